Background: an optimization exercise with open tools, aiming at small area and few clock cycles per item. Do not read the settings as production practice. Where RTL was checked, it was by simulation tests only, not by an equivalence proof against the original. The runs stand in the order in which they began. Some may have run side by side, so a run need not build on the results above it, and the first need not be the original design. Not every run is shown, and edits may drop behaviour that the tests do not exercise. Function not checked in runs 2 to 4 and 12: the RTL went through the layout flow alone.

### design/flow/design.v
package srgbxy_pkg;
  localparam int LIN_W  = 16;
  localparam int COEF_W = 20;
  localparam int PROD_W = LIN_W + COEF_W;
  localparam int SUM_W  = 38;
  localparam int OUT_W  = 16;
  localparam longint unsigned COEF_SCALE = 64'd1048576;
  localparam longint unsigned COEF_HALF  = 64'd500000;
  localparam longint unsigned COEF_DEN   = 64'd1000000;
  typedef logic [LIN_W-1:0]  lin_t;
  typedef logic [COEF_W-1:0] coef_t;
  typedef logic [PROD_W-1:0] prod_t;
  typedef logic [SUM_W-1:0]  sum_t;
  localparam coef_t M00 = coef_t'((64'd664511 * COEF_SCALE + COEF_HALF) / COEF_DEN);
  localparam coef_t M01 = coef_t'((64'd154324 * COEF_SCALE + COEF_HALF) / COEF_DEN);
  localparam coef_t M02 = coef_t'((64'd162028 * COEF_SCALE + COEF_HALF) / COEF_DEN);
  localparam coef_t M10 = coef_t'((64'd283881 * COEF_SCALE + COEF_HALF) / COEF_DEN);
  localparam coef_t M11 = coef_t'((64'd668433 * COEF_SCALE + COEF_HALF) / COEF_DEN);
  localparam coef_t M12 = coef_t'((64'd47685  * COEF_SCALE + COEF_HALF) / COEF_DEN);
  localparam coef_t M20 = coef_t'((64'd88     * COEF_SCALE + COEF_HALF) / COEF_DEN);
  localparam coef_t M21 = coef_t'((64'd72310  * COEF_SCALE + COEF_HALF) / COEF_DEN);
  localparam coef_t M22 = coef_t'((64'd986039 * COEF_SCALE + COEF_HALF) / COEF_DEN);
endpackage
module srgbxy_lin_rom (
  input  logic       clk,
  input  logic       en,
  input  logic [7:0] code,
  output srgbxy_pkg::lin_t lin
);
  typedef srgbxy_pkg::lin_t lin_t;
  lin_t rom_data [0:255];
  initial begin
    $readmemh("srgbxy_lin.hex", rom_data);
  end
  always_ff @(posedge clk) begin
    if (en) begin
      lin <= rom_data[code];
    end
  end
endmodule
module srgbxy_div #(
  parameter int FRAC_BITS = 16
) (
  input  logic               clk,
  input  logic               en,
  input  srgbxy_pkg::sum_t  num,
  input  srgbxy_pkg::sum_t  sum,
  output logic [FRAC_BITS:0] quo
);
  localparam int SUM_W = srgbxy_pkg::SUM_W;
  typedef srgbxy_pkg::sum_t sum_t;
  localparam int QW = FRAC_BITS + 1;
  localparam int NW = SUM_W + QW;
  logic [NW-1:0] dividend;
  sum_t          rem0;
  logic [QW-1:0] low0;
  logic [QW-1:0] qacc0;
  sum_t          dsum0;
  assign dividend = NW'({num, {FRAC_BITS{1'b0}}}) + NW'(sum >> 1);
  always_ff @(posedge clk) begin
    if (en) begin
      rem0  <= dividend[NW-1:QW];
      low0  <= dividend[QW-1:0];
      qacc0 <= '0;
      dsum0 <= sum;
    end
  end
  for (genvar k = 0; k < QW; k++) begin : g_step
    sum_t           rem_i;
    logic [QW-1:0]  low_i;
    logic [QW-1:0]  qacc_i;
    sum_t           dsum_i;
    sum_t           rem_o;
    logic [QW-1:0]  low_o;
    logic [QW-1:0]  qacc_o;
    sum_t           dsum_o;
    logic [SUM_W:0] trial;
    logic [SUM_W:0] diff;
    logic           ge;
    if (k == 0) begin : g_first
      assign rem_i  = rem0;
      assign low_i  = low0;
      assign qacc_i = qacc0;
      assign dsum_i = dsum0;
    end else begin : g_next
      assign rem_i  = g_step[k-1].rem_o;
      assign low_i  = g_step[k-1].low_o;
      assign qacc_i = g_step[k-1].qacc_o;
      assign dsum_i = g_step[k-1].dsum_o;
    end
    assign trial = {rem_i, low_i[QW-1]};
    assign ge    = trial >= {1'b0, dsum_i};
    assign diff  = trial - {1'b0, dsum_i};
    always_ff @(posedge clk) begin
      if (en) begin
        rem_o  <= ge ? diff[SUM_W-1:0] : trial[SUM_W-1:0];
        low_o  <= low_i << 1;
        qacc_o <= {qacc_i[QW-2:0], ge};
        dsum_o <= dsum_i;
      end
    end
  end
  assign quo = g_step[QW-1].qacc_o;
endmodule
module srgb_to_xy_chromaticity #(
  parameter int COMPONENT_BITS  = 8,
  parameter int COORD_FRAC_BITS = 16
) (
  input  logic                      clk,
  input  logic                      rst,
  input  logic                      in_valid,
  output logic                      in_ready,
  input  logic [COMPONENT_BITS-1:0] red,
  input  logic [COMPONENT_BITS-1:0] green,
  input  logic [COMPONENT_BITS-1:0] blue,
  output logic                      out_valid,
  input  logic                      out_ready,
  output logic [srgbxy_pkg::OUT_W-1:0] chroma_x,
  output logic [srgbxy_pkg::OUT_W-1:0] chroma_y,
  output logic                      black_input
);
  localparam int OUT_W  = srgbxy_pkg::OUT_W;
  localparam int SUM_W  = srgbxy_pkg::SUM_W;
  localparam int PROD_W = srgbxy_pkg::PROD_W;
  typedef srgbxy_pkg::lin_t  lin_t;
  typedef srgbxy_pkg::prod_t prod_t;
  typedef srgbxy_pkg::sum_t  sum_t;
  localparam int QW       = COORD_FRAC_BITS + 1;
  localparam int DivLat   = QW + 1;
  localparam int PipeLen  = 4 + DivLat;
  localparam logic [QW-1:0] Limit = (COORD_FRAC_BITS > 16) ? QW'(65535) :
                                    QW'((64'd1 << COORD_FRAC_BITS) - 64'd1);
  logic               en;
  logic [PipeLen-1:0] vld;
  logic [DivLat-1:0]  blk;
  lin_t               lin_r, lin_g, lin_b;
  prod_t              p00, p01, p02, p10, p11, p12, p20, p21, p22;
  sum_t               xyz_x, xyz_y, xyz_z;
  sum_t               xnum;
  sum_t               ynum;
  sum_t               total;
  logic [QW-1:0]      qx;
  logic [QW-1:0]      qy;
  logic [QW-1:0]      qx_sat;
  logic [QW-1:0]      qy_sat;
  logic [OUT_W-1:0]   fin_x, fin_y;
  logic               fin_black;
  logic [OUT_W-1:0]   skid_x, skid_y;
  logic               skid_black;
  logic               skid_valid;
  assign en       = ~skid_valid;
  assign in_ready = en;
  srgbxy_lin_rom u_lin_r (.clk(clk), .en(en), .code(red),   .lin(lin_r));
  srgbxy_lin_rom u_lin_g (.clk(clk), .en(en), .code(green), .lin(lin_g));
  srgbxy_lin_rom u_lin_b (.clk(clk), .en(en), .code(blue),  .lin(lin_b));
  always_ff @(posedge clk) begin
    if (en) begin
      p00 <= PROD_W'(lin_r) * PROD_W'(srgbxy_pkg::M00);
      p01 <= PROD_W'(lin_g) * PROD_W'(srgbxy_pkg::M01);
      p02 <= PROD_W'(lin_b) * PROD_W'(srgbxy_pkg::M02);
      p10 <= PROD_W'(lin_r) * PROD_W'(srgbxy_pkg::M10);
      p11 <= PROD_W'(lin_g) * PROD_W'(srgbxy_pkg::M11);
      p12 <= PROD_W'(lin_b) * PROD_W'(srgbxy_pkg::M12);
      p20 <= PROD_W'(lin_r) * PROD_W'(srgbxy_pkg::M20);
      p21 <= PROD_W'(lin_g) * PROD_W'(srgbxy_pkg::M21);
      p22 <= PROD_W'(lin_b) * PROD_W'(srgbxy_pkg::M22);
      xyz_x <= SUM_W'(p00) + SUM_W'(p01) + SUM_W'(p02);
      xyz_y <= SUM_W'(p10) + SUM_W'(p11) + SUM_W'(p12);
      xyz_z <= SUM_W'(p20) + SUM_W'(p21) + SUM_W'(p22);
      xnum  <= xyz_x;
      ynum  <= xyz_y;
      total <= xyz_x + xyz_y + xyz_z;
      blk   <= {blk[DivLat-2:0], total == '0};
    end
  end
  srgbxy_div #(
    .FRAC_BITS(COORD_FRAC_BITS)
  ) u_div_x (
    .clk(clk),
    .en (en),
    .num(xnum),
    .sum(total),
    .quo(qx)
  );
  srgbxy_div #(
    .FRAC_BITS(COORD_FRAC_BITS)
  ) u_div_y (
    .clk(clk),
    .en (en),
    .num(ynum),
    .sum(total),
    .quo(qy)
  );
  always_ff @(posedge clk) begin
    if (rst) begin
      vld <= '0;
    end else if (en) begin
      vld <= {vld[PipeLen-2:0], in_valid};
    end
  end
  assign qx_sat = (qx > Limit) ? Limit : qx;
  assign qy_sat = (qy > Limit) ? Limit : qy;
  assign fin_black = blk[DivLat-1];
  assign fin_x     = fin_black ? '0 : OUT_W'(qx_sat);
  assign fin_y     = fin_black ? '0 : OUT_W'(qy_sat);
  always_ff @(posedge clk) begin
    if (rst) begin
      out_valid  <= 1'b0;
      skid_valid <= 1'b0;
    end else if (skid_valid) begin
      if (out_ready) begin
        chroma_x    <= skid_x;
        chroma_y    <= skid_y;
        black_input <= skid_black;
        skid_valid  <= 1'b0;
      end
    end else if (vld[PipeLen-1]) begin
      if (~out_valid | out_ready) begin
        out_valid   <= 1'b1;
        chroma_x    <= fin_x;
        chroma_y    <= fin_y;
        black_input <= fin_black;
      end else begin
        skid_valid <= 1'b1;
        skid_x     <= fin_x;
        skid_y     <= fin_y;
        skid_black <= fin_black;
      end
    end else if (out_ready) begin
      out_valid <= 1'b0;
    end
  end
endmodule
### design/flow/srgbxy_lin.hex
0000
0014
0028
003c
0050
0063
0077
008b
009f
00b3
00c7
00db
00f1
0108
0120
0139
0154
016f
018c
01ab
01ca
01eb
020e
0232
0257
027d
02a5
02ce
02f9
0325
0353
0382
03b3
03e5
0418
044d
0484
04bc
04f6
0532
056f
05ad
05ed
062f
0673
06b8
06ff
0747
0791
07dd
082a
087a
08ca
091d
0972
09c8
0a20
0a79
0ad5
0b32
0b91
0bf2
0c55
0cba
0d20
0d88
0df2
0e5e
0ecc
0f3c
0fae
1021
1097
110e
1188
1203
1280
1300
1381
1404
1489
1510
159a
1625
16b2
1741
17d3
1866
18fb
1993
1a2d
1ac8
1b66
1c06
1ca8
1d4c
1df2
1e9a
1f44
1ff1
20a0
2151
2204
22b9
2370
242a
24e6
25a4
2664
2726
27eb
28b2
297b
2a46
2b14
2be4
2cb6
2d8a
2e61
2f3a
3015
30f3
31d2
32b5
3399
3480
3569
3655
3743
3833
3925
3a1a
3b12
3c0c
3d08
3e06
3f07
400a
4110
4218
4323
4430
453f
4651
4766
487c
4996
4ab1
4bd0
4cf0
4e14
4f39
5062
518c
52ba
53e9
551c
5650
5788
58c2
59fe
5b3d
5c7f
5dc3
5f09
6053
619f
62ed
643e
6592
66e8
6841
699c
6afb
6c5b
6dbf
6f25
708d
71f9
7367
74d7
764b
77c1
7939
7ab5
7c33
7db4
7f37
80bd
8246
83d2
8560
86f1
8885
8a1b
8bb5
8d51
8eef
9091
9235
93dc
9586
9733
98e2
9a94
9c49
9e01
9fbc
a179
a33a
a4fd
a6c3
a88b
aa57
ac25
adf6
afcb
b1a2
b37b
b558
b738
b91a
baff
bce8
bed3
c0c1
c2b2
c4a6
c69c
c896
ca93
cc92
ce94
d09a
d2a2
d4ad
d6bc
d8cd
dae1
dcf8
df12
e12f
e34f
e572
e798
e9c1
ebed
ee1c
f04e
f283
f4bb
f6f6
f934
fb75
fdb9
ffff
### design/flow/run.sh
#!/bin/bash
# synth_recipe.tcl (not shown) runs the flow's synth.tcl, then flattens the netlist and writes it again
# the make line also repeats each setting of config.mk as NAME=value (left out here)
make -C /OpenROAD-flow-scripts/flow DESIGN_CONFIG=/design/flow/config.mk WORK_HOME=/design/flow/orfs CLKGATE_MAP_FILE= SYNTH_SCRIPT=/design/flow/synth_recipe.tcl finish
### design/flow/config.mk
export PLATFORM = sky130hd
export DESIGN_NAME = srgb_to_xy_chromaticity
export DESIGN_NICKNAME = srgb_to_xy_chromaticity
export VERILOG_FILES = /design/flow/design.v
export SDC_FILE = /design/flow/constraint.sdc
export NUM_CORES = 8
export LEC_CHECK = 0
export CAP_MARGIN = 20
export CORE_MARGIN = 2
export CORE_UTILIZATION = 40
export SLEW_MARGIN = 20
### design/flow/constraint.sdc
create_clock -name core_clock -period 8.0 [get_ports {clk}]
set_input_delay 1.6000 -clock core_clock [delete_from_list [all_inputs] [get_ports {clk}]]
set_output_delay 1.6000 -clock core_clock [all_outputs]
set_load 0.01 [all_outputs]
==> results.rst, run 1 <==
.. list-table::
   :header-rows: 1

   * - Metric
     - Value
   * - Status
     - timing/DRC/antenna clean
   * - Fin Setup TNS
     - 0 ns
   * - Top achievable clock speed
     - 141 MHz
   * - Worst hold path cell count
     - 0
   * - Via count
     - 176173
   * - Post-Synthesis Mean Instance Area
     - 10.1 sq um
   * - Width of the die
     - 765 um
   * - Root buffer selected by CTS
     - sky130_fd_sc_hd__clkbuf_16
   * - Required arrival time at the worst endpoint
     - 8.69 ns
   * - Count of non-filler cells in the finished layout
     - 30806
   * - Commonest register cell after synthesis
     - sky130_fd_sc_hd__edfxtp_1
   * - Post-synth ARST share
     - 0
   * - Total Die Area
     - 0.585 sq mm
   * - Max-slew headroom
     - 0.180
   * - Yosys warning count
     - 3
   * - Origin of the critical flop-to-flop path
     - u_lin_b.lin[1]
   * - Largest fanout on the critical path
     - 7
   * - Hold Crit Endpoint
     - blk[9]
   * - Placer Congestion
     - 0.968
   * - Post-synth EDFFs
     - 2877
   * - Synthesis-to-layout area growth
     - 8.92%
   * - CORE AREA
     - 0.577 sq mm
   * - Min cycle time layout
     - 7.08 ns
   * - R2R cell count
     - 22
   * - TritonCTS Buffers
     - 334
   * - Type of the most critical hold path
     - flop to flop
   * - Share of post-route cells with drive strength above 1
     - 0.0616
   * - Post-synthesis sequential element count
     - 2901
   * - Post-synthesis instance area
     - 0.232 sq mm
   * - Crit-path leading delay family
     - adder cells
   * - Netlist cell types
     - 99
   * - Most frequent cell after synthesis
     - sky130_fd_sc_hd__edfxtp_1
   * - WS Path Type
     - flop to flop
   * - Iteration-0 DRC Markers
     - 17830
   * - Sequential-to-total area share from yosys stat
     - 0.375
   * - Wire length per cell after detailed routing
     - 23.8 um
   * - Hold-fix buffers, CTS
     - 0
   * - Simple-gate area share of the yosys netlist
     - 0.105
   * - Ordered list of cells on the worst path
     - fa_1, ha_1, fa_1, inv_1, fa_1, inv_1, fa_1, inv_1, fa_1, inv_1, ha_1, a21oi_1, o22ai_1, or3_1, o221ai_1, a31oi_1, a311oi_1, o31ai_1, a31o_2, a221o_1, a21oi_1, xnor2_1
   * - Post-route clock skew
     - 0.0759 ns
   * - Global-route wire length before repair
     - 1090000 um
   * - Number of placed I/O pins
     - 63
   * - Number of global-route vias before repair
     - 168663
   * - Pin count of the biggest net entering global routing
     - 185
   * - Post-detailed-routing wire length
     - 733000 um
   * - Hold Path Origin
     - blk[8]
   * - Antenna violation net count after detailed routing
     - 0
   * - Placed Instances
     - 30185
   * - Setup-violating endpoint count in the final report
     - 0
   * - Number of core rows
     - 279
   * - Clock tree from TritonCTS
     - done
   * - Share of the synthesized netlist area taken by xor and xnor gates
     - 0.0545
   * - Filler instances
     - 55302
   * - Max-capacitance violation count
     - 0
   * - Number of clock sinks seen by CTS
     - 2901
   * - Crit path DAT
     - 7.76 ns
   * - Area fraction in compound gates after synthesis
     - 0.173
   * - Count of buffers added by post-CTS timing repair for setup
     - 0
   * - DP Wirelength
     - 585000 um
   * - Count of cells resized by post-cts repair
     - 0
   * - Endpoint kind of the worst setup timing path
     - flop
   * - First-pass iteration count of the detailed router
     - 7
   * - Slowest cell on the critical path
     - sky130_fd_sc_hd__fa_1
   * - Ratio of final minimum period to clock period
     - 0.885
   * - Most numerous cell types in the synthesized netlist
     - sky130_fd_sc_hd__edfxtp_1 (2877), sky130_fd_sc_hd__ha_1 (2593), sky130_fd_sc_hd__inv_1 (2320), sky130_fd_sc_hd__a21oi_1 (2048), sky130_fd_sc_hd__nor2_1 (1606)
   * - Proportion of synthesized area in mux cells
     - 0.0281
   * - Top-area cell type share of the netlist area
     - 0.373
   * - Reg2Reg Capture Point
     - p02[33]
   * - Count of buffer and inverter cells on the critical path
     - 4
   * - Post-Synthesis Cells
     - 22915
   * - Total number of nets in the final design
     - 26271
   * - Antenna violations before repair
     - 26
   * - Startpoint type of the worst setup path
     - flop
   * - Least-Margin Pin Slew
     - 1.21 ns
   * - Register-to-Register Setup Slack
     - 0.92 ns
   * - Number of buffers on the longest clock path
     - 4
   * - Dominant cells by area after synthesis
     - sky130_fd_sc_hd__edfxtp_1 (37%), sky130_fd_sc_hd__ha_1 (14%), sky130_fd_sc_hd__fa_1 (7.4%)
   * - I/O Buffers
     - 62
   * - Largest area contributor in the synthesized netlist
     - sky130_fd_sc_hd__edfxtp_1
   * - Die height
     - 765 um
   * - Post-detailed-route DRC marker count
     - 0
   * - Global routing usage summed across all routing layers
     - 0.244
   * - Max H-tree Level
     - 5
   * - Delay of the slowest critical-path stage
     - 0.85 ns
   * - RSZ-0062 raised after global routing
     - no
   * - Vias per cell
     - 5.72
   * - Remaining global-route overflow
     - 0
   * - Number of hold violations in the final report
     - 0
   * - CP most frequent cell
     - sky130_fd_sc_hd__fa_1
   * - Worst skew pair latency
     - 0.99 ns
   * - Clock-pin slew of the registers on the worst-case setup and hold paths
     - 0.06 ns
   * - Fin. max-slew vios
     - 0
   * - Share of synthesized cell area in full adder, half adder and majority cells
     - 0.214
   * - Main combinational cell family by area after synthesis
     - adder cells
   * - Starting density of the core
     - 0.401
## sequential cells by signal, indices dropped and copies added (netlist names), 38 cells and up
| name | cells |
|---|---|
| u_div_x.g_step.rem_o | 608 |
| u_div_y.g_step.rem_o | 608 |
| u_div_x.g_step.dsum_o | 342 |
| u_div_y.g_step.dsum_o | 266 |
| u_div_x.g_step.qacc_o | 153 |
| u_div_y.g_step.qacc_o | 153 |
| total | 38 |
| u_div_y.dsum0 | 38 |
## routing by layer
layer  track usage  share of wire  vias up
met5             0       0.000096        -
met4        0.0647          0.031       10
met3        0.0298          0.065     1094
met2         0.395           0.46     5933
met1         0.345           0.45    85974
li1              -              -    83162
## per-stage QoR
stage / setup slack (ns) / utilization / instance area (sq um) / hold WS (ns)
3_3_place_gp: 0.952 / 0.417 / 241000 / 0.400
4_1_cts: 0.903 / 0.437 / 252000 / 0.339
6_report: 0.921 / 0.437 / 252000 / 0.345
2_1_floorplan: -35.32 / - / 232000 / 0.400
3_5_place_dp: 0.946 / 0.417 / 241000 / 0.405
5_1_grt: 0.609 / 0.437 / 252000 / 0.369
## placed cells by master (no fill, tap or decap), types with 854 or more instances in the layout
master	synthesis	routed
sky130_fd_sc_hd__ha_1	2593	2593
sky130_fd_sc_hd__inv_1	2320	2318
sky130_fd_sc_hd__fa_1	854	854
sky130_fd_sc_hd__nor2_1	1606	1606
sky130_fd_sc_hd__a21o_1	897	895
sky130_fd_sc_hd__o21ai_0	1305	1305
sky130_fd_sc_hd__a21oi_1	2048	2045
sky130_fd_sc_hd__xnor2_1	938	938
sky130_fd_sc_hd__edfxtp_1	2877	2877
sky130_fd_sc_hd__nand2_1	1345	1345
## final cells by class
cell class	count	area, sq um	area share
multi-input combinational	16944	133000	0.528
sequential	2901	86900	0.345
tap	7727	9670	0.0383
clock buffer	396	8820	0.0350
inverter	2335	8770	0.0348
clock inverter	217	2410	0.00956
timing repair buffer	280	2410	0.00955
antenna	6	15.0	0.0000595
## worst max-delay path by stage
stage	start	endpoint	slack, ns	depth (start not counted)
after detailed placement	u_lin_b.lin[1]	p02[33]	0.95	22
final	u_lin_b.lin[1]	p02[33]	0.92	22
after CTS	u_lin_b.lin[1]	p02[33]	0.90	22
after floorplan	skid_valid	blk[0]	-35.32	2
after global placement	u_lin_b.lin[1]	p02[33]	0.95	22
after global routing	u_lin_b.lin[1]	p02[33]	0.61	22
## logic make-up after synthesis
kind of cell	count (synthesis)
muxes	560
AOI/OAI and AO/OA	6338
and+or+nand+nor	5159
adders and majority gates	3447
buffers and inverters	3070
xor gates and xnor gates	1440
DFF	2901
Testbench counts, summed over its fixed seeds: cycles 16,184, items 16,000.
Power of run 1 is left out: the tool's default activity adds up to more than one toggle a clock period on the data nets, which glitch-free logic cannot reach.
==> inputs of run 2 (changes only) <==
==> design/flow/design.v (replaced) <==
package srgbxy_pkg;
  localparam int LIN_W  = 16;
  localparam int COEF_W = 20;
  localparam int PROD_W = LIN_W + COEF_W;
  localparam int SUM_W  = 38;
  localparam int OUT_W  = 16;
  localparam longint unsigned COEF_SCALE = 64'd1048576;
  localparam longint unsigned COEF_HALF  = 64'd500000;
  localparam longint unsigned COEF_DEN   = 64'd1000000;
  typedef logic [LIN_W-1:0]  lin_t;
  typedef logic [COEF_W-1:0] coef_t;
  typedef logic [PROD_W-1:0] prod_t;
  typedef logic [SUM_W-1:0]  sum_t;
  localparam coef_t M00 = coef_t'((64'd664511 * COEF_SCALE + COEF_HALF) / COEF_DEN);
  localparam coef_t M01 = coef_t'((64'd154324 * COEF_SCALE + COEF_HALF) / COEF_DEN);
  localparam coef_t M02 = coef_t'((64'd162028 * COEF_SCALE + COEF_HALF) / COEF_DEN);
  localparam coef_t M10 = coef_t'((64'd283881 * COEF_SCALE + COEF_HALF) / COEF_DEN);
  localparam coef_t M11 = coef_t'((64'd668433 * COEF_SCALE + COEF_HALF) / COEF_DEN);
  localparam coef_t M12 = coef_t'((64'd47685  * COEF_SCALE + COEF_HALF) / COEF_DEN);
  localparam coef_t M20 = coef_t'((64'd88     * COEF_SCALE + COEF_HALF) / COEF_DEN);
  localparam coef_t M21 = coef_t'((64'd72310  * COEF_SCALE + COEF_HALF) / COEF_DEN);
  localparam coef_t M22 = coef_t'((64'd986039 * COEF_SCALE + COEF_HALF) / COEF_DEN);
endpackage
module srgbxy_lin_rom (
  input  logic [7:0] code,
  output srgbxy_pkg::lin_t lin
);
  typedef srgbxy_pkg::lin_t lin_t;
  lin_t rom_data [0:255];
  initial begin
    $readmemh("srgbxy_lin.hex", rom_data);
  end
  assign lin = rom_data[code];
endmodule
module srgbxy_div (
  input  logic [40:0] a,
  input  logic [40:0] b,
  input  logic [37:0] tn,
  output logic [40:0] s,
  output logic [40:0] c,
  output logic        qneg,    
  output logic        qm1,     
  output logic        qm2      
);
  logic signed [6:0] est;
  logic signed [6:0] t2, t1, t0, tm1;
  logic              ge2, ge1, ge0, gem1;
  logic [40:0]       mag, op;
  logic [40:0]       tn1, tn2;
  assign est = a[40:34] + b[40:34];
  always_comb begin
    case (tn[36:34])
      3'd0:    begin t2 = 7'sd12; t1 = 7'sd4; t0 = -7'sd4; tm1 = -7'sd13; end
      3'd1:    begin t2 = 7'sd14; t1 = 7'sd4; t0 = -7'sd6; tm1 = -7'sd15; end
      3'd2:    begin t2 = 7'sd15; t1 = 7'sd4; t0 = -7'sd6; tm1 = -7'sd16; end
      3'd3:    begin t2 = 7'sd16; t1 = 7'sd4; t0 = -7'sd6; tm1 = -7'sd18; end
      3'd4:    begin t2 = 7'sd18; t1 = 7'sd6; t0 = -7'sd8; tm1 = -7'sd20; end
      3'd5:    begin t2 = 7'sd20; t1 = 7'sd6; t0 = -7'sd8; tm1 = -7'sd20; end
      3'd6:    begin t2 = 7'sd20; t1 = 7'sd8; t0 = -7'sd8; tm1 = -7'sd22; end
      default: begin t2 = 7'sd24; t1 = 7'sd8; t0 = -7'sd8; tm1 = -7'sd24; end
    endcase
  end
  assign ge2  = est >= t2;
  assign ge1  = est >= t1;
  assign ge0  = est >= t0;
  assign gem1 = est >= tm1;
  assign qneg = ~ge0;
  assign qm2  = ge2 | ~gem1;
  assign qm1  = (ge1 & ~ge2) | (gem1 & ~ge0);
  assign tn1 = {3'b000, tn};
  assign tn2 = {2'b00, tn, 1'b0};
  assign mag = ({41{qm1}} & tn1) | ({41{qm2}} & tn2);
  assign op  = mag ^ {41{ge1}};
  assign s = a ^ b ^ op;
  assign c = {(a[39:0] & b[39:0]) | (a[39:0] & op[39:0]) | (b[39:0] & op[39:0]), ge1};
endmodule
module srgb_to_xy_chromaticity #(
  parameter int COMPONENT_BITS  = 8,
  parameter int COORD_FRAC_BITS = 16
) (
  input  logic                      clk,
  input  logic                      rst,
  input  logic                      in_valid,
  output logic                      in_ready,
  input  logic [COMPONENT_BITS-1:0] red,
  input  logic [COMPONENT_BITS-1:0] green,
  input  logic [COMPONENT_BITS-1:0] blue,
  output logic                      out_valid,
  input  logic                      out_ready,
  output logic [srgbxy_pkg::OUT_W-1:0] chroma_x,
  output logic [srgbxy_pkg::OUT_W-1:0] chroma_y,
  output logic                      black_input
);
  localparam logic [7:0] REGS = 8'b1010_1010;
  logic        recirc, in_order, take, skip;
  logic        fin_v, fin_head, fin_blk;
  logic [23:0] fin_pix;
  logic [15:0] fin_x, fin_y;
  assign in_order = ~skip | fin_head;
  assign take     = fin_v & in_order & (~out_valid | out_ready);
  assign recirc   = fin_v & ~take;
  assign in_ready = ~recirc & ~skip;
  always_ff @(posedge clk) begin
    if (rst) begin
      skip <= 1'b0;
    end else if (fin_v) begin
      skip <= recirc;
    end
  end
  always_ff @(posedge clk) begin
    if (rst) begin
      out_valid <= 1'b0;
    end else if (take) begin
      out_valid <= 1'b1;
    end else if (out_ready) begin
      out_valid <= 1'b0;
    end
  end
  always_ff @(posedge clk) begin
    if (take) begin
      chroma_x    <= fin_x;
      chroma_y    <= fin_y;
      black_input <= fin_blk;
    end
  end
  logic [23:0] pix0;
  logic        v0, head0;
  logic [15:0] l0_r, l0_g, l0_b, l0_or;
  logic [3:0]  s0;
  assign pix0  = recirc ? fin_pix : {red, green, blue};
  assign v0    = recirc | (in_valid & ~skip);
  assign head0 = recirc & in_order;
  srgbxy_lin_rom u_lin_r (.code(pix0[23:16]), .lin(l0_r));
  srgbxy_lin_rom u_lin_g (.code(pix0[15:8]),  .lin(l0_g));
  srgbxy_lin_rom u_lin_b (.code(pix0[7:0]),   .lin(l0_b));
  assign l0_or = l0_r | l0_g | l0_b;
  always_comb begin
    s0 = 4'd15;
    for (int k = 0; k < 16; k++) begin
      if (l0_or[k]) s0 = 4'(15 - k);
    end
  end
  logic [15:0] r1_r, r1_g, r1_b;
  logic [3:0]  r1_s0;
  logic        r1_blk, r1_v, r1_head;
  logic [23:0] r1_pix;
  always_ff @(posedge clk) begin
    r1_r   <= l0_r << s0;
    r1_g   <= l0_g << s0;
    r1_b   <= l0_b << s0;
    r1_s0  <= s0;
    r1_blk <= l0_or == 16'd0;
    r1_pix <= pix0;
    r1_head <= head0;
  end
  always_ff @(posedge clk) begin
    if (rst) r1_v <= 1'b0;
    else     r1_v <= v0;
  end
  logic [15:0] m1_r, m1_g, m1_b;
  logic [17:0] m3_r, m3_g, m3_b;
  logic [18:0] m5_r, m5_g, m5_b;
  logic [18:0] m7_r, m7_g, m7_b;
  logic [40:0] xs1, ys1, ts1;
  assign m1_r = r1_r;
  assign m1_g = r1_g;
  assign m1_b = r1_b;
  assign m3_r = 18'(r1_r) + 18'({r1_r, 1'b0});
  assign m3_g = 18'(r1_g) + 18'({r1_g, 1'b0});
  assign m3_b = 18'(r1_b) + 18'({r1_b, 1'b0});
  assign m5_r = 19'(r1_r) + 19'({r1_r, 2'b0});
  assign m5_g = 19'(r1_g) + 19'({r1_g, 2'b0});
  assign m5_b = 19'(r1_b) + 19'({r1_b, 2'b0});
  assign m7_r = 19'({r1_r, 3'b0}) - 19'(r1_r);
  assign m7_g = 19'({r1_g, 3'b0}) - 19'(r1_g);
  assign m7_b = 19'({r1_b, 3'b0}) - 19'(r1_b);
  assign xs1 = 41'(41'({~m1_r}) + 41'({m3_r, 5'd0}) + 41'({~m3_r, 9'd0}) + 41'({~m5_r, 13'd0}) + 41'({m7_r, 18'd0}) + 41'({~m1_g, 1'd0}) + 41'({~m7_g, 6'd0}) + 41'({~m7_g, 12'd0}) + 41'({~m1_g, 18'd0}) + 41'({~m1_b}) + 41'({~m1_b, 5'd0}) + 41'({~m3_b, 8'd0}) + 41'({~m3_b, 14'd0}) + 41'({~m1_b, 19'd0}) + 41'h1f171e87364);
  assign ys1 = 41'(41'({~m1_r}) + 41'({~m7_r, 2'd0}) + 41'({~m7_r, 6'd0}) + 41'({m3_r, 16'd0}) + 41'({~m3_g, 1'd0}) + 41'({m7_g, 4'd0}) + 41'({m5_g, 8'd0}) + 41'({m7_g, 12'd0}) + 41'({m7_g, 18'd0}) + 41'({~m1_b}) + 41'({~m1_b, 3'd0}) + 41'({~m1_b, 7'd0}) + 41'({~m5_b, 10'd0}) + 41'({~m1_b, 20'd0}) + 41'h1efdd5e04d0);
  assign ts1 = 41'(41'({~m7_r}) + 41'({m1_r, 8'd0}) + 41'({m3_r, 10'd0}) + 41'({~m7_r, 13'd0}) + 41'({m1_r, 20'd0}) + 41'({m1_g, 1'd0}) + 41'({m3_g, 4'd0}) + 41'({m1_g, 9'd0}) + 41'({m5_g, 12'd0}) + 41'({m7_g, 17'd0}) + 41'(m1_b) + 41'({m3_b, 2'd0}) + 41'({m7_b, 6'd0}) + 41'({~m7_b, 13'd0}) + 41'({m5_b, 18'd0}) + 41'h1fdfff84001);
  logic [39:0] r2_x, r2_y;
  logic [37:0] r2_t;
  logic [3:0]  r2_s0;
  logic        r2_blk, r2_v, r2_head;
  logic [23:0] r2_pix;
  always_ff @(posedge clk) begin
    r2_x    <= xs1[39:0];
    r2_y    <= ys1[39:0];
    r2_t    <= ts1[37:0];
    r2_s0   <= r1_s0;
    r2_blk  <= r1_blk;
    r2_pix  <= r1_pix;
    r2_head <= r1_head;
  end
  always_ff @(posedge clk) begin
    if (rst) r2_v <= 1'b0;
    else     r2_v <= r1_v;
  end
  logic [1:0]  s1;
  logic [37:0] tn2;
  logic [40:0] xn2, yn2;
  logic [4:0]  sh2;
  always_comb begin
    if (r2_t[37])      s1 = 2'd0;
    else if (r2_t[36]) s1 = 2'd1;
    else if (r2_t[35]) s1 = 2'd2;
    else               s1 = 2'd3;
  end
  assign tn2 = r2_t << s1;
  assign xn2 = {r2_x[39], r2_x} << s1;
  assign yn2 = {r2_y[39], r2_y} << s1;
  assign sh2 = 5'(r2_s0) + 5'(s1);
  for (genvar j = 0; j <= 8; j++) begin : g_pt
    logic [40:0] sx, cx, sy, cy;    
    logic [37:0] tn;
    logic [4:0]  sh;
    logic [23:0] dx, dy;            
    logic        blk, v, head;
    logic [23:0] pix;
  end
  assign g_pt[0].sx   = xn2;
  assign g_pt[0].cx   = '0;
  assign g_pt[0].sy   = yn2;
  assign g_pt[0].cy   = '0;
  assign g_pt[0].tn   = tn2;
  assign g_pt[0].sh   = sh2;
  assign g_pt[0].dx   = '0;
  assign g_pt[0].dy   = '0;
  assign g_pt[0].blk  = r2_blk;
  assign g_pt[0].v    = r2_v;
  assign g_pt[0].head = r2_head;
  assign g_pt[0].pix  = r2_pix;
  for (genvar j = 0; j < 8; j++) begin : g_step
    logic [1:0]  inj;
    logic [40:0] ax, bx, ay, by;
    logic [40:0] sx, cx, sy, cy;
    logic        nx, m1x, m2x, ny, m1y, m2y;
    logic [23:0] dx, dy;
    assign inj[1] = g_pt[j].tn[16-2*j] & (g_pt[j].sh != 5'(16-2*j));
    assign inj[0] = g_pt[j].tn[15-2*j] & (g_pt[j].sh != 5'(15-2*j));
    if (j == 0) begin : g_first
      assign ax = g_pt[0].sx;
      assign bx = {18'd0, g_pt[0].tn[37:17], inj};
      assign ay = g_pt[0].sy;
      assign by = {18'd0, g_pt[0].tn[37:17], inj};
    end else begin : g_next
      assign ax = {g_pt[j].sx[38:0], inj};
      assign bx = {g_pt[j].cx[38:0], 2'b00};
      assign ay = {g_pt[j].sy[38:0], inj};
      assign by = {g_pt[j].cy[38:0], 2'b00};
    end
    srgbxy_div u_x (.a(ax), .b(bx), .tn(g_pt[j].tn), .s(sx), .c(cx),
                    .qneg(nx), .qm1(m1x), .qm2(m2x));
    srgbxy_div u_y (.a(ay), .b(by), .tn(g_pt[j].tn), .s(sy), .c(cy),
                    .qneg(ny), .qm1(m1y), .qm2(m2y));
    always_comb begin
      dx = g_pt[j].dx;
      dy = g_pt[j].dy;
      dx[3*(7-j) +: 3] = {nx, m2x, m1x};
      dy[3*(7-j) +: 3] = {ny, m2y, m1y};
    end
    if (REGS[j]) begin : g_reg
      always_ff @(posedge clk) begin
        g_pt[j+1].sx   <= sx;
        g_pt[j+1].cx   <= cx;
        g_pt[j+1].sy   <= sy;
        g_pt[j+1].cy   <= cy;
        g_pt[j+1].tn   <= g_pt[j].tn;
        g_pt[j+1].sh   <= g_pt[j].sh;
        g_pt[j+1].dx   <= dx;
        g_pt[j+1].dy   <= dy;
        g_pt[j+1].blk  <= g_pt[j].blk;
        g_pt[j+1].head <= g_pt[j].head;
        g_pt[j+1].pix  <= g_pt[j].pix;
      end
      always_ff @(posedge clk) begin
        if (rst) g_pt[j+1].v <= 1'b0;
        else     g_pt[j+1].v <= g_pt[j].v;
      end
    end else begin : g_wire
      assign g_pt[j+1].sx   = sx;
      assign g_pt[j+1].cx   = cx;
      assign g_pt[j+1].sy   = sy;
      assign g_pt[j+1].cy   = cy;
      assign g_pt[j+1].tn   = g_pt[j].tn;
      assign g_pt[j+1].sh   = g_pt[j].sh;
      assign g_pt[j+1].dx   = dx;
      assign g_pt[j+1].dy   = dy;
      assign g_pt[j+1].blk  = g_pt[j].blk;
      assign g_pt[j+1].v    = g_pt[j].v;
      assign g_pt[j+1].head = g_pt[j].head;
      assign g_pt[j+1].pix  = g_pt[j].pix;
    end
  end
  logic [40:0] rx, ry;
  logic [15:0] px, nx_, py, ny_;
  assign rx = g_pt[8].sx + g_pt[8].cx;
  assign ry = g_pt[8].sy + g_pt[8].cy;
  always_comb begin
    for (int k = 0; k < 8; k++) begin
      px[2*k +: 2]  = g_pt[8].dx[3*k+2] ? 2'b00 : g_pt[8].dx[3*k +: 2];
      nx_[2*k +: 2] = g_pt[8].dx[3*k+2] ? g_pt[8].dx[3*k +: 2] : 2'b00;
      py[2*k +: 2]  = g_pt[8].dy[3*k+2] ? 2'b00 : g_pt[8].dy[3*k +: 2];
      ny_[2*k +: 2] = g_pt[8].dy[3*k+2] ? g_pt[8].dy[3*k +: 2] : 2'b00;
    end
  end
  assign fin_x    = g_pt[8].blk ? 16'd0 : 16'(px - nx_ + 16'h4000 - 16'(rx[40]));
  assign fin_y    = g_pt[8].blk ? 16'd0 : 16'(py - ny_ + 16'h4000 - 16'(ry[40]));
  assign fin_blk  = g_pt[8].blk;
  assign fin_v    = g_pt[8].v;
  assign fin_head = g_pt[8].head;
  assign fin_pix  = g_pt[8].pix;
endmodule
==> results.rst, run 2 <==
.. list-table::
   :header-rows: 1

   * - Metric
     - Value
   * - Top achievable clock speed
     - 121 MHz (-14%)
   * - Post-Synthesis Mean Instance Area
     - 9.80 sq um (-3.0%)
   * - Clock tree from TritonCTS
     - done
   * - Max-capacitance violation count
     - 0 (unchanged)
   * - Min cycle time layout
     - 8.27 ns (+1.20 ns)
   * - Top-area cell type share of the netlist area
     - 0.225 (-0.148)
   * - Number of clock sinks seen by CTS
     - 1250 (-57%)
   * - Number of placed I/O pins
     - 63 (unchanged)
   * - Via count
     - 92177 (-48%)
   * - Post-Synthesis Cells
     - 11063 (-52%)
   * - Post-synth ARST share
     - 0 (unchanged)
   * - Endpoint kind of the worst setup timing path
     - flop
   * - CORE AREA
     - 0.270 sq mm (-53%)
   * - Max H-tree Level
     - 4 (-1)
   * - Fin. max-slew vios
     - 0 (unchanged)
   * - Remaining global-route overflow
     - 0 (unchanged)
   * - Commonest non-fill, non-tap cells in the layout
     - sky130_fd_sc_hd__buf_4 (1655), sky130_fd_sc_hd__dfxtp_1 (1205), sky130_fd_sc_hd__fa_1 (1096)
   * - Worst skew pair latency
     - 0.87 ns (-0.12 ns)
   * - CP most frequent cell
     - sky130_fd_sc_hd__a21oi_2
   * - Antenna violation net count after detailed routing
     - 0 (unchanged)
   * - Global-route wire length before repair
     - 690000 um (-37%)
   * - Reg2Reg Capture Point
     - r2_y[38]
   * - Synthesis-to-layout area growth
     - 21.2%
   * - Wire length per cell after detailed routing
     - 29.9 um (+26%)
   * - Most frequent standard cell in the layout excluding fill and tap cells
     - sky130_fd_sc_hd__buf_4
   * - Yosys warning count
     - 3 (unchanged)
   * - WS Path Type
     - flop to flop
   * - Least-Margin Pin Slew
     - 1.24 ns (+0.0256 ns)
   * - Largest fanout on the critical path
     - 3 (-4)
   * - Origin of the critical flop-to-flop path
     - r1_g[1]
   * - Status
     - finished with violations
   * - Vias per cell
     - 5.75 (+0.51%)
   * - Delay of the slowest critical-path stage
     - 0.58 ns (-0.27 ns)
   * - Most numerous cell types in the synthesized netlist
     - sky130_fd_sc_hd__dfxtp_1 (1217), sky130_fd_sc_hd__fa_1 (1119), sky130_fd_sc_hd__ha_1 (1098), sky130_fd_sc_hd__inv_1 (1052), sky130_fd_sc_hd__xnor2_1 (933)
   * - Type of the most critical hold path
     - flop to flop
   * - Required arrival time at the worst endpoint
     - 8.69 ns (about the same)
   * - Number of core rows
     - 191 (-32%)
   * - Antenna violations before repair
     - 22 (-15%)
   * - Placement Setup Slack
     - -0.980 ns (-1.93 ns)
   * - Max-slew headroom
     - 0.169 (-0.0107)
   * - TritonCTS Buffers
     - 147 (-56%)
   * - Starting density of the core
     - 0.401 (about the same)
   * - Commonest register cell after synthesis
     - sky130_fd_sc_hd__dfxtp_1
   * - Crit path DAT
     - 8.96 ns (+1.20 ns)
   * - Netlist cell types
     - 105 (+6.1%)
   * - Number of hold violations in the final report
     - 0 (unchanged)
   * - Iteration-0 DRC Markers
     - 7871 (-56%)
   * - Dominant cells by area after synthesis
     - sky130_fd_sc_hd__dfxtp_1 (22%), sky130_fd_sc_hd__fa_1 (21%), sky130_fd_sc_hd__ha_1 (13%)
   * - Sequential-to-total area share from yosys stat
     - 0.234 (-0.141)
   * - Slowest cell on the critical path
     - sky130_fd_sc_hd__fa_1
   * - Reasons for failing layout checks
     - negative setup slack
   * - Global routing usage summed across all routing layers
     - 0.341 (+0.0977)
   * - Total number of nets in the final design
     - 14576 (-45%)
   * - Placer Congestion
     - 1.06 (+9.3%)
   * - I/O Buffers
     - 62 (unchanged)
   * - Worst Setup EP
     - r2_y[38]
   * - RSZ-0062 raised after global routing
     - yes
   * - R2R cell count
     - 40 (+82%)
   * - First-pass iteration count of the detailed router
     - 8 (+1)
   * - Post-synthesis sequential element count
     - 1250 (-57%)
   * - Share of post-route cells with drive strength above 1
     - 0.195 (+0.134)
   * - Root buffer selected by CTS
     - sky130_fd_sc_hd__clkbuf_16
   * - Die height
     - 525 um (-31%)
   * - Number of buffers on the longest clock path
     - 4 (unchanged)
   * - DP Wirelength
     - 395000 um (-32%)
   * - Number of global-route vias before repair
     - 96333 (-43%)
   * - Clock-pin slew of the registers on the worst-case setup and hold paths
     - 0.07 ns (about the same)
   * - Total Die Area
     - 0.275 sq mm (-53%)
   * - Post-detailed-route DRC marker count
     - 0 (unchanged)
   * - Crit path from
     - r1_g[1]
   * - Most frequent cell after synthesis
     - sky130_fd_sc_hd__dfxtp_1
   * - Register-to-Register Setup Slack
     - -0.27 ns (-1.20 ns)
   * - Post-synth EDFFs
     - 33 (-99%)
   * - Post-route clock skew
     - 0.108 ns (+0.0321 ns)
   * - Largest area contributor in the synthesized netlist
     - sky130_fd_sc_hd__dfxtp_1
   * - Post-detailed-routing wire length
     - 480000 um (-34%)
   * - Width of the die
     - 525 um (-31%)
   * - Setup-violating endpoint count in the final report
     - 18 (+18)
   * - Startpoint type of the worst setup path
     - flop
   * - Setup WS post-layout
     - -0.275 ns (-1.20 ns)
   * - Post-synthesis instance area
     - 0.108 sq mm (-53%)
   * - Pin count of the biggest net entering global routing
     - 92 (-50%)
   * - Fin Setup TNS
     - -2.74 ns (-2.74 ns)
   * - Ratio of final minimum period to clock period
     - 1.03 (+0.149)
   * - Worst hold slack
     - 0.302 ns (-0.0421 ns)
## run 2: cell count changes in the layout (fill, tap and decap cells not counted), moves of 883 or more
cell,delta
sky130_fd_sc_hd__edfxtp_1,-2844
sky130_fd_sc_hd__a21oi_1,-1579
sky130_fd_sc_hd__ha_1,-1518
sky130_fd_sc_hd__buf_4,+1447
sky130_fd_sc_hd__inv_1,-1284
sky130_fd_sc_hd__dfxtp_1,+1182
sky130_fd_sc_hd__nor2_1,-1152
sky130_fd_sc_hd__o21ai_0,-988
sky130_fd_sc_hd__nand2_1,-883
## run 2: logic make-up after synthesis
kind of cell | share of synthesized area
AOI/OAI and AO/OA | 0.174
adders and majority gates | 0.333
buffers and inverters | 0.0657
and+or+nand+nor | 0.0743
DFF | 0.234
xor gates and xnor gates | 0.0818
muxes | 0.0373
## run 2: area by class of cell
type / instances / area [sq um]
Sequential cell: 1250 / 25400
Multi-Input combinational cell: 8044 / 77800
Fill cell: 25104 / 139000
Clock inverter: 68 / 772
Timing Repair Buffer: 1806 / 14700
Clock buffer: 191 / 4160
Antenna cell: 26 / 65.1
Inverter: 1082 / 4070
Tap cell: 3570 / 4470
## run 2: layer usage
| layer | wire length (um) | part of all wire | track usage |
|---|---|---|---|
| met5 | 23 | 0.000048 | 0 |
| met4 | 37700 | 0.078 | 0.224 |
| met3 | 27400 | 0.057 | 0.0435 |
| met2 | 229000 | 0.48 | 0.577 |
| met1 | 187000 | 0.39 | 0.407 |
## run 2: critical path: cells and delay by family, from the launching register on
| family | cells | cell delay (ns) |
|---|---|---|
| buffers and inverters | 4 | 0.31 |
| xor gates and xnor gates | 2 | 0.31 |
| AOI/OAI and AO/OA | 17 | 2.74 |
| adders and majority gates | 7 | 3.08 |
| and+or+nand+nor | 10 | 1.32 |
| DFF | 1 | 0.36 |
## run 2: stage by stage
stage	std cells	area, sq um	utilization
6_report	16037	131000	0.486
5_1_grt	16029	131000	0.486
4_1_cts	15987	131000	0.483
3_5_place_dp	15670	124000	0.460
3_3_place_gp	15670	124000	0.460
2_1_floorplan	11063	108000	-
## run 2: how the worst min path moves through the flow
stage	startpoint	endpoint	slack, ns	cells past startpoint
final	g_pt[4].dy[17]	g_pt[6].dy[17]	0.30	0
after global routing	g_pt[4].dy[17]	g_pt[6].dy[17]	0.31	0
after CTS	g_pt[4].dy[17]	g_pt[6].dy[17]	0.31	0
after detailed placement	r2_pix[12]	g_pt[2].pix[12]	0.31	0
after global placement	g_pt[2].pix[0]	g_pt[4].pix[0]	0.31	0
after floorplan	r2_blk	g_pt[2].blk	0.31	0
## run 2: repair_timing
| item | 4_1_cts | 5_1_grt |
|---|---|---|
| resized for setup | 209 | 125 |
| pin swaps | 149 | 86 |
| hold buffers | 0 | 0 |
| hold endpoints to repair | 0 | 0 |
| setup buffers | 67 | 23 |
| setup endpoints to repair | 191 | 351 |
Power of run 2 is left out for the same reason.
--- run 3: outline of the changes from run 2 ---
design/flow/design.v: 312 -> 2990 lines; modules unchanged: 1
  srgbxy_div: edited, 42 -> 28 lines
  srgbxy_sel: new, 31 lines
  srgbxy_csa: new, 12 lines
  srgbxy_fa: new, 10 lines
  srgbxy_ha: new, 9 lines
  srgbxy_han: new, 9 lines
  srgbxy_fa1: new, 9 lines
  srgbxy_fa1n: new, 9 lines
  srgbxy_cpa_tx: new, 312 lines, not shown
  srgbxy_cpa_ty: new, 312 lines, not shown
  srgbxy_cpa_tt: new, 291 lines, not shown
  srgbxy_mul3: new, 116 lines
  srgbxy_mul5: new, 122 lines
  srgbxy_mul7: new, 124 lines
  srgbxy_sign41: new, 318 lines, not shown
  srgbxy_qsum: new, 111 lines
  srgb_to_xy_chromaticity: edited, 236 -> 1133 lines, shown in part
==> module srgbxy_div as of run 3 <==
module srgbxy_div (
  input  logic [40:0] a,
  input  logic [40:0] b,
  input  logic [37:0] tn,
  output logic [40:0] s,
  output logic [40:0] c,
  output logic        qneg,    
  output logic        qm1,     
  output logic        qm2      
);
  logic        qpos;
  logic [40:0] tn1, tn2, mag, op, co;
  srgbxy_sel u_sel (
    .a   (a[40:34]),
    .b   (b[40:34]),
    .i   (tn[36:34]),
    .pos (qpos),
    .neg (qneg),
    .m1  (qm1),
    .m2  (qm2)
  );
  assign tn1 = {3'b000, tn};
  assign tn2 = {2'b00, tn, 1'b0};
  assign mag = ({41{qm1}} & tn1) | ({41{qm2}} & tn2);
  assign op  = mag ^ {41{qpos}};
  srgbxy_csa #(.W(41)) u_csa (.a(a), .b(b), .c(op), .s(s), .co(co));
  assign c = {co[39:0], qpos};
endmodule
==> module srgbxy_sel as of run 3 <==
module srgbxy_sel (
  input  logic [6:0] a,
  input  logic [6:0] b,
  input  logic [2:0] i,
  output logic       pos,
  output logic       neg,
  output logic       m1,
  output logic       m2
);
  logic signed [6:0] est;
  logic              ge2, ge1, ge0, gem1;
  assign est = a + b;
  always_comb begin
    case (i)
      3'd0:    begin ge2 = est >= 7'sd12; gem1 = est >= -7'sd13; end
      3'd1:    begin ge2 = est >= 7'sd14; gem1 = est >= -7'sd15; end
      3'd2:    begin ge2 = est >= 7'sd15; gem1 = est >= -7'sd16; end
      3'd3:    begin ge2 = est >= 7'sd16; gem1 = est >= -7'sd17; end
      3'd4:    begin ge2 = est >= 7'sd18; gem1 = est >= -7'sd19; end
      3'd5:    begin ge2 = est >= 7'sd20; gem1 = est >= -7'sd20; end
      3'd6:    begin ge2 = est >= 7'sd20; gem1 = est >= -7'sd21; end
      default: begin ge2 = est >= 7'sd24; gem1 = est >= -7'sd24; end
    endcase
  end
  assign ge1 = i[2] ? (est >= 7'sd6) : (est >= 7'sd4);
  assign ge0 = (i == 3'd0) ? (est >= -7'sd4) : i[2] ? (est >= -7'sd8) : (est >= -7'sd6);
  assign pos = ge1;
  assign neg = ~ge0;
  assign m2  = ge2 | ~gem1;
  assign m1  = (ge1 & ~ge2) | (gem1 & ~ge0);
endmodule
==> module srgbxy_csa as of run 3 <==
module srgbxy_csa #(
  parameter int W = 8
) (
  input  logic [W-1:0] a,
  input  logic [W-1:0] b,
  input  logic [W-1:0] c,
  output logic [W-1:0] s,
  output logic [W-1:0] co
);
  assign s  = a ^ b ^ c;
  assign co = (a & b) | (a & c) | (b & c);
endmodule
==> module srgbxy_fa as of run 3 <==
module srgbxy_fa (
  input  logic a,
  input  logic b,
  input  logic c,
  output logic s,
  output logic co
);
  assign s  = a ^ b ^ c;
  assign co = (a & b) | (a & c) | (b & c);
endmodule
==> module srgbxy_ha as of run 3 <==
module srgbxy_ha (
  input  logic a,
  input  logic b,
  output logic s,
  output logic co
);
  assign s  = a ^ b;
  assign co = a & b;
endmodule
==> module srgbxy_han as of run 3 <==
module srgbxy_han (
  input  logic a,
  input  logic b,
  output logic s,
  output logic co
);
  assign s  = a ^ b;
  assign co = ~(a | b);
endmodule
==> module srgbxy_fa1 as of run 3 <==
module srgbxy_fa1 (
  input  logic a,
  input  logic b,
  output logic s,
  output logic co
);
  assign s  = ~(a ^ b);
  assign co = a | b;
endmodule
==> module srgbxy_fa1n as of run 3 <==
module srgbxy_fa1n (
  input  logic a,
  input  logic b,
  output logic s,
  output logic co
);
  assign s  = ~(a ^ b);
  assign co = ~(a & b);
endmodule
==> module srgbxy_mul3 as of run 3 <==
module srgbxy_mul3 (
  input  logic [15:0] l,
  output logic [17:0] y
);
  logic [17:0] aa, bb, g0, p0;
  assign aa = {2'b00, l};
  assign bb = {1'b0, l, 1'b0};
  assign g0 = aa & bb;
  assign p0 = aa ^ bb;
  logic g1_1, p1_1;
  assign g1_1 = g0[1] | (p0[1] & g0[0]);
  assign p1_1 = p0[1] & p0[0];
  logic g1_3, p1_3;
  assign g1_3 = g0[3] | (p0[3] & g0[2]);
  assign p1_3 = p0[3] & p0[2];
  logic g1_5, p1_5;
  assign g1_5 = g0[5] | (p0[5] & g0[4]);
  assign p1_5 = p0[5] & p0[4];
  logic g1_7, p1_7;
  assign g1_7 = g0[7] | (p0[7] & g0[6]);
  assign p1_7 = p0[7] & p0[6];
  logic g1_9, p1_9;
  assign g1_9 = g0[9] | (p0[9] & g0[8]);
  assign p1_9 = p0[9] & p0[8];
  logic g1_11, p1_11;
  assign g1_11 = g0[11] | (p0[11] & g0[10]);
  assign p1_11 = p0[11] & p0[10];
  logic g1_13, p1_13;
  assign g1_13 = g0[13] | (p0[13] & g0[12]);
  assign p1_13 = p0[13] & p0[12];
  logic g1_15, p1_15;
  assign g1_15 = g0[15] | (p0[15] & g0[14]);
  assign p1_15 = p0[15] & p0[14];
  logic g1_17, p1_17;
  assign g1_17 = g0[17] | (p0[17] & g0[16]);
  assign p1_17 = p0[17] & p0[16];
  logic g2_2, p2_2;
  assign g2_2 = g0[2] | (p0[2] & g1_1);
  assign p2_2 = p0[2] & p1_1;
  logic g2_3, p2_3;
  assign g2_3 = g1_3 | (p1_3 & g1_1);
  assign p2_3 = p1_3 & p1_1;
  logic g2_6, p2_6;
  assign g2_6 = g0[6] | (p0[6] & g1_5);
  assign p2_6 = p0[6] & p1_5;
  logic g2_7, p2_7;
  assign g2_7 = g1_7 | (p1_7 & g1_5);
  assign p2_7 = p1_7 & p1_5;
  logic g2_10, p2_10;
  assign g2_10 = g0[10] | (p0[10] & g1_9);
  assign p2_10 = p0[10] & p1_9;
  logic g2_11, p2_11;
  assign g2_11 = g1_11 | (p1_11 & g1_9);
  assign p2_11 = p1_11 & p1_9;
  logic g2_14, p2_14;
  assign g2_14 = g0[14] | (p0[14] & g1_13);
  assign p2_14 = p0[14] & p1_13;
  logic g2_15, p2_15;
  assign g2_15 = g1_15 | (p1_15 & g1_13);
  assign p2_15 = p1_15 & p1_13;
  logic g3_4, p3_4;
  assign g3_4 = g0[4] | (p0[4] & g2_3);
  assign p3_4 = p0[4] & p2_3;
  logic g3_5, p3_5;
  assign g3_5 = g1_5 | (p1_5 & g2_3);
  assign p3_5 = p1_5 & p2_3;
  logic g3_6, p3_6;
  assign g3_6 = g2_6 | (p2_6 & g2_3);
  assign p3_6 = p2_6 & p2_3;
  logic g3_7, p3_7;
  assign g3_7 = g2_7 | (p2_7 & g2_3);
  assign p3_7 = p2_7 & p2_3;
  logic g3_12, p3_12;
  assign g3_12 = g0[12] | (p0[12] & g2_11);
  assign p3_12 = p0[12] & p2_11;
  logic g3_13, p3_13;
  assign g3_13 = g1_13 | (p1_13 & g2_11);
  assign p3_13 = p1_13 & p2_11;
  logic g3_14, p3_14;
  assign g3_14 = g2_14 | (p2_14 & g2_11);
  assign p3_14 = p2_14 & p2_11;
  logic g3_15, p3_15;
  assign g3_15 = g2_15 | (p2_15 & g2_11);
  assign p3_15 = p2_15 & p2_11;
  logic g4_8, p4_8;
  assign g4_8 = g0[8] | (p0[8] & g3_7);
  assign p4_8 = p0[8] & p3_7;
  logic g4_9, p4_9;
  assign g4_9 = g1_9 | (p1_9 & g3_7);
  assign p4_9 = p1_9 & p3_7;
  logic g4_10, p4_10;
  assign g4_10 = g2_10 | (p2_10 & g3_7);
  assign p4_10 = p2_10 & p3_7;
  logic g4_11, p4_11;
  assign g4_11 = g2_11 | (p2_11 & g3_7);
  assign p4_11 = p2_11 & p3_7;
  logic g4_12, p4_12;
  assign g4_12 = g3_12 | (p3_12 & g3_7);
  assign p4_12 = p3_12 & p3_7;
  logic g4_13, p4_13;
  assign g4_13 = g3_13 | (p3_13 & g3_7);
  assign p4_13 = p3_13 & p3_7;
  logic g4_14, p4_14;
  assign g4_14 = g3_14 | (p3_14 & g3_7);
  assign p4_14 = p3_14 & p3_7;
  logic g4_15, p4_15;
  assign g4_15 = g3_15 | (p3_15 & g3_7);
  assign p4_15 = p3_15 & p3_7;
  logic g5_16, p5_16;
  assign g5_16 = g0[16] | (p0[16] & g4_15);
  assign p5_16 = p0[16] & p4_15;
  logic g5_17, p5_17;
  assign g5_17 = g1_17 | (p1_17 & g4_15);
  assign p5_17 = p1_17 & p4_15;
  assign y = p0 ^ {g5_16, g4_15, g4_14, g4_13, g4_12, g4_11, g4_10, g4_9, g4_8, g3_7, g3_6, g3_5, g3_4, g2_3, g2_2, g1_1, g0[0], 1'b0};
endmodule
==> module srgbxy_mul5 as of run 3 <==
module srgbxy_mul5 (
  input  logic [15:0] l,
  output logic [18:0] y
);
  logic [18:0] aa, bb, g0, p0;
  assign aa = {3'b000, l};
  assign bb = {1'b0, l, 2'b00};
  assign g0 = aa & bb;
  assign p0 = aa ^ bb;
  logic g1_1, p1_1;
  assign g1_1 = g0[1] | (p0[1] & g0[0]);
  assign p1_1 = p0[1] & p0[0];
  logic g1_3, p1_3;
  assign g1_3 = g0[3] | (p0[3] & g0[2]);
  assign p1_3 = p0[3] & p0[2];
  logic g1_5, p1_5;
  assign g1_5 = g0[5] | (p0[5] & g0[4]);
  assign p1_5 = p0[5] & p0[4];
  logic g1_7, p1_7;
  assign g1_7 = g0[7] | (p0[7] & g0[6]);
  assign p1_7 = p0[7] & p0[6];
  logic g1_9, p1_9;
  assign g1_9 = g0[9] | (p0[9] & g0[8]);
  assign p1_9 = p0[9] & p0[8];
  logic g1_11, p1_11;
  assign g1_11 = g0[11] | (p0[11] & g0[10]);
  assign p1_11 = p0[11] & p0[10];
  logic g1_13, p1_13;
  assign g1_13 = g0[13] | (p0[13] & g0[12]);
  assign p1_13 = p0[13] & p0[12];
  logic g1_15, p1_15;
  assign g1_15 = g0[15] | (p0[15] & g0[14]);
  assign p1_15 = p0[15] & p0[14];
  logic g1_17, p1_17;
  assign g1_17 = g0[17] | (p0[17] & g0[16]);
  assign p1_17 = p0[17] & p0[16];
  logic g2_2, p2_2;
  assign g2_2 = g0[2] | (p0[2] & g1_1);
  assign p2_2 = p0[2] & p1_1;
  logic g2_3, p2_3;
  assign g2_3 = g1_3 | (p1_3 & g1_1);
  assign p2_3 = p1_3 & p1_1;
  logic g2_6, p2_6;
  assign g2_6 = g0[6] | (p0[6] & g1_5);
  assign p2_6 = p0[6] & p1_5;
  logic g2_7, p2_7;
  assign g2_7 = g1_7 | (p1_7 & g1_5);
  assign p2_7 = p1_7 & p1_5;
  logic g2_10, p2_10;
  assign g2_10 = g0[10] | (p0[10] & g1_9);
  assign p2_10 = p0[10] & p1_9;
  logic g2_11, p2_11;
  assign g2_11 = g1_11 | (p1_11 & g1_9);
  assign p2_11 = p1_11 & p1_9;
  logic g2_14, p2_14;
  assign g2_14 = g0[14] | (p0[14] & g1_13);
  assign p2_14 = p0[14] & p1_13;
  logic g2_15, p2_15;
  assign g2_15 = g1_15 | (p1_15 & g1_13);
  assign p2_15 = p1_15 & p1_13;
  logic g2_18, p2_18;
  assign g2_18 = g0[18] | (p0[18] & g1_17);
  assign p2_18 = p0[18] & p1_17;
  logic g3_4, p3_4;
  assign g3_4 = g0[4] | (p0[4] & g2_3);
  assign p3_4 = p0[4] & p2_3;
  logic g3_5, p3_5;
  assign g3_5 = g1_5 | (p1_5 & g2_3);
  assign p3_5 = p1_5 & p2_3;
  logic g3_6, p3_6;
  assign g3_6 = g2_6 | (p2_6 & g2_3);
  assign p3_6 = p2_6 & p2_3;
  logic g3_7, p3_7;
  assign g3_7 = g2_7 | (p2_7 & g2_3);
  assign p3_7 = p2_7 & p2_3;
  logic g3_12, p3_12;
  assign g3_12 = g0[12] | (p0[12] & g2_11);
  assign p3_12 = p0[12] & p2_11;
  logic g3_13, p3_13;
  assign g3_13 = g1_13 | (p1_13 & g2_11);
  assign p3_13 = p1_13 & p2_11;
  logic g3_14, p3_14;
  assign g3_14 = g2_14 | (p2_14 & g2_11);
  assign p3_14 = p2_14 & p2_11;
  logic g3_15, p3_15;
  assign g3_15 = g2_15 | (p2_15 & g2_11);
  assign p3_15 = p2_15 & p2_11;
  logic g4_8, p4_8;
  assign g4_8 = g0[8] | (p0[8] & g3_7);
  assign p4_8 = p0[8] & p3_7;
  logic g4_9, p4_9;
  assign g4_9 = g1_9 | (p1_9 & g3_7);
  assign p4_9 = p1_9 & p3_7;
  logic g4_10, p4_10;
  assign g4_10 = g2_10 | (p2_10 & g3_7);
  assign p4_10 = p2_10 & p3_7;
  logic g4_11, p4_11;
  assign g4_11 = g2_11 | (p2_11 & g3_7);
  assign p4_11 = p2_11 & p3_7;
  logic g4_12, p4_12;
  assign g4_12 = g3_12 | (p3_12 & g3_7);
  assign p4_12 = p3_12 & p3_7;
  logic g4_13, p4_13;
  assign g4_13 = g3_13 | (p3_13 & g3_7);
  assign p4_13 = p3_13 & p3_7;
  logic g4_14, p4_14;
  assign g4_14 = g3_14 | (p3_14 & g3_7);
  assign p4_14 = p3_14 & p3_7;
  logic g4_15, p4_15;
  assign g4_15 = g3_15 | (p3_15 & g3_7);
  assign p4_15 = p3_15 & p3_7;
  logic g5_16, p5_16;
  assign g5_16 = g0[16] | (p0[16] & g4_15);
  assign p5_16 = p0[16] & p4_15;
  logic g5_17, p5_17;
  assign g5_17 = g1_17 | (p1_17 & g4_15);
  assign p5_17 = p1_17 & p4_15;
  logic g5_18, p5_18;
  assign g5_18 = g2_18 | (p2_18 & g4_15);
  assign p5_18 = p2_18 & p4_15;
  assign y = p0 ^ {g5_17, g5_16, g4_15, g4_14, g4_13, g4_12, g4_11, g4_10, g4_9, g4_8, g3_7, g3_6, g3_5, g3_4, g2_3, g2_2, g1_1, g0[0], 1'b0};
endmodule
==> module srgbxy_mul7 as of run 3 <==
module srgbxy_mul7 (
  input  logic [15:0] l,
  output logic [18:0] y
);
  logic [18:0] aa, bb, g0, p0;
  assign aa = {l, 3'b000};
  assign bb = {3'b111, ~l};
  assign g0 = aa & bb;
  assign p0 = aa ^ bb;
  logic gc0;
  assign gc0 = g0[0] | (p0[0] & 1'b1);
  logic g1_1, p1_1;
  assign g1_1 = g0[1] | (p0[1] & gc0);
  assign p1_1 = p0[1] & p0[0];
  logic g1_3, p1_3;
  assign g1_3 = g0[3] | (p0[3] & g0[2]);
  assign p1_3 = p0[3] & p0[2];
  logic g1_5, p1_5;
  assign g1_5 = g0[5] | (p0[5] & g0[4]);
  assign p1_5 = p0[5] & p0[4];
  logic g1_7, p1_7;
  assign g1_7 = g0[7] | (p0[7] & g0[6]);
  assign p1_7 = p0[7] & p0[6];
  logic g1_9, p1_9;
  assign g1_9 = g0[9] | (p0[9] & g0[8]);
  assign p1_9 = p0[9] & p0[8];
  logic g1_11, p1_11;
  assign g1_11 = g0[11] | (p0[11] & g0[10]);
  assign p1_11 = p0[11] & p0[10];
  logic g1_13, p1_13;
  assign g1_13 = g0[13] | (p0[13] & g0[12]);
  assign p1_13 = p0[13] & p0[12];
  logic g1_15, p1_15;
  assign g1_15 = g0[15] | (p0[15] & g0[14]);
  assign p1_15 = p0[15] & p0[14];
  logic g1_17, p1_17;
  assign g1_17 = g0[17] | (p0[17] & g0[16]);
  assign p1_17 = p0[17] & p0[16];
  logic g2_2, p2_2;
  assign g2_2 = g0[2] | (p0[2] & g1_1);
  assign p2_2 = p0[2] & p1_1;
  logic g2_3, p2_3;
  assign g2_3 = g1_3 | (p1_3 & g1_1);
  assign p2_3 = p1_3 & p1_1;
  logic g2_6, p2_6;
  assign g2_6 = g0[6] | (p0[6] & g1_5);
  assign p2_6 = p0[6] & p1_5;
  logic g2_7, p2_7;
  assign g2_7 = g1_7 | (p1_7 & g1_5);
  assign p2_7 = p1_7 & p1_5;
  logic g2_10, p2_10;
  assign g2_10 = g0[10] | (p0[10] & g1_9);
  assign p2_10 = p0[10] & p1_9;
  logic g2_11, p2_11;
  assign g2_11 = g1_11 | (p1_11 & g1_9);
  assign p2_11 = p1_11 & p1_9;
  logic g2_14, p2_14;
  assign g2_14 = g0[14] | (p0[14] & g1_13);
  assign p2_14 = p0[14] & p1_13;
  logic g2_15, p2_15;
  assign g2_15 = g1_15 | (p1_15 & g1_13);
  assign p2_15 = p1_15 & p1_13;
  logic g2_18, p2_18;
  assign g2_18 = g0[18] | (p0[18] & g1_17);
  assign p2_18 = p0[18] & p1_17;
  logic g3_4, p3_4;
  assign g3_4 = g0[4] | (p0[4] & g2_3);
  assign p3_4 = p0[4] & p2_3;
  logic g3_5, p3_5;
  assign g3_5 = g1_5 | (p1_5 & g2_3);
  assign p3_5 = p1_5 & p2_3;
  logic g3_6, p3_6;
  assign g3_6 = g2_6 | (p2_6 & g2_3);
  assign p3_6 = p2_6 & p2_3;
  logic g3_7, p3_7;
  assign g3_7 = g2_7 | (p2_7 & g2_3);
  assign p3_7 = p2_7 & p2_3;
  logic g3_12, p3_12;
  assign g3_12 = g0[12] | (p0[12] & g2_11);
  assign p3_12 = p0[12] & p2_11;
  logic g3_13, p3_13;
  assign g3_13 = g1_13 | (p1_13 & g2_11);
  assign p3_13 = p1_13 & p2_11;
  logic g3_14, p3_14;
  assign g3_14 = g2_14 | (p2_14 & g2_11);
  assign p3_14 = p2_14 & p2_11;
  logic g3_15, p3_15;
  assign g3_15 = g2_15 | (p2_15 & g2_11);
  assign p3_15 = p2_15 & p2_11;
  logic g4_8, p4_8;
  assign g4_8 = g0[8] | (p0[8] & g3_7);
  assign p4_8 = p0[8] & p3_7;
  logic g4_9, p4_9;
  assign g4_9 = g1_9 | (p1_9 & g3_7);
  assign p4_9 = p1_9 & p3_7;
  logic g4_10, p4_10;
  assign g4_10 = g2_10 | (p2_10 & g3_7);
  assign p4_10 = p2_10 & p3_7;
  logic g4_11, p4_11;
  assign g4_11 = g2_11 | (p2_11 & g3_7);
  assign p4_11 = p2_11 & p3_7;
  logic g4_12, p4_12;
  assign g4_12 = g3_12 | (p3_12 & g3_7);
  assign p4_12 = p3_12 & p3_7;
  logic g4_13, p4_13;
  assign g4_13 = g3_13 | (p3_13 & g3_7);
  assign p4_13 = p3_13 & p3_7;
  logic g4_14, p4_14;
  assign g4_14 = g3_14 | (p3_14 & g3_7);
  assign p4_14 = p3_14 & p3_7;
  logic g4_15, p4_15;
  assign g4_15 = g3_15 | (p3_15 & g3_7);
  assign p4_15 = p3_15 & p3_7;
  logic g5_16, p5_16;
  assign g5_16 = g0[16] | (p0[16] & g4_15);
  assign p5_16 = p0[16] & p4_15;
  logic g5_17, p5_17;
  assign g5_17 = g1_17 | (p1_17 & g4_15);
  assign p5_17 = p1_17 & p4_15;
  logic g5_18, p5_18;
  assign g5_18 = g2_18 | (p2_18 & g4_15);
  assign p5_18 = p2_18 & p4_15;
  assign y = p0 ^ {g5_17, g5_16, g4_15, g4_14, g4_13, g4_12, g4_11, g4_10, g4_9, g4_8, g3_7, g3_6, g3_5, g3_4, g2_3, g2_2, g1_1, gc0, 1'b1};
endmodule
==> module srgbxy_qsum as of run 3 <==
module srgbxy_qsum (
  input  logic [15:0] p,
  input  logic [15:0] n,
  input  logic neg,
  output logic [15:0] y
);
  logic [15:0] aa, bb, g0, p0;
  assign aa = {p[15:14] + 2'd1, p[13:0]};
  assign bb = ~n;
  assign g0 = aa & bb;
  assign p0 = aa ^ bb;
  logic gc0;
  assign gc0 = g0[0] | (p0[0] & ~neg);
  logic g1_1, p1_1;
  assign g1_1 = g0[1] | (p0[1] & gc0);
  assign p1_1 = p0[1] & p0[0];
  logic g1_3, p1_3;
  assign g1_3 = g0[3] | (p0[3] & g0[2]);
  assign p1_3 = p0[3] & p0[2];
  logic g1_5, p1_5;
  assign g1_5 = g0[5] | (p0[5] & g0[4]);
  assign p1_5 = p0[5] & p0[4];
  logic g1_7, p1_7;
  assign g1_7 = g0[7] | (p0[7] & g0[6]);
  assign p1_7 = p0[7] & p0[6];
  logic g1_9, p1_9;
  assign g1_9 = g0[9] | (p0[9] & g0[8]);
  assign p1_9 = p0[9] & p0[8];
  logic g1_11, p1_11;
  assign g1_11 = g0[11] | (p0[11] & g0[10]);
  assign p1_11 = p0[11] & p0[10];
  logic g1_13, p1_13;
  assign g1_13 = g0[13] | (p0[13] & g0[12]);
  assign p1_13 = p0[13] & p0[12];
  logic g1_15, p1_15;
  assign g1_15 = g0[15] | (p0[15] & g0[14]);
  assign p1_15 = p0[15] & p0[14];
  logic g2_2, p2_2;
  assign g2_2 = g0[2] | (p0[2] & g1_1);
  assign p2_2 = p0[2] & p1_1;
  logic g2_3, p2_3;
  assign g2_3 = g1_3 | (p1_3 & g1_1);
  assign p2_3 = p1_3 & p1_1;
  logic g2_6, p2_6;
  assign g2_6 = g0[6] | (p0[6] & g1_5);
  assign p2_6 = p0[6] & p1_5;
  logic g2_7, p2_7;
  assign g2_7 = g1_7 | (p1_7 & g1_5);
  assign p2_7 = p1_7 & p1_5;
  logic g2_10, p2_10;
  assign g2_10 = g0[10] | (p0[10] & g1_9);
  assign p2_10 = p0[10] & p1_9;
  logic g2_11, p2_11;
  assign g2_11 = g1_11 | (p1_11 & g1_9);
  assign p2_11 = p1_11 & p1_9;
  logic g2_14, p2_14;
  assign g2_14 = g0[14] | (p0[14] & g1_13);
  assign p2_14 = p0[14] & p1_13;
  logic g2_15, p2_15;
  assign g2_15 = g1_15 | (p1_15 & g1_13);
  assign p2_15 = p1_15 & p1_13;
  logic g3_4, p3_4;
  assign g3_4 = g0[4] | (p0[4] & g2_3);
  assign p3_4 = p0[4] & p2_3;
  logic g3_5, p3_5;
  assign g3_5 = g1_5 | (p1_5 & g2_3);
  assign p3_5 = p1_5 & p2_3;
  logic g3_6, p3_6;
  assign g3_6 = g2_6 | (p2_6 & g2_3);
  assign p3_6 = p2_6 & p2_3;
  logic g3_7, p3_7;
  assign g3_7 = g2_7 | (p2_7 & g2_3);
  assign p3_7 = p2_7 & p2_3;
  logic g3_12, p3_12;
  assign g3_12 = g0[12] | (p0[12] & g2_11);
  assign p3_12 = p0[12] & p2_11;
  logic g3_13, p3_13;
  assign g3_13 = g1_13 | (p1_13 & g2_11);
  assign p3_13 = p1_13 & p2_11;
  logic g3_14, p3_14;
  assign g3_14 = g2_14 | (p2_14 & g2_11);
  assign p3_14 = p2_14 & p2_11;
  logic g3_15, p3_15;
  assign g3_15 = g2_15 | (p2_15 & g2_11);
  assign p3_15 = p2_15 & p2_11;
  logic g4_8, p4_8;
  assign g4_8 = g0[8] | (p0[8] & g3_7);
  assign p4_8 = p0[8] & p3_7;
  logic g4_9, p4_9;
  assign g4_9 = g1_9 | (p1_9 & g3_7);
  assign p4_9 = p1_9 & p3_7;
  logic g4_10, p4_10;
  assign g4_10 = g2_10 | (p2_10 & g3_7);
  assign p4_10 = p2_10 & p3_7;
  logic g4_11, p4_11;
  assign g4_11 = g2_11 | (p2_11 & g3_7);
  assign p4_11 = p2_11 & p3_7;
  logic g4_12, p4_12;
  assign g4_12 = g3_12 | (p3_12 & g3_7);
  assign p4_12 = p3_12 & p3_7;
  logic g4_13, p4_13;
  assign g4_13 = g3_13 | (p3_13 & g3_7);
  assign p4_13 = p3_13 & p3_7;
  logic g4_14, p4_14;
  assign g4_14 = g3_14 | (p3_14 & g3_7);
  assign p4_14 = p3_14 & p3_7;
  logic g4_15, p4_15;
  assign g4_15 = g3_15 | (p3_15 & g3_7);
  assign p4_15 = p3_15 & p3_7;
  assign y = p0 ^ {g4_14, g4_13, g4_12, g4_11, g4_10, g4_9, g4_8, g3_7, g3_6, g3_5, g3_4, g2_3, g2_2, g1_1, gc0, ~neg};
endmodule
==> module srgb_to_xy_chromaticity, changes in run 3, first 57 of 1004 lines <==
@@ -17,3 +17,3 @@
 );
-  localparam logic [7:0] REGS = 8'b1010_1010;
+  localparam logic [7:0] REGS = 8'b0101_0101;
   logic        recirc, in_order, take, skip;
@@ -49,12 +49,17 @@
   end
-  logic [23:0] pix0;
-  logic        v0, head0;
+  logic [23:0] r0_pix;
+  logic        r0_v, r0_head;
+  always_ff @(posedge clk) begin
+    r0_pix  <= recirc ? fin_pix : {red, green, blue};
+    r0_head <= recirc & in_order;
+  end
+  always_ff @(posedge clk) begin
+    if (rst) r0_v <= 1'b0;
+    else     r0_v <= recirc | (in_valid & ~skip);
+  end
   logic [15:0] l0_r, l0_g, l0_b, l0_or;
   logic [3:0]  s0;
-  assign pix0  = recirc ? fin_pix : {red, green, blue};
-  assign v0    = recirc | (in_valid & ~skip);
-  assign head0 = recirc & in_order;
-  srgbxy_lin_rom u_lin_r (.code(pix0[23:16]), .lin(l0_r));
-  srgbxy_lin_rom u_lin_g (.code(pix0[15:8]),  .lin(l0_g));
-  srgbxy_lin_rom u_lin_b (.code(pix0[7:0]),   .lin(l0_b));
+  srgbxy_lin_rom u_lin_r (.code(r0_pix[23:16]), .lin(l0_r));
+  srgbxy_lin_rom u_lin_g (.code(r0_pix[15:8]),  .lin(l0_g));
+  srgbxy_lin_rom u_lin_b (.code(r0_pix[7:0]),   .lin(l0_b));
   assign l0_or = l0_r | l0_g | l0_b;
@@ -71,9 +76,9 @@
   always_ff @(posedge clk) begin
-    r1_r   <= l0_r << s0;
-    r1_g   <= l0_g << s0;
-    r1_b   <= l0_b << s0;
-    r1_s0  <= s0;
-    r1_blk <= l0_or == 16'd0;
-    r1_pix <= pix0;
-    r1_head <= head0;
+    r1_r    <= l0_r << s0;
+    r1_g    <= l0_g << s0;
+    r1_b    <= l0_b << s0;
+    r1_s0   <= s0;
+    r1_blk  <= l0_or == 16'd0;
+    r1_pix  <= r0_pix;
+    r1_head <= r0_head;
   end
@@ -81,3 +86,3 @@
     if (rst) r1_v <= 1'b0;
-    else     r1_v <= v0;
+    else     r1_v <= r0_v;
   end
@@ -87,3 +92,4 @@
   logic [18:0] m7_r, m7_g, m7_b;
-  logic [40:0] xs1, ys1, ts1;
+  logic [39:0] xs1, ys1;
--- a/design/flow/config.mk
+++ b/design/flow/config.mk
@@ -9,3 +9,5 @@
 export CORE_MARGIN = 2
-export CORE_UTILIZATION = 40
+export CORE_UTILIZATION = 55
+export GPL_TIMING_DRIVEN = 0
 export SLEW_MARGIN = 20
+export SYNTH_HIERARCHICAL = 1
==> results.rst, run 3 <==
.. list-table::
   :header-rows: 1

   * - Metric
     - Value
   * - Status
     - finished with violations
   * - Reasons for failing layout checks
     - negative setup slack
   * - Hold-fix buffers, CTS
     - 0 (unchanged)
   * - Hold Crit Endpoint
     - g_pt[7].dx[9]
   * - I/O Buffers
     - 62 (unchanged)
   * - Required arrival time at the worst endpoint
     - 8.56 ns (-0.13 ns)
   * - Worst hold path cell count
     - 0 (unchanged)
   * - Wire length per cell after detailed routing
     - 33.7 um (+12%)
   * - Least-Margin Pin Slew
     - 1.32 ns (+0.0822 ns)
   * - Post-synthesis instance area
     - 0.112 sq mm (+3.6%)
   * - Placer Congestion
     - 1.09 (+3.3%)
   * - GRT met2 Usage
     - 0.679 (+0.101)
   * - Number of buffers on the longest clock path
     - 3 (-1)
   * - Iteration-0 DRC Markers
     - 12555 (+60%)
   * - Starting density of the core
     - 0.555 (+0.154)
   * - First-pass iteration count of the detailed router
     - 8 (unchanged)
   * - Endpoint kind of the worst setup timing path
     - flop
   * - Top achievable clock speed
     - 119 MHz (-1.7%)
   * - Met1 track demand over resource
     - 0.513 (+0.106)
   * - Reg2Reg Capture Point
     - chroma_x[9]
   * - WS Path Type
     - flop to flop
   * - Post-detailed-routing wire length
     - 480000 um (-0.15%)
   * - Register-to-Register Setup Slack
     - -0.42 ns (-0.14 ns)
   * - Most frequent standard cell in the layout excluding fill and tap cells
     - sky130_fd_sc_hd__fa_1
   * - Fin Setup TNS
     - -2.76 ns (-0.0187 ns)
   * - Placed Instances
     - 13798 (-12%)
   * - Remaining global-route overflow
     - 0 (unchanged)
   * - Post-Synthesis Cells
     - 10952 (-1.0%)
   * - Global routing usage summed across all routing layers
     - 0.440 (+0.0989)
   * - Origin of the critical flop-to-flop path
     - g_pt[7].cx[32]
   * - Global routing met3 resource utilization
     - 0.126 (+0.0823)
   * - Max-capacitance violation count
     - 0 (unchanged)
   * - Number of hold violations in the final report
     - 0 (unchanged)
   * - Max-slew headroom
     - 0.117 (-0.0527)
   * - Number of placed I/O pins
     - 63 (unchanged)
   * - Total number of nets in the final design
     - 13314 (-8.7%)
   * - Root buffer selected by CTS
     - sky130_fd_sc_hd__clkbuf_16
   * - Post-route clock skew
     - 0.0806 ns (-0.0273 ns)
   * - Yosys warning count
     - 9 (+6)
   * - Antenna violations before repair
     - 29 (+32%)
   * - Most utilized layer in the global route result
     - met2
   * - Setup WS post-layout
     - -0.416 ns (-0.142 ns)
   * - Largest fanout on the critical path
     - 10 (+7)
   * - Pin count of the biggest net entering global routing
     - 34 (-63%)
   * - Setup-violating endpoint count in the final report
     - 22 (+4)
   * - Crit path from
     - g_pt[7].cx[32]
   * - Die height
     - 456 um (-13%)
   * - Post-detailed-route DRC marker count
     - 0 (unchanged)
   * - CP most frequent cell
     - sky130_fd_sc_hd__fa_2
   * - Min cycle time layout
     - 8.42 ns (+0.142 ns)
   * - Count of non-filler cells in the finished layout
     - 14235 (-11%)
   * - Delay of the slowest critical-path stage
     - 0.82 ns (+0.24 ns)
   * - Commonest non-fill, non-tap cells in the layout
     - sky130_fd_sc_hd__fa_1 (1221), sky130_fd_sc_hd__dfxtp_1 (1190), sky130_fd_sc_hd__inv_1 (749)
   * - Number of global-route vias before repair
     - 98967 (+2.7%)
   * - Share of post-route cells with drive strength above 1
     - 0.173 (-0.0223)
   * - Width of the die
     - 456 um (-13%)
   * - Via count
     - 98350 (+6.7%)
   * - Worst skew pair latency
     - 0.87 ns (about the same)
   * - Hold Path Origin
     - g_pt[5].dx[9]
   * - Ratio of final minimum period to clock period
     - 1.05 (+0.0177)
   * - Slowest cell on the critical path
     - sky130_fd_sc_hd__a221oi_4
   * - Post-Synthesis Mean Instance Area
     - 10.3 sq um (+4.7%)
   * - Vias per cell
     - 6.91 (+20%)
   * - Max H-tree Level
     - 4 (unchanged)
   * - Synthesis-to-layout area growth
     - 11.6%
   * - Number of core rows
     - 165 (-14%)
   * - RSZ-0062 raised after global routing
     - yes
   * - R2R cell count
     - 31 (-23%)
   * - Global-route wire length before repair
     - 675000 um (-2.1%)
   * - Startpoint type of the worst setup path
     - flop
   * - TritonCTS Buffers
     - 137 (-6.8%)
   * - Clock-pin slew of the registers on the worst-case setup and hold paths
     - 0.06 ns (about the same)
   * - Crit path DAT
     - 8.97 ns (about the same)
   * - DP Wirelength
     - 350000 um (-11%)
   * - Number of clock sinks seen by CTS
     - 1289 (+3.1%)
   * - Type of the most critical hold path
     - flop to flop
   * - Total Die Area
     - 0.208 sq mm (-24%)
   * - Fin. max-slew vios
     - 0 (unchanged)
   * - CORE AREA
     - 0.203 sq mm (-25%)
   * - Clock tree from TritonCTS
     - done
   * - Antenna violation net count after detailed routing
     - 0 (unchanged)
## run 3: final cells by class
type,instances,area (sq um)
antenna,19,47.5
buffer,670,4210
clock buffer,189,3900
clock inverter,63,1160
fill,15479,77200
inverter,764,2890
multi-input combinational,8296,81000
sequential,1289,26300
tap,2672,3340
timing repair buffer,273,2450
## run 3: worst max-delay path by stage
stage / to / cells after the start
final: chroma_x[9] / 31
after global routing: chroma_x[9] / 31
after CTS: chroma_y[8] / 32
after detailed placement: chroma_x[9] / 29
after global placement: r2_x[27] / 26
after floorplan: chroma_x[8] / 30
## run 3: repair_timing
action | CTS | global route
setup buffers | 73 | 108
endpoints found under the setup margin | 550 | 469
pin swaps | 79 | 90
cloned | 0 | 1
gates resized for setup | 174 | 160
## run 3: worst max-delay path: cells and delay by family, from the launching register on
family	cells	cell delay, ns
and+or+nand+nor	3	0.37
AOI/OAI and AO/OA	16	3.86
buffers and inverters	3	0.51
adders and majority gates	7	2.63
DFF	1	0.36
xor gates and xnor gates	2	0.39
## run 3: metal layers
metal / vias to the layer above / part of all wire
met1: 48261 / 0.35
met2: 7644 / 0.43
met3: 2663 / 0.11
met5: - / 0.00025
li1: 39762 / -
met4: 20 / 0.10
## run 3: through the flow
stage / setup slack, ns / util / area (sq um) / hold WS (ns)
CTS: -0.0182 / 0.611 / 124000 / 0.307
floorplan: 0.758 / - / 113000 / 0.310
global route: -0.453 / 0.619 / 125000 / 0.316
finish: -0.416 / 0.619 / 125000 / 0.306
global placement: -1.38 / 0.576 / 117000 / 0.309
detailed placement: -1.25 / 0.579 / 117000 / 0.312
Power of run 3 is left out for the same reason.
==> inputs of run 4 (changes only) <==
==> design/flow/design.v: back to that of run 2 <==
--- a/design/flow/config.mk
+++ b/design/flow/config.mk
@@ -12,2 +12 @@
 export SLEW_MARGIN = 20
-export SYNTH_HIERARCHICAL = 1
==> results.rst, run 4 <==
.. list-table::
   :header-rows: 1

   * - Metric
     - Value
   * - Hold-fix buffers, CTS
     - 0 (unchanged)
   * - Pin count of the biggest net entering global routing
     - 30
   * - Status
     - stopped before the end
   * - I/O Buffers
     - 59 (-4.8%)
   * - Sequential-to-total area share from yosys stat
     - 0.234
   * - Number of core rows
     - 162 (-1.8%)
   * - Top-area cell type share of the netlist area
     - 0.225
   * - Post-synth ARST share
     - 0
   * - Post-synth EDFFs
     - 33
   * - Number of placed I/O pins
     - 63 (unchanged)
   * - Type of pin the worst path ends at
     - register input
   * - Number of clock sinks seen by CTS
     - 1250 (-3.0%)
   * - Remaining global-route overflow
     - 7
   * - Width of the die
     - 448 um (-1.8%)
   * - Commonest register cell after synthesis
     - sky130_fd_sc_hd__dfxtp_1
   * - Netlist cell types
     - 105
   * - DP Wirelength
     - 389000 um (+11%)
   * - Dominant cells by area after synthesis
     - sky130_fd_sc_hd__dfxtp_1 (22%), sky130_fd_sc_hd__fa_1 (21%), sky130_fd_sc_hd__ha_1 (13%)
   * - Number of buffers on the longest clock path
     - 3 (unchanged)
   * - First error
     - [ERROR GRT-0232] Routing congestion too high. Check the congestion heatmap in the GUI.
   * - Placer Congestion
     - 1.13 (+3.1%)
   * - Placed Instances
     - 13792 (-0.043%)
   * - Die height
     - 448 um (-1.8%)
   * - Post-Synthesis Cells
     - 11063 (+1.0%)
   * - Post-Synthesis Mean Instance Area
     - 9.80 sq um (-4.5%)
   * - Largest area contributor in the synthesized netlist
     - sky130_fd_sc_hd__dfxtp_1
   * - Starting density of the core
     - 0.555 (about the same)
   * - Global routing usage summed across all routing layers
     - 0.660
   * - Last step reached
     - 5_1_grt
   * - Post-synthesis instance area
     - 0.108 sq mm (-3.5%)
   * - Most frequent cell after synthesis
     - sky130_fd_sc_hd__dfxtp_1
   * - Grt repair worst endpoint
     - r2_t[30]$_DFF_P_/D
   * - Yosys warning count
     - 3 (-6)
   * - Post-synthesis sequential element count
     - 1250
   * - Root buffer selected by CTS
     - sky130_fd_sc_hd__clkbuf_16
   * - Max H-tree Level
     - 4 (unchanged)
   * - TritonCTS Buffers
     - 131 (-4.4%)
   * - Most numerous cell types in the synthesized netlist
     - sky130_fd_sc_hd__dfxtp_1 (1217), sky130_fd_sc_hd__fa_1 (1119), sky130_fd_sc_hd__ha_1 (1098), sky130_fd_sc_hd__inv_1 (1052), sky130_fd_sc_hd__xnor2_1 (933)
run 4: worst max path at each step:
stage                    end  slack [ns]  cells after the start
detailed placement  r1_r[12]       -3.76                     28
floorplan           r2_x[38]       -0.03                     35
CTS                 r2_y[38]       -0.43                     43
global placement    r1_r[15]       -4.68                     26
run 4: kinds of logic after synthesis:
group | count (synthesis) | share of synthesized area
muxes | 388 | 0.0373
buffers and inverters | 1769 | 0.0657
xor gates and xnor gates | 1013 | 0.0818
AOI/OAI and AO/OA | 2726 | 0.174
adders and majority gates | 2217 | 0.333
and+or+nand+nor | 1700 | 0.0743
DFF | 1250 | 0.234
run 4: per-stage QoR:
stage / TNS (ns) / worst slack, ns / instance area, sq um
floorplan: -0.0429 / -0.0257 / 108000
global placement: -1640.90 / -4.68 / 112000
detailed placement: -1330.77 / -3.76 / 113000
CTS: -2.85 / -0.431 / 125000
run 4: layer usage:
layer / global-route usage / overflow
met4: 0.546 / 4
met2: 0.781 / 3
met5: 0.325 / 0
met3: 0.525 / 0
met1: 0.719 / 0
run 4: what timing repair did:
item | CTS
gates cloned | 0
pin swaps | 285
resized for setup | 1062
setup buffers | 323
endpoints found under the setup margin | 769
--- run 5: outline of the changes from run 4 ---
design/flow/design.v: 312 -> 4192 lines; modules unchanged: 0
  srgbxy_lin_rom: edited, 11 -> 1164 lines, not shown
  srgbxy_div: edited, 42 -> 28 lines
  srgbxy_sel: new, 216 lines
  srgbxy_csa: new, 12 lines
  srgbxy_fa: new, 10 lines
  srgbxy_ha: new, 9 lines
  srgbxy_han: new, 9 lines
  srgbxy_fa1: new, 9 lines
  srgbxy_fa1n: new, 9 lines
  srgbxy_xor2: new, 3 lines
  srgbxy_xnor2: new, 3 lines
  srgbxy_or2: new, 3 lines
  srgbxy_nor2: new, 3 lines
  srgbxy_nand2: new, 3 lines
  srgbxy_cpa_tx: new, 312 lines, not shown
  srgbxy_cpa_ty: new, 312 lines, not shown
  srgbxy_cpa_tt: new, 291 lines, not shown
  srgbxy_mul3: new, 12 lines
  srgbxy_sign41: new, 318 lines, not shown
  srgbxy_qsum: new, 110 lines
  srgb_to_xy_chromaticity: edited, 236 -> 1333 lines, shown in part
==> module srgbxy_div as of run 5 <==
module srgbxy_div (
  input  logic [40:0] a,
  input  logic [40:0] b,
  input  logic [37:0] tn,
  output logic [40:0] s,
  output logic [40:0] c,
  output logic        qneg,    
  output logic        qm1,     
  output logic        qm2      
);
  logic        qpos;
  logic [40:0] tn1, tn2, mag, op, co;
  srgbxy_sel u_sel (
    .a   (a[40:34]),
    .b   (b[40:34]),
    .i   (tn[36:34]),
    .pos (qpos),
    .neg (qneg),
    .m1  (qm1),
    .m2  (qm2)
  );
  assign tn1 = {3'b000, tn};
  assign tn2 = {2'b00, tn, 1'b0};
  assign mag = ({41{qm1}} & tn1) | ({41{qm2}} & tn2);
  assign op  = mag ^ {41{qpos}};
  srgbxy_csa #(.W(41)) u_csa (.a(a), .b(b), .c(op), .s(s), .co(co));
  assign c = {co[39:0], qpos};
endmodule
==> module srgbxy_sel as of run 5 <==
module srgbxy_sel(a, b, i, pos, neg, m1, m2);
  input [6:0] a;
  wire [6:0] a;
  input [6:0] b;
  wire [6:0] b;
  input [2:0] i;
  wire [2:0] i;
  output pos;
  wire pos;
  output neg;
  wire neg;
  output m1;
  wire m1;
  output m2;
  wire m2;
  wire _000_;
  wire _001_;
  wire _002_;
  wire _003_;
  wire _004_;
  wire _005_;
  wire _006_;
  wire _007_;
  wire _008_;
  wire _009_;
  wire _010_;
  wire _011_;
  wire _012_;
  wire _013_;
  wire _014_;
  wire _015_;
  wire _016_;
  wire _017_;
  wire _018_;
  wire _019_;
  wire _020_;
  wire _021_;
  wire _022_;
  wire _023_;
  wire _024_;
  wire _025_;
  wire _026_;
  wire _027_;
  wire _028_;
  wire _029_;
  wire _030_;
  wire _031_;
  wire _032_;
  wire _033_;
  wire _034_;
  wire _035_;
  wire _036_;
  wire _037_;
  wire _038_;
  wire _039_;
  wire _040_;
  wire _041_;
  wire _042_;
  wire _043_;
  wire _044_;
  wire _045_;
  wire _046_;
  wire _047_;
  wire _048_;
  wire _049_;
  wire _050_;
  wire _051_;
  wire _052_;
  wire _053_;
  wire _054_;
  wire _055_;
  wire _056_;
  wire _057_;
  wire _058_;
  wire _059_;
  wire _060_;
  wire _061_;
  wire _062_;
  wire _063_;
  wire _064_;
  wire _065_;
  wire _066_;
  wire _067_;
  wire _068_;
  wire _069_;
  wire _070_;
  wire _071_;
  wire _072_;
  wire _073_;
  wire _074_;
  wire _075_;
  wire _076_;
  wire _077_;
  wire _078_;
  wire _079_;
  wire _080_;
  wire _081_;
  wire _082_;
  wire _083_;
  wire _084_;
  wire _085_;
  wire _086_;
  wire _087_;
  wire _088_;
  wire _089_;
  wire _090_;
  wire _091_;
  wire _092_;
  wire _093_;
  wire _094_;
  wire _095_;
  wire _096_;
  wire ge1;
  assign _026_ = 4'h6 >> { a[4], b[4] };
  assign _027_ = 4'h7 >> { a[1], b[1] };
  assign _028_ = 4'h8 >> { a[0], b[0] };
  assign _029_ = 4'h9 >> { a[1], b[1] };
  assign _030_ = 4'h4 >> { _028_, _029_ };
  assign _031_ = 4'hb >> { _027_, _030_ };
  assign _032_ = 4'h9 >> { a[2], b[2] };
  assign _033_ = 4'h6 >> { a[3], b[3] };
  assign _034_ = 4'hb >> { _033_, _032_ };
  assign _035_ = 4'hb >> { _031_, _034_ };
  assign _036_ = 4'h8 >> { a[3], b[3] };
  assign _037_ = 4'h7 >> { a[2], b[2] };
  assign _038_ = 4'h4 >> { _033_, _037_ };
  assign _039_ = 4'he >> { _036_, _038_ };
  assign _040_ = 4'h4 >> { _035_, _039_ };
  assign _041_ = 4'h6 >> { _026_, _040_ };
  assign _042_ = 4'h8 >> { a[4], b[4] };
  assign _043_ = 4'h4 >> { _026_, _040_ };
  assign _044_ = 4'h1 >> { _042_, _043_ };
  assign _045_ = 4'h9 >> { a[5], b[5] };
  assign _046_ = 4'h6 >> { _044_, _045_ };
  assign _047_ = 4'hb >> { _046_, _041_ };
  assign _048_ = 4'he >> i[2:1];
  assign _049_ = 4'h1 >> { _048_, i[0] };
  assign _050_ = 4'h4 >> { _031_, _032_ };
  assign _051_ = 4'h4 >> { _037_, _050_ };
  assign _052_ = 4'h6 >> { _033_, _051_ };
  assign _053_ = 4'h6 >> { _031_, _032_ };
  assign _054_ = 4'he >> { _052_, _053_ };
  assign _055_ = 4'he >> { _054_, _047_ };
  assign _056_ = 4'h4 >> { _046_, _052_ };
  assign _057_ = 4'h6 >> { _028_, _029_ };
  assign _058_ = 4'h8 >> { _057_, _053_ };
  assign _059_ = 4'h4 >> { _058_, i[2] };
  assign _060_ = 4'he >> { _041_, _049_ };
  assign _061_ = 4'he >> { _059_, _060_ };
  assign _062_ = 4'h4 >> { _056_, _061_ };
  assign _063_ = 4'h8 >> { a[5], b[5] };
  assign _064_ = 4'h4 >> { _042_, _045_ };
  assign _065_ = 4'he >> { _063_, _064_ };
  assign _066_ = 4'h4 >> { _026_, _045_ };
  assign _067_ = 4'h4 >> { _066_, _040_ };
  assign _068_ = 4'he >> { _065_, _067_ };
  assign _069_ = 4'h6 >> { a[6], b[6] };
  assign _070_ = 4'h9 >> { _068_, _069_ };
  assign _071_ = 4'he >> { _062_, _070_ };
  assign neg = 4'h4 >> { _055_, _071_ };
  assign _072_ = 4'h4 >> { _047_, _070_ };
  assign _073_ = 4'h7 >> i[1:0];
  assign _074_ = 4'hb >> { i[2], _073_ };
  assign _075_ = 4'hb >> i[1:0];
  assign _076_ = 4'hb >> { i[2], _075_ };
  assign _077_ = 4'h9 >> { a[0], b[0] };
  assign _078_ = 4'h1 >> { _029_, _077_ };
  assign _079_ = 4'h4 >> { _078_, _076_ };
  assign _080_ = 4'h4 >> { _053_, _079_ };
  assign _081_ = 4'h8 >> { _057_, _077_ };
  assign _082_ = 4'hb >> i[2:1];
  assign _083_ = 4'he >> { i[0], _082_ };
  assign _084_ = 4'he >> { _081_, _083_ };
  assign _085_ = 4'h4 >> { i[0], _082_ };
  assign _086_ = 4'hb >> { _076_, _085_ };
  assign _087_ = 4'h4 >> { _078_, _073_ };
  assign _088_ = 4'he >> { _086_, _087_ };
  assign _089_ = 4'h4 >> { _084_, _088_ };
  assign _090_ = 4'he >> { _080_, _089_ };
  assign _091_ = 4'h4 >> { _041_, _090_ };
  assign _092_ = 4'h4 >> { _074_, _091_ };
  assign _093_ = 4'h4 >> { _056_, _092_ };
  assign _094_ = 4'h4 >> { _072_, _093_ };
  assign _095_ = 4'h8 >> { _052_, _053_ };
  assign _096_ = 4'h4 >> { _095_, _070_ };
  assign _000_ = 4'hb >> { i[0], _048_ };
  assign _001_ = 4'h1 >> { _081_, _000_ };
  assign _002_ = 4'he >> { _078_, _048_ };
  assign _003_ = 4'he >> { _001_, _002_ };
  assign _004_ = 4'h4 >> { _096_, _003_ };
  assign _005_ = 4'he >> { _094_, _004_ };
  assign _006_ = 4'h4 >> { neg, _005_ };
  assign _007_ = 4'h8 >> { i[2], _052_ };
  assign _008_ = 4'h8 >> { _057_, _007_ };
  assign _009_ = 4'he >> { _095_, _008_ };
  assign _010_ = 4'hb >> { _041_, _046_ };
  assign _011_ = 4'h4 >> { _009_, _010_ };
  assign pos = 4'h4 >> { _070_, _011_ };
  assign _012_ = 4'h4 >> { _086_, _053_ };
  assign _013_ = 4'h1 >> { _083_, _058_ };
  assign _014_ = 4'he >> { _012_, _013_ };
  assign _015_ = 4'h4 >> { _007_, _014_ };
  assign _016_ = 4'he >> { _041_, _015_ };
  assign _017_ = 4'he >> { _057_, _000_ };
  assign _018_ = 4'h8 >> { _089_, _078_ };
  assign _019_ = 4'he >> { _049_, _018_ };
  assign _020_ = 4'h4 >> { _017_, _019_ };
  assign _021_ = 4'he >> { _054_, _020_ };
  assign _022_ = 4'hb >> { _021_, _046_ };
  assign _023_ = 4'h4 >> { _016_, _022_ };
  assign _024_ = 4'h8 >> { pos, _023_ };
  assign m1 = 4'he >> { _006_, _024_ };
  assign _025_ = 4'h4 >> { _070_, _023_ };
  assign m2 = 4'he >> { _005_, _025_ };
  assign ge1 = pos;
endmodule
==> module srgbxy_csa as of run 5 <==
module srgbxy_csa #(
  parameter int W = 8
) (
  input  logic [W-1:0] a,
  input  logic [W-1:0] b,
  input  logic [W-1:0] c,
  output logic [W-1:0] s,
  output logic [W-1:0] co
);
  assign s  = a ^ b ^ c;
  assign co = (a & b) | (a & c) | (b & c);
endmodule
==> module srgbxy_fa as of run 5 <==
module srgbxy_fa (
  input  logic a,
  input  logic b,
  input  logic c,
  output logic s,
  output logic co
);
  assign s  = a ^ b ^ c;
  assign co = (a & b) | (a & c) | (b & c);
endmodule
==> module srgbxy_ha as of run 5 <==
module srgbxy_ha (
  input  logic a,
  input  logic b,
  output logic s,
  output logic co
);
  assign s  = a ^ b;
  assign co = a & b;
endmodule
==> module srgbxy_han as of run 5 <==
module srgbxy_han (
  input  logic a,
  input  logic b,
  output logic s,
  output logic co
);
  srgbxy_xor2 u_s (.a(a), .b(b), .y(s));
  srgbxy_nor2 u_c (.a(a), .b(b), .y(co));
endmodule
==> module srgbxy_fa1 as of run 5 <==
module srgbxy_fa1 (
  input  logic a,
  input  logic b,
  output logic s,
  output logic co
);
  srgbxy_xnor2 u_s (.a(a), .b(b), .y(s));
  srgbxy_or2   u_c (.a(a), .b(b), .y(co));
endmodule
==> module srgbxy_fa1n as of run 5 <==
module srgbxy_fa1n (
  input  logic a,
  input  logic b,
  output logic s,
  output logic co
);
  srgbxy_xnor2 u_s (.a(a), .b(b), .y(s));
  srgbxy_nand2 u_c (.a(a), .b(b), .y(co));
endmodule
==> module srgbxy_xor2 as of run 5 <==
module srgbxy_xor2 (input logic a, input logic b, output logic y);
  assign y = a ^ b;
endmodule
==> module srgbxy_xnor2 as of run 5 <==
module srgbxy_xnor2 (input logic a, input logic b, output logic y);
  assign y = ~(a ^ b);
endmodule
==> module srgbxy_or2 as of run 5 <==
module srgbxy_or2 (input logic a, input logic b, output logic y);
  assign y = a | b;
endmodule
==> module srgbxy_nor2 as of run 5 <==
module srgbxy_nor2 (input logic a, input logic b, output logic y);
  assign y = ~(a | b);
endmodule
==> module srgbxy_nand2 as of run 5 <==
module srgbxy_nand2 (input logic a, input logic b, output logic y);
  assign y = ~(a & b);
endmodule
==> module srgbxy_mul3 as of run 5 <==
module srgbxy_mul3 (
  input  logic [15:0] l,
  output logic [17:0] y
);
  logic [17:0] aa, bb;
  logic [18:0] cc;
  assign aa = {2'b00, l};
  assign bb = {1'b0, l, 1'b0};
  assign cc[0] = 1'b0;
  assign y = aa ^ bb ^ cc[17:0];
  assign cc[18:1] = (aa & bb) | (aa & cc[17:0]) | (bb & cc[17:0]);
endmodule
==> module srgbxy_qsum as of run 5 <==
module srgbxy_qsum (
  input  logic [15:0] p,
  input  logic [15:0] n,
  output logic [15:0] y
);
  logic [15:0] aa, bb, g0, p0;
  assign aa = {p[15:14] + 2'd1, p[13:0]};
  assign bb = ~n;
  assign g0 = aa & bb;
  assign p0 = aa ^ bb;
  logic gc0;
  assign gc0 = g0[0] | (p0[0] & 1'b1);
  logic g1_1, p1_1;
  assign g1_1 = g0[1] | (p0[1] & gc0);
  assign p1_1 = p0[1] & p0[0];
  logic g1_3, p1_3;
  assign g1_3 = g0[3] | (p0[3] & g0[2]);
  assign p1_3 = p0[3] & p0[2];
  logic g1_5, p1_5;
  assign g1_5 = g0[5] | (p0[5] & g0[4]);
  assign p1_5 = p0[5] & p0[4];
  logic g1_7, p1_7;
  assign g1_7 = g0[7] | (p0[7] & g0[6]);
  assign p1_7 = p0[7] & p0[6];
  logic g1_9, p1_9;
  assign g1_9 = g0[9] | (p0[9] & g0[8]);
  assign p1_9 = p0[9] & p0[8];
  logic g1_11, p1_11;
  assign g1_11 = g0[11] | (p0[11] & g0[10]);
  assign p1_11 = p0[11] & p0[10];
  logic g1_13, p1_13;
  assign g1_13 = g0[13] | (p0[13] & g0[12]);
  assign p1_13 = p0[13] & p0[12];
  logic g1_15, p1_15;
  assign g1_15 = g0[15] | (p0[15] & g0[14]);
  assign p1_15 = p0[15] & p0[14];
  logic g2_2, p2_2;
  assign g2_2 = g0[2] | (p0[2] & g1_1);
  assign p2_2 = p0[2] & p1_1;
  logic g2_3, p2_3;
  assign g2_3 = g1_3 | (p1_3 & g1_1);
  assign p2_3 = p1_3 & p1_1;
  logic g2_6, p2_6;
  assign g2_6 = g0[6] | (p0[6] & g1_5);
  assign p2_6 = p0[6] & p1_5;
  logic g2_7, p2_7;
  assign g2_7 = g1_7 | (p1_7 & g1_5);
  assign p2_7 = p1_7 & p1_5;
  logic g2_10, p2_10;
  assign g2_10 = g0[10] | (p0[10] & g1_9);
  assign p2_10 = p0[10] & p1_9;
  logic g2_11, p2_11;
  assign g2_11 = g1_11 | (p1_11 & g1_9);
  assign p2_11 = p1_11 & p1_9;
  logic g2_14, p2_14;
  assign g2_14 = g0[14] | (p0[14] & g1_13);
  assign p2_14 = p0[14] & p1_13;
  logic g2_15, p2_15;
  assign g2_15 = g1_15 | (p1_15 & g1_13);
  assign p2_15 = p1_15 & p1_13;
  logic g3_4, p3_4;
  assign g3_4 = g0[4] | (p0[4] & g2_3);
  assign p3_4 = p0[4] & p2_3;
  logic g3_5, p3_5;
  assign g3_5 = g1_5 | (p1_5 & g2_3);
  assign p3_5 = p1_5 & p2_3;
  logic g3_6, p3_6;
  assign g3_6 = g2_6 | (p2_6 & g2_3);
  assign p3_6 = p2_6 & p2_3;
  logic g3_7, p3_7;
  assign g3_7 = g2_7 | (p2_7 & g2_3);
  assign p3_7 = p2_7 & p2_3;
  logic g3_12, p3_12;
  assign g3_12 = g0[12] | (p0[12] & g2_11);
  assign p3_12 = p0[12] & p2_11;
  logic g3_13, p3_13;
  assign g3_13 = g1_13 | (p1_13 & g2_11);
  assign p3_13 = p1_13 & p2_11;
  logic g3_14, p3_14;
  assign g3_14 = g2_14 | (p2_14 & g2_11);
  assign p3_14 = p2_14 & p2_11;
  logic g3_15, p3_15;
  assign g3_15 = g2_15 | (p2_15 & g2_11);
  assign p3_15 = p2_15 & p2_11;
  logic g4_8, p4_8;
  assign g4_8 = g0[8] | (p0[8] & g3_7);
  assign p4_8 = p0[8] & p3_7;
  logic g4_9, p4_9;
  assign g4_9 = g1_9 | (p1_9 & g3_7);
  assign p4_9 = p1_9 & p3_7;
  logic g4_10, p4_10;
  assign g4_10 = g2_10 | (p2_10 & g3_7);
  assign p4_10 = p2_10 & p3_7;
  logic g4_11, p4_11;
  assign g4_11 = g2_11 | (p2_11 & g3_7);
  assign p4_11 = p2_11 & p3_7;
  logic g4_12, p4_12;
  assign g4_12 = g3_12 | (p3_12 & g3_7);
  assign p4_12 = p3_12 & p3_7;
  logic g4_13, p4_13;
  assign g4_13 = g3_13 | (p3_13 & g3_7);
  assign p4_13 = p3_13 & p3_7;
  logic g4_14, p4_14;
  assign g4_14 = g3_14 | (p3_14 & g3_7);
  assign p4_14 = p3_14 & p3_7;
  logic g4_15, p4_15;
  assign g4_15 = g3_15 | (p3_15 & g3_7);
  assign p4_15 = p3_15 & p3_7;
  assign y = p0 ^ {g4_14, g4_13, g4_12, g4_11, g4_10, g4_9, g4_8, g3_7, g3_6, g3_5, g3_4, g2_3, g2_2, g1_1, gc0, 1'b1};
endmodule
==> module srgb_to_xy_chromaticity, changes in run 5, first 46 of 1295 lines <==
@@ -17,3 +17,3 @@
 );
-  localparam logic [7:0] REGS = 8'b1010_1010;
+  localparam logic [7:0] REGS = 8'b0101_0101;
   logic        recirc, in_order, take, skip;
@@ -22,2 +22,3 @@
   logic [15:0] fin_x, fin_y;
+  logic        fin_nx, fin_ny;
   assign in_order = ~skip | fin_head;
@@ -42,6 +43,10 @@
   end
+  logic [15:0] out_qx, out_qy;
+  logic        out_nx, out_ny;
   always_ff @(posedge clk) begin
     if (take) begin
-      chroma_x    <= fin_x;
-      chroma_y    <= fin_y;
+      out_qx      <= fin_x;
+      out_qy      <= fin_y;
+      out_nx      <= fin_nx;
+      out_ny      <= fin_ny;
       black_input <= fin_blk;
@@ -49,9 +54,13 @@
   end
+  assign chroma_x = out_qx - 16'(out_nx);
+  assign chroma_y = out_qy - 16'(out_ny);
   logic [23:0] pix0;
-  logic        v0, head0;
-  logic [15:0] l0_r, l0_g, l0_b, l0_or;
+  logic [10:0] above;
   logic [3:0]  s0;
-  assign pix0  = recirc ? fin_pix : {red, green, blue};
-  assign v0    = recirc | (in_valid & ~skip);
-  assign head0 = recirc & in_order;
+  logic [15:0] l0_r, l0_g, l0_b;
+  logic [23:0] r0_pix;
+  logic [15:0] r0_r, r0_g, r0_b;
+  logic [3:0]  r0_s0;
+  logic        r0_v, r0_head, r0_blk;
+  assign pix0 = recirc ? fin_pix : {red, green, blue};
   srgbxy_lin_rom u_lin_r (.code(pix0[23:16]), .lin(l0_r));
@@ -59,11 +68,36 @@
   srgbxy_lin_rom u_lin_b (.code(pix0[7:0]),   .lin(l0_b));
-  assign l0_or = l0_r | l0_g | l0_b;
+  logic [10:0] above_r, above_g, above_b;
+  assign above_r = {pix0[23:16] >= 8'd188, pix0[23:16] >= 8'd137, pix0[23:16] >= 8'd100, pix0[23:16] >= 8'd71, pix0[23:16] >= 8'd50, pix0[23:16] >= 8'd34, pix0[23:16] >= 8'd22, pix0[23:16] >= 8'd13, pix0[23:16] >= 8'd7, pix0[23:16] >= 8'd4, pix0[23:16] >= 8'd2};
removed: design/flow/srgbxy_lin.hex
--- a/design/flow/config.mk
+++ b/design/flow/config.mk
@@ -9,4 +9,7 @@
 export CORE_MARGIN = 2
-export CORE_UTILIZATION = 55
+export CORE_UTILIZATION = 50
+export CTS_BUF_LIST = sky130_fd_sc_hd__clkbuf_4 sky130_fd_sc_hd__clkbuf_8
 export GPL_TIMING_DRIVEN = 0
+export SETUP_SLACK_MARGIN = 0.1
 export SLEW_MARGIN = 20
+export SYNTH_HIERARCHICAL = 1
==> results.rst, run 5 <==
.. list-table::
   :header-rows: 1

   * - Metric
     - Value
   * - Worst Setup EP
     - g_pt[5].sx[19]
   * - Root buffer selected by CTS
     - sky130_fd_sc_hd__clkbuf_8
   * - Via count
     - 79286
   * - RSZ-0062 raised after global routing
     - yes
   * - Total Die Area
     - 0.215 sq mm
   * - Number of core rows
     - 168 (+3.7%)
   * - Max-slew headroom
     - 0.130
   * - Setup-violating endpoint count in the final report
     - 0
   * - Placement Setup Slack
     - -1.38 ns (+2.38 ns)
   * - Hold-fix buffers, CTS
     - 0 (unchanged)
   * - Placer Congestion
     - 1.04 (-8.1%)
   * - Number of buffers on the longest clock path
     - 3 (unchanged)
   * - Top achievable clock speed
     - 131 MHz
   * - Required arrival time at the worst endpoint
     - 8.91 ns
   * - Largest fanout on the critical path
     - 10
   * - Number of hold violations in the final report
     - 0
   * - CORE AREA
     - 0.210 sq mm
   * - Most frequent standard cell in the layout excluding fill and tap cells
     - sky130_fd_sc_hd__fa_1
   * - Number of clock sinks seen by CTS
     - 1366 (+9.3%)
   * - Post-detailed-route DRC marker count
     - 0
   * - Crit path DAT
     - 8.56 ns
   * - Fin. max-slew vios
     - 0
   * - Yosys warning count
     - 7 (+4)
   * - Remaining global-route overflow
     - 0
   * - Total number of nets in the final design
     - 11814
   * - Filler instances
     - 18147
   * - Die height
     - 463 um (+3.4%)
   * - Status
     - timing/DRC/antenna clean
   * - Reg2Reg Capture Point
     - g_pt[5].sx[19]
   * - Width of the die
     - 463 um (+3.4%)
   * - DP Wirelength
     - 305000 um (-21%)
   * - Worst skew pair latency
     - 1.06 ns
   * - Clock-pin slew of the registers on the worst-case setup and hold paths
     - 0.07 ns
   * - Slowest cell on the critical path
     - sky130_fd_sc_hd__fa_2
   * - Min cycle time layout
     - 7.65 ns
   * - Delay of the slowest critical-path stage
     - 0.61 ns
   * - I/O Buffers
     - 56 (-5.1%)
   * - Antenna violations before repair
     - 25
   * - Commonest non-fill, non-tap cells in the layout
     - sky130_fd_sc_hd__fa_1 (1413), sky130_fd_sc_hd__dfxtp_1 (1276), sky130_fd_sc_hd__xnor2_1 (781)
   * - Synthesis-to-layout area growth
     - 10.7%
   * - Iteration-0 DRC Markers
     - 7435
   * - Post-detailed-routing wire length
     - 392000 um
   * - Number of global-route vias before repair
     - 82680
   * - Startpoint type of the worst setup path
     - flop
   * - Type of the most critical hold path
     - flop to flop
   * - Max-capacitance violation count
     - 0
   * - Ratio of final minimum period to clock period
     - 0.956
   * - Share of post-route cells with drive strength above 1
     - 0.169
   * - First-pass iteration count of the detailed router
     - 6
   * - TritonCTS Buffers
     - 223 (+70%)
   * - Post-route clock skew
     - 0.111 ns
   * - Number of placed I/O pins
     - 63 (unchanged)
   * - Origin of the critical flop-to-flop path
     - g_pt[3].cx[32]
   * - Clock tree from TritonCTS
     - done
   * - Post-Synthesis Cells
     - 9512 (-14%)
   * - Register-to-Register Setup Slack
     - 0.35 ns
   * - Least-Margin Pin Slew
     - 1.30 ns
   * - Post-synthesis instance area
     - 0.106 sq mm (-2.7%)
   * - Endpoint kind of the worst setup timing path
     - flop
   * - WS Path Type
     - flop to flop
   * - Post-Synthesis Mean Instance Area
     - 11.1 sq um (+13%)
   * - Max H-tree Level
     - 4 (unchanged)
   * - Pin count of the biggest net entering global routing
     - 38
   * - Starting density of the core
     - 0.503 (-0.0514)
   * - Vias per cell
     - 6.12
   * - Setup WS post-layout
     - 0.349 ns
   * - R2R cell count
     - 31
   * - Wire length per cell after detailed routing
     - 30.3 um
   * - Global-route wire length before repair
     - 568000 um
   * - Crit path from
     - g_pt[3].cx[32]
   * - Worst hold slack
     - 0.298 ns
   * - Global routing usage summed across all routing layers
     - 0.360
   * - Antenna violation net count after detailed routing
     - 0
[run 5: worst min-delay path by stage]
stage | startpoint | endpoint | slack [ns] | depth (start not counted)
final | g_pt[3].dy[16] | g_pt[5].dy[16] | 0.30 | 0
after global routing | r1_pix[15] | r2_pix[15] | 0.31 | 0
after CTS | g_pt[5].dy[10] | g_pt[7].dy[10] | 0.30 | 0
after detailed placement | r2_blk | g_pt[1].blk | 0.31 | 0
after global placement | r1_pix[11] | r2_pix[11] | 0.31 | 0
after floorplan | r2_blk | g_pt[1].blk | 0.31 | 0
[run 5: routing by layer]
layer  up-vias  track usage  share of wire  routed length (um)
met3      1149       0.0775          0.080               31400
met4        20        0.195          0.062               24400
li1      33801            -              -                   -
met1     40294        0.458           0.40              157000
met5         -            0        0.00034                 134
met2      4022        0.573           0.46              179000
[run 5: through the flow]
step                      instances  utilization  setup TNS (ns)  area [sq um]
after floorplan                9636            -               0        106000
after CTS                     12927        0.554               0        116000
after global placement        12497        0.525         -168.09        110000
after detailed placement      12502        0.526         -212.52        110000
final                         12955        0.558               0        117000
after global routing          12950        0.558               0        117000
[run 5: what timing repair did]
item / CTS / global route
gates cloned: 0 / 0
setup buffers: 8 / 23
gates resized for setup: 48 / 89
pin swaps: 5 / 28
setup endpoints to repair: 439 / 467
[run 5: layout make-up]
type	count	area [sq um]	area share
antenna	6	15.0	0.000128
clock inverter	86	1360	0.0117
sequential	1366	27800	0.238
clock buffer	331	4290	0.0367
multi-input combinational	7159	73200	0.627
tap	2805	3510	0.0300
timing repair buffer	92	851	0.00728
buffer	542	3710	0.0318
inverter	568	2130	0.0182
[run 5: worst max-delay path: cells and delay by family, from the launching register on]
kind / cells / cell delay, ns
XOR/XNOR: 3 / 0.55
AND/OR/NAND/NOR: 5 / 0.69
flip-flops: 1 / 0.37
buffers and inverters: 6 / 0.85
adder cells (fa/ha/maj): 8 / 3.26
multiplexers: 1 / 0.34
AO/OA/AOI/OAI: 8 / 1.52
Testbench counts for the RTL of run 5, summed over its fixed seeds: cycles 16,064, items 16,000.
Power of run 5 is left out for the same reason.
==> inputs of run 6 (changes only) <==
--- a/design/flow/config.mk
+++ b/design/flow/config.mk
@@ -11,2 +11,4 @@
 export CTS_BUF_LIST = sky130_fd_sc_hd__clkbuf_4 sky130_fd_sc_hd__clkbuf_8
+export CTS_CLUSTER_DIAMETER = 60
+export CTS_CLUSTER_SIZE = 16
 export GPL_TIMING_DRIVEN = 0
==> results.rst, run 6 <==
.. list-table::
   :header-rows: 1

   * - Metric
     - Value
   * - Iteration-0 DRC Markers
     - 7147 (-3.9%)
   * - Root buffer selected by CTS
     - sky130_fd_sc_hd__clkbuf_8
   * - Post-detailed-route DRC marker count
     - 0 (unchanged)
   * - I/O Buffers
     - 56 (unchanged)
   * - Post-synthesis instance area
     - 0.106 sq mm (unchanged)
   * - Commonest non-fill, non-tap cells in the layout
     - sky130_fd_sc_hd__fa_1 (1411), sky130_fd_sc_hd__dfxtp_1 (1274), sky130_fd_sc_hd__xnor2_1 (781)
   * - Yosys warning count
     - 7 (unchanged)
   * - Clock-pin slew of the registers on the worst-case setup and hold paths
     - 0.09 ns (+0.02 ns)
   * - Largest fanout on the critical path
     - 10 (unchanged)
   * - WS Path Type
     - flop to flop
   * - Worst skew pair latency
     - 0.98 ns (-0.08 ns)
   * - Global routing usage summed across all routing layers
     - 0.358 (-0.00180)
   * - Remaining global-route overflow
     - 0 (unchanged)
   * - Origin of the critical flop-to-flop path
     - g_pt[3].sy[32]
   * - Least-Margin Pin Slew
     - 1.27 ns (-0.0353 ns)
   * - Setup-violating endpoint count in the final report
     - 0 (unchanged)
   * - Delay of the slowest critical-path stage
     - 0.62 ns (about the same)
   * - Global-route wire length before repair
     - 565000 um (-0.62%)
   * - Max-capacitance violation count
     - 0 (unchanged)
   * - Pin count of the biggest net entering global routing
     - 38 (unchanged)
   * - Number of clock sinks seen by CTS
     - 1366 (unchanged)
   * - Via count
     - 78716 (-0.72%)
   * - Share of post-route cells with drive strength above 1
     - 0.153 (-0.0160)
   * - Min cycle time layout
     - 7.64 ns (-0.0102 ns)
   * - Post-route clock skew
     - 0.0698 ns (-0.0416 ns)
   * - Number of core rows
     - 168 (unchanged)
   * - Number of global-route vias before repair
     - 81738 (-1.1%)
   * - Antenna violation net count after detailed routing
     - 0 (unchanged)
   * - Vias per cell
     - 6.17 (+0.81%)
   * - Post-Synthesis Cells
     - 9512 (unchanged)
   * - Hold Path Origin
     - r1_pix[15]
   * - Type of the most critical hold path
     - flop to flop
   * - DP Wirelength
     - 305000 um (unchanged)
   * - Total number of nets in the final design
     - 11726 (-0.74%)
   * - Number of buffers on the longest clock path
     - 3 (unchanged)
   * - Number of placed I/O pins
     - 63 (unchanged)
   * - Status
     - timing/DRC/antenna clean
   * - Post-detailed-routing wire length
     - 390000 um (-0.48%)
   * - Wire length per cell after detailed routing
     - 30.6 um (+1.0%)
   * - Setup WS post-layout
     - 0.359 ns (+0.0102 ns)
   * - Die height
     - 463 um (unchanged)
   * - Starting density of the core
     - 0.503 (unchanged)
   * - Fin. max-slew vios
     - 0 (unchanged)
   * - First-pass iteration count of the detailed router
     - 9 (+3)
   * - Crit path from
     - g_pt[3].sy[32]
   * - Required arrival time at the worst endpoint
     - 8.82 ns (-0.09 ns)
   * - Fin Setup TNS
     - 0 ns (unchanged)
   * - Startpoint type of the worst setup path
     - flop
   * - Worst hold slack
     - 0.300 ns (+0.00204 ns)
   * - Most frequent standard cell in the layout excluding fill and tap cells
     - sky130_fd_sc_hd__fa_1
   * - Top achievable clock speed
     - 131 MHz (+0.13%)
   * - Crit path DAT
     - 8.46 ns (-0.10 ns)
   * - Synthesis-to-layout area growth
     - 8.13%
   * - Total Die Area
     - 0.215 sq mm (unchanged)
   * - Placement Setup Slack
     - -1.38 ns (unchanged)
   * - TritonCTS Buffers
     - 135 (-39%)
   * - Max H-tree Level
     - 4 (unchanged)
   * - Placer Congestion
     - 1.04 (unchanged)
   * - Number of hold violations in the final report
     - 0 (unchanged)
   * - Antenna violations before repair
     - 23 (-8.0%)
   * - RSZ-0062 raised after global routing
     - no
   * - Max-slew headroom
     - 0.154 (+0.0236)
   * - Endpoint kind of the worst setup timing path
     - flop
   * - Clock tree from TritonCTS
     - done
   * - CORE AREA
     - 0.210 sq mm (unchanged)
   * - Post-Synthesis Mean Instance Area
     - 11.1 sq um (unchanged)
   * - Width of the die
     - 463 um (unchanged)
   * - Ratio of final minimum period to clock period
     - 0.955 (-0.00127)
   * - Slowest cell on the critical path
     - sky130_fd_sc_hd__fa_1
-- run 6: repair_timing --
item                                    CTS  global route
endpoints found under the setup margin  445           467
hold buffers                              0             0
setup buffers                             8            23
endpoints found under the hold margin     0             0
pin swaps                                 5            27
gates resized for setup                  48            86
-- run 6: metal layers --
layer  routed length, um  up-vias  track usage
met1              157000    40032        0.457
met5                 109        -            0
li1                    -    33559            -
met4               24700       14        0.194
met3               30900     1149       0.0739
met2              178000     3962        0.571
-- run 6: critical path, delay by kind of cell (launching register included) --
kind | cells | cell delay, ns
compound gates | 6 | 1.03
xor+xnor | 3 | 0.60
fa+ha+maj | 8 | 3.16
buf+inv | 6 | 0.86
flops | 1 | 0.39
mux | 1 | 0.38
simple gates | 7 | 1.09
-- run 6: through the flow --
step | area [sq um] | instances | util
finish | 114000 | 12759 | 0.544
global route | 114000 | 12753 | 0.544
CTS | 113000 | 12730 | 0.541
detailed placement | 110000 | 12502 | 0.526
global placement | 110000 | 12497 | 0.525
floorplan | 106000 | 9636 | -
-- run 6: path summary, 6_finish.rpt --
kind                            cells past startpoint  slack (ns)             end
worst min-delay path                                0        0.30      r2_pix[15]
worst max-delay path                               31        0.36  g_pt[5].sy[27]
worst min register to register                      0        0.30      r2_pix[15]
worst max register to register                     31        0.36  g_pt[5].sy[27]
-- run 6: layout make-up --
class	count	area [sq um]
buffer	542	3700
timing repair buffer	92	876
antenna	7	17.5
tap	2805	3510
inverter	568	2130
fill	18384	95500
clock inverter	71	880
multi-input combinational	7159	73200
sequential	1366	27800
clock buffer	149	2010
Power of run 6 is left out for the same reason.
==> inputs of run 7 (changes only) <==
--- a/design/flow/design.v
+++ b/design/flow/design.v
@@ -1187,3 +1187,5 @@
 endmodule
-module srgbxy_div (
+module srgbxy_div #(
+  parameter bit FIRST = 1'b0    
+) (
   input  logic [40:0] a,
@@ -1199,11 +1201,26 @@
   logic [40:0] tn1, tn2, mag, op, co;
-  srgbxy_sel u_sel (
-    .a   (a[40:34]),
-    .b   (b[40:34]),
-    .i   (tn[36:34]),
-    .pos (qpos),
-    .neg (qneg),
-    .m1  (qm1),
-    .m2  (qm2)
-  );
+  if (FIRST) begin : g_first
+    srgbxy_sel0 u_sel (
+      .a   (a[40:34]),
+      .i   (tn[36:34]),
+      .pos (qpos),
+      .neg (qneg),
+      .m1  (qm1),
+      .m2  (qm2)
+    );
+    srgbxy_csa #(.W(23)) u_csa (.a(a[22:0]), .b(b[22:0]), .c(op[22:0]), .s(s[22:0]), .co(co[22:0]));
+    srgbxy_hsa #(.W(18)) u_hsa (.a(a[40:23]), .c(op[40:23]), .s(s[40:23]), .co(co[40:23]));
+  end else begin : g_next
+    srgbxy_sel u_sel (
+      .a   (a[40:34]),
+      .b   (b[40:34]),
+      .i   (tn[36:34]),
+      .pos (qpos),
+      .neg (qneg),
+      .m1  (qm1),
+      .m2  (qm2)
+    );
+    srgbxy_csa #(.W(39)) u_csa (.a(a[40:2]), .b(b[40:2]), .c(op[40:2]), .s(s[40:2]), .co(co[40:2]));
+    srgbxy_hsa #(.W(2)) u_hsa (.a(a[1:0]), .c(op[1:0]), .s(s[1:0]), .co(co[1:0]));
+  end
   assign tn1 = {3'b000, tn};
@@ -1212,3 +1229,2 @@
   assign op  = mag ^ {41{qpos}};
-  srgbxy_csa #(.W(41)) u_csa (.a(a), .b(b), .c(op), .s(s), .co(co));
   assign c = {co[39:0], qpos};
@@ -1431,2 +1447,182 @@
 endmodule
+module srgbxy_sel0(a, i, pos, neg, m1, m2);
+  input [6:0] a;
+  wire [6:0] a;
+  input [2:0] i;
+  wire [2:0] i;
+  output pos;
+  wire pos;
+  output neg;
+  wire neg;
+  output m1;
+  wire m1;
+  output m2;
+  wire m2;
+  wire _000_;
+  wire _001_;
+  wire _002_;
+  wire _003_;
+  wire _004_;
+  wire _005_;
+  wire _006_;
+  wire _007_;
+  wire _008_;
+  wire _009_;
+  wire _010_;
+  wire _011_;
+  wire _012_;
+  wire _013_;
+  wire _014_;
+  wire _015_;
+  wire _016_;
+  wire _017_;
+  wire _018_;
+  wire _019_;
+  wire _020_;
+  wire _021_;
+  wire _022_;
+  wire _023_;
+  wire _024_;
+  wire _025_;
+  wire _026_;
+  wire _027_;
+  wire _028_;
+  wire _029_;
+  wire _030_;
+  wire _031_;
+  wire _032_;
+  wire _033_;
+  wire _034_;
+  wire _035_;
+  wire _036_;
+  wire _037_;
+  wire _038_;
+  wire _039_;
+  wire _040_;
+  wire _041_;
+  wire _042_;
+  wire _043_;
+  wire _044_;
+  wire _045_;
+  wire _046_;
+  wire _047_;
+  wire _048_;
+  wire _049_;
+  wire _050_;
+  wire _051_;
+  wire _052_;
+  wire _053_;
+  wire _054_;
+  wire _055_;
+  wire _056_;
+  wire _057_;
+  wire _058_;
+  wire _059_;
+  wire _060_;
+  wire _061_;
+  wire _062_;
+  wire _063_;
+  wire _064_;
+  wire _065_;
+  wire _066_;
+  wire _067_;
+  wire _068_;
+  wire _069_;
+  wire _070_;
+  wire _071_;
+  wire _072_;
+  wire _073_;
+  wire _074_;
+  wire _075_;
+  wire _076_;
+  wire _077_;
+  wire _078_;
+  wire [6:0] est;
+  wire ge1;
+  assign _005_ = 4'he >> { i[0], i[1] };
+  assign _006_ = 4'h1 >> { _005_, i[2] };
+  assign _007_ = 4'h8 >> a[4:3];
+  assign _008_ = 4'h7 >> { a[5], _007_ };
+  assign _009_ = 4'h1 >> { a[2], i[2] };
+  assign _010_ = 4'h4 >> { _009_, a[1] };
+  assign _011_ = 4'he >> { _008_, _010_ };
+  assign _012_ = 4'he >> { _006_, _011_ };
+  assign _013_ = 4'h8 >> a[5:4];
+  assign _014_ = 4'h7 >> a[3:2];
+  assign _015_ = 4'hb >> { _013_, _014_ };
+  assign _016_ = 4'h7 >> { _012_, _015_ };
+  assign neg = 4'h4 >> { a[6], _016_ };
+  assign _017_ = 4'h4 >> { a[6], _013_ };
+  assign _018_ = 4'hb >> i[1:0];
+  assign _019_ = 4'h1 >> { a[0], a[1] };
+  assign _020_ = 4'hb >> { i[0], i[1] };
+  assign _021_ = 4'h8 >> { _019_, _020_ };
+  assign _022_ = 4'hb >> { a[2], _021_ };
+  assign _023_ = 4'h7 >> { _018_, _022_ };
+  assign _024_ = 4'h7 >> { a[0], a[1] };
+  assign _025_ = 4'h8 >> { a[2], i[2] };
+  assign _026_ = 4'h4 >> { _024_, _025_ };
+  assign _027_ = 4'h8 >> { a[5], a[3] };
+  assign _028_ = 4'h1 >> { a[4], _009_ };
+  assign _029_ = 4'h7 >> { _027_, _028_ };
+  assign _030_ = 4'he >> { _026_, _029_ };
+  assign _031_ = 4'h4 >> { _023_, _030_ };
+  assign _032_ = 4'h4 >> { _017_, _031_ };
+  assign _033_ = 4'h7 >> { i[0], i[1] };
+  assign _034_ = 4'h4 >> { i[2], _033_ };
+  assign _035_ = 4'h4 >> { _033_, i[2] };
+  assign _036_ = 4'he >> { _035_, _032_ };
+  assign _037_ = 4'h4 >> { _017_, _027_ };
+  assign _038_ = 4'h4 >> { _034_, _037_ };
+  assign _039_ = 4'hb >> { _006_, _024_ };
+  assign _040_ = 4'he >> { i[2], _020_ };
+  assign _041_ = 4'h1 >> { _019_, _040_ };
+  assign _042_ = 4'h4 >> { _039_, _041_ };
+  assign _043_ = 4'he >> a[3:2];
+  assign _044_ = 4'h4 >> { a[6], i[1] };
+  assign _045_ = 4'h4 >> { _044_, _043_ };
+  assign _046_ = 4'h4 >> { _035_, _045_ };
+  assign _047_ = 4'hb >> { _042_, _046_ };
+  assign _048_ = 4'h4 >> { _047_, _017_ };
+  assign _049_ = 4'he >> { _038_, _048_ };
+  assign _050_ = 4'h4 >> { _036_, _049_ };
+  assign _051_ = 4'h4 >> { neg, _050_ };
+  assign _052_ = 8'h5d >> { a[1], i[2], a[2] };
+  assign _053_ = 4'he >> a[5:4];
+  assign _054_ = 4'he >> { a[3], _053_ };
+  assign _055_ = 4'h4 >> { _052_, _054_ };
+  assign pos = 4'h1 >> { _055_, a[6] };
+  assign _056_ = 4'h4 >> { _014_, _053_ };
+  assign _057_ = 4'h1 >> { _056_, a[6] };
+  assign _058_ = 4'hb >> { a[1], _040_ };
+  assign _059_ = 4'h4 >> { _024_, _053_ };
+  assign _060_ = 4'h4 >> { _035_, _059_ };
+  assign _061_ = 4'he >> { _006_, _060_ };
+  assign _062_ = 4'h4 >> { _058_, _061_ };
+  assign _063_ = 4'h4 >> { _057_, _062_ };
+  assign _064_ = 4'h1 >> { a[5], _007_ };
+  assign _065_ = 4'h1 >> { _064_, a[6] };
+  assign _066_ = 4'he >> a[2:1];
+  assign _067_ = 4'hb >> { a[4], a[6] };
+  assign _068_ = 4'h2 >> { _067_, _066_ };
+  assign _069_ = 4'he >> { _065_, _068_ };
+  assign _070_ = 4'h2 >> { _005_, _069_ };
+  assign _071_ = 4'h4 >> { a[5], a[6] };
+  assign _072_ = 4'hb >> { _067_, _071_ };
+  assign _073_ = 4'he >> { _034_, _072_ };
+  assign _074_ = 4'he >> { _043_, _071_ };
+  assign _075_ = 4'h7 >> { i[2], _005_ };
+  assign _076_ = 4'h4 >> { _074_, _075_ };
+  assign _077_ = 4'h4 >> { _033_, _076_ };
+  assign _078_ = 4'h4 >> { _073_, _077_ };
+  assign _000_ = 4'he >> { _070_, _078_ };
+  assign _001_ = 4'he >> { _063_, _000_ };
+  assign _002_ = 4'h4 >> { _034_, _065_ };
+  assign _003_ = 4'h4 >> { _001_, _002_ };
+  assign _004_ = 4'h4 >> { pos, _003_ };
+  assign m1 = 4'he >> { _051_, _004_ };
+  assign m2 = 4'he >> { _050_, _003_ };
+  assign ge1 = pos;
+  assign est = a;
+endmodule
 module srgbxy_csa #(
@@ -1443,2 +1639,13 @@
 endmodule
+module srgbxy_hsa #(
+  parameter int W = 8
+) (
+  input  logic [W-1:0] a,
+  input  logic [W-1:0] c,
+  output logic [W-1:0] s,
+  output logic [W-1:0] co
+);
+  assign s  = a ^ c;
+  assign co = a & c;
+endmodule
 module srgbxy_fa (
@@ -4128,6 +4335,6 @@
     end
-    srgbxy_div u_x (.a(ax), .b(bx), .tn(tn), .s(sx), .c(cx),
-                    .qneg(nx), .qm1(m1x), .qm2(m2x));
-    srgbxy_div u_y (.a(ay), .b(by), .tn(tn), .s(sy), .c(cy),
-                    .qneg(ny), .qm1(m1y), .qm2(m2y));
+    srgbxy_div #(.FIRST(j == 0)) u_x (.a(ax), .b(bx), .tn(tn), .s(sx), .c(cx),
+                                      .qneg(nx), .qm1(m1x), .qm2(m2x));
+    srgbxy_div #(.FIRST(j == 0)) u_y (.a(ay), .b(by), .tn(tn), .s(sy), .c(cy),
+                                      .qneg(ny), .qm1(m1y), .qm2(m2y));
     always_comb begin
==> results.rst, run 7 <==
.. list-table::
   :header-rows: 1

   * - Metric
     - Value
   * - Clock tree from TritonCTS
     - done
   * - Pin count of the biggest net entering global routing
     - 38 (unchanged)
   * - Iteration-0 DRC Markers
     - 7479 (+4.6%)
   * - Root buffer selected by CTS
     - sky130_fd_sc_hd__clkbuf_8
   * - Number of buffers on the longest clock path
     - 3 (unchanged)
   * - Total number of nets in the final design
     - 11552 (-1.5%)
   * - Max H-tree Level
     - 3 (-1)
   * - Delay of the slowest critical-path stage
     - 0.57 ns (-0.05 ns)
   * - Post-Synthesis Cells
     - 9462 (-0.53%)
   * - Ratio of final minimum period to clock period
     - 0.962 (+0.00672)
   * - CORE AREA
     - 0.208 sq mm (-0.89%)
   * - Endpoint kind of the worst setup timing path
     - flop
   * - Post-synthesis instance area
     - 0.105 sq mm (-0.77%)
   * - Number of placed I/O pins
     - 63 (unchanged)
   * - Filler instances
     - 18204 (-0.98%)
   * - Setup-violating endpoint count in the final report
     - 0 (unchanged)
   * - Max-slew headroom
     - 0.127 (-0.0266)
   * - Share of post-route cells with drive strength above 1
     - 0.155 (+0.00192)
   * - WS Path Type
     - flop to flop
   * - Status
     - timing/DRC/antenna clean
   * - Max-capacitance violation count
     - 0 (unchanged)
   * - Hold Path Origin
     - r0_pix[10]
   * - Placer Congestion
     - 1.03 (-0.95%)
   * - Remaining global-route overflow
     - 0 (unchanged)
   * - DP Wirelength
     - 303000 um (-0.70%)
   * - Clock-pin slew of the registers on the worst-case setup and hold paths
     - 0.09 ns (about the same)
   * - Min cycle time layout
     - 7.69 ns (+0.0538 ns)
   * - Number of global-route vias before repair
     - 80099 (-2.0%)
   * - Number of clock sinks seen by CTS
     - 1366 (unchanged)
   * - Via count
     - 78091 (-0.79%)
   * - Cell area after placement
     - 0.109 sq mm (-0.95%)
   * - Commonest non-fill, non-tap cells in the layout
     - sky130_fd_sc_hd__fa_1 (1348), sky130_fd_sc_hd__dfxtp_1 (1277), sky130_fd_sc_hd__xnor2_1 (788)
   * - Worst skew pair latency
     - 1.04 ns (+0.06 ns)
   * - Hold-fix buffers, CTS
     - 0 (unchanged)
   * - Number of hold violations in the final report
     - 0 (unchanged)
   * - TritonCTS Buffers
     - 121 (-10%)
   * - Post-route clock skew
     - 0.140 ns (+0.0705 ns)
   * - Placement Setup Slack
     - -1.41 ns (-0.0304 ns)
   * - Most frequent standard cell in the layout excluding fill and tap cells
     - sky130_fd_sc_hd__fa_1
   * - Fin Setup TNS
     - 0 ns (unchanged)
   * - Total Die Area
     - 0.213 sq mm (-0.76%)
   * - Type of the most critical hold path
     - flop to flop
   * - Register-to-Register Setup Slack
     - 0.31 ns (-0.05 ns)
   * - Startpoint type of the worst setup path
     - flop
   * - RSZ-0062 raised after global routing
     - no
   * - Worst hold slack
     - 0.320 ns (+0.0205 ns)
   * - Required arrival time at the worst endpoint
     - 8.91 ns (+0.09 ns)
   * - Die height
     - 462 um (-0.38%)
   * - Fin. max-slew vios
     - 0 (unchanged)
   * - R2R cell count
     - 31 (unchanged)
   * - Antenna violations before repair
     - 25 (+8.7%)
   * - Total area of multi-input combinational cells
     - 0.0720 sq mm (-1.6%)
   * - Starting density of the core
     - 0.504 (+0.000640)
   * - Reg2Reg Capture Point
     - g_pt[7].sy[28]
   * - Crit path DAT
     - 8.60 ns (+0.14 ns)
   * - Origin of the critical flop-to-flop path
     - g_pt[5].sy[32]
   * - I/O Buffers
     - 56 (unchanged)
   * - Sequential cell area
     - 0.0278 sq mm (about the same)
   * - Largest fanout on the critical path
     - 10 (unchanged)
   * - Top achievable clock speed
     - 130 MHz (-0.70%)
   * - Post-route cell area
     - 0.113 sq mm (-1.3%)
   * - Synthesis-to-layout area growth
     - 7.52%
   * - CP most frequent cell
     - sky130_fd_sc_hd__fa_1
   * - Post-detailed-route DRC marker count
     - 0 (unchanged)
   * - Wire length per cell after detailed routing
     - 30.7 um (+0.43%)
   * - Least-Margin Pin Slew
     - 1.31 ns (+0.0408 ns)
   * - Setup WS post-layout
     - 0.306 ns (-0.0538 ns)
   * - Post-Synthesis Mean Instance Area
     - 11.1 sq um (-0.24%)
   * - Global-route wire length before repair
     - 555000 um (-1.8%)
   * - Worst hold path cell count
     - 0 (unchanged)
   * - Global routing usage summed across all routing layers
     - 0.358 (-0.000433)
   * - Post-detailed-routing wire length
     - 386000 um (-0.99%)
   * - Hold Crit Endpoint
     - r1_pix[10]
   * - Vias per cell
     - 6.21 (+0.63%)
   * - Width of the die
     - 462 um (-0.38%)
   * - Number of core rows
     - 167 (-0.60%)
   * - Yosys warning count
     - 7 (unchanged)
   * - First-pass iteration count of the detailed router
     - 9 (unchanged)
   * - Slowest cell on the critical path
     - sky130_fd_sc_hd__fa_1
   * - Antenna violation net count after detailed routing
     - 0 (unchanged)
## run 7: worst max-delay path: cells and delay by family (launching register included)
kind                     cells  cell delay [ns]
AO/OA/AOI/OAI                8             0.99
XOR/XNOR                     4             1.12
adder cells (fa/ha/maj)      8             2.95
buffers and inverters        5             0.80
flip-flops                   1             0.39
multiplexers                 1             0.44
AND/OR/NAND/NOR              5             0.86
## run 7: area by class of cell
type,count,area share
diodes,11,0.000245
clock inverters,60,0.00704
inverters,555,0.0185
well taps,2788,0.0310
multi-input cells,7030,0.640
flip-flops and latches,1366,0.247
repair buffers,87,0.00778
plain buffers,547,0.0332
clock buffers,134,0.0159
## run 7: worst max-delay path by stage
stage / slack, ns / from / endpoint / depth (start not counted)
floorplan: 1.15 / r0_s0[0] / r1_m3_b[16] / 22
global placement: -1.32 / g_pt[1].sx[32] / g_pt[3].sx[18] / 32
detailed placement: -1.41 / g_pt[1].sx[32] / g_pt[3].sx[18] / 32
CTS: 0.11 / g_pt[1].sy[32] / g_pt[3].sy[37] / 31
global route: 0.03 / g_pt[5].cx[32] / g_pt[7].sx[35] / 31
finish: 0.31 / g_pt[5].sy[32] / g_pt[7].sy[28] / 31
## run 7: stage by stage
stage,utilization,instances
floorplan,-,9500
global placement,0.524,12344
detailed placement,0.526,12357
CTS,0.539,12554
global route,0.542,12568
finish,0.542,12578
## run 7: what timing repair did
item                                   4_1_cts  5_1_grt
endpoints found under the hold margin        0        0
setup buffers                                3       13
setup endpoints to repair                  252      429
resized for setup                           43       93
cloned                                       0        0
pin swaps                                    1       22
## run 7: per-layer routing
metal / share of wire / global-route usage / wire length [um] / vias to the layer above
met3: 0.088 / 0.0830 / 34100 / 1074
li1: - / - / - / 33321
met2: 0.45 / 0.571 / 175000 / 4062
met1: 0.40 / 0.457 / 155000 / 39616
met4: 0.058 / 0.176 / 22300 / 18
met5: 0.00030 / 0 / 117 / -
Testbench counts for the RTL of run 7, summed over its fixed seeds: cycles 16,064, items 16,000.
Power of run 7 is left out for the same reason.
==> inputs of run 8 (changes only) <==
--- a/design/flow/config.mk
+++ b/design/flow/config.mk
@@ -9,3 +9,3 @@
 export CORE_MARGIN = 2
-export CORE_UTILIZATION = 50
+export CORE_UTILIZATION = 62
 export CTS_BUF_LIST = sky130_fd_sc_hd__clkbuf_4 sky130_fd_sc_hd__clkbuf_8
==> results.rst, run 8 <==
.. list-table::
   :header-rows: 1

   * - Metric
     - Value
   * - Total Die Area
     - 0.172 sq mm (-19%)
   * - Total number of nets in the final design
     - 11546 (-0.052%)
   * - Post-Synthesis Cells
     - 9462 (unchanged)
   * - Max-capacitance violation count
     - 0 (unchanged)
   * - Max H-tree Level
     - 3 (unchanged)
   * - WS Path Type
     - flop to flop
   * - Number of hold violations in the final report
     - 0 (unchanged)
   * - Global-route wire length before repair
     - 543000 um (-2.1%)
   * - DP Wirelength
     - 288000 um (-5.1%)
   * - Post-route clock skew
     - 0.0870 ns (-0.0533 ns)
   * - Number of placed I/O pins
     - 63 (unchanged)
   * - R2R cell count
     - 32 (+3.2%)
   * - Number of global-route vias before repair
     - 83674 (+4.5%)
   * - Max-slew headroom
     - 0.131 (+0.00394)
   * - Least-Margin Pin Slew
     - 1.30 ns (-0.00591 ns)
   * - Hold Crit Endpoint
     - r1_pix[20]
   * - Hold Path Origin
     - r0_pix[20]
   * - Antenna violation net count after detailed routing
     - 0 (unchanged)
   * - Via count
     - 80436 (+3.0%)
   * - Synthesis-to-layout area growth
     - 6.74%
   * - CORE AREA
     - 0.167 sq mm (-19%)
   * - Top achievable clock speed
     - 129 MHz (-0.42%)
   * - Placer Congestion
     - 1.07 (+4.5%)
   * - Number of core rows
     - 150 (-10%)
   * - I/O Buffers
     - 56 (unchanged)
   * - Root buffer selected by CTS
     - sky130_fd_sc_hd__clkbuf_8
   * - Post-Synthesis Mean Instance Area
     - 11.1 sq um (unchanged)
   * - Clock-pin slew of the registers on the worst-case setup and hold paths
     - 0.10 ns (about the same)
   * - First-pass iteration count of the detailed router
     - 7 (-2)
   * - Width of the die
     - 415 um (-10%)
   * - Iteration-0 DRC Markers
     - 9459 (+26%)
   * - Status
     - timing/DRC/antenna clean
   * - Worst hold slack
     - 0.316 ns (-0.00436 ns)
   * - Global routing usage summed across all routing layers
     - 0.426 (+0.0679)
   * - Starting density of the core
     - 0.625 (+0.121)
   * - Yosys warning count
     - 7 (unchanged)
   * - TritonCTS Buffers
     - 115 (-5.0%)
   * - Crit path DAT
     - 8.51 ns (-0.09 ns)
   * - Worst hold path cell count
     - 0 (unchanged)
   * - Vias per cell
     - 6.71 (+8.1%)
   * - Setup WS post-layout
     - 0.273 ns (-0.0327 ns)
   * - Antenna violations before repair
     - 24 (-4.0%)
   * - Post-synthesis instance area
     - 0.105 sq mm (unchanged)
   * - Delay of the slowest critical-path stage
     - 0.59 ns (+0.02 ns)
   * - Register-to-Register Setup Slack
     - 0.27 ns (-0.03 ns)
   * - Slowest cell on the critical path
     - sky130_fd_sc_hd__fa_2
   * - Clock tree from TritonCTS
     - done
   * - Pin count of the biggest net entering global routing
     - 38 (unchanged)
   * - Post-detailed-routing wire length
     - 373000 um (-3.5%)
   * - Required arrival time at the worst endpoint
     - 8.78 ns (-0.13 ns)
   * - Largest fanout on the critical path
     - 10 (unchanged)
   * - Placement Setup Slack
     - -1.05 ns (+0.360 ns)
   * - Share of post-route cells with drive strength above 1
     - 0.155 (about the same)
   * - Post-detailed-route DRC marker count
     - 0 (unchanged)
   * - Ratio of final minimum period to clock period
     - 0.966 (+0.00409)
   * - Number of buffers on the longest clock path
     - 3 (unchanged)
   * - Die height
     - 415 um (-10%)
   * - Setup-violating endpoint count in the final report
     - 0 (unchanged)
   * - Most frequent standard cell in the layout excluding fill and tap cells
     - sky130_fd_sc_hd__fa_1
   * - Number of clock sinks seen by CTS
     - 1366 (unchanged)
   * - Type of the most critical hold path
     - flop to flop
   * - Origin of the critical flop-to-flop path
     - g_pt[3].sx[33]
   * - Reg2Reg Capture Point
     - g_pt[5].sx[26]
   * - Endpoint kind of the worst setup timing path
     - flop
   * - Startpoint type of the worst setup path
     - flop
   * - Remaining global-route overflow
     - 0 (unchanged)
   * - Wire length per cell after detailed routing
     - 31.1 um (+1.3%)
   * - Commonest non-fill, non-tap cells in the layout
     - sky130_fd_sc_hd__fa_1 (1343), sky130_fd_sc_hd__dfxtp_1 (1275), sky130_fd_sc_hd__xnor2_1 (788)
   * - Fin. max-slew vios
     - 0 (unchanged)
   * - Worst skew pair latency
     - 0.97 ns (-0.07 ns)
   * - RSZ-0062 raised after global routing
     - yes
   * - Min cycle time layout
     - 7.73 ns (+0.0327 ns)
[run 8: worst max-delay path by stage]
stage / end / slack, ns / startpoint
final: g_pt[5].sx[26] / 0.27 / g_pt[3].sx[33]
after global routing: g_pt[7].sy[37] / -0.06 / g_pt[5].sy[32]
after CTS: g_pt[3].sy[28] / 0.05 / g_pt[1].cy[32]
after detailed placement: g_pt[3].sy[28] / -1.05 / g_pt[1].sy[32]
after global placement: g_pt[3].sy[28] / -0.94 / g_pt[1].sy[32]
after floorplan: r1_m3_b[16] / 1.15 / r0_s0[0]
[run 8: cell type report]
type	count	area, sq um
Antenna cell	12	30.0
Clock buffer	129	1740
Fill cell	12348	55700
Sequential cell	1366	27800
Tap cell	2204	2760
Inverter	555	2080
Timing Repair Buffer	87	826
Buffer	547	3730
Multi-Input combinational cell	7030	72200
Clock inverter	52	658
[run 8: per-layer routing]
layer / vias to the layer above / part of all wire / wire [um] / track usage
li1: 33303 / - / - / -
met1: 40044 / 0.36 / 133000 / 0.504
met2: 5462 / 0.45 / 167000 / 0.668
met3: 1603 / 0.11 / 41400 / 0.126
met4: 24 / 0.084 / 31500 / 0.293
met5: - / 0.00040 / 148 / 0
[run 8: metrics by stage]
stage	util	std cells	TNS (ns)	cell area [sq um]
floorplan	-	9500	0	105000
global placement	0.646	11760	-133.55	108000
detailed placement	0.647	11767	-189.68	108000
CTS	0.664	11955	0	111000
global route	0.667	11973	-0.0981	112000
finish	0.668	11982	0	112000
[run 8: timing repair]
action | CTS | global route
setup endpoints to repair | 376 | 428
pin swaps | 5 | 32
gates resized for setup | 73 | 86
setup buffers | 7 | 16
hold buffers | 0 | 0
[run 8: worst max-delay path, delay by kind of cell, from the launching register on]
family	cells	cell delay [ns]
flip-flops	1	0.43
adder cells (fa/ha/maj)	7	2.95
AO/OA/AOI/OAI	8	1.30
buffers and inverters	7	0.98
AND/OR/NAND/NOR	6	0.96
XOR/XNOR	4	0.90
Power of run 8 is left out for the same reason.
==> inputs of run 9 (changes only) <==
--- a/design/flow/design.v
+++ b/design/flow/design.v
@@ -1187,3 +1187,3 @@
 endmodule
-module srgbxy_div #(
+module srgbxy_dcsa #(
   parameter bit FIRST = 1'b0    
@@ -1193,7 +1193,5 @@
   input  logic [37:0] tn,
+  input  logic [3:0]  q,       
   output logic [40:0] s,
-  output logic [40:0] c,
-  output logic        qneg,    
-  output logic        qm1,     
-  output logic        qm2      
+  output logic [40:0] c
 );
@@ -1201,11 +1199,8 @@
   logic [40:0] tn1, tn2, mag, op, co;
+  assign qpos = q[3];
+  assign tn1  = {3'b000, tn};
+  assign tn2  = {2'b00, tn, 1'b0};
+  assign mag  = ({41{q[0]}} & tn1) | ({41{q[1]}} & tn2);
+  assign op   = mag ^ {41{qpos}};
   if (FIRST) begin : g_first
-    srgbxy_sel0 u_sel (
-      .a   (a[40:34]),
-      .i   (tn[36:34]),
-      .pos (qpos),
-      .neg (qneg),
-      .m1  (qm1),
-      .m2  (qm2)
-    );
     srgbxy_csa #(.W(23)) u_csa (.a(a[22:0]), .b(b[22:0]), .c(op[22:0]), .s(s[22:0]), .co(co[22:0]));
@@ -1213,11 +1208,2 @@
   end else begin : g_next
-    srgbxy_sel u_sel (
-      .a   (a[40:34]),
-      .b   (b[40:34]),
-      .i   (tn[36:34]),
-      .pos (qpos),
-      .neg (qneg),
-      .m1  (qm1),
-      .m2  (qm2)
-    );
     srgbxy_csa #(.W(39)) u_csa (.a(a[40:2]), .b(b[40:2]), .c(op[40:2]), .s(s[40:2]), .co(co[40:2]));
@@ -1225,403 +1211,104 @@
   end
-  assign tn1 = {3'b000, tn};
-  assign tn2 = {2'b00, tn, 1'b0};
-  assign mag = ({41{qm1}} & tn1) | ({41{qm2}} & tn2);
-  assign op  = mag ^ {41{qpos}};
   assign c = {co[39:0], qpos};
 endmodule
-module srgbxy_sel(a, b, i, pos, neg, m1, m2);
-  input [6:0] a;
-  wire [6:0] a;
-  input [6:0] b;
-  wire [6:0] b;
-  input [2:0] i;
-  wire [2:0] i;
-  output pos;
-  wire pos;
-  output neg;
-  wire neg;
-  output m1;
-  wire m1;
-  output m2;
-  wire m2;
-  wire _000_;
-  wire _001_;
-  wire _002_;
-  wire _003_;
-  wire _004_;
-  wire _005_;
-  wire _006_;
-  wire _007_;
-  wire _008_;
-  wire _009_;
-  wire _010_;
-  wire _011_;
-  wire _012_;
-  wire _013_;
-  wire _014_;
-  wire _015_;
-  wire _016_;
-  wire _017_;
-  wire _018_;
-  wire _019_;
-  wire _020_;
-  wire _021_;
-  wire _022_;
-  wire _023_;
-  wire _024_;
-  wire _025_;
-  wire _026_;
-  wire _027_;
-  wire _028_;
-  wire _029_;
-  wire _030_;
-  wire _031_;
-  wire _032_;
-  wire _033_;
-  wire _034_;
-  wire _035_;
-  wire _036_;
-  wire _037_;
-  wire _038_;
-  wire _039_;
-  wire _040_;
-  wire _041_;
-  wire _042_;
-  wire _043_;
-  wire _044_;
-  wire _045_;
-  wire _046_;
-  wire _047_;
-  wire _048_;
-  wire _049_;
-  wire _050_;
-  wire _051_;
-  wire _052_;
-  wire _053_;
-  wire _054_;
-  wire _055_;
-  wire _056_;
-  wire _057_;
-  wire _058_;
-  wire _059_;
-  wire _060_;
-  wire _061_;
-  wire _062_;
-  wire _063_;
-  wire _064_;
-  wire _065_;
-  wire _066_;
-  wire _067_;
-  wire _068_;
-  wire _069_;
-  wire _070_;
-  wire _071_;
-  wire _072_;
-  wire _073_;
-  wire _074_;
-  wire _075_;
-  wire _076_;
-  wire _077_;
-  wire _078_;
-  wire _079_;
-  wire _080_;
-  wire _081_;
-  wire _082_;
-  wire _083_;
-  wire _084_;
-  wire _085_;
-  wire _086_;
-  wire _087_;
-  wire _088_;
-  wire _089_;
-  wire _090_;
-  wire _091_;
-  wire _092_;
-  wire _093_;
-  wire _094_;
-  wire _095_;
-  wire _096_;
-  wire ge1;
-  assign _026_ = 4'h6 >> { a[4], b[4] };
-  assign _027_ = 4'h7 >> { a[1], b[1] };
-  assign _028_ = 4'h8 >> { a[0], b[0] };
-  assign _029_ = 4'h9 >> { a[1], b[1] };
-  assign _030_ = 4'h4 >> { _028_, _029_ };
-  assign _031_ = 4'hb >> { _027_, _030_ };
-  assign _032_ = 4'h9 >> { a[2], b[2] };
-  assign _033_ = 4'h6 >> { a[3], b[3] };
-  assign _034_ = 4'hb >> { _033_, _032_ };
-  assign _035_ = 4'hb >> { _031_, _034_ };
-  assign _036_ = 4'h8 >> { a[3], b[3] };
-  assign _037_ = 4'h7 >> { a[2], b[2] };
-  assign _038_ = 4'h4 >> { _033_, _037_ };
-  assign _039_ = 4'he >> { _036_, _038_ };
-  assign _040_ = 4'h4 >> { _035_, _039_ };
-  assign _041_ = 4'h6 >> { _026_, _040_ };
-  assign _042_ = 4'h8 >> { a[4], b[4] };
-  assign _043_ = 4'h4 >> { _026_, _040_ };
-  assign _044_ = 4'h1 >> { _042_, _043_ };
-  assign _045_ = 4'h9 >> { a[5], b[5] };
-  assign _046_ = 4'h6 >> { _044_, _045_ };
-  assign _047_ = 4'hb >> { _046_, _041_ };
-  assign _048_ = 4'he >> i[2:1];
-  assign _049_ = 4'h1 >> { _048_, i[0] };
-  assign _050_ = 4'h4 >> { _031_, _032_ };
-  assign _051_ = 4'h4 >> { _037_, _050_ };
-  assign _052_ = 4'h6 >> { _033_, _051_ };
-  assign _053_ = 4'h6 >> { _031_, _032_ };
-  assign _054_ = 4'he >> { _052_, _053_ };
-  assign _055_ = 4'he >> { _054_, _047_ };
-  assign _056_ = 4'h4 >> { _046_, _052_ };
-  assign _057_ = 4'h6 >> { _028_, _029_ };
-  assign _058_ = 4'h8 >> { _057_, _053_ };
-  assign _059_ = 4'h4 >> { _058_, i[2] };
-  assign _060_ = 4'he >> { _041_, _049_ };
-  assign _061_ = 4'he >> { _059_, _060_ };
-  assign _062_ = 4'h4 >> { _056_, _061_ };
-  assign _063_ = 4'h8 >> { a[5], b[5] };
-  assign _064_ = 4'h4 >> { _042_, _045_ };
-  assign _065_ = 4'he >> { _063_, _064_ };
-  assign _066_ = 4'h4 >> { _026_, _045_ };
-  assign _067_ = 4'h4 >> { _066_, _040_ };
-  assign _068_ = 4'he >> { _065_, _067_ };
-  assign _069_ = 4'h6 >> { a[6], b[6] };
-  assign _070_ = 4'h9 >> { _068_, _069_ };
-  assign _071_ = 4'he >> { _062_, _070_ };
-  assign neg = 4'h4 >> { _055_, _071_ };
-  assign _072_ = 4'h4 >> { _047_, _070_ };
-  assign _073_ = 4'h7 >> i[1:0];
-  assign _074_ = 4'hb >> { i[2], _073_ };
-  assign _075_ = 4'hb >> i[1:0];
-  assign _076_ = 4'hb >> { i[2], _075_ };
-  assign _077_ = 4'h9 >> { a[0], b[0] };
-  assign _078_ = 4'h1 >> { _029_, _077_ };
-  assign _079_ = 4'h4 >> { _078_, _076_ };
-  assign _080_ = 4'h4 >> { _053_, _079_ };
-  assign _081_ = 4'h8 >> { _057_, _077_ };
-  assign _082_ = 4'hb >> i[2:1];
-  assign _083_ = 4'he >> { i[0], _082_ };
-  assign _084_ = 4'he >> { _081_, _083_ };
-  assign _085_ = 4'h4 >> { i[0], _082_ };
-  assign _086_ = 4'hb >> { _076_, _085_ };
-  assign _087_ = 4'h4 >> { _078_, _073_ };
-  assign _088_ = 4'he >> { _086_, _087_ };
-  assign _089_ = 4'h4 >> { _084_, _088_ };
-  assign _090_ = 4'he >> { _080_, _089_ };
-  assign _091_ = 4'h4 >> { _041_, _090_ };
-  assign _092_ = 4'h4 >> { _074_, _091_ };
-  assign _093_ = 4'h4 >> { _056_, _092_ };
-  assign _094_ = 4'h4 >> { _072_, _093_ };
-  assign _095_ = 4'h8 >> { _052_, _053_ };
-  assign _096_ = 4'h4 >> { _095_, _070_ };
-  assign _000_ = 4'hb >> { i[0], _048_ };
-  assign _001_ = 4'h1 >> { _081_, _000_ };
-  assign _002_ = 4'he >> { _078_, _048_ };
-  assign _003_ = 4'he >> { _001_, _002_ };
-  assign _004_ = 4'h4 >> { _096_, _003_ };
-  assign _005_ = 4'he >> { _094_, _004_ };
-  assign _006_ = 4'h4 >> { neg, _005_ };
-  assign _007_ = 4'h8 >> { i[2], _052_ };
-  assign _008_ = 4'h8 >> { _057_, _007_ };
-  assign _009_ = 4'he >> { _095_, _008_ };
-  assign _010_ = 4'hb >> { _041_, _046_ };
-  assign _011_ = 4'h4 >> { _009_, _010_ };
-  assign pos = 4'h4 >> { _070_, _011_ };
-  assign _012_ = 4'h4 >> { _086_, _053_ };
-  assign _013_ = 4'h1 >> { _083_, _058_ };
-  assign _014_ = 4'he >> { _012_, _013_ };
-  assign _015_ = 4'h4 >> { _007_, _014_ };
-  assign _016_ = 4'he >> { _041_, _015_ };
-  assign _017_ = 4'he >> { _057_, _000_ };
-  assign _018_ = 4'h8 >> { _089_, _078_ };
-  assign _019_ = 4'he >> { _049_, _018_ };
-  assign _020_ = 4'h4 >> { _017_, _019_ };
-  assign _021_ = 4'he >> { _054_, _020_ };
-  assign _022_ = 4'hb >> { _021_, _046_ };
-  assign _023_ = 4'h4 >> { _016_, _022_ };
-  assign _024_ = 4'h8 >> { pos, _023_ };
-  assign m1 = 4'he >> { _006_, _024_ };
-  assign _025_ = 4'h4 >> { _070_, _023_ };
-  assign m2 = 4'he >> { _005_, _025_ };
-  assign ge1 = pos;
-endmodule
-module srgbxy_sel0(a, i, pos, neg, m1, m2);
-  input [6:0] a;
-  wire [6:0] a;
-  input [2:0] i;
-  wire [2:0] i;
-  output pos;
-  wire pos;
-  output neg;
-  wire neg;
-  output m1;
-  wire m1;
-  output m2;
-  wire m2;
-  wire _000_;
-  wire _001_;
-  wire _002_;
-  wire _003_;
-  wire _004_;
-  wire _005_;
-  wire _006_;
-  wire _007_;
-  wire _008_;
-  wire _009_;
-  wire _010_;
-  wire _011_;
-  wire _012_;
-  wire _013_;
-  wire _014_;
-  wire _015_;
-  wire _016_;
-  wire _017_;
-  wire _018_;
-  wire _019_;
-  wire _020_;
-  wire _021_;
-  wire _022_;
-  wire _023_;
-  wire _024_;
-  wire _025_;
-  wire _026_;
-  wire _027_;
-  wire _028_;
-  wire _029_;
-  wire _030_;
-  wire _031_;
-  wire _032_;
-  wire _033_;
-  wire _034_;
-  wire _035_;
-  wire _036_;
-  wire _037_;
-  wire _038_;
-  wire _039_;
-  wire _040_;
-  wire _041_;
-  wire _042_;
-  wire _043_;
-  wire _044_;
-  wire _045_;
-  wire _046_;
-  wire _047_;
-  wire _048_;
-  wire _049_;
-  wire _050_;
-  wire _051_;
-  wire _052_;
-  wire _053_;
-  wire _054_;
-  wire _055_;
-  wire _056_;
-  wire _057_;
-  wire _058_;
-  wire _059_;
-  wire _060_;
-  wire _061_;
-  wire _062_;
-  wire _063_;
-  wire _064_;
-  wire _065_;
-  wire _066_;
-  wire _067_;
-  wire _068_;
-  wire _069_;
-  wire _070_;
-  wire _071_;
-  wire _072_;
-  wire _073_;
-  wire _074_;
-  wire _075_;
-  wire _076_;
-  wire _077_;
-  wire _078_;
-  wire [6:0] est;
-  wire ge1;
-  assign _005_ = 4'he >> { i[0], i[1] };
-  assign _006_ = 4'h1 >> { _005_, i[2] };
-  assign _007_ = 4'h8 >> a[4:3];
-  assign _008_ = 4'h7 >> { a[5], _007_ };
-  assign _009_ = 4'h1 >> { a[2], i[2] };
-  assign _010_ = 4'h4 >> { _009_, a[1] };
-  assign _011_ = 4'he >> { _008_, _010_ };
-  assign _012_ = 4'he >> { _006_, _011_ };
-  assign _013_ = 4'h8 >> a[5:4];
-  assign _014_ = 4'h7 >> a[3:2];
-  assign _015_ = 4'hb >> { _013_, _014_ };
-  assign _016_ = 4'h7 >> { _012_, _015_ };
-  assign neg = 4'h4 >> { a[6], _016_ };
-  assign _017_ = 4'h4 >> { a[6], _013_ };
-  assign _018_ = 4'hb >> i[1:0];
-  assign _019_ = 4'h1 >> { a[0], a[1] };
-  assign _020_ = 4'hb >> { i[0], i[1] };
-  assign _021_ = 4'h8 >> { _019_, _020_ };
-  assign _022_ = 4'hb >> { a[2], _021_ };
-  assign _023_ = 4'h7 >> { _018_, _022_ };
-  assign _024_ = 4'h7 >> { a[0], a[1] };
-  assign _025_ = 4'h8 >> { a[2], i[2] };
-  assign _026_ = 4'h4 >> { _024_, _025_ };
-  assign _027_ = 4'h8 >> { a[5], a[3] };
-  assign _028_ = 4'h1 >> { a[4], _009_ };
-  assign _029_ = 4'h7 >> { _027_, _028_ };
-  assign _030_ = 4'he >> { _026_, _029_ };
-  assign _031_ = 4'h4 >> { _023_, _030_ };
-  assign _032_ = 4'h4 >> { _017_, _031_ };
-  assign _033_ = 4'h7 >> { i[0], i[1] };
-  assign _034_ = 4'h4 >> { i[2], _033_ };
-  assign _035_ = 4'h4 >> { _033_, i[2] };
-  assign _036_ = 4'he >> { _035_, _032_ };
-  assign _037_ = 4'h4 >> { _017_, _027_ };
-  assign _038_ = 4'h4 >> { _034_, _037_ };
-  assign _039_ = 4'hb >> { _006_, _024_ };
-  assign _040_ = 4'he >> { i[2], _020_ };
-  assign _041_ = 4'h1 >> { _019_, _040_ };
-  assign _042_ = 4'h4 >> { _039_, _041_ };
-  assign _043_ = 4'he >> a[3:2];
-  assign _044_ = 4'h4 >> { a[6], i[1] };
-  assign _045_ = 4'h4 >> { _044_, _043_ };
-  assign _046_ = 4'h4 >> { _035_, _045_ };
-  assign _047_ = 4'hb >> { _042_, _046_ };
-  assign _048_ = 4'h4 >> { _047_, _017_ };
-  assign _049_ = 4'he >> { _038_, _048_ };
-  assign _050_ = 4'h4 >> { _036_, _049_ };
-  assign _051_ = 4'h4 >> { neg, _050_ };
-  assign _052_ = 8'h5d >> { a[1], i[2], a[2] };
-  assign _053_ = 4'he >> a[5:4];
-  assign _054_ = 4'he >> { a[3], _053_ };
-  assign _055_ = 4'h4 >> { _052_, _054_ };
-  assign pos = 4'h1 >> { _055_, a[6] };
-  assign _056_ = 4'h4 >> { _014_, _053_ };
-  assign _057_ = 4'h1 >> { _056_, a[6] };
-  assign _058_ = 4'hb >> { a[1], _040_ };
-  assign _059_ = 4'h4 >> { _024_, _053_ };
-  assign _060_ = 4'h4 >> { _035_, _059_ };
-  assign _061_ = 4'he >> { _006_, _060_ };
-  assign _062_ = 4'h4 >> { _058_, _061_ };
-  assign _063_ = 4'h4 >> { _057_, _062_ };
-  assign _064_ = 4'h1 >> { a[5], _007_ };
-  assign _065_ = 4'h1 >> { _064_, a[6] };
-  assign _066_ = 4'he >> a[2:1];
-  assign _067_ = 4'hb >> { a[4], a[6] };
-  assign _068_ = 4'h2 >> { _067_, _066_ };
-  assign _069_ = 4'he >> { _065_, _068_ };
-  assign _070_ = 4'h2 >> { _005_, _069_ };
-  assign _071_ = 4'h4 >> { a[5], a[6] };
-  assign _072_ = 4'hb >> { _067_, _071_ };
-  assign _073_ = 4'he >> { _034_, _072_ };
-  assign _074_ = 4'he >> { _043_, _071_ };
-  assign _075_ = 4'h7 >> { i[2], _005_ };
-  assign _076_ = 4'h4 >> { _074_, _075_ };
-  assign _077_ = 4'h4 >> { _033_, _076_ };
-  assign _078_ = 4'h4 >> { _073_, _077_ };
-  assign _000_ = 4'he >> { _070_, _078_ };
-  assign _001_ = 4'he >> { _063_, _000_ };
-  assign _002_ = 4'h4 >> { _034_, _065_ };
-  assign _003_ = 4'h4 >> { _001_, _002_ };
-  assign _004_ = 4'h4 >> { pos, _003_ };
-  assign m1 = 4'he >> { _051_, _004_ };
-  assign m2 = 4'he >> { _050_, _003_ };
-  assign ge1 = pos;
-  assign est = a;
+module srgbxy_sel (
+  input  logic [6:0] a,
+  input  logic [6:0] b,
+  input  logic [2:0] i,
+  output logic [3:0] q     
+);
+  logic [6:0] g, p;
+  srgbxy_pg7  u_pg (.a(a), .b(b), .g(g), .p(p));
+  srgbxy_selr u_r  (.g(g), .p(p), .i(i), .q(q));
+endmodule
+module srgbxy_pg7 (
+  input  logic [6:0] a,
+  input  logic [6:0] b,
+  output logic [6:0] g,
+  output logic [6:0] p
+);
+  assign g = a & b;
+  assign p = a ^ b;
+endmodule
+module srgbxy_selr (
+  input  logic [6:0] g,
+  input  logic [6:0] p,
+  input  logic [2:0] i,
+  output logic [3:0] q
+);
+  logic [5:0] g1, p1, g2, p2;
+  logic [6:0] c;
+  assign g1[0] = g[0];
+  assign p1[0] = p[0];
+  for (genvar k = 1; k < 6; k++) begin : g_l1
+    assign g1[k] = g[k] | (p[k] & g[k-1]);
+    assign p1[k] = p[k] & p[k-1];
+  end
+  assign g2[1:0] = g1[1:0];
+  assign p2[1:0] = p1[1:0];
+  for (genvar k = 2; k < 6; k++) begin : g_l2
+    assign g2[k] = g1[k] | (p1[k] & g1[k-2]);
+    assign p2[k] = p1[k] & p1[k-2];
+  end
+  assign c[0]   = 1'b0;
+  assign c[4:1] = g2[3:0];
+  assign c[5]   = g2[4] | (p2[4] & g2[0]);
+  assign c[6]   = g2[5] | (p2[5] & g2[1]);
+  logic [6:0] est;
+  assign est = p ^ c;
+  logic signed [6:0] e;
+  logic              ge2, ge1, ge0, gem1;
+  assign e = est;
+  always_comb begin
+    case (i)
+      3'd0:    begin ge2 = e >= 7'sd12; gem1 = e >= -7'sd13; end
+      3'd1:    begin ge2 = e >= 7'sd14; gem1 = e >= -7'sd15; end
+      3'd2:    begin ge2 = e >= 7'sd15; gem1 = e >= -7'sd16; end
+      3'd3:    begin ge2 = e >= 7'sd16; gem1 = e >= -7'sd17; end
+      3'd4:    begin ge2 = e >= 7'sd18; gem1 = e >= -7'sd19; end
+      3'd5:    begin ge2 = e >= 7'sd20; gem1 = e >= -7'sd20; end
+      3'd6:    begin ge2 = e >= 7'sd20; gem1 = e >= -7'sd21; end
+      default: begin ge2 = e >= 7'sd24; gem1 = e >= -7'sd24; end
+    endcase
+  end
+  assign ge1 = i[2] ? (e >= 7'sd6) : (e >= 7'sd4);
+  assign ge0 = (i == 3'd0) ? (e >= -7'sd4) : i[2] ? (e >= -7'sd8) : (e >= -7'sd6);
+  assign q[3] = ge1;
+  assign q[2] = ~ge0;
+  assign q[1] = ge2 | ~gem1;
+  assign q[0] = (ge1 & ~ge2) | (gem1 & ~ge0);
+endmodule
+module srgbxy_sel0 (
+  input  logic [6:0] a,
+  input  logic [2:0] i,
+  output logic [3:0] q
+);
+  srgbxy_selt u_t (.est(a), .i(i), .q(q));
+endmodule
+module srgbxy_selt (
+  input  logic [6:0] est,
+  input  logic [2:0] i,
+  output logic [3:0] q
+);
+  logic signed [6:0] e;
+  logic              ge2, ge1, ge0, gem1;
+  assign e = est;
+  always_comb begin
+    case (i)
+      3'd0:    begin ge2 = e >= 7'sd12; gem1 = e >= -7'sd13; end
+      3'd1:    begin ge2 = e >= 7'sd14; gem1 = e >= -7'sd15; end
+      3'd2:    begin ge2 = e >= 7'sd15; gem1 = e >= -7'sd16; end
+      3'd3:    begin ge2 = e >= 7'sd16; gem1 = e >= -7'sd17; end
+      3'd4:    begin ge2 = e >= 7'sd18; gem1 = e >= -7'sd19; end
+      3'd5:    begin ge2 = e >= 7'sd20; gem1 = e >= -7'sd20; end
+      3'd6:    begin ge2 = e >= 7'sd20; gem1 = e >= -7'sd21; end
+      default: begin ge2 = e >= 7'sd24; gem1 = e >= -7'sd24; end
+    endcase
+  end
+  assign ge1 = i[2] ? (e >= 7'sd6) : (e >= 7'sd4);
+  assign ge0 = (i == 3'd0) ? (e >= -7'sd4) : i[2] ? (e >= -7'sd8) : (e >= -7'sd6);
+  assign q[3] = ge1;
+  assign q[2] = ~ge0;
+  assign q[1] = ge2 | ~gem1;
+  assign q[0] = (ge1 & ~ge2) | (gem1 & ~ge0);
 endmodule
@@ -4269,4 +3956,16 @@
     .y(ts1));
-  logic [39:0] r2_x, r2_y;
-  logic [37:0] r2_t;
+  logic [1:0]  s1;
+  logic [37:0] tn1;
+  logic [40:0] xn1, yn1;
+  always_comb begin
+    if (ts1[37])      s1 = 2'd0;
+    else if (ts1[36]) s1 = 2'd1;
+    else if (ts1[35]) s1 = 2'd2;
+    else              s1 = 2'd3;
+  end
+  assign tn1 = ts1 << s1;
+  assign xn1 = {xs1[39], xs1} << s1;
+  assign yn1 = {ys1[39], ys1} << s1;
+  logic [40:0] r2_x, r2_y;
+  logic [36:0] r2_t;
   logic        r2_blk, r2_v, r2_head;
@@ -4274,5 +3973,5 @@
   always_ff @(posedge clk) begin
-    r2_x    <= xs1;
-    r2_y    <= ys1;
-    r2_t    <= ts1;
+    r2_x    <= xn1;
+    r2_y    <= yn1;
+    r2_t    <= tn1[36:0];
     r2_blk  <= r1_blk;
@@ -4285,14 +3984,4 @@
   end
-  logic [1:0]  s1;
-  logic [37:0] tn2;
-  logic [40:0] xn2, yn2;
-  always_comb begin
-    if (r2_t[37])      s1 = 2'd0;
-    else if (r2_t[36]) s1 = 2'd1;
-    else if (r2_t[35]) s1 = 2'd2;
-    else               s1 = 2'd3;
-  end
-  assign tn2 = r2_t << s1;
-  assign xn2 = {r2_x[39], r2_x} << s1;
-  assign yn2 = {r2_y[39], r2_y} << s1;
+  localparam logic [7:0] REG_SEL = 8'b0101_0100;
+  localparam logic [7:0] REG_CSA = 8'b0000_0000;
   for (genvar j = 0; j <= 8; j++) begin : g_pt
@@ -4304,7 +3993,15 @@
   end
-  assign g_pt[0].sx   = xn2;
+  for (genvar j = 0; j < 8; j++) begin : g_md
+    logic [40:0] ax, bx, ay, by;    
+    logic [3:0]  qx, qy;            
+    logic [36:0] tn;
+    logic [23:0] dx, dy;            
+    logic        blk, v, head;
+    logic [23:0] pix;
+  end
+  assign g_pt[0].sx   = r2_x;
   assign g_pt[0].cx   = '0;
-  assign g_pt[0].sy   = yn2;
+  assign g_pt[0].sy   = r2_y;
   assign g_pt[0].cy   = '0;
-  assign g_pt[0].tn   = tn2[36:0];
+  assign g_pt[0].tn   = r2_t;
   assign g_pt[0].dx   = '0;
@@ -4317,9 +4014,9 @@
     logic [1:0]  inj;
-    logic [37:0] tn;
+    logic [37:0] tn, tnm;
     logic [40:0] ax, bx, ay, by;
     logic [40:0] sx, cx, sy, cy;
-    logic        nx, m1x, m2x, ny, m1y, m2y;
+    logic [3:0]  qx, qy;
     logic [23:0] dx, dy;
-    assign tn     = {1'b1, g_pt[j].tn};
-    assign inj    = tn[16-2*j -: 2];
+    assign tn  = {1'b1, g_pt[j].tn};
+    assign inj = tn[16-2*j -: 2];
     if (j == 0) begin : g_first
@@ -4329,2 +4026,4 @@
       assign by = {18'd0, tn[37:17], inj};
+      srgbxy_sel0 u_sx (.a(ax[40:34]), .i(tn[36:34]), .q(qx));
+      srgbxy_sel0 u_sy (.a(ay[40:34]), .i(tn[36:34]), .q(qy));
     end else begin : g_next
@@ -4334,7 +4033,5 @@
       assign by = {g_pt[j].cy[38:0], 2'b00};
+      srgbxy_sel u_sx (.a(ax[40:34]), .b(bx[40:34]), .i(tn[36:34]), .q(qx));
+      srgbxy_sel u_sy (.a(ay[40:34]), .b(by[40:34]), .i(tn[36:34]), .q(qy));
     end
-    srgbxy_div #(.FIRST(j == 0)) u_x (.a(ax), .b(bx), .tn(tn), .s(sx), .c(cx),
-                                      .qneg(nx), .qm1(m1x), .qm2(m2x));
-    srgbxy_div #(.FIRST(j == 0)) u_y (.a(ay), .b(by), .tn(tn), .s(sy), .c(cy),
-                                      .qneg(ny), .qm1(m1y), .qm2(m2y));
     always_comb begin
@@ -4342,6 +4039,45 @@
       dy = g_pt[j].dy;
-      dx[3*(7-j) +: 3] = {nx, m2x, m1x};
-      dy[3*(7-j) +: 3] = {ny, m2y, m1y};
+      dx[3*(7-j) +: 3] = qx[2:0];
+      dy[3*(7-j) +: 3] = qy[2:0];
+    end
+    if (REG_SEL[j]) begin : g_rs
+      always_ff @(posedge clk) begin
+        g_md[j].ax   <= ax;
+        g_md[j].bx   <= bx;
+        g_md[j].ay   <= ay;
+        g_md[j].by   <= by;
+        g_md[j].qx   <= qx;
+        g_md[j].qy   <= qy;
+        g_md[j].tn   <= g_pt[j].tn;
+        g_md[j].dx   <= dx;
+        g_md[j].dy   <= dy;
+        g_md[j].blk  <= g_pt[j].blk;
+        g_md[j].head <= g_pt[j].head;
+        g_md[j].pix  <= g_pt[j].pix;
+      end
+      always_ff @(posedge clk) begin
+        if (rst) g_md[j].v <= 1'b0;
+        else     g_md[j].v <= g_pt[j].v;
+      end
+    end else begin : g_ws
+      assign g_md[j].ax   = ax;
+      assign g_md[j].bx   = bx;
+      assign g_md[j].ay   = ay;
+      assign g_md[j].by   = by;
+      assign g_md[j].qx   = qx;
+      assign g_md[j].qy   = qy;
+      assign g_md[j].tn   = g_pt[j].tn;
+      assign g_md[j].dx   = dx;
+      assign g_md[j].dy   = dy;
+      assign g_md[j].blk  = g_pt[j].blk;
+      assign g_md[j].v    = g_pt[j].v;
+      assign g_md[j].head = g_pt[j].head;
+      assign g_md[j].pix  = g_pt[j].pix;
     end
-    if (REGS[j]) begin : g_reg
+    assign tnm = {1'b1, g_md[j].tn};
+    srgbxy_dcsa #(.FIRST(j == 0)) u_x (.a(g_md[j].ax), .b(g_md[j].bx), .tn(tnm), .q(g_md[j].qx),
+                                       .s(sx), .c(cx));
+    srgbxy_dcsa #(.FIRST(j == 0)) u_y (.a(g_md[j].ay), .b(g_md[j].by), .tn(tnm), .q(g_md[j].qy),
+                                       .s(sy), .c(cy));
+    if (REG_CSA[j]) begin : g_rc
       always_ff @(posedge clk) begin
@@ -4351,8 +4087,8 @@
         g_pt[j+1].cy   <= cy;
-        g_pt[j+1].tn   <= g_pt[j].tn;
-        g_pt[j+1].dx   <= dx;
-        g_pt[j+1].dy   <= dy;
-        g_pt[j+1].blk  <= g_pt[j].blk;
-        g_pt[j+1].head <= g_pt[j].head;
-        g_pt[j+1].pix  <= g_pt[j].pix;
+        g_pt[j+1].tn   <= g_md[j].tn;
+        g_pt[j+1].dx   <= g_md[j].dx;
+        g_pt[j+1].dy   <= g_md[j].dy;
+        g_pt[j+1].blk  <= g_md[j].blk;
+        g_pt[j+1].head <= g_md[j].head;
+        g_pt[j+1].pix  <= g_md[j].pix;
       end
@@ -4360,5 +4096,5 @@
         if (rst) g_pt[j+1].v <= 1'b0;
-        else     g_pt[j+1].v <= g_pt[j].v;
+        else     g_pt[j+1].v <= g_md[j].v;
       end
-    end else begin : g_wire
+    end else begin : g_wc
       assign g_pt[j+1].sx   = sx;
@@ -4367,9 +4103,9 @@
       assign g_pt[j+1].cy   = cy;
-      assign g_pt[j+1].tn   = g_pt[j].tn;
-      assign g_pt[j+1].dx   = dx;
-      assign g_pt[j+1].dy   = dy;
-      assign g_pt[j+1].blk  = g_pt[j].blk;
-      assign g_pt[j+1].v    = g_pt[j].v;
-      assign g_pt[j+1].head = g_pt[j].head;
-      assign g_pt[j+1].pix  = g_pt[j].pix;
+      assign g_pt[j+1].tn   = g_md[j].tn;
+      assign g_pt[j+1].dx   = g_md[j].dx;
+      assign g_pt[j+1].dy   = g_md[j].dy;
+      assign g_pt[j+1].blk  = g_md[j].blk;
+      assign g_pt[j+1].v    = g_md[j].v;
+      assign g_pt[j+1].head = g_md[j].head;
+      assign g_pt[j+1].pix  = g_md[j].pix;
     end
--- a/design/flow/config.mk
+++ b/design/flow/config.mk
@@ -9,3 +9,3 @@
 export CORE_MARGIN = 2
-export CORE_UTILIZATION = 62
+export CORE_UTILIZATION = 50
 export CTS_BUF_LIST = sky130_fd_sc_hd__clkbuf_4 sky130_fd_sc_hd__clkbuf_8
==> results.rst, run 9 <==
.. list-table::
   :header-rows: 1

   * - Metric
     - Value
   * - Required arrival time at the worst endpoint
     - 8.83 ns (+0.05 ns)
   * - Yosys warning count
     - 9 (+2)
   * - Number of core rows
     - 165 (+10%)
   * - Core Util, Final
     - 0.541 (-0.127)
   * - Global routing met3 resource utilization
     - 0.0709 (-0.0551)
   * - Synthesis-to-layout area growth
     - 7.57%
   * - Worst skew pair latency
     - 0.98 ns (about the same)
   * - Total number of nets in the final design
     - 11538 (-0.069%)
   * - Most utilized layer in the global route result
     - met2
   * - Delay of the slowest critical-path stage
     - 0.50 ns (-0.09 ns)
   * - Met1 track demand over resource
     - 0.475 (-0.0292)
   * - Placed Instances
     - 12237 (+4.0%)
   * - Hold-fix buffers, CTS
     - 0 (unchanged)
   * - Number of clock sinks seen by CTS
     - 1123 (-18%)
   * - Die height
     - 455 um (+9.5%)
   * - Startpoint type of the worst setup path
     - flop
   * - Number of hold violations in the final report
     - 0 (unchanged)
   * - DP Wirelength
     - 303000 um (+5.4%)
   * - Wire length per cell after detailed routing
     - 31.0 um (-0.27%)
   * - Ratio of final minimum period to clock period
     - 0.974 (+0.00822)
   * - Top achievable clock speed
     - 128 MHz (-0.84%)
   * - Antenna violations before repair
     - 23 (-4.2%)
   * - Remaining global-route overflow
     - 0 (unchanged)
   * - Clock-pin slew of the registers on the worst-case setup and hold paths
     - 0.09 ns (about the same)
   * - Via count
     - 78708 (-2.1%)
   * - Most frequent standard cell in the layout excluding fill and tap cells
     - sky130_fd_sc_hd__fa_1
   * - Endpoint kind of the worst setup timing path
     - flop
   * - Setup-violating endpoint count in the final report
     - 0 (unchanged)
   * - First-pass iteration count of the detailed router
     - 6 (-1)
   * - Iteration-0 DRC Markers
     - 7714 (-18%)
   * - Post-detailed-routing wire length
     - 387000 um (+3.6%)
   * - Filler instances
     - 17680 (+43%)
   * - Global routing usage summed across all routing layers
     - 0.368 (-0.0580)
   * - Fin Setup TNS
     - 0 ns (unchanged)
   * - Fin. max-slew vios
     - 0 (unchanged)
   * - Max-slew headroom
     - 0.191 (+0.0601)
   * - Crit path DAT
     - 8.62 ns (+0.11 ns)
   * - Post-Synthesis Cells
     - 9460 (-0.021%)
   * - Type of the most critical hold path
     - flop to flop
   * - Largest fanout on the critical path
     - 10 (unchanged)
   * - Share of post-route cells with drive strength above 1
     - 0.166 (+0.0106)
   * - I/O Buffers
     - 61 (+8.9%)
   * - Clock tree from TritonCTS
     - done
   * - TritonCTS Buffers
     - 105 (-8.7%)
   * - Pin count of the biggest net entering global routing
     - 42 (+11%)
   * - Commonest non-fill, non-tap cells in the layout
     - sky130_fd_sc_hd__fa_1 (1311), sky130_fd_sc_hd__dfxtp_1 (992), sky130_fd_sc_hd__xnor2_1 (744)
   * - Post-Synthesis Mean Instance Area
     - 10.7 sq um (-3.1%)
   * - CORE AREA
     - 0.202 sq mm (+21%)
   * - Min cycle time layout
     - 7.79 ns (+0.0657 ns)
   * - Least-Margin Pin Slew
     - 1.18 ns (-0.119 ns)
   * - RSZ-0062 raised after global routing
     - yes
   * - Post-route clock skew
     - 0.0798 ns (-0.00713 ns)
   * - GRT met2 Usage
     - 0.588 (-0.0798)
   * - Antenna violation net count after detailed routing
     - 0 (unchanged)
   * - Slowest cell on the critical path
     - sky130_fd_sc_hd__fa_2
   * - Starting density of the core
     - 0.503 (-0.123)
   * - Number of buffers on the longest clock path
     - 3 (unchanged)
   * - Width of the die
     - 455 um (+9.5%)
   * - Post-detailed-route DRC marker count
     - 0 (unchanged)
   * - Global-route wire length before repair
     - 555000 um (+2.2%)
   * - Post-synthesis instance area
     - 0.101 sq mm (-3.1%)
   * - Total Die Area
     - 0.207 sq mm (+20%)
   * - Max-capacitance violation count
     - 0 (unchanged)
   * - CP most frequent cell
     - sky130_fd_sc_hd__ha_4
   * - Status
     - timing/DRC/antenna clean
   * - Root buffer selected by CTS
     - sky130_fd_sc_hd__clkbuf_8
   * - Number of global-route vias before repair
     - 80443 (-3.9%)
   * - Worst hold slack
     - 0.310 ns (-0.00591 ns)
   * - Max H-tree Level
     - 3 (unchanged)
   * - Count of non-filler cells in the finished layout
     - 12452 (+3.9%)
   * - WS Path Type
     - flop to flop
   * - Vias per cell
     - 6.32 (-5.8%)
   * - Number of placed I/O pins
     - 63 (unchanged)
   * - Placer Congestion
     - 1.01 (-5.8%)
[run 9: final timing paths]
kind,startpoint,end,slack [ns],cells after the start
worst max register to register,r2_y[39],g_md[2].qy[0],0.21,32
worst min-delay path,r2_pix[11],g_md[2].pix[11],0.31,0
worst max-delay path,r2_y[39],g_md[2].qy[0],0.21,32
worst min register to register,r2_pix[11],g_md[2].pix[11],0.31,0
[run 9: per-layer routing]
layer,routed length (um),part of all wire
met1,156000,0.40
met2,176000,0.46
met3,31500,0.081
met4,23000,0.059
met5,57,0.00015
[run 9: critical path, delay by kind of cell, from the launching register on]
| family | cells | cell delay [ns] |
|---|---|---|
| AO/OA/AOI/OAI | 12 | 2.49 |
| adder cells (fa/ha/maj) | 7 | 2.07 |
| AND/OR/NAND/NOR | 6 | 1.62 |
| buffers and inverters | 5 | 0.77 |
| flip-flops | 1 | 0.37 |
| XOR/XNOR | 2 | 0.33 |
[run 9: area by class of cell]
type	instances	area, sq um	share of cell area
multi-input combinational	7334	73700	0.676
sequential	1123	23000	0.211
buffer	532	3780	0.0346
tap	2672	3340	0.0306
inverter	505	1900	0.0174
clock buffer	113	1540	0.0141
timing repair buffer	105	1040	0.00950
clock inverter	57	758	0.00695
antenna	11	27.5	0.000252
[run 9: what timing repair did]
item | 4_1_cts | 5_1_grt
gates cloned | 1 | 0
gates resized for setup | 155 | 81
endpoints found under the setup margin | 130 | 130
pin swaps | 18 | 34
setup buffers | 10 | 27
[run 9: metrics by stage]
step | setup slack [ns] | cell area, sq um
2_1_floorplan | 0.129 | 102000
3_3_place_gp | -2.71 | 106000
3_5_place_dp | -1.83 | 106000
4_1_cts | 0.0127 | 109000
5_1_grt | -0.0158 | 109000
6_report | 0.207 | 109000
Testbench counts for the RTL of run 9, summed over its fixed seeds: cycles 16,056, items 16,000.
Power of run 9 is left out for the same reason.
==> inputs of run 10 (changes only) <==
--- a/design/flow/design.v
+++ b/design/flow/design.v
@@ -1188,13 +1188,14 @@
 module srgbxy_dcsa #(
-  parameter bit FIRST = 1'b0    
+  parameter bit FIRST = 1'b0,   
+  parameter bit LAST  = 1'b0    
 ) (
-  input  logic [40:0] a,
-  input  logic [40:0] b,
-  input  logic [37:0] tn,
+  input  logic [39:0] a,
+  input  logic [39:0] b,
+  input  logic [36:0] tn,
   input  logic [3:0]  q,       
-  output logic [40:0] s,
-  output logic [40:0] c
+  output logic [39:0] s,
+  output logic [39:0] c
 );
   logic        qpos;
-  logic [40:0] tn1, tn2, mag, op, co;
+  logic [39:0] tn1, tn2, mag, op, co;
   assign qpos = q[3];
@@ -1202,12 +1203,21 @@
   assign tn2  = {2'b00, tn, 1'b0};
-  assign mag  = ({41{q[0]}} & tn1) | ({41{q[1]}} & tn2);
-  assign op   = mag ^ {41{qpos}};
+  assign mag  = ({40{q[0]}} & tn1) | ({40{q[1]}} & tn2);
+  assign op   = mag ^ {40{qpos}};
   if (FIRST) begin : g_first
-    srgbxy_csa #(.W(23)) u_csa (.a(a[22:0]), .b(b[22:0]), .c(op[22:0]), .s(s[22:0]), .co(co[22:0]));
-    srgbxy_hsa #(.W(18)) u_hsa (.a(a[40:23]), .c(op[40:23]), .s(s[40:23]), .co(co[40:23]));
-  end else begin : g_next
-    srgbxy_csa #(.W(39)) u_csa (.a(a[40:2]), .b(b[40:2]), .c(op[40:2]), .s(s[40:2]), .co(co[40:2]));
+    srgbxy_csa #(.W(22)) u_csa (.a(a[21:0]), .b(b[21:0]), .c(op[21:0]), .s(s[21:0]), .co(co[21:0]));
+    srgbxy_hsa #(.W(15)) u_hsa (.a(a[36:22]), .c(op[36:22]), .s(s[36:22]), .co(co[36:22]));
+    assign s[37]     = a[37] ^ op[37];
+    assign s[39:38]  = '0;
+    assign co[39:37] = '0;
+  end else if (!LAST) begin : g_mid
+    srgbxy_csa #(.W(35)) u_csa (.a(a[36:2]), .b(b[36:2]), .c(op[36:2]), .s(s[36:2]), .co(co[36:2]));
+    srgbxy_hsa #(.W(2)) u_hsa (.a(a[1:0]), .c(op[1:0]), .s(s[1:0]), .co(co[1:0]));
+    assign s[37]     = a[37] ^ b[37] ^ op[37];
+    assign s[39:38]  = '0;
+    assign co[39:37] = '0;
+  end else begin : g_last
+    srgbxy_csa #(.W(38)) u_csa (.a(a[39:2]), .b(b[39:2]), .c(op[39:2]), .s(s[39:2]), .co(co[39:2]));
     srgbxy_hsa #(.W(2)) u_hsa (.a(a[1:0]), .c(op[1:0]), .s(s[1:0]), .co(co[1:0]));
   end
-  assign c = {co[39:0], qpos};
+  assign c = {co[38:0], qpos};
 endmodule
@@ -2325,8 +2335,8 @@
 endmodule
-module srgbxy_sign41 (
-  input  logic [40:0] a,
-  input  logic [40:0] b,
+module srgbxy_sign40 (
+  input  logic [39:0] a,
+  input  logic [39:0] b,
   output logic y
 );
-  logic [40:0] aa, bb, g0, p0;
+  logic [39:0] aa, bb, g0, p0;
   assign aa = a;
@@ -2563,5 +2573,2 @@
   assign p4_31 = p3_31 & p3_23;
-  logic g4_40, p4_40;
-  assign g4_40 = g0[40] | (p0[40] & g3_39);
-  assign p4_40 = p0[40] & p3_39;
   logic g5_16, p5_16;
@@ -2638,6 +2645,3 @@
   assign p6_39 = p3_39 & p5_31;
-  logic g6_40, p6_40;
-  assign g6_40 = g4_40 | (p4_40 & g5_31);
-  assign p6_40 = p4_40 & p5_31;
-  assign y = p0[40] ^ g6_39;
+  assign y = p0[39] ^ g6_38;
 endmodule
@@ -3968,4 +3972,4 @@
   assign yn1 = {ys1[39], ys1} << s1;
-  logic [40:0] r2_x, r2_y;
-  logic [36:0] r2_t;
+  logic [39:0] r2_x, r2_y;
+  logic [35:0] r2_t;
   logic        r2_blk, r2_v, r2_head;
@@ -3973,5 +3977,5 @@
   always_ff @(posedge clk) begin
-    r2_x    <= xn1;
-    r2_y    <= yn1;
-    r2_t    <= tn1[36:0];
+    r2_x    <= xn1[40:1];
+    r2_y    <= yn1[40:1];
+    r2_t    <= tn1[36:1];
     r2_blk  <= r1_blk;
@@ -3987,4 +3991,4 @@
   for (genvar j = 0; j <= 8; j++) begin : g_pt
-    logic [40:0] sx, cx, sy, cy;    
-    logic [36:0] tn;                
+    logic [39:0] sx, cx, sy, cy;    
+    logic [35:0] tn;                
     logic [23:0] dx, dy;            
@@ -3994,5 +3998,5 @@
   for (genvar j = 0; j < 8; j++) begin : g_md
-    logic [40:0] ax, bx, ay, by;    
+    logic [39:0] ax, bx, ay, by;    
     logic [3:0]  qx, qy;            
-    logic [36:0] tn;
+    logic [35:0] tn;
     logic [23:0] dx, dy;            
@@ -4014,5 +4018,5 @@
     logic [1:0]  inj;
-    logic [37:0] tn, tnm;
-    logic [40:0] ax, bx, ay, by;
-    logic [40:0] sx, cx, sy, cy;
+    logic [36:0] tn, tnm;
+    logic [39:0] ax, bx, ay, by;
+    logic [39:0] sx, cx, sy, cy;
     logic [3:0]  qx, qy;
@@ -4023,14 +4027,14 @@
       assign ax = g_pt[0].sx;
-      assign bx = {18'd0, tn[37:17], inj};
+      assign bx = {18'd0, tn[36:17], inj};
       assign ay = g_pt[0].sy;
-      assign by = {18'd0, tn[37:17], inj};
-      srgbxy_sel0 u_sx (.a(ax[40:34]), .i(tn[36:34]), .q(qx));
-      srgbxy_sel0 u_sy (.a(ay[40:34]), .i(tn[36:34]), .q(qy));
+      assign by = {18'd0, tn[36:17], inj};
+      srgbxy_sel0 u_sx (.a(ax[39:33]), .i(tn[35:33]), .q(qx));
+      srgbxy_sel0 u_sy (.a(ay[39:33]), .i(tn[35:33]), .q(qy));
     end else begin : g_next
-      assign ax = {g_pt[j].sx[38:0], inj};
-      assign bx = {g_pt[j].cx[38:0], 2'b00};
-      assign ay = {g_pt[j].sy[38:0], inj};
-      assign by = {g_pt[j].cy[38:0], 2'b00};
-      srgbxy_sel u_sx (.a(ax[40:34]), .b(bx[40:34]), .i(tn[36:34]), .q(qx));
-      srgbxy_sel u_sy (.a(ay[40:34]), .b(by[40:34]), .i(tn[36:34]), .q(qy));
+      assign ax = {g_pt[j].sx[37:0], inj};
+      assign bx = {g_pt[j].cx[37:0], 2'b00};
+      assign ay = {g_pt[j].sy[37:0], inj};
+      assign by = {g_pt[j].cy[37:0], 2'b00};
+      srgbxy_sel u_sx (.a(ax[39:33]), .b(bx[39:33]), .i(tn[35:33]), .q(qx));
+      srgbxy_sel u_sy (.a(ay[39:33]), .b(by[39:33]), .i(tn[35:33]), .q(qy));
     end
@@ -4077,5 +4081,5 @@
     assign tnm = {1'b1, g_md[j].tn};
-    srgbxy_dcsa #(.FIRST(j == 0)) u_x (.a(g_md[j].ax), .b(g_md[j].bx), .tn(tnm), .q(g_md[j].qx),
+    srgbxy_dcsa #(.FIRST(j == 0), .LAST(j == 7)) u_x (.a(g_md[j].ax), .b(g_md[j].bx), .tn(tnm), .q(g_md[j].qx),
                                        .s(sx), .c(cx));
-    srgbxy_dcsa #(.FIRST(j == 0)) u_y (.a(g_md[j].ay), .b(g_md[j].by), .tn(tnm), .q(g_md[j].qy),
+    srgbxy_dcsa #(.FIRST(j == 0), .LAST(j == 7)) u_y (.a(g_md[j].ay), .b(g_md[j].by), .tn(tnm), .q(g_md[j].qy),
                                        .s(sy), .c(cy));
@@ -4114,4 +4118,4 @@
   logic [15:0] px, nx_, py, ny_, qx, qy;
-  srgbxy_sign41 u_sgn_x (.a(g_pt[8].sx), .b(g_pt[8].cx), .y(negx));
-  srgbxy_sign41 u_sgn_y (.a(g_pt[8].sy), .b(g_pt[8].cy), .y(negy));
+  srgbxy_sign40 u_sgn_x (.a(g_pt[8].sx), .b(g_pt[8].cx), .y(negx));
+  srgbxy_sign40 u_sgn_y (.a(g_pt[8].sy), .b(g_pt[8].cy), .y(negy));
   always_comb begin
==> results.rst, run 10 <==
.. list-table::
   :header-rows: 1

   * - Metric
     - Value
   * - RSZ-0062 raised after global routing
     - yes
   * - Total number of nets in the final design
     - 11442 (-0.83%)
   * - Type of the most critical hold path
     - flop to flop
   * - Remaining global-route overflow
     - 0 (unchanged)
   * - Post-Synthesis Cells
     - 9389 (-0.75%)
   * - Number of placed I/O pins
     - 63 (unchanged)
   * - Yosys warning count
     - 9 (unchanged)
   * - Max-capacitance violation count
     - 0 (unchanged)
   * - Starting density of the core
     - 0.502 (-0.000993)
   * - Vias per cell
     - 6.30 (-0.35%)
   * - Ratio of final minimum period to clock period
     - 0.981 (+0.00722)
   * - Hold Path Origin
     - r2_pix[22]
   * - Setup WS post-layout
     - 0.149 ns (-0.0578 ns)
   * - Wire length per cell after detailed routing
     - 30.9 um (-0.32%)
   * - WS Path Type
     - flop to flop
   * - Crit path DAT
     - 8.67 ns (+0.05 ns)
   * - Share of post-route cells with drive strength above 1
     - 0.170 (+0.00370)
   * - I/O Buffers
     - 60 (-1.6%)
   * - Root buffer selected by CTS
     - sky130_fd_sc_hd__clkbuf_8
   * - Number of core rows
     - 165 (unchanged)
   * - Iteration-0 DRC Markers
     - 7940 (+2.9%)
   * - Commonest non-fill, non-tap cells in the layout
     - sky130_fd_sc_hd__fa_1 (1283), sky130_fd_sc_hd__dfxtp_1 (975), sky130_fd_sc_hd__xnor2_1 (725)
   * - Global-route wire length before repair
     - 553000 um (-0.34%)
   * - Number of buffers on the longest clock path
     - 3 (unchanged)
   * - Setup-violating endpoint count in the final report
     - 0 (unchanged)
   * - Origin of the critical flop-to-flop path
     - r1_m3_b[9]
   * - CORE AREA
     - 0.202 sq mm (-0.10%)
   * - Endpoint kind of the worst setup timing path
     - flop
   * - Number of global-route vias before repair
     - 79870 (-0.71%)
   * - Post-route clock skew
     - 0.103 ns (+0.0228 ns)
   * - Largest fanout on the critical path
     - 10 (unchanged)
   * - Placement Setup Slack
     - -1.79 ns (+0.0409 ns)
   * - Least-Margin Pin Slew
     - 1.24 ns (+0.0573 ns)
   * - Required arrival time at the worst endpoint
     - 8.82 ns (about the same)
   * - Number of clock sinks seen by CTS
     - 1105 (-1.6%)
   * - Startpoint type of the worst setup path
     - flop
   * - Number of hold violations in the final report
     - 0 (unchanged)
   * - Width of the die
     - 454 um (-0.15%)
   * - Clock tree from TritonCTS
     - done
   * - Hold-fix buffers, CTS
     - 0 (unchanged)
   * - Placer Congestion
     - 1.03 (+2.2%)
   * - Status
     - timing/DRC/antenna clean
   * - Post-route cell area
     - 0.109 sq mm (-0.16%)
   * - Pin count of the biggest net entering global routing
     - 42 (unchanged)
   * - Synthesis-to-layout area growth
     - 7.72%
   * - TritonCTS Buffers
     - 106 (+0.95%)
   * - Fin Setup TNS
     - 0 ns (unchanged)
   * - Count of non-filler cells in the finished layout
     - 12390 (-0.50%)
   * - Post-synthesis instance area
     - 0.101 sq mm (-0.30%)
   * - Max-slew headroom
     - 0.171 (-0.0209)
   * - Min cycle time layout
     - 7.85 ns (+0.0578 ns)
   * - Cell area after placement
     - 0.105 sq mm (-0.26%)
   * - Via count
     - 78041 (-0.85%)
   * - Clock-pin slew of the registers on the worst-case setup and hold paths
     - 0.10 ns (about the same)
   * - Die height
     - 454 um (-0.15%)
   * - Post-Synthesis Mean Instance Area
     - 10.8 sq um (+0.45%)
   * - First-pass iteration count of the detailed router
     - 6 (unchanged)
   * - Crit path from
     - r1_m3_b[9]
   * - Max H-tree Level
     - 3 (unchanged)
   * - Post-detailed-route DRC marker count
     - 0 (unchanged)
   * - Most frequent standard cell in the layout excluding fill and tap cells
     - sky130_fd_sc_hd__fa_1
   * - Worst skew pair latency
     - 0.95 ns (-0.03 ns)
   * - DP Wirelength
     - 296000 um (-2.4%)
   * - Total Die Area
     - 0.206 sq mm (-0.30%)
   * - Fin. max-slew vios
     - 0 (unchanged)
   * - Antenna violations before repair
     - 16 (-30%)
   * - Post-detailed-routing wire length
     - 383000 um (-0.81%)
   * - Antenna violation net count after detailed routing
     - 0 (unchanged)
   * - Placed Instances
     - 12165 (-0.59%)
   * - Global routing usage summed across all routing layers
     - 0.367 (-0.000937)
   * - Top achievable clock speed
     - 127 MHz (-0.74%)
run 10: timing repair:
item,CTS,global route
hold endpoints to repair,0,0
cloned,0,1
pin swaps,13,29
endpoints found under the setup margin,129,110
setup buffers,23,20
gates resized for setup,147,93
run 10: layer usage:
| layer | GRT usage | up-vias | part of all wire |
|---|---|---|---|
| li1 | - | 33533 | - |
| met1 | 0.482 | 39806 | 0.41 |
| met2 | 0.570 | 3713 | 0.45 |
| met3 | 0.0857 | 975 | 0.087 |
| met4 | 0.175 | 14 | 0.056 |
| met5 | 0 | - | 0.00037 |
run 10: path summary, 6_finish.rpt:
kind,depth (start not counted),to,slack (ns)
setup reg to reg,22,r2_y[30],0.15
hold / removal,0,g_md[2].pix[22],0.27
setup / recovery,22,r2_y[30],0.15
hold reg to reg,0,g_md[2].pix[22],0.27
run 10: per-stage QoR:
step,util,hold WS [ns]
5_1_grt,0.540,0.298
3_3_place_gp,0.522,0.310
6_report,0.540,0.267
2_1_floorplan,-,0.310
4_1_cts,0.538,0.269
3_5_place_dp,0.523,0.312
run 10: layout make-up:
type,count,area (sq um)
buffer,523,4290
clock buffer,119,1610
sequential,1105,22700
multi-input combinational,7287,73200
inverter,509,1910
fill,17749,92700
antenna,3,7.51
timing repair buffer,110,1080
tap,2672,3340
clock inverter,62,835
run 10: worst max-delay path: stages (launching register included):
cell	delay [ns]
sky130_fd_sc_hd__dfxtp_1	0.75
sky130_fd_sc_hd__fa_1	0.56
sky130_fd_sc_hd__fa_1	0.53
sky130_fd_sc_hd__fa_1	0.54
sky130_fd_sc_hd__fa_1	0.56
sky130_fd_sc_hd__fa_1	0.44
sky130_fd_sc_hd__ha_1	0.30
sky130_fd_sc_hd__bufbuf_16	0.25
sky130_fd_sc_hd__nand4_1	0.11
sky130_fd_sc_hd__nor2_1	0.33
sky130_fd_sc_hd__nand2_1	0.16
sky130_fd_sc_hd__a211oi_4	0.33
sky130_fd_sc_hd__o211ai_2	0.15
sky130_fd_sc_hd__a32oi_2	0.47
sky130_fd_sc_hd__a21oi_2	0.14
sky130_fd_sc_hd__xnor2_2	0.35
sky130_fd_sc_hd__clkbuf_2	0.27
sky130_fd_sc_hd__nor2b_2	0.11
sky130_fd_sc_hd__nor2_4	0.21
sky130_fd_sc_hd__buf_4	0.25
sky130_fd_sc_hd__clkbuf_4	0.28
sky130_fd_sc_hd__buf_6	0.22
sky130_fd_sc_hd__mux2i_2	0.36
Testbench counts for the RTL of run 10, summed over its fixed seeds: cycles 16,056, items 16,000.
Power of run 10 is left out for the same reason.
==> inputs of run 11 (changes only) <==
--- a/design/flow/config.mk
+++ b/design/flow/config.mk
@@ -10,5 +10,5 @@
 export CORE_UTILIZATION = 50
-export CTS_BUF_LIST = sky130_fd_sc_hd__clkbuf_4 sky130_fd_sc_hd__clkbuf_8
-export CTS_CLUSTER_DIAMETER = 60
-export CTS_CLUSTER_SIZE = 16
+export CTS_BUF_LIST = sky130_fd_sc_hd__clkbuf_8 sky130_fd_sc_hd__clkbuf_16
+export CTS_CLUSTER_DIAMETER = 70
+export CTS_CLUSTER_SIZE = 30
 export GPL_TIMING_DRIVEN = 0
==> results.rst, run 11 <==
.. list-table::
   :header-rows: 1

   * - Metric
     - Value
   * - Wire length per cell after detailed routing
     - 31.0 um (+0.18%)
   * - Status
     - timing/DRC/antenna clean
   * - R2R cell count
     - 22 (unchanged)
   * - Post-route clock skew
     - 0.0883 ns (-0.0143 ns)
   * - Crit path DAT
     - 8.35 ns (-0.32 ns)
   * - Yosys warning count
     - 9 (unchanged)
   * - Remaining global-route overflow
     - 0 (unchanged)
   * - Type of the most critical hold path
     - flop to flop
   * - Setup-violating endpoint count in the final report
     - 0 (unchanged)
   * - Post-detailed-route DRC marker count
     - 0 (unchanged)
   * - Placer Congestion
     - 1.03 (unchanged)
   * - Via count
     - 77839 (-0.26%)
   * - TritonCTS Buffers
     - 85 (-20%)
   * - Global routing usage summed across all routing layers
     - 0.367 (about the same)
   * - Min cycle time layout
     - 7.71 ns (-0.139 ns)
   * - Worst skew pair latency
     - 0.81 ns (-0.14 ns)
   * - Count of buffer and inverter cells on the critical path
     - 5 (unchanged)
   * - Register-to-Register Setup Slack
     - 0.29 ns (+0.14 ns)
   * - Post-Synthesis Mean Instance Area
     - 10.8 sq um (unchanged)
   * - Number of clock sinks seen by CTS
     - 1105 (unchanged)
   * - Filler instances
     - 17537 (-1.2%)
   * - Post-detailed-routing wire length
     - 384000 um (about the same)
   * - DP Wirelength
     - 296000 um (unchanged)
   * - Post-Synthesis Cells
     - 9389 (unchanged)
   * - Worst hold path cell count
     - 0 (unchanged)
   * - Startpoint type of the worst setup path
     - flop
   * - Hold Path Origin
     - r0_pix[22]
   * - Cell area after placement
     - 0.105 sq mm (unchanged)
   * - Antenna violation net count after detailed routing
     - 0 (unchanged)
   * - Required arrival time at the worst endpoint
     - 8.64 ns (-0.18 ns)
   * - Ordered list of cells on the worst path
     - fa_1, fa_1, fa_1, inv_1, fa_1, fa_1, ha_1, nand2_1, nor2_1, o2111ai_2, a211oi_4, o211ai_2, a32oi_2, a21oi_2, xnor2_2, clkbuf_2, nor2b_2, nor2_4, buf_4, clkbuf_4, buf_6, mux2i_4
   * - Max-capacitance violation count
     - 0 (unchanged)
   * - Total number of nets in the final design
     - 11429 (-0.11%)
   * - Die height
     - 454 um (unchanged)
   * - Share of post-route cells with drive strength above 1
     - 0.168 (-0.00151)
   * - Pin count of the biggest net entering global routing
     - 42 (unchanged)
   * - Global-route wire length before repair
     - 553000 um (about the same)
   * - Most frequent standard cell in the layout excluding fill and tap cells
     - sky130_fd_sc_hd__fa_1
   * - Endpoint kind of the worst setup timing path
     - flop
   * - Ratio of final minimum period to clock period
     - 0.964 (-0.0174)
   * - RSZ-0062 raised after global routing
     - yes
   * - Root buffer selected by CTS
     - sky130_fd_sc_hd__clkbuf_16
   * - Slowest cell on the critical path
     - sky130_fd_sc_hd__dfxtp_2
   * - Starting density of the core
     - 0.502 (unchanged)
   * - Synthesis-to-layout area growth
     - 8.97%
   * - Antenna violations before repair
     - 10 (-6)
   * - Total Die Area
     - 0.206 sq mm (unchanged)
   * - Clock-pin slew of the registers on the worst-case setup and hold paths
     - 0.10 ns (about the same)
   * - Max H-tree Level
     - 3 (unchanged)
   * - Delay of the slowest critical-path stage
     - 0.72 ns (-0.03 ns)
   * - WS Path Type
     - flop to flop
   * - Number of global-route vias before repair
     - 79743 (-0.16%)
   * - Largest fanout on the critical path
     - 10 (unchanged)
   * - Clock tree from TritonCTS
     - done
   * - Post-route cell area
     - 0.110 sq mm (+1.2%)
   * - Reg2Reg Capture Point
     - r2_y[33]
   * - Hold Crit Endpoint
     - r1_pix[22]
   * - Number of buffers on the longest clock path
     - 3 (unchanged)
   * - Number of placed I/O pins
     - 63 (unchanged)
   * - CP most frequent cell
     - sky130_fd_sc_hd__fa_1
   * - Iteration-0 DRC Markers
     - 7930 (-0.13%)
   * - Number of core rows
     - 165 (unchanged)
   * - Width of the die
     - 454 um (unchanged)
   * - First-pass iteration count of the detailed router
     - 6 (unchanged)
   * - Number of hold violations in the final report
     - 0 (unchanged)
   * - Origin of the critical flop-to-flop path
     - r1_r[11]
   * - Max-slew headroom
     - 0.151 (-0.0200)
   * - Least-Margin Pin Slew
     - 1.27 ns (+0.0298 ns)
   * - Vias per cell
     - 6.29 (-0.14%)
   * - Commonest non-fill, non-tap cells in the layout
     - sky130_fd_sc_hd__fa_1 (1283), sky130_fd_sc_hd__dfxtp_1 (974), sky130_fd_sc_hd__xnor2_1 (725)
   * - Fin. max-slew vios
     - 0 (unchanged)
   * - Hold-fix buffers, CTS
     - 0 (unchanged)
   * - I/O Buffers
     - 60 (unchanged)
   * - Post-synthesis instance area
     - 0.101 sq mm (unchanged)
   * - Crit-path leading delay family
     - adder cells
   * - CORE AREA
     - 0.202 sq mm (unchanged)
   * - Top achievable clock speed
     - 130 MHz (+1.8%)
run 11: repair_timing:
| item | CTS | global route |
|---|---|---|
| endpoints found under the setup margin | 129 | 110 |
| hold endpoints to repair | 0 | 0 |
| gates cloned | 0 | 2 |
| setup buffers | 21 | 28 |
| gates resized for setup | 148 | 95 |
| pin swaps | 12 | 29 |
run 11: how the worst max path moves through the flow:
stage,endpoint,slack (ns),from,cells after the start
finish,r2_y[33],0.29,r1_r[11],22
global route,g_md[2].qx[0],0.04,r2_t[33],30
CTS,g_md[2].qx[0],0.11,r2_x[37],32
detailed placement,r2_y[32],-1.79,r1_m3_g[11],22
global placement,g_md[2].qx[0],-2.06,r2_t[33],30
floorplan,g_md[2].qx[0],0.15,r2_t[33],30
run 11: layer usage:
layer,share of wire,vias to the layer above,global-route usage
met4,0.054,8,0.169
li1,-,33490,-
met3,0.088,875,0.0835
met5,0.00013,-,0
met2,0.45,3737,0.574
met1,0.41,39729,0.483
run 11: stage by stage:
stage | utilization | setup TNS, ns | hold WS (ns) | worst slack (ns) | cells
2_1_floorplan | - | 0 | 0.310 | 0.151 | 9427
4_1_cts | 0.544 | 0 | 0.304 | 0.109 | 12344
3_3_place_gp | 0.522 | -139.81 | 0.310 | -2.06 | 12159
6_report | 0.547 | 0 | 0.305 | 0.289 | 12375
3_5_place_dp | 0.523 | -118.41 | 0.312 | -1.79 | 12165
5_1_grt | 0.547 | 0 | 0.300 | 0.0383 | 12374
run 11: final cells by class:
type | count | area (sq um) | share of cell area
multi-input combinational | 7287 | 73200 | 0.664
sequential | 1105 | 22700 | 0.206
buffer | 524 | 4300 | 0.0390
tap | 2672 | 3340 | 0.0303
clock buffer | 87 | 2170 | 0.0196
inverter | 509 | 1910 | 0.0174
clock inverter | 72 | 1450 | 0.0131
timing repair buffer | 117 | 1170 | 0.0106
antenna | 2 | 5.00 | 0.0000454
Power of run 11 is left out for the same reason.
==> inputs of run 12 (changes only) <==
--- a/design/flow/design.v
+++ b/design/flow/design.v
@@ -1199,3 +1199,3 @@
   logic        qpos;
-  logic [39:0] tn1, tn2, mag, op, co;
+  logic [39:0] tn1, tn2, op, co;
   assign qpos = q[3];
@@ -1203,4 +1203,5 @@
   assign tn2  = {2'b00, tn, 1'b0};
-  assign mag  = ({40{q[0]}} & tn1) | ({40{q[1]}} & tn2);
-  assign op   = mag ^ {40{qpos}};
+  for (genvar k = 0; k < 40; k++) begin : g_op
+    srgbxy_opbit u_op (.t1(tn1[k]), .t2(tn2[k]), .m1(q[0]), .m2(q[1]), .pos(qpos), .op(op[k]));
+  end
   if (FIRST) begin : g_first
@@ -1324,2 +1325,12 @@
 endmodule
+module srgbxy_opbit (
+  input  logic t1,
+  input  logic t2,
+  input  logic m1,
+  input  logic m2,
+  input  logic pos,
+  output logic op
+);
+  assign op = ((m1 & t1) | (m2 & t2)) ^ pos;
+endmodule
 module srgbxy_csa #(
--- a/design/flow/config.mk
+++ b/design/flow/config.mk
@@ -10,5 +10,5 @@
 export CORE_UTILIZATION = 50
-export CTS_BUF_LIST = sky130_fd_sc_hd__clkbuf_8 sky130_fd_sc_hd__clkbuf_16
-export CTS_CLUSTER_DIAMETER = 70
-export CTS_CLUSTER_SIZE = 30
+export CTS_BUF_LIST = sky130_fd_sc_hd__clkbuf_4 sky130_fd_sc_hd__clkbuf_8
+export CTS_CLUSTER_DIAMETER = 60
+export CTS_CLUSTER_SIZE = 16
 export GPL_TIMING_DRIVEN = 0
==> results.rst, run 12 <==
.. list-table::
   :header-rows: 1

   * - Metric
     - Value
   * - Status
     - timing/DRC/antenna clean
   * - Total number of cells along the worst setup path
     - 23 (+4.5%)
   * - Hold-fix buffers, CTS
     - 0 (unchanged)
   * - Share of post-route cells with drive strength above 1
     - 0.174 (+0.00626)
   * - Post-detailed-routing wire length
     - 372000 um (-2.9%)
   * - Width of the die
     - 451 um (-0.61%)
   * - Post-synthesis instance area
     - 0.0999 sq mm (-1.2%)
   * - First-pass iteration count of the detailed router
     - 7 (+1)
   * - Root buffer selected by CTS
     - sky130_fd_sc_hd__clkbuf_8
   * - Remaining global-route overflow
     - 0 (unchanged)
   * - Cell area after placement
     - 0.106 sq mm (+0.19%)
   * - R2R cell count
     - 23 (+4.5%)
   * - Sequential cell area
     - 0.0228 sq mm (+0.34%)
   * - Number of global-route vias before repair
     - 81676 (+2.4%)
   * - Post-detailed-route DRC marker count
     - 0 (unchanged)
   * - Global routing usage summed across all routing layers
     - 0.361 (-0.00537)
   * - Synthesis-to-layout area growth
     - 9.52%
   * - Post-Synthesis Cells
     - 9285 (-1.1%)
   * - Pin count of the biggest net entering global routing
     - 42 (unchanged)
   * - Number of core rows
     - 164 (-0.61%)
   * - WS Path Type
     - flop to flop
   * - Post-route cell area
     - 0.109 sq mm (-0.72%)
   * - Slowest cell on the critical path
     - sky130_fd_sc_hd__dfxtp_4
   * - Number of placed I/O pins
     - 63 (unchanged)
   * - Commonest non-fill, non-tap cells in the layout
     - sky130_fd_sc_hd__fa_1 (1281), sky130_fd_sc_hd__dfxtp_1 (953), sky130_fd_sc_hd__xnor2_1 (743)
   * - Min cycle time layout
     - 7.74 ns (+0.0310 ns)
   * - Total Die Area
     - 0.203 sq mm (-1.2%)
   * - Fin. max-slew vios
     - 0 (unchanged)
   * - Max H-tree Level
     - 3 (unchanged)
   * - Starting density of the core
     - 0.502 (about the same)
   * - Total area of multi-input combinational cells
     - 0.0745 sq mm (+1.8%)
   * - Max-slew headroom
     - 0.120 (-0.0307)
   * - Delay of the slowest critical-path stage
     - 0.61 ns (-0.11 ns)
   * - Iteration-0 DRC Markers
     - 7684 (-3.1%)
   * - RSZ-0062 raised after global routing
     - no
   * - Clock-pin slew of the registers on the worst-case setup and hold paths
     - 0.10 ns (about the same)
   * - Type of the most critical hold path
     - flop to flop
   * - Clock tree from TritonCTS
     - done
   * - Largest fanout on the critical path
     - 12 (+2)
   * - Max-capacitance violation count
     - 0 (unchanged)
   * - CORE AREA
     - 0.199 sq mm (-1.2%)
   * - Count of buffer and inverter cells on the critical path
     - 6 (+1)
   * - CP most frequent cell
     - sky130_fd_sc_hd__fa_1
   * - Crit-path leading delay family
     - adder cells
   * - Antenna violations before repair
     - 26 (+16)
   * - Global-route wire length before repair
     - 548000 um (-0.85%)
   * - Top achievable clock speed
     - 129 MHz (-0.40%)
   * - Post-Synthesis Mean Instance Area
     - 10.8 sq um (-0.11%)
   * - I/O Buffers
     - 60 (unchanged)
   * - Ratio of final minimum period to clock period
     - 0.968 (+0.00388)
   * - Wire length per cell after detailed routing
     - 30.0 um (-3.1%)
   * - Via count
     - 78805 (+1.2%)
   * - Vias per cell
     - 6.35 (+1.0%)
   * - Least-Margin Pin Slew
     - 1.32 ns (+0.0490 ns)
   * - Ordered list of cells on the worst path
     - fa_1, fa_1, fa_1, fa_1, fa_1, ha_1, bufbuf_16, nand4_1, nor2_1, nand2_1, a211oi_4, buf_12, o211ai_2, a32oi_2, and4_4, nor3_2, clkbuf_1, nor2_2, buf_8, buf_6, buf_2, mux2i_1, mux2i_1
   * - Required arrival time at the worst endpoint
     - 8.79 ns (+0.15 ns)
   * - Startpoint type of the worst setup path
     - flop
   * - TritonCTS Buffers
     - 105 (+24%)
   * - Crit path DAT
     - 8.53 ns (+0.18 ns)
   * - Die height
     - 451 um (-0.61%)
   * - Post-route clock skew
     - 0.0884 ns (+0.0000905 ns)
   * - Most frequent standard cell in the layout excluding fill and tap cells
     - sky130_fd_sc_hd__fa_1
   * - Worst hold path cell count
     - 0 (unchanged)
   * - Total number of nets in the final design
     - 11443 (+0.12%)
   * - Worst skew pair latency
     - 0.96 ns (+0.15 ns)
   * - Filler instances
     - 17320 (-1.2%)
   * - Yosys warning count
     - 9 (unchanged)
   * - Endpoint kind of the worst setup timing path
     - flop
   * - DP Wirelength
     - 278000 um (-6.1%)
   * - Setup-violating endpoint count in the final report
     - 0 (unchanged)
   * - Number of clock sinks seen by CTS
     - 1105 (unchanged)
   * - Antenna violation net count after detailed routing
     - 0 (unchanged)
   * - Number of hold violations in the final report
     - 0 (unchanged)
   * - Number of buffers on the longest clock path
     - 3 (unchanged)
   * - Placer Congestion
     - 1.05 (+1.9%)
## run 12: cell types whose count changed in the layout (fill, tap and decap cells not counted), sizes merged, moves of 24 or more
cell and change:
o211ai -26, conb +40, buf -123, diode +24
a211oi +25, a22oi +36, o21ai +52, nand2 -47
a221oi -28, nor2 +44, clkbuf +42
## run 12: worst paths after layout
kind,slack [ns],end,start
setup / recovery,0.26,r2_y[20],r1_b[13]
hold / removal,0.29,g_md[6].dx[14],g_md[4].dx[14]
setup reg to reg,0.26,r2_y[20],r1_b[13]
hold reg to reg,0.29,g_md[6].dx[14],g_md[4].dx[14]
## run 12: metal layers
| layer | track usage | wire length [um] | vias up |
|---|---|---|---|
| met2 | 0.572 | 168000 | 3994 |
| met3 | 0.0736 | 31800 | 1128 |
| li1 | - | - | 33625 |
| met5 | 0 | 31 | - |
| met1 | 0.464 | 149000 | 40054 |
| met4 | 0.196 | 23700 | 4 |
## run 12: area by class of cell
class | count | share of cell area
diodes | 26 | 0.000594
plain buffers | 349 | 0.0182
clock buffers | 116 | 0.0144
clock inverters | 68 | 0.00740
inverters | 509 | 0.0175
multi-input cells | 7391 | 0.681
flip-flops and latches | 1105 | 0.208
well taps | 2656 | 0.0304
repair buffers | 182 | 0.0226
## run 12: per-stage QoR
stage	utilization	TNS, ns	setup slack, ns	hold slack [ns]	instances
6_report	0.549	0	0.258	0.291	12402
5_1_grt	0.549	0	0.0394	0.304	12388
3_3_place_gp	0.523	-264.49	-2.80	0.310	12063
4_1_cts	0.546	0	0.0977	0.295	12340
2_1_floorplan	-	0	0.0118	0.310	9347
3_5_place_dp	0.530	-90.04	-1.27	0.312	12112
## run 12: what timing repair did
item | CTS | global route
hold endpoints to repair | 0 | 0
gates resized for setup | 99 | 106
setup buffers | 35 | 37
gates cloned | 10 | 0
pin swaps | 15 | 18
endpoints found under the setup margin | 129 | 123
Power of run 12 is left out for the same reason.
==> inputs of run 13 (changes only) <==
--- a/design/flow/design.v
+++ b/design/flow/design.v
@@ -1199,3 +1199,3 @@
   logic        qpos;
-  logic [39:0] tn1, tn2, op, co;
+  logic [39:0] tn1, tn2, mag, op, co;
   assign qpos = q[3];
@@ -1203,5 +1203,4 @@
   assign tn2  = {2'b00, tn, 1'b0};
-  for (genvar k = 0; k < 40; k++) begin : g_op
-    srgbxy_opbit u_op (.t1(tn1[k]), .t2(tn2[k]), .m1(q[0]), .m2(q[1]), .pos(qpos), .op(op[k]));
-  end
+  assign mag  = ({40{q[0]}} & tn1) | ({40{q[1]}} & tn2);
+  assign op   = mag ^ {40{qpos}};
   if (FIRST) begin : g_first
@@ -1325,12 +1324,2 @@
 endmodule
-module srgbxy_opbit (
-  input  logic t1,
-  input  logic t2,
-  input  logic m1,
-  input  logic m2,
-  input  logic pos,
-  output logic op
-);
-  assign op = ((m1 & t1) | (m2 & t2)) ^ pos;
-endmodule
 module srgbxy_csa #(
--- a/design/flow/config.mk
+++ b/design/flow/config.mk
@@ -11,4 +11,4 @@
 export CTS_BUF_LIST = sky130_fd_sc_hd__clkbuf_4 sky130_fd_sc_hd__clkbuf_8
-export CTS_CLUSTER_DIAMETER = 60
-export CTS_CLUSTER_SIZE = 16
+export CTS_CLUSTER_DIAMETER = 50
+export CTS_CLUSTER_SIZE = 18
 export GPL_TIMING_DRIVEN = 0
==> results.rst, run 13 <==
.. list-table::
   :header-rows: 1

   * - Metric
     - Value
   * - Status
     - timing/DRC/antenna clean
   * - Startpoint type of the worst setup path
     - flop
   * - Antenna violations before repair
     - 15 (-42%)
   * - Type of the most critical hold path
     - flop to flop
   * - Yosys warning count
     - 9 (unchanged)
   * - Worst hold slack
     - 0.277 ns (-0.0145 ns)
   * - Core Util, Final
     - 0.545 (-0.00393)
   * - Root buffer selected by CTS
     - sky130_fd_sc_hd__clkbuf_8
   * - Endpoint kind of the worst setup timing path
     - flop
   * - Antenna violation net count after detailed routing
     - 0 (unchanged)
   * - Fin Setup TNS
     - 0 ns (unchanged)
   * - Number of buffers on the longest clock path
     - 3 (unchanged)
   * - DP Wirelength
     - 296000 um (+6.5%)
   * - Pin count of the biggest net entering global routing
     - 42 (unchanged)
   * - Filler instances
     - 17652 (+1.9%)
   * - Total number of nets in the final design
     - 11471 (+0.24%)
   * - Crit-path leading delay family
     - adder cells
   * - Die height
     - 454 um (+0.61%)
   * - CP most frequent cell
     - sky130_fd_sc_hd__fa_1
   * - CORE AREA
     - 0.202 sq mm (+1.2%)
   * - Clock-pin slew of the registers on the worst-case setup and hold paths
     - 0.11 ns (about the same)
   * - Total Die Area
     - 0.206 sq mm (+1.2%)
   * - Ordered list of cells on the worst path
     - inv_1, fa_1, fa_1, fa_1, fa_1, fa_1, ha_1, nand2_1, nor2_1, o2111ai_2, a211oi_4, o211ai_2, a32oi_2, a21oi_2, xnor2_2, clkbuf_2, nor2b_2, nor2_4, buf_4, clkbuf_4, buf_6, mux2i_4
   * - Slowest cell on the critical path
     - sky130_fd_sc_hd__dfxtp_1
   * - Ratio of final minimum period to clock period
     - 0.965 (-0.00238)
   * - Post-route clock skew
     - 0.162 ns (+0.0738 ns)
   * - Global routing usage summed across all routing layers
     - 0.366 (+0.00503)
   * - TritonCTS Buffers
     - 121 (+15%)
   * - Count of buffer and inverter cells on the critical path
     - 5 (-1)
   * - Top achievable clock speed
     - 129 MHz (+0.25%)
   * - WS Path Type
     - flop to flop
   * - Wire length per cell after detailed routing
     - 30.8 um (+2.6%)
   * - Worst skew pair latency
     - 1.03 ns (+0.07 ns)
   * - I/O Buffers
     - 60 (unchanged)
   * - Number of global-route vias before repair
     - 79959 (-2.1%)
   * - Number of clock sinks seen by CTS
     - 1105 (unchanged)
   * - Max-capacitance violation count
     - 0 (unchanged)
   * - Post-Synthesis Mean Instance Area
     - 10.8 sq um (+0.11%)
   * - Post-detailed-routing wire length
     - 384000 um (+3.0%)
   * - Setup-violating endpoint count in the final report
     - 0 (unchanged)
   * - Via count
     - 78056 (-0.95%)
   * - Post-Synthesis Cells
     - 9389 (+1.1%)
   * - Most frequent standard cell in the layout excluding fill and tap cells
     - sky130_fd_sc_hd__fa_1
   * - Number of core rows
     - 165 (+0.61%)
   * - Vias per cell
     - 6.27 (-1.3%)
   * - Clock tree from TritonCTS
     - done
   * - RSZ-0062 raised after global routing
     - yes
   * - Starting density of the core
     - 0.502 (about the same)
   * - Share of post-route cells with drive strength above 1
     - 0.176 (+0.00139)
   * - Required arrival time at the worst endpoint
     - 8.87 ns (+0.08 ns)
   * - Commonest non-fill, non-tap cells in the layout
     - sky130_fd_sc_hd__fa_1 (1283), sky130_fd_sc_hd__dfxtp_1 (973), sky130_fd_sc_hd__xnor2_1 (723)
   * - Number of placed I/O pins
     - 63 (unchanged)
   * - Post-detailed-route DRC marker count
     - 0 (unchanged)
   * - Crit path DAT
     - 8.59 ns (+0.06 ns)
   * - Placer Congestion
     - 1.03 (-1.9%)
   * - Min cycle time layout
     - 7.72 ns (-0.0190 ns)
   * - Number of hold violations in the final report
     - 0 (unchanged)
   * - Delay of the slowest critical-path stage
     - 0.73 ns (+0.12 ns)
   * - Largest fanout on the critical path
     - 10 (-2)
   * - Remaining global-route overflow
     - 0 (unchanged)
   * - Iteration-0 DRC Markers
     - 7622 (-0.81%)
   * - First-pass iteration count of the detailed router
     - 6 (-1)
   * - Width of the die
     - 454 um (+0.61%)
   * - Max H-tree Level
     - 3 (unchanged)
   * - Synthesis-to-layout area growth
     - 8.73%
   * - Least-Margin Pin Slew
     - 1.16 ns (-0.155 ns)
   * - Post-synthesis instance area
     - 0.101 sq mm (+1.2%)
   * - Hold-fix buffers, CTS
     - 0 (unchanged)
   * - Fin. max-slew vios
     - 0 (unchanged)
   * - Global-route wire length before repair
     - 553000 um (+0.82%)
   * - Max-slew headroom
     - 0.222 (+0.102)
-- run 13: worst paths after layout --
kind / start / slack [ns] / cells after the start / endpoint
worst max-delay path: r1_m3_b[15] / 0.28 / 22 / r2_y[30]
worst max register to register: r1_m3_b[15] / 0.28 / 22 / r2_y[30]
worst min register to register: r2_pix[22] / 0.28 / 0 / g_md[2].pix[22]
worst min-delay path: r2_pix[22] / 0.28 / 0 / g_md[2].pix[22]
-- run 13: final cells by class --
| class | instances | area [sq um] | area share |
|---|---|---|---|
| multi-input combinational | 7287 | 73300 | 0.666 |
| clock inverter | 95 | 1420 | 0.0129 |
| inverter | 509 | 1910 | 0.0174 |
| sequential | 1105 | 22700 | 0.206 |
| tap | 2672 | 3340 | 0.0304 |
| antenna | 3 | 7.51 | 0.0000682 |
| buffer | 523 | 4300 | 0.0391 |
| timing repair buffer | 124 | 1250 | 0.0113 |
| clock buffer | 131 | 1780 | 0.0162 |
-- run 13: routing by layer --
| layer | GRT usage | share of wire | routed length [um] | up-vias |
|---|---|---|---|---|
| li1 | - | - | - | 33611 |
| met1 | 0.480 | 0.41 | 157000 | 39783 |
| met2 | 0.569 | 0.45 | 171000 | 3685 |
| met3 | 0.0888 | 0.088 | 33900 | 965 |
| met4 | 0.178 | 0.056 | 21700 | 12 |
| met5 | 0 | 0.00019 | 71 | - |
-- run 13: repair_timing --
item,4_1_cts,5_1_grt
setup buffers,27,28
endpoints found under the hold margin,0,0
pin swaps,17,42
resized for setup,155,106
cloned,0,3
endpoints found under the setup margin,130,113
-- run 13: per-stage QoR --
| step | instances | setup slack, ns | cell area [sq um] |
|---|---|---|---|
| 6_report | 12449 | 0.277 | 110000 |
| 5_1_grt | 12448 | 0.0241 | 110000 |
| 4_1_cts | 12417 | 0.100 | 109000 |
| 3_5_place_dp | 12165 | -1.79 | 105000 |
| 3_3_place_gp | 12159 | -2.06 | 105000 |
| 2_1_floorplan | 9427 | 0.151 | 101000 |
-- run 13: worst register-to-register path, delay by kind of cell, from the launching register on --
family	cells	cell delay, ns
compound gates	5	1.49
xor+xnor	1	0.32
fa+ha+maj	6	2.90
buf+inv	5	1.18
flops	1	0.73
mux	1	0.34
simple gates	4	0.62
Testbench counts for the RTL of run 13, summed over its fixed seeds: cycles 16,056, items 16,000.
Power of run 13 is left out for the same reason.
==> inputs of run 14 (changes only) <==
--- a/design/flow/config.mk
+++ b/design/flow/config.mk
@@ -11,4 +11,4 @@
 export CTS_BUF_LIST = sky130_fd_sc_hd__clkbuf_4 sky130_fd_sc_hd__clkbuf_8
-export CTS_CLUSTER_DIAMETER = 50
-export CTS_CLUSTER_SIZE = 18
+export CTS_CLUSTER_DIAMETER = 70
+export CTS_CLUSTER_SIZE = 14
 export GPL_TIMING_DRIVEN = 0
==> results.rst, run 14 <==
.. list-table::
   :header-rows: 1

   * - Metric
     - Value
   * - Number of buffers on the longest clock path
     - 3 (unchanged)
   * - Fin. max-slew vios
     - 0 (unchanged)
   * - Filler instances
     - 17797 (+0.82%)
   * - Hold-fix buffers, CTS
     - 0 (unchanged)
   * - Total number of nets in the final design
     - 11447 (-0.21%)
   * - Worst hold slack
     - 0.273 ns (-0.00404 ns)
   * - Top achievable clock speed
     - 129 MHz (-0.36%)
   * - Fin Setup TNS
     - 0 ns (unchanged)
   * - Most utilized layer in the global route result
     - met2
   * - Post-detailed-route DRC marker count
     - 0 (unchanged)
   * - Wire length per cell after detailed routing
     - 31.0 um (+0.54%)
   * - Synthesis-to-layout area growth
     - 7.31%
   * - First-pass iteration count of the detailed router
     - 6 (unchanged)
   * - Startpoint type of the worst setup path
     - flop
   * - Number of placed I/O pins
     - 63 (unchanged)
   * - Global routing met3 resource utilization
     - 0.0851 (-0.00364)
   * - Vias per cell
     - 6.31 (+0.70%)
   * - Width of the die
     - 454 um (unchanged)
   * - Status
     - timing/DRC/antenna clean
   * - Share of post-route cells with drive strength above 1
     - 0.167 (-0.00844)
   * - Global-route wire length before repair
     - 553000 um (about the same)
   * - Crit path DAT
     - 8.52 ns (-0.07 ns)
   * - Number of core rows
     - 165 (unchanged)
   * - Starting density of the core
     - 0.502 (unchanged)
   * - Type of the most critical hold path
     - flop to flop
   * - Post-route clock skew
     - 0.109 ns (-0.0534 ns)
   * - Number of clock sinks seen by CTS
     - 1105 (unchanged)
   * - Min cycle time layout
     - 7.75 ns (+0.0277 ns)
   * - Ratio of final minimum period to clock period
     - 0.969 (+0.00346)
   * - Number of hold violations in the final report
     - 0 (unchanged)
   * - Via count
     - 78100 (+0.056%)
   * - Worst hold path cell count
     - 0 (unchanged)
   * - Max-capacitance violation count
     - 0 (unchanged)
   * - DP Wirelength
     - 296000 um (unchanged)
   * - Post-Synthesis Mean Instance Area
     - 10.8 sq um (unchanged)
   * - Clock-pin slew of the registers on the worst-case setup and hold paths
     - 0.10 ns (about the same)
   * - Max H-tree Level
     - 3 (unchanged)
   * - GRT met2 Usage
     - 0.569 (about the same)
   * - Post-Synthesis Cells
     - 9389 (unchanged)
   * - Post-synthesis instance area
     - 0.101 sq mm (unchanged)
   * - Antenna violation net count after detailed routing
     - 0 (unchanged)
   * - Placer Congestion
     - 1.03 (unchanged)
   * - Largest fanout on the critical path
     - 21 (+11)
   * - Required arrival time at the worst endpoint
     - 8.77 ns (-0.10 ns)
   * - Register-to-Register Setup Slack
     - 0.25 ns (-0.03 ns)
   * - Clock tree from TritonCTS
     - done
   * - Post-detailed-routing wire length
     - 383000 um (-0.10%)
   * - Endpoint kind of the worst setup timing path
     - flop
   * - Root buffer selected by CTS
     - sky130_fd_sc_hd__clkbuf_8
   * - Origin of the critical flop-to-flop path
     - r2_t[33]
   * - CP most frequent cell
     - sky130_fd_sc_hd__ha_4
   * - Total Die Area
     - 0.206 sq mm (unchanged)
   * - CORE AREA
     - 0.202 sq mm (unchanged)
   * - TritonCTS Buffers
     - 102 (-16%)
   * - Crit path from
     - r2_t[33]
   * - Least-Margin Pin Slew
     - 1.16 ns (+0.00154 ns)
   * - Number of global-route vias before repair
     - 79884 (-0.094%)
   * - Hold Path Origin
     - r0_pix[22]
   * - Yosys warning count
     - 9 (unchanged)
   * - RSZ-0062 raised after global routing
     - yes
   * - I/O Buffers
     - 60 (unchanged)
   * - Setup-violating endpoint count in the final report
     - 0 (unchanged)
   * - WS Path Type
     - flop to flop
   * - Antenna violations before repair
     - 17 (+2)
   * - R2R cell count
     - 31 (+41%)
   * - Global routing usage summed across all routing layers
     - 0.367 (about the same)
   * - Remaining global-route overflow
     - 0 (unchanged)
   * - Reg2Reg Capture Point
     - g_md[2].qy[0]
   * - Iteration-0 DRC Markers
     - 7843 (+2.9%)
   * - Most frequent standard cell in the layout excluding fill and tap cells
     - sky130_fd_sc_hd__fa_1
   * - Hold Crit Endpoint
     - r1_pix[22]
   * - Delay of the slowest critical-path stage
     - 0.50 ns (-0.23 ns)
   * - Worst skew pair latency
     - 0.98 ns (-0.05 ns)
   * - Pin count of the biggest net entering global routing
     - 42 (unchanged)
   * - Met1 track demand over resource
     - 0.482 (+0.00190)
   * - Max-slew headroom
     - 0.221 (-0.00127)
   * - Commonest non-fill, non-tap cells in the layout
     - sky130_fd_sc_hd__fa_1 (1283), sky130_fd_sc_hd__dfxtp_1 (974), sky130_fd_sc_hd__xnor2_1 (725)
   * - Slowest cell on the critical path
     - sky130_fd_sc_hd__fa_2
   * - Die height
     - 454 um (unchanged)
[run 14: critical path: cells and delay by family, from the launching register on]
family / cells / cell delay (ns)
AO/OA/AOI/OAI: 13 / 2.77
XOR/XNOR: 2 / 0.32
AND/OR/NAND/NOR: 4 / 1.01
buffers and inverters: 6 / 1.05
flip-flops: 1 / 0.42
adder cells (fa/ha/maj): 6 / 1.93
[run 14: what timing repair did]
action,CTS,global route
setup buffers,25,27
cloned,0,1
gates resized for setup,151,88
pin swaps,16,30
endpoints found under the setup margin,129,118
[run 14: stage by stage]
step,cell area (sq um),util,worst slack (ns),instances
5_1_grt,109000,0.538,-0.00469,12366
3_3_place_gp,105000,0.522,-2.06,12159
6_report,109000,0.538,0.249,12370
4_1_cts,108000,0.536,0.102,12339
3_5_place_dp,105000,0.523,-1.79,12165
2_1_floorplan,101000,-,0.151,9427
[run 14: how the worst max path moves through the flow]
stage,to,slack [ns],depth (start not counted)
finish,g_md[2].qy[0],0.25,31
floorplan,g_md[2].qx[0],0.15,30
detailed placement,r2_y[32],-1.79,22
global placement,g_md[2].qx[0],-2.06,30
CTS,g_md[2].qy[0],0.10,32
global route,g_md[2].qx[0],-0.005,31
[run 14: layer usage]
| layer | share of wire | up-vias | routed length (um) |
|---|---|---|---|
| li1 | - | 33524 | - |
| met1 | 0.41 | 39789 | 156000 |
| met2 | 0.44 | 3810 | 170000 |
| met3 | 0.091 | 963 | 34700 |
| met4 | 0.057 | 14 | 21700 |
| met5 | 0.00027 | - | 105 |
[run 14: final cells by class]
cell class	count	area (sq um)	share of cell area
antenna	5	12.5	0.000115
timing repair buffer	119	1150	0.0106
clock inverter	35	410	0.00378
clock buffer	115	1530	0.0141
sequential	1105	22700	0.209
inverter	509	1910	0.0176
multi-input combinational	7287	73200	0.674
buffer	523	4290	0.0396
tap	2672	3340	0.0308
Power of run 14 is left out for the same reason.
--- run 15: outline of the changes from run 14 ---
design/flow/design.v: 4139 -> 4191 lines; modules unchanged: 21
  srgbxy_cpa_tx: edited, 312 -> 312 lines
  srgbxy_cpa_ty: edited, 312 -> 312 lines
  srgbxy_cpa_tt: edited, 291 -> 291 lines
  srgbxy_qsum_x: new, 110 lines
  srgbxy_qsum_y: new, 110 lines
  srgb_to_xy_chromaticity: edited, 1382 -> 1324 lines, shown in part
  removed: srgbxy_qsum
==> module srgbxy_cpa_tx, changes in run 15 <==
@@ -6,4 +6,4 @@
   logic [39:0] aa, bb, g0, p0;
-  assign aa = a ^ 40'h100000180d;
-  assign bb = (b ^ 40'h301b) | 40'he000000000;
+  assign aa = a ^ 40'h1f80000003;
+  assign bb = (b ^ 40'h3f00000004) | 40'h8000000000;
   assign g0 = aa & bb;
==> module srgbxy_cpa_ty, changes in run 15 <==
@@ -7,3 +7,3 @@
   assign aa = a ^ 40'h1;
-  assign bb = (b ^ 40'h1) | 40'he000000000;
+  assign bb = (b ^ 40'h0) | 40'he000000000;
   assign g0 = aa & bb;
==> module srgbxy_cpa_tt, changes in run 15 <==
@@ -6,4 +6,4 @@
   logic [37:0] aa, bb, g0, p0;
-  assign aa = a ^ 38'h1;
-  assign bb = (b ^ 38'h1) | 38'h2000000000;
+  assign aa = a ^ 38'h9;
+  assign bb = (b ^ 38'h10) | 38'h2000000000;
   assign g0 = aa & bb;
==> module srgbxy_qsum_x as of run 15 <==
module srgbxy_qsum_x (
  input  logic [15:0] p,
  input  logic [15:0] n,
  output logic [15:0] y
);
  logic [15:0] aa, bb, g0, p0;
  assign aa = {2'(p[15:14] + 2'd3), p[13:0]};
  assign bb = ~n;
  assign g0 = aa & bb;
  assign p0 = aa ^ bb;
  logic gc0;
  assign gc0 = g0[0] | (p0[0] & 1'b1);
  logic g1_1, p1_1;
  assign g1_1 = g0[1] | (p0[1] & gc0);
  assign p1_1 = p0[1] & p0[0];
  logic g1_3, p1_3;
  assign g1_3 = g0[3] | (p0[3] & g0[2]);
  assign p1_3 = p0[3] & p0[2];
  logic g1_5, p1_5;
  assign g1_5 = g0[5] | (p0[5] & g0[4]);
  assign p1_5 = p0[5] & p0[4];
  logic g1_7, p1_7;
  assign g1_7 = g0[7] | (p0[7] & g0[6]);
  assign p1_7 = p0[7] & p0[6];
  logic g1_9, p1_9;
  assign g1_9 = g0[9] | (p0[9] & g0[8]);
  assign p1_9 = p0[9] & p0[8];
  logic g1_11, p1_11;
  assign g1_11 = g0[11] | (p0[11] & g0[10]);
  assign p1_11 = p0[11] & p0[10];
  logic g1_13, p1_13;
  assign g1_13 = g0[13] | (p0[13] & g0[12]);
  assign p1_13 = p0[13] & p0[12];
  logic g1_15, p1_15;
  assign g1_15 = g0[15] | (p0[15] & g0[14]);
  assign p1_15 = p0[15] & p0[14];
  logic g2_2, p2_2;
  assign g2_2 = g0[2] | (p0[2] & g1_1);
  assign p2_2 = p0[2] & p1_1;
  logic g2_3, p2_3;
  assign g2_3 = g1_3 | (p1_3 & g1_1);
  assign p2_3 = p1_3 & p1_1;
  logic g2_6, p2_6;
  assign g2_6 = g0[6] | (p0[6] & g1_5);
  assign p2_6 = p0[6] & p1_5;
  logic g2_7, p2_7;
  assign g2_7 = g1_7 | (p1_7 & g1_5);
  assign p2_7 = p1_7 & p1_5;
  logic g2_10, p2_10;
  assign g2_10 = g0[10] | (p0[10] & g1_9);
  assign p2_10 = p0[10] & p1_9;
  logic g2_11, p2_11;
  assign g2_11 = g1_11 | (p1_11 & g1_9);
  assign p2_11 = p1_11 & p1_9;
  logic g2_14, p2_14;
  assign g2_14 = g0[14] | (p0[14] & g1_13);
  assign p2_14 = p0[14] & p1_13;
  logic g2_15, p2_15;
  assign g2_15 = g1_15 | (p1_15 & g1_13);
  assign p2_15 = p1_15 & p1_13;
  logic g3_4, p3_4;
  assign g3_4 = g0[4] | (p0[4] & g2_3);
  assign p3_4 = p0[4] & p2_3;
  logic g3_5, p3_5;
  assign g3_5 = g1_5 | (p1_5 & g2_3);
  assign p3_5 = p1_5 & p2_3;
  logic g3_6, p3_6;
  assign g3_6 = g2_6 | (p2_6 & g2_3);
  assign p3_6 = p2_6 & p2_3;
  logic g3_7, p3_7;
  assign g3_7 = g2_7 | (p2_7 & g2_3);
  assign p3_7 = p2_7 & p2_3;
  logic g3_12, p3_12;
  assign g3_12 = g0[12] | (p0[12] & g2_11);
  assign p3_12 = p0[12] & p2_11;
  logic g3_13, p3_13;
  assign g3_13 = g1_13 | (p1_13 & g2_11);
  assign p3_13 = p1_13 & p2_11;
  logic g3_14, p3_14;
  assign g3_14 = g2_14 | (p2_14 & g2_11);
  assign p3_14 = p2_14 & p2_11;
  logic g3_15, p3_15;
  assign g3_15 = g2_15 | (p2_15 & g2_11);
  assign p3_15 = p2_15 & p2_11;
  logic g4_8, p4_8;
  assign g4_8 = g0[8] | (p0[8] & g3_7);
  assign p4_8 = p0[8] & p3_7;
  logic g4_9, p4_9;
  assign g4_9 = g1_9 | (p1_9 & g3_7);
  assign p4_9 = p1_9 & p3_7;
  logic g4_10, p4_10;
  assign g4_10 = g2_10 | (p2_10 & g3_7);
  assign p4_10 = p2_10 & p3_7;
  logic g4_11, p4_11;
  assign g4_11 = g2_11 | (p2_11 & g3_7);
  assign p4_11 = p2_11 & p3_7;
  logic g4_12, p4_12;
  assign g4_12 = g3_12 | (p3_12 & g3_7);
  assign p4_12 = p3_12 & p3_7;
  logic g4_13, p4_13;
  assign g4_13 = g3_13 | (p3_13 & g3_7);
  assign p4_13 = p3_13 & p3_7;
  logic g4_14, p4_14;
  assign g4_14 = g3_14 | (p3_14 & g3_7);
  assign p4_14 = p3_14 & p3_7;
  logic g4_15, p4_15;
  assign g4_15 = g3_15 | (p3_15 & g3_7);
  assign p4_15 = p3_15 & p3_7;
  assign y = p0 ^ {g4_14, g4_13, g4_12, g4_11, g4_10, g4_9, g4_8, g3_7, g3_6, g3_5, g3_4, g2_3, g2_2, g1_1, gc0, 1'b1};
endmodule
==> module srgbxy_qsum_y as of run 15 <==
module srgbxy_qsum_y (
  input  logic [15:0] p,
  input  logic [15:0] n,
  output logic [15:0] y
);
  logic [15:0] aa, bb, g0, p0;
  assign aa = {2'(p[15:14] + 2'd1), p[13:0]};
  assign bb = ~n;
  assign g0 = aa & bb;
  assign p0 = aa ^ bb;
  logic gc0;
  assign gc0 = g0[0] | (p0[0] & 1'b1);
  logic g1_1, p1_1;
  assign g1_1 = g0[1] | (p0[1] & gc0);
  assign p1_1 = p0[1] & p0[0];
  logic g1_3, p1_3;
  assign g1_3 = g0[3] | (p0[3] & g0[2]);
  assign p1_3 = p0[3] & p0[2];
  logic g1_5, p1_5;
  assign g1_5 = g0[5] | (p0[5] & g0[4]);
  assign p1_5 = p0[5] & p0[4];
  logic g1_7, p1_7;
  assign g1_7 = g0[7] | (p0[7] & g0[6]);
  assign p1_7 = p0[7] & p0[6];
  logic g1_9, p1_9;
  assign g1_9 = g0[9] | (p0[9] & g0[8]);
  assign p1_9 = p0[9] & p0[8];
  logic g1_11, p1_11;
  assign g1_11 = g0[11] | (p0[11] & g0[10]);
  assign p1_11 = p0[11] & p0[10];
  logic g1_13, p1_13;
  assign g1_13 = g0[13] | (p0[13] & g0[12]);
  assign p1_13 = p0[13] & p0[12];
  logic g1_15, p1_15;
  assign g1_15 = g0[15] | (p0[15] & g0[14]);
  assign p1_15 = p0[15] & p0[14];
  logic g2_2, p2_2;
  assign g2_2 = g0[2] | (p0[2] & g1_1);
  assign p2_2 = p0[2] & p1_1;
  logic g2_3, p2_3;
  assign g2_3 = g1_3 | (p1_3 & g1_1);
  assign p2_3 = p1_3 & p1_1;
  logic g2_6, p2_6;
  assign g2_6 = g0[6] | (p0[6] & g1_5);
  assign p2_6 = p0[6] & p1_5;
  logic g2_7, p2_7;
  assign g2_7 = g1_7 | (p1_7 & g1_5);
  assign p2_7 = p1_7 & p1_5;
  logic g2_10, p2_10;
  assign g2_10 = g0[10] | (p0[10] & g1_9);
  assign p2_10 = p0[10] & p1_9;
  logic g2_11, p2_11;
  assign g2_11 = g1_11 | (p1_11 & g1_9);
  assign p2_11 = p1_11 & p1_9;
  logic g2_14, p2_14;
  assign g2_14 = g0[14] | (p0[14] & g1_13);
  assign p2_14 = p0[14] & p1_13;
  logic g2_15, p2_15;
  assign g2_15 = g1_15 | (p1_15 & g1_13);
  assign p2_15 = p1_15 & p1_13;
  logic g3_4, p3_4;
  assign g3_4 = g0[4] | (p0[4] & g2_3);
  assign p3_4 = p0[4] & p2_3;
  logic g3_5, p3_5;
  assign g3_5 = g1_5 | (p1_5 & g2_3);
  assign p3_5 = p1_5 & p2_3;
  logic g3_6, p3_6;
  assign g3_6 = g2_6 | (p2_6 & g2_3);
  assign p3_6 = p2_6 & p2_3;
  logic g3_7, p3_7;
  assign g3_7 = g2_7 | (p2_7 & g2_3);
  assign p3_7 = p2_7 & p2_3;
  logic g3_12, p3_12;
  assign g3_12 = g0[12] | (p0[12] & g2_11);
  assign p3_12 = p0[12] & p2_11;
  logic g3_13, p3_13;
  assign g3_13 = g1_13 | (p1_13 & g2_11);
  assign p3_13 = p1_13 & p2_11;
  logic g3_14, p3_14;
  assign g3_14 = g2_14 | (p2_14 & g2_11);
  assign p3_14 = p2_14 & p2_11;
  logic g3_15, p3_15;
  assign g3_15 = g2_15 | (p2_15 & g2_11);
  assign p3_15 = p2_15 & p2_11;
  logic g4_8, p4_8;
  assign g4_8 = g0[8] | (p0[8] & g3_7);
  assign p4_8 = p0[8] & p3_7;
  logic g4_9, p4_9;
  assign g4_9 = g1_9 | (p1_9 & g3_7);
  assign p4_9 = p1_9 & p3_7;
  logic g4_10, p4_10;
  assign g4_10 = g2_10 | (p2_10 & g3_7);
  assign p4_10 = p2_10 & p3_7;
  logic g4_11, p4_11;
  assign g4_11 = g2_11 | (p2_11 & g3_7);
  assign p4_11 = p2_11 & p3_7;
  logic g4_12, p4_12;
  assign g4_12 = g3_12 | (p3_12 & g3_7);
  assign p4_12 = p3_12 & p3_7;
  logic g4_13, p4_13;
  assign g4_13 = g3_13 | (p3_13 & g3_7);
  assign p4_13 = p3_13 & p3_7;
  logic g4_14, p4_14;
  assign g4_14 = g3_14 | (p3_14 & g3_7);
  assign p4_14 = p3_14 & p3_7;
  logic g4_15, p4_15;
  assign g4_15 = g3_15 | (p3_15 & g3_7);
  assign p4_15 = p3_15 & p3_7;
  assign y = p0 ^ {g4_14, g4_13, g4_12, g4_11, g4_10, g4_9, g4_8, g3_7, g3_6, g3_5, g3_4, g2_3, g2_2, g1_1, gc0, 1'b1};
endmodule
==> module srgb_to_xy_chromaticity, changes in run 15, first 28 of 2094 lines <==
@@ -100,2 +100,10 @@
   srgbxy_mul3 u_m3_b (.l(l1_b), .y(m3_0_b));
+  logic [15:0] m1_d_r, m1_d_g, m1_d_b;
+  logic [17:0] m3_d_r, m3_d_g, m3_d_b;
+  assign m1_d_r = l1_r;
+  assign m1_d_g = l1_g;
+  assign m1_d_b = ~l1_b;
+  assign m3_d_r = m3_0_r;
+  assign m3_d_g = ~m3_0_g;
+  assign m3_d_b = ~m3_0_b;
   logic [15:0] r1_r, r1_g, r1_b;
@@ -105,8 +113,8 @@
   always_ff @(posedge clk) begin
-    r1_r    <= l1_r;
-    r1_g    <= l1_g;
-    r1_b    <= l1_b;
-    r1_m3_r <= m3_0_r;
-    r1_m3_g <= m3_0_g;
-    r1_m3_b <= m3_0_b;
+    r1_r    <= m1_d_r;
+    r1_g    <= m1_d_g;
+    r1_b    <= m1_d_b;
+    r1_m3_r <= m3_d_r;
+    r1_m3_g <= m3_d_g;
+    r1_m3_b <= m3_d_b;
     r1_blk  <= r0_blk;
@@ -129,1075 +137,1009 @@
   assign m3_b = r1_m3_b;
==> results.rst, run 15 <==
.. list-table::
   :header-rows: 1

   * - Metric
     - Value
   * - Synthesis-to-layout area growth
     - 7.33% (about the same)
   * - DP Wirelength
     - 301000 um (+1.6%)
   * - Wire length per cell after detailed routing
     - 31.2 um (+0.85%)
   * - Number of global-route vias before repair
     - 80636 (+0.94%)
   * - Placed Instances
     - 12207 (+0.35%)
   * - Pin count of the biggest net entering global routing
     - 42 (unchanged)
   * - Max H-tree Level
     - 3 (unchanged)
   * - Vias per cell
     - 6.35 (+0.52%)
   * - Width of the die
     - 454 um (about the same)
   * - Share of post-route cells with drive strength above 1
     - 0.167 (-0.000653)
   * - Clock tree from TritonCTS
     - done
   * - CORE AREA
     - 0.201 sq mm (-0.10%)
   * - Endpoint kind of the worst setup timing path
     - flop
   * - Min cycle time layout
     - 7.82 ns (+0.0719 ns)
   * - Total number of nets in the final design
     - 11470 (+0.20%)
   * - Antenna violation net count after detailed routing
     - 0 (unchanged)
   * - TritonCTS Buffers
     - 100 (-2.0%)
   * - Ratio of final minimum period to clock period
     - 0.978 (+0.00899)
   * - Clock-pin slew of the registers on the worst-case setup and hold paths
     - 0.10 ns (about the same)
   * - Total Die Area
     - 0.206 sq mm (-0.11%)
   * - Via count
     - 78749 (+0.83%)
   * - Largest fanout on the critical path
     - 10 (-52%)
   * - Count of non-filler cells in the finished layout
     - 12408 (+0.31%)
   * - Number of core rows
     - 165 (unchanged)
   * - Crit-path leading delay family
     - adder cells
   * - Max-capacitance violation count
     - 0 (unchanged)
   * - Least-Margin Pin Slew
     - 1.27 ns (+0.101 ns)
   * - Delay of the slowest critical-path stage
     - 0.71 ns (+0.21 ns)
   * - Worst hold slack
     - 0.297 ns (+0.0240 ns)
   * - CP most frequent cell
     - sky130_fd_sc_hd__fa_1
   * - Post-detailed-routing wire length
     - 388000 um (+1.2%)
   * - Register-to-Register Setup Slack
     - 0.18 ns (-0.07 ns)
   * - Status
     - timing/DRC/antenna clean
   * - Number of placed I/O pins
     - 63 (unchanged)
   * - Post-Synthesis Mean Instance Area
     - 10.7 sq um (-0.53%)
   * - Setup-violating endpoint count in the final report
     - 0 (unchanged)
   * - Root buffer selected by CTS
     - sky130_fd_sc_hd__clkbuf_8
   * - Type of the most critical hold path
     - flop to flop
   * - Remaining global-route overflow
     - 0 (unchanged)
   * - Crit path DAT
     - 8.58 ns (+0.06 ns)
   * - Slowest cell on the critical path
     - sky130_fd_sc_hd__dfxtp_2
   * - Commonest non-fill, non-tap cells in the layout
     - sky130_fd_sc_hd__fa_1 (1268), sky130_fd_sc_hd__dfxtp_1 (972), sky130_fd_sc_hd__xnor2_1 (719)
   * - I/O Buffers
     - 59 (-1.7%)
   * - Post-detailed-route DRC marker count
     - 0 (unchanged)
   * - RSZ-0062 raised after global routing
     - yes
   * - Placer Congestion
     - 1.02 (-1.4%)
   * - Yosys warning count
     - 9 (unchanged)
   * - Post-route clock skew
     - 0.118 ns (+0.00896 ns)
   * - Number of hold violations in the final report
     - 0 (unchanged)
   * - Most frequent standard cell in the layout excluding fill and tap cells
     - sky130_fd_sc_hd__fa_1
   * - Post-synthesis instance area
     - 0.101 sq mm (-0.11%)
   * - Global-route wire length before repair
     - 558000 um (+0.95%)
   * - Die height
     - 454 um (about the same)
   * - First-pass iteration count of the detailed router
     - 8 (+2)
   * - Starting density of the core
     - 0.502 (about the same)
   * - Worst skew pair latency
     - 0.94 ns (-0.04 ns)
   * - Fin. max-slew vios
     - 0 (unchanged)
   * - Count of buffer and inverter cells on the critical path
     - 3 (-3)
   * - Startpoint type of the worst setup path
     - flop
   * - Global routing usage summed across all routing layers
     - 0.371 (+0.00439)
   * - Number of clock sinks seen by CTS
     - 1105 (unchanged)
   * - WS Path Type
     - flop to flop
   * - Antenna violations before repair
     - 22 (+5)
   * - Top achievable clock speed
     - 128 MHz (-0.92%)
   * - Iteration-0 DRC Markers
     - 8302 (+5.9%)
   * - Post-Synthesis Cells
     - 9429 (+0.43%)
   * - Filler instances
     - 17816 (+0.11%)
   * - Ordered list of cells on the worst path
     - ha_1, fa_1, fa_1, fa_1, fa_1, fa_1, ha_1, a21oi_1, o21ai_0, a221o_1, and3_1, o311ai_2, a32oi_2, mux2i_1, a2111oi_4, buf_4, nor2_4, clkbuf_4, buf_2, mux2i_1, mux2i_2
   * - Required arrival time at the worst endpoint
     - 8.75 ns (-0.02 ns)
   * - Number of buffers on the longest clock path
     - 3 (unchanged)
   * - Max-slew headroom
     - 0.146 (-0.0751)
-- run 15: path summary, 6_finish.rpt --
kind / startpoint / to / depth (start not counted)
max: r1_m3_g[1] / r2_y[32] / 21
min reg2reg: g_md[2].pix[7] / g_md[4].pix[7] / 0
min: g_md[2].pix[7] / g_md[4].pix[7] / 0
max reg2reg: r1_m3_g[1] / r2_y[32] / 21
-- run 15: layout make-up --
class | count | area [sq um] | area share
clock inverters | 29 | 399 | 0.00368
multi-input cells | 7290 | 73000 | 0.673
well taps | 2672 | 3340 | 0.0308
flip-flops and latches | 1105 | 22700 | 0.209
plain buffers | 525 | 4260 | 0.0392
repair buffers | 112 | 1130 | 0.0104
diodes | 11 | 27.5 | 0.000254
clock buffers | 118 | 1580 | 0.0146
inverters | 546 | 2050 | 0.0189
-- run 15: repair_timing --
action	in CTS	in global routing
cloned	0	1
setup buffers	20	24
pin swaps	14	30
hold buffers	0	0
resized for setup	136	85
setup endpoints to repair	130	108
-- run 15: per-stage QoR --
stage          instance area [sq um]   util  worst slack, ns  TNS [ns]
6_report                      108000  0.538            0.177         0
5_1_grt                       108000  0.538           0.0606         0
4_1_cts                       108000  0.535            0.107         0
3_5_place_dp                  105000  0.523            -1.87   -140.33
3_3_place_gp                  105000  0.522            -1.78   -146.41
2_1_floorplan                 101000      -            0.151         0
-- run 15: routing by layer --
metal,wire [um],up-vias,GRT usage
met5,58,-,0
met4,21900,8,0.181
met3,34400,998,0.0849
met2,173000,3917,0.578
met1,159000,40192,0.486
li1,-,33634,-
Testbench counts for the RTL of run 15, summed over its fixed seeds: cycles 16,056, items 16,000.
Power of run 15 is left out for the same reason.
--- run 16: outline of the changes from run 15 ---
design/flow/design.v: 4191 -> 4121 lines; modules unchanged: 23
  srgbxy_dcsa: edited, 36 -> 32 lines
  srgbxy_cpa_tx: edited, 312 -> 312 lines
  srgbxy_sign38: new, 291 lines
  srgb_to_xy_chromaticity: edited, 1324 -> 1279 lines, shown in part
  removed: srgbxy_sign40
==> module srgbxy_dcsa, changes in run 16 <==
@@ -1,4 +1,3 @@
 module srgbxy_dcsa #(
-  parameter bit FIRST = 1'b0,   
-  parameter bit LAST  = 1'b0    
+  parameter bit FIRST = 1'b0    
 ) (
@@ -24,3 +23,3 @@
     assign co[39:37] = '0;
-  end else if (!LAST) begin : g_mid
+  end else begin : g_mid
     srgbxy_csa #(.W(35)) u_csa (.a(a[36:2]), .b(b[36:2]), .c(op[36:2]), .s(s[36:2]), .co(co[36:2]));
@@ -30,5 +29,2 @@
     assign co[39:37] = '0;
-  end else begin : g_last
-    srgbxy_csa #(.W(38)) u_csa (.a(a[39:2]), .b(b[39:2]), .c(op[39:2]), .s(s[39:2]), .co(co[39:2]));
-    srgbxy_hsa #(.W(2)) u_hsa (.a(a[1:0]), .c(op[1:0]), .s(s[1:0]), .co(co[1:0]));
   end
==> module srgbxy_cpa_tx, changes in run 16 <==
@@ -6,4 +6,4 @@
   logic [39:0] aa, bb, g0, p0;
-  assign aa = a ^ 40'h1f80000003;
-  assign bb = (b ^ 40'h3f00000004) | 40'h8000000000;
+  assign aa = a ^ 40'h1c00000000;
+  assign bb = (b ^ 40'h3800000002) | 40'h8000000000;
   assign g0 = aa & bb;
==> module srgbxy_sign38 as of run 16 <==
module srgbxy_sign38 (
  input  logic [37:0] a,
  input  logic [37:0] b,
  output logic y
);
  logic [37:0] aa, bb, g0, p0;
  assign aa = a;
  assign bb = b;
  assign g0 = aa & bb;
  assign p0 = aa ^ bb;
  logic g1_1, p1_1;
  assign g1_1 = g0[1] | (p0[1] & g0[0]);
  assign p1_1 = p0[1] & p0[0];
  logic g1_3, p1_3;
  assign g1_3 = g0[3] | (p0[3] & g0[2]);
  assign p1_3 = p0[3] & p0[2];
  logic g1_5, p1_5;
  assign g1_5 = g0[5] | (p0[5] & g0[4]);
  assign p1_5 = p0[5] & p0[4];
  logic g1_7, p1_7;
  assign g1_7 = g0[7] | (p0[7] & g0[6]);
  assign p1_7 = p0[7] & p0[6];
  logic g1_9, p1_9;
  assign g1_9 = g0[9] | (p0[9] & g0[8]);
  assign p1_9 = p0[9] & p0[8];
  logic g1_11, p1_11;
  assign g1_11 = g0[11] | (p0[11] & g0[10]);
  assign p1_11 = p0[11] & p0[10];
  logic g1_13, p1_13;
  assign g1_13 = g0[13] | (p0[13] & g0[12]);
  assign p1_13 = p0[13] & p0[12];
  logic g1_15, p1_15;
  assign g1_15 = g0[15] | (p0[15] & g0[14]);
  assign p1_15 = p0[15] & p0[14];
  logic g1_17, p1_17;
  assign g1_17 = g0[17] | (p0[17] & g0[16]);
  assign p1_17 = p0[17] & p0[16];
  logic g1_19, p1_19;
  assign g1_19 = g0[19] | (p0[19] & g0[18]);
  assign p1_19 = p0[19] & p0[18];
  logic g1_21, p1_21;
  assign g1_21 = g0[21] | (p0[21] & g0[20]);
  assign p1_21 = p0[21] & p0[20];
  logic g1_23, p1_23;
  assign g1_23 = g0[23] | (p0[23] & g0[22]);
  assign p1_23 = p0[23] & p0[22];
  logic g1_25, p1_25;
  assign g1_25 = g0[25] | (p0[25] & g0[24]);
  assign p1_25 = p0[25] & p0[24];
  logic g1_27, p1_27;
  assign g1_27 = g0[27] | (p0[27] & g0[26]);
  assign p1_27 = p0[27] & p0[26];
  logic g1_29, p1_29;
  assign g1_29 = g0[29] | (p0[29] & g0[28]);
  assign p1_29 = p0[29] & p0[28];
  logic g1_31, p1_31;
  assign g1_31 = g0[31] | (p0[31] & g0[30]);
  assign p1_31 = p0[31] & p0[30];
  logic g1_33, p1_33;
  assign g1_33 = g0[33] | (p0[33] & g0[32]);
  assign p1_33 = p0[33] & p0[32];
  logic g1_35, p1_35;
  assign g1_35 = g0[35] | (p0[35] & g0[34]);
  assign p1_35 = p0[35] & p0[34];
  logic g1_37, p1_37;
  assign g1_37 = g0[37] | (p0[37] & g0[36]);
  assign p1_37 = p0[37] & p0[36];
  logic g2_2, p2_2;
  assign g2_2 = g0[2] | (p0[2] & g1_1);
  assign p2_2 = p0[2] & p1_1;
  logic g2_3, p2_3;
  assign g2_3 = g1_3 | (p1_3 & g1_1);
  assign p2_3 = p1_3 & p1_1;
  logic g2_6, p2_6;
  assign g2_6 = g0[6] | (p0[6] & g1_5);
  assign p2_6 = p0[6] & p1_5;
  logic g2_7, p2_7;
  assign g2_7 = g1_7 | (p1_7 & g1_5);
  assign p2_7 = p1_7 & p1_5;
  logic g2_10, p2_10;
  assign g2_10 = g0[10] | (p0[10] & g1_9);
  assign p2_10 = p0[10] & p1_9;
  logic g2_11, p2_11;
  assign g2_11 = g1_11 | (p1_11 & g1_9);
  assign p2_11 = p1_11 & p1_9;
  logic g2_14, p2_14;
  assign g2_14 = g0[14] | (p0[14] & g1_13);
  assign p2_14 = p0[14] & p1_13;
  logic g2_15, p2_15;
  assign g2_15 = g1_15 | (p1_15 & g1_13);
  assign p2_15 = p1_15 & p1_13;
  logic g2_18, p2_18;
  assign g2_18 = g0[18] | (p0[18] & g1_17);
  assign p2_18 = p0[18] & p1_17;
  logic g2_19, p2_19;
  assign g2_19 = g1_19 | (p1_19 & g1_17);
  assign p2_19 = p1_19 & p1_17;
  logic g2_22, p2_22;
  assign g2_22 = g0[22] | (p0[22] & g1_21);
  assign p2_22 = p0[22] & p1_21;
  logic g2_23, p2_23;
  assign g2_23 = g1_23 | (p1_23 & g1_21);
  assign p2_23 = p1_23 & p1_21;
  logic g2_26, p2_26;
  assign g2_26 = g0[26] | (p0[26] & g1_25);
  assign p2_26 = p0[26] & p1_25;
  logic g2_27, p2_27;
  assign g2_27 = g1_27 | (p1_27 & g1_25);
  assign p2_27 = p1_27 & p1_25;
  logic g2_30, p2_30;
  assign g2_30 = g0[30] | (p0[30] & g1_29);
  assign p2_30 = p0[30] & p1_29;
  logic g2_31, p2_31;
  assign g2_31 = g1_31 | (p1_31 & g1_29);
  assign p2_31 = p1_31 & p1_29;
  logic g2_34, p2_34;
  assign g2_34 = g0[34] | (p0[34] & g1_33);
  assign p2_34 = p0[34] & p1_33;
  logic g2_35, p2_35;
  assign g2_35 = g1_35 | (p1_35 & g1_33);
  assign p2_35 = p1_35 & p1_33;
  logic g3_4, p3_4;
  assign g3_4 = g0[4] | (p0[4] & g2_3);
  assign p3_4 = p0[4] & p2_3;
  logic g3_5, p3_5;
  assign g3_5 = g1_5 | (p1_5 & g2_3);
  assign p3_5 = p1_5 & p2_3;
  logic g3_6, p3_6;
  assign g3_6 = g2_6 | (p2_6 & g2_3);
  assign p3_6 = p2_6 & p2_3;
  logic g3_7, p3_7;
  assign g3_7 = g2_7 | (p2_7 & g2_3);
  assign p3_7 = p2_7 & p2_3;
  logic g3_12, p3_12;
  assign g3_12 = g0[12] | (p0[12] & g2_11);
  assign p3_12 = p0[12] & p2_11;
  logic g3_13, p3_13;
  assign g3_13 = g1_13 | (p1_13 & g2_11);
  assign p3_13 = p1_13 & p2_11;
  logic g3_14, p3_14;
  assign g3_14 = g2_14 | (p2_14 & g2_11);
  assign p3_14 = p2_14 & p2_11;
  logic g3_15, p3_15;
  assign g3_15 = g2_15 | (p2_15 & g2_11);
  assign p3_15 = p2_15 & p2_11;
  logic g3_20, p3_20;
  assign g3_20 = g0[20] | (p0[20] & g2_19);
  assign p3_20 = p0[20] & p2_19;
  logic g3_21, p3_21;
  assign g3_21 = g1_21 | (p1_21 & g2_19);
  assign p3_21 = p1_21 & p2_19;
  logic g3_22, p3_22;
  assign g3_22 = g2_22 | (p2_22 & g2_19);
  assign p3_22 = p2_22 & p2_19;
  logic g3_23, p3_23;
  assign g3_23 = g2_23 | (p2_23 & g2_19);
  assign p3_23 = p2_23 & p2_19;
  logic g3_28, p3_28;
  assign g3_28 = g0[28] | (p0[28] & g2_27);
  assign p3_28 = p0[28] & p2_27;
  logic g3_29, p3_29;
  assign g3_29 = g1_29 | (p1_29 & g2_27);
  assign p3_29 = p1_29 & p2_27;
  logic g3_30, p3_30;
  assign g3_30 = g2_30 | (p2_30 & g2_27);
  assign p3_30 = p2_30 & p2_27;
  logic g3_31, p3_31;
  assign g3_31 = g2_31 | (p2_31 & g2_27);
  assign p3_31 = p2_31 & p2_27;
  logic g3_36, p3_36;
  assign g3_36 = g0[36] | (p0[36] & g2_35);
  assign p3_36 = p0[36] & p2_35;
  logic g3_37, p3_37;
  assign g3_37 = g1_37 | (p1_37 & g2_35);
  assign p3_37 = p1_37 & p2_35;
  logic g4_8, p4_8;
  assign g4_8 = g0[8] | (p0[8] & g3_7);
  assign p4_8 = p0[8] & p3_7;
  logic g4_9, p4_9;
  assign g4_9 = g1_9 | (p1_9 & g3_7);
  assign p4_9 = p1_9 & p3_7;
  logic g4_10, p4_10;
  assign g4_10 = g2_10 | (p2_10 & g3_7);
  assign p4_10 = p2_10 & p3_7;
  logic g4_11, p4_11;
  assign g4_11 = g2_11 | (p2_11 & g3_7);
  assign p4_11 = p2_11 & p3_7;
  logic g4_12, p4_12;
  assign g4_12 = g3_12 | (p3_12 & g3_7);
  assign p4_12 = p3_12 & p3_7;
  logic g4_13, p4_13;
  assign g4_13 = g3_13 | (p3_13 & g3_7);
  assign p4_13 = p3_13 & p3_7;
  logic g4_14, p4_14;
  assign g4_14 = g3_14 | (p3_14 & g3_7);
  assign p4_14 = p3_14 & p3_7;
  logic g4_15, p4_15;
  assign g4_15 = g3_15 | (p3_15 & g3_7);
  assign p4_15 = p3_15 & p3_7;
  logic g4_24, p4_24;
  assign g4_24 = g0[24] | (p0[24] & g3_23);
  assign p4_24 = p0[24] & p3_23;
  logic g4_25, p4_25;
  assign g4_25 = g1_25 | (p1_25 & g3_23);
  assign p4_25 = p1_25 & p3_23;
  logic g4_26, p4_26;
  assign g4_26 = g2_26 | (p2_26 & g3_23);
  assign p4_26 = p2_26 & p3_23;
  logic g4_27, p4_27;
  assign g4_27 = g2_27 | (p2_27 & g3_23);
  assign p4_27 = p2_27 & p3_23;
  logic g4_28, p4_28;
  assign g4_28 = g3_28 | (p3_28 & g3_23);
  assign p4_28 = p3_28 & p3_23;
  logic g4_29, p4_29;
  assign g4_29 = g3_29 | (p3_29 & g3_23);
  assign p4_29 = p3_29 & p3_23;
  logic g4_30, p4_30;
  assign g4_30 = g3_30 | (p3_30 & g3_23);
  assign p4_30 = p3_30 & p3_23;
  logic g4_31, p4_31;
  assign g4_31 = g3_31 | (p3_31 & g3_23);
  assign p4_31 = p3_31 & p3_23;
  logic g5_16, p5_16;
  assign g5_16 = g0[16] | (p0[16] & g4_15);
  assign p5_16 = p0[16] & p4_15;
  logic g5_17, p5_17;
  assign g5_17 = g1_17 | (p1_17 & g4_15);
  assign p5_17 = p1_17 & p4_15;
  logic g5_18, p5_18;
  assign g5_18 = g2_18 | (p2_18 & g4_15);
  assign p5_18 = p2_18 & p4_15;
  logic g5_19, p5_19;
  assign g5_19 = g2_19 | (p2_19 & g4_15);
  assign p5_19 = p2_19 & p4_15;
  logic g5_20, p5_20;
  assign g5_20 = g3_20 | (p3_20 & g4_15);
  assign p5_20 = p3_20 & p4_15;
  logic g5_21, p5_21;
  assign g5_21 = g3_21 | (p3_21 & g4_15);
  assign p5_21 = p3_21 & p4_15;
  logic g5_22, p5_22;
  assign g5_22 = g3_22 | (p3_22 & g4_15);
  assign p5_22 = p3_22 & p4_15;
  logic g5_23, p5_23;
  assign g5_23 = g3_23 | (p3_23 & g4_15);
  assign p5_23 = p3_23 & p4_15;
  logic g5_24, p5_24;
  assign g5_24 = g4_24 | (p4_24 & g4_15);
  assign p5_24 = p4_24 & p4_15;
  logic g5_25, p5_25;
  assign g5_25 = g4_25 | (p4_25 & g4_15);
  assign p5_25 = p4_25 & p4_15;
  logic g5_26, p5_26;
  assign g5_26 = g4_26 | (p4_26 & g4_15);
  assign p5_26 = p4_26 & p4_15;
  logic g5_27, p5_27;
  assign g5_27 = g4_27 | (p4_27 & g4_15);
  assign p5_27 = p4_27 & p4_15;
  logic g5_28, p5_28;
  assign g5_28 = g4_28 | (p4_28 & g4_15);
  assign p5_28 = p4_28 & p4_15;
  logic g5_29, p5_29;
  assign g5_29 = g4_29 | (p4_29 & g4_15);
  assign p5_29 = p4_29 & p4_15;
  logic g5_30, p5_30;
  assign g5_30 = g4_30 | (p4_30 & g4_15);
  assign p5_30 = p4_30 & p4_15;
  logic g5_31, p5_31;
  assign g5_31 = g4_31 | (p4_31 & g4_15);
  assign p5_31 = p4_31 & p4_15;
  logic g6_32, p6_32;
  assign g6_32 = g0[32] | (p0[32] & g5_31);
  assign p6_32 = p0[32] & p5_31;
  logic g6_33, p6_33;
  assign g6_33 = g1_33 | (p1_33 & g5_31);
  assign p6_33 = p1_33 & p5_31;
  logic g6_34, p6_34;
  assign g6_34 = g2_34 | (p2_34 & g5_31);
  assign p6_34 = p2_34 & p5_31;
  logic g6_35, p6_35;
  assign g6_35 = g2_35 | (p2_35 & g5_31);
  assign p6_35 = p2_35 & p5_31;
  logic g6_36, p6_36;
  assign g6_36 = g3_36 | (p3_36 & g5_31);
  assign p6_36 = p3_36 & p5_31;
  logic g6_37, p6_37;
  assign g6_37 = g3_37 | (p3_37 & g5_31);
  assign p6_37 = p3_37 & p5_31;
  assign y = p0[37] ^ g6_36;
endmodule
==> module srgb_to_xy_chromaticity as of run 16, first 58 of 1279 lines <==
module srgb_to_xy_chromaticity #(
  parameter int COMPONENT_BITS  = 8,
  parameter int COORD_FRAC_BITS = 16
) (
  input  logic                      clk,
  input  logic                      rst,
  input  logic                      in_valid,
  output logic                      in_ready,
  input  logic [COMPONENT_BITS-1:0] red,
  input  logic [COMPONENT_BITS-1:0] green,
  input  logic [COMPONENT_BITS-1:0] blue,
  output logic                      out_valid,
  input  logic                      out_ready,
  output logic [srgbxy_pkg::OUT_W-1:0] chroma_x,
  output logic [srgbxy_pkg::OUT_W-1:0] chroma_y,
  output logic                      black_input
);
  localparam logic [7:0] REGS = 8'b0101_0101;
  logic        recirc, in_order, take, skip;
  logic        fin_v, fin_head, fin_blk;
  logic [23:0] fin_pix;
  logic [15:0] fin_x, fin_y;
  logic        fin_nx, fin_ny;
  assign in_order = ~skip | fin_head;
  assign take     = fin_v & in_order & (~out_valid | out_ready);
  assign recirc   = fin_v & ~take;
  assign in_ready = ~recirc & ~skip;
  always_ff @(posedge clk) begin
    if (rst) begin
      skip <= 1'b0;
    end else if (fin_v) begin
      skip <= recirc;
    end
  end
  always_ff @(posedge clk) begin
    if (rst) begin
      out_valid <= 1'b0;
    end else if (take) begin
      out_valid <= 1'b1;
    end else if (out_ready) begin
      out_valid <= 1'b0;
    end
  end
  logic [15:0] out_qx, out_qy;
  logic        out_nx, out_ny;
  always_ff @(posedge clk) begin
    if (take) begin
      out_qx      <= fin_x;
      out_qy      <= fin_y;
      out_nx      <= fin_nx;
      out_ny      <= fin_ny;
      black_input <= fin_blk;
    end
  end
  assign chroma_x = out_qx - 16'(out_nx);
  assign chroma_y = out_qy - 16'(out_ny);
  logic [23:0] pix0;
  logic [10:0] above;
--- a/design/flow/config.mk
+++ b/design/flow/config.mk
@@ -14,3 +14,3 @@
 export GPL_TIMING_DRIVEN = 0
-export SETUP_SLACK_MARGIN = 0.1
+export SETUP_SLACK_MARGIN = 0.15
 export SLEW_MARGIN = 20
==> results.rst, run 16 <==
.. list-table::
   :header-rows: 1

   * - Metric
     - Value
   * - Clock tree from TritonCTS
     - done
   * - CORE AREA
     - 0.200 sq mm (-0.61%)
   * - Iteration-0 DRC Markers
     - 8155 (-1.8%)
   * - Yosys warning count
     - 9 (unchanged)
   * - Vias per cell
     - 6.35 (about the same)
   * - WS Path Type
     - flop to flop
   * - TritonCTS Buffers
     - 102 (+2.0%)
   * - Post-Synthesis Mean Instance Area
     - 10.7 sq um (-0.21%)
   * - Largest fanout on the critical path
     - 10 (unchanged)
   * - Total Die Area
     - 0.206 sq mm (-0.10%)
   * - Antenna violations before repair
     - 18 (-18%)
   * - Global routing usage summed across all routing layers
     - 0.368 (-0.00272)
   * - Post-Synthesis Cells
     - 9439 (+0.11%)
   * - Wire length per cell after detailed routing
     - 31.0 um (-0.66%)
   * - Share of post-route cells with drive strength above 1
     - 0.172 (+0.00556)
   * - Post-detailed-route DRC marker count
     - 0 (unchanged)
   * - DP Wirelength
     - 300000 um (-0.27%)
   * - Width of the die
     - 453 um (about the same)
   * - Endpoint kind of the worst setup timing path
     - flop
   * - Pin count of the biggest net entering global routing
     - 42 (unchanged)
   * - Max H-tree Level
     - 3 (unchanged)
   * - Global-route wire length before repair
     - 555000 um (-0.59%)
   * - Ratio of final minimum period to clock period
     - 0.974 (-0.00387)
   * - Post-detailed-routing wire length
     - 385000 um (-0.76%)
   * - Status
     - timing/DRC/antenna clean
   * - Top achievable clock speed
     - 128 MHz (+0.40%)
   * - Commonest non-fill, non-tap cells in the layout
     - sky130_fd_sc_hd__fa_1 (1251), sky130_fd_sc_hd__dfxtp_1 (963), sky130_fd_sc_hd__xnor2_1 (722)
   * - Number of core rows
     - 164 (-0.61%)
   * - Synthesis-to-layout area growth
     - 7.51%
   * - Startpoint type of the worst setup path
     - flop
   * - Fin Setup TNS
     - 0 ns (unchanged)
   * - Register-to-Register Setup Slack
     - 0.21 ns (+0.03 ns)
   * - Via count
     - 78724 (-0.032%)
   * - Number of clock sinks seen by CTS
     - 1099 (-0.54%)
   * - Clock-pin slew of the registers on the worst-case setup and hold paths
     - 0.09 ns (about the same)
   * - I/O Buffers
     - 58 (-1.7%)
   * - Remaining global-route overflow
     - 0 (unchanged)
   * - Setup WS post-layout
     - 0.208 ns (+0.0310 ns)
   * - Max-slew headroom
     - 0.205 (+0.0596)
   * - Total number of nets in the final design
     - 11481 (+0.096%)
   * - Max-capacitance violation count
     - 0 (unchanged)
   * - Most frequent standard cell in the layout excluding fill and tap cells
     - sky130_fd_sc_hd__fa_1
   * - Setup-violating endpoint count in the final report
     - 0 (unchanged)
   * - Min cycle time layout
     - 7.79 ns (-0.0310 ns)
   * - Crit path DAT
     - 8.52 ns (-0.06 ns)
   * - Post-synthesis instance area
     - 0.101 sq mm (-0.10%)
   * - Number of hold violations in the final report
     - 0 (unchanged)
   * - Fin. max-slew vios
     - 0 (unchanged)
   * - Number of buffers on the longest clock path
     - 3 (unchanged)
   * - Filler instances
     - 17557 (-1.5%)
   * - Least-Margin Pin Slew
     - 1.18 ns (-0.0818 ns)
   * - Root buffer selected by CTS
     - sky130_fd_sc_hd__clkbuf_8
   * - Die height
     - 453 um (about the same)
   * - Number of placed I/O pins
     - 63 (unchanged)
   * - Number of global-route vias before repair
     - 80571 (-0.081%)
   * - Starting density of the core
     - 0.504 (+0.00254)
   * - Antenna violation net count after detailed routing
     - 0 (unchanged)
   * - Placement Setup Slack
     - -1.71 ns (+0.161 ns)
   * - Core Util, Final
     - 0.542 (+0.00365)
   * - Worst skew pair latency
     - 0.96 ns (+0.02 ns)
   * - Placer Congestion
     - 1.02 (+0.18%)
   * - Post-route clock skew
     - 0.115 ns (-0.00264 ns)
   * - Required arrival time at the worst endpoint
     - 8.72 ns (-0.03 ns)
   * - Hold-fix buffers, CTS
     - 0 (unchanged)
   * - RSZ-0062 raised after global routing
     - yes
   * - First-pass iteration count of the detailed router
     - 9 (+1)
   * - Type of the most critical hold path
     - flop to flop
[run 16: critical path, cell delays in order (launching register included)]
cell	delay, ns
sky130_fd_sc_hd__dfxtp_1	1.04
sky130_fd_sc_hd__ha_1	0.39
sky130_fd_sc_hd__fa_1	0.48
sky130_fd_sc_hd__fa_1	0.52
sky130_fd_sc_hd__fa_1	0.52
sky130_fd_sc_hd__fa_1	0.50
sky130_fd_sc_hd__ha_1	0.42
sky130_fd_sc_hd__nand2_1	0.08
sky130_fd_sc_hd__nor2_1	0.19
sky130_fd_sc_hd__o2111ai_2	0.28
sky130_fd_sc_hd__a211oi_4	0.44
sky130_fd_sc_hd__o311ai_2	0.15
sky130_fd_sc_hd__a32oi_2	0.30
sky130_fd_sc_hd__xor2_1	0.57
sky130_fd_sc_hd__nor2b_2	0.58
sky130_fd_sc_hd__nor2_2	0.14
sky130_fd_sc_hd__mux2i_1	0.17
sky130_fd_sc_hd__nand2_1	0.10
sky130_fd_sc_hd__o21ai_0	0.07
sky130_fd_sc_hd__o21ai_0	0.64
[run 16: layout make-up]
type                    count  area, sq um  area share
inverters                 481         1810      0.0166
well taps                2656         3320      0.0306
plain buffers             548         4540      0.0419
clock buffers             111         1490      0.0137
multi-input cells        7349        73200       0.674
repair buffers            115         1120      0.0103
clock inverters            33          522     0.00481
diodes                      4         10.0   0.0000922
flip-flops and latches   1099        22500       0.208
[run 16: what timing repair did]
action                                  CTS  global route
cloned                                    0             3
resized for setup                       203           110
pin swaps                                16            42
setup buffers                            11            37
endpoints found under the setup margin  138           126
[run 16: worst paths after layout]
| path | cells past startpoint | from | end |
|---|---|---|---|
| max | 19 | r1_m3_b[9] | r2_y[38] |
| min | 0 | g_md[2].pix[21] | g_md[4].pix[21] |
| max reg2reg | 19 | r1_m3_b[9] | r2_y[38] |
| min reg2reg | 0 | g_md[2].pix[21] | g_md[4].pix[21] |
[run 16: routing by layer]
layer  part of all wire  track usage  up-vias
met3              0.088       0.0830      954
met5            0.00019            0        -
li1                   -            -    33648
met2               0.44        0.570     3892
met1               0.41        0.490    40220
met4              0.054        0.173       10
[run 16: stage by stage]
| stage | std cells | area [sq um] | hold WS [ns] |
|---|---|---|---|
| 6_report | 12396 | 109000 | 0.285 |
| 2_1_floorplan | 9478 | 101000 | 0.310 |
| 3_5_place_dp | 12198 | 105000 | 0.312 |
| 5_1_grt | 12393 | 109000 | 0.292 |
| 4_1_cts | 12353 | 108000 | 0.291 |
| 3_3_place_gp | 12192 | 105000 | 0.310 |
Testbench counts for the RTL of run 16, summed over its fixed seeds: cycles 16,056, items 16,000.
Power of run 16 is left out for the same reason.
==> inputs of run 17 (changes only) <==
--- a/design/flow/design.v
+++ b/design/flow/design.v
@@ -1320,2 +1320,15 @@
 endmodule
+module srgbxy_pixsel (
+  input  logic       fin_v,
+  input  logic       in_order,
+  input  logic       out_valid,
+  input  logic       out_ready,
+  input  logic [7:0] rec,
+  input  logic [7:0] inp,
+  output logic [7:0] pix
+);
+  logic recirc;
+  assign recirc = fin_v & ~(in_order & (~out_valid | out_ready));
+  assign pix    = recirc ? rec : inp;
+endmodule
 module srgbxy_csa #(
@@ -2906,3 +2919,8 @@
   logic        r0_v, r0_head;
-  assign pix0 = recirc ? fin_pix : {red, green, blue};
+  srgbxy_pixsel u_sel_r (.fin_v(fin_v), .in_order(in_order), .out_valid(out_valid),
+                         .out_ready(out_ready), .rec(fin_pix[23:16]), .inp(red), .pix(pix0[23:16]));
+  srgbxy_pixsel u_sel_g (.fin_v(fin_v), .in_order(in_order), .out_valid(out_valid),
+                         .out_ready(out_ready), .rec(fin_pix[15:8]), .inp(green), .pix(pix0[15:8]));
+  srgbxy_pixsel u_sel_b (.fin_v(fin_v), .in_order(in_order), .out_valid(out_valid),
+                         .out_ready(out_ready), .rec(fin_pix[7:0]), .inp(blue), .pix(pix0[7:0]));
   srgbxy_lin_rom u_lin_r (.code(pix0[23:16]), .lin(l0_r));
--- a/design/flow/config.mk
+++ b/design/flow/config.mk
@@ -14,3 +14,3 @@
 export GPL_TIMING_DRIVEN = 0
-export SETUP_SLACK_MARGIN = 0.15
+export SETUP_SLACK_MARGIN = 0.1
 export SLEW_MARGIN = 20
==> results.rst, run 17 <==
.. list-table::
   :header-rows: 1

   * - Metric
     - Value
   * - Type of the most critical hold path
     - flop to flop
   * - Fin. max-slew vios
     - 0 (unchanged)
   * - Antenna violations before repair
     - 12 (-6)
   * - Crit path DAT
     - 8.58 ns (+0.06 ns)
   * - Antenna violation net count after detailed routing
     - 0 (unchanged)
   * - Die height
     - 453 um (-0.17%)
   * - Max-slew headroom
     - 0.154 (-0.0515)
   * - Filler instances
     - 17732 (+1.0%)
   * - Number of buffers on the longest clock path
     - 3 (unchanged)
   * - Via count
     - 77447 (-1.6%)
   * - Clock tree from TritonCTS
     - done
   * - Total number of nets in the final design
     - 11357 (-1.1%)
   * - Pin count of the biggest net entering global routing
     - 42 (unchanged)
   * - Number of placed I/O pins
     - 63 (unchanged)
   * - Crit-path leading delay family
     - adder cells
   * - Number of clock sinks seen by CTS
     - 1099 (unchanged)
   * - Top achievable clock speed
     - 128 MHz (-0.56%)
   * - Total Die Area
     - 0.205 sq mm (-0.34%)
   * - Post-Synthesis Cells
     - 9325 (-1.2%)
   * - Number of hold violations in the final report
     - 0 (unchanged)
   * - CP most frequent cell
     - sky130_fd_sc_hd__fa_1
   * - TritonCTS Buffers
     - 102 (unchanged)
   * - Delay of the slowest critical-path stage
     - 1.12 ns (+0.08 ns)
   * - Setup-violating endpoint count in the final report
     - 0 (unchanged)
   * - Worst skew pair latency
     - 0.90 ns (-0.06 ns)
   * - Ordered list of cells on the worst path
     - ha_1, fa_1, fa_1, fa_1, fa_1, ha_1, nand2_1, nor2_1, o2111ai_2, a211oi_4, o311ai_2, a32oi_2, a21oi_1, xnor2_1, clkbuf_4, nor2b_4, nor2_2, buf_4, buf_2, mux2i_1
   * - Most frequent standard cell in the layout excluding fill and tap cells
     - sky130_fd_sc_hd__fa_1
   * - Post-detailed-route DRC marker count
     - 0 (unchanged)
   * - Number of core rows
     - 164 (unchanged)
   * - Synthesis-to-layout area growth
     - 7.15%
   * - Endpoint kind of the worst setup timing path
     - flop
   * - CORE AREA
     - 0.200 sq mm (-0.20%)
   * - Yosys warning count
     - 9 (unchanged)
   * - DP Wirelength
     - 296000 um (-1.3%)
   * - Number of global-route vias before repair
     - 79649 (-1.1%)
   * - Slowest cell on the critical path
     - sky130_fd_sc_hd__dfxtp_1
   * - Commonest non-fill, non-tap cells in the layout
     - sky130_fd_sc_hd__fa_1 (1254), sky130_fd_sc_hd__dfxtp_1 (963), sky130_fd_sc_hd__xnor2_1 (726)
   * - Starting density of the core
     - 0.503 (-0.000718)
   * - Largest fanout on the critical path
     - 10 (unchanged)
   * - Max H-tree Level
     - 3 (unchanged)
   * - Global routing usage summed across all routing layers
     - 0.366 (-0.00231)
   * - Min cycle time layout
     - 7.84 ns (+0.0441 ns)
   * - Width of the die
     - 453 um (-0.17%)
   * - WS Path Type
     - flop to flop
   * - Post-synthesis instance area
     - 0.101 sq mm (-0.35%)
   * - Vias per cell
     - 6.31 (-0.71%)
   * - Max-capacitance violation count
     - 0 (unchanged)
   * - Post-detailed-routing wire length
     - 381000 um (-1.0%)
   * - Share of post-route cells with drive strength above 1
     - 0.175 (+0.00237)
   * - Post-route clock skew
     - 0.0826 ns (-0.0326 ns)
   * - Least-Margin Pin Slew
     - 1.27 ns (+0.0840 ns)
   * - Iteration-0 DRC Markers
     - 8226 (+0.87%)
   * - Placer Congestion
     - 1.05 (+2.8%)
   * - Clock-pin slew of the registers on the worst-case setup and hold paths
     - 0.09 ns (about the same)
   * - Startpoint type of the worst setup path
     - flop
   * - Post-Synthesis Mean Instance Area
     - 10.8 sq um (+0.87%)
   * - I/O Buffers
     - 62 (+6.9%)
   * - Hold-fix buffers, CTS
     - 0 (unchanged)
   * - Global-route wire length before repair
     - 549000 um (-1.0%)
   * - Worst hold slack
     - 0.306 ns (+0.0201 ns)
   * - Remaining global-route overflow
     - 0 (unchanged)
   * - Status
     - timing/DRC/antenna clean
   * - Required arrival time at the worst endpoint
     - 8.74 ns (+0.02 ns)
   * - Count of buffer and inverter cells on the critical path
     - 3 (+3)
   * - RSZ-0062 raised after global routing
     - yes
   * - Wire length per cell after detailed routing
     - 31.0 um (-0.10%)
   * - First-pass iteration count of the detailed router
     - 6 (-3)
   * - Root buffer selected by CTS
     - sky130_fd_sc_hd__clkbuf_8
   * - Ratio of final minimum period to clock period
     - 0.980 (+0.00551)
-- run 17: final timing paths --
path	cells past startpoint	to	slack, ns	startpoint
min	0	r1_pix[12]	0.31	r0_pix[12]
max reg2reg	20	r2_x[34]	0.16	r1_m3_b[9]
max	20	r2_x[34]	0.16	r1_m3_b[9]
min reg2reg	0	r1_pix[12]	0.31	r0_pix[12]
-- run 17: metal layers --
| layer | up-vias | wire [um] | track usage |
|---|---|---|---|
| met5 | - | 80 | 0 |
| met4 | 12 | 25800 | 0.209 |
| met3 | 1104 | 32500 | 0.0806 |
| met2 | 3953 | 174000 | 0.588 |
| met1 | 39131 | 149000 | 0.455 |
| li1 | 33247 | - | - |
-- run 17: final cells by class --
class / instances / area [sq um] / area share
Inverter: 469 / 1760 / 0.0164
Timing Repair Buffer: 108 / 1050 / 0.00975
Tap cell: 2656 / 3320 / 0.0308
Clock inverter: 34 / 370 / 0.00344
Buffer: 537 / 4430 / 0.0411
Sequential cell: 1099 / 22500 / 0.209
Clock buffer: 119 / 1590 / 0.0148
Multi-Input combinational cell: 7255 / 72700 / 0.675
Antenna cell: 5 / 12.5 / 0.000116
-- run 17: worst reg2reg max path, stage by stage (launching register included) --
cell	delay [ns]
sky130_fd_sc_hd__dfxtp_1	1.12
sky130_fd_sc_hd__ha_1	0.42
sky130_fd_sc_hd__fa_1	0.48
sky130_fd_sc_hd__fa_1	0.55
sky130_fd_sc_hd__fa_1	0.52
sky130_fd_sc_hd__fa_1	0.49
sky130_fd_sc_hd__ha_1	0.41
sky130_fd_sc_hd__nand2_1	0.08
sky130_fd_sc_hd__nor2_1	0.17
sky130_fd_sc_hd__o2111ai_2	0.30
sky130_fd_sc_hd__a211oi_4	0.50
sky130_fd_sc_hd__o311ai_2	0.15
sky130_fd_sc_hd__a32oi_2	0.35
sky130_fd_sc_hd__a21oi_1	0.14
sky130_fd_sc_hd__xnor2_1	0.35
sky130_fd_sc_hd__clkbuf_4	0.29
sky130_fd_sc_hd__nor2b_4	0.09
sky130_fd_sc_hd__nor2_2	0.23
sky130_fd_sc_hd__buf_4	0.24
sky130_fd_sc_hd__buf_2	0.42
sky130_fd_sc_hd__mux2i_1	0.38
-- run 17: timing repair --
action	in CTS	in global routing
setup buffers	23	15
pin swaps	17	28
gates resized for setup	156	69
cloned	0	0
endpoints found under the setup margin	136	99
-- run 17: metrics by stage --
step | setup TNS [ns] | std cells | utilization | setup WS [ns] | area [sq um]
global route | 0 | 12278 | 0.539 | 0.00196 | 108000
CTS | 0 | 12263 | 0.538 | 0.103 | 107000
floorplan | 0 | 9362 | - | 0.151 | 101000
finish | 0 | 12282 | 0.539 | 0.164 | 108000
detailed placement | -100.84 | 12088 | 0.525 | -1.15 | 105000
global placement | -101.03 | 12080 | 0.524 | -2.05 | 105000
Testbench counts for the RTL of run 17, summed over its fixed seeds: cycles 16,056, items 16,000.
Power of run 17 is left out for the same reason.
==> inputs of run 18 (changes only) <==
==> design/flow/flow/run.sh (new file) <==
#!/bin/bash
# Layout: the standard flow (standard.sh), except that synthesis maps the
# logic with ABC but leaves out ABC's final buffering and gate sizing (the
# lines after &put in ORFS's abc_speed.script), so gates start at their
# smallest size and the layout's repair steps size and buffer only where
# timing or slew needs it. Everything else in synthesis is the standard flow's own
# synth_recipe.tcl, so the registers are the standard synthesis's.
set -euo pipefail
W="$(pwd)"

cat > "$W/flow_synth.tcl" <<EOT
proc abc {args} {
  set i [lsearch -exact \$args -script]
  if {\$i >= 0} { lset args [expr {\$i + 1}] {$W/flow/abc_map.script} }
  yosys abc {*}\$args
}
source {$W/synth_recipe.tcl}
EOT

sed "s#SYNTH_SCRIPT=[^ ]*#SYNTH_SCRIPT=$W/flow_synth.tcl#" standard.sh > standard_synth.sh
grep -q "SYNTH_SCRIPT=$W/flow_synth.tcl" standard_synth.sh

bash standard_synth.sh synth > synth.log 2>&1
bash standard.sh > layout.log 2>&1
==> design/flow/flow/abc_map.script (new file) <==
&get -n
&st
&dch
&nf
&st
&syn2
&if -g -K 6
&synch2
&nf
&st
&syn2
&if -g -K 6
&synch2
&nf
&st
&syn2
&if -g -K 6
&synch2
&nf
&st
&syn2
&if -g -K 6
&synch2
&nf
&st
&syn2
&if -g -K 6
&synch2
&nf
&put
==> design/flow/standard.sh (new file) <==
#!/bin/bash
# synth_recipe.tcl (not shown) runs the flow's synth.tcl, then flattens the netlist and writes it again
# the make line also repeats each setting of config.mk as NAME=value (left out here)
make -C /OpenROAD-flow-scripts/flow DESIGN_CONFIG=/design/flow/config.mk WORK_HOME=/design/flow/orfs CLKGATE_MAP_FILE= SYNTH_SCRIPT=/design/flow/synth_recipe.tcl "${@:-finish}"
removed: design/flow/run.sh
==> results.rst, run 18 <==
.. list-table::
   :header-rows: 1

   * - Metric
     - Value
   * - Max-capacitance violation count
     - 0 (unchanged)
   * - Count of non-filler cells in the finished layout
     - 11772 (-4.2%)
   * - WS Path Type
     - flop to flop
   * - Least-Margin Pin Slew
     - 1.17 ns (-0.0997 ns)
   * - Pin count of the biggest net entering global routing
     - 126 (+200%)
   * - Starting density of the core
     - 0.502 (-0.00101)
   * - Endpoint kind of the worst setup timing path
     - flop
   * - Max H-tree Level
     - 3 (unchanged)
   * - Cell area after placement
     - 0.0988 sq mm (-5.9%)
   * - Startpoint type of the worst setup path
     - flop
   * - Delay of the slowest critical-path stage
     - 0.57 ns (-0.55 ns)
   * - Number of buffers on the longest clock path
     - 3 (unchanged)
   * - DP Wirelength
     - 225000 um (-24%)
   * - Root buffer selected by CTS
     - sky130_fd_sc_hd__clkbuf_8
   * - Post-Synthesis Mean Instance Area
     - 10.5 sq um (-2.3%)
   * - Number of clock sinks seen by CTS
     - 1099 (unchanged)
   * - Crit path DAT
     - 8.47 ns (-0.11 ns)
   * - Placer Congestion
     - 0.957 (-8.7%)
   * - Slowest cell on the critical path
     - sky130_fd_sc_hd__dfxtp_4
   * - Post-route clock skew
     - 0.0957 ns (+0.0131 ns)
   * - Antenna violation net count after detailed routing
     - 0 (unchanged)
   * - Total Die Area
     - 0.189 sq mm (-7.5%)
   * - Wire length per cell after detailed routing
     - 26.5 um (-15%)
   * - TritonCTS Buffers
     - 102 (unchanged)
   * - Number of core rows
     - 158 (-3.7%)
   * - Synthesis-to-layout area growth
     - 10.4%
   * - Met2 wire length
     - 140000 um (-19%)
   * - CP most frequent cell
     - sky130_fd_sc_hd__fa_1
   * - Placed Instances
     - 11462 (-5.2%)
   * - Ratio of final minimum period to clock period
     - 0.968 (-0.0119)
   * - Total number of nets in the final design
     - 11020 (-3.0%)
   * - Global-route wire length before repair
     - 472000 um (-14%)
   * - Number of global-route vias before repair
     - 73843 (-7.3%)
   * - Top sig layer
     - met5
   * - Most frequent standard cell in the layout excluding fill and tap cells
     - sky130_fd_sc_hd__fa_1
   * - Post-detailed-route DRC marker count
     - 0 (unchanged)
   * - Top achievable clock speed
     - 129 MHz (+1.2%)
   * - Global routing usage summed across all routing layers
     - 0.323 (-0.0430)
   * - Yosys warning count
     - 9 (unchanged)
   * - Number of placed I/O pins
     - 63 (unchanged)
   * - Status
     - timing/DRC/antenna clean
   * - Type of the most critical hold path
     - flop to flop
   * - Post-Synthesis Cells
     - 8821 (-5.4%)
   * - Antenna violations before repair
     - 8 (-4)
   * - Post-synthesis instance area
     - 0.0930 sq mm (-7.6%)
   * - Fin Setup TNS
     - 0 ns (unchanged)
   * - Clock-pin slew of the registers on the worst-case setup and hold paths
     - 0.10 ns (about the same)
   * - Remaining global-route overflow
     - 0 (unchanged)
   * - Required arrival time at the worst endpoint
     - 8.73 ns (about the same)
   * - Share of post-route cells with drive strength above 1
     - 0.0738 (-0.101)
   * - Post-detailed-routing wire length
     - 312000 um (-18%)
   * - Worst skew pair latency
     - 0.92 ns (+0.02 ns)
   * - CORE AREA
     - 0.185 sq mm (-7.4%)
   * - Vias per cell
     - 6.26 (-0.73%)
   * - Iteration-0 DRC Markers
     - 7296 (-11%)
   * - Largest fanout on the critical path
     - 24 (+14)
   * - Number of hold violations in the final report
     - 0 (unchanged)
   * - Die height
     - 435 um (-3.8%)
   * - Setup-violating endpoint count in the final report
     - 0 (unchanged)
   * - Width of the die
     - 435 um (-3.8%)
   * - Met1 Routed Length
     - 134000 um (-9.8%)
   * - I/O Buffers
     - 62 (unchanged)
   * - Max-slew headroom
     - 0.213 (+0.0594)
   * - Commonest non-fill, non-tap cells in the layout
     - sky130_fd_sc_hd__fa_1 (1261), sky130_fd_sc_hd__dfxtp_1 (935), sky130_fd_sc_hd__xnor2_1 (728)
   * - First-pass iteration count of the detailed router
     - 6 (unchanged)
   * - Filler instances
     - 16370 (-7.7%)
   * - Core Util, Final
     - 0.555 (+0.0154)
   * - Detailed-routed wire length on met3
     - 25700 um (-21%)
   * - RSZ-0062 raised after global routing
     - yes
   * - Via count
     - 73688 (-4.9%)
   * - Ordered list of cells on the worst path
     - fa_1, fa_1, fa_1, fa_1, fa_1, ha_1, nand2_1, nor2_1, o2111ai_2, a211oi_4, buf_4, o311ai_4, a32oi_4, xor2_1, nor2b_4, nor2_4, buf_12, buf_16, buf_12, buf_16, mux2_1, mux2i_1, o21ai_0
   * - Min cycle time layout
     - 7.74 ns (-0.0949 ns)
   * - Clock tree from TritonCTS
     - done
   * - Post-route cell area
     - 0.103 sq mm (-4.8%)
   * - Fin. max-slew vios
     - 0 (unchanged)
==> run 18: path summary, 6_finish.rpt <==
kind	start	end	slack, ns	depth (start not counted)
worst min register to register	g_md[2].dy[22]	g_md[4].dy[22]	0.27	0
worst min-delay path	g_md[2].dy[22]	g_md[4].dy[22]	0.27	0
worst max register to register	r1_b[5]	r2_y[38]	0.26	23
worst max-delay path	r1_b[5]	r2_y[38]	0.26	23
==> run 18: metal layers <==
metal	up-vias	track usage
li1	32615	-
met1	37328	0.444
met2	3135	0.511
met3	602	0.0611
met4	8	0.114
met5	-	0
==> run 18: worst max-delay path: cells and delay by family, from the launching register on <==
family / cells / cell delay (ns)
adders and majority gates: 6 / 2.94
AOI/OAI and AO/OA: 5 / 1.12
buffers and inverters: 5 / 0.90
DFF: 1 / 0.57
xor gates and xnor gates: 1 / 0.53
and+or+nand+nor: 4 / 0.91
muxes: 2 / 0.48
==> run 18: cell type report <==
type | instances | area, sq um | share of cell area
diodes | 6 | 15.0 | 0.000146
plain buffers | 35 | 270 | 0.00263
clock buffers | 124 | 1620 | 0.0158
clock inverters | 31 | 304 | 0.00296
inverters | 469 | 1790 | 0.0174
multi-input cells | 7259 | 69600 | 0.678
flip-flops and latches | 1099 | 22700 | 0.221
well taps | 2480 | 3100 | 0.0302
repair buffers | 269 | 3260 | 0.0318
==> run 18: timing repair <==
| action | CTS | global route |
|---|---|---|
| endpoints found under the setup margin | 132 | 75 |
| gates resized for setup | 113 | 89 |
| hold buffers | 0 | 0 |
| setup buffers | 44 | 100 |
| pin swaps | 18 | 15 |
| gates cloned | 5 | 0 |
==> run 18: through the flow <==
step / hold slack, ns / setup slack, ns
final: 0.274 / 0.259
after global routing: 0.270 / 0.0485
after global placement: 0.310 / -6.72
after CTS: 0.266 / 0.102
after floorplan: 0.310 / -2.01
after detailed placement: 0.312 / -1.51
Power of run 18 is left out for the same reason.
==> inputs of run 19 (changes only) <==
==> design/flow/flow/abc_map.script (replaced) <==
&get -n
&st
&dch
&nf -a
&put
==> results.rst, run 19 <==
.. list-table::
   :header-rows: 1

   * - Metric
     - Value
   * - Status
     - timing/DRC/antenna clean
   * - Ratio of final minimum period to clock period
     - 0.976 (+0.00867)
   * - CP most frequent cell
     - sky130_fd_sc_hd__ha_1
   * - Post-route clock skew
     - 0.0835 ns (-0.0122 ns)
   * - Placed Instances
     - 11262 (-1.7%)
   * - Clock-pin slew of the registers on the worst-case setup and hold paths
     - 0.09 ns (about the same)
   * - Largest fanout on the critical path
     - 19 (-21%)
   * - TritonCTS Buffers
     - 102 (unchanged)
   * - Top achievable clock speed
     - 128 MHz (-0.89%)
   * - Antenna violation net count after detailed routing
     - 0 (unchanged)
   * - Number of core rows
     - 157 (-0.63%)
   * - Count of buffer and inverter cells on the critical path
     - 4 (-1)
   * - Width of the die
     - 432 um (-0.75%)
   * - Delay of the slowest critical-path stage
     - 0.52 ns (-0.05 ns)
   * - Fin Setup TNS
     - 0 ns (unchanged)
   * - Max-slew headroom
     - 0.156 (-0.0572)
   * - Post-Synthesis Cells
     - 8709 (-1.3%)
   * - Post-Synthesis Mean Instance Area
     - 10.5 sq um (-0.25%)
   * - Number of buffers on the longest clock path
     - 3 (unchanged)
   * - Post-synthesis instance area
     - 0.0915 sq mm (-1.5%)
   * - Remaining global-route overflow
     - 0 (unchanged)
   * - DP Wirelength
     - 230000 um (+2.2%)
   * - WS Path Type
     - flop to flop
   * - Global-route wire length before repair
     - 471000 um (about the same)
   * - Die height
     - 432 um (-0.75%)
   * - Vias per cell
     - 6.28 (+0.36%)
   * - Clock tree from TritonCTS
     - done
   * - Total Die Area
     - 0.187 sq mm (-1.5%)
   * - Share of post-route cells with drive strength above 1
     - 0.0801 (+0.00629)
   * - Startpoint type of the worst setup path
     - flop
   * - Min cycle time layout
     - 7.81 ns (+0.0694 ns)
   * - Starting density of the core
     - 0.502 (-0.000724)
   * - Setup WS post-layout
     - 0.190 ns (-0.0694 ns)
   * - RSZ-0062 raised after global routing
     - yes
   * - Slowest cell on the critical path
     - sky130_fd_sc_hd__fa_1
   * - Post-detailed-routing wire length
     - 316000 um (+1.2%)
   * - Antenna violations before repair
     - 5 (-3)
   * - Max H-tree Level
     - 3 (unchanged)
   * - Count of non-filler cells in the finished layout
     - 11519 (-2.1%)
   * - I/O Buffers
     - 62 (unchanged)
   * - Setup-violating endpoint count in the final report
     - 0 (unchanged)
   * - Number of clock sinks seen by CTS
     - 1099 (unchanged)
   * - Synthesis-to-layout area growth
     - 11.4%
   * - Post-detailed-route DRC marker count
     - 0 (unchanged)
   * - Number of hold violations in the final report
     - 0 (unchanged)
   * - Yosys warning count
     - 9 (unchanged)
   * - Most frequent standard cell in the layout excluding fill and tap cells
     - sky130_fd_sc_hd__fa_1
   * - Global routing usage summed across all routing layers
     - 0.333 (+0.00997)
   * - CORE AREA
     - 0.182 sq mm (-1.4%)
   * - Crit-path leading delay family
     - simple AND/OR/NAND/NOR gates
   * - Crit path DAT
     - 8.61 ns (+0.14 ns)
   * - Root buffer selected by CTS
     - sky130_fd_sc_hd__clkbuf_8
   * - Number of global-route vias before repair
     - 73461 (-0.52%)
   * - Type of the most critical hold path
     - flop to flop
   * - Commonest non-fill, non-tap cells in the layout
     - sky130_fd_sc_hd__fa_1 (1256), sky130_fd_sc_hd__dfxtp_1 (933), sky130_fd_sc_hd__xnor2_1 (777)
   * - First-pass iteration count of the detailed router
     - 6 (unchanged)
   * - Required arrival time at the worst endpoint
     - 8.80 ns (+0.07 ns)
   * - Number of placed I/O pins
     - 63 (unchanged)
   * - Worst skew pair latency
     - 0.92 ns (about the same)
   * - Hold-fix buffers, CTS
     - 0 (unchanged)
   * - Placer Congestion
     - 0.971 (+1.4%)
   * - Endpoint kind of the worst setup timing path
     - flop
   * - Total number of nets in the final design
     - 10869 (-1.4%)
   * - Fin. max-slew vios
     - 0 (unchanged)
   * - Iteration-0 DRC Markers
     - 6625 (-9.2%)
   * - Placement Setup Slack
     - -1.65 ns (-0.136 ns)
   * - Pin count of the biggest net entering global routing
     - 123 (-2.4%)
   * - Least-Margin Pin Slew
     - 1.26 ns (+0.0875 ns)
   * - Via count
     - 72364 (-1.8%)
   * - Max-capacitance violation count
     - 0 (unchanged)
   * - Wire length per cell after detailed routing
     - 27.4 um (+3.4%)
==> run 19: stage by stage <==
stage                util  cell area [sq um]  hold WS [ns]
global route        0.559             102000         0.309
floorplan               -              92000         0.310
detailed placement  0.533              97300         0.312
global placement    0.524              95600         0.310
CTS                 0.551             101000         0.267
finish              0.559             102000         0.286
==> run 19: final timing paths <==
kind	start	endpoint	slack (ns)	cells past startpoint
worst max-delay path	r2_t[33]	g_md[2].qy[0]	0.19	34
worst min-delay path	g_md[4].pix[5]	g_md[6].pix[5]	0.29	0
worst max register to register	r2_t[33]	g_md[2].qy[0]	0.19	34
worst min register to register	g_md[4].pix[5]	g_md[6].pix[5]	0.29	0
==> run 19: routing by layer <==
metal,wire length [um],GRT usage,vias up
met2,151000,0.560,3042
met1,124000,0.412,36640
met5,24,0,-
met3,20500,0.0529,820
met4,19700,0.176,4
li1,-,-,31858
==> run 19: cell type report <==
| type | instances | area, sq um |
|---|---|---|
| multi-input cells | 7193 | 69300 |
| plain buffers | 35 | 278 |
| repair buffers | 225 | 3130 |
| inverters | 428 | 1630 |
| well taps | 2385 | 2980 |
| flip-flops and latches | 1099 | 22600 |
| clock buffers | 118 | 1540 |
| fillers | 15887 | 80500 |
| diodes | 3 | 7.51 |
| clock inverters | 33 | 485 |
==> run 19: worst reg2reg max path: cells and delay by family, from the launching register on <==
kind,cells,cell delay [ns]
simple gates,9,2.13
flops,1,0.40
buf+inv,4,0.71
compound gates,11,2.13
fa+ha+maj,6,1.78
xor+xnor,4,0.56
==> run 19: timing repair <==
action | in CTS | in global routing
setup buffers | 51 | 43
gates cloned | 7 | 2
pin swaps | 20 | 46
setup endpoints to repair | 112 | 38
resized for setup | 136 | 197
Power of run 19 is left out for the same reason.
==> inputs of run 20 (changes only) <==
==> design/flow/flow/abc_map.script (replaced) <==
&get -n
&st
&dch
&nf
&st
&syn2
&if -g -K 6
&synch2
&nf -a
&put
==> results.rst, run 20 <==
.. list-table::
   :header-rows: 1

   * - Metric
     - Value
   * - Status
     - timing/DRC/antenna clean
   * - Wire length per cell after detailed routing
     - 26.9 um (-2.0%)
   * - Post-route clock skew
     - 0.0777 ns (-0.00578 ns)
   * - Antenna violation net count after detailed routing
     - 0 (unchanged)
   * - Crit path DAT
     - 8.57 ns (-0.04 ns)
   * - Commonest non-fill, non-tap cells in the layout
     - sky130_fd_sc_hd__fa_1 (1256), sky130_fd_sc_hd__dfxtp_1 (945), sky130_fd_sc_hd__xnor2_1 (727)
   * - Vias per cell
     - 6.29 (+0.15%)
   * - Global-route wire length before repair
     - 468000 um (-0.64%)
   * - Reg2Reg Capture Point
     - g_md[2].qx[1]
   * - Number of global-route vias before repair
     - 73593 (+0.18%)
   * - Share of post-route cells with drive strength above 1
     - 0.0825 (+0.00248)
   * - TritonCTS Buffers
     - 105 (+2.9%)
   * - Worst skew pair latency
     - 0.93 ns (about the same)
   * - Slowest cell on the critical path
     - sky130_fd_sc_hd__fa_1
   * - RSZ-0062 raised after global routing
     - yes
   * - Startpoint type of the worst setup path
     - flop
   * - DP Wirelength
     - 221000 um (-4.0%)
   * - Global routing usage summed across all routing layers
     - 0.329 (-0.00445)
   * - Die height
     - 433 um (+0.26%)
   * - Via count
     - 72781 (+0.58%)
   * - Most frequent standard cell in the layout excluding fill and tap cells
     - sky130_fd_sc_hd__fa_1
   * - Hold Crit Endpoint
     - r2_pix[6]
   * - Origin of the critical flop-to-flop path
     - r2_x[37]
   * - Ratio of final minimum period to clock period
     - 0.970 (-0.00582)
   * - Synthesis-to-layout area growth
     - 11.4% (about the same)
   * - Placement Setup Slack
     - -1.51 ns (+0.142 ns)
   * - Remaining global-route overflow
     - 0 (unchanged)
   * - Post-Synthesis Mean Instance Area
     - 10.7 sq um (+1.4%)
   * - Iteration-0 DRC Markers
     - 7016 (+5.9%)
   * - R2R cell count
     - 37 (+8.8%)
   * - CP most frequent cell
     - sky130_fd_sc_hd__buf_4
   * - Global routing met3 resource utilization
     - 0.0692 (+0.0163)
   * - Worst hold path cell count
     - 0 (unchanged)
   * - Most utilized layer in the global route result
     - met2
   * - Placed Instances
     - 11275 (+0.12%)
   * - Total Die Area
     - 0.187 sq mm (+0.51%)
   * - Largest fanout on the critical path
     - 6 (-13)
   * - Placer Congestion
     - 0.960 (-1.1%)
   * - Max-capacitance violation count
     - 0 (unchanged)
   * - Required arrival time at the worst endpoint
     - 8.80 ns (about the same)
   * - Post-detailed-route DRC marker count
     - 0 (unchanged)
   * - Hold-fix buffers, CTS
     - 0 (unchanged)
   * - Number of clock sinks seen by CTS
     - 1099 (unchanged)
   * - GRT met2 Usage
     - 0.505 (-0.0548)
   * - Top achievable clock speed
     - 129 MHz (+0.60%)
   * - First-pass iteration count of the detailed router
     - 6 (unchanged)
   * - Width of the die
     - 433 um (+0.26%)
   * - Number of hold violations in the final report
     - 0 (unchanged)
   * - Delay of the slowest critical-path stage
     - 0.50 ns (-0.02 ns)
   * - Hold Path Origin
     - r1_pix[6]
   * - Endpoint kind of the worst setup timing path
     - flop
   * - Antenna violations before repair
     - 8 (+3)
   * - Starting density of the core
     - 0.503 (+0.00151)
   * - Post-synthesis instance area
     - 0.0920 sq mm (+0.52%)
   * - Root buffer selected by CTS
     - sky130_fd_sc_hd__clkbuf_8
   * - Type of the most critical hold path
     - flop to flop
   * - Least-Margin Pin Slew
     - 1.26 ns (+0.00566 ns)
   * - WS Path Type
     - flop to flop
   * - Register-to-Register Setup Slack
     - 0.24 ns (+0.05 ns)
   * - Worst hold slack
     - 0.318 ns (+0.0318 ns)
   * - Setup-violating endpoint count in the final report
     - 0 (unchanged)
   * - Pin count of the biggest net entering global routing
     - 132 (+7.3%)
   * - Clock-pin slew of the registers on the worst-case setup and hold paths
     - 0.09 ns (about the same)
   * - Post-detailed-routing wire length
     - 311000 um (-1.6%)
   * - Max H-tree Level
     - 3 (unchanged)
   * - Yosys warning count
     - 9 (unchanged)
   * - Setup WS post-layout
     - 0.236 ns (+0.0466 ns)
   * - Total number of nets in the final design
     - 10831 (-0.35%)
   * - Max-slew headroom
     - 0.159 (+0.00338)
   * - Core Util, Final
     - 0.561 (+0.00198)
   * - I/O Buffers
     - 62 (unchanged)
   * - Met1 track demand over resource
     - 0.450 (+0.0379)
   * - Number of placed I/O pins
     - 63 (unchanged)
   * - Fin. max-slew vios
     - 0 (unchanged)
   * - Number of core rows
     - 157 (unchanged)
   * - Count of non-filler cells in the finished layout
     - 11568 (+0.43%)
   * - CORE AREA
     - 0.183 sq mm (+0.22%)
   * - Min cycle time layout
     - 7.76 ns (-0.0466 ns)
   * - Post-Synthesis Cells
     - 8635 (-0.85%)
   * - Number of buffers on the longest clock path
     - 3 (unchanged)
   * - Clock tree from TritonCTS
     - done
   * - Filler instances
     - 16007 (+0.76%)
[run 20: critical path, delay by kind of cell (launching register included)]
kind / cells / cell delay (ns)
adder cells (fa/ha/maj): 6 / 1.86
AND/OR/NAND/NOR: 9 / 1.53
AO/OA/AOI/OAI: 11 / 2.31
XOR/XNOR: 4 / 0.52
flip-flops: 1 / 0.39
buffers and inverters: 7 / 1.03
[run 20: timing repair]
action	4_1_cts	5_1_grt
setup buffers	60	60
pin swaps	26	74
endpoints found under the setup margin	130	58
gates cloned	7	0
resized for setup	101	160
[run 20: final cells by class]
| cell class | count | area, sq um | share of cell area |
|---|---|---|---|
| diodes | 5 | 12.5 | 0.000122 |
| repair buffers | 260 | 3480 | 0.0339 |
| multi-input cells | 7073 | 69300 | 0.675 |
| clock inverters | 38 | 414 | 0.00404 |
| inverters | 472 | 1790 | 0.0175 |
| clock buffers | 122 | 1600 | 0.0156 |
| plain buffers | 35 | 278 | 0.00271 |
| flip-flops and latches | 1099 | 22600 | 0.221 |
| well taps | 2464 | 3080 | 0.0301 |
[run 20: worst max-delay path by stage]
stage / from / endpoint / slack (ns)
floorplan: r1_m3_r[4] / r2_t[2] / -0.22
global placement: g_md[6].qy[3] / out_ny / -3.88
detailed placement: r2_x[37] / g_md[2].qx[1] / -1.51
CTS: r2_x[37] / g_md[2].qx[1] / -0.05
global route: r2_x[37] / g_md[2].qx[1] / -0.15
finish: r2_x[37] / g_md[2].qx[1] / 0.24
[run 20: per-layer routing]
metal,part of all wire,wire (um)
met1,0.42,132000
met2,0.44,138000
met3,0.087,27000
met4,0.045,14000
met5,0.00014,42
[run 20: metrics by stage]
step	TNS, ns	area (sq um)
finish	0	103000
global route	-0.186	103000
CTS	-0.0547	101000
detailed placement	-67.03	98200
global placement	-494.05	96200
floorplan	-1.13	92500
Power of run 20 is left out for the same reason.
==> inputs of run 21 (changes only) <==
--- a/design/flow/flow/run.sh
+++ b/design/flow/flow/run.sh
@@ -2,6 +2,5 @@
 # Layout: the standard flow (standard.sh), except that synthesis maps the
-# logic with ABC but leaves out ABC's final buffering and gate sizing (the
-# lines after &put in ORFS's abc_speed.script), so gates start at their
-# smallest size and the layout's repair steps size and buffer only where
-# timing or slew needs it. Everything else in synthesis is the standard flow's own
+# logic with ABC for area (flow/abc_map.script) and leaves out ABC's
+# buffering and gate sizing, so gates start at their smallest size and the
+# layout's repair steps size and buffer only where timing or slew needs it. Everything else in synthesis is the standard flow's own
 # synth_recipe.tcl, so the registers are the standard synthesis's.
==> design/flow/flow/abc_map.script (replaced) <==
&get -n
&st
&dch
&nf -a
&put
==> results.rst, run 21 <==
.. list-table::
   :header-rows: 1

   * - Metric
     - Value
   * - Status
     - timing/DRC/antenna clean
   * - Placer Congestion
     - 0.971 (+1.1%)
   * - Post-Synthesis Cells
     - 8709 (+0.86%)
   * - Width of the die
     - 432 um (-0.26%)
   * - Wire length per cell after detailed routing
     - 27.4 um (+2.0%)
   * - Max H-tree Level
     - 3 (unchanged)
   * - Starting density of the core
     - 0.502 (-0.00151)
   * - Post-Synthesis Mean Instance Area
     - 10.5 sq um (-1.4%)
   * - Post-detailed-routing wire length
     - 316000 um (+1.6%)
   * - Share of post-route cells with drive strength above 1
     - 0.0801 (-0.00248)
   * - Number of core rows
     - 157 (unchanged)
   * - R2R cell count
     - 34 (-8.1%)
   * - Number of clock sinks seen by CTS
     - 1099 (unchanged)
   * - Largest fanout on the critical path
     - 19 (+13)
   * - Fin. max-slew vios
     - 0 (unchanged)
   * - Count of non-filler cells in the finished layout
     - 11519 (-0.42%)
   * - Via count
     - 72364 (-0.57%)
   * - WS Path Type
     - flop to flop
   * - Filler instances
     - 15887 (-0.75%)
   * - Total Die Area
     - 0.187 sq mm (-0.51%)
   * - Total area of multi-input combinational cells
     - 0.0693 sq mm (about the same)
   * - Hold Crit Endpoint
     - g_md[6].pix[5]
   * - Delay of the slowest critical-path stage
     - 0.52 ns (+0.02 ns)
   * - DP Wirelength
     - 230000 um (+4.1%)
   * - CORE AREA
     - 0.182 sq mm (-0.21%)
   * - Remaining global-route overflow
     - 0 (unchanged)
   * - Reg2Reg Capture Point
     - g_md[2].qy[0]
   * - Endpoint kind of the worst setup timing path
     - flop
   * - Placed Instances
     - 11262 (-0.12%)
   * - Sequential cell area
     - 0.0226 sq mm (about the same)
   * - Post-synthesis instance area
     - 0.0915 sq mm (-0.51%)
   * - Min cycle time layout
     - 7.81 ns (+0.0466 ns)
   * - Antenna violation net count after detailed routing
     - 0 (unchanged)
   * - Iteration-0 DRC Markers
     - 6625 (-5.6%)
   * - Register-to-Register Setup Slack
     - 0.19 ns (-0.05 ns)
   * - Number of buffers on the longest clock path
     - 3 (unchanged)
   * - Die height
     - 432 um (-0.26%)
   * - Global-route wire length before repair
     - 471000 um (+0.64%)
   * - Number of hold violations in the final report
     - 0 (unchanged)
   * - Pin count of the biggest net entering global routing
     - 123 (-6.8%)
   * - Root buffer selected by CTS
     - sky130_fd_sc_hd__clkbuf_8
   * - Max-capacitance violation count
     - 0 (unchanged)
   * - Commonest non-fill, non-tap cells in the layout
     - sky130_fd_sc_hd__fa_1 (1256), sky130_fd_sc_hd__dfxtp_1 (933), sky130_fd_sc_hd__xnor2_1 (777)
   * - Vias per cell
     - 6.28 (-0.15%)
   * - Hold Path Origin
     - g_md[4].pix[5]
   * - Required arrival time at the worst endpoint
     - 8.80 ns (about the same)
   * - Post-route clock skew
     - 0.0835 ns (+0.00578 ns)
   * - Post-detailed-route DRC marker count
     - 0 (unchanged)
   * - Worst hold slack
     - 0.286 ns (-0.0318 ns)
   * - Slowest cell on the critical path
     - sky130_fd_sc_hd__fa_1
   * - Most frequent standard cell in the layout excluding fill and tap cells
     - sky130_fd_sc_hd__fa_1
   * - CP most frequent cell
     - sky130_fd_sc_hd__ha_1
   * - Hold-fix buffers, CTS
     - 0 (unchanged)
   * - Worst hold path cell count
     - 0 (unchanged)
   * - TritonCTS Buffers
     - 102 (-2.9%)
   * - I/O Buffers
     - 62 (unchanged)
   * - Yosys warning count
     - 9 (unchanged)
   * - Ratio of final minimum period to clock period
     - 0.976 (+0.00582)
   * - Synthesis-to-layout area growth
     - 11.4% (about the same)
   * - First-pass iteration count of the detailed router
     - 6 (unchanged)
   * - Setup-violating endpoint count in the final report
     - 0 (unchanged)
   * - Type of the most critical hold path
     - flop to flop
   * - Startpoint type of the worst setup path
     - flop
   * - Top achievable clock speed
     - 128 MHz (-0.60%)
   * - Number of placed I/O pins
     - 63 (unchanged)
   * - Least-Margin Pin Slew
     - 1.26 ns (-0.00566 ns)
   * - Antenna violations before repair
     - 5 (-3)
   * - Global routing usage summed across all routing layers
     - 0.333 (+0.00445)
   * - Clock tree from TritonCTS
     - done
   * - Worst skew pair latency
     - 0.92 ns (about the same)
   * - Max-slew headroom
     - 0.156 (-0.00338)
   * - Origin of the critical flop-to-flop path
     - r2_t[33]
   * - Crit path DAT
     - 8.61 ns (+0.04 ns)
   * - Total number of nets in the final design
     - 10869 (+0.35%)
   * - Clock-pin slew of the registers on the worst-case setup and hold paths
     - 0.09 ns (about the same)
   * - Number of global-route vias before repair
     - 73461 (-0.18%)
   * - RSZ-0062 raised after global routing
     - yes
-- run 21: changes by cell type in the layout (fill, tap and decap cells not counted), sizes merged, moves of 30 or more --
| cell | change |
|---|---|
| a21oi | +83 |
| nand2 | +72 |
| xnor2 | +70 |
| a31oi | +62 |
| a211oi | -61 |
| o21ai | +48 |
| mux2i | -45 |
| nor2 | +43 |
| clkinv | -42 |
| buf | -34 |
| nor2b | -33 |
| xor2 | +30 |
-- run 21: cell type report --
cell class,count,share of cell area
clock inverters,33,0.00476
plain buffers,35,0.00272
repair buffers,225,0.0307
flip-flops and latches,1099,0.222
multi-input cells,7193,0.680
clock buffers,118,0.0151
diodes,3,0.0000736
well taps,2385,0.0293
inverters,428,0.0159
-- run 21: worst max-delay path by stage --
stage                    start            end  cells after the start
floorplan           r1_m3_r[4]        r2_t[4]                     19
global placement       r1_b[2]       r2_t[21]                     14
detailed placement    r2_t[35]  g_md[2].qy[0]                     32
CTS                   r2_y[38]  g_md[2].qy[0]                     35
global route          r2_y[39]  g_md[2].qy[0]                     34
finish                r2_t[33]  g_md[2].qy[0]                     34
-- run 21: critical path: cells and delay by family, from the launching register on --
kind                     cells  cell delay, ns
XOR/XNOR                     4            0.55
AND/OR/NAND/NOR              9            2.13
flip-flops                   1            0.40
buffers and inverters        4            0.71
adder cells (fa/ha/maj)      6            1.78
AO/OA/AOI/OAI               11            2.12
-- run 21: repair_timing --
action,CTS,global route
setup buffers,51,43
cloned,7,2
setup endpoints to repair,112,38
pin swaps,20,46
gates resized for setup,136,197
-- run 21: per-stage QoR --
step / setup TNS (ns) / setup slack (ns) / instance area [sq um] / util
6_report: 0 / 0.190 / 102000 / 0.559
2_1_floorplan: -9.31 / -0.183 / 92000 / -
3_3_place_gp: -517.69 / -3.34 / 95600 / 0.524
4_1_cts: 0 / 0.0436 / 101000 / 0.551
5_1_grt: -0.140 / -0.0788 / 102000 / 0.559
3_5_place_dp: -35.71 / -1.65 / 97300 / 0.533
-- run 21: routing by layer --
metal  part of all wire  routed length [um]  global-route usage  vias to the layer above
met3              0.065               20500              0.0529                      820
li1                   -                   -                   -                    31858
met5           0.000076                  24                   0                        -
met4              0.062               19700               0.176                        4
met2               0.48              151000               0.560                     3042
met1               0.39              124000               0.412                    36640
Power of run 21 is left out for the same reason.
==> inputs of run 22 (changes only) <==
--- a/design/flow/flow/run.sh
+++ b/design/flow/flow/run.sh
@@ -4,4 +4,6 @@
 # buffering and gate sizing, so gates start at their smallest size and the
-# layout's repair steps size and buffer only where timing or slew needs it. Everything else in synthesis is the standard flow's own
-# synth_recipe.tcl, so the registers are the standard synthesis's.
+# layout's repair steps size and buffer only where timing or slew needs it.
+# Everything else in synthesis is the standard flow's own synth_recipe.tcl, so the
+# registers are the standard synthesis's. After global routing, ORFS's power
+# recovery (RECOVER_POWER) downsizes gates on paths with slack to spare.
 set -euo pipefail
@@ -21,3 +23,6 @@
 
+sed 's#"\${@:-finish}"#RECOVER_POWER=100 "${@:-finish}"#' standard.sh > standard_layout.sh
+grep -q "RECOVER_POWER=100" standard_layout.sh
+
 bash standard_synth.sh synth > synth.log 2>&1
-bash standard.sh > layout.log 2>&1
+bash standard_layout.sh > layout.log 2>&1
==> results.rst, run 22 <==
.. list-table::
   :header-rows: 1

   * - Metric
     - Value
   * - Register-to-Register Setup Slack
     - 0.19 ns (about the same)
   * - I/O Buffers
     - 62 (unchanged)
   * - Synthesis-to-layout area growth
     - 11.2%
   * - Vias per cell
     - 6.27 (-0.21%)
   * - Detailed-routed wire length on met3
     - 20900 um (+2.0%)
   * - Share of post-route cells with drive strength above 1
     - 0.0757 (-0.00438)
   * - Required arrival time at the worst endpoint
     - 8.79 ns (about the same)
   * - Yosys warning count
     - 9 (unchanged)
   * - Slowest cell on the critical path
     - sky130_fd_sc_hd__fa_1
   * - Startpoint type of the worst setup path
     - flop
   * - Status
     - finished with violations
   * - Width of the die
     - 432 um (unchanged)
   * - Type of the most critical hold path
     - flop to flop
   * - Met2 wire length
     - 151000 um (-0.25%)
   * - Crit path from
     - r2_t[33]
   * - Total number of nets in the final design
     - 10869 (unchanged)
   * - Number of core rows
     - 157 (unchanged)
   * - Number of clock sinks seen by CTS
     - 1099 (unchanged)
   * - Max-capacitance violation count
     - 6 (+6)
   * - R2R cell count
     - 32 (-5.9%)
   * - Max-slew headroom
     - -0.416 (-0.572)
   * - Antenna violation net count after detailed routing
     - 0 (unchanged)
   * - Sequential cell area
     - 0.0226 sq mm (about the same)
   * - Iteration-0 DRC Markers
     - 6570 (-0.83%)
   * - Ratio of final minimum period to clock period
     - 0.976 (about the same)
   * - Placer Congestion
     - 0.971 (unchanged)
   * - Post-detailed-route DRC marker count
     - 0 (unchanged)
   * - Commonest non-fill, non-tap cells in the layout
     - sky130_fd_sc_hd__fa_1 (1256), sky130_fd_sc_hd__dfxtp_1 (938), sky130_fd_sc_hd__xnor2_1 (777)
   * - Total Die Area
     - 0.187 sq mm (unchanged)
   * - Number of placed I/O pins
     - 63 (unchanged)
   * - Antenna violations before repair
     - 5 (unchanged)
   * - Min cycle time layout
     - 7.81 ns (+0.00113 ns)
   * - Post-synthesis instance area
     - 0.0915 sq mm (unchanged)
   * - First-pass iteration count of the detailed router
     - 6 (unchanged)
   * - Clock-pin slew of the registers on the worst-case setup and hold paths
     - 0.09 ns (about the same)
   * - Max H-tree Level
     - 3 (unchanged)
   * - Post-Synthesis Mean Instance Area
     - 10.5 sq um (unchanged)
   * - TritonCTS Buffers
     - 102 (unchanged)
   * - Clock tree from TritonCTS
     - done
   * - Top sig layer
     - met5
   * - Crit path DAT
     - 8.60 ns (about the same)
   * - Root buffer selected by CTS
     - sky130_fd_sc_hd__clkbuf_8
   * - Total area of multi-input combinational cells
     - 0.0692 sq mm (-0.15%)
   * - Setup WS post-layout
     - 0.188 ns (-0.00113 ns)
   * - Delay of the slowest critical-path stage
     - 0.53 ns (about the same)
   * - Placement Setup Slack
     - -1.65 ns (unchanged)
   * - Number of buffers on the longest clock path
     - 3 (unchanged)
   * - Top achievable clock speed
     - 128 MHz (about the same)
   * - Worst hold slack
     - 0.286 ns (+0.000107 ns)
   * - Post-Synthesis Cells
     - 8709 (unchanged)
   * - Post-detailed-routing wire length
     - 316000 um (about the same)
   * - DP Wirelength
     - 230000 um (unchanged)
   * - Worst skew pair latency
     - 0.93 ns (about the same)
   * - Reg2Reg Capture Point
     - g_md[2].qy[0]
   * - Post-route clock skew
     - 0.0873 ns (+0.00375 ns)
   * - Endpoint kind of the worst setup timing path
     - flop
   * - Starting density of the core
     - 0.502 (unchanged)
   * - Worst Setup EP
     - g_md[2].qy[0]
   * - Core Util, Final
     - 0.558 (-0.000994)
   * - CORE AREA
     - 0.182 sq mm (unchanged)
   * - Wire length per cell after detailed routing
     - 27.4 um (about the same)
   * - Pin count of the biggest net entering global routing
     - 123 (unchanged)
   * - Least-Margin Pin Slew
     - 2.12 ns (+0.868 ns)
   * - Filler instances
     - 15915 (+0.18%)
   * - Reasons for failing layout checks
     - max-capacitance violations, max-slew violations
   * - WS Path Type
     - flop to flop
   * - Die height
     - 432 um (unchanged)
   * - Setup-violating endpoint count in the final report
     - 0 (unchanged)
   * - Origin of the critical flop-to-flop path
     - r2_t[33]
   * - Met1 Routed Length
     - 124000 um (-0.16%)
   * - Remaining global-route overflow
     - 0 (unchanged)
   * - Fin. max-slew vios
     - 182 (+182)
   * - RSZ-0062 raised after global routing
     - yes
   * - Number of global-route vias before repair
     - 73461 (unchanged)
   * - Global routing usage summed across all routing layers
     - 0.333 (unchanged)
   * - Global-route wire length before repair
     - 471000 um (unchanged)
   * - Number of hold violations in the final report
     - 0 (unchanged)
   * - Via count
     - 72224 (-0.19%)
   * - Largest fanout on the critical path
     - 11 (-8)
   * - Most frequent standard cell in the layout excluding fill and tap cells
     - sky130_fd_sc_hd__fa_1
run 22: changes by cell type in the layout (fill, tap and decap cells not counted), sizes merged:
cell | previous run | this run
buf | 197 | 190
clkbuf | 119 | 126
clkdlybuf4s50 | 62 | 25
diode | 3 | 5
dlygate4sd3 | 0 | 37
run 22: worst min path at each step:
| stage | slack (ns) | cells after the start | start | end |
|---|---|---|---|---|
| 6_report | 0.29 | 0 | g_md[4].pix[5] | g_md[6].pix[5] |
| 3_3_place_gp | 0.31 | 0 | r0_pix[17] | r1_pix[17] |
| 3_5_place_dp | 0.31 | 0 | r2_pix[14] | g_md[2].pix[14] |
| 5_1_grt | 0.31 | 0 | g_md[4].pix[5] | g_md[6].pix[5] |
| 4_1_cts | 0.27 | 0 | g_md[4].pix[5] | g_md[6].pix[5] |
| 2_1_floorplan | 0.31 | 0 | r2_head | g_md[2].head |
run 22: area by class of cell:
type | count | area share
buffer | 35 | 0.00273
multi-input combinational | 7193 | 0.680
timing repair buffer | 225 | 0.0300
inverter | 428 | 0.0160
clock inverter | 33 | 0.00477
antenna | 5 | 0.000123
tap | 2385 | 0.0293
sequential | 1099 | 0.222
clock buffer | 118 | 0.0152
run 22: metrics by stage:
stage,cell area [sq um],TNS [ns],instances
CTS,101000,0,11471
global route,102000,-0.145,11519
floorplan,92000,-9.31,8746
finish,102000,0,11521
global placement,95600,-517.69,11193
detailed placement,97300,-35.71,11262
run 22: worst max-delay path, delay by kind of cell (launching register included):
kind	cells	cell delay, ns
buf+inv	3	0.50
flops	1	0.40
fa+ha+maj	5	1.71
compound gates	13	2.81
xor+xnor	4	0.57
simple gates	7	1.70
run 22: routing by layer:
metal | vias up | GRT usage
met2 | 3006 | 0.560
met1 | 36518 | 0.412
met3 | 817 | 0.0529
met4 | 4 | 0.176
li1 | 31879 | -
met5 | - | 0
run 22: timing repair:
item                       CTS  global route
setup endpoints to repair  112            38
setup buffers               51            43
gates resized for setup    136           197
pin swaps                   20            46
gates cloned                 7             2
hold buffers                 0             0
Power of run 22 is left out for the same reason.
==> inputs of run 23 (changes only) <==
==> design/flow/flow/run.sh (replaced) <==
#!/bin/bash
# Layout: the standard flow (standard.sh), except that synthesis maps the
# logic with ABC for area (flow/abc_map.script) and leaves out ABC's
# buffering and gate sizing, so gates start at their smallest size and the
# layout's repair steps size and buffer only where timing or slew needs it. Everything else in synthesis is the standard flow's own
# synth_recipe.tcl, so the registers are the standard synthesis's.
set -euo pipefail
W="$(pwd)"

cat > "$W/flow_synth.tcl" <<EOT
proc abc {args} {
  set i [lsearch -exact \$args -script]
  if {\$i >= 0} { lset args [expr {\$i + 1}] {$W/flow/abc_map.script} }
  yosys abc {*}\$args
}
source {$W/synth_recipe.tcl}
EOT

sed "s#SYNTH_SCRIPT=[^ ]*#SYNTH_SCRIPT=$W/flow_synth.tcl#" standard.sh > standard_synth.sh
grep -q "SYNTH_SCRIPT=$W/flow_synth.tcl" standard_synth.sh

bash standard_synth.sh synth > synth.log 2>&1
bash standard.sh > layout.log 2>&1
--- a/design/flow/config.mk
+++ b/design/flow/config.mk
@@ -9,3 +9,3 @@
 export CORE_MARGIN = 2
-export CORE_UTILIZATION = 50
+export CORE_UTILIZATION = 62
 export CTS_BUF_LIST = sky130_fd_sc_hd__clkbuf_4 sky130_fd_sc_hd__clkbuf_8
==> results.rst, run 23 <==
.. list-table::
   :header-rows: 1

   * - Metric
     - Value
   * - Status
     - timing/DRC/antenna clean
   * - Global-route wire length before repair
     - 451000 um (-4.2%)
   * - Register-to-Register Setup Slack
     - 0.15 ns (-0.04 ns)
   * - Post-Synthesis Mean Instance Area
     - 10.5 sq um (unchanged)
   * - Min cycle time layout
     - 7.85 ns (+0.0351 ns)
   * - Post-detailed-route DRC marker count
     - 0 (unchanged)
   * - Clock-pin slew of the registers on the worst-case setup and hold paths
     - 0.09 ns (about the same)
   * - Starting density of the core
     - 0.622 (+0.121)
   * - Die height
     - 388 um (-10%)
   * - R2R cell count
     - 19 (-41%)
   * - TritonCTS Buffers
     - 102 (unchanged)
   * - Startpoint type of the worst setup path
     - flop
   * - First-pass iteration count of the detailed router
     - 6 (unchanged)
   * - Hold-fix buffers, CTS
     - 0 (unchanged)
   * - Remaining global-route overflow
     - 0 (unchanged)
   * - Largest fanout on the critical path
     - 22 (+11)
   * - Global routing usage summed across all routing layers
     - 0.389 (+0.0559)
   * - Number of clock sinks seen by CTS
     - 1099 (unchanged)
   * - Reg2Reg Capture Point
     - r2_t[10]
   * - Hold Crit Endpoint
     - g_md[4].head
   * - Least-Margin Pin Slew
     - 1.28 ns (-0.841 ns)
   * - Post-route clock skew
     - 0.0874 ns (+0.000142 ns)
   * - Number of global-route vias before repair
     - 74365 (+1.2%)
   * - Type of the most critical hold path
     - flop to flop
   * - Setup-violating endpoint count in the final report
     - 0 (unchanged)
   * - Required arrival time at the worst endpoint
     - 8.76 ns (-0.03 ns)
   * - Most frequent standard cell in the layout excluding fill and tap cells
     - sky130_fd_sc_hd__fa_1
   * - CORE AREA
     - 0.147 sq mm (-19%)
   * - Root buffer selected by CTS
     - sky130_fd_sc_hd__clkbuf_8
   * - WS Path Type
     - flop to flop
   * - Max H-tree Level
     - 3 (unchanged)
   * - Fin. max-slew vios
     - 0 (-100%)
   * - Number of buffers on the longest clock path
     - 3 (unchanged)
   * - Post-Synthesis Cells
     - 8709 (unchanged)
   * - Synthesis-to-layout area growth
     - 10.2%
   * - Width of the die
     - 388 um (-10%)
   * - Hold Path Origin
     - g_md[2].head
   * - Number of hold violations in the final report
     - 0 (unchanged)
   * - I/O Buffers
     - 62 (unchanged)
   * - Worst hold path cell count
     - 0 (unchanged)
   * - Delay of the slowest critical-path stage
     - 0.99 ns (+0.46 ns)
   * - Origin of the critical flop-to-flop path
     - r1_b[10]
   * - Ratio of final minimum period to clock period
     - 0.981 (+0.00438)
   * - Post-detailed-routing wire length
     - 299000 um (-5.3%)
   * - Commonest non-fill, non-tap cells in the layout
     - sky130_fd_sc_hd__fa_1 (1255), sky130_fd_sc_hd__dfxtp_1 (954), sky130_fd_sc_hd__xnor2_1 (776)
   * - Max-slew headroom
     - 0.145 (+0.560)
   * - Wire length per cell after detailed routing
     - 27.0 um (-1.3%)
   * - CP most frequent cell
     - sky130_fd_sc_hd__fa_1
   * - Core Util, Final
     - 0.685 (+0.128)
   * - Endpoint kind of the worst setup timing path
     - flop
   * - Share of post-route cells with drive strength above 1
     - 0.0758 (+0.000116)
   * - Antenna violations before repair
     - 11 (+6)
   * - Pin count of the biggest net entering global routing
     - 123 (unchanged)
   * - Total number of nets in the final design
     - 10855 (-0.13%)
   * - Antenna violation net count after detailed routing
     - 0 (unchanged)
   * - Number of placed I/O pins
     - 63 (unchanged)
   * - Crit path DAT
     - 8.60 ns (about the same)
   * - Yosys warning count
     - 9 (unchanged)
   * - Slowest cell on the critical path
     - sky130_fd_sc_hd__dfxtp_1
   * - Number of core rows
     - 141 (-10%)
   * - Placer Congestion
     - 1.02 (+5.5%)
   * - Crit path from
     - r1_b[10]
   * - Iteration-0 DRC Markers
     - 8409 (+28%)
   * - Via count
     - 74006 (+2.5%)
   * - Total Die Area
     - 0.151 sq mm (-19%)
   * - Vias per cell
     - 6.70 (+6.8%)
   * - Post-synthesis instance area
     - 0.0915 sq mm (unchanged)
   * - Top achievable clock speed
     - 127 MHz (-0.45%)
   * - Max-capacitance violation count
     - 0 (-6)
   * - Worst skew pair latency
     - 0.92 ns (about the same)
   * - RSZ-0062 raised after global routing
     - yes
   * - Ordered list of cells on the worst path
     - fa_1, fa_1, fa_1, fa_1, fa_1, ha_1, nand2_1, o21ai_1, a31oi_1, o21ai_1, a41oi_2, o21ai_0, xor2_2, a21oi_4, buf_16, buf_16, buf_16, mux2i_1, mux2i_1
   * - Cell area after placement
     - 0.0965 sq mm (-0.85%)
   * - Clock tree from TritonCTS
     - done
   * - Post-route cell area
     - 0.101 sq mm (-0.93%)
   * - DP Wirelength
     - 216000 um (-6.1%)
## run 23: how the worst max path moves through the flow
| stage | end | slack [ns] | depth (start not counted) |
|---|---|---|---|
| detailed placement | g_md[2].qy[0] | -1.39 | 32 |
| CTS | g_md[2].qy[0] | 0.004 | 34 |
| finish | r2_t[10] | 0.15 | 19 |
| global placement | out_nx | -2.95 | 24 |
| floorplan | r2_t[4] | -0.18 | 19 |
| global route | g_md[2].qx[0] | -0.10 | 31 |
## run 23: routing by layer
layer / vias up / part of all wire / global-route usage
li1: 31837 / - / -
met1: 36749 / 0.38 / 0.494
met2: 4325 / 0.46 / 0.616
met3: 1087 / 0.10 / 0.0934
met4: 8 / 0.063 / 0.210
met5: - / 0.00018 / 0
## run 23: final cells by class
| cell class | count | area [sq um] |
|---|---|---|
| diodes | 6 | 15.0 |
| inverters | 428 | 1620 |
| clock inverters | 36 | 463 |
| clock buffers | 115 | 1510 |
| repair buffers | 211 | 2840 |
| fillers | 11238 | 46300 |
| flip-flops and latches | 1099 | 22600 |
| well taps | 1930 | 2410 |
| multi-input cells | 7193 | 69100 |
| plain buffers | 35 | 282 |
## run 23: repair_timing
action / 4_1_cts / 5_1_grt
pin swaps: 22 / 51
endpoints found under the setup margin: 97 / 43
gates cloned: 9 / 0
setup buffers: 50 / 38
gates resized for setup: 98 / 203
## run 23: metrics by stage
| step | setup WS (ns) | hold WS [ns] | setup TNS (ns) | instances |
|---|---|---|---|---|
| 5_1_grt | -0.103 | 0.305 | -0.183 | 11050 |
| 3_5_place_dp | -1.39 | 0.312 | -24.05 | 10799 |
| 6_report | 0.153 | 0.288 | 0 | 11053 |
| 4_1_cts | 0.00369 | 0.289 | 0 | 11009 |
| 3_3_place_gp | -2.95 | 0.310 | -455.17 | 10738 |
| 2_1_floorplan | -0.183 | 0.310 | -9.31 | 8746 |
## run 23: worst max-delay path: cells and delay by family, from the launching register on
kind | cells | cell delay [ns]
flops | 1 | 0.99
mux | 2 | 0.54
fa+ha+maj | 6 | 3.02
xor+xnor | 1 | 0.73
simple gates | 1 | 0.15
buf+inv | 3 | 0.58
compound gates | 6 | 1.63
Power of run 23 is left out for the same reason.

## re-timing with driven ports
How much do the figures lean on ideal ports? The routed layouts below were timed once more, with nothing changed but the port constraints. Step 1 sets driving cells, clkbuf_16 on the clock port and buf_2 on the other inputs (assumed; they add their load-dependent delay and slew). Step 2 adds t to the input delays and takes it off the output delays; t is the mean of the earliest and latest rising clock arrival at the registers after step 1. Input paths then give back, and output paths get back, about the clock's delay inside the block. a / b / c = ideal / step 1 / step 2; a / b = the first two.
run | t (ns) | setup WS [ns] | hold slack, ns | worst setup path after step 2
run 1 | 1.075 | 0.921 / 0.921 / 0.921 | 0.345 / 0.345 / 0.345 | register to register
run 2 | 0.913 | -0.275 / -0.275 / -0.517 | 0.302 / 0.302 / 0.302 | input to register
run 3 | 0.919 | -0.416 / -0.416 / -0.416 | 0.306 / 0.306 / 0.306 | register to register
run 5 | 1.089 | 0.349 / 0.349 / -0.305 | 0.298 / 0.298 / 0.298 | input to register
run 6 | 1.029 | 0.359 / 0.359 / -0.274 | 0.300 / 0.300 / 0.300 | input to register
run 7 | 1.046 | 0.306 / 0.306 / -0.435 | 0.320 / 0.320 / 0.320 | input to register
run 8 | 1.012 | 0.273 / 0.273 / -0.092 | 0.316 / 0.316 / 0.316 | input to register
run 9 | 1.022 | 0.207 / 0.207 / -0.339 | 0.310 / 0.310 / 0.310 | input to register
run 10 | 1.009 | 0.149 / 0.149 / -0.068 | 0.267 / 0.267 / 0.267 | input to register
run 11 | 0.858 | 0.289 / 0.289 / 0.065 | 0.305 / 0.305 / 0.305 | input to register
run 12 | 1.018 | 0.258 / 0.258 / -0.361 | 0.291 / 0.291 / 0.291 | input to register
run 13 | 1.048 | 0.277 / 0.277 / 0.015 | 0.277 / 0.277 / 0.277 | input to register
run 14 | 1.017 | 0.249 / 0.249 / 0.017 | 0.273 / 0.273 / 0.273 | input to register
run 15 | 0.971 | 0.177 / 0.177 / -0.519 | 0.297 / 0.297 / 0.297 | input to register
run 16 | 0.988 | 0.208 / 0.208 / -0.513 | 0.285 / 0.285 / 0.285 | input to register
run 17 | 0.944 | 0.164 / 0.164 / 0.164 | 0.306 / 0.306 / 0.306 | register to register
run 18 | 0.954 | 0.259 / 0.259 / 0.259 | 0.274 / 0.274 / 0.274 | register to register
run 19 | 0.960 | 0.190 / 0.190 / -0.269 | 0.286 / 0.286 / 0.286 | input to register
run 20 | 0.980 | 0.236 / 0.236 / 0.236 | 0.318 / 0.318 / 0.318 | register to register
run 21 | 0.960 | 0.190 / 0.190 / -0.269 | 0.286 / 0.286 / 0.286 | input to register
run 22 | 0.960 | 0.188 / 0.188 / -0.302 | 0.286 / 0.286 / 0.286 | input to register
run 23 | 0.959 | 0.153 / 0.153 / -0.305 | 0.288 / 0.288 / 0.288 | input to register
For run 7, which loses most, drivers alone change the setup slack by 0.000 ns; drivers and shift together by -0.741 ns.
